Source: an optimization exercise on an open RTL-to-GDS flow (aim: small area, a short achievable clock period and few clock cycles per item). Production flows keep margins and buffers that such runs may drop.
RTL that was checked went through simulation tests only; none was proved equivalent to the original.
The runs stand in the order in which they began. Some may have run side by side, so a run need not build on the results above it, and the first need not be the original design.
The series may have gaps, and a smaller design here may also do less where the tests do not look.
Function not checked in runs 2 to 5, 9, 12, 17, 18, 23 and 33: the RTL went through the layout flow alone.
No driver is modelled on the clock port, so clocking that relies on it looks cheaper here than on a real chip.

==> flow/design.v <==
`timescale 1ns/1ps
module dot8 (
    input  logic        clk,
    input  logic        rst,
    input  logic [63:0] a,
    input  logic [63:0] b,
    input  logic        vin,
    input  logic        lin,
    output logic [7:0]  res,
    output logic        vout,
    output logic        lout
);
    logic [11:0] p [8];
    logic v1, l1;
    logic signed [7:0]  av [8];
    logic signed [7:0]  bv [8];
    logic signed [15:0] pv [8];
    for (genvar m = 0; m < 8; m++) begin : g_m
        assign av[m] = a[8*m +: 8];
        assign bv[m] = b[8*m +: 8];
        assign pv[m] = av[m] * bv[m];
    end
    always_ff @(posedge clk) begin
        for (int m = 0; m < 8; m++)
            p[m] <= pv[m][11:0];
    end
    logic [11:0] s;
    always_comb begin
        s = '0;
        for (int m = 0; m < 8; m++) s = s + p[m];
    end
    always_ff @(posedge clk) res <= s[11:4];
    always_ff @(posedge clk or negedge rst) begin
        if (!rst) begin
            v1 <= 0; l1 <= 0; vout <= 0; lout <= 0;
        end else begin
            v1 <= vin; l1 <= lin; vout <= v1; lout <= l1;
        end
    end
endmodule
`timescale 1ns/1ps
module systolic_mm_top (
    input  logic                  clk,
    input  logic                  rst,
    input  logic                  in_valid,
    input  logic [8-1:0] in_data,
    output logic                  out_valid,
    output logic [8-1:0] out_data,
    output logic                  busy,
    output logic                  done
);
    logic       ld;        
    logic [6:0] icnt;      
    logic       start;
    logic       acc;
    logic [6:0] idx;       
    assign start = in_valid && (!busy || done);
    assign acc   = in_valid && (ld || start);
    assign idx   = start ? 7'd0 : icnt;
    logic       rm;        
    logic [5:0] rc;        
    logic       f127;      
    logic       rm_nxt;
    logic [5:0] rc_nxt;
    assign rm_nxt = f127 || (rm && rc != 6'd55);
    assign rc_nxt = f127 ? 6'd0 : rc + 6'd1;
    logic [7:0] d_r;       
    logic [7:0] aen;       
    logic       ben;       
    logic       tv;        
    logic       tlast;     
    logic [2:0] lane;
    assign lane = idx[2:0] - idx[5:3];
    always_ff @(posedge clk) begin
        d_r <= in_data;
    end
    always_ff @(posedge clk or negedge rst) begin
        if (!rst) begin
            ld    <= 1'b0;
            icnt  <= '0;
            busy  <= 1'b0;
            rm    <= 1'b0;
            rc    <= '0;
            f127  <= 1'b0;
            aen   <= '0;
            ben   <= 1'b0;
            tv    <= 1'b0;
            tlast <= 1'b0;
        end else begin
            busy <= start || (busy && !done);
            if (acc) begin
                icnt <= idx + 7'd1;
                ld   <= (idx != 7'd127);
            end
            f127 <= acc && (idx == 7'd127);
            rm   <= rm_nxt;
            rc   <= rm_nxt ? rc_nxt : 6'd0;
            for (int m = 0; m < 8; m++) begin
                aen[m] <= (acc && !idx[6] && lane == 3'(m))
                       || (acc && idx == 7'd127)
                       || (rm_nxt && rc_nxt[2:0] == 3'd7);
            end
            ben   <= (acc && idx[6]) || rm_nxt;
            tv    <= (acc && idx[6:3] == 4'hf) || rm_nxt;
            tlast <= rm_nxt && rc_nxt == 6'd55;
        end
    end
    logic [63:0]  la [8];   
    logic [511:0] bq;       
    logic [7:0]   tap7;
    assign tap7 = rm ? bq[7:0] : d_r;
    always_ff @(posedge clk) begin
        for (int m = 0; m < 8; m++) begin
            if (aen[m]) la[m] <= {d_r, la[m][63:8]};
        end
        if (ben) bq <= {tap7, bq[511:8]};
    end
    logic [63:0] ta;
    logic [63:0] tb;
    for (genvar m = 0; m < 8; m++) begin : g_tap
        assign ta[8*m +: 8] = la[m][7:0];
        if (m < 7) begin : g_q
            assign tb[8*m +: 8] = bq[8*(8*m+8) +: 8];
        end else begin : g_7
            assign tb[8*m +: 8] = tap7;
        end
    end
    dot8 dot8_inst (
        .clk    (clk),
        .rst    (rst),
        .a      (ta),
        .b      (tb),
        .vin    (tv),
        .lin    (tlast),
        .res    (out_data),
        .vout   (out_valid),
        .lout   (done)
    );
endmodule
==> flow/run.sh <==
#!/bin/bash
# synth_recipe.tcl (not shown) runs the flow's synth.tcl, then flattens the netlist and writes it again
# the make line also repeats each setting of config.mk as NAME=value (left out here)
make -C /OpenROAD-flow-scripts/flow DESIGN_CONFIG=/design/flow/config.mk WORK_HOME=/design/flow/orfs CLKGATE_MAP_FILE= SYNTH_SCRIPT=/design/flow/synth_recipe.tcl finish
==> flow/config.mk <==
export PLATFORM = sky130hd
export DESIGN_NAME = systolic_mm_top
export DESIGN_NICKNAME = systolic_mm_top
export VERILOG_FILES = /design/flow/design.v
export SDC_FILE = /design/flow/constraint.sdc
export NUM_CORES = 4
export LEC_CHECK = 0
export CAP_MARGIN = 20
export CORE_MARGIN = 2
export CORE_UTILIZATION = 40
export SLEW_MARGIN = 20
==> flow/constraint.sdc <==
create_clock -name core_clock -period 6.0 [get_ports {clk}]
set_input_delay 1.2000 -clock core_clock [delete_from_list [all_inputs] [get_ports {clk}]]
set_output_delay 1.2000 -clock core_clock [all_outputs]
set_load 0.01 [all_outputs]
==> results.tsv, run 1 <==
stage	metric	value	unit
status	status	timing/DRC/antenna clean	
detailed_routing	WL per Instance	16.9	um
cts	cts bufs inserted	114	
cts	Resized cells post-CTS	0	
cts	H-tree levels	3	
detailed_routing	first drt pass iteration count	4	
sta	Slew Viols, Final	0	
logic_synthesis	Synth area leaders	edfxtp_1, fa_1, ha_1, dfxtp_1, inv_1	
sta	Max Fclk	0.206	GHz
layout	register area	0.0338	sq mm
global_routing	GR Layer Usage met3	2.48	%
critical_path	maximum fanout along the worst path	10	
logic_synthesis	top-area cell type share of the netlist area	60.3	%
logic_synthesis	cell with the most instances after synthesis	edfxtp_1	
place	dpl hpwl	57500	um
layout	nets@finish	3870	
layout	Final Util	45.0	%
cts	worst skew pair latency	0.73	ns
place	GP Congestion	0.808	
place	Port Buf Inserts	21	
sta	Final Setup Violations	0	
critical_path	kind of critical path	flip-flop to flip-flop	
global_routing	GRT Overall Usage	13.7	%
logic_synthesis	synth warn	7	
logic_synthesis	synthesized area per cell	16.1	sq um
detailed_routing	final wirelength	85400	um
critical_path	CP startpoint kind	flip-flop	
floorplan	core area	0.127	sq mm
global_routing	global route overflow	0	
critical_path	Setup crit end kind	flip-flop	
logic_synthesis	synthesized flop and latch total	1168	
detailed_routing	DR iter-0 viols	1524	
sta	setup TNS	0	ns
floorplan	Starting Density	40.2	%
sta	worst-case clock skew	0.0387	ns
run	max-cap viol count	0	
logic_synthesis	count of flip-flops with a built-in enable after synthesis	1024	
logic_synthesis	Distinct cells, synth	37	
floorplan	area of the die	0.130	sq mm
floorplan	DIE HEIGHT	361	um
detailed_routing	post-route ant nets	0	
detailed_routing	Vias	22700	
critical_path	CP arrival	5.46	ns
cts	# clock sinks	1168	
cts	Post-CTS Setup Bufs	0	
layout	Area Overhead vs Synth	12.1	%
logic_synthesis	synth cell count leaders	edfxtp_1, inv_1, fa_1	
sta	RSZ-0062 raised after global routing	no	
floorplan	number of primary I/O pins	22	
global_routing	met2 Track Usage GR	21.3	%
cts	CTS tree	done	
sta	Final period util	80.8	%
sta	Worst Tran Pin Value	1.06	ns
layout	area of the multi-input gates	0.0150	sq mm
logic_synthesis	Syn Nets	3735	
logic_synthesis	asr flop ratio synth	2.74	%
sta	minimum clock period	4.85	ns
global_routing	vias in the first global route	24000	
global_routing	met1 Use GR	19.4	%
layout	share of cells above drive strength 1	6.24	%
critical_path	required time of the critical path	6.62	ns
cts	CTS Buffer Depth	3	
detailed_routing	drt via density	4.49	
logic_synthesis	Synth area leader	edfxtp_1	
logic_synthesis	sequential area share after synthesis	66.2	%
cts	CTS clk-pin slew, worst paths	0.07	ns
logic_synthesis	Post-Syn Area	0.0510	sq mm
sta	Final Hold Vio Count	0	
detailed_routing	# DRC	0	
global_routing	first-pass GRT wire length	137000	um
min_path	worst min-delay path category	flip-flop to flip-flop	
global_routing	GR peak layer	met2	
floorplan	Core Rows	131	
floorplan	die width	361	um
global_routing	initial antenna violation count	6	
logic_synthesis	synthesized instance count	3160	
cts	# hold bufs at CTS	0	
sta	Slew HR	29.4	%
cts	Root Driver	clkbuf_16	
global_routing	largest net degree at the start of global routing	167	
layout	FILL cells	11000	
logic_synthesis	dominant synthesized flop cell	edfxtp_1	
-- kinds of logic (layout without fill, tap and decap cells) --
group	count (synthesis)	in the layout	synth area share [%]
muxes	9	9	0.206
buffers and inverters	585	820	4.32
other	0	1	0
xor gates and xnor gates	178	178	3.11
adders and majority gates	564	564	19.1
AOI/OAI and AO/OA	118	118	1.37
DFF	1168	1168	66.2
and+or+nand+nor	538	538	5.66
-- final cells by class --
class                           count  share of cell area, %
Clock inverter                     74                   1.29
Tap cell                         1662                   3.64
Sequential cell                  1168                   59.1
Inverter                          563                   3.70
Timing Repair Buffer               41                  0.696
Clock buffer                      142                   5.26
Antenna cell                        1                0.00438
Multi-Input combinational cell   1407                   26.3
-- cells in the final DEF, fill, tap and decap left out, types with 27 or more instances in the layout --
master        n
xor2_1       27
edfxtp_1   1024
a21oi_1      48
fa_1        358
dfxtp_1     112
clkbuf_16   114
and2_1      272
xnor2_1     149
inv_1       563
ha_1        206
nor2b_1      36
nand2_1     164
o21ai_0      29
-- stage by stage --
step	instances	setup WS, ns	area (sq um)	hold slack, ns
after detailed placement	4841	1.08	53400	0.337
after floorplan	3160	1.80	51000	0.331
after global routing	5057	0.839	57200	0.363
final	5058	1.15	57200	0.352
after global placement	4841	1.20	53400	0.335
after CTS	5057	1.08	57200	0.352
-- per-layer routing --
layer	part of all wire, %	up-vias
met4	3.0	0
met1	47	11500
met3	3.7	128
li1	-	10700
met2	46	295
met5	0	-
-- flip-flops by register name, indices dropped and copies added (netlist names), 6 cells and up --
register,cells
la,512
dot8_inst.p,96
dot8_inst.res,8
d_r,8
rc,6
bq,512
aen,8
icnt,7
-- worst max-delay path, cell delays in order (launching register included) --
cell and delay, ns:
dfrtp_1 0.64, mux2i_1 0.75, nor2b_1 0.16, inv_1 0.12
fa_1 0.44, fa_1 0.51, inv_1 0.05, fa_1 0.53
inv_1 0.05, fa_1 0.47, inv_1 0.04, ha_1 0.30
inv_1 0.08, o21bai_1 0.07, a21oi_1 0.24, o21ai_0 0.15
xnor2_1 0.14
-- final timing paths --
kind | startpoint | endpoint | slack [ns] | cells past startpoint
setup / recovery | rm$_DFF_PN0_ | dot8_inst.p[7][11]$_DFF_P_ | 1.15 | 16
hold / removal | dot8_inst.l1$_DFF_PN0_ | dot8_inst.lout$_DFF_PN0_ | 0.35 | 0
setup reg to reg | rm$_DFF_PN0_ | dot8_inst.p[7][11]$_DFF_P_ | 1.15 | 16
hold reg to reg | dot8_inst.l1$_DFF_PN0_ | dot8_inst.lout$_DFF_PN0_ | 0.35 | 0
max in group asynchronous | rst | ben$_DFF_PN0_ | 4.80 | 2
min in group asynchronous | rst | rc[3]$_DFF_PN0_ | 0.87 | 2
Testbench counts, summed over its fixed seeds: cycles 23,816, jobs 128.
Power of run 1 is not shown: the default activity estimate is doubtful for this run.
==> run 2: too many edits to list; what changed since run 1 <==
flow/design.v: 139 -> 3004 lines; modules unchanged: 1
  dot8: edited, 39 -> 2904 lines, shown in part
==> module dot8, changes in run 2, first 85 of 2915 lines <==
@@ -11,29 +11,2894 @@
 );
-    logic [11:0] p [8];
-    logic v1, l1;
-    logic signed [7:0]  av [8];
-    logic signed [7:0]  bv [8];
-    logic signed [15:0] pv [8];
-    for (genvar m = 0; m < 8; m++) begin : g_m
-        assign av[m] = a[8*m +: 8];
-        assign bv[m] = b[8*m +: 8];
-        assign pv[m] = av[m] * bv[m];
-    end
+    logic pp0_0_0;
+    logic pp0_0_1;
+    logic pp0_0_2;
+    logic pp0_0_3;
+    logic pp0_0_4;
+    logic pp0_0_5;
+    logic pp0_0_6;
+    logic pp0_0_7;
+    logic pp0_1_0;
+    logic pp0_1_1;
+    logic pp0_1_2;
+    logic pp0_1_3;
+    logic pp0_1_4;
+    logic pp0_1_5;
+    logic pp0_1_6;
+    logic pp0_1_7;
+    logic pp0_2_0;
+    logic pp0_2_1;
+    logic pp0_2_2;
+    logic pp0_2_3;
+    logic pp0_2_4;
+    logic pp0_2_5;
+    logic pp0_2_6;
+    logic pp0_2_7;
+    logic pp0_3_0;
+    logic pp0_3_1;
+    logic pp0_3_2;
+    logic pp0_3_3;
+    logic pp0_3_4;
+    logic pp0_3_5;
+    logic pp0_3_6;
+    logic pp0_3_7;
+    logic pp0_4_0;
+    logic pp0_4_1;
+    logic pp0_4_2;
+    logic pp0_4_3;
+    logic pp0_4_4;
+    logic pp0_4_5;
+    logic pp0_4_6;
+    logic pp0_4_7;
+    logic pp0_5_0;
+    logic pp0_5_1;
+    logic pp0_5_2;
+    logic pp0_5_3;
+    logic pp0_5_4;
+    logic pp0_5_5;
+    logic pp0_5_6;
+    logic pp0_6_0;
+    logic pp0_6_1;
+    logic pp0_6_2;
+    logic pp0_6_3;
+    logic pp0_6_4;
+    logic pp0_6_5;
+    logic pp0_7_0;
+    logic pp0_7_1;
+    logic pp0_7_2;
+    logic pp0_7_3;
+    logic pp0_7_4;
+    logic pp1_0_0;
+    logic pp1_0_1;
+    logic pp1_0_2;
+    logic pp1_0_3;
+    logic pp1_0_4;
+    logic pp1_0_5;
+    logic pp1_0_6;
+    logic pp1_0_7;
+    logic pp1_1_0;
+    logic pp1_1_1;
+    logic pp1_1_2;
+    logic pp1_1_3;
+    logic pp1_1_4;
+    logic pp1_1_5;
+    logic pp1_1_6;
--- a/flow/config.mk
+++ b/flow/config.mk
@@ -10,2 +10,3 @@
 export CORE_UTILIZATION = 40
+export SETUP_SLACK_MARGIN = 3.6
 export SLEW_MARGIN = 20
==> results.tsv, run 2 <==
stage	metric	value	unit	change
sta	Final period util	48.9	%	-32 points
detailed_routing	final wirelength	97500	um	+14%
logic_synthesis	Simple-Gate Fraction of Synth Area	5.38	%	-0.28 points
sta	Max Fclk	0.341	GHz	+65%
floorplan	number of primary I/O pins	22		unchanged
floorplan	Core Rows	128		-2.3%
min_path	worst min-delay path category	flip-flop to flip-flop		
sta	minimum clock period	2.94	ns	-1.91 ns
detailed_routing	post-route ant nets	0		unchanged
logic_synthesis	synthesized area per cell	18.0	sq um	+12%
critical_path	CP arrival	3.61	ns	-1.85 ns
floorplan	DIE HEIGHT	353	um	-2.2%
detailed_routing	Vias	21800		-4.0%
layout	share of cells above drive strength 1	23.7	%	+17 points
logic_synthesis	Synth area leader	edfxtp_1		
sta	Worst Tran Pin Value	1.04	ns	-0.0215 ns
layout	register area	0.0359	sq mm	+6.3%
sta	worst-case clock skew	0.0552	ns	+0.0165 ns
critical_path	CP startpoint kind	flip-flop		
logic_synthesis	Adder-Cell Fraction of Synth Area	15.6	%	-3.5 points
global_routing	initial antenna violation count	4		-2
cts	# clock sinks	1273		+9.0%
critical_path	Setup crit end kind	flip-flop		
logic_synthesis	asr flop ratio synth	2.83	%	+0.088 points
critical_path	Crit path top cell by count	fa_2		
sta	Final Setup Violations	0		unchanged
layout	Area Overhead vs Synth	19.2	%	
detailed_routing	first drt pass iteration count	5		+1
cts	H-tree levels	3		unchanged
layout	commonest cells after routing, fill and taps aside	edfxtp_1, inv_1, fa_1		
logic_synthesis	synthesized flop and latch total	1273		+9.0%
logic_synthesis	sequential area share after synthesis	73.6	%	+7.4 points
logic_synthesis	Distinct cells, synth	43		+16%
logic_synthesis	main combinational cell family by area after synthesis	adder cells		
floorplan	Starting Density	40.2	%	about the same
global_routing	largest net degree at the start of global routing	195		+17%
logic_synthesis	Syn Nets	3099		-17%
layout	leading cell type in the layout, fill and taps excluded	edfxtp_1		
global_routing	global route overflow	0		unchanged
logic_synthesis	dominant synthesized flop cell	edfxtp_1		
logic_synthesis	top-area cell type share of the netlist area	63.0	%	+2.7 points
logic_synthesis	compound-gate portion of the synthesized area	0.364	%	-1.0 points
cts	CTS clk-pin slew, worst paths	0.07	ns	about the same
logic_synthesis	count of flip-flops with a built-in enable after synthesis	1024		unchanged
critical_path	Critical-path top delay cell	fa_2		
sta	Slew HR	30.8	%	+1.4 points
sta	Final Hold Vio Count	0		unchanged
floorplan	core area	0.121	sq mm	-4.4%
floorplan	die width	353	um	-2.2%
global_routing	first-pass GRT wire length	146000	um	+6.3%
global_routing	vias in the first global route	23100		-3.8%
cts	CTS Buffer Depth	3		unchanged
logic_synthesis	Synth area leaders	edfxtp_1, fa_1, dfxtp_1, inv_1, and2_1		
detailed_routing	drt via density	4.53		+1.0%
critical_path	kind of critical path	flip-flop to flip-flop		
logic_synthesis	synth warn	3		-4
layout	Largest regs	bq: 512 flops, la: 512 flops		
cts	cts bufs inserted	121		+6.1%
sta	RSZ-0062 raised after global routing	yes		
run	max-cap viol count	0		unchanged
layout	nets@finish	3470		-10%
cts	# hold bufs at CTS	0		unchanged
detailed_routing	# DRC	0		unchanged
critical_path	required time of the critical path	6.67	ns	+0.05 ns
logic_synthesis	post-synthesis mux area share	0.238	%	+0.032 points
cts	CTS tree	done		
logic_synthesis	synthesized instance count	2704		-14%
logic_synthesis	cell with the most instances after synthesis	edfxtp_1		
cts	worst skew pair latency	0.72	ns	about the same
layout	area of the multi-input gates	0.0120	sq mm	-20%
global_routing	GRT Overall Usage	15.8	%	+2.1 points
floorplan	area of the die	0.125	sq mm	-4.3%
critical_path	critical-path cell list	clkbuf_4, mux2_4, and2_4, fa_2, inv_1, fa_2, inv_1, fa_2		
sta	setup TNS	0	ns	unchanged
detailed_routing	WL per Instance	20.3	um	+20%
critical_path	Crit path largest cell delay	0.52	ns	-0.23 ns
cts	Root Driver	clkbuf_16		
place	Port Buf Inserts	21		unchanged
logic_synthesis	Post-Syn Area	0.0488	sq mm	-4.4%
logic_synthesis	XOR/XNOR Fraction of Synth Area	1.78	%	-1.3 points
sta	Slew Viols, Final	0		unchanged
place	GP Congestion	0.877		+8.5%
place	dpl hpwl	64700	um	+13%
logic_synthesis	synth cell count leaders	edfxtp_1, inv_1, fa_1		
detailed_routing	DR iter-0 viols	1793		+18%
critical_path	maximum fanout along the worst path	6		-4
layout	FILL cells	10300		-6.4%
status	status	timing/DRC/antenna clean		
## run 2: per-layer routing
metal,global-route usage [%],vias up,part of all wire [%]
met3,3.11,171,5.8
li1,-,9728,-
met4,6.31,2,4.0
met2,25.2,557,48
met5,0,-,0.013
met1,21.4,11300,42
## run 2: final timing paths
check,from,to,slack [ns],cells past startpoint
max,rm$_DFF_PN0_,dot8_inst.r3_s259$_DFF_P_,3.06,8
min,dot8_inst.r6_s350$_DFF_P_,dot8_inst.r8_r6_s350$_DFF_P_,0.33,0
max reg2reg,rm$_DFF_PN0_,dot8_inst.r3_s259$_DFF_P_,3.06,8
min reg2reg,dot8_inst.r6_s350$_DFF_P_,dot8_inst.r8_r6_s350$_DFF_P_,0.33,0
max in group asynchronous,rst,ben$_DFF_PN0_,4.75,2
min in group asynchronous,rst,tlast$_DFF_PN0_,0.90,2
## run 2: final cells by class
cell class	count	area share, %
antenna	2	0.00860
clock buffer	149	5.51
clock inverter	77	1.53
inverter	389	2.51
multi-input combinational	1037	20.6
sequential	1273	61.8
tap	1625	3.50
timing repair buffer	253	4.52
## run 2: kinds of logic after synthesis
family | after synthesis
multiplexers | 9
buffers and inverters | 394
flip-flops | 1273
AO/OA/AOI/OAI | 27
AND/OR/NAND/NOR | 525
XOR/XNOR | 92
adder cells (fa/ha/maj) | 384
## run 2: through the flow
step           instance area (sq um)  instances  hold WS, ns  setup WS, ns  utilization [%]
4_1_cts                        57400       4757        0.326          3.12             47.3
5_1_grt                        58200       4803        0.332          3.03             47.9
3_3_place_gp                   51400       4365        0.311          2.50             42.3
2_1_floorplan                  49000       2704        0.310          1.80                -
6_report                       58200       4805        0.326          3.06             47.9
3_5_place_dp                   51400       4365        0.312          2.49             42.3
## run 2: worst max-delay path, delay by kind of cell (launching register included)
kind	cells	cell delay [ns]
adders and majority gates	3	1.54
DFF	1	0.49
muxes	1	0.38
buffers and inverters	3	0.30
and+or+nand+nor	1	0.19
## run 2: what timing repair did
action,in CTS,in global routing
setup buffers,166,45
endpoints found under the hold margin,0,0
gates resized for setup,184,157
cloned,0,1
endpoints found under the setup margin,214,101
pin swaps,67,90
Power of run 2 is not shown: the default activity estimate is doubtful for this run.
==> inputs of run 3 (changes only) <==
--- a/flow/config.mk
+++ b/flow/config.mk
@@ -7,2 +7,3 @@
 export LEC_CHECK = 0
+export ABC_CLOCK_PERIOD_IN_PS = 2400
 export CAP_MARGIN = 20
==> results.tsv, run 3 <==
stage	metric	value	unit	change
logic_synthesis	asr flop ratio synth	2.83	%	unchanged
logic_synthesis	synthesized flop and latch total	1273		unchanged
global_routing	GRT Overall Usage	15.8	%	unchanged
cts	cts bufs inserted	121		unchanged
critical_path	R2R Path End	dot8_inst.r3_s259$_DFF_P_		
logic_synthesis	sequential area share after synthesis	73.6	%	unchanged
logic_synthesis	Post-Syn Area	0.0488	sq mm	unchanged
layout	Largest regs	bq: 512 flops, la: 512 flops		
critical_path	critical path buffer and inverter count	3		unchanged
floorplan	DIE HEIGHT	353	um	unchanged
run	max-cap viol count	0		unchanged
detailed_routing	post-route ant nets	0		unchanged
cts	H-tree levels	3		unchanged
critical_path	critical-path cell list	clkbuf_4, mux2_4, and2_4, fa_2, inv_1, fa_2, inv_1, fa_2		
detailed_routing	Vias	21800		unchanged
detailed_routing	final wirelength	97500	um	unchanged
layout	commonest cells after routing, fill and taps aside	edfxtp_1, inv_1, fa_1		
place	Port Buf Inserts	21		unchanged
logic_synthesis	count of flip-flops with a built-in enable after synthesis	1024		unchanged
detailed_routing	first drt pass iteration count	5		unchanged
logic_synthesis	top-area cell type share of the netlist area	63.0	%	unchanged
detailed_routing	DR iter-0 viols	1793		unchanged
cts	worst skew pair latency	0.72	ns	about the same
sta	Worst Tran Pin Value	1.04	ns	unchanged
floorplan	area of the die	0.125	sq mm	unchanged
layout	Area Overhead vs Synth	19.2	%	unchanged
global_routing	initial antenna violation count	4		unchanged
cts	CTS Buffer Depth	3		unchanged
logic_synthesis	Syn Nets	3099		unchanged
logic_synthesis	synthesized area per cell	18.0	sq um	unchanged
critical_path	kind of critical path	flip-flop to flip-flop		
floorplan	Core Rows	128		unchanged
cts	# hold bufs at CTS	0		unchanged
global_routing	first-pass GRT wire length	146000	um	unchanged
critical_path	Stages on worst setup path	8		unchanged
critical_path	reg2reg setup slack	3.06	ns	about the same
critical_path	r2r startpoint	rm$_DFF_PN0_		
critical_path	Crit path largest cell delay	0.52	ns	about the same
critical_path	Crit path top cell by count	fa_2		
global_routing	vias in the first global route	23100		unchanged
cts	CTS clk-pin slew, worst paths	0.07	ns	about the same
sta	Slew Viols, Final	0		unchanged
cts	CTS tree	done		
logic_synthesis	dominant synthesized flop cell	edfxtp_1		
critical_path	Critical-path top delay cell	fa_2		
logic_synthesis	synth cell count leaders	edfxtp_1, inv_1, fa_1		
sta	Final period util	48.9	%	unchanged
logic_synthesis	Distinct cells, synth	43		unchanged
logic_synthesis	Adder-Cell Fraction of Synth Area	15.6	%	unchanged
logic_synthesis	Synth area leader	edfxtp_1		
layout	leading cell type in the layout, fill and taps excluded	edfxtp_1		
sta	Final Hold Vio Count	0		unchanged
critical_path	CP delay by family, top	adder cells		
critical_path	CP startpoint kind	flip-flop		
sta	setup TNS	0	ns	unchanged
detailed_routing	drt via density	4.53		unchanged
floorplan	Starting Density	40.2	%	unchanged
logic_synthesis	XOR/XNOR Fraction of Synth Area	1.78	%	unchanged
critical_path	Worst setup startpoint	rm$_DFF_PN0_		
critical_path	required time of the critical path	6.67	ns	about the same
place	dpl hpwl	64700	um	unchanged
logic_synthesis	cell with the most instances after synthesis	edfxtp_1		
critical_path	maximum fanout along the worst path	6		unchanged
logic_synthesis	compound-gate portion of the synthesized area	0.364	%	unchanged
global_routing	largest net degree at the start of global routing	195		unchanged
logic_synthesis	post-synthesis mux area share	0.238	%	unchanged
sta	worst-case clock skew	0.0552	ns	unchanged
detailed_routing	# DRC	0		unchanged
cts	Root Driver	clkbuf_16		
floorplan	die width	353	um	unchanged
critical_path	Setup crit end kind	flip-flop		
layout	share of cells above drive strength 1	23.7	%	unchanged
logic_synthesis	Simple-Gate Fraction of Synth Area	5.38	%	unchanged
sta	Final Setup Violations	0		unchanged
logic_synthesis	synth warn	3		unchanged
logic_synthesis	Synth area leaders	edfxtp_1, fa_1, dfxtp_1, inv_1, and2_1		
floorplan	core area	0.121	sq mm	unchanged
place	GP Congestion	0.877		unchanged
sta	minimum clock period	2.94	ns	unchanged
logic_synthesis	synthesized instance count	2704		unchanged
detailed_routing	WL per Instance	20.3	um	unchanged
status	status	timing/DRC/antenna clean		
global_routing	global route overflow	0		unchanged
floorplan	number of primary I/O pins	22		unchanged
critical_path	CP Capture Point	dot8_inst.r3_s259$_DFF_P_		
min_path	worst min-delay path category	flip-flop to flip-flop		
sta	Max Fclk	0.341	GHz	unchanged
sta	Slew HR	30.8	%	unchanged
cts	# clock sinks	1273		unchanged
sta	RSZ-0062 raised after global routing	yes		
layout	nets@finish	3470		unchanged
critical_path	R2R cell count	8		unchanged
layout	FILL cells	10300		unchanged
critical_path	CP arrival	3.61	ns	about the same
logic_synthesis	main combinational cell family by area after synthesis	adder cells		
run 3: worst min-delay path by stage:
stage                                         start                                 end  slack [ns]  depth (start not counted)
global placement    dot8_inst.r6_r3_pp7_0_0$_DFF_P_  dot8_inst.r8_r6_r3_pp7_0_0$_DFF_P_        0.31                          0
finish                    dot8_inst.r6_s350$_DFF_P_        dot8_inst.r8_r6_s350$_DFF_P_        0.33                          0
CTS                       dot8_inst.r6_s350$_DFF_P_        dot8_inst.r8_r6_s350$_DFF_P_        0.33                          0
global route              dot8_inst.r6_s350$_DFF_P_        dot8_inst.r8_r6_s350$_DFF_P_        0.33                          0
detailed placement        dot8_inst.r6_s350$_DFF_P_        dot8_inst.r8_r6_s350$_DFF_P_        0.31                          0
floorplan              dot8_inst.r3_pp7_0_0$_DFF_P_     dot8_inst.r6_r3_pp7_0_0$_DFF_P_        0.31                          0
run 3: through the flow:
stage	worst slack (ns)	hold WS [ns]	area [sq um]	cells	util [%]
final	3.06	0.326	58200	4805	47.9
after global routing	3.03	0.332	58200	4803	47.9
after CTS	3.12	0.326	57400	4757	47.3
after detailed placement	2.49	0.312	51400	4365	42.3
after global placement	2.50	0.311	51400	4365	42.3
after floorplan	1.80	0.310	49000	2704	-
run 3: logic make-up (layout without fill, tap and decap cells):
| kind of cell | count (synthesis) | in the layout |
|---|---|---|
| DFF | 1273 | 1273 |
| and+or+nand+nor | 525 | 525 |
| buffers and inverters | 394 | 868 |
| adders and majority gates | 384 | 384 |
| xor gates and xnor gates | 92 | 92 |
| AOI/OAI and AO/OA | 27 | 27 |
| muxes | 9 | 9 |
| other | 0 | 2 |
run 3: worst register-to-register path, cell delays in order (launching register included):
cell	delay, ns
dfrtp_4	0.49
clkbuf_4	0.19
mux2_4	0.38
and2_4	0.19
fa_2	0.52
inv_1	0.06
fa_2	0.52
inv_1	0.05
fa_2	0.50
run 3: what timing repair did:
action                                  4_1_cts  5_1_grt
endpoints found under the setup margin      214      101
cloned                                        0        1
pin swaps                                    67       90
setup buffers                               166       45
gates resized for setup                     184      157
run 3: layer usage:
metal  track usage [%]  part of all wire (%)  up-vias
li1                  -                     -     9728
met1              21.4                    42    11300
met2              25.2                    48      557
met3              3.11                   5.8      171
met4              6.31                   4.0        2
met5                 0                 0.013        -
run 3: cell type report:
type                    instances  area [sq um]  area share (%)
well taps                    1625          2030            3.50
inverters                     389          1460            2.51
clock buffers                 149          3210            5.51
diodes                          2          5.00         0.00860
multi-input cells            1037         12000            20.6
flip-flops and latches       1273         35900            61.8
repair buffers                253          2630            4.52
clock inverters                77           892            1.53
Power of run 3 is not shown: the default activity estimate is doubtful for this run.
==> inputs of run 4 (changes only) <==
--- a/flow/design.v
+++ b/flow/design.v
@@ -1421,26 +1421,28 @@
     logic s403;
-    logic r8_r6_r3_s150;
-    logic r8_r6_r3_pp7_0_0;
-    logic r8_r6_s309;
-    logic r8_r6_s349;
-    logic r8_r6_s350;
-    logic r8_r6_c349;
-    logic r8_r6_s373;
-    logic r8_s389;
-    logic r8_s398;
-    logic r8_s399;
-    logic r8_c390;
-    logic r8_c398;
-    logic r8_s400;
-    logic r8_c399;
-    logic r8_s401;
-    logic r8_c392;
-    logic r8_c393;
-    logic r8_c400;
-    logic r8_s402;
-    logic r8_c394;
-    logic r8_c401;
-    logic r8_s403;
-    logic r8_c395;
-    logic r8_c402;
+    logic s404;
+    logic c404;
+    logic s405;
+    logic c405;
+    logic s406;
+    logic c406;
+    logic s407;
+    logic r9_r6_r3_s150;
+    logic r9_r6_r3_pp7_0_0;
+    logic r9_r6_s309;
+    logic r9_r6_s349;
+    logic r9_r6_s350;
+    logic r9_r6_c349;
+    logic r9_r6_s373;
+    logic r9_s389;
+    logic r9_s398;
+    logic r9_s404;
+    logic r9_s400;
+    logic r9_c399;
+    logic r9_c404;
+    logic r9_s405;
+    logic r9_c400;
+    logic r9_s406;
+    logic r9_c405;
+    logic r9_s407;
+    logic r9_c406;
     assign pp0_0_0 = a[0] & b[0];
@@ -2681,2 +2683,9 @@
     assign s403 = s396 ^ s397 ^ r6_c386;
+    assign s404 = s399 ^ c390 ^ c398;
+    assign c404 = (s399 & c390) | (s399 & c398) | (c390 & c398);
+    assign s405 = s401 ^ c392 ^ c393;
+    assign c405 = (s401 & c392) | (s401 & c393) | (c392 & c393);
+    assign s406 = s402 ^ c394 ^ c401;
+    assign c406 = (s402 & c394) | (s402 & c401) | (c394 & c401);
+    assign s407 = s403 ^ c395 ^ c402;
     always_ff @(posedge clk) begin
@@ -2855,37 +2864,30 @@
         r6_c386 <= c386;
-        r8_r6_r3_s150 <= r6_r3_s150;
-        r8_r6_r3_pp7_0_0 <= r6_r3_pp7_0_0;
-        r8_r6_s309 <= r6_s309;
-        r8_r6_s349 <= r6_s349;
-        r8_r6_s350 <= r6_s350;
-        r8_r6_c349 <= r6_c349;
-        r8_r6_s373 <= r6_s373;
-        r8_s389 <= s389;
-        r8_s398 <= s398;
-        r8_s399 <= s399;
-        r8_c390 <= c390;
-        r8_c398 <= c398;
-        r8_s400 <= s400;
-        r8_c399 <= c399;
-        r8_s401 <= s401;
-        r8_c392 <= c392;
-        r8_c393 <= c393;
-        r8_c400 <= c400;
-        r8_s402 <= s402;
-        r8_c394 <= c394;
-        r8_c401 <= c401;
-        r8_s403 <= s403;
-        r8_c395 <= c395;
-        r8_c402 <= c402;
+        r9_r6_r3_s150 <= r6_r3_s150;
+        r9_r6_r3_pp7_0_0 <= r6_r3_pp7_0_0;
+        r9_r6_s309 <= r6_s309;
+        r9_r6_s349 <= r6_s349;
+        r9_r6_s350 <= r6_s350;
+        r9_r6_c349 <= r6_c349;
+        r9_r6_s373 <= r6_s373;
+        r9_s389 <= s389;
+        r9_s398 <= s398;
+        r9_s404 <= s404;
+        r9_s400 <= s400;
+        r9_c399 <= c399;
+        r9_c404 <= c404;
+        r9_s405 <= s405;
+        r9_c400 <= c400;
+        r9_s406 <= s406;
+        r9_c405 <= c405;
+        r9_s407 <= s407;
+        r9_c406 <= c406;
     end
     logic [11:0] fr0;
-    assign fr0 = {r8_s403, r8_s402, r8_s401, r8_s400, r8_s399, r8_s398, r8_s389, r8_r6_s373, r8_r6_s350, r8_r6_s349, r8_r6_s309, r8_r6_r3_s150};
+    assign fr0 = {r9_s407, r9_s406, r9_s405, r9_s400, r9_s404, r9_s398, r9_s389, r9_r6_s373, r9_r6_s350, r9_r6_s349, r9_r6_s309, r9_r6_r3_s150};
     logic [11:0] fr1;
-    assign fr1 = {r8_c395, r8_c394, r8_c392, r8_c399, r8_c390, 1'b0, 1'b0, 1'b0, r8_r6_c349, 1'b0, 1'b0, r8_r6_r3_pp7_0_0};
+    assign fr1 = {r9_c406, r9_c405, r9_c400, r9_c399, 1'b0, 1'b0, 1'b0, 1'b0, r9_r6_c349, 1'b0, 1'b0, r9_r6_r3_pp7_0_0};
     logic [11:0] fr2;
-    assign fr2 = {r8_c402, r8_c401, r8_c393, 1'b0, r8_c398, 1'b0, 1'b0, 1'b0, 1'b0, 1'b0, 1'b0, 1'b0};
-    logic [11:0] fr3;
-    assign fr3 = {1'b0, 1'b0, r8_c400, 1'b0, 1'b0, 1'b0, 1'b0, 1'b0, 1'b0, 1'b0, 1'b0, 1'b0};
+    assign fr2 = {1'b0, 1'b0, 1'b0, r9_c404, 1'b0, 1'b0, 1'b0, 1'b0, 1'b0, 1'b0, 1'b0, 1'b0};
     logic [11:0] fs;
-    assign fs = fr0 + fr1 + fr2 + fr3;
+    assign fs = fr0 + fr1 + fr2;
     always_ff @(posedge clk) res <= {~fs[11], fs[10:4]};
@@ -2936,4 +2938,5 @@
     logic       tlast;     
-    logic [2:0] lane;
-    assign lane = idx[2:0] - idx[5:3];
+    logic [7:0] lh;
+    logic [7:0] lcur;
+    assign lcur = start ? 8'h01 : lh;
     always_ff @(posedge clk) begin
@@ -2945,2 +2948,3 @@
             icnt  <= '0;
+            lh    <= 8'h01;
             busy  <= 1'b0;
@@ -2956,2 +2960,3 @@
             if (acc) begin
+                lh <= (idx[2:0] == 3'd7) ? lcur : {lcur[6:0], lcur[7]};
                 icnt <= idx + 7'd1;
@@ -2963,3 +2968,3 @@
             for (int m = 0; m < 8; m++) begin
-                aen[m] <= (acc && !idx[6] && lane == 3'(m))
+                aen[m] <= (acc && !idx[6] && lcur[m])
                        || (acc && idx == 7'd127)
@@ -2976,2 +2981,6 @@
     assign tap7 = rm ? bq[7:0] : d_r;
+    logic [7:0] t7;
+    always_ff @(posedge clk) begin
+        t7 <= rm_nxt ? (ben ? bq[15:8] : bq[7:0]) : in_data;
+    end
     always_ff @(posedge clk) begin
@@ -2989,3 +2998,3 @@
         end else begin : g_7
-            assign tb[8*m +: 8] = tap7;
+            assign tb[8*m +: 8] = t7;
         end
--- a/flow/config.mk
+++ b/flow/config.mk
@@ -7,3 +7,2 @@
 export LEC_CHECK = 0
-export ABC_CLOCK_PERIOD_IN_PS = 2400
 export CAP_MARGIN = 20
==> results.tsv, run 4 <==
stage	metric	value	unit	change
status	status	timing/DRC/antenna clean		
layout	register area	0.0362	sq mm	+0.74%
cts	H-tree levels	4		+1
logic_synthesis	synth warn	3		unchanged
logic_synthesis	sequential area share after synthesis	73.8	%	+0.18 points
cts	CTS tree	done		
layout	Final Non-Filler Cells	4832		+0.56%
logic_synthesis	top-area cell type share of the netlist area	62.7	%	-0.31 points
floorplan	Core Rows	128		unchanged
place	dpl hpwl	66400	um	+2.6%
critical_path	CP startpoint kind	flip-flop		
floorplan	die width	354	um	+0.24%
layout	leading cell type in the layout, fill and taps excluded	edfxtp_1		
min_path	cell count of the worst hold path	0		unchanged
logic_synthesis	Synth area leaders	edfxtp_1, fa_1, dfxtp_1, inv_1, and2_1		
sta	Final period util	43.2	%	-5.7 points
sta	Final Setup Violations	0		unchanged
logic_synthesis	cell with the most instances after synthesis	edfxtp_1		
global_routing	global route overflow	0		unchanged
logic_synthesis	synthesized area per cell	18.0	sq um	-0.40%
detailed_routing	Vias	22000		+0.81%
layout	commonest cells after routing, fill and taps aside	edfxtp_1, inv_1, fa_1		
min_path	worst min-delay path category	flip-flop to flip-flop		
logic_synthesis	synthesized instance count	2728		+0.89%
critical_path	maximum fanout along the worst path	8		+2
floorplan	number of primary I/O pins	22		unchanged
cts	CTS clk-pin slew, worst paths	0.06	ns	about the same
layout	Final Util	47.9	%	-0.061 points
sta	Final Hold Vio Count	0		unchanged
detailed_routing	# DRC	0		unchanged
critical_path	CP arrival	3.22	ns	-0.39 ns
layout	area of the multi-input gates	0.0119	sq mm	-0.66%
place	Port Buf Inserts	21		unchanged
detailed_routing	post-route ant nets	0		unchanged
critical_path	required time of the critical path	6.63	ns	-0.04 ns
run	max-cap viol count	0		unchanged
detailed_routing	first drt pass iteration count	7		+2
layout	share of cells above drive strength 1	21.8	%	-1.8 points
critical_path	kind of critical path	flip-flop to flip-flop		
cts	cts bufs inserted	131		+8.3%
cts	# hold bufs at CTS	0		unchanged
logic_synthesis	asr flop ratio synth	3.43	%	+0.60 points
place	Placed Cells	4372		+0.16%
logic_synthesis	count of flip-flops with a built-in enable after synthesis	1024		unchanged
layout	nets@finish	3498		+0.81%
layout	Area Overhead vs Synth	18.8	%	
floorplan	DIE HEIGHT	354	um	+0.24%
sta	Slew HR	25.1	%	-5.7 points
logic_synthesis	Synth area leader	edfxtp_1		
detailed_routing	drt via density	4.54		+0.24%
sta	minimum clock period	2.59	ns	-0.343 ns
cts	# clock sinks	1284		+0.86%
logic_synthesis	synthesized flop and latch total	1284		+0.86%
sta	Worst Tran Pin Value	1.12	ns	+0.0857 ns
cts	worst skew pair latency	0.75	ns	+0.03 ns
sta	worst-case clock skew	0.0257	ns	-0.0295 ns
floorplan	core area	0.122	sq mm	+0.26%
global_routing	first-pass GRT wire length	148000	um	+1.3%
global_routing	initial antenna violation count	3		-1
logic_synthesis	Post-Syn Area	0.0490	sq mm	+0.49%
global_routing	vias in the first global route	23600		+2.1%
logic_synthesis	synth cell count leaders	edfxtp_1, fa_1, inv_1		
sta	Max Fclk	0.386	GHz	+13%
floorplan	Starting Density	40.3	%	+0.090 points
global_routing	largest net degree at the start of global routing	170		-13%
logic_synthesis	dominant synthesized flop cell	edfxtp_1		
detailed_routing	final wirelength	98100	um	+0.61%
critical_path	R2R cell count	6		-2
sta	RSZ-0062 raised after global routing	yes		
cts	CTS Buffer Depth	3		unchanged
critical_path	Setup crit end kind	flip-flop		
cts	Root Driver	clkbuf_16		
floorplan	area of the die	0.125	sq mm	+0.48%
global_routing	GRT Overall Usage	16.0	%	+0.25 points
layout	Largest regs	bq: 512 flops, la: 512 flops		
place	GP Congestion	0.875		-0.24%
detailed_routing	DR iter-0 viols	1729		-3.6%
detailed_routing	WL per Instance	20.3	um	about the same
sta	Slew Viols, Final	0		unchanged
logic_synthesis	Distinct cells, synth	40		-7.0%
layout	FILL cells	10300		-0.52%
logic_synthesis	Syn Nets	3120		+0.68%
sta	setup TNS	0	ns	unchanged
## run 4: stage by stage
step                      hold WS [ns]  area (sq um)  setup WS (ns)
final                            0.326         58300           3.41
after global routing             0.334         58200           3.39
after CTS                        0.327         57700           3.42
after detailed placement         0.315         51400           2.80
after global placement           0.311         51400           2.78
after floorplan                  0.310         49100           1.41
## run 4: worst paths after layout
| path | from | endpoint | slack [ns] |
|---|---|---|---|
| hold / removal | dot8_inst.r6_s309$_DFF_P_ | dot8_inst.r9_r6_s309$_DFF_P_ | 0.33 |
| setup reg to reg | la[3][3]$_DFFE_PP_ | dot8_inst.r3_s254$_DFF_P_ | 3.41 |
| hold reg to reg | dot8_inst.r6_s309$_DFF_P_ | dot8_inst.r9_r6_s309$_DFF_P_ | 0.33 |
| setup / recovery | la[3][3]$_DFFE_PP_ | dot8_inst.r3_s254$_DFF_P_ | 3.41 |
| max in group asynchronous | rst | ben$_DFF_PN0_ | 5.08 |
| min in group asynchronous | rst | rc[3]$_DFF_PN0_ | 0.42 |
## run 4: final cells by class
cell class | instances | area share (%)
well taps | 1625 | 3.49
inverters | 358 | 2.31
clock buffers | 180 | 6.22
multi-input cells | 1069 | 20.5
repair buffers | 262 | 4.38
clock inverters | 53 | 0.979
flip-flops and latches | 1284 | 62.1
diodes | 1 | 0.00430
## run 4: critical path: stages, from the launching register on
cell,delay [ns]
edfxtp_1,0.57
and2_4,0.25
fa_1,0.51
inv_2,0.05
fa_2,0.64
inv_2,0.05
fa_1,0.42
## run 4: repair_timing
action,4_1_cts,5_1_grt
gates resized for setup,205,138
pin swaps,88,95
setup buffers,195,29
setup endpoints to repair,123,110
cloned,1,0
## run 4: logic make-up (layout without fill, tap and decap cells)
| logic type | after synthesis | count (layout) | share of synthesized area, % |
|---|---|---|---|
| flip-flops | 1284 | 1284 | 73.8 |
| multiplexers | 22 | 22 | 0.475 |
| AND/OR/NAND/NOR | 544 | 544 | 5.37 |
| other | 0 | 1 | 0 |
| AO/OA/AOI/OAI | 34 | 34 | 0.434 |
| XOR/XNOR | 88 | 88 | 1.64 |
| buffers and inverters | 375 | 853 | 2.88 |
| adder cells (fa/ha/maj) | 381 | 381 | 15.4 |
## run 4: routing by layer
layer,share of wire [%],vias up,track usage (%)
met5,0,-,0
met4,4.0,0,7.25
met3,4.5,193,2.79
met2,49,508,26.1
met1,43,11400,21.2
li1,-,9870,-
Power of run 4 is not shown: the default activity estimate is doubtful for this run.
==> inputs of run 5 (changes only) <==
--- a/flow/design.v
+++ b/flow/design.v
@@ -1421,28 +1421,26 @@
     logic s403;
-    logic s404;
-    logic c404;
-    logic s405;
-    logic c405;
-    logic s406;
-    logic c406;
-    logic s407;
-    logic r9_r6_r3_s150;
-    logic r9_r6_r3_pp7_0_0;
-    logic r9_r6_s309;
-    logic r9_r6_s349;
-    logic r9_r6_s350;
-    logic r9_r6_c349;
-    logic r9_r6_s373;
-    logic r9_s389;
-    logic r9_s398;
-    logic r9_s404;
-    logic r9_s400;
-    logic r9_c399;
-    logic r9_c404;
-    logic r9_s405;
-    logic r9_c400;
-    logic r9_s406;
-    logic r9_c405;
-    logic r9_s407;
-    logic r9_c406;
+    logic r8_r6_r3_s150;
+    logic r8_r6_r3_pp7_0_0;
+    logic r8_r6_s309;
+    logic r8_r6_s349;
+    logic r8_r6_s350;
+    logic r8_r6_c349;
+    logic r8_r6_s373;
+    logic r8_s389;
+    logic r8_s398;
+    logic r8_s399;
+    logic r8_c390;
+    logic r8_c398;
+    logic r8_s400;
+    logic r8_c399;
+    logic r8_s401;
+    logic r8_c392;
+    logic r8_c393;
+    logic r8_c400;
+    logic r8_s402;
+    logic r8_c394;
+    logic r8_c401;
+    logic r8_s403;
+    logic r8_c395;
+    logic r8_c402;
     assign pp0_0_0 = a[0] & b[0];
@@ -2683,9 +2681,2 @@
     assign s403 = s396 ^ s397 ^ r6_c386;
-    assign s404 = s399 ^ c390 ^ c398;
-    assign c404 = (s399 & c390) | (s399 & c398) | (c390 & c398);
-    assign s405 = s401 ^ c392 ^ c393;
-    assign c405 = (s401 & c392) | (s401 & c393) | (c392 & c393);
-    assign s406 = s402 ^ c394 ^ c401;
-    assign c406 = (s402 & c394) | (s402 & c401) | (c394 & c401);
-    assign s407 = s403 ^ c395 ^ c402;
     always_ff @(posedge clk) begin
@@ -2864,30 +2855,37 @@
         r6_c386 <= c386;
-        r9_r6_r3_s150 <= r6_r3_s150;
-        r9_r6_r3_pp7_0_0 <= r6_r3_pp7_0_0;
-        r9_r6_s309 <= r6_s309;
-        r9_r6_s349 <= r6_s349;
-        r9_r6_s350 <= r6_s350;
-        r9_r6_c349 <= r6_c349;
-        r9_r6_s373 <= r6_s373;
-        r9_s389 <= s389;
-        r9_s398 <= s398;
-        r9_s404 <= s404;
-        r9_s400 <= s400;
-        r9_c399 <= c399;
-        r9_c404 <= c404;
-        r9_s405 <= s405;
-        r9_c400 <= c400;
-        r9_s406 <= s406;
-        r9_c405 <= c405;
-        r9_s407 <= s407;
-        r9_c406 <= c406;
+        r8_r6_r3_s150 <= r6_r3_s150;
+        r8_r6_r3_pp7_0_0 <= r6_r3_pp7_0_0;
+        r8_r6_s309 <= r6_s309;
+        r8_r6_s349 <= r6_s349;
+        r8_r6_s350 <= r6_s350;
+        r8_r6_c349 <= r6_c349;
+        r8_r6_s373 <= r6_s373;
+        r8_s389 <= s389;
+        r8_s398 <= s398;
+        r8_s399 <= s399;
+        r8_c390 <= c390;
+        r8_c398 <= c398;
+        r8_s400 <= s400;
+        r8_c399 <= c399;
+        r8_s401 <= s401;
+        r8_c392 <= c392;
+        r8_c393 <= c393;
+        r8_c400 <= c400;
+        r8_s402 <= s402;
+        r8_c394 <= c394;
+        r8_c401 <= c401;
+        r8_s403 <= s403;
+        r8_c395 <= c395;
+        r8_c402 <= c402;
     end
     logic [11:0] fr0;
-    assign fr0 = {r9_s407, r9_s406, r9_s405, r9_s400, r9_s404, r9_s398, r9_s389, r9_r6_s373, r9_r6_s350, r9_r6_s349, r9_r6_s309, r9_r6_r3_s150};
+    assign fr0 = {r8_s403, r8_s402, r8_s401, r8_s400, r8_s399, r8_s398, r8_s389, r8_r6_s373, r8_r6_s350, r8_r6_s349, r8_r6_s309, r8_r6_r3_s150};
     logic [11:0] fr1;
-    assign fr1 = {r9_c406, r9_c405, r9_c400, r9_c399, 1'b0, 1'b0, 1'b0, 1'b0, r9_r6_c349, 1'b0, 1'b0, r9_r6_r3_pp7_0_0};
+    assign fr1 = {r8_c395, r8_c394, r8_c392, r8_c399, r8_c390, 1'b0, 1'b0, 1'b0, r8_r6_c349, 1'b0, 1'b0, r8_r6_r3_pp7_0_0};
     logic [11:0] fr2;
-    assign fr2 = {1'b0, 1'b0, 1'b0, r9_c404, 1'b0, 1'b0, 1'b0, 1'b0, 1'b0, 1'b0, 1'b0, 1'b0};
+    assign fr2 = {r8_c402, r8_c401, r8_c393, 1'b0, r8_c398, 1'b0, 1'b0, 1'b0, 1'b0, 1'b0, 1'b0, 1'b0};
+    logic [11:0] fr3;
+    assign fr3 = {1'b0, 1'b0, r8_c400, 1'b0, 1'b0, 1'b0, 1'b0, 1'b0, 1'b0, 1'b0, 1'b0, 1'b0};
     logic [11:0] fs;
-    assign fs = fr0 + fr1 + fr2;
+    assign fs = fr0 + fr1 + fr2 + fr3;
     always_ff @(posedge clk) res <= {~fs[11], fs[10:4]};
==> results.tsv, run 5 <==
stage	metric	value	unit	change
logic_synthesis	synthesized area per cell	17.9	sq um	-0.53%
floorplan	Core Rows	128		unchanged
sta	Max Fclk	0.387	GHz	+0.29%
floorplan	Starting Density	40.4	%	+0.090 points
critical_path	required time of the critical path	6.69	ns	+0.06 ns
sta	worst-case clock skew	0.0345	ns	+0.00881 ns
sta	setup TNS	0	ns	unchanged
critical_path	maximum fanout along the worst path	3		-5
logic_synthesis	Synth area leaders	edfxtp_1, fa_1, dfxtp_1, inv_1, and2_1		
place	Placed Cells	4410		+0.87%
min_path	worst min-delay path category	flip-flop to flip-flop		
sta	post-route worst setup slack	3.42	ns	+0.00746 ns
logic_synthesis	synthesized instance count	2756		+1.0%
floorplan	number of primary I/O pins	22		unchanged
critical_path	CP arrival	3.27	ns	+0.05 ns
detailed_routing	WL per Instance	20.2	um	-0.69%
detailed_routing	DR iter-0 viols	1615		-6.6%
global_routing	largest net degree at the start of global routing	160		-5.9%
global_routing	global route overflow	0		unchanged
logic_synthesis	count of flip-flops with a built-in enable after synthesis	1024		unchanged
critical_path	Crit path largest cell delay	0.59	ns	-0.05 ns
floorplan	die width	355	um	+0.24%
logic_synthesis	synth cell count leaders	edfxtp_1, inv_1, fa_1		
critical_path	Critical-path top delay cell	fa_2		
cts	CTS clk-pin slew, worst paths	0.06	ns	about the same
cts	Root Driver	clkbuf_16		
sta	Slew Viols, Final	0		unchanged
place	GP Congestion	0.865		-1.1%
critical_path	reg2reg setup slack	3.42	ns	about the same
critical_path	Setup crit end kind	flip-flop		
floorplan	DIE HEIGHT	355	um	+0.24%
status	status	timing/DRC/antenna clean		
layout	leading cell type in the layout, fill and taps excluded	edfxtp_1		
critical_path	CP startpoint kind	flip-flop		
logic_synthesis	Post-Syn Area	0.0493	sq mm	+0.49%
logic_synthesis	top-area cell type share of the netlist area	62.4	%	-0.30 points
min_path	Hold Path End	dot8_inst.r8_r6_s373$_DFF_P_		
sta	minimum clock period	2.58	ns	-0.00746 ns
sta	Final Setup Violations	0		unchanged
logic_synthesis	Syn Nets	3150		+0.96%
layout	Final Non-Filler Cells	4860		+0.58%
floorplan	area of the die	0.126	sq mm	+0.48%
detailed_routing	post-route ant nets	0		unchanged
layout	Area Overhead vs Synth	19.0	%	
critical_path	Crit path top cell by count	fa_2		
sta	RSZ-0062 raised after global routing	yes		
sta	Final Hold Vio Count	0		unchanged
detailed_routing	Vias	22000		+0.21%
cts	# clock sinks	1289		+0.39%
cts	H-tree levels	4		unchanged
logic_synthesis	synth warn	3		unchanged
place	Port Buf Inserts	21		unchanged
global_routing	first-pass GRT wire length	147000	um	-0.14%
layout	nets@finish	3530		+0.91%
run	max-cap viol count	0		unchanged
sta	Worst Tran Pin Value	0.998	ns	-0.126 ns
logic_synthesis	dominant synthesized flop cell	edfxtp_1		
cts	CTS tree	done		
detailed_routing	final wirelength	98000	um	-0.12%
logic_synthesis	asr flop ratio synth	3.41	%	-0.013 points
min_path	HP Start	dot8_inst.r6_s373$_DFF_P_		
floorplan	core area	0.122	sq mm	+0.26%
global_routing	GRT Overall Usage	16.0	%	-0.092 points
critical_path	kind of critical path	flip-flop to flip-flop		
logic_synthesis	Distinct cells, synth	43		+7.5%
detailed_routing	drt via density	4.53		-0.36%
critical_path	r2r startpoint	la[0][0]$_DFFE_PP_		
sta	Slew HR	33.5	%	+8.4 points
layout	share of cells above drive strength 1	23.2	%	+1.3 points
place	dpl hpwl	65700	um	-1.1%
logic_synthesis	Synth area leader	edfxtp_1		
layout	FILL cells	10300		+0.35%
logic_synthesis	cell with the most instances after synthesis	edfxtp_1		
critical_path	R2R cell count	6		unchanged
global_routing	initial antenna violation count	4		+1
layout	Largest regs	bq: 512 flops, la: 512 flops		
sta	Final period util	43.1	%	-0.12 points
layout	commonest cells after routing, fill and taps aside	edfxtp_1, inv_1, fa_1		
logic_synthesis	sequential area share after synthesis	73.6	%	-0.15 points
global_routing	vias in the first global route	24000		+1.9%
detailed_routing	first drt pass iteration count	5		-2
critical_path	R2R Path End	dot8_inst.r3_s254$_DFF_P_		
critical_path	critical-path cell list	and2_4, fa_1, inv_1, fa_2, inv_2, fa_2		
cts	cts bufs inserted	133		+1.5%
min_path	cell count of the worst hold path	0		unchanged
logic_synthesis	synthesized flop and latch total	1289		+0.39%
place	Setup WS pre-CTS	2.63	ns	-0.164 ns
cts	worst skew pair latency	0.76	ns	about the same
detailed_routing	# DRC	0		unchanged
cts	CTS Buffer Depth	3		unchanged
## run 5: cells by family (layout without fill, tap and decap cells)
kind of cell    Yosys count  in the layout  share of synthesized area [%]
flops                  1289           1289                           73.6
simple gates            536            536                           5.32
buf+inv                 397            875                           3.05
fa+ha+maj               383            383                           15.4
xor+xnor                 89             89                           1.65
compound gates           44             44                          0.576
mux                      18             18                          0.391
other cells               0              1                              0
## run 5: worst max path at each step
stage | start | end | cells past startpoint
2_1_floorplan | ben$_DFF_PN0_ | t7[7]$_DFF_P_ | 3
6_report | la[0][0]$_DFFE_PP_ | dot8_inst.r3_s254$_DFF_P_ | 6
4_1_cts | dot8_inst.lp[3]$_DFF_PN0_ | done | 1
3_3_place_gp | in_valid | lh[1]$_DFFE_PN0N_ | 10
3_5_place_dp | in_valid | lh[1]$_DFFE_PN0N_ | 10
5_1_grt | bq[193]$_DFFE_PP_ | dot8_inst.r3_s271$_DFF_P_ | 7
## run 5: metrics by stage
stage	utilization [%]	cell area, sq um	hold WS [ns]
final	48.0	58600	0.328
after global routing	48.0	58600	0.339
after CTS	47.6	58000	0.325
after detailed placement	42.3	51700	0.312
after global placement	42.3	51700	0.312
after floorplan	-	49300	0.310
## run 5: area by class of cell
cell class                      instances  area (sq um)  area share [%]
Antenna cell                            1          2.50         0.00427
Clock buffer                          171          3530            6.02
Clock inverter                         62           694            1.18
Inverter                              390          1470            2.51
Multi-Input combinational cell       1070         12100            20.6
Sequential cell                      1289         36300            61.9
Tap cell                             1625          2030            3.47
Timing Repair Buffer                  252          2510            4.29
## run 5: worst max-delay path: cells and delay by family (launching register included)
kind                       cells  cell delay (ns)
adders and majority gates      3             1.64
DFF                            1             0.53
and+or+nand+nor                1             0.23
buffers and inverters          2             0.12
## run 5: metal layers
layer / share of wire, % / vias up / global-route usage [%]
met4: 4.1 / 0 / 7.15
met2: 49 / 518 / 26.0
met5: 0 / - / 0
met3: 5.0 / 187 / 3.24
li1: - / 9932 / -
met1: 42 / 11400 / 20.7
## run 5: what timing repair did
| action | CTS | global route |
|---|---|---|
| resized for setup | 262 | 163 |
| hold buffers | 0 | 0 |
| pin swaps | 123 | 98 |
| setup buffers | 189 | 27 |
| endpoints found under the setup margin | 134 | 95 |
Power of run 5 is not shown: the default activity estimate is doubtful for this run.
--- run 6: outline of the changes from run 5 ---
flow/design.v: 3011 -> 3183 lines; modules unchanged: 1
  dot8: edited, 2904 -> 3076 lines, shown in part
==> module dot8, changes in run 6, first 90 of 1458 lines <==
@@ -951,2 +951,201 @@
     logic s246;
+    logic r2_s150;
+    logic r2_pp7_0_0;
+    logic r2_s151;
+    logic r2_s152;
+    logic r2_c0;
+    logic r2_c1;
+    logic r2_c150;
+    logic r2_s153;
+    logic r2_s154;
+    logic r2_s155;
+    logic r2_s156;
+    logic r2_c6;
+    logic r2_c151;
+    logic r2_c152;
+    logic r2_s157;
+    logic r2_s158;
+    logic r2_s159;
+    logic r2_s160;
+    logic r2_s161;
+    logic r2_s162;
+    logic r2_c13;
+    logic r2_c14;
+    logic r2_c153;
+    logic r2_c154;
+    logic r2_c155;
+    logic r2_c156;
+    logic r2_s163;
+    logic r2_s164;
+    logic r2_s165;
+    logic r2_s166;
+    logic r2_s167;
+    logic r2_s168;
+    logic r2_s169;
+    logic r2_s170;
+    logic r2_c157;
+    logic r2_c158;
+    logic r2_c159;
+    logic r2_c160;
+    logic r2_c161;
+    logic r2_c162;
+    logic r2_s171;
+    logic r2_s172;
+    logic r2_s173;
+    logic r2_s174;
+    logic r2_s175;
+    logic r2_s176;
+    logic r2_s177;
+    logic r2_s178;
+    logic r2_s179;
+    logic r2_c36;
+    logic r2_c37;
+    logic r2_c163;
+    logic r2_c164;
+    logic r2_c165;
+    logic r2_c166;
+    logic r2_c167;
+    logic r2_c168;
+    logic r2_c169;
+    logic r2_c170;
+    logic r2_s180;
+    logic r2_s181;
+    logic r2_s182;
+    logic r2_s183;
+    logic r2_s184;
+    logic r2_s185;
+    logic r2_s186;
+    logic r2_s187;
+    logic r2_s188;
+    logic r2_s189;
+    logic r2_s190;
+    logic r2_s191;
+    logic r2_c171;
+    logic r2_c172;
+    logic r2_c173;
+    logic r2_c174;
+    logic r2_c175;
+    logic r2_c176;
+    logic r2_c177;
+    logic r2_c178;
+    logic r2_c179;
+    logic r2_s192;
+    logic r2_s193;
+    logic r2_s194;
+    logic r2_s195;
+    logic r2_s196;
+    logic r2_s197;
+    logic r2_s198;
+    logic r2_s199;
--- a/flow/config.mk
+++ b/flow/config.mk
@@ -10,3 +10,3 @@
 export CORE_UTILIZATION = 40
-export SETUP_SLACK_MARGIN = 3.6
+export SETUP_SLACK_MARGIN = 3.7
 export SLEW_MARGIN = 20
==> results.tsv, run 6 <==
stage	metric	value	unit	change
status	status	timing/DRC/antenna clean		
detailed_routing	first drt pass iteration count	5		unchanged
critical_path	CP startpoint kind	flip-flop		
logic_synthesis	Synth area leaders	edfxtp_1, fa_1, dfxtp_1, inv_1, nand2_1		
sta	Max Fclk	0.405	GHz	+4.6%
detailed_routing	post-route ant nets	0		unchanged
logic_synthesis	Synth area leader	edfxtp_1		
sta	setup TNS	0	ns	unchanged
sta	Final Hold Vio Count	0		unchanged
floorplan	Core Rows	130		+1.6%
detailed_routing	Vias	21500		-2.2%
logic_synthesis	synthesized instance count	2793		+1.3%
logic_synthesis	synth warn	3		unchanged
cts	cts bufs inserted	140		+5.3%
sta	Slew HR	27.1	%	-6.4 points
layout	nets@finish	3351		-5.1%
detailed_routing	# DRC	0		unchanged
cts	CTS Buffer Depth	3		unchanged
sta	Final period util	41.2	%	-1.9 points
layout	share of cells above drive strength 1	9.17	%	-14 points
critical_path	kind of critical path	flip-flop to output port		
sta	RSZ-0062 raised after global routing	yes		
detailed_routing	drt via density	4.56		+0.70%
sta	minimum clock period	2.47	ns	-0.113 ns
critical_path	critical path buffer and inverter count	1		-1
cts	worst skew pair latency	0.74	ns	-0.02 ns
layout	Area Overhead vs Synth	13.6	%	
layout	FILL cells	10800		+5.1%
global_routing	largest net degree at the start of global routing	181		+13%
logic_synthesis	cell with the most instances after synthesis	edfxtp_1		
cts	# hold bufs at CTS	0		unchanged
critical_path	Critical-path top delay cell	dfrtp_1		
global_routing	vias in the first global route	22500		-6.3%
logic_synthesis	dominant synthesized flop cell	edfxtp_1		
logic_synthesis	asr flop ratio synth	3.20	%	-0.21 points
layout	leading cell type in the layout, fill and taps excluded	edfxtp_1		
run	max-cap viol count	0		unchanged
floorplan	DIE HEIGHT	360	um	+1.5%
detailed_routing	DR iter-0 viols	1949		+21%
logic_synthesis	Distinct cells, synth	45		+4.7%
sta	post-route worst setup slack	3.53	ns	+0.113 ns
sta	worst-case clock skew	0.0407	ns	+0.00624 ns
sta	Slew Viols, Final	0		unchanged
logic_synthesis	Syn Nets	3187		+1.2%
floorplan	die width	360	um	+1.5%
floorplan	area of the die	0.130	sq mm	+3.1%
logic_synthesis	synth cell count leaders	edfxtp_1, fa_1, inv_1		
place	Setup WS pre-CTS	2.67	ns	+0.0427 ns
global_routing	initial antenna violation count	4		unchanged
cts	# clock sinks	1375		+6.7%
layout	commonest cells after routing, fill and taps aside	edfxtp_1, fa_1, inv_1		
cts	H-tree levels	4		unchanged
logic_synthesis	synthesized flop and latch total	1375		+6.7%
place	dpl hpwl	62700	um	-4.5%
logic_synthesis	sequential area share after synthesis	74.8	%	+1.1 points
logic_synthesis	Post-Syn Area	0.0508	sq mm	+3.1%
critical_path	CP delay by family, top	flip-flops		
cts	Root Driver	clkbuf_16		
detailed_routing	final wirelength	92900	um	-5.2%
floorplan	number of primary I/O pins	22		unchanged
global_routing	global route overflow	0		unchanged
critical_path	CP arrival	1.27	ns	-2.00 ns
critical_path	Crit path largest cell delay	0.39	ns	-0.20 ns
place	GP Congestion	0.824		-4.8%
cts	CTS clk-pin slew, worst paths	0.06	ns	about the same
logic_synthesis	count of flip-flops with a built-in enable after synthesis	1024		unchanged
layout	Final Non-Filler Cells	4718		-2.9%
min_path	worst min-delay path category	flip-flop to flip-flop		
critical_path	Setup crit end kind	output port		
layout	Largest regs	bq: 512 flops, la: 512 flops		
critical_path	critical-path cell list	buf_2		
sta	Worst Tran Pin Value	1.09	ns	+0.0960 ns
logic_synthesis	top-area cell type share of the netlist area	60.5	%	-1.9 points
global_routing	GRT Overall Usage	14.7	%	-1.3 points
sta	Final Setup Violations	0		unchanged
place	Port Buf Inserts	21		unchanged
floorplan	core area	0.126	sq mm	+3.2%
critical_path	maximum fanout along the worst path	2		-1
cts	CTS tree	done		
detailed_routing	WL per Instance	19.7	um	-2.4%
floorplan	Starting Density	40.4	%	about the same
place	Placed Cells	4460		+1.1%
global_routing	first-pass GRT wire length	140000	um	-4.8%
critical_path	required time of the critical path	4.80	ns	-1.89 ns
logic_synthesis	synthesized area per cell	18.2	sq um	+1.8%
run 6: cell types whose count changed after synthesis, sizes merged, moves of 3 or more:
cell	previous run	this run
inv	390	340
xnor2	66	63
o21ai	21	10
clkbuf	2	14
and2	208	181
nor2b	7	3
dfxtp	221	307
mux2i	8	0
nand2	281	304
nor3	4	0
nor2	18	13
xor2	21	17
mux2	10	26
run 6: through the flow:
stage | area (sq um) | hold slack, ns | util (%)
CTS | 57700 | 0.325 | 45.8
finish | 57700 | 0.324 | 45.9
detailed placement | 53200 | 0.312 | 42.3
global route | 57700 | 0.333 | 45.9
global placement | 53200 | 0.311 | 42.3
floorplan | 50900 | 0.310 | -
run 6: final cells by class:
type | count | area (sq um) | area share [%]
flip-flops and latches | 1375 | 38000 | 65.8
multi-input cells | 1059 | 11500 | 20.0
clock buffers | 199 | 3900 | 6.75
well taps | 1650 | 2060 | 3.58
inverters | 340 | 1280 | 2.21
clock inverters | 52 | 574 | 0.995
repair buffers | 41 | 364 | 0.631
diodes | 2 | 5.00 | 0.00867
run 6: per-layer routing:
layer	GRT usage, %	vias to the layer above	part of all wire [%]
li1	-	9683	-
met1	20.1	11100	44
met2	23.0	525	47
met3	2.75	188	5.0
met4	6.47	0	3.8
met5	0	-	0
run 6: kinds of logic (layout without fill, tap and decap cells):
logic type / Yosys count / count (layout) / share of synthesized area (%)
flops: 1375 / 1375 / 74.8
other cells: 0 / 2 / 0
fa+ha+maj: 383 / 383 / 14.9
xor+xnor: 84 / 84 / 1.56
mux: 26 / 26 / 0.576
compound gates: 41 / 41 / 0.586
simple gates: 525 / 525 / 4.92
buf+inv: 359 / 632 / 2.67
run 6: timing repair:
action,CTS,global route
pin swaps,2,1
setup endpoints to repair,332,21
resized for setup,46,8
setup buffers,3,2
run 6: path summary, 6_finish.rpt:
| path | depth (start not counted) | start | endpoint | slack [ns] |
|---|---|---|---|---|
| setup / recovery | 1 | dot8_inst.lp[3]$_DFF_PN0_ | done | 3.53 |
| hold / removal | 0 | dot8_inst.r5_s309$_DFF_P_ | dot8_inst.r8_r5_s309$_DFF_P_ | 0.32 |
| setup reg to reg | 8 | dot8_inst.r8_c401$_DFF_P_ | dot8_inst.res[7]$_DFF_P_ | 3.65 |
| hold reg to reg | 0 | dot8_inst.r5_s309$_DFF_P_ | dot8_inst.r8_r5_s309$_DFF_P_ | 0.32 |
| max in group asynchronous | 1 | rst | ben$_DFF_PN0_ | 4.69 |
| min in group asynchronous | 1 | rst | tlast$_DFF_PN0_ | 0.61 |
Testbench counts for the RTL of run 6, summed over its fixed seeds: cycles 24,072, jobs 128.
Power of run 6 is not shown: the default activity estimate is doubtful for this run.
==> inputs of run 7 (changes only) <==
--- a/flow/config.mk
+++ b/flow/config.mk
@@ -9,3 +9,4 @@
 export CORE_MARGIN = 2
-export CORE_UTILIZATION = 40
+export CORE_UTILIZATION = 60
+export CTS_CLUSTER_SIZE = 30
 export SETUP_SLACK_MARGIN = 3.7
==> results.tsv, run 7 <==
stage	metric	value	unit	change
critical_path	critical path buffer and inverter count	1		unchanged
global_routing	vias in the first global route	23100		+2.7%
logic_synthesis	sequential area share after synthesis	74.8	%	unchanged
sta	post-route worst setup slack	3.54	ns	+0.0125 ns
layout	nets@finish	3350		-0.030%
critical_path	Crit path largest cell delay	0.39	ns	about the same
layout	Area Overhead vs Synth	12.4	%	
sta	Slew Viols, Final	0		unchanged
sta	worst-case clock skew	0.0267	ns	-0.0141 ns
detailed_routing	final wirelength	94500	um	+1.7%
cts	CTS tree	done		
global_routing	initial antenna violation count	1		-3
cts	Root Driver	clkbuf_16		
min_path	worst min-delay path category	flip-flop to flip-flop		
sta	Max Fclk	0.407	GHz	+0.51%
layout	register area	0.0380	sq mm	about the same
layout	Largest regs	bq: 512 flops, la: 512 flops		
critical_path	critical-path cell list	buf_2		
logic_synthesis	Distinct cells, synth	45		unchanged
place	dpl hpwl	63700	um	+1.5%
detailed_routing	drt via density	5.15		+13%
logic_synthesis	synthesized flop and latch total	1375		unchanged
layout	leading cell type in the layout, fill and taps excluded	edfxtp_1		
cts	CTS Buffer Depth	3		unchanged
detailed_routing	first drt pass iteration count	5		unchanged
logic_synthesis	top-area cell type share of the netlist area	60.5	%	unchanged
layout	share of cells above drive strength 1	9.48	%	+0.31 points
critical_path	Setup crit end kind	output port		
critical_path	kind of critical path	flip-flop to output port		
floorplan	DIE HEIGHT	295	um	-18%
layout	commonest cells after routing, fill and taps aside	edfxtp_1, fa_1, inv_1		
logic_synthesis	synthesized area per cell	18.2	sq um	unchanged
critical_path	CP delay by family, top	flip-flops		
logic_synthesis	Synth area leader	edfxtp_1		
sta	Worst Tran Pin Value	0.964	ns	-0.130 ns
cts	worst skew pair latency	0.74	ns	about the same
critical_path	CP startpoint kind	flip-flop		
logic_synthesis	count of flip-flops with a built-in enable after synthesis	1024		unchanged
logic_synthesis	synth cell count leaders	edfxtp_1, fa_1, inv_1		
critical_path	Worst setup startpoint	dot8_inst.lp[3]$_DFF_PN0_		
sta	setup TNS	0	ns	unchanged
run	max-cap viol count	0		unchanged
detailed_routing	Vias	21600		+0.61%
floorplan	area of the die	0.0870	sq mm	-33%
place	Port Buf Inserts	21		unchanged
critical_path	CP arrival	1.26	ns	about the same
global_routing	GRT Overall Usage	23.0	%	+8.3 points
cts	cts bufs inserted	138		-1.4%
critical_path	maximum fanout along the worst path	2		unchanged
sta	Slew HR	35.7	%	+8.7 points
floorplan	Starting Density	60.6	%	+20 points
floorplan	die width	295	um	-18%
logic_synthesis	Synth area leaders	edfxtp_1, fa_1, dfxtp_1, inv_1, nand2_1		
logic_synthesis	dominant synthesized flop cell	edfxtp_1		
cts	H-tree levels	4		unchanged
global_routing	global route overflow	0		unchanged
cts	# hold bufs at CTS	0		unchanged
layout	FILL cells	5629		-48%
detailed_routing	post-route ant nets	0		unchanged
detailed_routing	WL per Instance	22.5	um	+14%
global_routing	largest net degree at the start of global routing	182		+0.55%
detailed_routing	# DRC	0		unchanged
logic_synthesis	synth warn	3		unchanged
floorplan	Core Rows	106		-18%
cts	# clock sinks	1375		unchanged
sta	Final period util	41.0	%	-0.21 points
logic_synthesis	asr flop ratio synth	3.20	%	unchanged
logic_synthesis	synthesized instance count	2793		unchanged
cts	CTS clk-pin slew, worst paths	0.06	ns	about the same
logic_synthesis	cell with the most instances after synthesis	edfxtp_1		
critical_path	required time of the critical path	4.80	ns	about the same
min_path	HP Start	dot8_inst.r5_r2_pp7_0_0$_DFF_P_		
place	Cell Area, Placed	0.0526	sq mm	-1.2%
sta	RSZ-0062 raised after global routing	yes		
detailed_routing	DR iter-0 viols	1712		-12%
global_routing	first-pass GRT wire length	142000	um	+1.5%
status	status	timing/DRC/antenna clean		
place	GP Congestion	0.842		+2.2%
sta	Final Setup Violations	0		unchanged
logic_synthesis	Post-Syn Area	0.0508	sq mm	unchanged
floorplan	core area	0.0838	sq mm	-33%
sta	minimum clock period	2.46	ns	-0.0125 ns
layout	Final Cell Area	0.0571	sq mm	-1.1%
critical_path	Critical-path top delay cell	dfrtp_1		
place	Setup WS pre-CTS	2.65	ns	-0.0213 ns
layout	area of the multi-input gates	0.0116	sq mm	+0.13%
floorplan	number of primary I/O pins	22		unchanged
sta	Final Hold Vio Count	0		unchanged
critical_path	r2r startpoint	dot8_inst.r8_c400$_DFF_P_		
sta	worst hold margin	0.321	ns	-0.00342 ns
logic_synthesis	Syn Nets	3187		unchanged
==> run 7: cell types whose count changed in the layout (fill, tap and decap cells not counted), sizes merged <==
cell,previous run,this run
clkinv,34,57
inv,349,348
clkbuf,200,182
diode,2,1
buf,32,33
clkinvlp,1,0
==> run 7: kinds of logic (layout without fill, tap and decap cells) <==
family	count (synthesis)	after routing	share of synthesized area, %
AO/OA/AOI/OAI	41	41	0.586
XOR/XNOR	84	84	1.56
adder cells (fa/ha/maj)	383	383	14.9
buffers and inverters	359	636	2.67
flip-flops	1375	1375	74.8
multiplexers	26	26	0.576
other	0	1	0
AND/OR/NAND/NOR	525	525	4.92
==> run 7: path summary, 6_finish.rpt <==
| kind | depth (start not counted) | slack [ns] | endpoint |
|---|---|---|---|
| worst min register to register | 0 | 0.32 | dot8_inst.r8_r5_r2_pp7_0_0$_DFF_P_ |
| max in group asynchronous | 1 | 4.67 | ben$_DFF_PN0_ |
| min in group asynchronous | 1 | 0.64 | dot8_inst.vp[0]$_DFF_PN0_ |
| worst min-delay path | 0 | 0.32 | dot8_inst.r8_r5_r2_pp7_0_0$_DFF_P_ |
| worst max register to register | 6 | 3.65 | dot8_inst.res[7]$_DFF_P_ |
| worst max-delay path | 1 | 3.54 | done |
==> run 7: repair_timing <==
action                     4_1_cts  5_1_grt
gates resized for setup         47       10
setup endpoints to repair      214       30
pin swaps                        2        4
setup buffers                    2        3
==> run 7: layout make-up <==
type	instances	share of cell area, %
antenna	1	0.00438
clock buffer	181	6.64
clock inverter	73	1.16
inverter	340	2.24
multi-input combinational	1059	20.3
sequential	1375	66.6
tap	1134	2.48
timing repair buffer	42	0.640
==> run 7: metal layers <==
metal / track usage [%] / up-vias / share of wire (%)
li1: - / 9692 / -
met5: 0 / - / 0
met1: 31.6 / 11200 / 42
met3: 4.63 / 179 / 5.5
met2: 36.3 / 593 / 49
met4: 10.1 / 0 / 3.8
==> run 7: per-stage QoR <==
step | std cells | util [%]
floorplan | 2793 | -
global placement | 3945 | 62.7
detailed placement | 3945 | 62.7
CTS | 4201 | 68.0
global route | 4204 | 68.1
finish | 4205 | 68.1
Power of run 7 is not shown: the default activity estimate is doubtful for this run.
==> inputs of run 8 (changes only) <==
--- a/flow/config.mk
+++ b/flow/config.mk
@@ -9,4 +9,5 @@
 export CORE_MARGIN = 2
-export CORE_UTILIZATION = 60
-export CTS_CLUSTER_SIZE = 30
+export CORE_UTILIZATION = 70
+export CTS_CLUSTER_DIAMETER = 60
+export CTS_CLUSTER_SIZE = 34
 export SETUP_SLACK_MARGIN = 3.7
==> results.tsv, run 8 <==
stage	metric	value	unit	change
logic_synthesis	Syn Nets	3187		unchanged
sta	worst hold margin	0.332	ns	+0.0111 ns
critical_path	critical-path cell list	buf_2		
critical_path	CP arrival	1.23	ns	-0.03 ns
layout	Area Overhead vs Synth	8.44	%	
logic_synthesis	cell with the most instances after synthesis	edfxtp_1		
logic_synthesis	synthesized instance count	2793		unchanged
detailed_routing	first drt pass iteration count	5		unchanged
cts	CTS clk-pin slew, worst paths	0.11	ns	+0.05 ns
detailed_routing	WL per Instance	24.5	um	+9.1%
min_path	worst min-delay path category	flip-flop to flip-flop		
global_routing	vias in the first global route	23600		+2.0%
detailed_routing	DR iter-0 viols	1992		+16%
sta	worst-case clock skew	0.0403	ns	+0.0136 ns
sta	Slew HR	31.9	%	-3.9 points
logic_synthesis	synthesized area per cell	18.2	sq um	unchanged
logic_synthesis	dominant synthesized flop cell	edfxtp_1		
critical_path	maximum fanout along the worst path	2		unchanged
layout	area of the multi-input gates	0.0116	sq mm	about the same
critical_path	Crit path largest cell delay	0.41	ns	+0.02 ns
floorplan	Core Rows	98		-7.5%
sta	minimum clock period	2.43	ns	-0.0337 ns
critical_path	CP delay by family, top	flip-flops		
logic_synthesis	Synth area leaders	edfxtp_1, fa_1, dfxtp_1, inv_1, nand2_1		
place	Port Buf Inserts	21		unchanged
logic_synthesis	synthesized flop and latch total	1375		unchanged
global_routing	global route overflow	0		unchanged
global_routing	first-pass GRT wire length	144000	um	+1.3%
cts	cts bufs inserted	72		-48%
layout	Largest regs	bq: 512 flops, la: 512 flops		
sta	Slew Viols, Final	0		unchanged
logic_synthesis	top-area cell type share of the netlist area	60.5	%	unchanged
critical_path	required time of the critical path	4.80	ns	about the same
logic_synthesis	Distinct cells, synth	45		unchanged
detailed_routing	final wirelength	95500	um	+1.0%
run	max-cap viol count	0		unchanged
floorplan	die width	273	um	-7.3%
cts	Root Driver	clkbuf_16		
global_routing	largest net degree at the start of global routing	193		+6.0%
cts	CTS tree	done		
layout	register area	0.0380	sq mm	about the same
sta	Max Fclk	0.412	GHz	+1.4%
critical_path	reg2reg setup slack	3.70	ns	+0.05 ns
place	dpl hpwl	63000	um	-1.1%
sta	setup TNS	0	ns	unchanged
status	status	timing/DRC/antenna clean		
critical_path	Setup crit end kind	output port		
sta	Worst Tran Pin Value	1.02	ns	+0.0581 ns
cts	worst skew pair latency	0.66	ns	-0.08 ns
logic_synthesis	synth warn	3		unchanged
cts	H-tree levels	3		-1
global_routing	initial antenna violation count	3		+2
sta	Final Hold Vio Count	0		unchanged
logic_synthesis	Post-Syn Area	0.0508	sq mm	unchanged
floorplan	Starting Density	70.9	%	+10 points
layout	leading cell type in the layout, fill and taps excluded	edfxtp_1		
floorplan	core area	0.0717	sq mm	-14%
logic_synthesis	asr flop ratio synth	3.20	%	unchanged
critical_path	kind of critical path	flip-flop to output port		
layout	nets@finish	3280		-2.1%
layout	FILL cells	3931		-30%
floorplan	DIE HEIGHT	273	um	-7.3%
detailed_routing	drt via density	5.60		+8.8%
cts	# clock sinks	1375		unchanged
sta	Final Setup Violations	0		unchanged
layout	commonest cells after routing, fill and taps aside	edfxtp_1, fa_1, inv_1		
sta	Final period util	40.4	%	-0.56 points
detailed_routing	# DRC	0		unchanged
critical_path	critical path buffer and inverter count	1		unchanged
critical_path	Critical-path top delay cell	dfrtp_1		
place	GP Congestion	0.871		+3.5%
logic_synthesis	sequential area share after synthesis	74.8	%	unchanged
global_routing	GRT Overall Usage	27.0	%	+4.0 points
detailed_routing	Vias	21800		+0.74%
cts	CTS Buffer Depth	3		unchanged
floorplan	area of the die	0.0748	sq mm	-14%
layout	share of cells above drive strength 1	7.20	%	-2.3 points
floorplan	number of primary I/O pins	22		unchanged
logic_synthesis	synth cell count leaders	edfxtp_1, fa_1, inv_1		
sta	RSZ-0062 raised after global routing	yes		
logic_synthesis	Synth area leader	edfxtp_1		
logic_synthesis	count of flip-flops with a built-in enable after synthesis	1024		unchanged
detailed_routing	post-route ant nets	0		unchanged
critical_path	CP startpoint kind	flip-flop		
[run 8: cell counts after synthesis]
Identical to the previous run, type by type.
[run 8: final timing paths]
| path | startpoint | endpoint | depth (start not counted) |
|---|---|---|---|
| hold reg to reg | dot8_inst.r5_r2_s150$_DFF_P_ | dot8_inst.r8_r5_r2_s150$_DFF_P_ | 0 |
| setup reg to reg | dot8_inst.r8_c392$_DFF_P_ | dot8_inst.res[7]$_DFF_P_ | 6 |
| min in group asynchronous | rst | lh[5]$_DFFE_PN0N_ | 1 |
| max in group asynchronous | rst | ben$_DFF_PN0_ | 1 |
| setup / recovery | dot8_inst.lp[3]$_DFF_PN0_ | done | 1 |
| hold / removal | dot8_inst.r5_r2_s150$_DFF_P_ | dot8_inst.r8_r5_r2_s150$_DFF_P_ | 0 |
[run 8: cell type report]
cell class | instances | area share (%)
Sequential cell | 1375 | 69.0
Multi-Input combinational cell | 1059 | 21.0
Clock buffer | 78 | 3.35
Inverter | 340 | 2.32
Tap cell | 950 | 2.16
Clock inverter | 53 | 1.42
Timing Repair Buffer | 38 | 0.772
Antenna cell | 2 | 0.00908
[run 8: kinds of logic (layout without fill, tap and decap cells)]
logic type,Yosys count,in the layout,share of synthesized area [%]
AO/OA/AOI/OAI,41,41,0.586
XOR/XNOR,84,84,1.56
adder cells (fa/ha/maj),383,383,14.9
buffers and inverters,359,509,2.67
flip-flops,1375,1375,74.8
multiplexers,26,26,0.576
other,0,2,0
AND/OR/NAND/NOR,525,525,4.92
[run 8: worst register-to-register path, stage by stage (launching register included)]
cell	delay [ns]
dfxtp_1	0.33
fa_1	0.55
fa_1	0.45
ha_4	0.24
and3_4	0.17
a311o_1	0.33
xnor2_1	0.13
[run 8: metal layers]
layer  share of wire [%]  GRT usage [%]  vias to the layer above
met5                   0              0                        -
met4                 4.5           11.3                        0
met3                 5.6           3.75                      203
met2                  51           45.4                      747
met1                  39           36.2                    11400
li1                    -              -                     9482
[run 8: timing repair]
item                       in CTS  in global routing
pin swaps                       1                  0
hold endpoints to repair        0                  0
setup endpoints to repair     180                159
gates cloned                    0                  1
gates resized for setup        56                  9
setup buffers                   3                  1
hold buffers                    0                  0
[run 8: per-stage QoR]
stage               area [sq um]  worst slack, ns  cells  utilization, %
floorplan                  50900             1.18   2793               -
global placement           52400             2.67   3757            73.0
detailed placement         52400             2.61   3757            73.0
CTS                        55000             3.53   3891            76.7
global route               55100             3.53   3893            76.8
finish                     55100             3.57   3895            76.8
Power of run 8 is not shown: the default activity estimate is doubtful for this run.
==> inputs of run 9 (changes only) <==
--- a/flow/design.v
+++ b/flow/design.v
@@ -3063,4 +3063,4 @@
     always_ff @(posedge clk) res <= {~fs[11], fs[10:4]};
-    logic [3:0] vp;
-    logic [3:0] lp;
+    logic [2:0] vp;
+    logic [2:0] lp;
     always_ff @(posedge clk or negedge rst) begin
@@ -3070,8 +3070,10 @@
         end else begin
-            vp <= {vp[2:0], vin};
-            lp <= {lp[2:0], lin};
+            vp <= {vp[1:0], vin};
+            lp <= {lp[1:0], lin};
         end
     end
-    assign vout = vp[3];
-    assign lout = lp[3];
+    always_ff @(posedge clk) begin
+        vout <= vp[2];
+        lout <= lp[2];
+    end
 endmodule
@@ -3093,3 +3095,6 @@
     logic [6:0] idx;       
-    assign start = in_valid && (!busy || done);
+    logic       bz;        
+    logic       bz_nxt;
+    assign start  = in_valid && (!bz || done);
+    assign bz_nxt = start || (bz && !done);
     assign acc   = in_valid && (ld || start);
@@ -3112,3 +3117,4 @@
     always_ff @(posedge clk) begin
-        d_r <= in_data;
+        d_r  <= in_data;
+        busy <= rst && bz_nxt;
     end
@@ -3119,3 +3125,3 @@
             lh    <= 8'h01;
-            busy  <= 1'b0;
+            bz    <= 1'b0;
             rm    <= 1'b0;
@@ -3128,3 +3134,3 @@
         end else begin
-            busy <= start || (busy && !done);
+            bz   <= bz_nxt;
             if (acc) begin
==> results.tsv, run 9 <==
stage	metric	value	unit	change
status	status	timing/DRC/antenna clean		
place	Cell Area, Placed	0.0524	sq mm	about the same
min_path	Hold Path End	dot8_inst.r5_r2_s150$_DFF_P_		
cts	Root Driver	clkbuf_16		
global_routing	GRT Overall Usage	26.4	%	-0.55 points
critical_path	kind of critical path	flip-flop to flip-flop		
global_routing	first-pass GRT wire length	141000	um	-2.1%
sta	setup TNS	0	ns	unchanged
detailed_routing	WL per Instance	24.1	um	-1.6%
cts	worst skew pair latency	0.65	ns	about the same
layout	Largest regs	bq: 512 flops, la: 512 flops		
critical_path	R2R Path End	dot8_inst.res[7]$_DFF_P_		
floorplan	DIE HEIGHT	273	um	about the same
floorplan	number of primary I/O pins	22		unchanged
place	GP Congestion	0.870		-0.15%
sta	Final Hold Vio Count	0		unchanged
min_path	cell count of the worst hold path	0		unchanged
logic_synthesis	sequential area share after synthesis	74.8	%	about the same
layout	share of cells above drive strength 1	7.48	%	+0.28 points
global_routing	initial antenna violation count	0		-3
detailed_routing	DR iter-0 viols	2035		+2.2%
critical_path	required time of the critical path	6.54	ns	+1.74 ns
detailed_routing	final wirelength	94100	um	-1.4%
logic_synthesis	synthesized area per cell	18.2	sq um	-0.17%
floorplan	die width	273	um	about the same
critical_path	r2r startpoint	dot8_inst.r8_c392$_DFF_P_		
sta	Worst Tran Pin Value	1.00	ns	-0.0203 ns
cts	CTS Buffer Depth	3		unchanged
cts	CTS tree	done		
critical_path	reg2reg setup slack	3.46	ns	-0.24 ns
critical_path	Setup crit end kind	flip-flop		
min_path	HP Start	dot8_inst.r2_s150$_DFF_P_		
floorplan	core area	0.0717	sq mm	unchanged
detailed_routing	# DRC	0		unchanged
detailed_routing	first drt pass iteration count	5		unchanged
critical_path	CP arrival	3.08	ns	+1.85 ns
logic_synthesis	asr flop ratio synth	3.05	%	-0.15 points
logic_synthesis	cell with the most instances after synthesis	edfxtp_1		
critical_path	R2R cell count	7		+1
layout	leading cell type in the layout, fill and taps excluded	edfxtp_1		
min_path	worst min-delay path category	flip-flop to flip-flop		
sta	Final period util	42.4	%	+1.9 points
logic_synthesis	synthesized instance count	2798		+0.18%
layout	nets@finish	3293		+0.40%
sta	worst-case clock skew	0.0310	ns	-0.00933 ns
sta	minimum clock period	2.54	ns	+0.116 ns
floorplan	Starting Density	70.9	%	about the same
logic_synthesis	Distinct cells, synth	43		-4.4%
detailed_routing	drt via density	5.56		-0.72%
layout	commonest cells after routing, fill and taps aside	edfxtp_1, fa_1, inv_1		
sta	Slew Viols, Final	0		unchanged
logic_synthesis	top-area cell type share of the netlist area	60.5	%	about the same
layout	Final Cell Area	0.0553	sq mm	+0.31%
logic_synthesis	count of flip-flops with a built-in enable after synthesis	1024		unchanged
global_routing	largest net degree at the start of global routing	188		-2.6%
layout	FILL cells	3905		-0.66%
sta	RSZ-0062 raised after global routing	yes		
cts	# hold bufs at CTS	0		unchanged
sta	Final Setup Violations	0		unchanged
logic_synthesis	synth warn	3		unchanged
global_routing	global route overflow	0		unchanged
detailed_routing	post-route ant nets	0		unchanged
layout	Final Util	77.1	%	+0.24 points
logic_synthesis	Post-Syn Area	0.0508	sq mm	about the same
cts	CTS clk-pin slew, worst paths	0.10	ns	about the same
run	max-cap viol count	0		unchanged
cts	cts bufs inserted	71		-1.4%
floorplan	Core Rows	98		unchanged
place	Port Buf Inserts	21		unchanged
global_routing	vias in the first global route	23100		-2.0%
logic_synthesis	Synth area leaders	edfxtp_1, fa_1, dfxtp_1, inv_1, nand2_1		
sta	Max Fclk	0.393	GHz	-4.6%
cts	H-tree levels	3		unchanged
cts	# clock sinks	1376		+0.073%
layout	Area Overhead vs Synth	8.77	%	
critical_path	maximum fanout along the worst path	2		unchanged
logic_synthesis	Synth area leader	edfxtp_1		
layout	ANT cells	0		-2
critical_path	CP startpoint kind	flip-flop		
detailed_routing	Vias	21700		-0.50%
floorplan	area of the die	0.0748	sq mm	about the same
logic_synthesis	synthesized flop and latch total	1376		+0.073%
place	dpl hpwl	62600	um	-0.63%
logic_synthesis	Syn Nets	3192		+0.16%
logic_synthesis	dominant synthesized flop cell	edfxtp_1		
sta	Slew HR	33.2	%	+1.4 points
logic_synthesis	synth cell count leaders	edfxtp_1, fa_1, inv_1		
-- run 9: cell types whose count changed in the layout (fill, tap and decap cells not counted), sizes merged, moves of 4 or more --
cell	before	now
buf	28	36
clkinv	23	19
nor3	0	4
xnor2	63	67
-- run 9: what timing repair did --
action / 4_1_cts / 5_1_grt
pin swaps: 0 / 2
setup endpoints to repair: 178 / 142
gates resized for setup: 52 / 13
setup buffers: 6 / 6
gates cloned: 0 / 0
-- run 9: how the worst max path moves through the flow --
| stage | to | slack, ns | startpoint |
|---|---|---|---|
| finish | dot8_inst.res[7]$_DFF_P_ | 3.46 | dot8_inst.r8_c392$_DFF_P_ |
| global route | dot8_inst.res[7]$_DFF_P_ | 3.42 | dot8_inst.r8_c392$_DFF_P_ |
| CTS | dot8_inst.res[7]$_DFF_P_ | 3.43 | dot8_inst.r8_c392$_DFF_P_ |
| detailed placement | lh[7]$_DFFE_PN0N_ | 2.70 | in_valid |
| global placement | lh[1]$_DFFE_PN0N_ | 2.70 | in_valid |
| floorplan | t7[0]$_DFF_P_ | 1.17 | ben$_DFF_PN0_ |
-- run 9: cell families after synthesis --
logic type	count (synthesis)	share of synthesized area (%)
muxes	26	0.576
AOI/OAI and AO/OA	35	0.478
xor gates and xnor gates	87	1.61
and+or+nand+nor	534	4.99
DFF	1376	74.8
adders and majority gates	383	14.9
buffers and inverters	357	2.65
-- run 9: routing by layer --
layer / track usage (%) / vias up / part of all wire (%)
met2: 44.1 / 688 / 51
met1: 36.1 / 11300 / 40
met5: 0 / - / 0
met4: 10.8 / 0 / 4.4
met3: 3.49 / 195 / 5.2
li1: - / 9485 / -
-- run 9: final cells by class --
class / count / area (sq um) / share of cell area, %
clock buffer: 76 / 1860 / 3.36
clock inverter: 52 / 887 / 1.60
inverter: 339 / 1270 / 2.30
multi-input combinational: 1065 / 11600 / 20.9
sequential: 1376 / 38000 / 68.8
tap: 950 / 1190 / 2.15
timing repair buffer: 46 / 467 / 0.844
-- run 9: per-stage QoR --
stage | hold WS (ns) | cells | worst slack (ns)
final | 0.336 | 3904 | 3.46
after global routing | 0.352 | 3904 | 3.42
after CTS | 0.341 | 3898 | 3.43
after detailed placement | 0.313 | 3764 | 2.70
after global placement | 0.311 | 3764 | 2.70
after floorplan | 0.310 | 2798 | 1.17
-- run 9: worst max-delay path, stage by stage (launching register included) --
cell	delay [ns]
dfxtp_2	0.34
fa_1	0.57
fa_1	0.46
ha_4	0.24
and3_4	0.18
and3_4	0.16
a221o_1	0.33
xnor2_1	0.15
Power of run 9 is not shown: the default activity estimate is doubtful for this run.
==> inputs of run 10 (changes only) <==
--- a/flow/design.v
+++ b/flow/design.v
@@ -1467,7 +1467,4 @@
     logic s381;
-    logic c381;
     logic s382;
-    logic c382;
     logic s383;
-    logic c383;
     logic s384;
@@ -1479,3 +1476,5 @@
     logic s387;
+    logic c387;
     logic s388;
+    logic c388;
     logic s389;
@@ -1493,5 +1492,5 @@
     logic s395;
-    logic c395;
     logic s396;
     logic s397;
+    logic c397;
     logic s398;
@@ -1513,19 +1512,25 @@
     logic r8_r5_c349;
-    logic r8_s373;
-    logic r8_s389;
+    logic r8_r5_s351;
+    logic r8_r5_s352;
+    logic r8_r5_c350;
+    logic r8_s397;
+    logic r8_r5_c351;
+    logic r8_r5_c352;
     logic r8_s398;
+    logic r8_c384;
+    logic r8_c397;
     logic r8_s399;
-    logic r8_c390;
+    logic r8_c386;
     logic r8_c398;
     logic r8_s400;
+    logic r8_c388;
     logic r8_c399;
     logic r8_s401;
-    logic r8_c392;
-    logic r8_c393;
+    logic r8_c390;
     logic r8_c400;
     logic r8_s402;
-    logic r8_c394;
+    logic r8_c392;
     logic r8_c401;
     logic r8_s403;
-    logic r8_c395;
+    logic r8_c394;
     logic r8_c402;
@@ -2710,59 +2715,58 @@
     assign s372 = c340 ^ c341 ^ c342;
-    assign s373 = r5_s351 ^ r5_s352 ^ r5_c350;
-    assign c373 = (r5_s351 & r5_s352) | (r5_s351 & r5_c350) | (r5_s352 & r5_c350);
-    assign s374 = r5_s353 ^ r5_s354 ^ r5_c314;
-    assign c374 = (r5_s353 & r5_s354) | (r5_s353 & r5_c314) | (r5_s354 & r5_c314);
-    assign s375 = r5_c315 ^ r5_c351 ^ r5_c352;
-    assign c375 = (r5_c315 & r5_c351) | (r5_c315 & r5_c352) | (r5_c351 & r5_c352);
-    assign s376 = r5_s355 ^ r5_s356 ^ r5_c317;
-    assign c376 = (r5_s355 & r5_s356) | (r5_s355 & r5_c317) | (r5_s356 & r5_c317);
-    assign s377 = r5_c318 ^ r5_c353 ^ r5_c354;
-    assign c377 = (r5_c318 & r5_c353) | (r5_c318 & r5_c354) | (r5_c353 & r5_c354);
-    assign s378 = r5_s357 ^ r5_s358 ^ r5_s359;
-    assign c378 = (r5_s357 & r5_s358) | (r5_s357 & r5_s359) | (r5_s358 & r5_s359);
-    assign s379 = r5_c321 ^ r5_c322 ^ r5_c355;
-    assign c379 = (r5_c321 & r5_c322) | (r5_c321 & r5_c355) | (r5_c322 & r5_c355);
-    assign s380 = r5_s360 ^ r5_s361 ^ r5_s362;
-    assign c380 = (r5_s360 & r5_s361) | (r5_s360 & r5_s362) | (r5_s361 & r5_s362);
-    assign s381 = r5_c326 ^ r5_c327 ^ r5_c357;
-    assign c381 = (r5_c326 & r5_c327) | (r5_c326 & r5_c357) | (r5_c327 & r5_c357);
-    assign s382 = r5_s363 ^ r5_s364 ^ r5_s365;
-    assign c382 = (r5_s363 & r5_s364) | (r5_s363 & r5_s365) | (r5_s364 & r5_s365);
-    assign s383 = r5_s366 ^ r5_c360 ^ r5_c361;
-    assign c383 = (r5_s366 & r5_c360) | (r5_s366 & r5_c361) | (r5_c360 & r5_c361);
-    assign s384 = r5_s367 ^ r5_s368 ^ r5_s369;
-    assign c384 = (r5_s367 & r5_s368) | (r5_s367 & r5_s369) | (r5_s368 & r5_s369);
-    assign s385 = r5_c338 ^ r5_c339 ^ r5_c363;
-    assign c385 = (r5_c338 & r5_c339) | (r5_c338 & r5_c363) | (r5_c339 & r5_c363);
-    assign s386 = r5_c364 ^ r5_c365 ^ r5_c366;
-    assign c386 = (r5_c364 & r5_c365) | (r5_c364 & r5_c366) | (r5_c365 & r5_c366);
-    assign s387 = r5_s370 ^ r5_s371 ^ r5_s372;
-    assign s388 = r5_c343 ^ r5_c344 ^ r5_c367;
-    assign s389 = s374 ^ s375 ^ c373;
-    assign c389 = (s374 & s375) | (s374 & c373) | (s375 & c373);
-    assign s390 = s376 ^ s377 ^ c374;
-    assign c390 = (s376 & s377) | (s376 & c374) | (s377 & c374);
-    assign s391 = s378 ^ s379 ^ r5_c356;
-    assign c391 = (s378 & s379) | (s378 & r5_c356) | (s379 & r5_c356);
-    assign s392 = s380 ^ s381 ^ r5_c358;
-    assign c392 = (s380 & s381) | (s380 & r5_c358) | (s381 & r5_c358);
-    assign s393 = r5_c359 ^ c378 ^ c379;
-    assign c393 = (r5_c359 & c378) | (r5_c359 & c379) | (c378 & c379);
-    assign s394 = s382 ^ s383 ^ r5_c362;
-    assign c394 = (s382 & s383) | (s382 & r5_c362) | (s383 & r5_c362);
-    assign s395 = s384 ^ s385 ^ s386;
-    assign c395 = (s384 & s385) | (s384 & s386) | (s385 & s386);
-    assign s396 = s387 ^ s388 ^ r5_c368;
-    assign s397 = r5_c369 ^ c384 ^ c385;
-    assign s398 = s390 ^ c375 ^ c389;
-    assign c398 = (s390 & c375) | (s390 & c389) | (c375 & c389);
-    assign s399 = s391 ^ c376 ^ c377;
-    assign c399 = (s391 & c376) | (s391 & c377) | (c376 & c377);
-    assign s400 = s392 ^ s393 ^ c391;
-    assign c400 = (s392 & s393) | (s392 & c391) | (s393 & c391);
-    assign s401 = s394 ^ c380 ^ c381;
-    assign c401 = (s394 & c380) | (s394 & c381) | (c380 & c381);
-    assign s402 = s395 ^ c382 ^ c383;
-    assign c402 = (s395 & c382) | (s395 & c383) | (c382 & c383);
-    assign s403 = s396 ^ s397 ^ c386;
+    assign s373 = r5_s357 ^ r5_s358;
+    assign c373 = r5_s357 & r5_s358;
+    assign s374 = r5_s360 ^ r5_s361 ^ r5_s362;
+    assign c374 = (r5_s360 & r5_s361) | (r5_s360 & r5_s362) | (r5_s361 & r5_s362);
+    assign s375 = r5_c326 ^ r5_c327;
+    assign c375 = r5_c326 & r5_c327;
+    assign s376 = r5_s363 ^ r5_s364 ^ r5_s365;
+    assign c376 = (r5_s363 & r5_s364) | (r5_s363 & r5_s365) | (r5_s364 & r5_s365);
+    assign s377 = r5_s366 ^ r5_c360;
+    assign c377 = r5_s366 & r5_c360;
+    assign s378 = r5_s367 ^ r5_s368 ^ r5_s369;
+    assign c378 = (r5_s367 & r5_s368) | (r5_s367 & r5_s369) | (r5_s368 & r5_s369);
+    assign s379 = r5_c338 ^ r5_c339 ^ r5_c363;
+    assign c379 = (r5_c338 & r5_c339) | (r5_c338 & r5_c363) | (r5_c339 & r5_c363);
+    assign s380 = r5_c364 ^ r5_c365;
+    assign c380 = r5_c364 & r5_c365;
+    assign s381 = r5_s370 ^ r5_s371 ^ r5_s372;
+    assign s382 = r5_c343 ^ r5_c344 ^ r5_c367;
+    assign s383 = r5_c368 ^ r5_c369;
+    assign s384 = r5_s353 ^ r5_s354 ^ r5_c314;
+    assign c384 = (r5_s353 & r5_s354) | (r5_s353 & r5_c314) | (r5_s354 & r5_c314);
+    assign s385 = r5_s355 ^ r5_s356 ^ r5_c317;
+    assign c385 = (r5_s355 & r5_s356) | (r5_s355 & r5_c317) | (r5_s356 & r5_c317);
+    assign s386 = r5_c318 ^ r5_c353;
+    assign c386 = r5_c318 & r5_c353;
+    assign s387 = s373 ^ r5_s359 ^ r5_c321;
+    assign c387 = (s373 & r5_s359) | (s373 & r5_c321) | (r5_s359 & r5_c321);
+    assign s388 = r5_c322 ^ r5_c355 ^ r5_c356;
+    assign c388 = (r5_c322 & r5_c355) | (r5_c322 & r5_c356) | (r5_c355 & r5_c356);
+    assign s389 = s374 ^ s375 ^ r5_c357;
+    assign c389 = (s374 & s375) | (s374 & r5_c357) | (s375 & r5_c357);
+    assign s390 = r5_c358 ^ r5_c359 ^ c373;
+    assign c390 = (r5_c358 & r5_c359) | (r5_c358 & c373) | (r5_c359 & c373);
+    assign s391 = s376 ^ s377 ^ r5_c361;
+    assign c391 = (s376 & s377) | (s376 & r5_c361) | (s377 & r5_c361);
+    assign s392 = r5_c362 ^ c374 ^ c375;
+    assign c392 = (r5_c362 & c374) | (r5_c362 & c375) | (c374 & c375);
+    assign s393 = s378 ^ s379 ^ s380;
+    assign c393 = (s378 & s379) | (s378 & s380) | (s379 & s380);
+    assign s394 = r5_c366 ^ c376 ^ c377;
+    assign c394 = (r5_c366 & c376) | (r5_c366 & c377) | (c376 & c377);
+    assign s395 = s381 ^ s382 ^ s383;
+    assign s396 = c378 ^ c379 ^ c380;
+    assign s397 = s384 ^ r5_c315;
+    assign c397 = s384 & r5_c315;
+    assign s398 = s385 ^ s386 ^ r5_c354;
+    assign c398 = (s385 & s386) | (s385 & r5_c354) | (s386 & r5_c354);
+    assign s399 = s387 ^ s388 ^ c385;
+    assign c399 = (s387 & s388) | (s387 & c385) | (s388 & c385);
+    assign s400 = s389 ^ s390 ^ c387;
+    assign c400 = (s389 & s390) | (s389 & c387) | (s390 & c387);
+    assign s401 = s391 ^ s392 ^ c389;
+    assign c401 = (s391 & s392) | (s391 & c389) | (s392 & c389);
+    assign s402 = s393 ^ s394 ^ c391;
+    assign c402 = (s393 & s394) | (s393 & c391) | (s394 & c391);
+    assign s403 = s395 ^ s396 ^ c393;
     always_ff @(posedge clk) begin
@@ -3033,19 +3037,25 @@
         r8_r5_c349 <= r5_c349;
-        r8_s373 <= s373;
-        r8_s389 <= s389;
+        r8_r5_s351 <= r5_s351;
+        r8_r5_s352 <= r5_s352;
+        r8_r5_c350 <= r5_c350;
+        r8_s397 <= s397;
+        r8_r5_c351 <= r5_c351;
+        r8_r5_c352 <= r5_c352;
         r8_s398 <= s398;
+        r8_c384 <= c384;
+        r8_c397 <= c397;
         r8_s399 <= s399;
-        r8_c390 <= c390;
+        r8_c386 <= c386;
         r8_c398 <= c398;
         r8_s400 <= s400;
+        r8_c388 <= c388;
         r8_c399 <= c399;
         r8_s401 <= s401;
-        r8_c392 <= c392;
-        r8_c393 <= c393;
+        r8_c390 <= c390;
         r8_c400 <= c400;
         r8_s402 <= s402;
-        r8_c394 <= c394;
+        r8_c392 <= c392;
         r8_c401 <= c401;
         r8_s403 <= s403;
-        r8_c395 <= c395;
+        r8_c394 <= c394;
         r8_c402 <= c402;
@@ -3053,11 +3063,9 @@
     logic [11:0] fr0;
-    assign fr0 = {r8_s403, r8_s402, r8_s401, r8_s400, r8_s399, r8_s398, r8_s389, r8_s373, r8_r5_s350, r8_r5_s349, r8_r5_s309, r8_r5_r2_s150};
+    assign fr0 = {r8_s403, r8_s402, r8_s401, r8_s400, r8_s399, r8_s398, r8_s397, r8_r5_s351, r8_r5_s350, r8_r5_s349, r8_r5_s309, r8_r5_r2_s150};
     logic [11:0] fr1;
-    assign fr1 = {r8_c395, r8_c394, r8_c392, r8_c399, r8_c390, 1'b0, 1'b0, 1'b0, r8_r5_c349, 1'b0, 1'b0, r8_r5_r2_pp7_0_0};
+    assign fr1 = {r8_c394, r8_c392, r8_c390, r8_c388, r8_c386, r8_c384, r8_r5_c351, r8_r5_s352, r8_r5_c349, 1'b0, 1'b0, r8_r5_r2_pp7_0_0};
     logic [11:0] fr2;
-    assign fr2 = {r8_c402, r8_c401, r8_c393, 1'b0, r8_c398, 1'b0, 1'b0, 1'b0, 1'b0, 1'b0, 1'b0, 1'b0};
-    logic [11:0] fr3;
-    assign fr3 = {1'b0, 1'b0, r8_c400, 1'b0, 1'b0, 1'b0, 1'b0, 1'b0, 1'b0, 1'b0, 1'b0, 1'b0};
+    assign fr2 = {r8_c402, r8_c401, r8_c400, r8_c399, r8_c398, r8_c397, r8_r5_c352, r8_r5_c350, 1'b0, 1'b0, 1'b0, 1'b0};
     logic [11:0] fs;
-    assign fs = fr0 + fr1 + fr2 + fr3;
+    assign fs = fr0 + fr1 + fr2;
     always_ff @(posedge clk) res <= {~fs[11], fs[10:4]};
--- a/flow/config.mk
+++ b/flow/config.mk
@@ -12,3 +12,3 @@
 export CTS_CLUSTER_SIZE = 34
-export SETUP_SLACK_MARGIN = 3.7
+export SETUP_SLACK_MARGIN = 3.85
 export SLEW_MARGIN = 20
==> results.tsv, run 10 <==
stage	metric	value	unit	change
cts	cts bufs inserted	75		+5.6%
critical_path	Stages on worst setup path	1		-6
cts	H-tree levels	3		unchanged
layout	Largest regs	bq: 512 flops, la: 512 flops		
layout	FILL cells	4047		+3.6%
detailed_routing	uppermost layer routed	met4		
critical_path	CP delay by family, top	flip-flops		
layout	ANT cells	0		unchanged
critical_path	required time of the critical path	4.80	ns	-1.74 ns
critical_path	critical path buffer and inverter count	1		+1
sta	Final period util	38.5	%	-3.8 points
critical_path	kind of critical path	flip-flop to output port		
sta	setup TNS	0	ns	unchanged
min_path	worst min-delay path category	flip-flop to flip-flop		
logic_synthesis	sequential area share after synthesis	74.6	%	-0.18 points
detailed_routing	DR iter-0 viols	2142		+5.3%
sta	RSZ-0062 raised after global routing	yes		
logic_synthesis	cell with the most instances after synthesis	edfxtp_1		
critical_path	CP Capture Point	done		
cts	CTS tree	done		
sta	Final Setup Violations	0		unchanged
detailed_routing	met3 WL post-DR	5920	um	+21%
critical_path	CP startpoint kind	flip-flop		
place	GP Congestion	0.897		+3.1%
global_routing	vias in the first global route	24000		+4.1%
sta	Worst Tran Pin Value	0.997	ns	-0.00435 ns
critical_path	CP arrival	1.11	ns	-1.97 ns
detailed_routing	drt via density	5.53		-0.49%
detailed_routing	first drt pass iteration count	5		unchanged
sta	Max Fclk	0.432	GHz	+9.9%
global_routing	first-pass GRT wire length	145000	um	+2.7%
detailed_routing	met1 WL	37000	um	-0.92%
critical_path	Setup crit end kind	output port		
detailed_routing	Met2 Wirelength	49800	um	+4.2%
status	status	timing/DRC/antenna clean		
layout	leading cell type in the layout, fill and taps excluded	edfxtp_1		
critical_path	R2R cell count	7		unchanged
floorplan	Starting Density	70.4	%	-0.45 points
floorplan	area of the die	0.0752	sq mm	+0.55%
critical_path	Crit path largest cell delay	0.37	ns	-0.20 ns
detailed_routing	post-route ant nets	0		unchanged
sta	Slew HR	33.5	%	+0.29 points
layout	commonest cells after routing, fill and taps aside	edfxtp_1, inv_1, nand2_1, fa_1, dfxtp_1		
layout	share of cells above drive strength 1	10.3	%	+2.8 points
logic_synthesis	synthesized flop and latch total	1382		+0.44%
detailed_routing	Vias	22500		+3.7%
detailed_routing	final wirelength	97900	um	+4.0%
logic_synthesis	dominant synthesized flop cell	edfxtp_1		
place	Port Buf Inserts	21		unchanged
logic_synthesis	Distinct cells, synth	44		+2.3%
critical_path	r2r startpoint	dot8_inst.r8_r5_c352$_DFF_P_		
sta	minimum clock period	2.31	ns	-0.229 ns
floorplan	die width	274	um	+0.27%
floorplan	DIE HEIGHT	274	um	+0.27%
floorplan	Core Rows	99		+1.0%
sta	worst-case clock skew	0.0424	ns	+0.0114 ns
cts	Root Driver	clkbuf_16		
logic_synthesis	top-area cell type share of the netlist area	60.2	%	-0.33 points
run	max-cap viol count	0		unchanged
critical_path	Critical-path top delay cell	dfxtp_2		
global_routing	GRT Overall Usage	27.1	%	+0.65 points
layout	Area Overhead vs Synth	10.1	%	
global_routing	initial antenna violation count	1		+1
logic_synthesis	count of flip-flops with a built-in enable after synthesis	1024		unchanged
critical_path	critical-path cell list	buf_6		
sta	Slew Viols, Final	0		unchanged
sta	Final Hold Vio Count	0		unchanged
global_routing	largest net degree at the start of global routing	210		+12%
layout	Final Util	77.5	%	+0.46 points
cts	# clock sinks	1382		+0.44%
logic_synthesis	Synth area leaders	edfxtp_1, fa_1, dfxtp_1, inv_1, nand2_1		
logic_synthesis	Syn Nets	3305		+3.5%
cts	# hold bufs at CTS	0		unchanged
cts	CTS clk-pin slew, worst paths	0.10	ns	about the same
floorplan	core area	0.0726	sq mm	+1.2%
critical_path	R2R Path End	dot8_inst.res[7]$_DFF_P_		
logic_synthesis	Post-Syn Area	0.0511	sq mm	+0.56%
logic_synthesis	synthesized instance count	2909		+4.0%
logic_synthesis	synth cell count leaders	edfxtp_1, inv_1, fa_1		
logic_synthesis	synthesized area per cell	17.6	sq um	-3.3%
global_routing	global route overflow	0		unchanged
cts	CTS Buffer Depth	3		unchanged
floorplan	number of primary I/O pins	22		unchanged
critical_path	reg2reg setup slack	3.79	ns	+0.33 ns
cts	worst skew pair latency	0.66	ns	about the same
place	dpl hpwl	65100	um	+4.0%
logic_synthesis	Synth area leader	edfxtp_1		
detailed_routing	WL per Instance	24.0	um	-0.24%
logic_synthesis	synth warn	3		unchanged
critical_path	maximum fanout along the worst path	3		+1
critical_path	Worst setup startpoint	dot8_inst.lout$_DFF_P_		
layout	nets@finish	3448		+4.7%
detailed_routing	# DRC	0		unchanged
logic_synthesis	asr flop ratio synth	3.04	%	-0.013 points
## run 10: cell families after synthesis
logic type                 count (synthesis)  share of synthesized area [%]
DFF                                     1382                           74.6
and+or+nand+nor                          535                           4.69
buffers and inverters                    450                           3.33
adders and majority gates                385                           14.8
xor gates and xnor gates                  89                           1.53
AOI/OAI and AO/OA                         50                          0.651
muxes                                     18                          0.377
## run 10: how the worst min path moves through the flow
stage / endpoint / depth (start not counted) / start
floorplan: dot8_inst.r5_r2_pp7_0_0$_DFF_P_ / 0 / dot8_inst.r2_pp7_0_0$_DFF_P_
global placement: dot8_inst.r8_r5_s350$_DFF_P_ / 0 / dot8_inst.r5_s350$_DFF_P_
detailed placement: dot8_inst.r8_r5_s351$_DFF_P_ / 0 / dot8_inst.r5_s351$_DFF_P_
CTS: dot8_inst.r8_r5_s351$_DFF_P_ / 0 / dot8_inst.r5_s351$_DFF_P_
global route: dot8_inst.r8_r5_s351$_DFF_P_ / 0 / dot8_inst.r5_s351$_DFF_P_
finish: dot8_inst.r8_r5_s351$_DFF_P_ / 0 / dot8_inst.r5_s351$_DFF_P_
## run 10: cell type report
type,instances,area (sq um),share of cell area [%]
clock buffer,80,1960,3.48
clock inverter,55,777,1.38
inverter,420,1580,2.80
multi-input combinational,1077,11500,20.4
sequential,1382,38200,67.8
tap,959,1200,2.13
timing repair buffer,96,1100,1.96
## run 10: repair_timing
| action | in CTS | in global routing |
|---|---|---|
| endpoints found under the setup margin | 399 | 171 |
| resized for setup | 76 | 46 |
| pin swaps | 20 | 23 |
| setup buffers | 29 | 30 |
| gates cloned | 0 | 1 |
## run 10: metrics by stage
stage               setup WS, ns  hold slack, ns  cell area (sq um)  std cells
floorplan                   1.41           0.310              51200       2909
global placement            2.83           0.310              52600       3874
detailed placement          2.77           0.312              52600       3874
CTS                         3.65           0.331              55800       4038
global route                3.64           0.339              56300       4069
finish                      3.69           0.330              56300       4069
## run 10: routing by layer
metal	GRT usage, %	vias to the layer above
li1	-	9841
met1	35.5	11600
met2	45.4	815
met3	4.05	246
met4	12.9	0
met5	0	-
Testbench counts for the RTL of run 10, summed over its fixed seeds: cycles 24,072, jobs 128.
Power of run 10 is not shown: the default activity estimate is doubtful for this run.
==> inputs of run 11 (changes only) <==
--- a/flow/config.mk
+++ b/flow/config.mk
@@ -12,3 +12,3 @@
 export CTS_CLUSTER_SIZE = 34
-export SETUP_SLACK_MARGIN = 3.85
+export SETUP_SLACK_MARGIN = 3.7
 export SLEW_MARGIN = 20
==> results.tsv, run 11 <==
stage	metric	value	unit	change
floorplan	Starting Density	70.4	%	unchanged
sta	RSZ-0062 raised after global routing	yes		
status	status	timing/DRC/antenna clean		
detailed_routing	Vias	21900		-2.6%
layout	nets@finish	3389		-1.7%
critical_path	critical path buffer and inverter count	1		unchanged
logic_synthesis	Adder-Cell Fraction of Synth Area	14.8	%	unchanged
logic_synthesis	synthesized instance count	2909		unchanged
global_routing	global route overflow	0		unchanged
floorplan	area of the die	0.0752	sq mm	unchanged
logic_synthesis	Post-Syn Area	0.0511	sq mm	unchanged
logic_synthesis	top-area cell type share of the netlist area	60.2	%	unchanged
logic_synthesis	synth cell count leaders	edfxtp_1, inv_1, fa_1		
cts	# clock sinks	1382		unchanged
cts	worst skew pair latency	0.65	ns	about the same
cts	CTS tree	done		
critical_path	reg2reg setup slack	3.75	ns	-0.04 ns
critical_path	CP startpoint kind	flip-flop		
sta	Final period util	38.6	%	about the same
logic_synthesis	Simple-Gate Fraction of Synth Area	4.69	%	unchanged
cts	H-tree levels	3		unchanged
logic_synthesis	sequential area share after synthesis	74.6	%	unchanged
detailed_routing	post-route ant nets	0		unchanged
critical_path	Critical-path top delay cell	dfxtp_2		
logic_synthesis	asr flop ratio synth	3.04	%	unchanged
logic_synthesis	Synth area leaders	edfxtp_1, fa_1, dfxtp_1, inv_1, nand2_1		
cts	cts bufs inserted	73		-2.7%
critical_path	maximum fanout along the worst path	2		-1
layout	FILL cells	4091		+1.1%
critical_path	R2R Path End	dot8_inst.r5_s355$_DFF_P_		
min_path	Hold Path End	dot8_inst.r8_r5_s351$_DFF_P_		
layout	share of cells above drive strength 1	6.95	%	-3.3 points
critical_path	R2R cell count	5		-2
critical_path	CP delay by family, top	flip-flops		
logic_synthesis	XOR/XNOR Fraction of Synth Area	1.53	%	unchanged
sta	worst-case clock skew	0.0293	ns	-0.0130 ns
floorplan	die width	274	um	unchanged
run	max-cap viol count	0		unchanged
critical_path	critical-path cell list	clkbuf_2		
min_path	HP Start	dot8_inst.r5_s351$_DFF_P_		
logic_synthesis	compound-gate portion of the synthesized area	0.651	%	unchanged
layout	Area Overhead vs Synth	8.35	%	
critical_path	Setup crit end kind	output port		
logic_synthesis	count of flip-flops with a built-in enable after synthesis	1024		unchanged
floorplan	number of primary I/O pins	22		unchanged
layout	leading cell type in the layout, fill and taps excluded	edfxtp_1		
layout	Largest regs	bq: 512 flops, la: 512 flops		
logic_synthesis	synthesized flop and latch total	1382		unchanged
critical_path	CP arrival	1.11	ns	about the same
detailed_routing	DR iter-0 viols	1940		-9.4%
floorplan	Core Rows	99		unchanged
sta	Final Hold Vio Count	0		unchanged
logic_synthesis	synthesized area per cell	17.6	sq um	unchanged
logic_synthesis	post-synthesis mux area share	0.377	%	unchanged
min_path	worst min-delay path category	flip-flop to flip-flop		
detailed_routing	final wirelength	93900	um	-4.0%
sta	Slew Viols, Final	0		unchanged
global_routing	largest net degree at the start of global routing	170		-19%
place	Port Buf Inserts	21		unchanged
detailed_routing	# DRC	0		unchanged
cts	# hold bufs at CTS	0		unchanged
detailed_routing	drt via density	5.46		-1.2%
sta	Max Fclk	0.432	GHz	about the same
critical_path	r2r startpoint	dot8_inst.r2_c173$_DFF_P_		
detailed_routing	first drt pass iteration count	5		unchanged
logic_synthesis	synth warn	3		unchanged
floorplan	DIE HEIGHT	274	um	unchanged
logic_synthesis	Synth area leader	edfxtp_1		
logic_synthesis	main combinational cell family by area after synthesis	adder cells		
logic_synthesis	cell with the most instances after synthesis	edfxtp_1		
min_path	cell count of the worst hold path	0		unchanged
cts	Root Driver	clkbuf_16		
logic_synthesis	dominant synthesized flop cell	edfxtp_1		
sta	setup TNS	0	ns	unchanged
place	dpl hpwl	63900	um	-1.8%
global_routing	vias in the first global route	23800		-0.92%
cts	CTS clk-pin slew, worst paths	0.10	ns	about the same
global_routing	first-pass GRT wire length	142000	um	-1.8%
critical_path	kind of critical path	flip-flop to output port		
global_routing	initial antenna violation count	0		-1
sta	Slew HR	28.0	%	-5.5 points
global_routing	GRT Overall Usage	26.3	%	-0.76 points
logic_synthesis	Syn Nets	3305		unchanged
layout	commonest cells after routing, fill and taps aside	edfxtp_1, inv_1, fa_1		
floorplan	core area	0.0726	sq mm	unchanged
critical_path	required time of the critical path	4.80	ns	about the same
sta	Worst Tran Pin Value	1.08	ns	+0.0825 ns
place	GP Congestion	0.909		+1.3%
cts	CTS Buffer Depth	3		unchanged
logic_synthesis	Distinct cells, synth	44		unchanged
critical_path	Crit path largest cell delay	0.35	ns	-0.02 ns
detailed_routing	WL per Instance	23.4	um	-2.7%
sta	minimum clock period	2.31	ns	+0.00119 ns
sta	Final Setup Violations	0		unchanged
run 11: what timing repair did:
| item | 4_1_cts | 5_1_grt |
|---|---|---|
| setup endpoints to repair | 33 | 134 |
| resized for setup | 51 | 13 |
| pin swaps | 2 | 4 |
| setup buffers | 1 | 3 |
run 11: layer usage:
metal	share of wire, %	vias to the layer above	GRT usage [%]
li1	-	9722	-
met4	3.5	0	9.51
met3	5.7	182	3.96
met2	51	726	44.8
met1	39	11300	35.2
met5	0	-	0
run 11: worst max-delay path by stage:
stage	cells after the start	slack, ns	to	from
after floorplan	3	1.41	t7[7]$_DFF_P_	ben$_DFF_PN0_
after global placement	8	2.85	lh[4]$_DFFE_PN0N_	in_valid
after detailed placement	8	2.81	lh[4]$_DFFE_PN0N_	in_valid
after CTS	1	3.51	done	dot8_inst.lout$_DFF_P_
after global routing	1	3.64	done	dot8_inst.lout$_DFF_P_
final	1	3.69	done	dot8_inst.lout$_DFF_P_
run 11: through the flow:
| stage | setup WS, ns | hold slack [ns] | util, % | cells | cell area, sq um |
|---|---|---|---|---|---|
| floorplan | 1.41 | 0.310 | - | 2909 | 51200 |
| global placement | 2.85 | 0.310 | 72.5 | 3873 | 52600 |
| detailed placement | 2.81 | 0.313 | 72.5 | 3873 | 52600 |
| CTS | 3.51 | 0.339 | 76.2 | 4008 | 55300 |
| global route | 3.64 | 0.337 | 76.3 | 4011 | 55400 |
| finish | 3.69 | 0.334 | 76.3 | 4012 | 55400 |
run 11: kinds of logic (layout without fill, tap and decap cells):
family / Yosys count / count (layout)
compound gates: 50 / 50
xor+xnor: 89 / 89
fa+ha+maj: 385 / 385
buf+inv: 450 / 593
flops: 1382 / 1382
mux: 18 / 18
other cells: 0 / 1
simple gates: 535 / 535
run 11: final cells by class:
| type | count | area, sq um | area share, % |
|---|---|---|---|
| Clock buffer | 76 | 1890 | 3.41 |
| Clock inverter | 58 | 830 | 1.50 |
| Antenna cell | 1 | 2.50 | 0.00452 |
| Sequential cell | 1382 | 38100 | 68.9 |
| Timing Repair Buffer | 39 | 359 | 0.648 |
| Inverter | 420 | 1580 | 2.85 |
| Tap cell | 959 | 1200 | 2.17 |
| Multi-Input combinational cell | 1077 | 11400 | 20.5 |
run 11: worst reg2reg max path, delay by kind of cell, from the launching register on:
kind                       cells  cell delay (ns)
DFF                            1             0.34
adders and majority gates      3             1.63
buffers and inverters          2             0.16
Power of run 11 is not shown: the default activity estimate is doubtful for this run.
==> inputs of run 12 (changes only) <==
--- a/flow/design.v
+++ b/flow/design.v
@@ -1536,466 +1536,466 @@
     logic r8_c402;
-    assign pp0_0_0 = a[0] & b[0];
-    assign pp0_0_1 = a[0] & b[1];
-    assign pp0_0_2 = a[0] & b[2];
-    assign pp0_0_3 = a[0] & b[3];
-    assign pp0_0_4 = a[0] & b[4];
-    assign pp0_0_5 = a[0] & b[5];
-    assign pp0_0_6 = a[0] & b[6];
-    assign pp0_0_7 = ~(a[0] & b[7]);
-    assign pp0_1_0 = a[1] & b[0];
-    assign pp0_1_1 = a[1] & b[1];
-    assign pp0_1_2 = a[1] & b[2];
-    assign pp0_1_3 = a[1] & b[3];
-    assign pp0_1_4 = a[1] & b[4];
-    assign pp0_1_5 = a[1] & b[5];
-    assign pp0_1_6 = a[1] & b[6];
-    assign pp0_1_7 = ~(a[1] & b[7]);
-    assign pp0_2_0 = a[2] & b[0];
-    assign pp0_2_1 = a[2] & b[1];
-    assign pp0_2_2 = a[2] & b[2];
-    assign pp0_2_3 = a[2] & b[3];
-    assign pp0_2_4 = a[2] & b[4];
-    assign pp0_2_5 = a[2] & b[5];
-    assign pp0_2_6 = a[2] & b[6];
-    assign pp0_2_7 = ~(a[2] & b[7]);
-    assign pp0_3_0 = a[3] & b[0];
-    assign pp0_3_1 = a[3] & b[1];
-    assign pp0_3_2 = a[3] & b[2];
-    assign pp0_3_3 = a[3] & b[3];
-    assign pp0_3_4 = a[3] & b[4];
-    assign pp0_3_5 = a[3] & b[5];
-    assign pp0_3_6 = a[3] & b[6];
-    assign pp0_3_7 = ~(a[3] & b[7]);
-    assign pp0_4_0 = a[4] & b[0];
-    assign pp0_4_1 = a[4] & b[1];
-    assign pp0_4_2 = a[4] & b[2];
-    assign pp0_4_3 = a[4] & b[3];
-    assign pp0_4_4 = a[4] & b[4];
-    assign pp0_4_5 = a[4] & b[5];
-    assign pp0_4_6 = a[4] & b[6];
-    assign pp0_4_7 = ~(a[4] & b[7]);
-    assign pp0_5_0 = a[5] & b[0];
-    assign pp0_5_1 = a[5] & b[1];
-    assign pp0_5_2 = a[5] & b[2];
-    assign pp0_5_3 = a[5] & b[3];
-    assign pp0_5_4 = a[5] & b[4];
-    assign pp0_5_5 = a[5] & b[5];
-    assign pp0_5_6 = a[5] & b[6];
-    assign pp0_6_0 = a[6] & b[0];
-    assign pp0_6_1 = a[6] & b[1];
-    assign pp0_6_2 = a[6] & b[2];
-    assign pp0_6_3 = a[6] & b[3];
-    assign pp0_6_4 = a[6] & b[4];
-    assign pp0_6_5 = a[6] & b[5];
-    assign pp0_7_0 = ~(a[7] & b[0]);
-    assign pp0_7_1 = ~(a[7] & b[1]);
-    assign pp0_7_2 = ~(a[7] & b[2]);
-    assign pp0_7_3 = ~(a[7] & b[3]);
-    assign pp0_7_4 = ~(a[7] & b[4]);
-    assign pp1_0_0 = a[8] & b[8];
-    assign pp1_0_1 = a[8] & b[9];
-    assign pp1_0_2 = a[8] & b[10];
-    assign pp1_0_3 = a[8] & b[11];
-    assign pp1_0_4 = a[8] & b[12];
-    assign pp1_0_5 = a[8] & b[13];
-    assign pp1_0_6 = a[8] & b[14];
-    assign pp1_0_7 = ~(a[8] & b[15]);
-    assign pp1_1_0 = a[9] & b[8];
-    assign pp1_1_1 = a[9] & b[9];
-    assign pp1_1_2 = a[9] & b[10];
-    assign pp1_1_3 = a[9] & b[11];
-    assign pp1_1_4 = a[9] & b[12];
-    assign pp1_1_5 = a[9] & b[13];
-    assign pp1_1_6 = a[9] & b[14];
-    assign pp1_1_7 = ~(a[9] & b[15]);
-    assign pp1_2_0 = a[10] & b[8];
-    assign pp1_2_1 = a[10] & b[9];
-    assign pp1_2_2 = a[10] & b[10];
-    assign pp1_2_3 = a[10] & b[11];
-    assign pp1_2_4 = a[10] & b[12];
-    assign pp1_2_5 = a[10] & b[13];
-    assign pp1_2_6 = a[10] & b[14];
-    assign pp1_2_7 = ~(a[10] & b[15]);
-    assign pp1_3_0 = a[11] & b[8];
-    assign pp1_3_1 = a[11] & b[9];
-    assign pp1_3_2 = a[11] & b[10];
-    assign pp1_3_3 = a[11] & b[11];
-    assign pp1_3_4 = a[11] & b[12];
-    assign pp1_3_5 = a[11] & b[13];
-    assign pp1_3_6 = a[11] & b[14];
-    assign pp1_3_7 = ~(a[11] & b[15]);
-    assign pp1_4_0 = a[12] & b[8];
-    assign pp1_4_1 = a[12] & b[9];
-    assign pp1_4_2 = a[12] & b[10];
-    assign pp1_4_3 = a[12] & b[11];
-    assign pp1_4_4 = a[12] & b[12];
-    assign pp1_4_5 = a[12] & b[13];
-    assign pp1_4_6 = a[12] & b[14];
-    assign pp1_4_7 = ~(a[12] & b[15]);
-    assign pp1_5_0 = a[13] & b[8];
-    assign pp1_5_1 = a[13] & b[9];
-    assign pp1_5_2 = a[13] & b[10];
-    assign pp1_5_3 = a[13] & b[11];
-    assign pp1_5_4 = a[13] & b[12];
-    assign pp1_5_5 = a[13] & b[13];
-    assign pp1_5_6 = a[13] & b[14];
-    assign pp1_6_0 = a[14] & b[8];
-    assign pp1_6_1 = a[14] & b[9];
-    assign pp1_6_2 = a[14] & b[10];
-    assign pp1_6_3 = a[14] & b[11];
-    assign pp1_6_4 = a[14] & b[12];
-    assign pp1_6_5 = a[14] & b[13];
-    assign pp1_7_0 = ~(a[15] & b[8]);
-    assign pp1_7_1 = ~(a[15] & b[9]);
-    assign pp1_7_2 = ~(a[15] & b[10]);
-    assign pp1_7_3 = ~(a[15] & b[11]);
-    assign pp1_7_4 = ~(a[15] & b[12]);
-    assign pp2_0_0 = a[16] & b[16];
-    assign pp2_0_1 = a[16] & b[17];
-    assign pp2_0_2 = a[16] & b[18];
-    assign pp2_0_3 = a[16] & b[19];
-    assign pp2_0_4 = a[16] & b[20];
-    assign pp2_0_5 = a[16] & b[21];
-    assign pp2_0_6 = a[16] & b[22];
-    assign pp2_0_7 = ~(a[16] & b[23]);
-    assign pp2_1_0 = a[17] & b[16];
-    assign pp2_1_1 = a[17] & b[17];
-    assign pp2_1_2 = a[17] & b[18];
-    assign pp2_1_3 = a[17] & b[19];
-    assign pp2_1_4 = a[17] & b[20];
-    assign pp2_1_5 = a[17] & b[21];
-    assign pp2_1_6 = a[17] & b[22];
-    assign pp2_1_7 = ~(a[17] & b[23]);
-    assign pp2_2_0 = a[18] & b[16];
-    assign pp2_2_1 = a[18] & b[17];
-    assign pp2_2_2 = a[18] & b[18];
-    assign pp2_2_3 = a[18] & b[19];
-    assign pp2_2_4 = a[18] & b[20];
-    assign pp2_2_5 = a[18] & b[21];
-    assign pp2_2_6 = a[18] & b[22];
-    assign pp2_2_7 = ~(a[18] & b[23]);
-    assign pp2_3_0 = a[19] & b[16];
-    assign pp2_3_1 = a[19] & b[17];
-    assign pp2_3_2 = a[19] & b[18];
-    assign pp2_3_3 = a[19] & b[19];
-    assign pp2_3_4 = a[19] & b[20];
-    assign pp2_3_5 = a[19] & b[21];
-    assign pp2_3_6 = a[19] & b[22];
-    assign pp2_3_7 = ~(a[19] & b[23]);
-    assign pp2_4_0 = a[20] & b[16];
-    assign pp2_4_1 = a[20] & b[17];
-    assign pp2_4_2 = a[20] & b[18];
-    assign pp2_4_3 = a[20] & b[19];
-    assign pp2_4_4 = a[20] & b[20];
-    assign pp2_4_5 = a[20] & b[21];
-    assign pp2_4_6 = a[20] & b[22];
-    assign pp2_4_7 = ~(a[20] & b[23]);
-    assign pp2_5_0 = a[21] & b[16];
-    assign pp2_5_1 = a[21] & b[17];
-    assign pp2_5_2 = a[21] & b[18];
-    assign pp2_5_3 = a[21] & b[19];
-    assign pp2_5_4 = a[21] & b[20];
-    assign pp2_5_5 = a[21] & b[21];
-    assign pp2_5_6 = a[21] & b[22];
-    assign pp2_6_0 = a[22] & b[16];
-    assign pp2_6_1 = a[22] & b[17];
-    assign pp2_6_2 = a[22] & b[18];
-    assign pp2_6_3 = a[22] & b[19];
-    assign pp2_6_4 = a[22] & b[20];
-    assign pp2_6_5 = a[22] & b[21];
-    assign pp2_7_0 = ~(a[23] & b[16]);
-    assign pp2_7_1 = ~(a[23] & b[17]);
-    assign pp2_7_2 = ~(a[23] & b[18]);
-    assign pp2_7_3 = ~(a[23] & b[19]);
-    assign pp2_7_4 = ~(a[23] & b[20]);
-    assign pp3_0_0 = a[24] & b[24];
-    assign pp3_0_1 = a[24] & b[25];
-    assign pp3_0_2 = a[24] & b[26];
-    assign pp3_0_3 = a[24] & b[27];
-    assign pp3_0_4 = a[24] & b[28];
-    assign pp3_0_5 = a[24] & b[29];
-    assign pp3_0_6 = a[24] & b[30];
-    assign pp3_0_7 = ~(a[24] & b[31]);
-    assign pp3_1_0 = a[25] & b[24];
-    assign pp3_1_1 = a[25] & b[25];
-    assign pp3_1_2 = a[25] & b[26];
-    assign pp3_1_3 = a[25] & b[27];
-    assign pp3_1_4 = a[25] & b[28];
-    assign pp3_1_5 = a[25] & b[29];
-    assign pp3_1_6 = a[25] & b[30];
-    assign pp3_1_7 = ~(a[25] & b[31]);
-    assign pp3_2_0 = a[26] & b[24];
-    assign pp3_2_1 = a[26] & b[25];
-    assign pp3_2_2 = a[26] & b[26];
-    assign pp3_2_3 = a[26] & b[27];
-    assign pp3_2_4 = a[26] & b[28];
-    assign pp3_2_5 = a[26] & b[29];
-    assign pp3_2_6 = a[26] & b[30];
-    assign pp3_2_7 = ~(a[26] & b[31]);
-    assign pp3_3_0 = a[27] & b[24];
-    assign pp3_3_1 = a[27] & b[25];
-    assign pp3_3_2 = a[27] & b[26];
-    assign pp3_3_3 = a[27] & b[27];
-    assign pp3_3_4 = a[27] & b[28];
-    assign pp3_3_5 = a[27] & b[29];
-    assign pp3_3_6 = a[27] & b[30];
-    assign pp3_3_7 = ~(a[27] & b[31]);
-    assign pp3_4_0 = a[28] & b[24];
-    assign pp3_4_1 = a[28] & b[25];
-    assign pp3_4_2 = a[28] & b[26];
-    assign pp3_4_3 = a[28] & b[27];
-    assign pp3_4_4 = a[28] & b[28];
-    assign pp3_4_5 = a[28] & b[29];
-    assign pp3_4_6 = a[28] & b[30];
-    assign pp3_4_7 = ~(a[28] & b[31]);
-    assign pp3_5_0 = a[29] & b[24];
-    assign pp3_5_1 = a[29] & b[25];
-    assign pp3_5_2 = a[29] & b[26];
-    assign pp3_5_3 = a[29] & b[27];
-    assign pp3_5_4 = a[29] & b[28];
-    assign pp3_5_5 = a[29] & b[29];
-    assign pp3_5_6 = a[29] & b[30];
-    assign pp3_6_0 = a[30] & b[24];
-    assign pp3_6_1 = a[30] & b[25];
-    assign pp3_6_2 = a[30] & b[26];
-    assign pp3_6_3 = a[30] & b[27];
-    assign pp3_6_4 = a[30] & b[28];
-    assign pp3_6_5 = a[30] & b[29];
-    assign pp3_7_0 = ~(a[31] & b[24]);
-    assign pp3_7_1 = ~(a[31] & b[25]);
-    assign pp3_7_2 = ~(a[31] & b[26]);
-    assign pp3_7_3 = ~(a[31] & b[27]);
-    assign pp3_7_4 = ~(a[31] & b[28]);
-    assign pp4_0_0 = a[32] & b[32];
-    assign pp4_0_1 = a[32] & b[33];
-    assign pp4_0_2 = a[32] & b[34];
-    assign pp4_0_3 = a[32] & b[35];
-    assign pp4_0_4 = a[32] & b[36];
-    assign pp4_0_5 = a[32] & b[37];
-    assign pp4_0_6 = a[32] & b[38];
-    assign pp4_0_7 = ~(a[32] & b[39]);
-    assign pp4_1_0 = a[33] & b[32];
-    assign pp4_1_1 = a[33] & b[33];
-    assign pp4_1_2 = a[33] & b[34];
-    assign pp4_1_3 = a[33] & b[35];
-    assign pp4_1_4 = a[33] & b[36];
-    assign pp4_1_5 = a[33] & b[37];
-    assign pp4_1_6 = a[33] & b[38];
-    assign pp4_1_7 = ~(a[33] & b[39]);
-    assign pp4_2_0 = a[34] & b[32];
-    assign pp4_2_1 = a[34] & b[33];
-    assign pp4_2_2 = a[34] & b[34];
-    assign pp4_2_3 = a[34] & b[35];
-    assign pp4_2_4 = a[34] & b[36];
-    assign pp4_2_5 = a[34] & b[37];
-    assign pp4_2_6 = a[34] & b[38];
-    assign pp4_2_7 = ~(a[34] & b[39]);
-    assign pp4_3_0 = a[35] & b[32];
-    assign pp4_3_1 = a[35] & b[33];
-    assign pp4_3_2 = a[35] & b[34];
-    assign pp4_3_3 = a[35] & b[35];
-    assign pp4_3_4 = a[35] & b[36];
-    assign pp4_3_5 = a[35] & b[37];
-    assign pp4_3_6 = a[35] & b[38];
-    assign pp4_3_7 = ~(a[35] & b[39]);
-    assign pp4_4_0 = a[36] & b[32];
-    assign pp4_4_1 = a[36] & b[33];
-    assign pp4_4_2 = a[36] & b[34];
-    assign pp4_4_3 = a[36] & b[35];
-    assign pp4_4_4 = a[36] & b[36];
-    assign pp4_4_5 = a[36] & b[37];
-    assign pp4_4_6 = a[36] & b[38];
-    assign pp4_4_7 = ~(a[36] & b[39]);
-    assign pp4_5_0 = a[37] & b[32];
-    assign pp4_5_1 = a[37] & b[33];
-    assign pp4_5_2 = a[37] & b[34];
-    assign pp4_5_3 = a[37] & b[35];
-    assign pp4_5_4 = a[37] & b[36];
-    assign pp4_5_5 = a[37] & b[37];
-    assign pp4_5_6 = a[37] & b[38];
-    assign pp4_6_0 = a[38] & b[32];
-    assign pp4_6_1 = a[38] & b[33];
-    assign pp4_6_2 = a[38] & b[34];
-    assign pp4_6_3 = a[38] & b[35];
-    assign pp4_6_4 = a[38] & b[36];
-    assign pp4_6_5 = a[38] & b[37];
-    assign pp4_7_0 = ~(a[39] & b[32]);
-    assign pp4_7_1 = ~(a[39] & b[33]);
-    assign pp4_7_2 = ~(a[39] & b[34]);
-    assign pp4_7_3 = ~(a[39] & b[35]);
-    assign pp4_7_4 = ~(a[39] & b[36]);
-    assign pp5_0_0 = a[40] & b[40];
-    assign pp5_0_1 = a[40] & b[41];
-    assign pp5_0_2 = a[40] & b[42];
-    assign pp5_0_3 = a[40] & b[43];
-    assign pp5_0_4 = a[40] & b[44];
-    assign pp5_0_5 = a[40] & b[45];
-    assign pp5_0_6 = a[40] & b[46];
-    assign pp5_0_7 = ~(a[40] & b[47]);
-    assign pp5_1_0 = a[41] & b[40];
-    assign pp5_1_1 = a[41] & b[41];
-    assign pp5_1_2 = a[41] & b[42];
-    assign pp5_1_3 = a[41] & b[43];
-    assign pp5_1_4 = a[41] & b[44];
-    assign pp5_1_5 = a[41] & b[45];
-    assign pp5_1_6 = a[41] & b[46];
-    assign pp5_1_7 = ~(a[41] & b[47]);
-    assign pp5_2_0 = a[42] & b[40];
-    assign pp5_2_1 = a[42] & b[41];
-    assign pp5_2_2 = a[42] & b[42];
-    assign pp5_2_3 = a[42] & b[43];
-    assign pp5_2_4 = a[42] & b[44];
-    assign pp5_2_5 = a[42] & b[45];
-    assign pp5_2_6 = a[42] & b[46];
-    assign pp5_2_7 = ~(a[42] & b[47]);
-    assign pp5_3_0 = a[43] & b[40];
-    assign pp5_3_1 = a[43] & b[41];
-    assign pp5_3_2 = a[43] & b[42];
-    assign pp5_3_3 = a[43] & b[43];
-    assign pp5_3_4 = a[43] & b[44];
-    assign pp5_3_5 = a[43] & b[45];
-    assign pp5_3_6 = a[43] & b[46];
-    assign pp5_3_7 = ~(a[43] & b[47]);
-    assign pp5_4_0 = a[44] & b[40];
-    assign pp5_4_1 = a[44] & b[41];
-    assign pp5_4_2 = a[44] & b[42];
-    assign pp5_4_3 = a[44] & b[43];
-    assign pp5_4_4 = a[44] & b[44];
-    assign pp5_4_5 = a[44] & b[45];
-    assign pp5_4_6 = a[44] & b[46];
-    assign pp5_4_7 = ~(a[44] & b[47]);
-    assign pp5_5_0 = a[45] & b[40];
-    assign pp5_5_1 = a[45] & b[41];
-    assign pp5_5_2 = a[45] & b[42];
-    assign pp5_5_3 = a[45] & b[43];
-    assign pp5_5_4 = a[45] & b[44];
-    assign pp5_5_5 = a[45] & b[45];
-    assign pp5_5_6 = a[45] & b[46];
-    assign pp5_6_0 = a[46] & b[40];
-    assign pp5_6_1 = a[46] & b[41];
-    assign pp5_6_2 = a[46] & b[42];
-    assign pp5_6_3 = a[46] & b[43];
-    assign pp5_6_4 = a[46] & b[44];
-    assign pp5_6_5 = a[46] & b[45];
-    assign pp5_7_0 = ~(a[47] & b[40]);
-    assign pp5_7_1 = ~(a[47] & b[41]);
-    assign pp5_7_2 = ~(a[47] & b[42]);
-    assign pp5_7_3 = ~(a[47] & b[43]);
-    assign pp5_7_4 = ~(a[47] & b[44]);
-    assign pp6_0_0 = a[48] & b[48];
-    assign pp6_0_1 = a[48] & b[49];
-    assign pp6_0_2 = a[48] & b[50];
-    assign pp6_0_3 = a[48] & b[51];
-    assign pp6_0_4 = a[48] & b[52];
-    assign pp6_0_5 = a[48] & b[53];
-    assign pp6_0_6 = a[48] & b[54];
-    assign pp6_0_7 = ~(a[48] & b[55]);
-    assign pp6_1_0 = a[49] & b[48];
-    assign pp6_1_1 = a[49] & b[49];
-    assign pp6_1_2 = a[49] & b[50];
-    assign pp6_1_3 = a[49] & b[51];
-    assign pp6_1_4 = a[49] & b[52];
-    assign pp6_1_5 = a[49] & b[53];
-    assign pp6_1_6 = a[49] & b[54];
-    assign pp6_1_7 = ~(a[49] & b[55]);
-    assign pp6_2_0 = a[50] & b[48];
-    assign pp6_2_1 = a[50] & b[49];
-    assign pp6_2_2 = a[50] & b[50];
-    assign pp6_2_3 = a[50] & b[51];
-    assign pp6_2_4 = a[50] & b[52];
-    assign pp6_2_5 = a[50] & b[53];
-    assign pp6_2_6 = a[50] & b[54];
-    assign pp6_2_7 = ~(a[50] & b[55]);
-    assign pp6_3_0 = a[51] & b[48];
-    assign pp6_3_1 = a[51] & b[49];
-    assign pp6_3_2 = a[51] & b[50];
-    assign pp6_3_3 = a[51] & b[51];
-    assign pp6_3_4 = a[51] & b[52];
-    assign pp6_3_5 = a[51] & b[53];
-    assign pp6_3_6 = a[51] & b[54];
-    assign pp6_3_7 = ~(a[51] & b[55]);
-    assign pp6_4_0 = a[52] & b[48];
-    assign pp6_4_1 = a[52] & b[49];
-    assign pp6_4_2 = a[52] & b[50];
-    assign pp6_4_3 = a[52] & b[51];
-    assign pp6_4_4 = a[52] & b[52];
-    assign pp6_4_5 = a[52] & b[53];
-    assign pp6_4_6 = a[52] & b[54];
-    assign pp6_4_7 = ~(a[52] & b[55]);
-    assign pp6_5_0 = a[53] & b[48];
-    assign pp6_5_1 = a[53] & b[49];
-    assign pp6_5_2 = a[53] & b[50];
-    assign pp6_5_3 = a[53] & b[51];
-    assign pp6_5_4 = a[53] & b[52];
-    assign pp6_5_5 = a[53] & b[53];
-    assign pp6_5_6 = a[53] & b[54];
-    assign pp6_6_0 = a[54] & b[48];
-    assign pp6_6_1 = a[54] & b[49];
-    assign pp6_6_2 = a[54] & b[50];
-    assign pp6_6_3 = a[54] & b[51];
-    assign pp6_6_4 = a[54] & b[52];
-    assign pp6_6_5 = a[54] & b[53];
-    assign pp6_7_0 = ~(a[55] & b[48]);
-    assign pp6_7_1 = ~(a[55] & b[49]);
-    assign pp6_7_2 = ~(a[55] & b[50]);
-    assign pp6_7_3 = ~(a[55] & b[51]);
-    assign pp6_7_4 = ~(a[55] & b[52]);
-    assign pp7_0_0 = a[56] & b[56];
-    assign pp7_0_1 = a[56] & b[57];
-    assign pp7_0_2 = a[56] & b[58];
-    assign pp7_0_3 = a[56] & b[59];
-    assign pp7_0_4 = a[56] & b[60];
-    assign pp7_0_5 = a[56] & b[61];
-    assign pp7_0_6 = a[56] & b[62];
-    assign pp7_0_7 = ~(a[56] & b[63]);
-    assign pp7_1_0 = a[57] & b[56];
-    assign pp7_1_1 = a[57] & b[57];
-    assign pp7_1_2 = a[57] & b[58];
-    assign pp7_1_3 = a[57] & b[59];
-    assign pp7_1_4 = a[57] & b[60];
-    assign pp7_1_5 = a[57] & b[61];
-    assign pp7_1_6 = a[57] & b[62];
-    assign pp7_1_7 = ~(a[57] & b[63]);
-    assign pp7_2_0 = a[58] & b[56];
-    assign pp7_2_1 = a[58] & b[57];
-    assign pp7_2_2 = a[58] & b[58];
-    assign pp7_2_3 = a[58] & b[59];
-    assign pp7_2_4 = a[58] & b[60];
-    assign pp7_2_5 = a[58] & b[61];
-    assign pp7_2_6 = a[58] & b[62];
-    assign pp7_2_7 = ~(a[58] & b[63]);
-    assign pp7_3_0 = a[59] & b[56];
-    assign pp7_3_1 = a[59] & b[57];
-    assign pp7_3_2 = a[59] & b[58];
-    assign pp7_3_3 = a[59] & b[59];
-    assign pp7_3_4 = a[59] & b[60];
-    assign pp7_3_5 = a[59] & b[61];
-    assign pp7_3_6 = a[59] & b[62];
-    assign pp7_3_7 = ~(a[59] & b[63]);
-    assign pp7_4_0 = a[60] & b[56];
-    assign pp7_4_1 = a[60] & b[57];
-    assign pp7_4_2 = a[60] & b[58];
-    assign pp7_4_3 = a[60] & b[59];
-    assign pp7_4_4 = a[60] & b[60];
-    assign pp7_4_5 = a[60] & b[61];
-    assign pp7_4_6 = a[60] & b[62];
-    assign pp7_4_7 = ~(a[60] & b[63]);
-    assign pp7_5_0 = a[61] & b[56];
-    assign pp7_5_1 = a[61] & b[57];
-    assign pp7_5_2 = a[61] & b[58];
-    assign pp7_5_3 = a[61] & b[59];
-    assign pp7_5_4 = a[61] & b[60];
-    assign pp7_5_5 = a[61] & b[61];
-    assign pp7_5_6 = a[61] & b[62];
-    assign pp7_6_0 = a[62] & b[56];
-    assign pp7_6_1 = a[62] & b[57];
-    assign pp7_6_2 = a[62] & b[58];
-    assign pp7_6_3 = a[62] & b[59];
-    assign pp7_6_4 = a[62] & b[60];
-    assign pp7_6_5 = a[62] & b[61];
-    assign pp7_7_0 = ~(a[63] & b[56]);
-    assign pp7_7_1 = ~(a[63] & b[57]);
-    assign pp7_7_2 = ~(a[63] & b[58]);
-    assign pp7_7_3 = ~(a[63] & b[59]);
-    assign pp7_7_4 = ~(a[63] & b[60]);
+    assign pp0_0_0 = ~(a[0] & b[0]);
+    assign pp0_0_1 = ~(a[0] & b[1]);
+    assign pp0_0_2 = ~(a[0] & b[2]);
+    assign pp0_0_3 = ~(a[0] & b[3]);
+    assign pp0_0_4 = ~(a[0] & b[4]);
+    assign pp0_0_5 = ~(a[0] & b[5]);
+    assign pp0_0_6 = ~(a[0] & b[6]);
+    assign pp0_0_7 = a[0] & b[7];
+    assign pp0_1_0 = ~(a[1] & b[0]);
+    assign pp0_1_1 = ~(a[1] & b[1]);
+    assign pp0_1_2 = ~(a[1] & b[2]);
+    assign pp0_1_3 = ~(a[1] & b[3]);
+    assign pp0_1_4 = ~(a[1] & b[4]);
+    assign pp0_1_5 = ~(a[1] & b[5]);
+    assign pp0_1_6 = ~(a[1] & b[6]);
+    assign pp0_1_7 = a[1] & b[7];
+    assign pp0_2_0 = ~(a[2] & b[0]);
+    assign pp0_2_1 = ~(a[2] & b[1]);
+    assign pp0_2_2 = ~(a[2] & b[2]);
+    assign pp0_2_3 = ~(a[2] & b[3]);
+    assign pp0_2_4 = ~(a[2] & b[4]);
+    assign pp0_2_5 = ~(a[2] & b[5]);
+    assign pp0_2_6 = ~(a[2] & b[6]);
+    assign pp0_2_7 = a[2] & b[7];
+    assign pp0_3_0 = ~(a[3] & b[0]);
+    assign pp0_3_1 = ~(a[3] & b[1]);
+    assign pp0_3_2 = ~(a[3] & b[2]);
+    assign pp0_3_3 = ~(a[3] & b[3]);
+    assign pp0_3_4 = ~(a[3] & b[4]);
+    assign pp0_3_5 = ~(a[3] & b[5]);
+    assign pp0_3_6 = ~(a[3] & b[6]);
+    assign pp0_3_7 = a[3] & b[7];
+    assign pp0_4_0 = ~(a[4] & b[0]);
+    assign pp0_4_1 = ~(a[4] & b[1]);
+    assign pp0_4_2 = ~(a[4] & b[2]);
+    assign pp0_4_3 = ~(a[4] & b[3]);
+    assign pp0_4_4 = ~(a[4] & b[4]);
+    assign pp0_4_5 = ~(a[4] & b[5]);
+    assign pp0_4_6 = ~(a[4] & b[6]);
+    assign pp0_4_7 = a[4] & b[7];
+    assign pp0_5_0 = ~(a[5] & b[0]);
+    assign pp0_5_1 = ~(a[5] & b[1]);
+    assign pp0_5_2 = ~(a[5] & b[2]);
+    assign pp0_5_3 = ~(a[5] & b[3]);
+    assign pp0_5_4 = ~(a[5] & b[4]);
+    assign pp0_5_5 = ~(a[5] & b[5]);
+    assign pp0_5_6 = ~(a[5] & b[6]);
+    assign pp0_6_0 = ~(a[6] & b[0]);
+    assign pp0_6_1 = ~(a[6] & b[1]);
+    assign pp0_6_2 = ~(a[6] & b[2]);
+    assign pp0_6_3 = ~(a[6] & b[3]);
+    assign pp0_6_4 = ~(a[6] & b[4]);
+    assign pp0_6_5 = ~(a[6] & b[5]);
+    assign pp0_7_0 = a[7] & b[0];
+    assign pp0_7_1 = a[7] & b[1];
+    assign pp0_7_2 = a[7] & b[2];
+    assign pp0_7_3 = a[7] & b[3];
+    assign pp0_7_4 = a[7] & b[4];
+    assign pp1_0_0 = ~(a[8] & b[8]);
+    assign pp1_0_1 = ~(a[8] & b[9]);
+    assign pp1_0_2 = ~(a[8] & b[10]);
+    assign pp1_0_3 = ~(a[8] & b[11]);
+    assign pp1_0_4 = ~(a[8] & b[12]);
+    assign pp1_0_5 = ~(a[8] & b[13]);
+    assign pp1_0_6 = ~(a[8] & b[14]);
+    assign pp1_0_7 = a[8] & b[15];
+    assign pp1_1_0 = ~(a[9] & b[8]);
+    assign pp1_1_1 = ~(a[9] & b[9]);
+    assign pp1_1_2 = ~(a[9] & b[10]);
+    assign pp1_1_3 = ~(a[9] & b[11]);
+    assign pp1_1_4 = ~(a[9] & b[12]);
+    assign pp1_1_5 = ~(a[9] & b[13]);
+    assign pp1_1_6 = ~(a[9] & b[14]);
+    assign pp1_1_7 = a[9] & b[15];
+    assign pp1_2_0 = ~(a[10] & b[8]);
+    assign pp1_2_1 = ~(a[10] & b[9]);
+    assign pp1_2_2 = ~(a[10] & b[10]);
+    assign pp1_2_3 = ~(a[10] & b[11]);
+    assign pp1_2_4 = ~(a[10] & b[12]);
+    assign pp1_2_5 = ~(a[10] & b[13]);
+    assign pp1_2_6 = ~(a[10] & b[14]);
+    assign pp1_2_7 = a[10] & b[15];
+    assign pp1_3_0 = ~(a[11] & b[8]);
+    assign pp1_3_1 = ~(a[11] & b[9]);
+    assign pp1_3_2 = ~(a[11] & b[10]);
+    assign pp1_3_3 = ~(a[11] & b[11]);
+    assign pp1_3_4 = ~(a[11] & b[12]);
+    assign pp1_3_5 = ~(a[11] & b[13]);
+    assign pp1_3_6 = ~(a[11] & b[14]);
+    assign pp1_3_7 = a[11] & b[15];
+    assign pp1_4_0 = ~(a[12] & b[8]);
+    assign pp1_4_1 = ~(a[12] & b[9]);
+    assign pp1_4_2 = ~(a[12] & b[10]);
+    assign pp1_4_3 = ~(a[12] & b[11]);
+    assign pp1_4_4 = ~(a[12] & b[12]);
+    assign pp1_4_5 = ~(a[12] & b[13]);
+    assign pp1_4_6 = ~(a[12] & b[14]);
+    assign pp1_4_7 = a[12] & b[15];
+    assign pp1_5_0 = ~(a[13] & b[8]);
+    assign pp1_5_1 = ~(a[13] & b[9]);
+    assign pp1_5_2 = ~(a[13] & b[10]);
+    assign pp1_5_3 = ~(a[13] & b[11]);
+    assign pp1_5_4 = ~(a[13] & b[12]);
+    assign pp1_5_5 = ~(a[13] & b[13]);
+    assign pp1_5_6 = ~(a[13] & b[14]);
+    assign pp1_6_0 = ~(a[14] & b[8]);
+    assign pp1_6_1 = ~(a[14] & b[9]);
+    assign pp1_6_2 = ~(a[14] & b[10]);
+    assign pp1_6_3 = ~(a[14] & b[11]);
+    assign pp1_6_4 = ~(a[14] & b[12]);
+    assign pp1_6_5 = ~(a[14] & b[13]);
+    assign pp1_7_0 = a[15] & b[8];
+    assign pp1_7_1 = a[15] & b[9];
+    assign pp1_7_2 = a[15] & b[10];
+    assign pp1_7_3 = a[15] & b[11];
+    assign pp1_7_4 = a[15] & b[12];
+    assign pp2_0_0 = ~(a[16] & b[16]);
+    assign pp2_0_1 = ~(a[16] & b[17]);
+    assign pp2_0_2 = ~(a[16] & b[18]);
+    assign pp2_0_3 = ~(a[16] & b[19]);
+    assign pp2_0_4 = ~(a[16] & b[20]);
+    assign pp2_0_5 = ~(a[16] & b[21]);
+    assign pp2_0_6 = ~(a[16] & b[22]);
+    assign pp2_0_7 = a[16] & b[23];
+    assign pp2_1_0 = ~(a[17] & b[16]);
+    assign pp2_1_1 = ~(a[17] & b[17]);
+    assign pp2_1_2 = ~(a[17] & b[18]);
+    assign pp2_1_3 = ~(a[17] & b[19]);
+    assign pp2_1_4 = ~(a[17] & b[20]);
+    assign pp2_1_5 = ~(a[17] & b[21]);
+    assign pp2_1_6 = ~(a[17] & b[22]);
+    assign pp2_1_7 = a[17] & b[23];
+    assign pp2_2_0 = ~(a[18] & b[16]);
+    assign pp2_2_1 = ~(a[18] & b[17]);
+    assign pp2_2_2 = ~(a[18] & b[18]);
+    assign pp2_2_3 = ~(a[18] & b[19]);
+    assign pp2_2_4 = ~(a[18] & b[20]);
+    assign pp2_2_5 = ~(a[18] & b[21]);
+    assign pp2_2_6 = ~(a[18] & b[22]);
+    assign pp2_2_7 = a[18] & b[23];
+    assign pp2_3_0 = ~(a[19] & b[16]);
+    assign pp2_3_1 = ~(a[19] & b[17]);
+    assign pp2_3_2 = ~(a[19] & b[18]);
+    assign pp2_3_3 = ~(a[19] & b[19]);
+    assign pp2_3_4 = ~(a[19] & b[20]);
+    assign pp2_3_5 = ~(a[19] & b[21]);
+    assign pp2_3_6 = ~(a[19] & b[22]);
+    assign pp2_3_7 = a[19] & b[23];
+    assign pp2_4_0 = ~(a[20] & b[16]);
+    assign pp2_4_1 = ~(a[20] & b[17]);
+    assign pp2_4_2 = ~(a[20] & b[18]);
+    assign pp2_4_3 = ~(a[20] & b[19]);
+    assign pp2_4_4 = ~(a[20] & b[20]);
+    assign pp2_4_5 = ~(a[20] & b[21]);
+    assign pp2_4_6 = ~(a[20] & b[22]);
+    assign pp2_4_7 = a[20] & b[23];
+    assign pp2_5_0 = ~(a[21] & b[16]);
+    assign pp2_5_1 = ~(a[21] & b[17]);
+    assign pp2_5_2 = ~(a[21] & b[18]);
+    assign pp2_5_3 = ~(a[21] & b[19]);
+    assign pp2_5_4 = ~(a[21] & b[20]);
+    assign pp2_5_5 = ~(a[21] & b[21]);
+    assign pp2_5_6 = ~(a[21] & b[22]);
+    assign pp2_6_0 = ~(a[22] & b[16]);
+    assign pp2_6_1 = ~(a[22] & b[17]);
+    assign pp2_6_2 = ~(a[22] & b[18]);
+    assign pp2_6_3 = ~(a[22] & b[19]);
+    assign pp2_6_4 = ~(a[22] & b[20]);
+    assign pp2_6_5 = ~(a[22] & b[21]);
+    assign pp2_7_0 = a[23] & b[16];
+    assign pp2_7_1 = a[23] & b[17];
+    assign pp2_7_2 = a[23] & b[18];
+    assign pp2_7_3 = a[23] & b[19];
+    assign pp2_7_4 = a[23] & b[20];
+    assign pp3_0_0 = ~(a[24] & b[24]);
+    assign pp3_0_1 = ~(a[24] & b[25]);
+    assign pp3_0_2 = ~(a[24] & b[26]);
+    assign pp3_0_3 = ~(a[24] & b[27]);
+    assign pp3_0_4 = ~(a[24] & b[28]);
+    assign pp3_0_5 = ~(a[24] & b[29]);
+    assign pp3_0_6 = ~(a[24] & b[30]);
+    assign pp3_0_7 = a[24] & b[31];
+    assign pp3_1_0 = ~(a[25] & b[24]);
+    assign pp3_1_1 = ~(a[25] & b[25]);
+    assign pp3_1_2 = ~(a[25] & b[26]);
+    assign pp3_1_3 = ~(a[25] & b[27]);
+    assign pp3_1_4 = ~(a[25] & b[28]);
+    assign pp3_1_5 = ~(a[25] & b[29]);
+    assign pp3_1_6 = ~(a[25] & b[30]);
+    assign pp3_1_7 = a[25] & b[31];
+    assign pp3_2_0 = ~(a[26] & b[24]);
+    assign pp3_2_1 = ~(a[26] & b[25]);
+    assign pp3_2_2 = ~(a[26] & b[26]);
+    assign pp3_2_3 = ~(a[26] & b[27]);
+    assign pp3_2_4 = ~(a[26] & b[28]);
+    assign pp3_2_5 = ~(a[26] & b[29]);
+    assign pp3_2_6 = ~(a[26] & b[30]);
+    assign pp3_2_7 = a[26] & b[31];
+    assign pp3_3_0 = ~(a[27] & b[24]);
+    assign pp3_3_1 = ~(a[27] & b[25]);
+    assign pp3_3_2 = ~(a[27] & b[26]);
+    assign pp3_3_3 = ~(a[27] & b[27]);
+    assign pp3_3_4 = ~(a[27] & b[28]);
+    assign pp3_3_5 = ~(a[27] & b[29]);
+    assign pp3_3_6 = ~(a[27] & b[30]);
+    assign pp3_3_7 = a[27] & b[31];
+    assign pp3_4_0 = ~(a[28] & b[24]);
+    assign pp3_4_1 = ~(a[28] & b[25]);
+    assign pp3_4_2 = ~(a[28] & b[26]);
+    assign pp3_4_3 = ~(a[28] & b[27]);
+    assign pp3_4_4 = ~(a[28] & b[28]);
+    assign pp3_4_5 = ~(a[28] & b[29]);
+    assign pp3_4_6 = ~(a[28] & b[30]);
+    assign pp3_4_7 = a[28] & b[31];
+    assign pp3_5_0 = ~(a[29] & b[24]);
+    assign pp3_5_1 = ~(a[29] & b[25]);
+    assign pp3_5_2 = ~(a[29] & b[26]);
+    assign pp3_5_3 = ~(a[29] & b[27]);
+    assign pp3_5_4 = ~(a[29] & b[28]);
+    assign pp3_5_5 = ~(a[29] & b[29]);
+    assign pp3_5_6 = ~(a[29] & b[30]);
+    assign pp3_6_0 = ~(a[30] & b[24]);
+    assign pp3_6_1 = ~(a[30] & b[25]);
+    assign pp3_6_2 = ~(a[30] & b[26]);
+    assign pp3_6_3 = ~(a[30] & b[27]);
+    assign pp3_6_4 = ~(a[30] & b[28]);
+    assign pp3_6_5 = ~(a[30] & b[29]);
+    assign pp3_7_0 = a[31] & b[24];
+    assign pp3_7_1 = a[31] & b[25];
+    assign pp3_7_2 = a[31] & b[26];
+    assign pp3_7_3 = a[31] & b[27];
+    assign pp3_7_4 = a[31] & b[28];
+    assign pp4_0_0 = ~(a[32] & b[32]);
+    assign pp4_0_1 = ~(a[32] & b[33]);
+    assign pp4_0_2 = ~(a[32] & b[34]);
+    assign pp4_0_3 = ~(a[32] & b[35]);
+    assign pp4_0_4 = ~(a[32] & b[36]);
+    assign pp4_0_5 = ~(a[32] & b[37]);
+    assign pp4_0_6 = ~(a[32] & b[38]);
+    assign pp4_0_7 = a[32] & b[39];
+    assign pp4_1_0 = ~(a[33] & b[32]);
+    assign pp4_1_1 = ~(a[33] & b[33]);
+    assign pp4_1_2 = ~(a[33] & b[34]);
+    assign pp4_1_3 = ~(a[33] & b[35]);
+    assign pp4_1_4 = ~(a[33] & b[36]);
+    assign pp4_1_5 = ~(a[33] & b[37]);
+    assign pp4_1_6 = ~(a[33] & b[38]);
+    assign pp4_1_7 = a[33] & b[39];
+    assign pp4_2_0 = ~(a[34] & b[32]);
+    assign pp4_2_1 = ~(a[34] & b[33]);
+    assign pp4_2_2 = ~(a[34] & b[34]);
+    assign pp4_2_3 = ~(a[34] & b[35]);
+    assign pp4_2_4 = ~(a[34] & b[36]);
+    assign pp4_2_5 = ~(a[34] & b[37]);
+    assign pp4_2_6 = ~(a[34] & b[38]);
+    assign pp4_2_7 = a[34] & b[39];
+    assign pp4_3_0 = ~(a[35] & b[32]);
+    assign pp4_3_1 = ~(a[35] & b[33]);
+    assign pp4_3_2 = ~(a[35] & b[34]);
+    assign pp4_3_3 = ~(a[35] & b[35]);
+    assign pp4_3_4 = ~(a[35] & b[36]);
+    assign pp4_3_5 = ~(a[35] & b[37]);
+    assign pp4_3_6 = ~(a[35] & b[38]);
+    assign pp4_3_7 = a[35] & b[39];
+    assign pp4_4_0 = ~(a[36] & b[32]);
+    assign pp4_4_1 = ~(a[36] & b[33]);
+    assign pp4_4_2 = ~(a[36] & b[34]);
+    assign pp4_4_3 = ~(a[36] & b[35]);
+    assign pp4_4_4 = ~(a[36] & b[36]);
+    assign pp4_4_5 = ~(a[36] & b[37]);
+    assign pp4_4_6 = ~(a[36] & b[38]);
+    assign pp4_4_7 = a[36] & b[39];
+    assign pp4_5_0 = ~(a[37] & b[32]);
+    assign pp4_5_1 = ~(a[37] & b[33]);
+    assign pp4_5_2 = ~(a[37] & b[34]);
+    assign pp4_5_3 = ~(a[37] & b[35]);
+    assign pp4_5_4 = ~(a[37] & b[36]);
+    assign pp4_5_5 = ~(a[37] & b[37]);
+    assign pp4_5_6 = ~(a[37] & b[38]);
+    assign pp4_6_0 = ~(a[38] & b[32]);
+    assign pp4_6_1 = ~(a[38] & b[33]);
+    assign pp4_6_2 = ~(a[38] & b[34]);
+    assign pp4_6_3 = ~(a[38] & b[35]);
+    assign pp4_6_4 = ~(a[38] & b[36]);
+    assign pp4_6_5 = ~(a[38] & b[37]);
+    assign pp4_7_0 = a[39] & b[32];
+    assign pp4_7_1 = a[39] & b[33];
+    assign pp4_7_2 = a[39] & b[34];
+    assign pp4_7_3 = a[39] & b[35];
+    assign pp4_7_4 = a[39] & b[36];
+    assign pp5_0_0 = ~(a[40] & b[40]);
+    assign pp5_0_1 = ~(a[40] & b[41]);
+    assign pp5_0_2 = ~(a[40] & b[42]);
+    assign pp5_0_3 = ~(a[40] & b[43]);
+    assign pp5_0_4 = ~(a[40] & b[44]);
+    assign pp5_0_5 = ~(a[40] & b[45]);
+    assign pp5_0_6 = ~(a[40] & b[46]);
+    assign pp5_0_7 = a[40] & b[47];
+    assign pp5_1_0 = ~(a[41] & b[40]);
+    assign pp5_1_1 = ~(a[41] & b[41]);
+    assign pp5_1_2 = ~(a[41] & b[42]);
+    assign pp5_1_3 = ~(a[41] & b[43]);
+    assign pp5_1_4 = ~(a[41] & b[44]);
+    assign pp5_1_5 = ~(a[41] & b[45]);
+    assign pp5_1_6 = ~(a[41] & b[46]);
+    assign pp5_1_7 = a[41] & b[47];
+    assign pp5_2_0 = ~(a[42] & b[40]);
+    assign pp5_2_1 = ~(a[42] & b[41]);
+    assign pp5_2_2 = ~(a[42] & b[42]);
+    assign pp5_2_3 = ~(a[42] & b[43]);
+    assign pp5_2_4 = ~(a[42] & b[44]);
+    assign pp5_2_5 = ~(a[42] & b[45]);
+    assign pp5_2_6 = ~(a[42] & b[46]);
+    assign pp5_2_7 = a[42] & b[47];
+    assign pp5_3_0 = ~(a[43] & b[40]);
+    assign pp5_3_1 = ~(a[43] & b[41]);
+    assign pp5_3_2 = ~(a[43] & b[42]);
+    assign pp5_3_3 = ~(a[43] & b[43]);
+    assign pp5_3_4 = ~(a[43] & b[44]);
+    assign pp5_3_5 = ~(a[43] & b[45]);
+    assign pp5_3_6 = ~(a[43] & b[46]);
+    assign pp5_3_7 = a[43] & b[47];
+    assign pp5_4_0 = ~(a[44] & b[40]);
+    assign pp5_4_1 = ~(a[44] & b[41]);
+    assign pp5_4_2 = ~(a[44] & b[42]);
+    assign pp5_4_3 = ~(a[44] & b[43]);
+    assign pp5_4_4 = ~(a[44] & b[44]);
+    assign pp5_4_5 = ~(a[44] & b[45]);
+    assign pp5_4_6 = ~(a[44] & b[46]);
+    assign pp5_4_7 = a[44] & b[47];
+    assign pp5_5_0 = ~(a[45] & b[40]);
+    assign pp5_5_1 = ~(a[45] & b[41]);
+    assign pp5_5_2 = ~(a[45] & b[42]);
+    assign pp5_5_3 = ~(a[45] & b[43]);
+    assign pp5_5_4 = ~(a[45] & b[44]);
+    assign pp5_5_5 = ~(a[45] & b[45]);
+    assign pp5_5_6 = ~(a[45] & b[46]);
+    assign pp5_6_0 = ~(a[46] & b[40]);
+    assign pp5_6_1 = ~(a[46] & b[41]);
+    assign pp5_6_2 = ~(a[46] & b[42]);
+    assign pp5_6_3 = ~(a[46] & b[43]);
+    assign pp5_6_4 = ~(a[46] & b[44]);
+    assign pp5_6_5 = ~(a[46] & b[45]);
+    assign pp5_7_0 = a[47] & b[40];
+    assign pp5_7_1 = a[47] & b[41];
+    assign pp5_7_2 = a[47] & b[42];
+    assign pp5_7_3 = a[47] & b[43];
+    assign pp5_7_4 = a[47] & b[44];
+    assign pp6_0_0 = ~(a[48] & b[48]);
+    assign pp6_0_1 = ~(a[48] & b[49]);
+    assign pp6_0_2 = ~(a[48] & b[50]);
+    assign pp6_0_3 = ~(a[48] & b[51]);
+    assign pp6_0_4 = ~(a[48] & b[52]);
+    assign pp6_0_5 = ~(a[48] & b[53]);
+    assign pp6_0_6 = ~(a[48] & b[54]);
+    assign pp6_0_7 = a[48] & b[55];
+    assign pp6_1_0 = ~(a[49] & b[48]);
+    assign pp6_1_1 = ~(a[49] & b[49]);
+    assign pp6_1_2 = ~(a[49] & b[50]);
+    assign pp6_1_3 = ~(a[49] & b[51]);
+    assign pp6_1_4 = ~(a[49] & b[52]);
+    assign pp6_1_5 = ~(a[49] & b[53]);
+    assign pp6_1_6 = ~(a[49] & b[54]);
+    assign pp6_1_7 = a[49] & b[55];
+    assign pp6_2_0 = ~(a[50] & b[48]);
+    assign pp6_2_1 = ~(a[50] & b[49]);
+    assign pp6_2_2 = ~(a[50] & b[50]);
+    assign pp6_2_3 = ~(a[50] & b[51]);
+    assign pp6_2_4 = ~(a[50] & b[52]);
+    assign pp6_2_5 = ~(a[50] & b[53]);
+    assign pp6_2_6 = ~(a[50] & b[54]);
+    assign pp6_2_7 = a[50] & b[55];
+    assign pp6_3_0 = ~(a[51] & b[48]);
+    assign pp6_3_1 = ~(a[51] & b[49]);
+    assign pp6_3_2 = ~(a[51] & b[50]);
+    assign pp6_3_3 = ~(a[51] & b[51]);
+    assign pp6_3_4 = ~(a[51] & b[52]);
+    assign pp6_3_5 = ~(a[51] & b[53]);
+    assign pp6_3_6 = ~(a[51] & b[54]);
+    assign pp6_3_7 = a[51] & b[55];
+    assign pp6_4_0 = ~(a[52] & b[48]);
+    assign pp6_4_1 = ~(a[52] & b[49]);
+    assign pp6_4_2 = ~(a[52] & b[50]);
+    assign pp6_4_3 = ~(a[52] & b[51]);
+    assign pp6_4_4 = ~(a[52] & b[52]);
+    assign pp6_4_5 = ~(a[52] & b[53]);
+    assign pp6_4_6 = ~(a[52] & b[54]);
+    assign pp6_4_7 = a[52] & b[55];
+    assign pp6_5_0 = ~(a[53] & b[48]);
+    assign pp6_5_1 = ~(a[53] & b[49]);
+    assign pp6_5_2 = ~(a[53] & b[50]);
+    assign pp6_5_3 = ~(a[53] & b[51]);
+    assign pp6_5_4 = ~(a[53] & b[52]);
+    assign pp6_5_5 = ~(a[53] & b[53]);
+    assign pp6_5_6 = ~(a[53] & b[54]);
+    assign pp6_6_0 = ~(a[54] & b[48]);
+    assign pp6_6_1 = ~(a[54] & b[49]);
+    assign pp6_6_2 = ~(a[54] & b[50]);
+    assign pp6_6_3 = ~(a[54] & b[51]);
+    assign pp6_6_4 = ~(a[54] & b[52]);
+    assign pp6_6_5 = ~(a[54] & b[53]);
+    assign pp6_7_0 = a[55] & b[48];
+    assign pp6_7_1 = a[55] & b[49];
+    assign pp6_7_2 = a[55] & b[50];
+    assign pp6_7_3 = a[55] & b[51];
+    assign pp6_7_4 = a[55] & b[52];
+    assign pp7_0_0 = ~(a[56] & b[56]);
+    assign pp7_0_1 = ~(a[56] & b[57]);
+    assign pp7_0_2 = ~(a[56] & b[58]);
+    assign pp7_0_3 = ~(a[56] & b[59]);
+    assign pp7_0_4 = ~(a[56] & b[60]);
+    assign pp7_0_5 = ~(a[56] & b[61]);
+    assign pp7_0_6 = ~(a[56] & b[62]);
+    assign pp7_0_7 = a[56] & b[63];
+    assign pp7_1_0 = ~(a[57] & b[56]);
+    assign pp7_1_1 = ~(a[57] & b[57]);
+    assign pp7_1_2 = ~(a[57] & b[58]);
+    assign pp7_1_3 = ~(a[57] & b[59]);
+    assign pp7_1_4 = ~(a[57] & b[60]);
+    assign pp7_1_5 = ~(a[57] & b[61]);
+    assign pp7_1_6 = ~(a[57] & b[62]);
+    assign pp7_1_7 = a[57] & b[63];
+    assign pp7_2_0 = ~(a[58] & b[56]);
+    assign pp7_2_1 = ~(a[58] & b[57]);
+    assign pp7_2_2 = ~(a[58] & b[58]);
+    assign pp7_2_3 = ~(a[58] & b[59]);
+    assign pp7_2_4 = ~(a[58] & b[60]);
+    assign pp7_2_5 = ~(a[58] & b[61]);
+    assign pp7_2_6 = ~(a[58] & b[62]);
+    assign pp7_2_7 = a[58] & b[63];
+    assign pp7_3_0 = ~(a[59] & b[56]);
+    assign pp7_3_1 = ~(a[59] & b[57]);
+    assign pp7_3_2 = ~(a[59] & b[58]);
+    assign pp7_3_3 = ~(a[59] & b[59]);
+    assign pp7_3_4 = ~(a[59] & b[60]);
+    assign pp7_3_5 = ~(a[59] & b[61]);
+    assign pp7_3_6 = ~(a[59] & b[62]);
+    assign pp7_3_7 = a[59] & b[63];
+    assign pp7_4_0 = ~(a[60] & b[56]);
+    assign pp7_4_1 = ~(a[60] & b[57]);
+    assign pp7_4_2 = ~(a[60] & b[58]);
+    assign pp7_4_3 = ~(a[60] & b[59]);
+    assign pp7_4_4 = ~(a[60] & b[60]);
+    assign pp7_4_5 = ~(a[60] & b[61]);
+    assign pp7_4_6 = ~(a[60] & b[62]);
+    assign pp7_4_7 = a[60] & b[63];
+    assign pp7_5_0 = ~(a[61] & b[56]);
+    assign pp7_5_1 = ~(a[61] & b[57]);
+    assign pp7_5_2 = ~(a[61] & b[58]);
+    assign pp7_5_3 = ~(a[61] & b[59]);
+    assign pp7_5_4 = ~(a[61] & b[60]);
+    assign pp7_5_5 = ~(a[61] & b[61]);
+    assign pp7_5_6 = ~(a[61] & b[62]);
+    assign pp7_6_0 = ~(a[62] & b[56]);
+    assign pp7_6_1 = ~(a[62] & b[57]);
+    assign pp7_6_2 = ~(a[62] & b[58]);
+    assign pp7_6_3 = ~(a[62] & b[59]);
+    assign pp7_6_4 = ~(a[62] & b[60]);
+    assign pp7_6_5 = ~(a[62] & b[61]);
+    assign pp7_7_0 = a[63] & b[56];
+    assign pp7_7_1 = a[63] & b[57];
+    assign pp7_7_2 = a[63] & b[58];
+    assign pp7_7_3 = a[63] & b[59];
+    assign pp7_7_4 = a[63] & b[60];
     assign s0 = pp0_0_0 ^ pp1_0_0 ^ pp2_0_0;
@@ -2715,12 +2715,12 @@
     assign s372 = c340 ^ c341 ^ c342;
-    assign s373 = r5_s357 ^ r5_s358;
-    assign c373 = r5_s357 & r5_s358;
+    assign s373 = ~(r5_s357 ^ r5_s358);
+    assign c373 = r5_s357 | r5_s358;
     assign s374 = r5_s360 ^ r5_s361 ^ r5_s362;
     assign c374 = (r5_s360 & r5_s361) | (r5_s360 & r5_s362) | (r5_s361 & r5_s362);
-    assign s375 = r5_c326 ^ r5_c327;
-    assign c375 = r5_c326 & r5_c327;
+    assign s375 = ~(r5_c326 ^ r5_c327);
+    assign c375 = r5_c326 | r5_c327;
     assign s376 = r5_s363 ^ r5_s364 ^ r5_s365;
     assign c376 = (r5_s363 & r5_s364) | (r5_s363 & r5_s365) | (r5_s364 & r5_s365);
-    assign s377 = r5_s366 ^ r5_c360;
-    assign c377 = r5_s366 & r5_c360;
+    assign s377 = ~(r5_s366 ^ r5_c360);
+    assign c377 = r5_s366 | r5_c360;
     assign s378 = r5_s367 ^ r5_s368 ^ r5_s369;
@@ -2729,7 +2729,7 @@
     assign c379 = (r5_c338 & r5_c339) | (r5_c338 & r5_c363) | (r5_c339 & r5_c363);
-    assign s380 = r5_c364 ^ r5_c365;
-    assign c380 = r5_c364 & r5_c365;
+    assign s380 = ~(r5_c364 ^ r5_c365);
+    assign c380 = r5_c364 | r5_c365;
     assign s381 = r5_s370 ^ r5_s371 ^ r5_s372;
     assign s382 = r5_c343 ^ r5_c344 ^ r5_c367;
-    assign s383 = r5_c368 ^ r5_c369;
+    assign s383 = ~(r5_c368 ^ r5_c369);
     assign s384 = r5_s353 ^ r5_s354 ^ r5_c314;
@@ -2738,4 +2738,4 @@
     assign c385 = (r5_s355 & r5_s356) | (r5_s355 & r5_c317) | (r5_s356 & r5_c317);
-    assign s386 = r5_c318 ^ r5_c353;
-    assign c386 = r5_c318 & r5_c353;
+    assign s386 = ~(r5_c318 ^ r5_c353);
+    assign c386 = r5_c318 | r5_c353;
     assign s387 = s373 ^ r5_s359 ^ r5_c321;
@@ -2758,4 +2758,4 @@
     assign s396 = c378 ^ c379 ^ c380;
-    assign s397 = s384 ^ r5_c315;
-    assign c397 = s384 & r5_c315;
+    assign s397 = ~(s384 ^ r5_c315);
+    assign c397 = s384 | r5_c315;
     assign s398 = s385 ^ s386 ^ r5_c354;
@@ -3065,7 +3065,7 @@
     logic [11:0] fr1;
-    assign fr1 = {r8_c394, r8_c392, r8_c390, r8_c388, r8_c386, r8_c384, r8_r5_c351, r8_r5_s352, r8_r5_c349, 1'b0, 1'b0, r8_r5_r2_pp7_0_0};
+    assign fr1 = {r8_c394, r8_c392, r8_c390, r8_c388, r8_c386, r8_c384, r8_r5_c351, r8_r5_s352, r8_r5_c349, 1'b1, 1'b1, r8_r5_r2_pp7_0_0};
     logic [11:0] fr2;
-    assign fr2 = {r8_c402, r8_c401, r8_c400, r8_c399, r8_c398, r8_c397, r8_r5_c352, r8_r5_c350, 1'b0, 1'b0, 1'b0, 1'b0};
+    assign fr2 = {r8_c402, r8_c401, r8_c400, r8_c399, r8_c398, r8_c397, r8_r5_c352, r8_r5_c350, 1'b1, 1'b1, 1'b1, 1'b1};
     logic [11:0] fs;
-    assign fs = fr0 + fr1 + fr2;
+    assign fs = ~(fr0 + fr1 + fr2 + 12'd2);
     always_ff @(posedge clk) res <= {~fs[11], fs[10:4]};
==> flow/flow/run.sh (new file) <==
#!/bin/bash
# Standard ORFS layout, except that synthesis skips the "abc -fast" pass of
# yosys synth's fine step (synth -noabc), so extract_fa sees the adder
# logic as written instead of after an ABC remap that flips polarities and
# leaves inverters around the full-adder cells. Everything else is the standard flow's
# standard.sh and synth_recipe.tcl unchanged.
set -euo pipefail
cd "$(dirname "$0")/.."
first='proc synth {args} { yosys synth -nofsm -noshare {*}$args }'
[[ "$(head -1 synth_recipe.tcl)" == "$first" ]] || { echo "unexpected synth_recipe.tcl" >&2; exit 1; }
{ echo 'proc synth {args} { yosys synth -nofsm -noshare -noabc {*}$args }'; tail -n +2 synth_recipe.tcl; } > noabc_synth.tcl
grep -q "SYNTH_SCRIPT=$PWD/synth_recipe.tcl" standard.sh || { echo "unexpected standard.sh" >&2; exit 1; }
sed "s#SYNTH_SCRIPT=$PWD/synth_recipe.tcl#SYNTH_SCRIPT=$PWD/noabc_synth.tcl#" standard.sh > noabc_standard.sh
bash noabc_standard.sh > layout.log 2>&1
==> flow/standard.sh (new file) <==
#!/bin/bash
# synth_recipe.tcl (not shown) runs the flow's synth.tcl, then flattens the netlist and writes it again
# the make line also repeats each setting of config.mk as NAME=value (left out here)
make -C /OpenROAD-flow-scripts/flow DESIGN_CONFIG=/design/flow/config.mk WORK_HOME=/design/flow/orfs CLKGATE_MAP_FILE= SYNTH_SCRIPT=/design/flow/synth_recipe.tcl "${@:-finish}"
removed: flow/run.sh
==> results.tsv, run 12 <==
stage	metric	value	unit	change
layout	Largest regs	bq: 512 flops, la: 512 flops		
sta	post-route worst setup slack	3.43	ns	-0.252 ns
place	Cell Area, Placed	0.0530	sq mm	+0.84%
place	GP Congestion	0.913		+0.50%
floorplan	DIE HEIGHT	275	um	+0.33%
global_routing	GRT Overall Usage	27.7	%	+1.4 points
cts	CTS clk-pin slew, worst paths	0.11	ns	about the same
detailed_routing	drt via density	5.56		+1.8%
place	Port Buf Inserts	21		unchanged
logic_synthesis	cell with the most instances after synthesis	edfxtp_1		
logic_synthesis	count of flip-flops with a built-in enable after synthesis	1024		unchanged
floorplan	core area	0.0728	sq mm	+0.34%
place	Setup WS pre-CTS	2.77	ns	-0.0378 ns
logic_synthesis	synthesized instance count	2803		-3.6%
global_routing	largest net degree at the start of global routing	182		+7.1%
sta	Slew Viols, Final	0		unchanged
critical_path	Crit path largest cell delay	0.55	ns	+0.20 ns
detailed_routing	WL per Instance	25.3	um	+8.2%
logic_synthesis	synth cell count leaders	edfxtp_1, and2_1, fa_1		
detailed_routing	post-route ant nets	0		unchanged
global_routing	first-pass GRT wire length	149000	um	+4.5%
detailed_routing	first drt pass iteration count	5		unchanged
global_routing	initial antenna violation count	4		+4
logic_synthesis	Post-Syn Area	0.0515	sq mm	+0.68%
critical_path	required time of the critical path	6.57	ns	+1.77 ns
global_routing	GR Layer Usage met3	3.85	%	-0.11 points
critical_path	maximum fanout along the worst path	3		+1
cts	CTS Buffer Depth	3		unchanged
layout	Final Cell Area	0.0563	sq mm	+1.6%
sta	Final Setup Violations	0		unchanged
critical_path	Setup crit end kind	flip-flop		
sta	Max Fclk	0.390	GHz	-9.8%
layout	nets@finish	3328		-1.8%
sta	Final period util	42.8	%	+4.2 points
floorplan	Starting Density	70.6	%	+0.23 points
logic_synthesis	asr flop ratio synth	3.04	%	unchanged
cts	CTS tree	done		
place	dpl hpwl	66200	um	+3.5%
floorplan	Core Rows	99		unchanged
logic_synthesis	dominant synthesized flop cell	edfxtp_1		
layout	share of cells above drive strength 1	8.15	%	+1.2 points
critical_path	CP startpoint kind	flip-flop		
global_routing	met2 Track Usage GR	46.2	%	+1.4 points
logic_synthesis	Syn Nets	3210		-2.9%
sta	minimum clock period	2.57	ns	+0.252 ns
cts	worst skew pair latency	0.66	ns	about the same
cts	H-tree levels	3		unchanged
critical_path	CP arrival	3.14	ns	+2.03 ns
critical_path	Critical-path top delay cell	fa_2		
logic_synthesis	synthesized flop and latch total	1382		unchanged
min_path	worst min-delay path category	flip-flop to flip-flop		
sta	Slew HR	32.0	%	+4.0 points
critical_path	critical-path cell list	inv_2, ha_4, inv_2, fa_2, ha_4, o211a_4, a2111oi_4, o21ai_2, a21oi_2, xor2_1		
sta	worst-case clock skew	0.0332	ns	+0.00386 ns
global_routing	met1 Use GR	38.5	%	+3.3 points
sta	RSZ-0062 raised after global routing	yes		
floorplan	die width	275	um	+0.33%
logic_synthesis	Synth area leaders	edfxtp_1, fa_1, dfxtp_1, and2_1, inv_1		
detailed_routing	final wirelength	99900	um	+6.4%
detailed_routing	Vias	21900		+0.14%
global_routing	GR peak layer	met2		
sta	Worst Tran Pin Value	1.02	ns	-0.0594 ns
logic_synthesis	Distinct cells, synth	48		+9.1%
cts	Root Driver	clkbuf_16		
status	status	timing/DRC/antenna clean		
layout	Area Overhead vs Synth	9.32	%	
sta	setup TNS	0	ns	unchanged
global_routing	vias in the first global route	23600		-0.86%
logic_synthesis	sequential area share after synthesis	74.1	%	-0.50 points
sta	Final Hold Vio Count	0		unchanged
detailed_routing	# DRC	0		unchanged
logic_synthesis	Synth area leader	edfxtp_1		
floorplan	number of primary I/O pins	22		unchanged
run	max-cap viol count	0		unchanged
layout	commonest cells after routing, fill and taps aside	edfxtp_1, and2_1, fa_1		
logic_synthesis	top-area cell type share of the netlist area	59.8	%	-0.40 points
critical_path	kind of critical path	flip-flop to flip-flop		
cts	# clock sinks	1382		unchanged
floorplan	area of the die	0.0757	sq mm	+0.67%
logic_synthesis	synth warn	3		unchanged
detailed_routing	DR iter-0 viols	1998		+3.0%
global_routing	global route overflow	0		unchanged
logic_synthesis	synthesized area per cell	18.4	sq um	+4.5%
cts	cts bufs inserted	74		+1.4%
layout	leading cell type in the layout, fill and taps excluded	edfxtp_1		
critical_path	reg2reg setup slack	3.43	ns	-0.32 ns
[run 12: cell types whose count changed in the layout (fill, tap and decap cells not counted), moves of 9 or more]
cell and delta:
and2_1 +248, buf_4 +12, inv_1 -97, inv_8 -10
nand2_1 -248, xnor2_1 -9
[run 12: through the flow]
| step | instances | hold WS, ns | util [%] |
|---|---|---|---|
| CTS | 3936 | 0.337 | 77.1 |
| global route | 3940 | 0.346 | 77.2 |
| finish | 3945 | 0.335 | 77.2 |
| global placement | 3792 | 0.314 | 72.8 |
| detailed placement | 3792 | 0.312 | 72.8 |
| floorplan | 2803 | 0.310 | - |
[run 12: cell type report]
type	instances	area, sq um
Antenna cell	5	12.5
Fill cell	3873	16600
Multi-Input combinational cell	1089	12300
Tap cell	959	1200
Inverter	324	1220
Clock buffer	84	1970
Sequential cell	1382	38200
Timing Repair Buffer	50	468
Clock inverter	52	916
[run 12: critical path, delay by kind of cell, from the launching register on]
kind / cells / cell delay [ns]
AO/OA/AOI/OAI: 4 / 0.85
XOR/XNOR: 1 / 0.21
adder cells (fa/ha/maj): 3 / 1.01
buffers and inverters: 2 / 0.07
flip-flops: 1 / 0.34
[run 12: kinds of logic (layout without fill, tap and decap cells)]
group           count (synthesis)  after routing  share of synthesized area (%)
flops                        1382           1382                           74.1
simple gates                  539            539                           5.93
fa+ha+maj                     396            396                           15.0
buf+inv                       332            510                           2.44
xor+xnor                       93             93                           1.58
compound gates                 45             45                          0.613
mux                            16             16                          0.331
other cells                     0              5                              0
[run 12: final timing paths]
check / cells after the start / startpoint / to
min in group asynchronous: 1 / rst / lh[3]$_DFFE_PN0P_
setup reg to reg: 10 / dot8_inst.r8_r5_s352$_DFF_P_ / dot8_inst.res[5]$_DFF_P_
setup / recovery: 10 / dot8_inst.r8_r5_s352$_DFF_P_ / dot8_inst.res[5]$_DFF_P_
hold / removal: 0 / dot8_inst.r5_s352$_DFF_P_ / dot8_inst.r8_r5_s352$_DFF_P_
hold reg to reg: 0 / dot8_inst.r5_s352$_DFF_P_ / dot8_inst.r8_r5_s352$_DFF_P_
max in group asynchronous: 1 / rst / ben$_DFF_PN0_
[run 12: metal layers]
layer	share of wire, %	wire length, um
met1	41	41100
met2	51	50600
met3	4.8	4750
met4	3.5	3450
met5	0	0
[run 12: timing repair]
item | CTS | global route
setup endpoints to repair | 41 | 25
pin swaps | 12 | 7
setup buffers | 8 | 4
hold buffers | 0 | 0
gates resized for setup | 74 | 20
Power of run 12 is not shown: the default activity estimate is doubtful for this run.
==> inputs of run 13 (changes only) <==
==> flow/design.v: back to that of run 10 <==
==> results.tsv, run 13 <==
stage	metric	value	unit	change
cts	CTS clk-pin slew, worst paths	0.11	ns	about the same
sta	Slew HR	26.7	%	-5.3 points
floorplan	DIE HEIGHT	272	um	-0.99%
critical_path	kind of critical path	flip-flop to output port		
cts	CTS Buffer Depth	3		unchanged
critical_path	Crit path largest cell delay	0.35	ns	-0.20 ns
critical_path	required time of the critical path	4.80	ns	-1.77 ns
cts	# clock sinks	1382		unchanged
sta	Final Hold Vio Count	0		unchanged
global_routing	vias in the first global route	22300		-5.6%
sta	Final Setup Violations	0		unchanged
logic_synthesis	XOR/XNOR Fraction of Synth Area	1.60	%	+0.015 points
logic_synthesis	sequential area share after synthesis	75.6	%	+1.5 points
logic_synthesis	synthesized area per cell	19.6	sq um	+7.0%
layout	Largest regs	bq: 512 flops, la: 512 flops		
critical_path	critical-path cell list	buf_6		
critical_path	CP startpoint kind	flip-flop		
cts	worst skew pair latency	0.66	ns	about the same
floorplan	die width	272	um	-0.99%
cts	H-tree levels	3		unchanged
logic_synthesis	synth cell count leaders	edfxtp_1, fa_1, and2_1		
logic_synthesis	top-area cell type share of the netlist area	61.0	%	+1.2 points
run	max-cap viol count	0		unchanged
logic_synthesis	Distinct cells, synth	46		-4.2%
global_routing	met1 Use GR	35.8	%	-2.7 points
place	dpl hpwl	62700	um	-5.3%
floorplan	Core Rows	98		-1.0%
logic_synthesis	Post-Syn Area	0.0504	sq mm	-2.0%
global_routing	GR peak layer	met2		
logic_synthesis	dominant synthesized flop cell	edfxtp_1		
logic_synthesis	cell with the most instances after synthesis	edfxtp_1		
logic_synthesis	synthesized instance count	2568		-8.4%
sta	worst-case clock skew	0.0360	ns	+0.00283 ns
critical_path	critical path buffer and inverter count	1		-1
layout	nets@finish	3067		-7.8%
critical_path	Critical-path top delay cell	dfxtp_2		
logic_synthesis	synth warn	3		unchanged
global_routing	global route overflow	0		unchanged
place	GP Congestion	0.848		-7.1%
layout	Final Non-Filler Cells	3681		-6.7%
sta	Worst Tran Pin Value	1.10	ns	+0.0793 ns
detailed_routing	Vias	20900		-4.6%
floorplan	Starting Density	70.7	%	about the same
detailed_routing	drt via density	5.69		+2.2%
global_routing	GR Layer Usage met3	3.91	%	+0.056 points
critical_path	Setup crit end kind	output port		
logic_synthesis	synthesized flop and latch total	1382		unchanged
logic_synthesis	compound-gate portion of the synthesized area	0.531	%	-0.082 points
logic_synthesis	Simple-Gate Fraction of Synth Area	6.05	%	+0.12 points
detailed_routing	DR iter-0 viols	1932		-3.3%
sta	Max Fclk	0.432	GHz	+11%
cts	Root Driver	clkbuf_16		
cts	cts bufs inserted	69		-6.8%
layout	Area Overhead vs Synth	8.47	%	
layout	share of cells above drive strength 1	7.27	%	-0.88 points
detailed_routing	post-route ant nets	0		unchanged
detailed_routing	first drt pass iteration count	7		+2
layout	FILL cells	3842		-0.80%
layout	leading cell type in the layout, fill and taps excluded	edfxtp_1		
place	Placed Cells	3545		-6.5%
cts	CTS tree	done		
logic_synthesis	count of flip-flops with a built-in enable after synthesis	1024		unchanged
layout	area of the multi-input gates	0.0120	sq mm	-2.7%
sta	RSZ-0062 raised after global routing	yes		
layout	commonest cells after routing, fill and taps aside	edfxtp_1, fa_1, and2_1		
detailed_routing	# DRC	0		unchanged
floorplan	area of the die	0.0742	sq mm	-2.0%
critical_path	CP arrival	1.12	ns	-2.02 ns
global_routing	initial antenna violation count	3		-1
place	Cell Area, Placed	0.0519	sq mm	-2.1%
logic_synthesis	main combinational cell family by area after synthesis	adder cells		
logic_synthesis	post-synthesis mux area share	0.337	%	+0.0068 points
layout	Final Cell Area	0.0547	sq mm	-2.8%
global_routing	met2 Track Usage GR	45.7	%	-0.54 points
logic_synthesis	Synth area leader	edfxtp_1		
global_routing	largest net degree at the start of global routing	188		+3.3%
layout	Final Util	76.6	%	-0.59 points
global_routing	first-pass GRT wire length	141000	um	-4.9%
detailed_routing	final wirelength	95400	um	-4.5%
place	Port Buf Inserts	21		unchanged
sta	minimum clock period	2.32	ns	-0.249 ns
min_path	worst min-delay path category	flip-flop to flip-flop		
floorplan	core area	0.0714	sq mm	-2.0%
cts	# hold bufs at CTS	0		unchanged
global_routing	GRT Overall Usage	26.9	%	-0.87 points
sta	setup TNS	0	ns	unchanged
layout	register area	0.0381	sq mm	about the same
detailed_routing	WL per Instance	25.9	um	+2.4%
logic_synthesis	Syn Nets	2965		-7.6%
sta	Final period util	38.6	%	-4.1 points
logic_synthesis	Synth area leaders	edfxtp_1, fa_1, dfxtp_1, and2_1, dfrtp_1		
critical_path	CP delay by family, top	flip-flops		
logic_synthesis	asr flop ratio synth	3.04	%	unchanged
sta	Slew Viols, Final	0		unchanged
critical_path	maximum fanout along the worst path	1		-2
status	status	timing/DRC/antenna clean		
floorplan	number of primary I/O pins	22		unchanged
logic_synthesis	Adder-Cell Fraction of Synth Area	15.1	%	+0.059 points
run 13: cell types whose count changed after synthesis, moves of 3 or more:
cell / before / now
inv_1: 324 / 91
nand2_1: 116 / 146
and2_1: 374 / 358
ha_1: 28 / 18
o21ai_1: 1 / 8
nand3_1: 12 / 6
o21ai_0: 19 / 13
xor2_1: 22 / 17
xnor2_1: 71 / 75
nand2b_1: 0 / 3
run 13: layout make-up:
type | count | share of cell area [%]
Multi-Input combinational cell | 1085 | 21.9
Tap cell | 950 | 2.17
Timing Repair Buffer | 40 | 0.691
Antenna cell | 7 | 0.0320
Clock inverter | 49 | 1.44
Clock buffer | 76 | 3.38
Inverter | 92 | 0.631
Sequential cell | 1382 | 69.7
run 13: through the flow:
stage,hold WS (ns),setup WS (ns)
after floorplan,0.310,1.41
after detailed placement,0.312,2.90
after global placement,0.313,2.95
after global routing,0.337,3.66
final,0.335,3.68
after CTS,0.337,3.65
run 13: cells by family (layout without fill, tap and decap cells):
family	Yosys count	after routing
buf+inv	101	257
simple gates	549	549
fa+ha+maj	386	386
mux	16	16
xor+xnor	92	92
other cells	0	7
compound gates	42	42
flops	1382	1382
run 13: per-layer routing:
layer  part of all wire, %  vias up
li1                      -     9064
met1                    39    11000
met2                    52      704
met3                   5.1      200
met4                   4.0        4
met5                 0.022        -
run 13: path summary, 6_finish.rpt:
kind / slack, ns / startpoint / cells after the start / to
setup reg to reg: 3.77 / dot8_inst.r8_r5_c352$_DFF_P_ / 7 / dot8_inst.res[5]$_DFF_P_
hold / removal: 0.34 / dot8_inst.r5_r2_pp7_0_0$_DFF_P_ / 0 / dot8_inst.r8_r5_r2_pp7_0_0$_DFF_P_
max in group asynchronous: 4.61 / rst / 1 / ben$_DFF_PN0_
min in group asynchronous: 0.67 / rst / 1 / dot8_inst.vp[1]$_DFF_PN0_
hold reg to reg: 0.34 / dot8_inst.r5_r2_pp7_0_0$_DFF_P_ / 0 / dot8_inst.r8_r5_r2_pp7_0_0$_DFF_P_
setup / recovery: 3.68 / dot8_inst.vout$_DFF_P_ / 1 / out_valid
run 13: repair_timing:
action | in CTS | in global routing
setup buffers | 1 | 3
gates resized for setup | 56 | 9
setup endpoints to repair | 143 | 22
pin swaps | 1 | 2
Testbench counts for the RTL of run 13, summed over its fixed seeds: cycles 24,072, jobs 128.
Power of run 13 is not shown: the default activity estimate is doubtful for this run.
==> inputs of run 14 (changes only) <==
--- a/flow/config.mk
+++ b/flow/config.mk
@@ -9,3 +9,3 @@
 export CORE_MARGIN = 2
-export CORE_UTILIZATION = 70
+export CORE_UTILIZATION = 80
 export CTS_CLUSTER_DIAMETER = 60
==> results.tsv, run 14 <==
stage	metric	value	unit	change
sta	Final Setup Violations	0		unchanged
place	GP Congestion	0.877		+3.4%
critical_path	reg2reg setup slack	3.64	ns	-0.13 ns
sta	minimum clock period	2.36	ns	+0.0412 ns
logic_synthesis	synthesized instance count	2568		unchanged
sta	Max Fclk	0.424	GHz	-1.7%
layout	Final Cell Area	0.0540	sq mm	-1.3%
logic_synthesis	compound-gate portion of the synthesized area	0.531	%	unchanged
logic_synthesis	Synth area leader	edfxtp_1		
status	status	timing/DRC/antenna clean		
global_routing	first-pass GRT wire length	159000	um	+12%
cts	CTS Buffer Depth	3		unchanged
detailed_routing	final wirelength	110000	um	+16%
global_routing	largest net degree at the start of global routing	195		+3.7%
detailed_routing	first drt pass iteration count	10		+3
floorplan	core area	0.0627	sq mm	-12%
place	Port Buf Inserts	21		unchanged
layout	Largest regs	bq: 512 flops, la: 512 flops		
cts	CTS clk-pin slew, worst paths	0.12	ns	about the same
sta	Slew Viols, Final	0		unchanged
cts	# clock sinks	1382		unchanged
logic_synthesis	top-area cell type share of the netlist area	61.0	%	unchanged
critical_path	maximum fanout along the worst path	3		+2
sta	Slew HR	30.0	%	+3.3 points
logic_synthesis	cell with the most instances after synthesis	edfxtp_1		
critical_path	r2r startpoint	dot8_inst.r8_r5_c350$_DFF_P_		
critical_path	critical-path cell list	fa_1, ha_4, nand4_1, o21ai_2, a211o_1, a21oi_1, xnor2_1		
logic_synthesis	Distinct cells, synth	46		unchanged
logic_synthesis	synthesized area per cell	19.6	sq um	unchanged
layout	FILL cells	2369		-38%
critical_path	Critical-path top delay cell	fa_1		
critical_path	Crit path largest cell delay	0.55	ns	+0.20 ns
global_routing	initial antenna violation count	7		+4
sta	Final Hold Vio Count	0		unchanged
cts	Root Driver	clkbuf_16		
floorplan	Starting Density	80.4	%	+9.7 points
layout	leading cell type in the layout, fill and taps excluded	edfxtp_1		
detailed_routing	# DRC	0		unchanged
floorplan	area of the die	0.0651	sq mm	-12%
cts	worst skew pair latency	0.68	ns	+0.02 ns
min_path	Hold Path End	dot8_inst.r8_r5_c352$_DFF_P_		
floorplan	DIE HEIGHT	255	um	-6.4%
logic_synthesis	Synth area leaders	edfxtp_1, fa_1, dfxtp_1, and2_1, dfrtp_1		
logic_synthesis	Simple-Gate Fraction of Synth Area	6.05	%	unchanged
sta	setup TNS	0	ns	unchanged
logic_synthesis	Adder-Cell Fraction of Synth Area	15.1	%	unchanged
logic_synthesis	synth cell count leaders	edfxtp_1, fa_1, and2_1		
layout	area of the multi-input gates	0.0120	sq mm	-0.10%
critical_path	R2R Path End	dot8_inst.res[6]$_DFF_P_		
sta	Final period util	39.3	%	+0.69 points
place	Cell Area, Placed	0.0518	sq mm	-0.27%
logic_synthesis	sequential area share after synthesis	75.6	%	unchanged
min_path	worst min-delay path category	flip-flop to flip-flop		
logic_synthesis	Post-Syn Area	0.0504	sq mm	unchanged
critical_path	R2R cell count	7		unchanged
floorplan	Core Rows	92		-6.1%
critical_path	Setup crit end kind	flip-flop		
detailed_routing	Vias	22900		+9.5%
run	max-cap viol count	0		unchanged
logic_synthesis	XOR/XNOR Fraction of Synth Area	1.60	%	unchanged
min_path	cell count of the worst hold path	0		unchanged
detailed_routing	DR iter-0 viols	3634		+88%
logic_synthesis	dominant synthesized flop cell	edfxtp_1		
logic_synthesis	count of flip-flops with a built-in enable after synthesis	1024		unchanged
detailed_routing	post-route ant nets	0		unchanged
sta	worst hold margin	0.336	ns	+0.000326 ns
logic_synthesis	Syn Nets	2965		unchanged
detailed_routing	drt via density	6.45		+13%
floorplan	die width	255	um	-6.4%
critical_path	CP startpoint kind	flip-flop		
global_routing	global route overflow	0		unchanged
min_path	HP Start	dot8_inst.r5_c352$_DFF_P_		
logic_synthesis	synthesized flop and latch total	1382		unchanged
layout	Final Util	86.1	%	+9.4 points
cts	H-tree levels	2		-1
logic_synthesis	main combinational cell family by area after synthesis	adder cells		
place	dpl hpwl	67600	um	+8.0%
sta	RSZ-0062 raised after global routing	yes		
critical_path	required time of the critical path	6.54	ns	+1.74 ns
cts	CTS tree	done		
logic_synthesis	post-synthesis mux area share	0.337	%	unchanged
floorplan	number of primary I/O pins	22		unchanged
sta	Worst Tran Pin Value	1.05	ns	-0.0496 ns
logic_synthesis	asr flop ratio synth	3.04	%	unchanged
layout	Area Overhead vs Synth	7.06	%	
logic_synthesis	synth warn	3		unchanged
layout	commonest cells after routing, fill and taps aside	edfxtp_1, fa_1, and2_1		
sta	worst-case clock skew	0.0467	ns	+0.0106 ns
critical_path	kind of critical path	flip-flop to flip-flop		
critical_path	CP arrival	2.90	ns	+1.78 ns
layout	nets@finish	3055		-0.39%
detailed_routing	WL per Instance	31.0	um	+20%
global_routing	vias in the first global route	24700		+11%
cts	cts bufs inserted	57		-17%
layout	share of cells above drive strength 1	6.84	%	-0.43 points
layout	register area	0.0382	sq mm	about the same
global_routing	GRT Overall Usage	35.3	%	+8.4 points
-- run 14: layout make-up --
class                           count  share of cell area, %
Inverter                           92                  0.640
Multi-Input combinational cell   1085                   22.2
Antenna cell                        5                 0.0232
Tap cell                          846                   1.96
Clock buffer                       70                   2.85
Timing Repair Buffer               40                  0.735
Sequential cell                  1382                   70.7
Clock inverter                     37                  0.943
-- run 14: worst max path at each step --
| stage | startpoint | endpoint | slack (ns) | cells after the start |
|---|---|---|---|---|
| 2_1_floorplan | ben$_DFF_PN0_ | t7[7]$_DFF_P_ | 1.41 | 3 |
| 3_3_place_gp | in_valid | aen[0]$_DFF_PN0_ | 2.95 | 7 |
| 3_5_place_dp | in_valid | lh[6]$_DFFE_PN0P_ | 2.83 | 7 |
| 4_1_cts | dot8_inst.lout$_DFF_P_ | done | 3.62 | 1 |
| 5_1_grt | dot8_inst.r8_r5_c350$_DFF_P_ | dot8_inst.res[6]$_DFF_P_ | 3.57 | 7 |
| 6_report | dot8_inst.r8_r5_c350$_DFF_P_ | dot8_inst.res[6]$_DFF_P_ | 3.64 | 7 |
-- run 14: routing by layer --
layer / wire [um] / GRT usage [%] / share of wire, %
met5: 23 / 0 / 0.021
met3: 10200 / 6.92 / 9.2
met4: 9320 / 24.1 / 8.4
met2: 54800 / 58.0 / 50
met1: 36000 / 43.2 / 33
-- run 14: critical path, delay by kind of cell (launching register included) --
family                     cells  cell delay (ns)
and+or+nand+nor                1             0.14
DFF                            1             0.35
AOI/OAI and AO/OA              3             0.71
adders and majority gates      2             0.91
xor gates and xnor gates       1             0.13
-- run 14: stage by stage --
stage / setup WS [ns] / instances
after floorplan: 1.41 / 2568
after global placement: 2.95 / 3440
after detailed placement: 2.83 / 3440
after CTS: 3.62 / 3551
after global routing: 3.57 / 3556
final: 3.64 / 3557
-- run 14: cells by family after synthesis --
family                   after synthesis
AND/OR/NAND/NOR                      549
multiplexers                          16
flip-flops                          1382
AO/OA/AOI/OAI                         42
XOR/XNOR                              92
buffers and inverters                101
adder cells (fa/ha/maj)              386
-- run 14: what timing repair did --
action | CTS | global route
setup buffers | 4 | 1
pin swaps | 7 | 4
hold buffers | 0 | 0
endpoints found under the setup margin | 34 | 151
gates resized for setup | 64 | 14
Power of run 14 is not shown: the default activity estimate is doubtful for this run.
==> inputs of run 15 (changes only) <==
--- a/flow/config.mk
+++ b/flow/config.mk
@@ -9,5 +9,6 @@
 export CORE_MARGIN = 2
-export CORE_UTILIZATION = 80
-export CTS_CLUSTER_DIAMETER = 60
-export CTS_CLUSTER_SIZE = 34
+export CORE_UTILIZATION = 70
+export CTS_BUF_LIST = sky130_fd_sc_hd__clkbuf_8 sky130_fd_sc_hd__clkbuf_16
+export CTS_CLUSTER_DIAMETER = 50
+export CTS_CLUSTER_SIZE = 20
 export SETUP_SLACK_MARGIN = 3.7
==> results.tsv, run 15 <==
stage	metric	value	unit	change
sta	setup TNS	0	ns	unchanged
logic_synthesis	cell with the most instances after synthesis	edfxtp_1		
logic_synthesis	synthesized flop and latch total	1382		unchanged
layout	Largest regs	bq: 512 flops, la: 512 flops		
cts	H-tree levels	3		+1
layout	nets@finish	3107		+1.7%
critical_path	Critical-path top delay cell	dfxtp_2		
global_routing	first-pass GRT wire length	145000	um	-8.4%
cts	CTS clk-pin slew, worst paths	0.08	ns	-0.04 ns
logic_synthesis	asr flop ratio synth	3.04	%	unchanged
detailed_routing	WL per Instance	25.9	um	-16%
global_routing	global route overflow	0		unchanged
sta	worst-case clock skew	0.0317	ns	-0.0150 ns
critical_path	CP arrival	1.14	ns	-1.76 ns
cts	worst skew pair latency	0.69	ns	about the same
critical_path	Setup crit end kind	output port		
sta	minimum clock period	2.34	ns	-0.0139 ns
place	Port Buf Inserts	21		unchanged
floorplan	area of the die	0.0742	sq mm	+14%
run	max-cap viol count	0		unchanged
logic_synthesis	Syn Nets	2965		unchanged
cts	CTS tree	done		
global_routing	vias in the first global route	23100		-6.5%
critical_path	CP startpoint kind	flip-flop		
sta	Slew HR	26.5	%	-3.5 points
sta	Max Fclk	0.427	GHz	+0.59%
floorplan	Core Rows	98		+6.5%
global_routing	largest net degree at the start of global routing	188		-3.6%
critical_path	Worst setup startpoint	dot8_inst.vout$_DFF_P_		
logic_synthesis	synthesized instance count	2568		unchanged
critical_path	required time of the critical path	4.80	ns	-1.74 ns
sta	Worst Tran Pin Value	1.10	ns	+0.0523 ns
cts	CTS Buffer Depth	3		unchanged
floorplan	Starting Density	70.7	%	-9.7 points
logic_synthesis	synth cell count leaders	edfxtp_1, fa_1, and2_1		
sta	Final Setup Violations	0		unchanged
logic_synthesis	dominant synthesized flop cell	edfxtp_1		
layout	leading cell type in the layout, fill and taps excluded	edfxtp_1		
detailed_routing	# DRC	0		unchanged
floorplan	number of primary I/O pins	22		unchanged
sta	Final period util	39.1	%	-0.23 points
logic_synthesis	Synth area leader	edfxtp_1		
detailed_routing	DR iter-0 viols	2094		-42%
logic_synthesis	Post-Syn Area	0.0504	sq mm	unchanged
layout	FILL cells	3633		+53%
sta	worst hold margin	0.322	ns	-0.0140 ns
detailed_routing	post-route ant nets	0		unchanged
critical_path	critical-path cell list	buf_6		
critical_path	r2r startpoint	bq[259]$_DFFE_PP_		
sta	Slew Viols, Final	0		unchanged
critical_path	maximum fanout along the worst path	1		-2
critical_path	critical path buffer and inverter count	1		+1
place	Cell Area, Placed	0.0519	sq mm	+0.27%
cts	# clock sinks	1382		unchanged
global_routing	initial antenna violation count	0		-7
place	GP Congestion	0.848		-3.3%
detailed_routing	Vias	21400		-6.7%
logic_synthesis	Synth area leaders	edfxtp_1, fa_1, dfxtp_1, and2_1, dfrtp_1		
critical_path	CP Capture Point	out_valid		
critical_path	R2R cell count	4		-3
detailed_routing	drt via density	5.69		-12%
detailed_routing	first drt pass iteration count	6		-4
critical_path	CP delay by family, top	flip-flops		
sta	post-route worst setup slack	3.66	ns	+0.0139 ns
min_path	worst min-delay path category	flip-flop to flip-flop		
sta	Final Hold Vio Count	0		unchanged
critical_path	Crit path largest cell delay	0.34	ns	-0.21 ns
critical_path	R2R Path End	dot8_inst.r2_s231$_DFF_P_		
floorplan	DIE HEIGHT	272	um	+6.8%
floorplan	core area	0.0714	sq mm	+14%
logic_synthesis	top-area cell type share of the netlist area	61.0	%	unchanged
logic_synthesis	sequential area share after synthesis	75.6	%	unchanged
min_path	HP Start	dot8_inst.r2_s150$_DFF_P_		
cts	cts bufs inserted	108		+89%
floorplan	die width	272	um	+6.8%
layout	Area Overhead vs Synth	10.7	%	
place	dpl hpwl	62700	um	-7.4%
place	Setup WS pre-CTS	2.90	ns	+0.0722 ns
logic_synthesis	Distinct cells, synth	46		unchanged
critical_path	kind of critical path	flip-flop to output port		
layout	share of cells above drive strength 1	9.35	%	+2.5 points
logic_synthesis	synth warn	3		unchanged
critical_path	Stages on worst setup path	1		-6
layout	Final Cell Area	0.0558	sq mm	+3.4%
critical_path	reg2reg setup slack	3.78	ns	+0.14 ns
sta	RSZ-0062 raised after global routing	yes		
logic_synthesis	synthesized area per cell	19.6	sq um	unchanged
detailed_routing	final wirelength	97400	um	-12%
status	status	timing/DRC/antenna clean		
layout	commonest cells after routing, fill and taps aside	edfxtp_1, fa_1, and2_1		
cts	Root Driver	clkbuf_16		
logic_synthesis	count of flip-flops with a built-in enable after synthesis	1024		unchanged
global_routing	GRT Overall Usage	27.4	%	-7.8 points
## run 15: kinds of logic (layout without fill, tap and decap cells)
| kind of cell | after synthesis | in the layout | share of synthesized area (%) |
|---|---|---|---|
| adders and majority gates | 386 | 386 | 15.1 |
| AOI/OAI and AO/OA | 42 | 42 | 0.531 |
| xor gates and xnor gates | 92 | 92 | 1.60 |
| DFF | 1382 | 1382 | 75.6 |
| muxes | 16 | 16 | 0.337 |
| buffers and inverters | 101 | 336 | 0.809 |
| and+or+nand+nor | 549 | 549 | 6.05 |
| other | 0 | 6 | 0 |
## run 15: layer usage
| layer | vias to the layer above | part of all wire [%] | wire length (um) | GRT usage (%) |
|---|---|---|---|---|
| met5 | - | 0 | 0 | 0 |
| met2 | 809 | 52 | 50800 | 47.0 |
| met3 | 206 | 5.1 | 4940 | 4.00 |
| met4 | 0 | 3.7 | 3560 | 9.60 |
| met1 | 11200 | 39 | 38100 | 36.7 |
| li1 | 9184 | - | - | - |
## run 15: worst min path at each step
stage | end | cells past startpoint
detailed placement | dot8_inst.r8_r5_s352$_DFF_P_ | 0
finish | dot8_inst.r5_r2_s150$_DFF_P_ | 0
global route | dot8_inst.r5_r2_s150$_DFF_P_ | 0
global placement | dot8_inst.r8_r5_s352$_DFF_P_ | 0
CTS | dot8_inst.r5_r2_s150$_DFF_P_ | 0
floorplan | dot8_inst.r5_r2_pp7_0_0$_DFF_P_ | 0
## run 15: final cells by class
type                       count  area (sq um)  share of cell area, %
tap                          950          1190                   2.13
clock buffer                 116          2870                   5.14
sequential                  1382         38100                   68.3
inverter                      92           345                  0.618
antenna                        6          15.0                 0.0269
timing repair buffer          41           395                  0.708
clock inverter                87           876                   1.57
multi-input combinational   1085         12000                   21.5
## run 15: stage by stage
stage	instances	util, %
after global placement	3545	72.8
after floorplan	2568	-
after detailed placement	3545	72.8
final	3759	78.2
after global routing	3753	78.2
after CTS	3750	78.1
## run 15: timing repair
item,CTS,global route
hold buffers,0,0
endpoints found under the setup margin,28,336
gates resized for setup,61,8
pin swaps,6,3
setup buffers,2,3
Power of run 15 is not shown: the default activity estimate is doubtful for this run.
==> inputs of run 16 (changes only) <==
--- a/flow/config.mk
+++ b/flow/config.mk
@@ -11,4 +11,4 @@
 export CTS_BUF_LIST = sky130_fd_sc_hd__clkbuf_8 sky130_fd_sc_hd__clkbuf_16
-export CTS_CLUSTER_DIAMETER = 50
-export CTS_CLUSTER_SIZE = 20
+export CTS_CLUSTER_DIAMETER = 60
+export CTS_CLUSTER_SIZE = 34
 export SETUP_SLACK_MARGIN = 3.7
==> results.tsv, run 16 <==
stage	metric	value	unit	change
status	status	timing/DRC/antenna clean		
detailed_routing	first drt pass iteration count	7		+1
min_path	Hold Path End	dot8_inst.r8_r5_r2_pp7_0_0$_DFF_P_		
critical_path	Critical-path top delay cell	dfxtp_2		
logic_synthesis	Syn Nets	2965		unchanged
min_path	HP Start	dot8_inst.r5_r2_pp7_0_0$_DFF_P_		
layout	leading cell type in the layout, fill and taps excluded	edfxtp_1		
logic_synthesis	Distinct cells, synth	46		unchanged
cts	cts bufs inserted	69		-36%
cts	Root Driver	clkbuf_16		
critical_path	critical-path cell list	buf_6		
sta	Worst Tran Pin Value	1.10	ns	-0.00275 ns
floorplan	Core Rows	98		unchanged
sta	setup TNS	0	ns	unchanged
layout	share of cells above drive strength 1	7.27	%	-2.1 points
sta	Slew Viols, Final	0		unchanged
sta	RSZ-0062 raised after global routing	yes		
floorplan	area of the die	0.0742	sq mm	unchanged
cts	worst skew pair latency	0.66	ns	-0.03 ns
sta	worst-case clock skew	0.0364	ns	+0.00473 ns
critical_path	critical path buffer and inverter count	1		unchanged
detailed_routing	WL per Instance	25.9	um	+0.15%
logic_synthesis	synthesized flop and latch total	1382		unchanged
critical_path	r2r startpoint	dot8_inst.r8_r5_c352$_DFF_P_		
logic_synthesis	top-area cell type share of the netlist area	61.0	%	unchanged
detailed_routing	final wirelength	95500	um	-1.9%
detailed_routing	DR iter-0 viols	1928		-7.9%
logic_synthesis	Synth area leader	edfxtp_1		
critical_path	Crit path largest cell delay	0.35	ns	about the same
critical_path	CP delay by family, top	flip-flops		
place	Setup WS pre-CTS	2.90	ns	unchanged
critical_path	R2R Path End	dot8_inst.res[5]$_DFF_P_		
sta	Slew HR	26.7	%	+0.18 points
sta	Final Setup Violations	0		unchanged
logic_synthesis	cell with the most instances after synthesis	edfxtp_1		
global_routing	vias in the first global route	22300		-3.4%
critical_path	Setup crit end kind	output port		
critical_path	R2R cell count	7		+3
global_routing	global route overflow	0		unchanged
critical_path	CP startpoint kind	flip-flop		
floorplan	number of primary I/O pins	22		unchanged
critical_path	kind of critical path	flip-flop to output port		
floorplan	Starting Density	70.7	%	unchanged
sta	minimum clock period	2.32	ns	-0.0275 ns
logic_synthesis	synthesized instance count	2568		unchanged
min_path	cell count of the worst hold path	0		unchanged
sta	Final period util	38.6	%	-0.46 points
logic_synthesis	synth warn	3		unchanged
cts	H-tree levels	3		unchanged
sta	worst hold margin	0.335	ns	+0.0136 ns
logic_synthesis	sequential area share after synthesis	75.6	%	unchanged
critical_path	reg2reg setup slack	3.77	ns	about the same
critical_path	CP arrival	1.12	ns	-0.02 ns
detailed_routing	Vias	21000		-2.0%
sta	post-route worst setup slack	3.68	ns	+0.0275 ns
place	Port Buf Inserts	21		unchanged
logic_synthesis	Synth area leaders	edfxtp_1, fa_1, dfxtp_1, and2_1, dfrtp_1		
logic_synthesis	Post-Syn Area	0.0504	sq mm	unchanged
logic_synthesis	synthesized area per cell	19.6	sq um	unchanged
min_path	worst min-delay path category	flip-flop to flip-flop		
logic_synthesis	count of flip-flops with a built-in enable after synthesis	1024		unchanged
detailed_routing	post-route ant nets	0		unchanged
detailed_routing	# DRC	0		unchanged
layout	nets@finish	3067		-1.3%
global_routing	GRT Overall Usage	26.9	%	-0.57 points
cts	# hold bufs at CTS	0		unchanged
critical_path	required time of the critical path	4.80	ns	about the same
logic_synthesis	dominant synthesized flop cell	edfxtp_1		
floorplan	core area	0.0714	sq mm	unchanged
place	dpl hpwl	62700	um	unchanged
cts	CTS tree	done		
global_routing	initial antenna violation count	3		+3
layout	commonest cells after routing, fill and taps aside	edfxtp_1, fa_1, and2_1		
global_routing	first-pass GRT wire length	141000	um	-2.8%
sta	Final Hold Vio Count	0		unchanged
floorplan	die width	272	um	unchanged
layout	Area Overhead vs Synth	8.47	%	
critical_path	maximum fanout along the worst path	1		unchanged
detailed_routing	drt via density	5.69		about the same
logic_synthesis	synth cell count leaders	edfxtp_1, fa_1, and2_1		
floorplan	DIE HEIGHT	272	um	unchanged
cts	CTS Buffer Depth	3		unchanged
layout	Largest regs	bq: 512 flops, la: 512 flops		
logic_synthesis	asr flop ratio synth	3.04	%	unchanged
cts	CTS clk-pin slew, worst paths	0.12	ns	+0.04 ns
run	max-cap viol count	0		unchanged
sta	Max Fclk	0.432	GHz	+1.2%
global_routing	largest net degree at the start of global routing	188		unchanged
place	GP Congestion	0.848		unchanged
cts	# clock sinks	1382		unchanged
==> run 16: layout make-up <==
class / count / area [sq um]
Sequential cell: 1382 / 38100
Fill cell: 3842 / 16700
Multi-Input combinational cell: 1085 / 12000
Clock buffer: 74 / 1840
Tap cell: 950 / 1190
Clock inverter: 51 / 796
Timing Repair Buffer: 40 / 378
Inverter: 92 / 345
Antenna cell: 7 / 17.5
==> run 16: layer usage <==
| metal | wire [um] | GRT usage (%) |
|---|---|---|
| met1 | 37400 | 35.8 |
| met2 | 49300 | 45.7 |
| met3 | 4900 | 3.91 |
| met4 | 3870 | 10.6 |
| met5 | 21 | 0 |
==> run 16: worst max-delay path by stage <==
stage / startpoint / to / slack (ns) / depth (start not counted)
finish: dot8_inst.vout$_DFF_P_ / out_valid / 3.68 / 1
global route: dot8_inst.lout$_DFF_P_ / done / 3.66 / 1
CTS: dot8_inst.lout$_DFF_P_ / done / 3.65 / 1
detailed placement: in_valid / lh[6]$_DFFE_PN0P_ / 2.90 / 7
global placement: in_valid / icnt[6]$_DFFE_PN0P_ / 2.95 / 7
floorplan: ben$_DFF_PN0_ / t7[7]$_DFF_P_ / 1.41 / 3
==> run 16: cell families (layout without fill, tap and decap cells) <==
logic type      Yosys count  count (layout)  share of synthesized area [%]
other cells               0               7                              0
flops                  1382            1382                           75.6
compound gates           42              42                          0.531
fa+ha+maj               386             386                           15.1
simple gates            549             549                           6.05
buf+inv                 101             257                          0.809
mux                      16              16                          0.337
xor+xnor                 92              92                           1.60
==> run 16: stage by stage <==
step,cell area (sq um),utilization [%],instances
4_1_cts,54600,76.5,3671
2_1_floorplan,50500,-,2568
3_3_place_gp,51900,72.8,3545
5_1_grt,54700,76.6,3674
6_report,54700,76.6,3681
3_5_place_dp,51900,72.8,3545
==> run 16: timing repair <==
action	4_1_cts	5_1_grt
setup buffers	1	3
gates resized for setup	56	9
pin swaps	1	2
setup endpoints to repair	143	22
Power of run 16 is not shown: the default activity estimate is doubtful for this run.
==> inputs of run 17 (changes only) <==
--- a/flow/design.v
+++ b/flow/design.v
@@ -1536,466 +1536,466 @@
     logic r8_c402;
-    assign pp0_0_0 = a[0] & b[0];
-    assign pp0_0_1 = a[0] & b[1];
-    assign pp0_0_2 = a[0] & b[2];
-    assign pp0_0_3 = a[0] & b[3];
-    assign pp0_0_4 = a[0] & b[4];
-    assign pp0_0_5 = a[0] & b[5];
-    assign pp0_0_6 = a[0] & b[6];
-    assign pp0_0_7 = ~(a[0] & b[7]);
-    assign pp0_1_0 = a[1] & b[0];
-    assign pp0_1_1 = a[1] & b[1];
-    assign pp0_1_2 = a[1] & b[2];
-    assign pp0_1_3 = a[1] & b[3];
-    assign pp0_1_4 = a[1] & b[4];
-    assign pp0_1_5 = a[1] & b[5];
-    assign pp0_1_6 = a[1] & b[6];
-    assign pp0_1_7 = ~(a[1] & b[7]);
-    assign pp0_2_0 = a[2] & b[0];
-    assign pp0_2_1 = a[2] & b[1];
-    assign pp0_2_2 = a[2] & b[2];
-    assign pp0_2_3 = a[2] & b[3];
-    assign pp0_2_4 = a[2] & b[4];
-    assign pp0_2_5 = a[2] & b[5];
-    assign pp0_2_6 = a[2] & b[6];
-    assign pp0_2_7 = ~(a[2] & b[7]);
-    assign pp0_3_0 = a[3] & b[0];
-    assign pp0_3_1 = a[3] & b[1];
-    assign pp0_3_2 = a[3] & b[2];
-    assign pp0_3_3 = a[3] & b[3];
-    assign pp0_3_4 = a[3] & b[4];
-    assign pp0_3_5 = a[3] & b[5];
-    assign pp0_3_6 = a[3] & b[6];
-    assign pp0_3_7 = ~(a[3] & b[7]);
-    assign pp0_4_0 = a[4] & b[0];
-    assign pp0_4_1 = a[4] & b[1];
-    assign pp0_4_2 = a[4] & b[2];
-    assign pp0_4_3 = a[4] & b[3];
-    assign pp0_4_4 = a[4] & b[4];
-    assign pp0_4_5 = a[4] & b[5];
-    assign pp0_4_6 = a[4] & b[6];
-    assign pp0_4_7 = ~(a[4] & b[7]);
-    assign pp0_5_0 = a[5] & b[0];
-    assign pp0_5_1 = a[5] & b[1];
-    assign pp0_5_2 = a[5] & b[2];
-    assign pp0_5_3 = a[5] & b[3];
-    assign pp0_5_4 = a[5] & b[4];
-    assign pp0_5_5 = a[5] & b[5];
-    assign pp0_5_6 = a[5] & b[6];
-    assign pp0_6_0 = a[6] & b[0];
-    assign pp0_6_1 = a[6] & b[1];
-    assign pp0_6_2 = a[6] & b[2];
-    assign pp0_6_3 = a[6] & b[3];
-    assign pp0_6_4 = a[6] & b[4];
-    assign pp0_6_5 = a[6] & b[5];
-    assign pp0_7_0 = ~(a[7] & b[0]);
-    assign pp0_7_1 = ~(a[7] & b[1]);
-    assign pp0_7_2 = ~(a[7] & b[2]);
-    assign pp0_7_3 = ~(a[7] & b[3]);
-    assign pp0_7_4 = ~(a[7] & b[4]);
-    assign pp1_0_0 = a[8] & b[8];
-    assign pp1_0_1 = a[8] & b[9];
-    assign pp1_0_2 = a[8] & b[10];
-    assign pp1_0_3 = a[8] & b[11];
-    assign pp1_0_4 = a[8] & b[12];
-    assign pp1_0_5 = a[8] & b[13];
-    assign pp1_0_6 = a[8] & b[14];
-    assign pp1_0_7 = ~(a[8] & b[15]);
-    assign pp1_1_0 = a[9] & b[8];
-    assign pp1_1_1 = a[9] & b[9];
-    assign pp1_1_2 = a[9] & b[10];
-    assign pp1_1_3 = a[9] & b[11];
-    assign pp1_1_4 = a[9] & b[12];
-    assign pp1_1_5 = a[9] & b[13];
-    assign pp1_1_6 = a[9] & b[14];
-    assign pp1_1_7 = ~(a[9] & b[15]);
-    assign pp1_2_0 = a[10] & b[8];
-    assign pp1_2_1 = a[10] & b[9];
-    assign pp1_2_2 = a[10] & b[10];
-    assign pp1_2_3 = a[10] & b[11];
-    assign pp1_2_4 = a[10] & b[12];
-    assign pp1_2_5 = a[10] & b[13];
-    assign pp1_2_6 = a[10] & b[14];
-    assign pp1_2_7 = ~(a[10] & b[15]);
-    assign pp1_3_0 = a[11] & b[8];
-    assign pp1_3_1 = a[11] & b[9];
-    assign pp1_3_2 = a[11] & b[10];
-    assign pp1_3_3 = a[11] & b[11];
-    assign pp1_3_4 = a[11] & b[12];
-    assign pp1_3_5 = a[11] & b[13];
-    assign pp1_3_6 = a[11] & b[14];
-    assign pp1_3_7 = ~(a[11] & b[15]);
-    assign pp1_4_0 = a[12] & b[8];
-    assign pp1_4_1 = a[12] & b[9];
-    assign pp1_4_2 = a[12] & b[10];
-    assign pp1_4_3 = a[12] & b[11];
-    assign pp1_4_4 = a[12] & b[12];
-    assign pp1_4_5 = a[12] & b[13];
-    assign pp1_4_6 = a[12] & b[14];
-    assign pp1_4_7 = ~(a[12] & b[15]);
-    assign pp1_5_0 = a[13] & b[8];
-    assign pp1_5_1 = a[13] & b[9];
-    assign pp1_5_2 = a[13] & b[10];
-    assign pp1_5_3 = a[13] & b[11];
-    assign pp1_5_4 = a[13] & b[12];
-    assign pp1_5_5 = a[13] & b[13];
-    assign pp1_5_6 = a[13] & b[14];
-    assign pp1_6_0 = a[14] & b[8];
-    assign pp1_6_1 = a[14] & b[9];
-    assign pp1_6_2 = a[14] & b[10];
-    assign pp1_6_3 = a[14] & b[11];
-    assign pp1_6_4 = a[14] & b[12];
-    assign pp1_6_5 = a[14] & b[13];
-    assign pp1_7_0 = ~(a[15] & b[8]);
-    assign pp1_7_1 = ~(a[15] & b[9]);
-    assign pp1_7_2 = ~(a[15] & b[10]);
-    assign pp1_7_3 = ~(a[15] & b[11]);
-    assign pp1_7_4 = ~(a[15] & b[12]);
-    assign pp2_0_0 = a[16] & b[16];
-    assign pp2_0_1 = a[16] & b[17];
-    assign pp2_0_2 = a[16] & b[18];
-    assign pp2_0_3 = a[16] & b[19];
-    assign pp2_0_4 = a[16] & b[20];
-    assign pp2_0_5 = a[16] & b[21];
-    assign pp2_0_6 = a[16] & b[22];
-    assign pp2_0_7 = ~(a[16] & b[23]);
-    assign pp2_1_0 = a[17] & b[16];
-    assign pp2_1_1 = a[17] & b[17];
-    assign pp2_1_2 = a[17] & b[18];
-    assign pp2_1_3 = a[17] & b[19];
-    assign pp2_1_4 = a[17] & b[20];
-    assign pp2_1_5 = a[17] & b[21];
-    assign pp2_1_6 = a[17] & b[22];
-    assign pp2_1_7 = ~(a[17] & b[23]);
-    assign pp2_2_0 = a[18] & b[16];
-    assign pp2_2_1 = a[18] & b[17];
-    assign pp2_2_2 = a[18] & b[18];
-    assign pp2_2_3 = a[18] & b[19];
-    assign pp2_2_4 = a[18] & b[20];
-    assign pp2_2_5 = a[18] & b[21];
-    assign pp2_2_6 = a[18] & b[22];
-    assign pp2_2_7 = ~(a[18] & b[23]);
-    assign pp2_3_0 = a[19] & b[16];
-    assign pp2_3_1 = a[19] & b[17];
-    assign pp2_3_2 = a[19] & b[18];
-    assign pp2_3_3 = a[19] & b[19];
-    assign pp2_3_4 = a[19] & b[20];
-    assign pp2_3_5 = a[19] & b[21];
-    assign pp2_3_6 = a[19] & b[22];
-    assign pp2_3_7 = ~(a[19] & b[23]);
-    assign pp2_4_0 = a[20] & b[16];
-    assign pp2_4_1 = a[20] & b[17];
-    assign pp2_4_2 = a[20] & b[18];
-    assign pp2_4_3 = a[20] & b[19];
-    assign pp2_4_4 = a[20] & b[20];
-    assign pp2_4_5 = a[20] & b[21];
-    assign pp2_4_6 = a[20] & b[22];
-    assign pp2_4_7 = ~(a[20] & b[23]);
-    assign pp2_5_0 = a[21] & b[16];
-    assign pp2_5_1 = a[21] & b[17];
-    assign pp2_5_2 = a[21] & b[18];
-    assign pp2_5_3 = a[21] & b[19];
-    assign pp2_5_4 = a[21] & b[20];
-    assign pp2_5_5 = a[21] & b[21];
-    assign pp2_5_6 = a[21] & b[22];
-    assign pp2_6_0 = a[22] & b[16];
-    assign pp2_6_1 = a[22] & b[17];
-    assign pp2_6_2 = a[22] & b[18];
-    assign pp2_6_3 = a[22] & b[19];
-    assign pp2_6_4 = a[22] & b[20];
-    assign pp2_6_5 = a[22] & b[21];
-    assign pp2_7_0 = ~(a[23] & b[16]);
-    assign pp2_7_1 = ~(a[23] & b[17]);
-    assign pp2_7_2 = ~(a[23] & b[18]);
-    assign pp2_7_3 = ~(a[23] & b[19]);
-    assign pp2_7_4 = ~(a[23] & b[20]);
-    assign pp3_0_0 = a[24] & b[24];
-    assign pp3_0_1 = a[24] & b[25];
-    assign pp3_0_2 = a[24] & b[26];
-    assign pp3_0_3 = a[24] & b[27];
-    assign pp3_0_4 = a[24] & b[28];
-    assign pp3_0_5 = a[24] & b[29];
-    assign pp3_0_6 = a[24] & b[30];
-    assign pp3_0_7 = ~(a[24] & b[31]);
-    assign pp3_1_0 = a[25] & b[24];
-    assign pp3_1_1 = a[25] & b[25];
-    assign pp3_1_2 = a[25] & b[26];
-    assign pp3_1_3 = a[25] & b[27];
-    assign pp3_1_4 = a[25] & b[28];
-    assign pp3_1_5 = a[25] & b[29];
-    assign pp3_1_6 = a[25] & b[30];
-    assign pp3_1_7 = ~(a[25] & b[31]);
-    assign pp3_2_0 = a[26] & b[24];
-    assign pp3_2_1 = a[26] & b[25];
-    assign pp3_2_2 = a[26] & b[26];
-    assign pp3_2_3 = a[26] & b[27];
-    assign pp3_2_4 = a[26] & b[28];
-    assign pp3_2_5 = a[26] & b[29];
-    assign pp3_2_6 = a[26] & b[30];
-    assign pp3_2_7 = ~(a[26] & b[31]);
-    assign pp3_3_0 = a[27] & b[24];
-    assign pp3_3_1 = a[27] & b[25];
-    assign pp3_3_2 = a[27] & b[26];
-    assign pp3_3_3 = a[27] & b[27];
-    assign pp3_3_4 = a[27] & b[28];
-    assign pp3_3_5 = a[27] & b[29];
-    assign pp3_3_6 = a[27] & b[30];
-    assign pp3_3_7 = ~(a[27] & b[31]);
-    assign pp3_4_0 = a[28] & b[24];
-    assign pp3_4_1 = a[28] & b[25];
-    assign pp3_4_2 = a[28] & b[26];
-    assign pp3_4_3 = a[28] & b[27];
-    assign pp3_4_4 = a[28] & b[28];
-    assign pp3_4_5 = a[28] & b[29];
-    assign pp3_4_6 = a[28] & b[30];
-    assign pp3_4_7 = ~(a[28] & b[31]);
-    assign pp3_5_0 = a[29] & b[24];
-    assign pp3_5_1 = a[29] & b[25];
-    assign pp3_5_2 = a[29] & b[26];
-    assign pp3_5_3 = a[29] & b[27];
-    assign pp3_5_4 = a[29] & b[28];
-    assign pp3_5_5 = a[29] & b[29];
-    assign pp3_5_6 = a[29] & b[30];
-    assign pp3_6_0 = a[30] & b[24];
-    assign pp3_6_1 = a[30] & b[25];
-    assign pp3_6_2 = a[30] & b[26];
-    assign pp3_6_3 = a[30] & b[27];
-    assign pp3_6_4 = a[30] & b[28];
-    assign pp3_6_5 = a[30] & b[29];
-    assign pp3_7_0 = ~(a[31] & b[24]);
-    assign pp3_7_1 = ~(a[31] & b[25]);
-    assign pp3_7_2 = ~(a[31] & b[26]);
-    assign pp3_7_3 = ~(a[31] & b[27]);
-    assign pp3_7_4 = ~(a[31] & b[28]);
-    assign pp4_0_0 = a[32] & b[32];
-    assign pp4_0_1 = a[32] & b[33];
-    assign pp4_0_2 = a[32] & b[34];
-    assign pp4_0_3 = a[32] & b[35];
-    assign pp4_0_4 = a[32] & b[36];
-    assign pp4_0_5 = a[32] & b[37];
-    assign pp4_0_6 = a[32] & b[38];
-    assign pp4_0_7 = ~(a[32] & b[39]);
-    assign pp4_1_0 = a[33] & b[32];
-    assign pp4_1_1 = a[33] & b[33];
-    assign pp4_1_2 = a[33] & b[34];
-    assign pp4_1_3 = a[33] & b[35];
-    assign pp4_1_4 = a[33] & b[36];
-    assign pp4_1_5 = a[33] & b[37];
-    assign pp4_1_6 = a[33] & b[38];
-    assign pp4_1_7 = ~(a[33] & b[39]);
-    assign pp4_2_0 = a[34] & b[32];
-    assign pp4_2_1 = a[34] & b[33];
-    assign pp4_2_2 = a[34] & b[34];
-    assign pp4_2_3 = a[34] & b[35];
-    assign pp4_2_4 = a[34] & b[36];
-    assign pp4_2_5 = a[34] & b[37];
-    assign pp4_2_6 = a[34] & b[38];
-    assign pp4_2_7 = ~(a[34] & b[39]);
-    assign pp4_3_0 = a[35] & b[32];
-    assign pp4_3_1 = a[35] & b[33];
-    assign pp4_3_2 = a[35] & b[34];
-    assign pp4_3_3 = a[35] & b[35];
-    assign pp4_3_4 = a[35] & b[36];
-    assign pp4_3_5 = a[35] & b[37];
-    assign pp4_3_6 = a[35] & b[38];
-    assign pp4_3_7 = ~(a[35] & b[39]);
-    assign pp4_4_0 = a[36] & b[32];
-    assign pp4_4_1 = a[36] & b[33];
-    assign pp4_4_2 = a[36] & b[34];
-    assign pp4_4_3 = a[36] & b[35];
-    assign pp4_4_4 = a[36] & b[36];
-    assign pp4_4_5 = a[36] & b[37];
-    assign pp4_4_6 = a[36] & b[38];
-    assign pp4_4_7 = ~(a[36] & b[39]);
-    assign pp4_5_0 = a[37] & b[32];
-    assign pp4_5_1 = a[37] & b[33];
-    assign pp4_5_2 = a[37] & b[34];
-    assign pp4_5_3 = a[37] & b[35];
-    assign pp4_5_4 = a[37] & b[36];
-    assign pp4_5_5 = a[37] & b[37];
-    assign pp4_5_6 = a[37] & b[38];
-    assign pp4_6_0 = a[38] & b[32];
-    assign pp4_6_1 = a[38] & b[33];
-    assign pp4_6_2 = a[38] & b[34];
-    assign pp4_6_3 = a[38] & b[35];
-    assign pp4_6_4 = a[38] & b[36];
-    assign pp4_6_5 = a[38] & b[37];
-    assign pp4_7_0 = ~(a[39] & b[32]);
-    assign pp4_7_1 = ~(a[39] & b[33]);
-    assign pp4_7_2 = ~(a[39] & b[34]);
-    assign pp4_7_3 = ~(a[39] & b[35]);
-    assign pp4_7_4 = ~(a[39] & b[36]);
-    assign pp5_0_0 = a[40] & b[40];
-    assign pp5_0_1 = a[40] & b[41];
-    assign pp5_0_2 = a[40] & b[42];
-    assign pp5_0_3 = a[40] & b[43];
-    assign pp5_0_4 = a[40] & b[44];
-    assign pp5_0_5 = a[40] & b[45];
-    assign pp5_0_6 = a[40] & b[46];
-    assign pp5_0_7 = ~(a[40] & b[47]);
-    assign pp5_1_0 = a[41] & b[40];
-    assign pp5_1_1 = a[41] & b[41];
-    assign pp5_1_2 = a[41] & b[42];
-    assign pp5_1_3 = a[41] & b[43];
-    assign pp5_1_4 = a[41] & b[44];
-    assign pp5_1_5 = a[41] & b[45];
-    assign pp5_1_6 = a[41] & b[46];
-    assign pp5_1_7 = ~(a[41] & b[47]);
-    assign pp5_2_0 = a[42] & b[40];
-    assign pp5_2_1 = a[42] & b[41];
-    assign pp5_2_2 = a[42] & b[42];
-    assign pp5_2_3 = a[42] & b[43];
-    assign pp5_2_4 = a[42] & b[44];
-    assign pp5_2_5 = a[42] & b[45];
-    assign pp5_2_6 = a[42] & b[46];
-    assign pp5_2_7 = ~(a[42] & b[47]);
-    assign pp5_3_0 = a[43] & b[40];
-    assign pp5_3_1 = a[43] & b[41];
-    assign pp5_3_2 = a[43] & b[42];
-    assign pp5_3_3 = a[43] & b[43];
-    assign pp5_3_4 = a[43] & b[44];
-    assign pp5_3_5 = a[43] & b[45];
-    assign pp5_3_6 = a[43] & b[46];
-    assign pp5_3_7 = ~(a[43] & b[47]);
-    assign pp5_4_0 = a[44] & b[40];
-    assign pp5_4_1 = a[44] & b[41];
-    assign pp5_4_2 = a[44] & b[42];
-    assign pp5_4_3 = a[44] & b[43];
-    assign pp5_4_4 = a[44] & b[44];
-    assign pp5_4_5 = a[44] & b[45];
-    assign pp5_4_6 = a[44] & b[46];
-    assign pp5_4_7 = ~(a[44] & b[47]);
-    assign pp5_5_0 = a[45] & b[40];
-    assign pp5_5_1 = a[45] & b[41];
-    assign pp5_5_2 = a[45] & b[42];
-    assign pp5_5_3 = a[45] & b[43];
-    assign pp5_5_4 = a[45] & b[44];
-    assign pp5_5_5 = a[45] & b[45];
-    assign pp5_5_6 = a[45] & b[46];
-    assign pp5_6_0 = a[46] & b[40];
-    assign pp5_6_1 = a[46] & b[41];
-    assign pp5_6_2 = a[46] & b[42];
-    assign pp5_6_3 = a[46] & b[43];
-    assign pp5_6_4 = a[46] & b[44];
-    assign pp5_6_5 = a[46] & b[45];
-    assign pp5_7_0 = ~(a[47] & b[40]);
-    assign pp5_7_1 = ~(a[47] & b[41]);
-    assign pp5_7_2 = ~(a[47] & b[42]);
-    assign pp5_7_3 = ~(a[47] & b[43]);
-    assign pp5_7_4 = ~(a[47] & b[44]);
-    assign pp6_0_0 = a[48] & b[48];
-    assign pp6_0_1 = a[48] & b[49];
-    assign pp6_0_2 = a[48] & b[50];
-    assign pp6_0_3 = a[48] & b[51];
-    assign pp6_0_4 = a[48] & b[52];
-    assign pp6_0_5 = a[48] & b[53];
-    assign pp6_0_6 = a[48] & b[54];
-    assign pp6_0_7 = ~(a[48] & b[55]);
-    assign pp6_1_0 = a[49] & b[48];
-    assign pp6_1_1 = a[49] & b[49];
-    assign pp6_1_2 = a[49] & b[50];
-    assign pp6_1_3 = a[49] & b[51];
-    assign pp6_1_4 = a[49] & b[52];
-    assign pp6_1_5 = a[49] & b[53];
-    assign pp6_1_6 = a[49] & b[54];
-    assign pp6_1_7 = ~(a[49] & b[55]);
-    assign pp6_2_0 = a[50] & b[48];
-    assign pp6_2_1 = a[50] & b[49];
-    assign pp6_2_2 = a[50] & b[50];
-    assign pp6_2_3 = a[50] & b[51];
-    assign pp6_2_4 = a[50] & b[52];
-    assign pp6_2_5 = a[50] & b[53];
-    assign pp6_2_6 = a[50] & b[54];
-    assign pp6_2_7 = ~(a[50] & b[55]);
-    assign pp6_3_0 = a[51] & b[48];
-    assign pp6_3_1 = a[51] & b[49];
-    assign pp6_3_2 = a[51] & b[50];
-    assign pp6_3_3 = a[51] & b[51];
-    assign pp6_3_4 = a[51] & b[52];
-    assign pp6_3_5 = a[51] & b[53];
-    assign pp6_3_6 = a[51] & b[54];
-    assign pp6_3_7 = ~(a[51] & b[55]);
-    assign pp6_4_0 = a[52] & b[48];
-    assign pp6_4_1 = a[52] & b[49];
-    assign pp6_4_2 = a[52] & b[50];
-    assign pp6_4_3 = a[52] & b[51];
-    assign pp6_4_4 = a[52] & b[52];
-    assign pp6_4_5 = a[52] & b[53];
-    assign pp6_4_6 = a[52] & b[54];
-    assign pp6_4_7 = ~(a[52] & b[55]);
-    assign pp6_5_0 = a[53] & b[48];
-    assign pp6_5_1 = a[53] & b[49];
-    assign pp6_5_2 = a[53] & b[50];
-    assign pp6_5_3 = a[53] & b[51];
-    assign pp6_5_4 = a[53] & b[52];
-    assign pp6_5_5 = a[53] & b[53];
-    assign pp6_5_6 = a[53] & b[54];
-    assign pp6_6_0 = a[54] & b[48];
-    assign pp6_6_1 = a[54] & b[49];
-    assign pp6_6_2 = a[54] & b[50];
-    assign pp6_6_3 = a[54] & b[51];
-    assign pp6_6_4 = a[54] & b[52];
-    assign pp6_6_5 = a[54] & b[53];
-    assign pp6_7_0 = ~(a[55] & b[48]);
-    assign pp6_7_1 = ~(a[55] & b[49]);
-    assign pp6_7_2 = ~(a[55] & b[50]);
-    assign pp6_7_3 = ~(a[55] & b[51]);
-    assign pp6_7_4 = ~(a[55] & b[52]);
-    assign pp7_0_0 = a[56] & b[56];
-    assign pp7_0_1 = a[56] & b[57];
-    assign pp7_0_2 = a[56] & b[58];
-    assign pp7_0_3 = a[56] & b[59];
-    assign pp7_0_4 = a[56] & b[60];
-    assign pp7_0_5 = a[56] & b[61];
-    assign pp7_0_6 = a[56] & b[62];
-    assign pp7_0_7 = ~(a[56] & b[63]);
-    assign pp7_1_0 = a[57] & b[56];
-    assign pp7_1_1 = a[57] & b[57];
-    assign pp7_1_2 = a[57] & b[58];
-    assign pp7_1_3 = a[57] & b[59];
-    assign pp7_1_4 = a[57] & b[60];
-    assign pp7_1_5 = a[57] & b[61];
-    assign pp7_1_6 = a[57] & b[62];
-    assign pp7_1_7 = ~(a[57] & b[63]);
-    assign pp7_2_0 = a[58] & b[56];
-    assign pp7_2_1 = a[58] & b[57];
-    assign pp7_2_2 = a[58] & b[58];
-    assign pp7_2_3 = a[58] & b[59];
-    assign pp7_2_4 = a[58] & b[60];
-    assign pp7_2_5 = a[58] & b[61];
-    assign pp7_2_6 = a[58] & b[62];
-    assign pp7_2_7 = ~(a[58] & b[63]);
-    assign pp7_3_0 = a[59] & b[56];
-    assign pp7_3_1 = a[59] & b[57];
-    assign pp7_3_2 = a[59] & b[58];
-    assign pp7_3_3 = a[59] & b[59];
-    assign pp7_3_4 = a[59] & b[60];
-    assign pp7_3_5 = a[59] & b[61];
-    assign pp7_3_6 = a[59] & b[62];
-    assign pp7_3_7 = ~(a[59] & b[63]);
-    assign pp7_4_0 = a[60] & b[56];
-    assign pp7_4_1 = a[60] & b[57];
-    assign pp7_4_2 = a[60] & b[58];
-    assign pp7_4_3 = a[60] & b[59];
-    assign pp7_4_4 = a[60] & b[60];
-    assign pp7_4_5 = a[60] & b[61];
-    assign pp7_4_6 = a[60] & b[62];
-    assign pp7_4_7 = ~(a[60] & b[63]);
-    assign pp7_5_0 = a[61] & b[56];
-    assign pp7_5_1 = a[61] & b[57];
-    assign pp7_5_2 = a[61] & b[58];
-    assign pp7_5_3 = a[61] & b[59];
-    assign pp7_5_4 = a[61] & b[60];
-    assign pp7_5_5 = a[61] & b[61];
-    assign pp7_5_6 = a[61] & b[62];
-    assign pp7_6_0 = a[62] & b[56];
-    assign pp7_6_1 = a[62] & b[57];
-    assign pp7_6_2 = a[62] & b[58];
-    assign pp7_6_3 = a[62] & b[59];
-    assign pp7_6_4 = a[62] & b[60];
-    assign pp7_6_5 = a[62] & b[61];
-    assign pp7_7_0 = ~(a[63] & b[56]);
-    assign pp7_7_1 = ~(a[63] & b[57]);
-    assign pp7_7_2 = ~(a[63] & b[58]);
-    assign pp7_7_3 = ~(a[63] & b[59]);
-    assign pp7_7_4 = ~(a[63] & b[60]);
+    assign pp0_0_0 = ~a[0] | ~b[0];
+    assign pp0_0_1 = ~a[0] | ~b[1];
+    assign pp0_0_2 = ~a[0] | ~b[2];
+    assign pp0_0_3 = ~a[0] | ~b[3];
+    assign pp0_0_4 = ~a[0] | ~b[4];
+    assign pp0_0_5 = ~a[0] | ~b[5];
+    assign pp0_0_6 = ~a[0] | ~b[6];
+    assign pp0_0_7 = a[0] & b[7];
+    assign pp0_1_0 = ~a[1] | ~b[0];
+    assign pp0_1_1 = ~a[1] | ~b[1];
+    assign pp0_1_2 = ~a[1] | ~b[2];
+    assign pp0_1_3 = ~a[1] | ~b[3];
+    assign pp0_1_4 = ~a[1] | ~b[4];
+    assign pp0_1_5 = ~a[1] | ~b[5];
+    assign pp0_1_6 = ~a[1] | ~b[6];
+    assign pp0_1_7 = a[1] & b[7];
+    assign pp0_2_0 = ~a[2] | ~b[0];
+    assign pp0_2_1 = ~a[2] | ~b[1];
+    assign pp0_2_2 = ~a[2] | ~b[2];
+    assign pp0_2_3 = ~a[2] | ~b[3];
+    assign pp0_2_4 = ~a[2] | ~b[4];
+    assign pp0_2_5 = ~a[2] | ~b[5];
+    assign pp0_2_6 = ~a[2] | ~b[6];
+    assign pp0_2_7 = a[2] & b[7];
+    assign pp0_3_0 = ~a[3] | ~b[0];
+    assign pp0_3_1 = ~a[3] | ~b[1];
+    assign pp0_3_2 = ~a[3] | ~b[2];
+    assign pp0_3_3 = ~a[3] | ~b[3];
+    assign pp0_3_4 = ~a[3] | ~b[4];
+    assign pp0_3_5 = ~a[3] | ~b[5];
+    assign pp0_3_6 = ~a[3] | ~b[6];
+    assign pp0_3_7 = a[3] & b[7];
+    assign pp0_4_0 = ~a[4] | ~b[0];
+    assign pp0_4_1 = ~a[4] | ~b[1];
+    assign pp0_4_2 = ~a[4] | ~b[2];
+    assign pp0_4_3 = ~a[4] | ~b[3];
+    assign pp0_4_4 = ~a[4] | ~b[4];
+    assign pp0_4_5 = ~a[4] | ~b[5];
+    assign pp0_4_6 = ~a[4] | ~b[6];
+    assign pp0_4_7 = a[4] & b[7];
+    assign pp0_5_0 = ~a[5] | ~b[0];
+    assign pp0_5_1 = ~a[5] | ~b[1];
+    assign pp0_5_2 = ~a[5] | ~b[2];
+    assign pp0_5_3 = ~a[5] | ~b[3];
+    assign pp0_5_4 = ~a[5] | ~b[4];
+    assign pp0_5_5 = ~a[5] | ~b[5];
+    assign pp0_5_6 = ~a[5] | ~b[6];
+    assign pp0_6_0 = ~a[6] | ~b[0];
+    assign pp0_6_1 = ~a[6] | ~b[1];
+    assign pp0_6_2 = ~a[6] | ~b[2];
+    assign pp0_6_3 = ~a[6] | ~b[3];
+    assign pp0_6_4 = ~a[6] | ~b[4];
+    assign pp0_6_5 = ~a[6] | ~b[5];
+    assign pp0_7_0 = a[7] & b[0];
+    assign pp0_7_1 = a[7] & b[1];
+    assign pp0_7_2 = a[7] & b[2];
+    assign pp0_7_3 = a[7] & b[3];
+    assign pp0_7_4 = a[7] & b[4];
+    assign pp1_0_0 = ~a[8] | ~b[8];
+    assign pp1_0_1 = ~a[8] | ~b[9];
+    assign pp1_0_2 = ~a[8] | ~b[10];
+    assign pp1_0_3 = ~a[8] | ~b[11];
+    assign pp1_0_4 = ~a[8] | ~b[12];
+    assign pp1_0_5 = ~a[8] | ~b[13];
+    assign pp1_0_6 = ~a[8] | ~b[14];
+    assign pp1_0_7 = a[8] & b[15];
+    assign pp1_1_0 = ~a[9] | ~b[8];
+    assign pp1_1_1 = ~a[9] | ~b[9];
+    assign pp1_1_2 = ~a[9] | ~b[10];
+    assign pp1_1_3 = ~a[9] | ~b[11];
+    assign pp1_1_4 = ~a[9] | ~b[12];
+    assign pp1_1_5 = ~a[9] | ~b[13];
+    assign pp1_1_6 = ~a[9] | ~b[14];
+    assign pp1_1_7 = a[9] & b[15];
+    assign pp1_2_0 = ~a[10] | ~b[8];
+    assign pp1_2_1 = ~a[10] | ~b[9];
+    assign pp1_2_2 = ~a[10] | ~b[10];
+    assign pp1_2_3 = ~a[10] | ~b[11];
+    assign pp1_2_4 = ~a[10] | ~b[12];
+    assign pp1_2_5 = ~a[10] | ~b[13];
+    assign pp1_2_6 = ~a[10] | ~b[14];
+    assign pp1_2_7 = a[10] & b[15];
+    assign pp1_3_0 = ~a[11] | ~b[8];
+    assign pp1_3_1 = ~a[11] | ~b[9];
+    assign pp1_3_2 = ~a[11] | ~b[10];
+    assign pp1_3_3 = ~a[11] | ~b[11];
+    assign pp1_3_4 = ~a[11] | ~b[12];
+    assign pp1_3_5 = ~a[11] | ~b[13];
+    assign pp1_3_6 = ~a[11] | ~b[14];
+    assign pp1_3_7 = a[11] & b[15];
+    assign pp1_4_0 = ~a[12] | ~b[8];
+    assign pp1_4_1 = ~a[12] | ~b[9];
+    assign pp1_4_2 = ~a[12] | ~b[10];
+    assign pp1_4_3 = ~a[12] | ~b[11];
+    assign pp1_4_4 = ~a[12] | ~b[12];
+    assign pp1_4_5 = ~a[12] | ~b[13];
+    assign pp1_4_6 = ~a[12] | ~b[14];
+    assign pp1_4_7 = a[12] & b[15];
+    assign pp1_5_0 = ~a[13] | ~b[8];
+    assign pp1_5_1 = ~a[13] | ~b[9];
+    assign pp1_5_2 = ~a[13] | ~b[10];
+    assign pp1_5_3 = ~a[13] | ~b[11];
+    assign pp1_5_4 = ~a[13] | ~b[12];
+    assign pp1_5_5 = ~a[13] | ~b[13];
+    assign pp1_5_6 = ~a[13] | ~b[14];
+    assign pp1_6_0 = ~a[14] | ~b[8];
+    assign pp1_6_1 = ~a[14] | ~b[9];
+    assign pp1_6_2 = ~a[14] | ~b[10];
+    assign pp1_6_3 = ~a[14] | ~b[11];
+    assign pp1_6_4 = ~a[14] | ~b[12];
+    assign pp1_6_5 = ~a[14] | ~b[13];
+    assign pp1_7_0 = a[15] & b[8];
+    assign pp1_7_1 = a[15] & b[9];
+    assign pp1_7_2 = a[15] & b[10];
+    assign pp1_7_3 = a[15] & b[11];
+    assign pp1_7_4 = a[15] & b[12];
+    assign pp2_0_0 = ~a[16] | ~b[16];
+    assign pp2_0_1 = ~a[16] | ~b[17];
+    assign pp2_0_2 = ~a[16] | ~b[18];
+    assign pp2_0_3 = ~a[16] | ~b[19];
+    assign pp2_0_4 = ~a[16] | ~b[20];
+    assign pp2_0_5 = ~a[16] | ~b[21];
+    assign pp2_0_6 = ~a[16] | ~b[22];
+    assign pp2_0_7 = a[16] & b[23];
+    assign pp2_1_0 = ~a[17] | ~b[16];
+    assign pp2_1_1 = ~a[17] | ~b[17];
+    assign pp2_1_2 = ~a[17] | ~b[18];
+    assign pp2_1_3 = ~a[17] | ~b[19];
+    assign pp2_1_4 = ~a[17] | ~b[20];
+    assign pp2_1_5 = ~a[17] | ~b[21];
+    assign pp2_1_6 = ~a[17] | ~b[22];
+    assign pp2_1_7 = a[17] & b[23];
+    assign pp2_2_0 = ~a[18] | ~b[16];
+    assign pp2_2_1 = ~a[18] | ~b[17];
+    assign pp2_2_2 = ~a[18] | ~b[18];
+    assign pp2_2_3 = ~a[18] | ~b[19];
+    assign pp2_2_4 = ~a[18] | ~b[20];
+    assign pp2_2_5 = ~a[18] | ~b[21];
+    assign pp2_2_6 = ~a[18] | ~b[22];
+    assign pp2_2_7 = a[18] & b[23];
+    assign pp2_3_0 = ~a[19] | ~b[16];
+    assign pp2_3_1 = ~a[19] | ~b[17];
+    assign pp2_3_2 = ~a[19] | ~b[18];
+    assign pp2_3_3 = ~a[19] | ~b[19];
+    assign pp2_3_4 = ~a[19] | ~b[20];
+    assign pp2_3_5 = ~a[19] | ~b[21];
+    assign pp2_3_6 = ~a[19] | ~b[22];
+    assign pp2_3_7 = a[19] & b[23];
+    assign pp2_4_0 = ~a[20] | ~b[16];
+    assign pp2_4_1 = ~a[20] | ~b[17];
+    assign pp2_4_2 = ~a[20] | ~b[18];
+    assign pp2_4_3 = ~a[20] | ~b[19];
+    assign pp2_4_4 = ~a[20] | ~b[20];
+    assign pp2_4_5 = ~a[20] | ~b[21];
+    assign pp2_4_6 = ~a[20] | ~b[22];
+    assign pp2_4_7 = a[20] & b[23];
+    assign pp2_5_0 = ~a[21] | ~b[16];
+    assign pp2_5_1 = ~a[21] | ~b[17];
+    assign pp2_5_2 = ~a[21] | ~b[18];
+    assign pp2_5_3 = ~a[21] | ~b[19];
+    assign pp2_5_4 = ~a[21] | ~b[20];
+    assign pp2_5_5 = ~a[21] | ~b[21];
+    assign pp2_5_6 = ~a[21] | ~b[22];
+    assign pp2_6_0 = ~a[22] | ~b[16];
+    assign pp2_6_1 = ~a[22] | ~b[17];
+    assign pp2_6_2 = ~a[22] | ~b[18];
+    assign pp2_6_3 = ~a[22] | ~b[19];
+    assign pp2_6_4 = ~a[22] | ~b[20];
+    assign pp2_6_5 = ~a[22] | ~b[21];
+    assign pp2_7_0 = a[23] & b[16];
+    assign pp2_7_1 = a[23] & b[17];
+    assign pp2_7_2 = a[23] & b[18];
+    assign pp2_7_3 = a[23] & b[19];
+    assign pp2_7_4 = a[23] & b[20];
+    assign pp3_0_0 = ~a[24] | ~b[24];
+    assign pp3_0_1 = ~a[24] | ~b[25];
+    assign pp3_0_2 = ~a[24] | ~b[26];
+    assign pp3_0_3 = ~a[24] | ~b[27];
+    assign pp3_0_4 = ~a[24] | ~b[28];
+    assign pp3_0_5 = ~a[24] | ~b[29];
+    assign pp3_0_6 = ~a[24] | ~b[30];
+    assign pp3_0_7 = a[24] & b[31];
+    assign pp3_1_0 = ~a[25] | ~b[24];
+    assign pp3_1_1 = ~a[25] | ~b[25];
+    assign pp3_1_2 = ~a[25] | ~b[26];
+    assign pp3_1_3 = ~a[25] | ~b[27];
+    assign pp3_1_4 = ~a[25] | ~b[28];
+    assign pp3_1_5 = ~a[25] | ~b[29];
+    assign pp3_1_6 = ~a[25] | ~b[30];
+    assign pp3_1_7 = a[25] & b[31];
+    assign pp3_2_0 = ~a[26] | ~b[24];
+    assign pp3_2_1 = ~a[26] | ~b[25];
+    assign pp3_2_2 = ~a[26] | ~b[26];
+    assign pp3_2_3 = ~a[26] | ~b[27];
+    assign pp3_2_4 = ~a[26] | ~b[28];
+    assign pp3_2_5 = ~a[26] | ~b[29];
+    assign pp3_2_6 = ~a[26] | ~b[30];
+    assign pp3_2_7 = a[26] & b[31];
+    assign pp3_3_0 = ~a[27] | ~b[24];
+    assign pp3_3_1 = ~a[27] | ~b[25];
+    assign pp3_3_2 = ~a[27] | ~b[26];
+    assign pp3_3_3 = ~a[27] | ~b[27];
+    assign pp3_3_4 = ~a[27] | ~b[28];
+    assign pp3_3_5 = ~a[27] | ~b[29];
+    assign pp3_3_6 = ~a[27] | ~b[30];
+    assign pp3_3_7 = a[27] & b[31];
+    assign pp3_4_0 = ~a[28] | ~b[24];
+    assign pp3_4_1 = ~a[28] | ~b[25];
+    assign pp3_4_2 = ~a[28] | ~b[26];
+    assign pp3_4_3 = ~a[28] | ~b[27];
+    assign pp3_4_4 = ~a[28] | ~b[28];
+    assign pp3_4_5 = ~a[28] | ~b[29];
+    assign pp3_4_6 = ~a[28] | ~b[30];
+    assign pp3_4_7 = a[28] & b[31];
+    assign pp3_5_0 = ~a[29] | ~b[24];
+    assign pp3_5_1 = ~a[29] | ~b[25];
+    assign pp3_5_2 = ~a[29] | ~b[26];
+    assign pp3_5_3 = ~a[29] | ~b[27];
+    assign pp3_5_4 = ~a[29] | ~b[28];
+    assign pp3_5_5 = ~a[29] | ~b[29];
+    assign pp3_5_6 = ~a[29] | ~b[30];
+    assign pp3_6_0 = ~a[30] | ~b[24];
+    assign pp3_6_1 = ~a[30] | ~b[25];
+    assign pp3_6_2 = ~a[30] | ~b[26];
+    assign pp3_6_3 = ~a[30] | ~b[27];
+    assign pp3_6_4 = ~a[30] | ~b[28];
+    assign pp3_6_5 = ~a[30] | ~b[29];
+    assign pp3_7_0 = a[31] & b[24];
+    assign pp3_7_1 = a[31] & b[25];
+    assign pp3_7_2 = a[31] & b[26];
+    assign pp3_7_3 = a[31] & b[27];
+    assign pp3_7_4 = a[31] & b[28];
+    assign pp4_0_0 = ~a[32] | ~b[32];
+    assign pp4_0_1 = ~a[32] | ~b[33];
+    assign pp4_0_2 = ~a[32] | ~b[34];
+    assign pp4_0_3 = ~a[32] | ~b[35];
+    assign pp4_0_4 = ~a[32] | ~b[36];
+    assign pp4_0_5 = ~a[32] | ~b[37];
+    assign pp4_0_6 = ~a[32] | ~b[38];
+    assign pp4_0_7 = a[32] & b[39];
+    assign pp4_1_0 = ~a[33] | ~b[32];
+    assign pp4_1_1 = ~a[33] | ~b[33];
+    assign pp4_1_2 = ~a[33] | ~b[34];
+    assign pp4_1_3 = ~a[33] | ~b[35];
+    assign pp4_1_4 = ~a[33] | ~b[36];
+    assign pp4_1_5 = ~a[33] | ~b[37];
+    assign pp4_1_6 = ~a[33] | ~b[38];
+    assign pp4_1_7 = a[33] & b[39];
+    assign pp4_2_0 = ~a[34] | ~b[32];
+    assign pp4_2_1 = ~a[34] | ~b[33];
+    assign pp4_2_2 = ~a[34] | ~b[34];
+    assign pp4_2_3 = ~a[34] | ~b[35];
+    assign pp4_2_4 = ~a[34] | ~b[36];
+    assign pp4_2_5 = ~a[34] | ~b[37];
+    assign pp4_2_6 = ~a[34] | ~b[38];
+    assign pp4_2_7 = a[34] & b[39];
+    assign pp4_3_0 = ~a[35] | ~b[32];
+    assign pp4_3_1 = ~a[35] | ~b[33];
+    assign pp4_3_2 = ~a[35] | ~b[34];
+    assign pp4_3_3 = ~a[35] | ~b[35];
+    assign pp4_3_4 = ~a[35] | ~b[36];
+    assign pp4_3_5 = ~a[35] | ~b[37];
+    assign pp4_3_6 = ~a[35] | ~b[38];
+    assign pp4_3_7 = a[35] & b[39];
+    assign pp4_4_0 = ~a[36] | ~b[32];
+    assign pp4_4_1 = ~a[36] | ~b[33];
+    assign pp4_4_2 = ~a[36] | ~b[34];
+    assign pp4_4_3 = ~a[36] | ~b[35];
+    assign pp4_4_4 = ~a[36] | ~b[36];
+    assign pp4_4_5 = ~a[36] | ~b[37];
+    assign pp4_4_6 = ~a[36] | ~b[38];
+    assign pp4_4_7 = a[36] & b[39];
+    assign pp4_5_0 = ~a[37] | ~b[32];
+    assign pp4_5_1 = ~a[37] | ~b[33];
+    assign pp4_5_2 = ~a[37] | ~b[34];
+    assign pp4_5_3 = ~a[37] | ~b[35];
+    assign pp4_5_4 = ~a[37] | ~b[36];
+    assign pp4_5_5 = ~a[37] | ~b[37];
+    assign pp4_5_6 = ~a[37] | ~b[38];
+    assign pp4_6_0 = ~a[38] | ~b[32];
+    assign pp4_6_1 = ~a[38] | ~b[33];
+    assign pp4_6_2 = ~a[38] | ~b[34];
+    assign pp4_6_3 = ~a[38] | ~b[35];
+    assign pp4_6_4 = ~a[38] | ~b[36];
+    assign pp4_6_5 = ~a[38] | ~b[37];
+    assign pp4_7_0 = a[39] & b[32];
+    assign pp4_7_1 = a[39] & b[33];
+    assign pp4_7_2 = a[39] & b[34];
+    assign pp4_7_3 = a[39] & b[35];
+    assign pp4_7_4 = a[39] & b[36];
+    assign pp5_0_0 = ~a[40] | ~b[40];
+    assign pp5_0_1 = ~a[40] | ~b[41];
+    assign pp5_0_2 = ~a[40] | ~b[42];
+    assign pp5_0_3 = ~a[40] | ~b[43];
+    assign pp5_0_4 = ~a[40] | ~b[44];
+    assign pp5_0_5 = ~a[40] | ~b[45];
+    assign pp5_0_6 = ~a[40] | ~b[46];
+    assign pp5_0_7 = a[40] & b[47];
+    assign pp5_1_0 = ~a[41] | ~b[40];
+    assign pp5_1_1 = ~a[41] | ~b[41];
+    assign pp5_1_2 = ~a[41] | ~b[42];
+    assign pp5_1_3 = ~a[41] | ~b[43];
+    assign pp5_1_4 = ~a[41] | ~b[44];
+    assign pp5_1_5 = ~a[41] | ~b[45];
+    assign pp5_1_6 = ~a[41] | ~b[46];
+    assign pp5_1_7 = a[41] & b[47];
+    assign pp5_2_0 = ~a[42] | ~b[40];
+    assign pp5_2_1 = ~a[42] | ~b[41];
+    assign pp5_2_2 = ~a[42] | ~b[42];
+    assign pp5_2_3 = ~a[42] | ~b[43];
+    assign pp5_2_4 = ~a[42] | ~b[44];
+    assign pp5_2_5 = ~a[42] | ~b[45];
+    assign pp5_2_6 = ~a[42] | ~b[46];
+    assign pp5_2_7 = a[42] & b[47];
+    assign pp5_3_0 = ~a[43] | ~b[40];
+    assign pp5_3_1 = ~a[43] | ~b[41];
+    assign pp5_3_2 = ~a[43] | ~b[42];
+    assign pp5_3_3 = ~a[43] | ~b[43];
+    assign pp5_3_4 = ~a[43] | ~b[44];
+    assign pp5_3_5 = ~a[43] | ~b[45];
+    assign pp5_3_6 = ~a[43] | ~b[46];
+    assign pp5_3_7 = a[43] & b[47];
+    assign pp5_4_0 = ~a[44] | ~b[40];
+    assign pp5_4_1 = ~a[44] | ~b[41];
+    assign pp5_4_2 = ~a[44] | ~b[42];
+    assign pp5_4_3 = ~a[44] | ~b[43];
+    assign pp5_4_4 = ~a[44] | ~b[44];
+    assign pp5_4_5 = ~a[44] | ~b[45];
+    assign pp5_4_6 = ~a[44] | ~b[46];
+    assign pp5_4_7 = a[44] & b[47];
+    assign pp5_5_0 = ~a[45] | ~b[40];
+    assign pp5_5_1 = ~a[45] | ~b[41];
+    assign pp5_5_2 = ~a[45] | ~b[42];
+    assign pp5_5_3 = ~a[45] | ~b[43];
+    assign pp5_5_4 = ~a[45] | ~b[44];
+    assign pp5_5_5 = ~a[45] | ~b[45];
+    assign pp5_5_6 = ~a[45] | ~b[46];
+    assign pp5_6_0 = ~a[46] | ~b[40];
+    assign pp5_6_1 = ~a[46] | ~b[41];
+    assign pp5_6_2 = ~a[46] | ~b[42];
+    assign pp5_6_3 = ~a[46] | ~b[43];
+    assign pp5_6_4 = ~a[46] | ~b[44];
+    assign pp5_6_5 = ~a[46] | ~b[45];
+    assign pp5_7_0 = a[47] & b[40];
+    assign pp5_7_1 = a[47] & b[41];
+    assign pp5_7_2 = a[47] & b[42];
+    assign pp5_7_3 = a[47] & b[43];
+    assign pp5_7_4 = a[47] & b[44];
+    assign pp6_0_0 = ~a[48] | ~b[48];
+    assign pp6_0_1 = ~a[48] | ~b[49];
+    assign pp6_0_2 = ~a[48] | ~b[50];
+    assign pp6_0_3 = ~a[48] | ~b[51];
+    assign pp6_0_4 = ~a[48] | ~b[52];
+    assign pp6_0_5 = ~a[48] | ~b[53];
+    assign pp6_0_6 = ~a[48] | ~b[54];
+    assign pp6_0_7 = a[48] & b[55];
+    assign pp6_1_0 = ~a[49] | ~b[48];
+    assign pp6_1_1 = ~a[49] | ~b[49];
+    assign pp6_1_2 = ~a[49] | ~b[50];
+    assign pp6_1_3 = ~a[49] | ~b[51];
+    assign pp6_1_4 = ~a[49] | ~b[52];
+    assign pp6_1_5 = ~a[49] | ~b[53];
+    assign pp6_1_6 = ~a[49] | ~b[54];
+    assign pp6_1_7 = a[49] & b[55];
+    assign pp6_2_0 = ~a[50] | ~b[48];
+    assign pp6_2_1 = ~a[50] | ~b[49];
+    assign pp6_2_2 = ~a[50] | ~b[50];
+    assign pp6_2_3 = ~a[50] | ~b[51];
+    assign pp6_2_4 = ~a[50] | ~b[52];
+    assign pp6_2_5 = ~a[50] | ~b[53];
+    assign pp6_2_6 = ~a[50] | ~b[54];
+    assign pp6_2_7 = a[50] & b[55];
+    assign pp6_3_0 = ~a[51] | ~b[48];
+    assign pp6_3_1 = ~a[51] | ~b[49];
+    assign pp6_3_2 = ~a[51] | ~b[50];
+    assign pp6_3_3 = ~a[51] | ~b[51];
+    assign pp6_3_4 = ~a[51] | ~b[52];
+    assign pp6_3_5 = ~a[51] | ~b[53];
+    assign pp6_3_6 = ~a[51] | ~b[54];
+    assign pp6_3_7 = a[51] & b[55];
+    assign pp6_4_0 = ~a[52] | ~b[48];
+    assign pp6_4_1 = ~a[52] | ~b[49];
+    assign pp6_4_2 = ~a[52] | ~b[50];
+    assign pp6_4_3 = ~a[52] | ~b[51];
+    assign pp6_4_4 = ~a[52] | ~b[52];
+    assign pp6_4_5 = ~a[52] | ~b[53];
+    assign pp6_4_6 = ~a[52] | ~b[54];
+    assign pp6_4_7 = a[52] & b[55];
+    assign pp6_5_0 = ~a[53] | ~b[48];
+    assign pp6_5_1 = ~a[53] | ~b[49];
+    assign pp6_5_2 = ~a[53] | ~b[50];
+    assign pp6_5_3 = ~a[53] | ~b[51];
+    assign pp6_5_4 = ~a[53] | ~b[52];
+    assign pp6_5_5 = ~a[53] | ~b[53];
+    assign pp6_5_6 = ~a[53] | ~b[54];
+    assign pp6_6_0 = ~a[54] | ~b[48];
+    assign pp6_6_1 = ~a[54] | ~b[49];
+    assign pp6_6_2 = ~a[54] | ~b[50];
+    assign pp6_6_3 = ~a[54] | ~b[51];
+    assign pp6_6_4 = ~a[54] | ~b[52];
+    assign pp6_6_5 = ~a[54] | ~b[53];
+    assign pp6_7_0 = a[55] & b[48];
+    assign pp6_7_1 = a[55] & b[49];
+    assign pp6_7_2 = a[55] & b[50];
+    assign pp6_7_3 = a[55] & b[51];
+    assign pp6_7_4 = a[55] & b[52];
+    assign pp7_0_0 = ~a[56] | ~b[56];
+    assign pp7_0_1 = ~a[56] | ~b[57];
+    assign pp7_0_2 = ~a[56] | ~b[58];
+    assign pp7_0_3 = ~a[56] | ~b[59];
+    assign pp7_0_4 = ~a[56] | ~b[60];
+    assign pp7_0_5 = ~a[56] | ~b[61];
+    assign pp7_0_6 = ~a[56] | ~b[62];
+    assign pp7_0_7 = a[56] & b[63];
+    assign pp7_1_0 = ~a[57] | ~b[56];
+    assign pp7_1_1 = ~a[57] | ~b[57];
+    assign pp7_1_2 = ~a[57] | ~b[58];
+    assign pp7_1_3 = ~a[57] | ~b[59];
+    assign pp7_1_4 = ~a[57] | ~b[60];
+    assign pp7_1_5 = ~a[57] | ~b[61];
+    assign pp7_1_6 = ~a[57] | ~b[62];
+    assign pp7_1_7 = a[57] & b[63];
+    assign pp7_2_0 = ~a[58] | ~b[56];
+    assign pp7_2_1 = ~a[58] | ~b[57];
+    assign pp7_2_2 = ~a[58] | ~b[58];
+    assign pp7_2_3 = ~a[58] | ~b[59];
+    assign pp7_2_4 = ~a[58] | ~b[60];
+    assign pp7_2_5 = ~a[58] | ~b[61];
+    assign pp7_2_6 = ~a[58] | ~b[62];
+    assign pp7_2_7 = a[58] & b[63];
+    assign pp7_3_0 = ~a[59] | ~b[56];
+    assign pp7_3_1 = ~a[59] | ~b[57];
+    assign pp7_3_2 = ~a[59] | ~b[58];
+    assign pp7_3_3 = ~a[59] | ~b[59];
+    assign pp7_3_4 = ~a[59] | ~b[60];
+    assign pp7_3_5 = ~a[59] | ~b[61];
+    assign pp7_3_6 = ~a[59] | ~b[62];
+    assign pp7_3_7 = a[59] & b[63];
+    assign pp7_4_0 = ~a[60] | ~b[56];
+    assign pp7_4_1 = ~a[60] | ~b[57];
+    assign pp7_4_2 = ~a[60] | ~b[58];
+    assign pp7_4_3 = ~a[60] | ~b[59];
+    assign pp7_4_4 = ~a[60] | ~b[60];
+    assign pp7_4_5 = ~a[60] | ~b[61];
+    assign pp7_4_6 = ~a[60] | ~b[62];
+    assign pp7_4_7 = a[60] & b[63];
+    assign pp7_5_0 = ~a[61] | ~b[56];
+    assign pp7_5_1 = ~a[61] | ~b[57];
+    assign pp7_5_2 = ~a[61] | ~b[58];
+    assign pp7_5_3 = ~a[61] | ~b[59];
+    assign pp7_5_4 = ~a[61] | ~b[60];
+    assign pp7_5_5 = ~a[61] | ~b[61];
+    assign pp7_5_6 = ~a[61] | ~b[62];
+    assign pp7_6_0 = ~a[62] | ~b[56];
+    assign pp7_6_1 = ~a[62] | ~b[57];
+    assign pp7_6_2 = ~a[62] | ~b[58];
+    assign pp7_6_3 = ~a[62] | ~b[59];
+    assign pp7_6_4 = ~a[62] | ~b[60];
+    assign pp7_6_5 = ~a[62] | ~b[61];
+    assign pp7_7_0 = a[63] & b[56];
+    assign pp7_7_1 = a[63] & b[57];
+    assign pp7_7_2 = a[63] & b[58];
+    assign pp7_7_3 = a[63] & b[59];
+    assign pp7_7_4 = a[63] & b[60];
     assign s0 = pp0_0_0 ^ pp1_0_0 ^ pp2_0_0;
@@ -2715,12 +2715,12 @@
     assign s372 = c340 ^ c341 ^ c342;
-    assign s373 = r5_s357 ^ r5_s358;
-    assign c373 = r5_s357 & r5_s358;
+    assign s373 = ~(r5_s357 ^ r5_s358);
+    assign c373 = r5_s357 | r5_s358;
     assign s374 = r5_s360 ^ r5_s361 ^ r5_s362;
     assign c374 = (r5_s360 & r5_s361) | (r5_s360 & r5_s362) | (r5_s361 & r5_s362);
-    assign s375 = r5_c326 ^ r5_c327;
-    assign c375 = r5_c326 & r5_c327;
+    assign s375 = ~(r5_c326 ^ r5_c327);
+    assign c375 = r5_c326 | r5_c327;
     assign s376 = r5_s363 ^ r5_s364 ^ r5_s365;
     assign c376 = (r5_s363 & r5_s364) | (r5_s363 & r5_s365) | (r5_s364 & r5_s365);
-    assign s377 = r5_s366 ^ r5_c360;
-    assign c377 = r5_s366 & r5_c360;
+    assign s377 = ~(r5_s366 ^ r5_c360);
+    assign c377 = r5_s366 | r5_c360;
     assign s378 = r5_s367 ^ r5_s368 ^ r5_s369;
@@ -2729,7 +2729,7 @@
     assign c379 = (r5_c338 & r5_c339) | (r5_c338 & r5_c363) | (r5_c339 & r5_c363);
-    assign s380 = r5_c364 ^ r5_c365;
-    assign c380 = r5_c364 & r5_c365;
+    assign s380 = ~(r5_c364 ^ r5_c365);
+    assign c380 = r5_c364 | r5_c365;
     assign s381 = r5_s370 ^ r5_s371 ^ r5_s372;
     assign s382 = r5_c343 ^ r5_c344 ^ r5_c367;
-    assign s383 = r5_c368 ^ r5_c369;
+    assign s383 = ~(r5_c368 ^ r5_c369);
     assign s384 = r5_s353 ^ r5_s354 ^ r5_c314;
@@ -2738,4 +2738,4 @@
     assign c385 = (r5_s355 & r5_s356) | (r5_s355 & r5_c317) | (r5_s356 & r5_c317);
-    assign s386 = r5_c318 ^ r5_c353;
-    assign c386 = r5_c318 & r5_c353;
+    assign s386 = ~(r5_c318 ^ r5_c353);
+    assign c386 = r5_c318 | r5_c353;
     assign s387 = s373 ^ r5_s359 ^ r5_c321;
@@ -2758,4 +2758,4 @@
     assign s396 = c378 ^ c379 ^ c380;
-    assign s397 = s384 ^ r5_c315;
-    assign c397 = s384 & r5_c315;
+    assign s397 = ~(s384 ^ r5_c315);
+    assign c397 = s384 | r5_c315;
     assign s398 = s385 ^ s386 ^ r5_c354;
@@ -3065,7 +3065,7 @@
     logic [11:0] fr1;
-    assign fr1 = {r8_c394, r8_c392, r8_c390, r8_c388, r8_c386, r8_c384, r8_r5_c351, r8_r5_s352, r8_r5_c349, 1'b0, 1'b0, r8_r5_r2_pp7_0_0};
+    assign fr1 = {r8_c394, r8_c392, r8_c390, r8_c388, r8_c386, r8_c384, r8_r5_c351, r8_r5_s352, r8_r5_c349, 1'b1, 1'b1, r8_r5_r2_pp7_0_0};
     logic [11:0] fr2;
-    assign fr2 = {r8_c402, r8_c401, r8_c400, r8_c399, r8_c398, r8_c397, r8_r5_c352, r8_r5_c350, 1'b0, 1'b0, 1'b0, 1'b0};
+    assign fr2 = {r8_c402, r8_c401, r8_c400, r8_c399, r8_c398, r8_c397, r8_r5_c352, r8_r5_c350, 1'b1, 1'b1, 1'b1, 1'b1};
     logic [11:0] fs;
-    assign fs = fr0 + fr1 + fr2;
+    assign fs = ~(fr0 + fr1 + fr2 + 12'd2);
     always_ff @(posedge clk) res <= {~fs[11], fs[10:4]};
--- a/flow/config.mk
+++ b/flow/config.mk
@@ -10,3 +10,2 @@
 export CORE_UTILIZATION = 70
-export CTS_BUF_LIST = sky130_fd_sc_hd__clkbuf_8 sky130_fd_sc_hd__clkbuf_16
 export CTS_CLUSTER_DIAMETER = 60
==> results.tsv, run 17 <==
stage	metric	value	unit	change
status	status	timing/DRC/antenna clean		
sta	RSZ-0062 raised after global routing	yes		
detailed_routing	final wirelength	102000	um	+7.0%
logic_synthesis	Synth area leader	edfxtp_1		
floorplan	number of primary I/O pins	22		unchanged
layout	Largest regs	bq: 512 flops, la: 512 flops		
sta	Final Hold Vio Count	0		unchanged
logic_synthesis	dominant synthesized flop cell	edfxtp_1		
logic_synthesis	synthesized flop and latch total	1382		unchanged
critical_path	Critical-path top delay cell	fa_1		
floorplan	Core Rows	97		-1.0%
critical_path	critical-path cell list	fa_1, ha_1, ha_1, a21o_1, a21o_1, a21o_1, a41oi_2, xnor2_1		
sta	minimum clock period	2.58	ns	+0.267 ns
floorplan	area of the die	0.0735	sq mm	-0.90%
place	Cell Area, Placed	0.0512	sq mm	-1.5%
critical_path	critical path buffer and inverter count	0		-1
global_routing	largest net degree at the start of global routing	176		-6.4%
sta	Slew HR	24.9	%	-1.8 points
sta	Final Setup Violations	0		unchanged
logic_synthesis	count of flip-flops with a built-in enable after synthesis	1024		unchanged
cts	worst skew pair latency	0.67	ns	about the same
detailed_routing	# DRC	0		unchanged
logic_synthesis	synth warn	3		unchanged
critical_path	CP delay by family, top	adder cells		
global_routing	vias in the first global route	23400		+4.8%
sta	worst-case clock skew	0.0447	ns	+0.00827 ns
place	Port Buf Inserts	21		unchanged
critical_path	Crit path largest cell delay	0.49	ns	+0.14 ns
critical_path	maximum fanout along the worst path	5		+4
logic_synthesis	top-area cell type share of the netlist area	61.5	%	+0.56 points
layout	share of cells above drive strength 1	8.26	%	+0.99 points
detailed_routing	Vias	21700		+3.5%
global_routing	GRT Overall Usage	29.0	%	+2.1 points
detailed_routing	post-route ant nets	0		unchanged
sta	Max Fclk	0.387	GHz	-10%
detailed_routing	first drt pass iteration count	6		-1
sta	Final period util	43.1	%	+4.4 points
logic_synthesis	synthesized area per cell	19.1	sq um	-2.6%
cts	CTS Buffer Depth	3		unchanged
detailed_routing	drt via density	5.95		+4.6%
floorplan	DIE HEIGHT	271	um	-0.45%
run	max-cap viol count	0		unchanged
cts	H-tree levels	3		unchanged
floorplan	die width	271	um	-0.45%
layout	nets@finish	3050		-0.55%
logic_synthesis	Distinct cells, synth	47		+2.2%
critical_path	CP startpoint kind	flip-flop		
sta	Worst Tran Pin Value	1.13	ns	+0.0268 ns
cts	CTS tree	done		
cts	CTS clk-pin slew, worst paths	0.11	ns	about the same
critical_path	required time of the critical path	6.57	ns	+1.77 ns
floorplan	Starting Density	71.0	%	+0.32 points
layout	Final Cell Area	0.0542	sq mm	-0.91%
layout	Final Util	77.0	%	+0.35 points
logic_synthesis	Synth area leaders	edfxtp_1, fa_1, dfxtp_1, nand2_1, dfrtp_1		
sta	Slew Viols, Final	0		unchanged
global_routing	global route overflow	0		unchanged
critical_path	Crit path top cell by count	a21o_1		
layout	commonest cells after routing, fill and taps aside	edfxtp_1, nand2_1, fa_1		
layout	Area Overhead vs Synth	8.48	%	about the same
min_path	worst min-delay path category	flip-flop to flip-flop		
logic_synthesis	sequential area share after synthesis	76.3	%	+0.69 points
cts	# clock sinks	1382		unchanged
logic_synthesis	synthesized instance count	2613		+1.8%
sta	setup TNS	0	ns	unchanged
floorplan	core area	0.0704	sq mm	-1.4%
place	dpl hpwl	65700	um	+4.8%
place	GP Congestion	0.918		+8.3%
logic_synthesis	cell with the most instances after synthesis	edfxtp_1		
detailed_routing	DR iter-0 viols	2398		+24%
logic_synthesis	Post-Syn Area	0.0500	sq mm	-0.91%
critical_path	Setup crit end kind	flip-flop		
logic_synthesis	Syn Nets	3020		+1.9%
critical_path	kind of critical path	flip-flop to flip-flop		
critical_path	CP arrival	3.16	ns	+2.04 ns
global_routing	first-pass GRT wire length	152000	um	+7.4%
cts	cts bufs inserted	72		+4.3%
detailed_routing	WL per Instance	28.1	um	+8.2%
global_routing	initial antenna violation count	6		+3
cts	Root Driver	clkbuf_16		
logic_synthesis	asr flop ratio synth	3.04	%	unchanged
logic_synthesis	synth cell count leaders	edfxtp_1, nand2_1, fa_1		
layout	leading cell type in the layout, fill and taps excluded	edfxtp_1		
-- run 17: cells by family (layout without fill, tap and decap cells) --
kind of cell | count (synthesis) | count (layout) | synth area share, %
XOR/XNOR | 92 | 92 | 1.61
other | 0 | 2 | 0
adder cells (fa/ha/maj) | 396 | 396 | 15.4
multiplexers | 16 | 16 | 0.341
flip-flops | 1382 | 1382 | 76.3
AND/OR/NAND/NOR | 551 | 551 | 4.65
buffers and inverters | 132 | 219 | 1.06
AO/OA/AOI/OAI | 44 | 44 | 0.576
-- run 17: layer usage --
metal | routed length [um] | GRT usage (%)
met1 | 41200 | 41.1
met2 | 50400 | 47.0
met3 | 6250 | 4.32
met4 | 4410 | 10.9
met5 | 0 | 0
-- run 17: path summary, 6_finish.rpt --
check | startpoint | endpoint | slack, ns | cells after the start
worst max-delay path | dot8_inst.r8_c398$_DFF_P_ | dot8_inst.res[7]$_DFF_P_ | 3.42 | 8
worst min-delay path | dot8_inst.r5_s309$_DFF_P_ | dot8_inst.r8_r5_s309$_DFF_P_ | 0.32 | 0
worst max register to register | dot8_inst.r8_c398$_DFF_P_ | dot8_inst.res[7]$_DFF_P_ | 3.42 | 8
worst min register to register | dot8_inst.r5_s309$_DFF_P_ | dot8_inst.r8_r5_s309$_DFF_P_ | 0.32 | 0
max in group asynchronous | rst | ben$_DFF_PN0_ | 4.64 | 1
min in group asynchronous | rst | lh[5]$_DFFE_PN0P_ | 0.65 | 1
-- run 17: through the flow --
step	std cells	hold WS [ns]	worst slack, ns
4_1_cts	3634	0.331	3.41
2_1_floorplan	2613	0.310	1.41
6_report	3642	0.324	3.42
5_1_grt	3640	0.337	3.33
3_3_place_gp	3500	0.313	2.95
3_5_place_dp	3500	0.312	2.89
-- run 17: layout make-up --
class / instances / area [sq um]
flip-flops and latches: 1382 / 38200
fillers: 3700 / 16200
clock buffers: 81 / 1950
clock inverters: 50 / 887
repair buffers: 45 / 440
inverters: 43 / 161
diodes: 2 / 5.00
multi-input cells: 1099 / 11400
well taps: 940 / 1180
-- run 17: worst register-to-register path, delay by kind of cell, from the launching register on --
| kind | cells | cell delay [ns] |
|---|---|---|
| xor+xnor | 1 | 0.15 |
| fa+ha+maj | 3 | 1.21 |
| compound gates | 4 | 0.82 |
| flops | 1 | 0.35 |
-- run 17: timing repair --
| action | CTS | global route |
|---|---|---|
| setup buffers | 3 | 6 |
| endpoints found under the setup margin | 195 | 35 |
| hold buffers | 0 | 0 |
| pin swaps | 9 | 6 |
| gates resized for setup | 66 | 20 |
| gates cloned | 0 | 0 |
Power of run 17 is not shown: the default activity estimate is doubtful for this run.
==> inputs of run 18 (changes only) <==
--- a/flow/design.v
+++ b/flow/design.v
@@ -3100,2 +3100,4 @@
     logic [6:0] icnt;      
+    logic       bz;        
+    logic       bz_nxt;
     logic       start;
@@ -3103,20 +3105,6 @@
     logic [6:0] idx;       
-    logic       bz;        
-    logic       bz_nxt;
     assign start  = in_valid && (!bz || done);
+    assign acc    = in_valid && (ld || start);
+    assign idx    = start ? 7'd0 : icnt;
     assign bz_nxt = start || (bz && !done);
-    assign acc   = in_valid && (ld || start);
-    assign idx   = start ? 7'd0 : icnt;
-    logic       rm;        
-    logic [5:0] rc;        
-    logic       f127;      
-    logic       rm_nxt;
-    logic [5:0] rc_nxt;
-    assign rm_nxt = f127 || (rm && rc != 6'd55);
-    assign rc_nxt = f127 ? 6'd0 : rc + 6'd1;
-    logic [7:0] d_r;       
-    logic [7:0] aen;       
-    logic       ben;       
-    logic       tv;        
-    logic       tlast;     
     logic [7:0] lh;
@@ -3124,38 +3112,29 @@
     assign lcur = start ? 8'h01 : lh;
-    always_ff @(posedge clk) begin
-        d_r  <= in_data;
-        busy <= rst && bz_nxt;
-    end
+    logic       rm;
+    logic [5:0] rc;
+    logic       tvr;       
+    logic       rm_nxt;
+    assign rm_nxt = (acc && idx == 7'd127) || (rm && rc != 6'd56);
     always_ff @(posedge clk or negedge rst) begin
         if (!rst) begin
-            ld    <= 1'b0;
-            icnt  <= '0;
-            lh    <= 8'h01;
-            bz    <= 1'b0;
-            rm    <= 1'b0;
-            rc    <= '0;
-            f127  <= 1'b0;
-            aen   <= '0;
-            ben   <= 1'b0;
-            tv    <= 1'b0;
-            tlast <= 1'b0;
+            ld   <= 1'b0;
+            bz   <= 1'b0;
+            rm   <= 1'b0;
+            tvr  <= 1'b0;
         end else begin
-            bz   <= bz_nxt;
             if (acc) begin
-                lh <= (idx[2:0] == 3'd7) ? lcur : {lcur[6:0], lcur[7]};
-                icnt <= idx + 7'd1;
-                ld   <= (idx != 7'd127);
+                ld <= (idx != 7'd127);
             end
-            f127 <= acc && (idx == 7'd127);
-            rm   <= rm_nxt;
-            rc   <= rm_nxt ? rc_nxt : 6'd0;
-            for (int m = 0; m < 8; m++) begin
-                aen[m] <= (acc && !idx[6] && lcur[m])
-                       || (acc && idx == 7'd127)
-                       || (rm_nxt && rc_nxt[2:0] == 3'd7);
-            end
-            ben   <= (acc && idx[6]) || rm_nxt;
-            tv    <= (acc && idx[6:3] == 4'hf) || rm_nxt;
-            tlast <= rm_nxt && rc_nxt == 6'd55;
+            bz  <= bz_nxt;
+            rm  <= rm_nxt;
+            tvr <= acc && idx[6:3] == 4'hf && idx[2:0] != 3'd7;
+        end
+    end
+    always_ff @(posedge clk) begin
+        if (acc) begin
+            icnt <= idx + 7'd1;
+            lh   <= (idx[2:0] == 3'd7) ? lcur : {lcur[6:0], lcur[7]};
         end
+        rc   <= rm ? rc + 6'd1 : 6'd0;
+        busy <= rst && bz_nxt;   
     end
@@ -3163,13 +3142,15 @@
     logic [511:0] bq;       
-    logic [7:0]   tap7;
-    assign tap7 = rm ? bq[7:0] : d_r;
-    logic [7:0] t7;
-    always_ff @(posedge clk) begin
-        t7 <= rm_nxt ? (ben ? bq[15:8] : bq[7:0]) : in_data;
+    logic [7:0]   aen;
+    logic         ben;
+    always_comb begin
+        for (int m = 0; m < 8; m++) begin
+            aen[m] = (acc && !idx[6] && lcur[m]) || (rm && rc[2:0] == 3'd0);
+        end
     end
+    assign ben = (acc && idx[6]) || rm;
     always_ff @(posedge clk) begin
         for (int m = 0; m < 8; m++) begin
-            if (aen[m]) la[m] <= {d_r, la[m][63:8]};
+            if (aen[m]) la[m] <= {in_data, la[m][63:8]};
         end
-        if (ben) bq <= {tap7, bq[511:8]};
+        if (ben) bq <= {(rm ? bq[7:0] : in_data), bq[511:8]};
     end
@@ -3179,7 +3160,3 @@
         assign ta[8*m +: 8] = la[m][7:0];
-        if (m < 7) begin : g_q
-            assign tb[8*m +: 8] = bq[8*(8*m+8) +: 8];
-        end else begin : g_7
-            assign tb[8*m +: 8] = t7;
-        end
+        assign tb[8*m +: 8] = bq[8*(8*m+7) +: 8];
     end
@@ -3190,4 +3167,4 @@
         .b      (tb),
-        .vin    (tv),
-        .lin    (tlast),
+        .vin    (tvr || rm),
+        .lin    (rm && rc == 6'd56),
         .res    (out_data),
==> results.tsv, run 18 <==
stage	metric	value	unit	change
status	status	timing/DRC/antenna clean		
cts	Root Driver	clkbuf_16		
place	Placed Cells	3447		-1.5%
sta	Slew HR	48.9	%	+24 points
sta	Final Hold Vio Count	0		unchanged
floorplan	area of the die	0.0725	sq mm	-1.4%
layout	Area Overhead vs Synth	9.48	%	
critical_path	CP delay by family, top	flip-flops		
global_routing	largest net degree at the start of global routing	60		-66%
sta	Final period util	38.6	%	-4.4 points
detailed_routing	DR iter-0 viols	2030		-15%
sta	Slew Viols, Final	0		unchanged
place	GP Congestion	0.877		-4.5%
global_routing	first-pass GRT wire length	142000	um	-6.7%
critical_path	critical-path cell list	buf_6		
sta	minimum clock period	2.32	ns	-0.266 ns
logic_synthesis	Adder-Cell Fraction of Synth Area	15.7	%	+0.22 points
critical_path	required time of the critical path	4.80	ns	-1.77 ns
cts	CTS tree	done		
cts	CTS Buffer Depth	3		unchanged
detailed_routing	post-route ant nets	0		unchanged
layout	FILL cells	3823		+3.3%
global_routing	initial antenna violation count	2		-4
logic_synthesis	Syn Nets	2956		-2.1%
logic_synthesis	Synth area leader	edfxtp_1		
critical_path	critical path buffer and inverter count	1		+1
critical_path	Critical-path top delay cell	dfxtp_2		
sta	post-route worst setup slack	3.68	ns	+0.266 ns
place	Port Buf Inserts	21		unchanged
logic_synthesis	cell with the most instances after synthesis	edfxtp_1		
global_routing	GRT Overall Usage	27.2	%	-1.8 points
logic_synthesis	synthesized instance count	2549		-2.4%
logic_synthesis	synthesized flop and latch total	1355		-2.0%
logic_synthesis	Simple-Gate Fraction of Synth Area	4.65	%	about the same
layout	Final Non-Filler Cells	3632		-0.27%
detailed_routing	Vias	21100		-2.9%
min_path	worst min-delay path category	flip-flop to flip-flop		
logic_synthesis	top-area cell type share of the netlist area	63.3	%	+1.8 points
floorplan	Core Rows	97		unchanged
place	Setup WS pre-CTS	1.89	ns	-1.01 ns
critical_path	CP arrival	1.12	ns	-2.04 ns
cts	CTS clk-pin slew, worst paths	0.11	ns	about the same
cts	worst skew pair latency	0.65	ns	-0.02 ns
detailed_routing	WL per Instance	26.4	um	-5.9%
cts	H-tree levels	3		unchanged
sta	Worst Tran Pin Value	0.767	ns	-0.359 ns
logic_synthesis	Distinct cells, synth	39		-17%
sta	worst-case clock skew	0.0459	ns	+0.00122 ns
logic_synthesis	sequential area share after synthesis	76.3	%	about the same
detailed_routing	drt via density	5.80		-2.6%
logic_synthesis	synth warn	3		unchanged
global_routing	vias in the first global route	22500		-3.9%
layout	Largest regs	bq: 512 flops, la: 512 flops		
floorplan	DIE HEIGHT	269	um	-0.68%
layout	commonest cells after routing, fill and taps aside	edfxtp_1, nand2_1, fa_1		
logic_synthesis	XOR/XNOR Fraction of Synth Area	1.71	%	+0.099 points
detailed_routing	final wirelength	95900	um	-6.2%
layout	share of cells above drive strength 1	10.1	%	+1.9 points
logic_synthesis	post-synthesis mux area share	0.183	%	-0.16 points
layout	register area	0.0376	sq mm	-1.5%
cts	cts bufs inserted	70		-2.8%
detailed_routing	# DRC	0		unchanged
sta	Final Setup Violations	0		unchanged
logic_synthesis	count of flip-flops with a built-in enable after synthesis	1039		+1.5%
logic_synthesis	synthesized area per cell	19.3	sq um	+1.1%
sta	setup TNS	0	ns	unchanged
layout	area of the multi-input gates	0.0116	sq mm	+1.4%
floorplan	Starting Density	70.5	%	-0.49 points
critical_path	Crit path largest cell delay	0.34	ns	-0.15 ns
critical_path	maximum fanout along the worst path	2		-3
floorplan	core area	0.0699	sq mm	-0.69%
sta	RSZ-0062 raised after global routing	yes		
run	max-cap viol count	0		unchanged
logic_synthesis	main combinational cell family by area after synthesis	adder cells		
logic_synthesis	asr flop ratio synth	0.738	%	-2.3 points
layout	nets@finish	3044		-0.20%
global_routing	global route overflow	0		unchanged
logic_synthesis	compound-gate portion of the synthesized area	0.432	%	-0.14 points
logic_synthesis	Post-Syn Area	0.0493	sq mm	-1.4%
floorplan	die width	269	um	-0.68%
logic_synthesis	Synth area leaders	edfxtp_1, fa_1, dfxtp_1, nand2_1, xnor2_1		
critical_path	Setup crit end kind	output port		
logic_synthesis	dominant synthesized flop cell	edfxtp_1		
detailed_routing	first drt pass iteration count	6		unchanged
layout	leading cell type in the layout, fill and taps excluded	edfxtp_1		
critical_path	kind of critical path	flip-flop to output port		
place	dpl hpwl	61300	um	-6.7%
critical_path	CP startpoint kind	flip-flop		
sta	worst hold margin	0.322	ns	-0.00237 ns
floorplan	number of primary I/O pins	22		unchanged
logic_synthesis	synth cell count leaders	edfxtp_1, nand2_1, fa_1		
sta	Max Fclk	0.431	GHz	+11%
cts	# clock sinks	1355		-2.0%
[run 18: final cells by class]
cell class	instances	share of cell area, %
multi-input combinational	1083	21.5
antenna	2	0.00928
clock buffer	74	3.32
timing repair buffer	80	1.68
clock inverter	51	1.36
sequential	1355	69.7
tap	940	2.18
inverter	47	0.327
[run 18: logic make-up after synthesis]
| family | Yosys count |
|---|---|
| flops | 1355 |
| simple gates | 539 |
| fa+ha+maj | 396 |
| buf+inv | 131 |
| xor+xnor | 92 |
| compound gates | 28 |
| mux | 8 |
[run 18: timing repair]
action / in CTS / in global routing
hold buffers: 0 / 0
gates cloned: 19 / 3
setup endpoints to repair: 1070 / 171
resized for setup: 102 / 19
pin swaps: 6 / 5
setup buffers: 13 / 23
[run 18: worst paths after layout]
path,start,to,slack [ns],depth (start not counted)
max,dot8_inst.lout$_DFF_P_,done,3.68,1
max reg2reg,dot8_inst.r8_r5_s352$_DFF_P_,dot8_inst.res[5]$_DFF_P_,3.70,9
min reg2reg,dot8_inst.r5_r2_s150$_DFF_P_,dot8_inst.r8_r5_r2_s150$_DFF_P_,0.32,0
max in group asynchronous,rst,rm$_DFF_PN0_,4.85,1
min,dot8_inst.r5_r2_s150$_DFF_P_,dot8_inst.r8_r5_r2_s150$_DFF_P_,0.32,0
min in group asynchronous,rst,bz$_DFF_PN0_,0.83,1
[run 18: layer usage]
layer,track usage [%],vias to the layer above,share of wire [%]
li1,-,8980,-
met1,36.3,11000,39
met2,45.7,856,51
met3,5.00,185,6.3
met4,10.1,0,4.3
met5,0,-,0
[run 18: per-stage QoR]
stage | util, % | area, sq um
after floorplan | - | 49300
after global placement | 72.3 | 50500
after detailed placement | 72.3 | 50500
after CTS | 76.7 | 53600
after global routing | 77.2 | 53900
final | 77.2 | 53900
Power of run 18 is not shown: the default activity estimate is doubtful for this run.
==> inputs of run 19 (changes only) <==
--- a/flow/design.v
+++ b/flow/design.v
@@ -3069,3 +3069,3 @@
     logic [11:0] fs;
-    assign fs = ~(fr0 + fr1 + fr2 + 12'd2);
+    assign fs = ~fr0 + ~fr1 + ~fr2;
     always_ff @(posedge clk) res <= {~fs[11], fs[10:4]};
==> results.tsv, run 19 <==
stage	metric	value	unit	change
status	status	timing/DRC/antenna clean		
layout	area of the multi-input gates	0.0114	sq mm	-1.7%
layout	commonest cells after routing, fill and taps aside	edfxtp_1, nand2_1, fa_1		
logic_synthesis	Distinct cells, synth	33		-15%
layout	register area	0.0376	sq mm	about the same
layout	leading cell type in the layout, fill and taps excluded	edfxtp_1		
sta	Final Setup Violations	0		unchanged
global_routing	GRT Overall Usage	27.2	%	+0.030 points
critical_path	CP startpoint kind	flip-flop		
global_routing	vias in the first global route	21600		-3.6%
layout	nets@finish	3005		-1.3%
cts	worst skew pair latency	0.65	ns	about the same
logic_synthesis	synth cell count leaders	edfxtp_1, nand2_1, fa_1		
global_routing	global route overflow	0		unchanged
logic_synthesis	dominant synthesized flop cell	edfxtp_1		
critical_path	required time of the critical path	4.80	ns	about the same
cts	H-tree levels	3		unchanged
logic_synthesis	main combinational cell family by area after synthesis	adder cells		
global_routing	initial antenna violation count	2		unchanged
floorplan	die width	269	um	-0.24%
critical_path	kind of critical path	flip-flop to output port		
min_path	worst min-delay path category	flip-flop to flip-flop		
floorplan	DIE HEIGHT	269	um	-0.24%
layout	share of cells above drive strength 1	8.85	%	-1.3 points
sta	Slew Viols, Final	0		unchanged
logic_synthesis	Post-Syn Area	0.0490	sq mm	-0.48%
detailed_routing	first drt pass iteration count	5		-1
detailed_routing	DR iter-0 viols	1746		-14%
floorplan	Starting Density	70.4	%	-0.092 points
logic_synthesis	cell with the most instances after synthesis	edfxtp_1		
cts	# clock sinks	1355		unchanged
logic_synthesis	synthesized area per cell	19.3	sq um	-0.36%
logic_synthesis	top-area cell type share of the netlist area	63.6	%	+0.30 points
sta	Final Hold Vio Count	0		unchanged
logic_synthesis	sequential area share after synthesis	76.6	%	+0.37 points
floorplan	area of the die	0.0722	sq mm	-0.47%
sta	Worst Tran Pin Value	0.783	ns	+0.0162 ns
critical_path	Setup crit end kind	output port		
sta	Slew HR	47.8	%	-1.1 points
detailed_routing	post-route ant nets	0		unchanged
logic_synthesis	synthesized flop and latch total	1355		unchanged
layout	Final Cell Area	0.0536	sq mm	-0.72%
logic_synthesis	Simple-Gate Fraction of Synth Area	4.64	%	-0.0083 points
place	GP Congestion	0.850		-3.1%
cts	CTS tree	done		
logic_synthesis	XOR/XNOR Fraction of Synth Area	1.63	%	-0.086 points
critical_path	critical-path cell list	buf_6		
critical_path	critical path buffer and inverter count	1		unchanged
cts	Root Driver	clkbuf_16		
logic_synthesis	Synth area leaders	edfxtp_1, fa_1, dfxtp_1, nand2_1, xnor2_1		
floorplan	Core Rows	97		unchanged
detailed_routing	final wirelength	93500	um	-2.5%
logic_synthesis	compound-gate portion of the synthesized area	0.352	%	-0.080 points
logic_synthesis	synth warn	3		unchanged
cts	cts bufs inserted	70		unchanged
logic_synthesis	post-synthesis mux area share	0.184	%	+0.00088 points
place	Cell Area, Placed	0.0503	sq mm	-0.36%
place	Port Buf Inserts	21		unchanged
detailed_routing	drt via density	5.72		-1.3%
critical_path	Crit path largest cell delay	0.34	ns	about the same
sta	Final period util	38.0	%	-0.67 points
sta	worst-case clock skew	0.0340	ns	-0.0119 ns
layout	Area Overhead vs Synth	9.21	%	
logic_synthesis	synthesized instance count	2546		-0.12%
layout	ANT cells	0		-2
place	dpl hpwl	59900	um	-2.2%
sta	setup TNS	0	ns	unchanged
sta	RSZ-0062 raised after global routing	yes		
logic_synthesis	asr flop ratio synth	0.738	%	unchanged
cts	CTS Buffer Depth	3		unchanged
layout	FILL cells	3888		+1.7%
critical_path	Critical-path top delay cell	dfxtp_2		
layout	Largest regs	bq: 512 flops, la: 512 flops		
cts	CTS clk-pin slew, worst paths	0.10	ns	about the same
logic_synthesis	Syn Nets	2943		-0.44%
sta	Max Fclk	0.439	GHz	+1.8%
floorplan	core area	0.0697	sq mm	-0.35%
global_routing	first-pass GRT wire length	137000	um	-3.0%
detailed_routing	Vias	20600		-2.3%
sta	minimum clock period	2.28	ns	-0.0399 ns
critical_path	CP delay by family, top	flip-flops		
detailed_routing	WL per Instance	26.0	um	-1.6%
logic_synthesis	count of flip-flops with a built-in enable after synthesis	1039		unchanged
logic_synthesis	Synth area leader	edfxtp_1		
detailed_routing	# DRC	0		unchanged
global_routing	largest net degree at the start of global routing	57		-5.0%
run	max-cap viol count	0		unchanged
critical_path	CP arrival	1.08	ns	-0.04 ns
logic_synthesis	Adder-Cell Fraction of Synth Area	15.5	%	-0.18 points
floorplan	number of primary I/O pins	22		unchanged
critical_path	maximum fanout along the worst path	2		unchanged
[run 19: cell type report]
class | instances | share of cell area [%]
clock buffer | 72 | 3.32
clock inverter | 48 | 1.33
tap | 940 | 2.20
multi-input combinational | 1068 | 21.3
inverter | 56 | 0.399
timing repair buffer | 57 | 1.31
sequential | 1355 | 70.2
[run 19: what timing repair did]
item / 4_1_cts / 5_1_grt
pin swaps: 6 / 6
cloned: 21 / 1
endpoints found under the setup margin: 1067 / 347
hold buffers: 0 / 0
setup buffers: 13 / 1
resized for setup: 95 / 18
[run 19: cell families (layout without fill, tap and decap cells)]
family                     after synthesis  in the layout
AOI/OAI and AO/OA                       26             39
xor gates and xnor gates                91             91
adders and majority gates              386            386
buffers and inverters                  140            233
DFF                                   1355           1355
muxes                                    8              8
and+or+nand+nor                        540            544
[run 19: final timing paths]
path                            slack, ns                            to  cells after the start                       from
worst max-delay path                 3.72                          done                      1     dot8_inst.lout$_DFF_P_
worst min-delay path                 0.33  dot8_inst.r8_r5_s349$_DFF_P_                      0  dot8_inst.r5_s349$_DFF_P_
worst max register to register       3.73     dot8_inst.r2_s223$_DFF_P_                      3          bq[507]$_DFFE_PP_
worst min register to register       0.33  dot8_inst.r8_r5_s349$_DFF_P_                      0  dot8_inst.r5_s349$_DFF_P_
max in group asynchronous            4.71                  rm$_DFF_PN0_                      1                        rst
min in group asynchronous            0.91                  bz$_DFF_PN0_                      1                        rst
[run 19: per-stage QoR]
| stage | utilization [%] | hold slack [ns] | setup WS (ns) | instances |
|---|---|---|---|---|
| finish | 76.9 | 0.331 | 3.72 | 3596 |
| global route | 76.9 | 0.336 | 3.67 | 3596 |
| CTS | 76.7 | 0.330 | 3.68 | 3594 |
| detailed placement | 72.3 | 0.312 | 1.69 | 3440 |
| global placement | 72.3 | 0.311 | 1.81 | 3440 |
| floorplan | - | 0.310 | 2.14 | 2546 |
[run 19: layer usage]
layer	vias up	GRT usage, %	wire (um)
li1	8881	-	-
met1	10800	37.0	36800
met2	733	45.5	47500
met3	165	4.39	5440
met4	2	9.92	3770
met5	-	0	7
Testbench counts for the RTL of run 19, summed over its fixed seeds: cycles 24,072, jobs 128.
Power of run 19 is not shown: the default activity estimate is doubtful for this run.
==> inputs of run 20 (changes only) <==
==> flow/flow/run.sh (replaced) <==
#!/bin/bash
set -euo pipefail
cd "$(dirname "$0")/.."
first='proc synth {args} { yosys synth -nofsm -noshare {*}$args }'
[[ "$(head -1 synth_recipe.tcl)" == "$first" ]] || { echo "unexpected synth_recipe.tcl" >&2; exit 1; }
{ echo 'proc synth {args} { yosys synth -nofsm -noshare -noabc {*}$args }'; tail -n +2 synth_recipe.tcl; } > noabc_synth.tcl
sed "s#SYNTH_SCRIPT=$PWD/synth_recipe.tcl#SYNTH_SCRIPT=$PWD/noabc_synth.tcl#; s#^make #make CTS_ARGS='-sink_clustering_enable -repair_clock_nets -sink_clustering_size 34 -sink_clustering_max_diameter 60 -num_static_layers 1' #" standard.sh > noabc_standard.sh
bash noabc_standard.sh > layout.log 2>&1
==> results.tsv, run 20 <==
stage	metric	value	unit	change
layout	nets@finish	3007		+0.067%
floorplan	core area	0.0697	sq mm	unchanged
detailed_routing	# DRC	0		unchanged
detailed_routing	uppermost layer routed	met4		
logic_synthesis	top-area cell type share of the netlist area	63.6	%	unchanged
cts	H-tree levels	3		unchanged
status	status	timing/DRC/antenna clean		
cts	# clock sinks	1355		unchanged
critical_path	Setup crit end kind	flip-flop		
floorplan	DIE HEIGHT	269	um	unchanged
logic_synthesis	cell with the most instances after synthesis	edfxtp_1		
sta	RSZ-0062 raised after global routing	yes		
floorplan	area of the die	0.0722	sq mm	unchanged
logic_synthesis	sequential area share after synthesis	76.6	%	unchanged
layout	Area Overhead vs Synth	9.46	%	
min_path	HP Start	dot8_inst.r5_s349$_DFF_P_		
logic_synthesis	Synth area leader	edfxtp_1		
sta	minimum clock period	2.30	ns	+0.0208 ns
critical_path	required time of the critical path	6.53	ns	+1.73 ns
logic_synthesis	dominant synthesized flop cell	edfxtp_1		
logic_synthesis	synthesized instance count	2546		unchanged
critical_path	CP startpoint kind	primary input		
logic_synthesis	synth warn	3		unchanged
sta	Max Fclk	0.435	GHz	-0.90%
cts	CTS tree	done		
detailed_routing	drt via density	5.72		about the same
run	max-cap viol count	0		unchanged
critical_path	maximum fanout along the worst path	15		+13
detailed_routing	first drt pass iteration count	8		+3
global_routing	global route overflow	0		unchanged
place	GP Congestion	0.850		unchanged
detailed_routing	Met2 Wirelength	48500	um	+2.1%
floorplan	Core Rows	97		unchanged
logic_synthesis	count of flip-flops with a built-in enable after synthesis	1039		unchanged
logic_synthesis	asr flop ratio synth	0.738	%	unchanged
detailed_routing	Vias	20600		+0.14%
place	dpl hpwl	59900	um	unchanged
critical_path	r2r startpoint	la[2][0]$_DFFE_PP_		
detailed_routing	DR iter-0 viols	2014		+15%
sta	Slew Viols, Final	0		unchanged
floorplan	die width	269	um	unchanged
layout	FILL cells	3886		-0.051%
cts	cts bufs inserted	70		unchanged
detailed_routing	met3 WL post-DR	5350	um	-1.7%
critical_path	reg2reg setup slack	3.75	ns	+0.02 ns
logic_synthesis	Distinct cells, synth	33		unchanged
logic_synthesis	synthesized flop and latch total	1355		unchanged
global_routing	initial antenna violation count	2		unchanged
detailed_routing	met1 WL	36800	um	about the same
layout	share of cells above drive strength 1	8.99	%	+0.14 points
sta	Final Hold Vio Count	0		unchanged
layout	commonest cells after routing, fill and taps aside	edfxtp_1, nand2_1, fa_1		
cts	worst skew pair latency	0.65	ns	about the same
detailed_routing	WL per Instance	26.1	um	+0.35%
detailed_routing	final wirelength	93900	um	+0.43%
sta	Final Setup Violations	0		unchanged
global_routing	first-pass GRT wire length	137000	um	-0.62%
critical_path	Worst setup startpoint	in_valid		
min_path	worst min-delay path category	flip-flop to flip-flop		
layout	area of the multi-input gates	0.0113	sq mm	-0.31%
cts	CTS Buffer Depth	3		unchanged
logic_synthesis	Syn Nets	2943		unchanged
global_routing	GRT Overall Usage	27.1	%	-0.12 points
cts	Root Driver	clkbuf_16		
logic_synthesis	Synth area leaders	edfxtp_1, fa_1, dfxtp_1, nand2_1, xnor2_1		
place	Port Buf Inserts	21		unchanged
layout	Largest regs	bq: 512 flops, la: 512 flops		
layout	leading cell type in the layout, fill and taps excluded	edfxtp_1		
global_routing	largest net degree at the start of global routing	57		unchanged
logic_synthesis	Post-Syn Area	0.0490	sq mm	unchanged
sta	Slew HR	47.8	%	about the same
detailed_routing	post-route ant nets	0		unchanged
sta	setup TNS	0	ns	unchanged
floorplan	Starting Density	70.4	%	unchanged
layout	register area	0.0376	sq mm	about the same
sta	Final period util	38.3	%	+0.35 points
sta	Worst Tran Pin Value	0.783	ns	-0.000104 ns
sta	worst-case clock skew	0.0333	ns	-0.000715 ns
critical_path	CP arrival	2.83	ns	+1.75 ns
cts	CTS clk-pin slew, worst paths	0.10	ns	about the same
logic_synthesis	synthesized area per cell	19.3	sq um	unchanged
global_routing	vias in the first global route	21500		-0.68%
logic_synthesis	synth cell count leaders	edfxtp_1, nand2_1, fa_1		
layout	ANT cells	0		unchanged
floorplan	number of primary I/O pins	22		unchanged
critical_path	kind of critical path	primary input to flip-flop		
-- run 20: cell counts after synthesis --
Identical to the previous run, type by type.
-- run 20: per-stage QoR --
step	worst slack (ns)	hold WS (ns)	util (%)	cells	instance area, sq um
after floorplan	2.14	0.310	-	2546	49100
after global placement	1.81	0.311	72.3	3440	50300
after detailed placement	1.69	0.312	72.3	3440	50300
after CTS	3.68	0.330	76.8	3593	53500
after global routing	3.63	0.336	77.1	3599	53700
final	3.70	0.331	77.1	3599	53700
-- run 20: cell families (layout without fill, tap and decap cells) --
family	count (synthesis)	after routing	synth area share (%)
compound gates	26	37	0.352
xor+xnor	91	91	1.63
fa+ha+maj	386	386	15.5
simple gates	540	544	4.64
buf+inv	140	238	1.09
mux	8	8	0.184
flops	1355	1355	76.6
-- run 20: layout make-up --
cell class	instances	area share (%)
sequential	1355	70.0
clock buffer	74	3.41
inverter	56	0.399
timing repair buffer	61	1.52
clock inverter	47	1.31
multi-input combinational	1066	21.1
tap	940	2.19
-- run 20: worst paths after layout --
kind,endpoint,cells past startpoint
setup reg to reg,dot8_inst.r2_s150$_DFF_P_,3
setup / recovery,ld$_DFFE_PN0P_,8
hold / removal,dot8_inst.r8_r5_s349$_DFF_P_,0
min in group asynchronous,bz$_DFF_PN0_,1
max in group asynchronous,rm$_DFF_PN0_,1
hold reg to reg,dot8_inst.r8_r5_s349$_DFF_P_,0
-- run 20: metal layers --
layer  GRT usage [%]  up-vias
li1                -     8883
met1            36.6    10800
met2            46.3      755
met3            4.15      144
met4            8.72        0
met5               0        -
-- run 20: critical path, stage by stage --
cell	delay, ns
clkdlybuf4s15_2	0.27
nand2_4	0.22
nand2_1	0.10
inv_1	0.09
ha_1	0.19
nand3_2	0.20
or3_1	0.44
o21a_1	0.12
-- run 20: what timing repair did --
item	4_1_cts	5_1_grt
hold buffers	0	0
pin swaps	7	6
resized for setup	97	19
endpoints found under the hold margin	0	0
setup buffers	13	3
setup endpoints to repair	1067	281
cloned	19	3
Power of run 20 is not shown: the default activity estimate is doubtful for this run.
==> inputs of run 21 (changes only) <==
==> flow/flow/run.sh (replaced) <==
#!/bin/bash
set -euo pipefail
cd "$(dirname "$0")/.."
first='proc synth {args} { yosys synth -nofsm -noshare {*}$args }'
[[ "$(head -1 synth_recipe.tcl)" == "$first" ]] || { echo "unexpected synth_recipe.tcl" >&2; exit 1; }
{ echo 'proc synth {args} { yosys synth -nofsm -noshare -noabc {*}$args }'; tail -n +2 synth_recipe.tcl; } > noabc_synth.tcl
sed "s#SYNTH_SCRIPT=$PWD/synth_recipe.tcl#SYNTH_SCRIPT=$PWD/noabc_synth.tcl#; s#^make #make CTS_ARGS='-sink_clustering_enable -repair_clock_nets -sink_clustering_size 34 -sink_clustering_max_diameter 60 -sink_clustering_levels 1' #" standard.sh > noabc_standard.sh
bash noabc_standard.sh > layout.log 2>&1
==> results.tsv, run 21 <==
stage	metric	value	unit	change
logic_synthesis	XOR/XNOR Fraction of Synth Area	1.63	%	unchanged
floorplan	DIE HEIGHT	269	um	unchanged
logic_synthesis	asr flop ratio synth	0.738	%	unchanged
min_path	worst min-delay path category	flip-flop to flip-flop		
layout	Largest regs	bq: 512 flops, la: 512 flops		
logic_synthesis	Synth area leaders	edfxtp_1, fa_1, dfxtp_1, nand2_1, xnor2_1		
sta	Final Hold Vio Count	0		unchanged
detailed_routing	# DRC	0		unchanged
logic_synthesis	sequential area share after synthesis	76.6	%	unchanged
critical_path	CP startpoint kind	flip-flop		
critical_path	critical-path cell list	buf_6		
sta	Worst Tran Pin Value	0.783	ns	+0.000104 ns
logic_synthesis	main combinational cell family by area after synthesis	adder cells		
cts	H-tree levels	3		unchanged
logic_synthesis	synthesized flop and latch total	1355		unchanged
sta	worst-case clock skew	0.0340	ns	+0.000715 ns
global_routing	first-pass GRT wire length	137000	um	+0.62%
layout	ANT cells	0		unchanged
sta	minimum clock period	2.28	ns	-0.0208 ns
status	status	timing/DRC/antenna clean		
cts	# clock sinks	1355		unchanged
min_path	Hold Path End	dot8_inst.r8_r5_s349$_DFF_P_		
global_routing	initial antenna violation count	2		unchanged
place	GP Congestion	0.850		unchanged
sta	Final Setup Violations	0		unchanged
layout	nets@finish	3005		-0.067%
detailed_routing	DR iter-0 viols	1746		-13%
cts	CTS tree	done		
critical_path	R2R cell count	3		unchanged
layout	Area Overhead vs Synth	9.21	%	
sta	Slew Viols, Final	0		unchanged
detailed_routing	final wirelength	93500	um	-0.43%
sta	Slew HR	47.8	%	about the same
layout	leading cell type in the layout, fill and taps excluded	edfxtp_1		
floorplan	number of primary I/O pins	22		unchanged
layout	commonest cells after routing, fill and taps aside	edfxtp_1, nand2_1, fa_1		
logic_synthesis	Syn Nets	2943		unchanged
critical_path	Setup crit end kind	output port		
cts	worst skew pair latency	0.65	ns	about the same
detailed_routing	WL per Instance	26.0	um	-0.35%
min_path	HP Start	dot8_inst.r5_s349$_DFF_P_		
cts	# hold bufs at CTS	0		unchanged
logic_synthesis	dominant synthesized flop cell	edfxtp_1		
cts	cts bufs inserted	70		unchanged
logic_synthesis	synth cell count leaders	edfxtp_1, nand2_1, fa_1		
critical_path	Critical-path top delay cell	dfxtp_2		
floorplan	Starting Density	70.4	%	unchanged
floorplan	die width	269	um	unchanged
logic_synthesis	synth warn	3		unchanged
logic_synthesis	top-area cell type share of the netlist area	63.6	%	unchanged
detailed_routing	Vias	20600		-0.14%
run	max-cap viol count	0		unchanged
logic_synthesis	Synth area leader	edfxtp_1		
critical_path	reg2reg setup slack	3.73	ns	-0.02 ns
sta	Final period util	38.0	%	-0.35 points
logic_synthesis	Distinct cells, synth	33		unchanged
min_path	cell count of the worst hold path	0		unchanged
logic_synthesis	Post-Syn Area	0.0490	sq mm	unchanged
logic_synthesis	cell with the most instances after synthesis	edfxtp_1		
floorplan	area of the die	0.0722	sq mm	unchanged
detailed_routing	met1 WL	36800	um	about the same
place	Port Buf Inserts	21		unchanged
cts	CTS Buffer Depth	3		unchanged
critical_path	maximum fanout along the worst path	2		-13
logic_synthesis	synthesized instance count	2546		unchanged
floorplan	Core Rows	97		unchanged
detailed_routing	met3 WL post-DR	5440	um	+1.8%
sta	setup TNS	0	ns	unchanged
layout	FILL cells	3888		+0.051%
critical_path	critical path buffer and inverter count	1		-1
critical_path	Crit path largest cell delay	0.34	ns	-0.10 ns
logic_synthesis	count of flip-flops with a built-in enable after synthesis	1039		unchanged
critical_path	CP arrival	1.08	ns	-1.75 ns
cts	Root Driver	clkbuf_16		
critical_path	r2r startpoint	bq[507]$_DFFE_PP_		
global_routing	vias in the first global route	21600		+0.68%
critical_path	R2R Path End	dot8_inst.r2_s223$_DFF_P_		
logic_synthesis	post-synthesis mux area share	0.184	%	unchanged
logic_synthesis	Adder-Cell Fraction of Synth Area	15.5	%	unchanged
cts	CTS clk-pin slew, worst paths	0.10	ns	about the same
logic_synthesis	compound-gate portion of the synthesized area	0.352	%	unchanged
detailed_routing	uppermost layer routed	met5		
sta	RSZ-0062 raised after global routing	yes		
global_routing	global route overflow	0		unchanged
global_routing	largest net degree at the start of global routing	57		unchanged
detailed_routing	first drt pass iteration count	5		-3
detailed_routing	post-route ant nets	0		unchanged
critical_path	required time of the critical path	4.80	ns	-1.73 ns
layout	share of cells above drive strength 1	8.85	%	-0.14 points
sta	Max Fclk	0.439	GHz	+0.91%
place	dpl hpwl	59900	um	unchanged
logic_synthesis	synthesized area per cell	19.3	sq um	unchanged
critical_path	kind of critical path	flip-flop to output port		
detailed_routing	drt via density	5.72		about the same
critical_path	CP delay by family, top	flip-flops		
global_routing	GRT Overall Usage	27.2	%	+0.12 points
floorplan	core area	0.0697	sq mm	unchanged
detailed_routing	Met2 Wirelength	47500	um	-2.1%
logic_synthesis	Simple-Gate Fraction of Synth Area	4.64	%	unchanged
[run 21: area by class of cell]
class	count	area [sq um]	share of cell area, %
Inverter	56	214	0.399
Tap cell	940	1180	2.20
Sequential cell	1355	37600	70.2
Timing Repair Buffer	57	702	1.31
Clock inverter	48	714	1.33
Multi-Input combinational cell	1068	11400	21.3
Clock buffer	72	1780	3.32
[run 21: how the worst max path moves through the flow]
stage                                start  slack, ns  depth (start not counted)             endpoint
CTS                 dot8_inst.lout$_DFF_P_       3.68                          1                 done
global route        dot8_inst.lout$_DFF_P_       3.67                          1                 done
global placement                  in_valid       1.81                          5   la[7][1]$_DFFE_PP_
floorplan                         in_valid       2.14                          4      bq[0]$_DFFE_PP_
finish              dot8_inst.lout$_DFF_P_       3.72                          1                 done
detailed placement                in_valid       1.69                          5  la[6][10]$_DFFE_PP_
[run 21: cells by family after synthesis]
group                    count (synthesis)
flip-flops                            1355
AND/OR/NAND/NOR                        540
adder cells (fa/ha/maj)                386
XOR/XNOR                                91
multiplexers                             8
AO/OA/AOI/OAI                           26
buffers and inverters                  140
[run 21: metal layers]
metal / global-route usage (%) / vias to the layer above
met2: 45.5 / 733
li1: - / 8881
met3: 4.39 / 165
met4: 9.92 / 2
met1: 37.0 / 10800
met5: 0 / -
[run 21: metrics by stage]
step	cells	utilization [%]	cell area (sq um)	hold WS, ns	setup WS (ns)
6_report	3596	76.9	53600	0.331	3.72
5_1_grt	3596	76.9	53600	0.336	3.67
4_1_cts	3594	76.7	53400	0.330	3.68
3_5_place_dp	3440	72.3	50300	0.312	1.69
3_3_place_gp	3440	72.3	50300	0.311	1.81
2_1_floorplan	2546	-	49100	0.310	2.14
[run 21: what timing repair did]
item / in CTS / in global routing
setup buffers: 13 / 1
resized for setup: 95 / 18
hold endpoints to repair: 0 / 0
endpoints found under the setup margin: 1067 / 347
pin swaps: 6 / 6
gates cloned: 21 / 1
Power of run 21 is not shown: the default activity estimate is doubtful for this run.
==> inputs of run 22 (changes only) <==
==> flow/flow/run.sh (replaced) <==
#!/bin/bash
# Standard ORFS layout, except that synthesis skips the "abc -fast" pass of
# yosys synth's fine step (synth -noabc), so extract_fa sees the adder
# logic as written instead of after an ABC remap that flips polarities and
# leaves inverters around the full-adder cells. Everything else is the standard flow's
# standard.sh and synth_recipe.tcl unchanged.
set -euo pipefail
cd "$(dirname "$0")/.."
first='proc synth {args} { yosys synth -nofsm -noshare {*}$args }'
[[ "$(head -1 synth_recipe.tcl)" == "$first" ]] || { echo "unexpected synth_recipe.tcl" >&2; exit 1; }
{ echo 'proc synth {args} { yosys synth -nofsm -noshare -noabc {*}$args }'; tail -n +2 synth_recipe.tcl; } > noabc_synth.tcl
grep -q "SYNTH_SCRIPT=$PWD/synth_recipe.tcl" standard.sh || { echo "unexpected standard.sh" >&2; exit 1; }
sed "s#SYNTH_SCRIPT=$PWD/synth_recipe.tcl#SYNTH_SCRIPT=$PWD/noabc_synth.tcl#" standard.sh > noabc_standard.sh
bash noabc_standard.sh > layout.log 2>&1
--- a/flow/config.mk
+++ b/flow/config.mk
@@ -11,3 +11,3 @@
 export CTS_CLUSTER_DIAMETER = 60
-export CTS_CLUSTER_SIZE = 34
+export CTS_CLUSTER_SIZE = 30
 export SETUP_SLACK_MARGIN = 3.7
==> results.tsv, run 22 <==
stage	metric	value	unit	change
floorplan	core area	0.0697	sq mm	unchanged
logic_synthesis	Syn Nets	2943		unchanged
cts	cts bufs inserted	72		+2.9%
global_routing	first-pass GRT wire length	139000	um	+0.83%
detailed_routing	# DRC	0		unchanged
place	dpl hpwl	59900	um	unchanged
logic_synthesis	synthesized flop and latch total	1355		unchanged
sta	Worst Tran Pin Value	0.802	ns	+0.0192 ns
layout	share of cells above drive strength 1	9.51	%	+0.66 points
run	max-cap viol count	0		unchanged
cts	CTS clk-pin slew, worst paths	0.10	ns	about the same
sta	setup TNS	0	ns	unchanged
global_routing	GRT Overall Usage	27.4	%	+0.16 points
sta	post-route worst setup slack	3.70	ns	-0.0268 ns
critical_path	critical path buffer and inverter count	1		unchanged
logic_synthesis	dominant synthesized flop cell	edfxtp_1		
sta	minimum clock period	2.30	ns	+0.0268 ns
floorplan	Starting Density	70.4	%	unchanged
logic_synthesis	count of flip-flops with a built-in enable after synthesis	1039		unchanged
detailed_routing	uppermost layer routed	met4		
logic_synthesis	synthesized instance count	2546		unchanged
detailed_routing	final wirelength	97300	um	+4.0%
layout	nets@finish	3025		+0.67%
min_path	worst min-delay path category	flip-flop to flip-flop		
global_routing	largest net degree at the start of global routing	57		unchanged
sta	Final period util	38.4	%	+0.45 points
place	GP Congestion	0.850		unchanged
detailed_routing	met1 WL	37100	um	+0.90%
critical_path	Critical-path top delay cell	dfxtp_2		
detailed_routing	post-route ant nets	0		unchanged
global_routing	vias in the first global route	21900		+1.3%
logic_synthesis	sequential area share after synthesis	76.6	%	unchanged
floorplan	DIE HEIGHT	269	um	unchanged
logic_synthesis	synth warn	3		unchanged
detailed_routing	DR iter-0 viols	2065		+18%
critical_path	Crit path largest cell delay	0.34	ns	about the same
sta	Slew HR	46.5	%	-1.3 points
cts	H-tree levels	3		unchanged
layout	commonest cells after routing, fill and taps aside	edfxtp_1, nand2_1, fa_1		
logic_synthesis	top-area cell type share of the netlist area	63.6	%	unchanged
floorplan	Core Rows	97		unchanged
cts	CTS tree	done		
sta	Slew Viols, Final	0		unchanged
layout	Largest regs	bq: 512 flops, la: 512 flops		
place	Port Buf Inserts	21		unchanged
cts	# clock sinks	1355		unchanged
cts	CTS Buffer Depth	3		unchanged
critical_path	kind of critical path	flip-flop to output port		
detailed_routing	Vias	20900		+1.8%
detailed_routing	met3 WL post-DR	6340	um	+16%
sta	Final Hold Vio Count	0		unchanged
critical_path	Setup crit end kind	output port		
cts	Root Driver	clkbuf_16		
critical_path	critical-path cell list	buf_6		
logic_synthesis	synth cell count leaders	edfxtp_1, nand2_1, fa_1		
floorplan	area of the die	0.0722	sq mm	unchanged
cts	worst skew pair latency	0.67	ns	+0.02 ns
logic_synthesis	Synth area leaders	edfxtp_1, fa_1, dfxtp_1, nand2_1, xnor2_1		
logic_synthesis	Synth area leader	edfxtp_1		
sta	RSZ-0062 raised after global routing	yes		
logic_synthesis	synthesized area per cell	19.3	sq um	unchanged
critical_path	required time of the critical path	4.80	ns	about the same
detailed_routing	Met2 Wirelength	49500	um	+4.3%
logic_synthesis	Post-Syn Area	0.0490	sq mm	unchanged
place	Setup WS pre-CTS	1.69	ns	unchanged
logic_synthesis	Distinct cells, synth	33		unchanged
detailed_routing	drt via density	5.78		+0.97%
critical_path	CP startpoint kind	flip-flop		
global_routing	global route overflow	0		unchanged
status	status	timing/DRC/antenna clean		
floorplan	number of primary I/O pins	22		unchanged
critical_path	CP arrival	1.10	ns	+0.02 ns
floorplan	die width	269	um	unchanged
logic_synthesis	asr flop ratio synth	0.738	%	unchanged
layout	FILL cells	3833		-1.4%
global_routing	initial antenna violation count	1		-1
sta	worst-case clock skew	0.0382	ns	+0.00418 ns
sta	Final Setup Violations	0		unchanged
critical_path	maximum fanout along the worst path	2		unchanged
layout	leading cell type in the layout, fill and taps excluded	edfxtp_1		
detailed_routing	WL per Instance	26.8	um	+3.2%
layout	Area Overhead vs Synth	9.81	%	
critical_path	CP delay by family, top	flip-flops		
detailed_routing	first drt pass iteration count	6		+1
logic_synthesis	cell with the most instances after synthesis	edfxtp_1		
sta	Max Fclk	0.434	GHz	-1.2%
[run 22: cell counts after synthesis]
No cell type changed its count.
[run 22: logic make-up after synthesis]
logic type	Yosys count	share of synthesized area [%]
multiplexers	8	0.184
adder cells (fa/ha/maj)	386	15.5
AO/OA/AOI/OAI	26	0.352
flip-flops	1355	76.6
AND/OR/NAND/NOR	540	4.64
XOR/XNOR	91	1.63
buffers and inverters	140	1.09
[run 22: worst paths after layout]
| path | start | end | slack, ns | cells past startpoint |
|---|---|---|---|---|
| min in group asynchronous | rst | bz$_DFF_PN0_ | 0.87 | 1 |
| max in group asynchronous | rst | rm$_DFF_PN0_ | 4.74 | 1 |
| min reg2reg | dot8_inst.r5_s349$_DFF_P_ | dot8_inst.r8_r5_s349$_DFF_P_ | 0.33 | 0 |
| max | dot8_inst.lout$_DFF_P_ | done | 3.70 | 1 |
| min | dot8_inst.r5_s349$_DFF_P_ | dot8_inst.r8_r5_s349$_DFF_P_ | 0.33 | 0 |
| max reg2reg | bq[506]$_DFFE_PP_ | dot8_inst.r2_s223$_DFF_P_ | 3.74 | 3 |
[run 22: through the flow]
stage          util [%]  area, sq um  hold WS (ns)  instances
3_5_place_dp       72.3        50300         0.312       3440
4_1_cts            76.8        53500         0.332       3602
3_3_place_gp       72.3        50300         0.311       3440
6_report           77.3        53900         0.332       3625
5_1_grt            77.3        53800         0.340       3621
2_1_floorplan         -        49100         0.310       2546
[run 22: routing by layer]
metal	up-vias	global-route usage (%)
met1	10900	36.9
met2	870	46.0
li1	8935	-
met3	196	4.33
met4	0	10.7
met5	-	0
[run 22: cell type report]
cell class,instances,area (sq um),share of cell area [%]
Antenna cell,4,10.0,0.0186
Multi-Input combinational cell,1070,11400,21.2
Sequential cell,1355,37600,69.8
Tap cell,940,1180,2.18
Clock inverter,44,637,1.18
Timing Repair Buffer,73,895,1.66
Inverter,56,214,0.397
Clock buffer,83,1910,3.54
[run 22: repair_timing]
item	CTS	global route
gates resized for setup	96	26
cloned	21	5
pin swaps	7	10
setup endpoints to repair	1067	405
hold buffers	0	0
setup buffers	14	14
Power of run 22 is not shown: the default activity estimate is doubtful for this run.
==> inputs of run 23 (changes only) <==
--- a/flow/design.v
+++ b/flow/design.v
@@ -3109,5 +3109,4 @@
     assign bz_nxt = start || (bz && !done);
-    logic [7:0] lh;
-    logic [7:0] lcur;
-    assign lcur = start ? 8'h01 : lh;
+    logic [2:0] lnxt;
+    assign lnxt = icnt[2:0] - icnt[5:3];
     logic       rm;
@@ -3135,3 +3134,2 @@
             icnt <= idx + 7'd1;
-            lh   <= (idx[2:0] == 3'd7) ? lcur : {lcur[6:0], lcur[7]};
         end
@@ -3144,8 +3142,18 @@
     logic         ben;
-    always_comb begin
-        for (int m = 0; m < 8; m++) begin
-            aen[m] = (acc && !idx[6] && lcur[m]) || (rm && rc[2:0] == 3'd0);
+    logic       idle;      
+    logic [7:0] a_ok;      
+    logic       b_ok;      
+    logic       adv;       
+    assign idle = !bz || done;
+    assign adv  = rm && rc[2:0] == 3'd0;
+    assign b_ok = ld && icnt[6];
+    for (genvar m = 0; m < 8; m++) begin : g_aen
+        if (m == 0) begin : g_0
+            assign a_ok[m] = idle || (ld && !icnt[6] && lnxt == 3'd0);
+        end else begin : g_m
+            assign a_ok[m] = ld && !icnt[6] && lnxt == 3'(m);
         end
+        assign aen[m] = (in_valid && a_ok[m]) || adv;
     end
-    assign ben = (acc && idx[6]) || rm;
+    assign ben = (in_valid && b_ok) || rm;
     always_ff @(posedge clk) begin
==> results.tsv, run 23 <==
stage	metric	value	unit	change
place	GP Congestion	0.881		+3.7%
sta	setup TNS	0	ns	unchanged
sta	post-route worst setup slack	3.38	ns	-0.317 ns
sta	Worst Tran Pin Value	0.951	ns	+0.149 ns
cts	CTS Buffer Depth	3		unchanged
cts	CTS tree	done		
global_routing	GRT Overall Usage	29.1	%	+1.7 points
logic_synthesis	synthesized flop and latch total	1347		-0.59%
logic_synthesis	dominant synthesized flop cell	edfxtp_1		
floorplan	core area	0.0688	sq mm	-1.2%
global_routing	initial antenna violation count	2		+1
place	dpl hpwl	60300	um	+0.73%
layout	FILL cells	3391		-12%
critical_path	Setup crit end kind	flip-flop		
logic_synthesis	Distinct cells, synth	39		+18%
detailed_routing	first drt pass iteration count	8		+2
place	Port Buf Inserts	21		unchanged
cts	worst skew pair latency	0.67	ns	about the same
layout	Final Non-Filler Cells	3660		+0.97%
logic_synthesis	Post-Syn Area	0.0488	sq mm	-0.41%
place	Setup WS pre-CTS	1.94	ns	+0.254 ns
cts	cts bufs inserted	67		-6.9%
logic_synthesis	Synth area leader	edfxtp_1		
floorplan	number of primary I/O pins	22		unchanged
logic_synthesis	Synth area leaders	edfxtp_1, fa_1, dfxtp_1, nand2_1, xnor2_1		
global_routing	vias in the first global route	22600		+3.0%
layout	nets@finish	3077		+1.7%
layout	leading cell type in the layout, fill and taps excluded	edfxtp_1		
global_routing	largest net degree at the start of global routing	86		+51%
cts	# hold bufs at CTS	0		unchanged
detailed_routing	WL per Instance	29.3	um	+9.4%
place	Cell Area, Placed	0.0502	sq mm	-0.36%
sta	Final period util	43.7	%	+5.3 points
critical_path	required time of the critical path	6.39	ns	+1.59 ns
logic_synthesis	synthesized area per cell	19.4	sq um	+0.50%
cts	CTS clk-pin slew, worst paths	0.11	ns	about the same
logic_synthesis	top-area cell type share of the netlist area	63.4	%	-0.23 points
critical_path	CP arrival	3.01	ns	+1.91 ns
detailed_routing	DR iter-0 viols	2368		+15%
sta	Slew Viols, Final	0		unchanged
layout	share of cells above drive strength 1	11.7	%	+2.2 points
layout	Final Cell Area	0.0549	sq mm	+1.9%
logic_synthesis	synthesized instance count	2523		-0.90%
logic_synthesis	synth cell count leaders	edfxtp_1, nand2_1, fa_1		
logic_synthesis	count of flip-flops with a built-in enable after synthesis	1031		-0.77%
detailed_routing	# DRC	0		unchanged
floorplan	Core Rows	96		-1.0%
detailed_routing	final wirelength	107000	um	+10%
place	Placed Cells	3413		-0.78%
detailed_routing	drt via density	6.01		+4.1%
floorplan	DIE HEIGHT	268	um	-0.20%
layout	register area	0.0373	sq mm	-0.66%
logic_synthesis	cell with the most instances after synthesis	edfxtp_1		
sta	Max Fclk	0.382	GHz	-12%
logic_synthesis	synth warn	3		unchanged
layout	commonest cells after routing, fill and taps aside	edfxtp_1, nand2_1, fa_1		
cts	Root Driver	clkbuf_16		
floorplan	die width	268	um	-0.20%
critical_path	maximum fanout along the worst path	20		+18
sta	Final Setup Violations	0		unchanged
layout	Largest regs	bq: 512 flops, la: 512 flops, dot8_inst.res: 8 flops		
sta	RSZ-0062 raised after global routing	yes		
critical_path	kind of critical path	flip-flop to flip-flop		
global_routing	global route overflow	0		unchanged
detailed_routing	post-route ant nets	0		unchanged
logic_synthesis	asr flop ratio synth	0.742	%	+0.0044 points
global_routing	first-pass GRT wire length	146000	um	+5.4%
sta	Final Hold Vio Count	0		unchanged
run	max-cap viol count	0		unchanged
cts	# clock sinks	1347		-0.59%
min_path	worst min-delay path category	flip-flop to flip-flop		
status	status	timing/DRC/antenna clean		
sta	worst-case clock skew	0.0505	ns	+0.0123 ns
floorplan	Starting Density	71.0	%	+0.57 points
logic_synthesis	Syn Nets	2922		-0.71%
layout	area of the multi-input gates	0.0113	sq mm	-0.90%
sta	minimum clock period	2.62	ns	+0.317 ns
logic_synthesis	sequential area share after synthesis	76.4	%	-0.18 points
detailed_routing	Vias	22000		+5.1%
cts	H-tree levels	3		unchanged
sta	Slew HR	36.6	%	-9.9 points
layout	Area Overhead vs Synth	12.4	%	
floorplan	area of the die	0.0719	sq mm	-0.40%
critical_path	CP startpoint kind	flip-flop		
## run 23: cell count changes in the layout (fill, tap and decap cells not counted), moves of 6 or more
cell and change:
clkbuf_16 +8, o21ai_4 +15, buf_12 +33, nand2_2 +8, nand3_1 -6, buf_6 +20, nand2_8 -6, buf_16 +11
nand2_1 -19, buf_8 +6, edfxtp_1 -8, a21o_2 -6, inv_8 -7, a21o_4 -16
## run 23: logic make-up after synthesis
group,after synthesis,synth area share [%]
xor gates and xnor gates,92,1.73
DFF,1347,76.4
AOI/OAI and AO/OA,27,0.313
muxes,8,0.184
buffers and inverters,141,1.19
adders and majority gates,388,15.6
and+or+nand+nor,520,4.53
## run 23: layer usage
metal / track usage, % / wire [um] / vias to the layer above
li1: - / - / 8989
met1: 39.1 / 39800 / 11500
met2: 48.6 / 54400 / 1188
met3: 4.47 / 7810 / 269
met4: 12.0 / 5390 / 2
met5: 0 / 11 / -
## run 23: worst paths after layout
kind	start	slack [ns]	to	cells after the start
min	dot8_inst.r5_c350$_DFF_P_	0.32	dot8_inst.r8_r5_c350$_DFF_P_	0
min in group asynchronous	rst	0.84	dot8_inst.lp[1]$_DFF_PN0_	1
max	rm$_DFF_PN0_	3.38	la[0][29]$_DFFE_PP_	7
max reg2reg	rm$_DFF_PN0_	3.38	la[0][29]$_DFFE_PP_	7
max in group asynchronous	rst	4.84	tvr$_DFF_PN0_	1
min reg2reg	dot8_inst.r5_c350$_DFF_P_	0.32	dot8_inst.r8_r5_c350$_DFF_P_	0
## run 23: critical path, stage by stage (launching register included)
cell and delay [ns]:
dfrtp_1 0.98, nand3b_1 0.25, buf_4 0.30, buf_12 0.19, o211ai_1 0.12, buf_4 0.22
buf_6 0.15, buf_12 0.13
## run 23: timing repair
item | 4_1_cts | 5_1_grt
gates resized for setup | 126 | 49
setup buffers | 62 | 20
pin swaps | 19 | 10
endpoints found under the setup margin | 1043 | 882
gates cloned | 25 | 20
## run 23: final cells by class
| type | count | area share (%) |
|---|---|---|
| clock buffer | 83 | 3.25 |
| inverter | 58 | 0.397 |
| sequential | 1347 | 68.0 |
| tap | 931 | 2.12 |
| timing repair buffer | 159 | 4.60 |
| antenna | 2 | 0.00912 |
| clock inverter | 35 | 0.944 |
| multi-input combinational | 1045 | 20.6 |
## run 23: through the flow
step	hold WS (ns)	utilization (%)
finish	0.323	79.7
detailed placement	0.312	72.9
floorplan	0.310	-
CTS	0.325	78.4
global route	0.337	79.7
global placement	0.312	72.9
Power of run 23 is not shown: the default activity estimate is doubtful for this run.
==> inputs of run 24 (changes only) <==
--- a/flow/design.v
+++ b/flow/design.v
@@ -3109,4 +3109,5 @@
     assign bz_nxt = start || (bz && !done);
-    logic [2:0] lnxt;
-    assign lnxt = icnt[2:0] - icnt[5:3];
+    logic [7:0] lh;
+    logic [7:0] lcur;
+    assign lcur = start ? 8'h01 : lh;
     logic       rm;
@@ -3134,2 +3135,3 @@
             icnt <= idx + 7'd1;
+            lh   <= (idx[2:0] == 3'd7) ? lcur : {lcur[6:0], lcur[7]};
         end
@@ -3142,18 +3144,8 @@
     logic         ben;
-    logic       idle;      
-    logic [7:0] a_ok;      
-    logic       b_ok;      
-    logic       adv;       
-    assign idle = !bz || done;
-    assign adv  = rm && rc[2:0] == 3'd0;
-    assign b_ok = ld && icnt[6];
-    for (genvar m = 0; m < 8; m++) begin : g_aen
-        if (m == 0) begin : g_0
-            assign a_ok[m] = idle || (ld && !icnt[6] && lnxt == 3'd0);
-        end else begin : g_m
-            assign a_ok[m] = ld && !icnt[6] && lnxt == 3'(m);
+    always_comb begin
+        for (int m = 0; m < 8; m++) begin
+            aen[m] = (acc && !idx[6] && lcur[m]) || (rm && rc[2:0] == 3'd0);
         end
-        assign aen[m] = (in_valid && a_ok[m]) || adv;
     end
-    assign ben = (in_valid && b_ok) || rm;
+    assign ben = (acc && idx[6]) || rm;
     always_ff @(posedge clk) begin
--- a/flow/flow/run.sh
+++ b/flow/flow/run.sh
@@ -12,3 +12,3 @@
 grep -q "SYNTH_SCRIPT=$PWD/synth_recipe.tcl" standard.sh || { echo "unexpected standard.sh" >&2; exit 1; }
-sed "s#SYNTH_SCRIPT=$PWD/synth_recipe.tcl#SYNTH_SCRIPT=$PWD/noabc_synth.tcl#" standard.sh > noabc_standard.sh
+sed "s#SYNTH_SCRIPT=$PWD/synth_recipe.tcl#SYNTH_SCRIPT=$PWD/noabc_synth.tcl#; s#^make #make POST_CTS_TCL=$PWD/flow/clock_top.tcl #" standard.sh > noabc_standard.sh
 bash noabc_standard.sh > layout.log 2>&1
==> flow/flow/clock_top.tcl (new file) <==
# POST_CTS_TCL hook: flatten the top of the clock tree that clock_tree_synthesis
# built. Its leaf buffers (the ones driving flip-flops) are kept as they are;
# the root and branch buffers above them are replaced by four clkbuf_16 roots
# on the clock port, one per quadrant of the leaves, so every flip-flop sees
# two buffers (root, leaf) instead of three. Setup and hold are then repaired
# again as in the CTS step.
set block [ord::get_db_block]
set db [ord::get_db]
set clk_net [$block findNet clk]
set bufmaster [$db findMaster sky130_fd_sc_hd__clkbuf_16]

proc out_net {inst} {
  foreach it [$inst getITerms] {
    if {[$it isOutputSignal]} { return [$it getNet] }
  }
  return ""
}
proc is_clkbuf {inst} {
  return [string match "sky130_fd_sc_hd__clkbuf_*" [[$inst getMaster] getName]]
}

# walk the tree from the port
set internal {}
set leaves {}
set frontier [list $clk_net]
while {[llength $frontier]} {
  set net [lindex $frontier 0]
  set frontier [lrange $frontier 1 end]
  foreach it [$net getITerms] {
    if {[$it isOutputSignal]} continue
    set inst [$it getInst]
    if {![is_clkbuf $inst]} {
      error "clock_top: $net drives non-buffer [$inst getName] above the leaves"
    }
    set on [out_net $inst]
    set kids_buf 0
    set kids_other 0
    foreach it2 [$on getITerms] {
      if {[$it2 isOutputSignal]} continue
      if {[is_clkbuf [$it2 getInst]]} { incr kids_buf } else { incr kids_other }
    }
    if {$kids_other > 0 && $kids_buf > 0} {
      error "clock_top: [$inst getName] drives both buffers and sinks"
    }
    if {$kids_other > 0} {
      lappend leaves $inst
    } else {
      lappend internal $inst
      lappend frontier $on
    }
  }
}
puts "clock_top: [llength $leaves] leaf buffers, [llength $internal] buffers above them"

# quadrants by the medians of the leaf positions
set xs {}
set ys {}
foreach l $leaves {
  set bb [$l getBBox]
  lappend xs [expr {([$bb xMin] + [$bb xMax]) / 2}]
  lappend ys [expr {([$bb yMin] + [$bb yMax]) / 2}]
}
set mx [lindex [lsort -integer $xs] [expr {[llength $xs] / 2}]]
set my [lindex [lsort -integer $ys] [expr {[llength $ys] / 2}]]
array set grp {}
foreach l $leaves x $xs y $ys {
  set g [expr {($x >= $mx ? 1 : 0) + ($y >= $my ? 2 : 0)}]
  lappend grp($g) [list $l $x $y]
}

# remove the old upper tree
foreach inst $internal {
  set on [out_net $inst]
  foreach it [$inst getITerms] { $it disconnect }
  odb::dbInst_destroy $inst
  if {$on ne "" && $on ne $clk_net} { odb::dbNet_destroy $on }
}

# new roots
foreach g [lsort [array names grp]] {
  set sx 0
  set sy 0
  foreach e $grp($g) { incr sx [lindex $e 1]; incr sy [lindex $e 2] }
  set n [llength $grp($g)]
  set cx [expr {$sx / $n}]
  set cy [expr {$sy / $n}]
  set root [odb::dbInst_create $block $bufmaster "clkroot_${g}_clk"]
  $root setLocation [expr {$cx - [$bufmaster getWidth] / 2}] [expr {$cy - [$bufmaster getHeight] / 2}]
  $root setPlacementStatus PLACED
  set rnet [odb::dbNet_create $block "clknet_root_${g}_clk"]
  $rnet setSigType CLOCK
  [$root findITerm A] connect $clk_net
  [$root findITerm X] connect $rnet
  foreach e $grp($g) {
    set l [lindex $e 0]
    set ai [$l findITerm A]
    $ai disconnect
    $ai connect $rnet
  }
  puts "clock_top: root $g at ($cx, $cy) drives $n leaves"
}

detailed_placement
estimate_parasitics -placement
repair_timing_helper
detailed_placement
check_placement -verbose
estimate_parasitics -placement
report_clock_skew
report_worst_slack
==> results.tsv, run 24 <==
stage	metric	value	unit	change
logic_synthesis	asr flop ratio synth	0.738	%	-0.0044 points
logic_synthesis	sequential area share after synthesis	76.6	%	+0.18 points
place	Port Buf Inserts	21		unchanged
logic_synthesis	synthesized area per cell	19.3	sq um	-0.50%
place	GP Congestion	0.850		-3.6%
logic_synthesis	synthesized instance count	2546		+0.91%
logic_synthesis	Simple-Gate Fraction of Synth Area	4.64	%	+0.11 points
logic_synthesis	count of flip-flops with a built-in enable after synthesis	1039		+0.78%
floorplan	Starting Density	70.4	%	-0.57 points
logic_synthesis	post-synthesis mux area share	0.184	%	-0.00075 points
logic_synthesis	Post-Syn Area	0.0490	sq mm	+0.41%
logic_synthesis	cell with the most instances after synthesis	edfxtp_1		
floorplan	Core Rows	97		+1.0%
logic_synthesis	XOR/XNOR Fraction of Synth Area	1.63	%	-0.10 points
floorplan	number of primary I/O pins	22		unchanged
logic_synthesis	top-area cell type share of the netlist area	63.6	%	+0.23 points
logic_synthesis	synth warn	3		unchanged
logic_synthesis	main combinational cell family by area after synthesis	adder cells		
logic_synthesis	synth cell count leaders	edfxtp_1, nand2_1, fa_1		
floorplan	die width	269	um	+0.20%
logic_synthesis	Distinct cells, synth	33		-15%
floorplan	DIE HEIGHT	269	um	+0.20%
place	Setup WS pre-CTS	1.69	ns	-0.254 ns
logic_synthesis	synthesized flop and latch total	1355		+0.59%
logic_synthesis	Synth area leaders	edfxtp_1, fa_1, dfxtp_1, nand2_1, xnor2_1		
place	dpl hpwl	59900	um	-0.72%
cts	# clock sinks	1355		+0.59%
logic_synthesis	Syn Nets	2943		+0.72%
status	status	aborted with a tool error		
logic_synthesis	Synth area leader	edfxtp_1		
logic_synthesis	compound-gate portion of the synthesized area	0.352	%	+0.040 points
logic_synthesis	Adder-Cell Fraction of Synth Area	15.5	%	-0.13 points
status	tool error	Error: cts.tcl, 90 clock_top: clkbuf_3_6__f_clk drives both buffers and sinks		
status	Stop stage	clock tree synthesis (4_1_cts)		
logic_synthesis	dominant synthesized flop cell	edfxtp_1		
[run 24: cell count changes after synthesis, moves of 3 or more]
| cell | before | now |
|---|---|---|
| edfxtp_1 | 1031 | 1039 |
| nand3_1 | 9 | 12 |
| clkbuf_1 | 71 | 76 |
| o21ai_0 | 13 | 6 |
| buf_4 | 4 | 0 |
| nand2_1 | 407 | 428 |
| xnor2_2 | 5 | 0 |
| nand2_2 | 5 | 0 |
| buf_6 | 4 | 0 |
| buf_2 | 4 | 8 |
| nand4_1 | 0 | 3 |
| a21o_1 | 1 | 8 |
| nor2_1 | 9 | 12 |
[run 24: worst max-delay path by stage]
stage / start / endpoint / depth (start not counted)
2_1_floorplan: in_valid / bq[0]$_DFFE_PP_ / 4
3_3_place_gp: in_valid / la[7][1]$_DFFE_PP_ / 5
3_5_place_dp: in_valid / la[6][10]$_DFFE_PP_ / 5
[run 24: per-stage QoR]
stage	hold WS [ns]	util [%]	cell area [sq um]	instances
after detailed placement	0.312	72.3	50300	3440
after global placement	0.311	72.3	50300	3440
after floorplan	0.310	-	49100	2546
[run 24: cells by family after synthesis]
group | Yosys count
buf+inv | 140
xor+xnor | 91
compound gates | 26
mux | 8
simple gates | 540
fa+ha+maj | 386
flops | 1355
Testbench counts for the RTL of run 24, summed over its fixed seeds: cycles 24,072, jobs 128.
==> inputs of run 25 (changes only) <==
--- a/flow/config.mk
+++ b/flow/config.mk
@@ -12,3 +12,3 @@
 export CTS_CLUSTER_SIZE = 30
-export SETUP_SLACK_MARGIN = 3.7
+export SETUP_SLACK_MARGIN = 3.9
 export SLEW_MARGIN = 20
==> results.tsv, run 25 <==
stage	metric	value	unit	change
status	status	aborted with a tool error		
status	Stop stage	clock tree synthesis (4_1_cts)		
status	tool error	Error: cts.tcl, 90 clock_top: clkbuf_3_6__f_clk drives both buffers and sinks		
logic_synthesis	dominant synthesized flop cell	edfxtp_1		
logic_synthesis	Synth area leader	edfxtp_1		
place	Port Buf Inserts	21		unchanged
place	Placed Cells	3440		unchanged
logic_synthesis	synth cell count leaders	edfxtp_1, nand2_1, fa_1		
cts	# clock sinks	1355		unchanged
logic_synthesis	Post-Syn Area	0.0490	sq mm	unchanged
logic_synthesis	Distinct cells, synth	33		unchanged
floorplan	Starting Density	70.4	%	unchanged
logic_synthesis	sequential area share after synthesis	76.6	%	unchanged
logic_synthesis	synthesized area per cell	19.3	sq um	unchanged
logic_synthesis	synthesized instance count	2546		unchanged
floorplan	Core Rows	97		unchanged
logic_synthesis	synth warn	3		unchanged
logic_synthesis	top-area cell type share of the netlist area	63.6	%	unchanged
logic_synthesis	Syn Nets	2943		unchanged
logic_synthesis	asr flop ratio synth	0.738	%	unchanged
floorplan	number of primary I/O pins	22		unchanged
place	Cell Area, Placed	0.0503	sq mm	unchanged
floorplan	die width	269	um	unchanged
place	GP Congestion	0.850		unchanged
place	dpl hpwl	59900	um	unchanged
logic_synthesis	Synth area leaders	edfxtp_1, fa_1, dfxtp_1, nand2_1, xnor2_1		
logic_synthesis	synthesized flop and latch total	1355		unchanged
logic_synthesis	cell with the most instances after synthesis	edfxtp_1		
floorplan	DIE HEIGHT	269	um	unchanged
logic_synthesis	count of flip-flops with a built-in enable after synthesis	1039		unchanged
[run 25: cell counts after synthesis]
Identical to the previous run, type by type.
[run 25: cell families after synthesis]
| kind of cell | synth area share, % |
|---|---|
| adder cells (fa/ha/maj) | 15.5 |
| multiplexers | 0.184 |
| AND/OR/NAND/NOR | 4.64 |
| AO/OA/AOI/OAI | 0.352 |
| XOR/XNOR | 1.63 |
| flip-flops | 76.6 |
| buffers and inverters | 1.09 |
[run 25: worst max path at each step]
| stage | endpoint | slack (ns) | depth (start not counted) |
|---|---|---|---|
| 2_1_floorplan | bq[0]$_DFFE_PP_ | 2.14 | 4 |
| 3_3_place_gp | la[7][1]$_DFFE_PP_ | 1.81 | 5 |
| 3_5_place_dp | la[6][10]$_DFFE_PP_ | 1.69 | 5 |
[run 25: through the flow]
step / hold slack, ns / worst slack [ns]
after global placement: 0.311 / 1.81
after floorplan: 0.310 / 2.14
after detailed placement: 0.312 / 1.69
==> inputs of run 26 (changes only) <==
--- a/flow/flow/clock_top.tcl
+++ b/flow/flow/clock_top.tcl
@@ -41,5 +41,4 @@
     }
-    if {$kids_other > 0 && $kids_buf > 0} {
-      error "clock_top: [$inst getName] drives both buffers and sinks"
-    }
+    # a buffer with any flip-flop load is a leaf; buffers below it are
+    # moved onto the new roots as well
     if {$kids_other > 0} {
@@ -48,2 +47,4 @@
       lappend internal $inst
+    }
+    if {$kids_buf > 0} {
       lappend frontier $on
--- a/flow/config.mk
+++ b/flow/config.mk
@@ -12,3 +12,3 @@
 export CTS_CLUSTER_SIZE = 30
-export SETUP_SLACK_MARGIN = 3.9
+export SETUP_SLACK_MARGIN = 3.7
 export SLEW_MARGIN = 20
==> results.tsv, run 26 <==
stage	metric	value	unit	change
logic_synthesis	count of flip-flops with a built-in enable after synthesis	1039		unchanged
logic_synthesis	dominant synthesized flop cell	edfxtp_1		
logic_synthesis	Synth area leaders	edfxtp_1, fa_1, dfxtp_1, nand2_1, xnor2_1		
logic_synthesis	synth cell count leaders	edfxtp_1, nand2_1, fa_1		
status	tool error	"Error: cts.tcl, 90 invalid command name ""NULL"""		
status	Stop stage	clock tree synthesis (4_1_cts)		
logic_synthesis	top-area cell type share of the netlist area	63.6	%	unchanged
logic_synthesis	synthesized flop and latch total	1355		unchanged
place	dpl hpwl	59900	um	unchanged
floorplan	Starting Density	70.4	%	unchanged
logic_synthesis	synth warn	3		unchanged
logic_synthesis	sequential area share after synthesis	76.6	%	unchanged
logic_synthesis	synthesized area per cell	19.3	sq um	unchanged
logic_synthesis	asr flop ratio synth	0.738	%	unchanged
place	Port Buf Inserts	21		unchanged
place	GP Congestion	0.850		unchanged
floorplan	die width	269	um	unchanged
status	status	aborted with a tool error		
logic_synthesis	Syn Nets	2943		unchanged
floorplan	DIE HEIGHT	269	um	unchanged
floorplan	Core Rows	97		unchanged
logic_synthesis	Distinct cells, synth	33		unchanged
floorplan	number of primary I/O pins	22		unchanged
logic_synthesis	synthesized instance count	2546		unchanged
logic_synthesis	Post-Syn Area	0.0490	sq mm	unchanged
logic_synthesis	cell with the most instances after synthesis	edfxtp_1		
cts	# clock sinks	1355		unchanged
logic_synthesis	Synth area leader	edfxtp_1		
[run 26: cell counts after synthesis]
Identical to the previous run, type by type.
[run 26: worst min path at each step]
| stage | start | end | slack, ns | cells past startpoint |
|---|---|---|---|---|
| 3_5_place_dp | dot8_inst.r5_r2_s150$_DFF_P_ | dot8_inst.r8_r5_r2_s150$_DFF_P_ | 0.31 | 0 |
| 2_1_floorplan | dot8_inst.r2_pp7_0_0$_DFF_P_ | dot8_inst.r5_r2_pp7_0_0$_DFF_P_ | 0.31 | 0 |
| 3_3_place_gp | dot8_inst.r2_pp7_0_0$_DFF_P_ | dot8_inst.r5_r2_pp7_0_0$_DFF_P_ | 0.31 | 0 |
[run 26: per-stage QoR]
step           util [%]  cells  instance area, sq um  worst slack [ns]
3_3_place_gp       72.3   3440                 50300              1.81
2_1_floorplan         -   2546                 49100              2.14
3_5_place_dp       72.3   3440                 50300              1.69
[run 26: kinds of logic after synthesis]
family	count (synthesis)	synth area share [%]
DFF	1355	76.6
and+or+nand+nor	540	4.64
adders and majority gates	386	15.5
buffers and inverters	140	1.09
xor gates and xnor gates	91	1.63
AOI/OAI and AO/OA	26	0.352
muxes	8	0.184
==> inputs of run 27 (changes only) <==
--- a/flow/config.mk
+++ b/flow/config.mk
@@ -12,3 +12,3 @@
 export CTS_CLUSTER_SIZE = 30
-export SETUP_SLACK_MARGIN = 3.7
+export SETUP_SLACK_MARGIN = 3.9
 export SLEW_MARGIN = 20
==> results.tsv, run 27 <==
stage	metric	value	unit	change
cts	# clock sinks	1355		unchanged
logic_synthesis	synth warn	3		unchanged
logic_synthesis	asr flop ratio synth	0.738	%	unchanged
floorplan	Core Rows	97		unchanged
logic_synthesis	Distinct cells, synth	33		unchanged
floorplan	DIE HEIGHT	269	um	unchanged
status	Stop stage	clock tree synthesis (4_1_cts)		
logic_synthesis	synthesized area per cell	19.3	sq um	unchanged
logic_synthesis	sequential area share after synthesis	76.6	%	unchanged
logic_synthesis	Post-Syn Area	0.0490	sq mm	unchanged
place	dpl hpwl	59900	um	unchanged
floorplan	number of primary I/O pins	22		unchanged
status	status	aborted with a tool error		
logic_synthesis	cell with the most instances after synthesis	edfxtp_1		
place	GP Congestion	0.850		unchanged
logic_synthesis	synth cell count leaders	edfxtp_1, nand2_1, fa_1		
logic_synthesis	top-area cell type share of the netlist area	63.6	%	unchanged
logic_synthesis	synthesized flop and latch total	1355		unchanged
place	Port Buf Inserts	21		unchanged
status	tool error	"Error: cts.tcl, 90 invalid command name ""NULL"""		
floorplan	Starting Density	70.4	%	unchanged
logic_synthesis	dominant synthesized flop cell	edfxtp_1		
logic_synthesis	Synth area leaders	edfxtp_1, fa_1, dfxtp_1, nand2_1, xnor2_1		
logic_synthesis	synthesized instance count	2546		unchanged
logic_synthesis	Syn Nets	2943		unchanged
logic_synthesis	count of flip-flops with a built-in enable after synthesis	1039		unchanged
floorplan	die width	269	um	unchanged
logic_synthesis	Synth area leader	edfxtp_1		
==> run 27: cell counts after synthesis <==
Identical to the previous run, type by type.
==> run 27: worst max path at each step <==
stage                     endpoint  cells past startpoint  slack (ns)  startpoint
2_1_floorplan      bq[0]$_DFFE_PP_                      4        2.14    in_valid
3_3_place_gp    la[7][1]$_DFFE_PP_                      5        1.81    in_valid
3_5_place_dp   la[6][10]$_DFFE_PP_                      5        1.69    in_valid
==> run 27: metrics by stage <==
step | std cells | area [sq um] | util [%] | hold WS (ns) | setup slack [ns]
3_3_place_gp | 3440 | 50300 | 72.3 | 0.311 | 1.81
2_1_floorplan | 2546 | 49100 | - | 0.310 | 2.14
3_5_place_dp | 3440 | 50300 | 72.3 | 0.312 | 1.69
==> run 27: cells by family after synthesis <==
family / share of synthesized area, %
flops: 76.6
xor+xnor: 1.63
mux: 0.184
fa+ha+maj: 15.5
buf+inv: 1.09
compound gates: 0.352
simple gates: 4.64
==> inputs of run 28 (changes only) <==
--- a/flow/flow/clock_top.tcl
+++ b/flow/flow/clock_top.tcl
@@ -13,3 +13,7 @@
   foreach it [$inst getITerms] {
-    if {[$it isOutputSignal]} { return [$it getNet] }
+    if {[$it isOutputSignal]} {
+      set n [$it getNet]
+      if {$n eq "NULL"} { return "" }
+      return $n
+    }
   }
@@ -31,8 +35,22 @@
     set inst [$it getInst]
+    set on [out_net $inst]
     if {![is_clkbuf $inst]} {
-      error "clock_top: $net drives non-buffer [$inst getName] above the leaves"
+      if {$on eq ""} {
+        # a dummy load that clock_tree_synthesis added for balance
+        lappend internal $inst
+        continue
+      }
+      if {$net eq $clk_net} {
+        error "clock_top: the clock port drives [$inst getName] directly"
+      }
+      # a sink on a leaf's net, which also drives buffers
+      continue
     }
-    set on [out_net $inst]
     set kids_buf 0
     set kids_other 0
+    if {$on eq ""} {
+      # a dummy load that clock_tree_synthesis added for balance
+      lappend internal $inst
+      continue
+    }
     foreach it2 [$on getITerms] {
@@ -74,3 +92,5 @@
   set on [out_net $inst]
-  foreach it [$inst getITerms] { $it disconnect }
+  foreach it [$inst getITerms] {
+    if {[$it getNet] ne "NULL"} { $it disconnect }
+  }
   odb::dbInst_destroy $inst
--- a/flow/config.mk
+++ b/flow/config.mk
@@ -12,3 +12,3 @@
 export CTS_CLUSTER_SIZE = 30
-export SETUP_SLACK_MARGIN = 3.9
+export SETUP_SLACK_MARGIN = 3.7
 export SLEW_MARGIN = 20
==> results.tsv, run 28 <==
stage	metric	value	unit	change
critical_path	Crit path top cell by count	buf_12		
floorplan	area of the die	0.0722	sq mm	
logic_synthesis	top-area cell type share of the netlist area	63.6	%	unchanged
logic_synthesis	count of flip-flops with a built-in enable after synthesis	1039		unchanged
detailed_routing	met3 WL post-DR	5870	um	
logic_synthesis	synth cell count leaders	edfxtp_1, nand2_1, fa_1		
critical_path	critical path buffer and inverter count	4		
detailed_routing	Vias	21200		
sta	Final Setup Violations	0		
layout	Final Non-Filler Cells	3635		
logic_synthesis	synthesized flop and latch total	1355		unchanged
cts	worst skew pair latency	0.51	ns	
logic_synthesis	dominant synthesized flop cell	edfxtp_1		
critical_path	r2r startpoint	bq[253]$_DFFE_PP_		
critical_path	CP arrival	2.53	ns	
sta	setup TNS	0	ns	
global_routing	first-pass GRT wire length	143000	um	
detailed_routing	met1 WL	38100	um	
layout	Largest regs	bq: 512 flops, la: 512 flops		
floorplan	die width	269	um	unchanged
detailed_routing	uppermost layer routed	met4		
critical_path	Worst setup startpoint	in_valid		
detailed_routing	first drt pass iteration count	6		
logic_synthesis	asr flop ratio synth	0.738	%	unchanged
layout	Area Overhead vs Synth	10.2	%	
sta	worst-case clock skew	0.0509	ns	
sta	Final period util	38.6	%	
sta	post-route worst setup slack	3.69	ns	
floorplan	DIE HEIGHT	269	um	unchanged
global_routing	largest net degree at the start of global routing	56		
floorplan	Starting Density	70.4	%	unchanged
critical_path	CP Capture Point	la[3][36]$_DFFE_PP_		
place	dpl hpwl	59900	um	unchanged
critical_path	maximum fanout along the worst path	19		
layout	nets@finish	3050		
logic_synthesis	Synth area leaders	edfxtp_1, fa_1, dfxtp_1, nand2_1, xnor2_1		
logic_synthesis	Post-Syn Area	0.0490	sq mm	unchanged
sta	Slew HR	49.4	%	
sta	Worst Tran Pin Value	0.759	ns	
logic_synthesis	synthesized instance count	2546		unchanged
sta	Final Hold Vio Count	0		
detailed_routing	post-route ant nets	0		
logic_synthesis	Syn Nets	2943		unchanged
logic_synthesis	cell with the most instances after synthesis	edfxtp_1		
global_routing	global route overflow	0		
cts	# clock sinks	1355		unchanged
critical_path	Stages on worst setup path	7		
critical_path	Setup crit end kind	flip-flop		
status	status	timing/DRC/antenna clean		
layout	register area	0.0376	sq mm	
detailed_routing	Met2 Wirelength	52000	um	
critical_path	critical-path cell list	clkbuf_4, and2_4, nor3_4, buf_12, buf_12, a21o_4, bufbuf_16		
critical_path	Crit path largest cell delay	0.31	ns	
logic_synthesis	synthesized area per cell	19.3	sq um	unchanged
cts	CTS clk-pin slew, worst paths	0.12	ns	
critical_path	required time of the critical path	6.21	ns	
cts	CTS tree	done		
place	GP Congestion	0.850		unchanged
critical_path	CP startpoint kind	primary input		
detailed_routing	DR iter-0 viols	2130		
global_routing	vias in the first global route	22300		
layout	FILL cells	3822		
logic_synthesis	sequential area share after synthesis	76.6	%	unchanged
critical_path	kind of critical path	primary input to flip-flop		
layout	area of the multi-input gates	0.0116	sq mm	
detailed_routing	WL per Instance	27.5	um	
sta	RSZ-0062 raised after global routing	yes		
layout	leading cell type in the layout, fill and taps excluded	edfxtp_1		
sta	Slew Viols, Final	0		
place	Port Buf Inserts	21		unchanged
place	Placed Cells	3440		unchanged
layout	share of cells above drive strength 1	10.1	%	
floorplan	Core Rows	97		unchanged
floorplan	core area	0.0697	sq mm	
detailed_routing	# DRC	0		
sta	Max Fclk	0.432	GHz	
logic_synthesis	synth warn	3		unchanged
run	max-cap viol count	0		
detailed_routing	final wirelength	99800	um	
critical_path	reg2reg setup slack	3.74	ns	
critical_path	R2R cell count	3		
critical_path	R2R Path End	dot8_inst.r2_s230$_DFF_P_		
critical_path	CP delay by family, top	buffers and inverters		
detailed_routing	drt via density	5.84		
place	Setup WS pre-CTS	1.69	ns	unchanged
critical_path	Critical-path top delay cell	bufbuf_16		
layout	commonest cells after routing, fill and taps aside	edfxtp_1, nand2_1, fa_1		
global_routing	initial antenna violation count	1		
floorplan	number of primary I/O pins	22		unchanged
min_path	worst min-delay path category	flip-flop to flip-flop		
logic_synthesis	Synth area leader	edfxtp_1		
global_routing	GRT Overall Usage	28.4	%	
logic_synthesis	Distinct cells, synth	33		unchanged
sta	minimum clock period	2.31	ns	
## run 28: cell counts after synthesis
No cell type changed its count.
## run 28: metrics by stage
step                      hold WS, ns  area, sq um  utilization [%]
after detailed placement        0.312        50300             72.3
after global placement          0.311        50300             72.3
final                           0.333        54000             77.6
after global routing            0.340        54000             77.6
after floorplan                 0.310        49100                -
## run 28: cell type report, without the clock buffers
type | count | share of cell area, %
Tap cell | 940 | 2.18
Inverter | 56 | 0.396
Buffer | 4 | 0.185
Timing Repair Buffer | 92 | 2.07
Sequential cell | 1355 | 69.6
Antenna cell | 3 | 0.0139
Multi-Input combinational cell | 1078 | 21.4
Clock inverter | 41 | 1.12
## run 28: how the worst min path moves through the flow
stage / end / depth (start not counted) / slack (ns) / start
2_1_floorplan: dot8_inst.r5_r2_pp7_0_0$_DFF_P_ / 0 / 0.31 / dot8_inst.r2_pp7_0_0$_DFF_P_
3_3_place_gp: dot8_inst.r5_r2_pp7_0_0$_DFF_P_ / 0 / 0.31 / dot8_inst.r2_pp7_0_0$_DFF_P_
3_5_place_dp: dot8_inst.r8_r5_r2_s150$_DFF_P_ / 0 / 0.31 / dot8_inst.r5_r2_s150$_DFF_P_
5_1_grt: dot8_inst.r8_r5_s349$_DFF_P_ / 0 / 0.34 / dot8_inst.r5_s349$_DFF_P_
6_report: dot8_inst.r8_r5_r2_pp7_0_0$_DFF_P_ / 0 / 0.33 / dot8_inst.r5_r2_pp7_0_0$_DFF_P_
## run 28: worst register-to-register path, delay by kind of cell, from the launching register on
family        cells  cell delay (ns)
fa+ha+maj         2             1.09
simple gates      1             0.25
flops             1             0.80
## run 28: cell families (layout without fill, tap and decap cells)
| family | Yosys count | count (layout) | share of synthesized area (%) |
|---|---|---|---|
| mux | 8 | 8 | 0.184 |
| flops | 1355 | 1355 | 76.6 |
| other cells | 0 | 3 | 0 |
| buf+inv | 140 | 259 | 1.09 |
| simple gates | 540 | 545 | 4.64 |
| xor+xnor | 91 | 91 | 1.63 |
| compound gates | 26 | 48 | 0.352 |
| fa+ha+maj | 386 | 386 | 15.5 |
## run 28: layer usage
layer	vias up	track usage, %
li1	9000	-
met1	11200	38.1
met2	848	49.0
met3	181	3.56
met4	0	9.86
met5	-	0
Power of run 28 is not shown: the default activity estimate is doubtful for this run.
==> inputs of run 29 (changes only) <==
--- a/flow/config.mk
+++ b/flow/config.mk
@@ -12,3 +12,3 @@
 export CTS_CLUSTER_SIZE = 30
-export SETUP_SLACK_MARGIN = 3.7
+export SETUP_SLACK_MARGIN = 3.9
 export SLEW_MARGIN = 20
==> results.tsv, run 29 <==
stage	metric	value	unit	change
logic_synthesis	count of flip-flops with a built-in enable after synthesis	1039		unchanged
logic_synthesis	synthesized flop and latch total	1355		unchanged
sta	RSZ-0062 raised after global routing	yes		
layout	FILL cells	3366		-12%
critical_path	CP arrival	2.48	ns	-0.05 ns
layout	area of the multi-input gates	0.0119	sq mm	+2.4%
sta	Max Fclk	0.437	GHz	+1.0%
place	Cell Area, Placed	0.0503	sq mm	unchanged
critical_path	Crit path largest cell delay	0.19	ns	-0.12 ns
global_routing	first-pass GRT wire length	154000	um	+7.2%
global_routing	largest net degree at the start of global routing	53		-5.4%
critical_path	Setup crit end kind	flip-flop		
sta	Slew HR	48.6	%	-0.83 points
layout	register area	0.0376	sq mm	about the same
cts	CTS clk-pin slew, worst paths	0.09	ns	-0.03 ns
sta	Final Hold Vio Count	0		unchanged
place	Port Buf Inserts	21		unchanged
floorplan	number of primary I/O pins	22		unchanged
detailed_routing	first drt pass iteration count	5		-1
detailed_routing	Vias	22800		+7.2%
detailed_routing	DR iter-0 viols	2475		+16%
sta	worst-case clock skew	0.0376	ns	-0.0132 ns
sta	minimum clock period	2.29	ns	-0.0235 ns
logic_synthesis	Distinct cells, synth	33		unchanged
critical_path	maximum fanout along the worst path	8		-11
logic_synthesis	sequential area share after synthesis	76.6	%	unchanged
logic_synthesis	synthesized area per cell	19.3	sq um	unchanged
layout	commonest cells after routing, fill and taps aside	edfxtp_1, nand2_1, fa_1		
detailed_routing	drt via density	5.97		+2.3%
place	GP Congestion	0.850		unchanged
run	max-cap viol count	0		unchanged
sta	Worst Tran Pin Value	0.772	ns	+0.0124 ns
layout	nets@finish	3223		+5.7%
floorplan	die width	269	um	unchanged
sta	Final period util	38.2	%	-0.39 points
cts	# clock sinks	1355		unchanged
logic_synthesis	synthesized instance count	2546		unchanged
min_path	worst min-delay path category	flip-flop to flip-flop		
logic_synthesis	Synth area leaders	edfxtp_1, fa_1, dfxtp_1, nand2_1, xnor2_1		
detailed_routing	WL per Instance	29.8	um	+8.5%
floorplan	Core Rows	97		unchanged
critical_path	Crit path top cell by count	buf_12		
place	dpl hpwl	59900	um	unchanged
cts	CTS tree	done		
global_routing	vias in the first global route	23400		+4.9%
layout	leading cell type in the layout, fill and taps excluded	edfxtp_1		
detailed_routing	final wirelength	113000	um	+14%
sta	setup TNS	0	ns	unchanged
critical_path	Critical-path top delay cell	and2_4		
detailed_routing	# DRC	0		unchanged
floorplan	Starting Density	70.4	%	unchanged
global_routing	GRT Overall Usage	30.5	%	+2.2 points
sta	Final Setup Violations	0		unchanged
logic_synthesis	synth cell count leaders	edfxtp_1, nand2_1, fa_1		
sta	Slew Viols, Final	0		unchanged
critical_path	kind of critical path	primary input to flip-flop		
status	status	timing/DRC/antenna clean		
logic_synthesis	cell with the most instances after synthesis	edfxtp_1		
critical_path	required time of the critical path	6.19	ns	-0.02 ns
logic_synthesis	Synth area leader	edfxtp_1		
critical_path	CP delay by family, top	simple AND/OR/NAND/NOR gates		
logic_synthesis	asr flop ratio synth	0.738	%	unchanged
logic_synthesis	synth warn	3		unchanged
critical_path	critical-path cell list	buf_12, buf_4, nand2_8, and2_4, ha_4, nand3_4, buf_12, o21ai_0, nand2_1		
logic_synthesis	top-area cell type share of the netlist area	63.6	%	unchanged
global_routing	initial antenna violation count	1		unchanged
critical_path	critical path buffer and inverter count	3		-1
cts	worst skew pair latency	0.50	ns	about the same
floorplan	area of the die	0.0722	sq mm	unchanged
logic_synthesis	Post-Syn Area	0.0490	sq mm	unchanged
critical_path	CP startpoint kind	primary input		
floorplan	core area	0.0697	sq mm	unchanged
logic_synthesis	dominant synthesized flop cell	edfxtp_1		
layout	share of cells above drive strength 1	16.5	%	+6.4 points
floorplan	DIE HEIGHT	269	um	unchanged
layout	Final Cell Area	0.0569	sq mm	+5.3%
layout	Largest regs	bq: 512 flops, la: 512 flops		
detailed_routing	post-route ant nets	0		unchanged
layout	Area Overhead vs Synth	16.0	%	
global_routing	global route overflow	0		unchanged
logic_synthesis	Syn Nets	2943		unchanged
run 29: cell counts after synthesis:
No cell type changed its count.
run 29: layout make-up, without the clock buffers:
type                       count  area share (%)
inverter                      56           0.381
timing repair buffer         254            6.47
tap                          940            2.07
sequential                  1355            66.1
clock inverter                41            1.06
buffer                         4           0.176
antenna                        4          0.0176
multi-input combinational   1089            20.8
run 29: final timing paths:
path | startpoint | end | cells past startpoint | slack [ns]
max in group asynchronous | rst | rm$_DFF_PN0_ | 1 | 4.51
min | dot8_inst.r5_c352$_DFF_P_ | dot8_inst.r8_r5_c352$_DFF_P_ | 0 | 0.33
max reg2reg | dot8_inst.r8_c399$_DFF_P_ | dot8_inst.res[7]$_DFF_P_ | 8 | 3.79
min in group asynchronous | rst | dot8_inst.vp[0]$_DFF_PN0_ | 1 | 1.07
max | in_valid | lh[1]$_DFFE_PP_ | 9 | 3.71
min reg2reg | dot8_inst.r5_c352$_DFF_P_ | dot8_inst.r8_r5_c352$_DFF_P_ | 0 | 0.33
run 29: metal layers:
layer	global-route usage [%]	wire, um
met2	51.6	58200
met1	41.1	40800
met4	12.4	6050
met3	4.20	8500
met5	0	0
run 29: metrics by stage:
| stage | hold slack (ns) | util [%] | instances | worst slack (ns) |
|---|---|---|---|---|
| 6_report | 0.333 | 81.7 | 3809 | 3.71 |
| 5_1_grt | 0.341 | 81.6 | 3805 | 3.70 |
| 3_5_place_dp | 0.312 | 72.3 | 3440 | 1.69 |
| 3_3_place_gp | 0.311 | 72.3 | 3440 | 1.81 |
| 2_1_floorplan | 0.310 | - | 2546 | 2.14 |
run 29: logic make-up (layout without fill, tap and decap cells):
group | after synthesis | in the layout | share of synthesized area (%)
DFF | 1355 | 1355 | 76.6
and+or+nand+nor | 540 | 546 | 4.64
adders and majority gates | 386 | 386 | 15.5
buffers and inverters | 140 | 421 | 1.09
xor gates and xnor gates | 91 | 91 | 1.63
AOI/OAI and AO/OA | 26 | 58 | 0.352
muxes | 8 | 8 | 0.184
other | 0 | 4 | 0
run 29: worst register-to-register path, cell delays in order, from the launching register on:
cell     delay [ns]
dfxtp_2        0.33
fa_1           0.54
inv_2          0.05
ha_4           0.22
a21o_1         0.16
a21oi_2        0.11
or3b_4         0.42
a21oi_2        0.17
xnor2_1        0.13
Power of run 29 is not shown: the default activity estimate is doubtful for this run.
==> inputs of run 30 (changes only) <==
--- a/flow/design.v
+++ b/flow/design.v
@@ -3144,8 +3144,18 @@
     logic         ben;
-    always_comb begin
-        for (int m = 0; m < 8; m++) begin
-            aen[m] = (acc && !idx[6] && lcur[m]) || (rm && rc[2:0] == 3'd0);
+    logic       idle;      
+    logic [7:0] a_ok;      
+    logic       b_ok;      
+    logic       adv;       
+    assign idle = !bz || done;
+    assign adv  = rm && rc[2:0] == 3'd0;
+    assign b_ok = ld && icnt[6];
+    for (genvar m = 0; m < 8; m++) begin : g_aen
+        if (m == 0) begin : g_0
+            assign a_ok[m] = idle || (ld && !icnt[6] && lh[m]);
+        end else begin : g_m
+            assign a_ok[m] = ld && !icnt[6] && lh[m];
         end
+        assign aen[m] = (in_valid && a_ok[m]) || adv;
     end
-    assign ben = (acc && idx[6]) || rm;
+    assign ben = (in_valid && b_ok) || rm;
     always_ff @(posedge clk) begin
--- a/flow/config.mk
+++ b/flow/config.mk
@@ -12,3 +12,3 @@
 export CTS_CLUSTER_SIZE = 30
-export SETUP_SLACK_MARGIN = 3.9
+export SETUP_SLACK_MARGIN = 3.8
 export SLEW_MARGIN = 20
==> results.tsv, run 30 <==
stage	metric	value	unit	change
critical_path	kind of critical path	flip-flop to flip-flop		
logic_synthesis	sequential area share after synthesis	76.6	%	about the same
floorplan	die width	269	um	about the same
layout	commonest cells after routing, fill and taps aside	edfxtp_1, nand2_1, fa_1		
sta	Slew HR	52.8	%	+4.2 points
floorplan	number of primary I/O pins	22		unchanged
logic_synthesis	Syn Nets	2940		-0.10%
global_routing	first-pass GRT wire length	141000	um	-8.2%
sta	setup TNS	0	ns	unchanged
logic_synthesis	Distinct cells, synth	34		+3.0%
logic_synthesis	count of flip-flops with a built-in enable after synthesis	1039		unchanged
cts	CTS clk-pin slew, worst paths	0.11	ns	+0.02 ns
critical_path	required time of the critical path	6.36	ns	+0.17 ns
detailed_routing	first drt pass iteration count	7		+2
layout	Area Overhead vs Synth	10.3	%	
critical_path	Crit path top cell by count	fa_1		
cts	# clock sinks	1355		unchanged
global_routing	vias in the first global route	22100		-5.6%
global_routing	global route overflow	0		unchanged
floorplan	Starting Density	70.4	%	about the same
sta	minimum clock period	2.23	ns	-0.0569 ns
logic_synthesis	synthesized area per cell	19.3	sq um	+0.14%
layout	Largest regs	bq: 512 flops, la: 512 flops		
detailed_routing	drt via density	5.77		-3.4%
sta	worst-case clock skew	0.0793	ns	+0.0417 ns
global_routing	initial antenna violation count	4		+3
detailed_routing	DR iter-0 viols	2099		-15%
detailed_routing	WL per Instance	26.7	um	-10%
critical_path	Setup crit end kind	flip-flop		
detailed_routing	final wirelength	97300	um	-14%
sta	Final Setup Violations	0		unchanged
min_path	worst min-delay path category	flip-flop to flip-flop		
logic_synthesis	synth warn	3		unchanged
logic_synthesis	synthesized flop and latch total	1355		unchanged
critical_path	CP startpoint kind	flip-flop		
global_routing	GRT Overall Usage	27.7	%	-2.9 points
floorplan	DIE HEIGHT	269	um	about the same
logic_synthesis	dominant synthesized flop cell	edfxtp_1		
sta	Worst Tran Pin Value	0.708	ns	-0.0637 ns
sta	Slew Viols, Final	0		unchanged
cts	worst skew pair latency	0.53	ns	+0.03 ns
logic_synthesis	Post-Syn Area	0.0490	sq mm	about the same
sta	Final period util	37.2	%	-0.95 points
critical_path	CP arrival	2.60	ns	+0.12 ns
critical_path	CP delay by family, top	adder cells		
logic_synthesis	Synth area leaders	edfxtp_1, fa_1, dfxtp_1, nand2_1, xnor2_1		
logic_synthesis	synth cell count leaders	edfxtp_1, nand2_1, fa_1		
cts	CTS tree	done		
place	GP Congestion	0.855		+0.61%
floorplan	core area	0.0697	sq mm	unchanged
critical_path	critical-path cell list	nand2_1, fa_1, fa_1		
logic_synthesis	top-area cell type share of the netlist area	63.6	%	about the same
floorplan	area of the die	0.0722	sq mm	about the same
logic_synthesis	asr flop ratio synth	0.738	%	unchanged
detailed_routing	# DRC	0		unchanged
logic_synthesis	synthesized instance count	2543		-0.12%
detailed_routing	post-route ant nets	0		unchanged
layout	share of cells above drive strength 1	10.5	%	-6.0 points
layout	leading cell type in the layout, fill and taps excluded	edfxtp_1		
run	max-cap viol count	0		unchanged
critical_path	critical path buffer and inverter count	0		-3
place	dpl hpwl	60500	um	+0.92%
detailed_routing	Vias	21000		-7.5%
global_routing	largest net degree at the start of global routing	62		+17%
place	Port Buf Inserts	21		unchanged
floorplan	Core Rows	97		unchanged
sta	RSZ-0062 raised after global routing	yes		
critical_path	maximum fanout along the worst path	9		+1
status	status	timing/DRC/antenna clean		
critical_path	Crit path largest cell delay	0.79	ns	+0.60 ns
sta	Final Hold Vio Count	0		unchanged
critical_path	Critical-path top delay cell	fa_1		
layout	nets@finish	3057		-5.2%
logic_synthesis	Synth area leader	edfxtp_1		
logic_synthesis	cell with the most instances after synthesis	edfxtp_1		
sta	Max Fclk	0.448	GHz	+2.5%
-- run 30: cells by family (layout without fill, tap and decap cells) --
logic type | after synthesis | in the layout | synth area share, %
AND/OR/NAND/NOR | 534 | 536 | 4.57
AO/OA/AOI/OAI | 28 | 49 | 0.431
other | 0 | 3 | 0
buffers and inverters | 141 | 281 | 1.10
adder cells (fa/ha/maj) | 386 | 386 | 15.5
flip-flops | 1355 | 1355 | 76.6
multiplexers | 8 | 8 | 0.184
XOR/XNOR | 91 | 91 | 1.62
-- run 30: path summary, 6_finish.rpt --
| path | start | end | slack, ns | cells after the start |
|---|---|---|---|---|
| min | dot8_inst.r5_c352$_DFF_P_ | dot8_inst.r8_r5_c352$_DFF_P_ | 0.33 | 0 |
| max in group asynchronous | rst | rm$_DFF_PN0_ | 4.60 | 1 |
| max | la[2][0]$_DFFE_PP_ | dot8_inst.r2_s150$_DFF_P_ | 3.77 | 3 |
| min reg2reg | dot8_inst.r5_c352$_DFF_P_ | dot8_inst.r8_r5_c352$_DFF_P_ | 0.33 | 0 |
| max reg2reg | la[2][0]$_DFFE_PP_ | dot8_inst.r2_s150$_DFF_P_ | 3.77 | 3 |
| min in group asynchronous | rst | bz$_DFF_PN0_ | 1.04 | 1 |
-- run 30: cell type report, without the clock buffers --
type	count	area, sq um
antenna	3	7.51
inverter	57	214
clock inverter	48	647
sequential	1355	37600
multi-input combinational	1070	11500
tap	940	1180
timing repair buffer	105	1240
buffer	4	100
fill	3773	15600
-- run 30: worst register-to-register path, stage by stage (launching register included) --
cell	delay (ns)
edfxtp_1	0.63
nand2_1	0.16
fa_1	0.79
fa_1	0.48
-- run 30: layer usage --
layer / vias to the layer above / track usage (%) / part of all wire [%] / wire length (um)
li1: 9006 / - / - / -
met1: 11100 / 37.3 / 38 / 37300
met2: 797 / 47.2 / 52 / 50600
met3: 158 / 3.79 / 5.6 / 5460
met4: 0 / 9.89 / 4.0 / 3910
met5: - / 0 / 0 / 0
-- run 30: per-stage QoR --
stage	worst slack, ns	std cells	util, %	cell area (sq um)	hold WS (ns)
2_1_floorplan	0.475	2543	-	49100	0.310
3_3_place_gp	2.20	3441	72.3	50300	0.311
3_5_place_dp	2.13	3441	72.3	50300	0.312
5_1_grt	3.73	3646	77.7	54100	0.339
6_report	3.77	3649	77.7	54100	0.333
Testbench counts for the RTL of run 30, summed over its fixed seeds: cycles 24,072, jobs 128.
Power of run 30 is not shown: the default activity estimate is doubtful for this run.
==> inputs of run 31 (changes only) <==
--- a/flow/config.mk
+++ b/flow/config.mk
@@ -14 +14,2 @@
 export SLEW_MARGIN = 20
+export TNS_END_PERCENT = 0
==> results.tsv, run 31 <==
stage	metric	value	unit	change
global_routing	initial antenna violation count	1		-3
critical_path	critical path buffer and inverter count	1		+1
logic_synthesis	synth warn	3		unchanged
critical_path	Critical-path top delay cell	dfxtp_1		
cts	CTS tree	done		
layout	nets@finish	3006		-1.7%
sta	setup TNS	0	ns	unchanged
logic_synthesis	sequential area share after synthesis	76.6	%	unchanged
logic_synthesis	synthesized area per cell	19.3	sq um	unchanged
critical_path	reg2reg setup slack	3.77	ns	about the same
global_routing	global route overflow	0		unchanged
layout	Final Non-Filler Cells	3581		-1.9%
global_routing	met1 Use GR	36.7	%	-0.61 points
layout	Largest regs	bq: 512 flops, la: 512 flops		
cts	CTS clk-pin slew, worst paths	0.10	ns	about the same
min_path	worst min-delay path category	flip-flop to flip-flop		
detailed_routing	DR iter-0 viols	2042		-2.7%
critical_path	Setup crit end kind	output port		
logic_synthesis	Synth area leaders	edfxtp_1, fa_1, dfxtp_1, nand2_1, xnor2_1		
sta	Final Hold Vio Count	0		unchanged
detailed_routing	WL per Instance	26.2	um	-1.7%
sta	Final Setup Violations	0		unchanged
layout	Area Overhead vs Synth	8.19	%	
global_routing	GR Layer Usage met3	3.82	%	+0.027 points
sta	minimum clock period	2.26	ns	+0.0288 ns
detailed_routing	final wirelength	93900	um	-3.5%
global_routing	largest net degree at the start of global routing	86		+39%
critical_path	CP delay by family, top	flip-flops		
detailed_routing	drt via density	5.80		+0.54%
logic_synthesis	Synth area leader	edfxtp_1		
critical_path	maximum fanout along the worst path	1		-8
detailed_routing	first drt pass iteration count	5		-2
critical_path	critical-path cell list	dlygate4sd2_1		
floorplan	Core Rows	97		unchanged
global_routing	GR peak layer	met2		
logic_synthesis	synth cell count leaders	edfxtp_1, nand2_1, fa_1		
floorplan	die width	269	um	unchanged
status	status	timing/DRC/antenna clean		
logic_synthesis	synthesized flop and latch total	1355		unchanged
detailed_routing	post-route ant nets	0		unchanged
global_routing	vias in the first global route	21600		-2.4%
critical_path	CP arrival	1.06	ns	-1.54 ns
logic_synthesis	dominant synthesized flop cell	edfxtp_1		
logic_synthesis	Distinct cells, synth	34		unchanged
global_routing	GRT Overall Usage	27.1	%	-0.60 points
floorplan	number of primary I/O pins	22		unchanged
critical_path	CP startpoint kind	flip-flop		
place	GP Congestion	0.881		+3.1%
global_routing	first-pass GRT wire length	138000	um	-2.5%
sta	RSZ-0062 raised after global routing	yes		
sta	Max Fclk	0.442	GHz	-1.3%
layout	commonest cells after routing, fill and taps aside	edfxtp_1, nand2_1, fa_1		
logic_synthesis	cell with the most instances after synthesis	edfxtp_1		
place	Port Buf Inserts	21		unchanged
detailed_routing	Vias	20800		-1.3%
logic_synthesis	Post-Syn Area	0.0490	sq mm	unchanged
sta	worst-case clock skew	0.0555	ns	-0.0239 ns
run	max-cap viol count	0		unchanged
logic_synthesis	count of flip-flops with a built-in enable after synthesis	1039		unchanged
sta	Slew HR	46.9	%	-5.9 points
sta	Slew Viols, Final	0		unchanged
logic_synthesis	top-area cell type share of the netlist area	63.6	%	unchanged
critical_path	Crit path largest cell delay	0.31	ns	-0.48 ns
critical_path	required time of the critical path	4.80	ns	-1.56 ns
floorplan	Starting Density	70.4	%	unchanged
floorplan	core area	0.0697	sq mm	unchanged
logic_synthesis	synthesized instance count	2543		unchanged
cts	# clock sinks	1355		unchanged
logic_synthesis	asr flop ratio synth	0.738	%	unchanged
sta	Final period util	37.7	%	+0.48 points
floorplan	area of the die	0.0722	sq mm	unchanged
global_routing	met2 Track Usage GR	46.3	%	-0.92 points
place	Placed Cells	3441		unchanged
sta	Worst Tran Pin Value	0.796	ns	+0.0883 ns
detailed_routing	# DRC	0		unchanged
critical_path	kind of critical path	flip-flop to output port		
cts	worst skew pair latency	0.50	ns	-0.03 ns
floorplan	DIE HEIGHT	269	um	unchanged
place	dpl hpwl	62300	um	+3.0%
layout	ANT cells	0		-3
logic_synthesis	Syn Nets	2940		unchanged
layout	leading cell type in the layout, fill and taps excluded	edfxtp_1		
layout	share of cells above drive strength 1	7.99	%	-2.5 points
==> run 31: cell families after synthesis <==
| logic type | count (synthesis) | share of synthesized area, % |
|---|---|---|
| AND/OR/NAND/NOR | 534 | 4.57 |
| XOR/XNOR | 91 | 1.62 |
| flip-flops | 1355 | 76.6 |
| buffers and inverters | 141 | 1.10 |
| AO/OA/AOI/OAI | 28 | 0.431 |
| multiplexers | 8 | 0.184 |
| adder cells (fa/ha/maj) | 386 | 15.5 |
==> run 31: area by class of cell, without the clock buffers <==
cell class	count	area, sq um
timing repair buffer	70	774
sequential	1355	37600
multi-input combinational	1059	11200
tap	940	1180
buffer	4	100
fill	3962	16600
inverter	57	214
clock inverter	34	437
==> run 31: path summary, 6_finish.rpt <==
| path | startpoint | to | cells past startpoint |
|---|---|---|---|
| min | dot8_inst.r5_c352$_DFF_P_ | dot8_inst.r8_r5_c352$_DFF_P_ | 0 |
| max | dot8_inst.res[6]$_DFF_P_ | out_data[6] | 1 |
| min reg2reg | dot8_inst.r5_c352$_DFF_P_ | dot8_inst.r8_r5_c352$_DFF_P_ | 0 |
| min in group asynchronous | rst | tvr$_DFF_PN0_ | 1 |
| max in group asynchronous | rst | rm$_DFF_PN0_ | 1 |
| max reg2reg | dot8_inst.r8_s397$_DFF_P_ | dot8_inst.res[6]$_DFF_P_ | 8 |
==> run 31: per-stage QoR <==
stage	area, sq um	hold WS (ns)	worst slack [ns]	utilization (%)
2_1_floorplan	49100	0.310	0.475	-
3_3_place_gp	50300	0.314	1.99	72.3
3_5_place_dp	50300	0.312	1.82	72.3
5_1_grt	53100	0.333	3.68	76.2
6_report	53100	0.332	3.74	76.2
==> run 31: per-layer routing <==
layer  wire length (um)  up-vias
met5                  0        -
met4               3340        0
met3               5730      162
met2              48600      802
met1              36300    11000
li1                   -     8846
Power of run 31 is not shown: the default activity estimate is doubtful for this run.
==> inputs of run 32 (changes only) <==
--- a/flow/config.mk
+++ b/flow/config.mk
@@ -12,3 +12,3 @@
 export CTS_CLUSTER_SIZE = 30
-export SETUP_SLACK_MARGIN = 3.8
+export SETUP_SLACK_MARGIN = 3.9
 export SLEW_MARGIN = 20
==> results.tsv, run 32 <==
stage	metric	value	unit	change
status	status	timing/DRC/antenna clean		
critical_path	Critical-path top delay cell	clkdlybuf4s50_1		
floorplan	area of the die	0.0722	sq mm	unchanged
detailed_routing	post-route ant nets	0		unchanged
global_routing	global route overflow	0		unchanged
logic_synthesis	top-area cell type share of the netlist area	63.6	%	unchanged
layout	Final Cell Area	0.0531	sq mm	about the same
sta	RSZ-0062 raised after global routing	yes		
place	GP Congestion	0.881		unchanged
floorplan	DIE HEIGHT	269	um	unchanged
logic_synthesis	Post-Syn Area	0.0490	sq mm	unchanged
sta	minimum clock period	2.26	ns	-0.00128 ns
logic_synthesis	dominant synthesized flop cell	edfxtp_1		
layout	Largest regs	bq: 512 flops, la: 512 flops		
sta	Final Hold Vio Count	0		unchanged
critical_path	CP arrival	2.48	ns	+1.42 ns
global_routing	largest net degree at the start of global routing	86		unchanged
critical_path	kind of critical path	primary input to flip-flop		
global_routing	vias in the first global route	21600		+0.21%
sta	Max Fclk	0.442	GHz	about the same
sta	post-route worst setup slack	3.74	ns	+0.00128 ns
sta	worst-case clock skew	0.0588	ns	+0.00331 ns
floorplan	Core Rows	97		unchanged
logic_synthesis	asr flop ratio synth	0.738	%	unchanged
sta	Final period util	37.7	%	about the same
logic_synthesis	count of flip-flops with a built-in enable after synthesis	1039		unchanged
floorplan	die width	269	um	unchanged
logic_synthesis	synth warn	3		unchanged
critical_path	maximum fanout along the worst path	9		+8
cts	CTS clk-pin slew, worst paths	0.10	ns	about the same
critical_path	required time of the critical path	6.22	ns	+1.42 ns
sta	Slew Viols, Final	0		unchanged
logic_synthesis	synthesized area per cell	19.3	sq um	unchanged
layout	Area Overhead vs Synth	8.26	%	about the same
cts	CTS tree	done		
logic_synthesis	synthesized instance count	2543		unchanged
run	max-cap viol count	0		unchanged
layout	leading cell type in the layout, fill and taps excluded	edfxtp_1		
cts	worst skew pair latency	0.50	ns	about the same
layout	nets@finish	3010		+0.13%
logic_synthesis	Syn Nets	2940		unchanged
sta	setup TNS	0	ns	unchanged
logic_synthesis	Synth area leader	edfxtp_1		
sta	Final Setup Violations	0		unchanged
logic_synthesis	sequential area share after synthesis	76.6	%	unchanged
detailed_routing	drt via density	5.79		-0.10%
layout	ANT cells	0		unchanged
floorplan	core area	0.0697	sq mm	unchanged
critical_path	CP startpoint kind	primary input		
cts	# clock sinks	1355		unchanged
layout	share of cells above drive strength 1	8.43	%	+0.44 points
critical_path	critical path buffer and inverter count	1		unchanged
place	Port Buf Inserts	21		unchanged
min_path	worst min-delay path category	flip-flop to flip-flop		
place	Setup WS pre-CTS	1.82	ns	unchanged
critical_path	CP delay by family, top	buffers and inverters		
place	dpl hpwl	62300	um	unchanged
logic_synthesis	cell with the most instances after synthesis	edfxtp_1		
detailed_routing	final wirelength	93900	um	about the same
critical_path	Crit path largest cell delay	0.79	ns	+0.48 ns
sta	Slew HR	47.6	%	+0.68 points
place	Cell Area, Placed	0.0503	sq mm	unchanged
layout	commonest cells after routing, fill and taps aside	edfxtp_1, nand2_1, fa_1		
logic_synthesis	synth cell count leaders	edfxtp_1, nand2_1, fa_1		
detailed_routing	# DRC	0		unchanged
detailed_routing	first drt pass iteration count	7		+2
global_routing	GRT Overall Usage	27.2	%	+0.070 points
global_routing	first-pass GRT wire length	138000	um	+0.21%
detailed_routing	Vias	20800		+0.0096%
floorplan	Starting Density	70.4	%	unchanged
sta	Worst Tran Pin Value	0.786	ns	-0.0103 ns
logic_synthesis	Distinct cells, synth	34		unchanged
detailed_routing	WL per Instance	26.2	um	-0.12%
logic_synthesis	Synth area leaders	edfxtp_1, fa_1, dfxtp_1, nand2_1, xnor2_1		
global_routing	initial antenna violation count	2		+1
logic_synthesis	synthesized flop and latch total	1355		unchanged
detailed_routing	DR iter-0 viols	2017		-1.2%
critical_path	Setup crit end kind	flip-flop		
critical_path	critical-path cell list	clkdlybuf4s50_1, mux2_2		
floorplan	number of primary I/O pins	22		unchanged
[run 32: final cells by class, without the clock buffers]
class | instances | area, sq um
buffer | 4 | 100
tap | 940 | 1180
sequential | 1355 | 37600
multi-input combinational | 1059 | 11200
timing repair buffer | 74 | 808
inverter | 57 | 214
fill | 3947 | 16600
clock inverter | 34 | 437
[run 32: metrics by stage]
stage	instances	utilization [%]	hold slack, ns
final	3585	76.2	0.332
after global routing	3585	76.2	0.333
after detailed placement	3441	72.3	0.312
after global placement	3441	72.3	0.314
after floorplan	2543	-	0.310
[run 32: path summary, 6_finish.rpt]
kind                            slack, ns                      start                            to  cells after the start
worst max-delay path                 3.74                 in_data[2]             bq[506]$_DFFE_PP_                      2
worst min-delay path                 0.33  dot8_inst.r5_c352$_DFF_P_  dot8_inst.r8_r5_c352$_DFF_P_                      0
worst max register to register       3.76  dot8_inst.r8_s397$_DFF_P_      dot8_inst.res[6]$_DFF_P_                      8
worst min register to register       0.33  dot8_inst.r5_c352$_DFF_P_  dot8_inst.r8_r5_c352$_DFF_P_                      0
max in group asynchronous            4.59                        rst                  rm$_DFF_PN0_                      1
min in group asynchronous            1.06                        rst                ld$_DFFE_PN0P_                      1
[run 32: cells by family after synthesis]
logic type | share of synthesized area (%)
AOI/OAI and AO/OA | 0.431
xor gates and xnor gates | 1.62
adders and majority gates | 15.5
buffers and inverters | 1.10
DFF | 76.6
muxes | 0.184
and+or+nand+nor | 4.57
[run 32: per-layer routing]
metal | track usage, % | vias to the layer above | routed length (um)
met2 | 46.6 | 832 | 48600
met5 | 0 | - | 0
met4 | 9.16 | 0 | 3460
li1 | - | 8854 | -
met1 | 36.6 | 10900 | 36100
met3 | 3.84 | 166 | 5760
Power of run 32 is not shown: the default activity estimate is doubtful for this run.
==> inputs of run 33 (changes only) <==
--- a/flow/design.v
+++ b/flow/design.v
@@ -3109,5 +3109,4 @@
     assign bz_nxt = start || (bz && !done);
-    logic [7:0] lh;
-    logic [7:0] lcur;
-    assign lcur = start ? 8'h01 : lh;
+    logic [2:0] lnxt;
+    assign lnxt = icnt[2:0] - icnt[5:3];
     logic       rm;
@@ -3135,3 +3134,2 @@
             icnt <= idx + 7'd1;
-            lh   <= (idx[2:0] == 3'd7) ? lcur : {lcur[6:0], lcur[7]};
         end
@@ -3153,5 +3151,5 @@
         if (m == 0) begin : g_0
-            assign a_ok[m] = idle || (ld && !icnt[6] && lh[m]);
+            assign a_ok[m] = idle || (ld && !icnt[6] && lnxt == 3'd0);
         end else begin : g_m
-            assign a_ok[m] = ld && !icnt[6] && lh[m];
+            assign a_ok[m] = ld && !icnt[6] && lnxt == 3'(m);
         end
--- a/flow/config.mk
+++ b/flow/config.mk
@@ -12,3 +12,3 @@
 export CTS_CLUSTER_SIZE = 30
-export SETUP_SLACK_MARGIN = 3.9
+export SETUP_SLACK_MARGIN = 3.8
 export SLEW_MARGIN = 20
==> results.tsv, run 33 <==
stage	metric	value	unit	change
detailed_routing	drt via density	5.79		about the same
layout	Area Overhead vs Synth	9.61	%	
sta	Worst Tran Pin Value	0.853	ns	+0.0666 ns
min_path	cell count of the worst hold path	0		unchanged
floorplan	core area	0.0688	sq mm	-1.2%
layout	Final Cell Area	0.0535	sq mm	+0.81%
critical_path	kind of critical path	flip-flop to flip-flop		
floorplan	area of the die	0.0719	sq mm	-0.42%
layout	share of cells above drive strength 1	8.57	%	+0.14 points
logic_synthesis	synthesized instance count	2523		-0.79%
sta	minimum clock period	2.53	ns	+0.274 ns
logic_synthesis	sequential area share after synthesis	76.4	%	-0.16 points
sta	RSZ-0062 raised after global routing	yes		
critical_path	Setup crit end kind	flip-flop		
floorplan	die width	268	um	-0.21%
critical_path	CP startpoint kind	flip-flop		
min_path	Hold Path End	dot8_inst.r8_r5_c351$_DFF_P_		
layout	Largest regs	bq: 512 flops, la: 512 flops, dot8_inst.res: 8 flops		
logic_synthesis	cell with the most instances after synthesis	edfxtp_1		
critical_path	required time of the critical path	6.21	ns	about the same
critical_path	R2R cell count	8		unchanged
logic_synthesis	Post-Syn Area	0.0488	sq mm	-0.43%
critical_path	maximum fanout along the worst path	9		unchanged
logic_synthesis	Distinct cells, synth	39		+15%
sta	Slew HR	43.2	%	-4.4 points
logic_synthesis	dominant synthesized flop cell	edfxtp_1		
status	status	timing/DRC/antenna clean		
detailed_routing	first drt pass iteration count	5		-2
global_routing	global route overflow	0		unchanged
floorplan	DIE HEIGHT	268	um	-0.21%
sta	worst hold margin	0.333	ns	+0.000766 ns
layout	ANT cells	0		unchanged
detailed_routing	Vias	20700		-0.16%
cts	CTS tree	done		
critical_path	r2r startpoint	icnt[3]$_DFFE_PP_		
critical_path	CP arrival	2.75	ns	+0.27 ns
global_routing	met2 Track Usage GR	47.0	%	+0.46 points
detailed_routing	final wirelength	95300	um	+1.4%
sta	Max Fclk	0.395	GHz	-11%
sta	worst-case clock skew	0.0288	ns	-0.0300 ns
global_routing	GRT Overall Usage	27.6	%	+0.39 points
detailed_routing	DR iter-0 viols	2129		+5.6%
cts	worst skew pair latency	0.49	ns	about the same
logic_synthesis	top-area cell type share of the netlist area	63.4	%	-0.22 points
floorplan	Starting Density	71.0	%	+0.55 points
global_routing	first-pass GRT wire length	140000	um	+1.7%
cts	# clock sinks	1347		-0.59%
logic_synthesis	synth cell count leaders	edfxtp_1, nand2_1, fa_1		
layout	nets@finish	3008		-0.066%
sta	Slew Viols, Final	0		unchanged
logic_synthesis	synthesized area per cell	19.4	sq um	+0.36%
layout	commonest cells after routing, fill and taps aside	edfxtp_1, nand2_1, fa_1		
logic_synthesis	count of flip-flops with a built-in enable after synthesis	1031		-0.77%
detailed_routing	# DRC	0		unchanged
logic_synthesis	synthesized flop and latch total	1347		-0.59%
place	Setup WS pre-CTS	1.89	ns	+0.0716 ns
global_routing	GR peak layer	met2		
global_routing	largest net degree at the start of global routing	106		+23%
sta	Final Setup Violations	0		unchanged
place	dpl hpwl	60700	um	-2.6%
sta	Final Hold Vio Count	0		unchanged
logic_synthesis	Synth area leaders	edfxtp_1, fa_1, dfxtp_1, nand2_1, xnor2_1		
global_routing	initial antenna violation count	5		+3
logic_synthesis	asr flop ratio synth	0.742	%	+0.0044 points
critical_path	reg2reg setup slack	3.47	ns	-0.29 ns
min_path	worst min-delay path category	flip-flop to flip-flop		
run	max-cap viol count	0		unchanged
sta	setup TNS	0	ns	unchanged
critical_path	R2R Path End	la[7][34]$_DFFE_PP_		
logic_synthesis	Syn Nets	2922		-0.61%
detailed_routing	WL per Instance	26.6	um	+1.6%
global_routing	met1 Use GR	36.6	%	about the same
logic_synthesis	synth warn	3		unchanged
detailed_routing	post-route ant nets	0		unchanged
floorplan	number of primary I/O pins	22		unchanged
place	Cell Area, Placed	0.0501	sq mm	-0.40%
global_routing	GR Layer Usage met3	4.01	%	+0.18 points
logic_synthesis	Synth area leader	edfxtp_1		
place	Port Buf Inserts	21		unchanged
place	GP Congestion	0.888		+0.79%
sta	post-route worst setup slack	3.47	ns	-0.274 ns
cts	CTS clk-pin slew, worst paths	0.11	ns	about the same
min_path	HP Start	dot8_inst.r5_c351$_DFF_P_		
global_routing	vias in the first global route	22200		+2.8%
layout	leading cell type in the layout, fill and taps excluded	edfxtp_1		
sta	Final period util	42.2	%	+4.6 points
floorplan	Core Rows	96		-1.0%
run 33: cell families (layout without fill, tap and decap cells):
logic type / count (synthesis) / in the layout / synth area share, %
XOR/XNOR: 92 / 92 / 1.73
AND/OR/NAND/NOR: 520 / 522 / 4.53
flip-flops: 1347 / 1347 / 76.4
multiplexers: 8 / 8 / 0.184
AO/OA/AOI/OAI: 27 / 31 / 0.313
adder cells (fa/ha/maj): 388 / 388 / 15.6
buffers and inverters: 141 / 260 / 1.19
run 33: cell type report, without the clock buffers:
type	count	area [sq um]
inverter	58	218
multi-input combinational	1041	11200
timing repair buffer	91	1170
sequential	1347	37300
tap	931	1160
buffer	4	100
fill	3661	15300
clock inverter	41	704
run 33: critical path, stage by stage, from the launching register on:
cell and delay, ns:
edfxtp_1 0.45, ha_4 0.19, fa_2 0.42, xnor2_4 0.31, xor2_4 0.19, buf_12 0.19
o21ai_4 0.17, buf_12 0.16, clkbuf_16 0.16
run 33: per-stage QoR:
stage               utilization (%)  instances
floorplan                         -       2523
finish                         77.8       3579
global route                   77.8       3579
detailed placement             72.9       3413
global placement               72.9       3413
run 33: worst max-delay path by stage:
| stage | cells past startpoint | endpoint | startpoint |
|---|---|---|---|
| floorplan | 2 | bq[0]$_DFFE_PP_ | in_valid |
| global placement | 6 | la[1][0]$_DFFE_PP_ | in_valid |
| detailed placement | 6 | la[1][4]$_DFFE_PP_ | in_valid |
| global route | 8 | la[7][52]$_DFFE_PP_ | icnt[3]$_DFFE_PP_ |
| finish | 8 | la[7][34]$_DFFE_PP_ | icnt[3]$_DFFE_PP_ |
run 33: metal layers:
metal	vias to the layer above	part of all wire (%)	routed length, um
met5	-	0	0
met4	0	4.1	3900
met3	198	6.1	5820
met2	866	52	49200
met1	10900	38	36300
li1	8811	-	-
Power of run 33 is not shown: the default activity estimate is doubtful for this run.
==> inputs of run 34 (changes only) <==
--- a/flow/design.v
+++ b/flow/design.v
@@ -3109,4 +3109,5 @@
     assign bz_nxt = start || (bz && !done);
-    logic [2:0] lnxt;
-    assign lnxt = icnt[2:0] - icnt[5:3];
+    logic [7:0] lh;
+    logic [7:0] lcur;
+    assign lcur = start ? 8'h01 : lh;
     logic       rm;
@@ -3134,2 +3135,3 @@
             icnt <= idx + 7'd1;
+            lh   <= (idx[2:0] == 3'd7) ? lcur : {lcur[6:0], lcur[7]};
         end
@@ -3151,5 +3153,5 @@
         if (m == 0) begin : g_0
-            assign a_ok[m] = idle || (ld && !icnt[6] && lnxt == 3'd0);
+            assign a_ok[m] = idle || (ld && !icnt[6] && lh[m]);
         end else begin : g_m
-            assign a_ok[m] = ld && !icnt[6] && lnxt == 3'(m);
+            assign a_ok[m] = ld && !icnt[6] && lh[m];
         end
--- a/flow/flow/run.sh
+++ b/flow/flow/run.sh
@@ -1,7 +1,14 @@
 #!/bin/bash
-# Standard ORFS layout, except that synthesis skips the "abc -fast" pass of
-# yosys synth's fine step (synth -noabc), so extract_fa sees the adder
-# logic as written instead of after an ABC remap that flips polarities and
-# leaves inverters around the full-adder cells. Everything else is the standard flow's
-# standard.sh and synth_recipe.tcl unchanged.
+# Standard ORFS layout with two changes:
+# - synthesis skips the "abc -fast" pass of yosys synth's fine step
+#   (synth -noabc), so extract_fa sees the adder logic as written instead of
+#   after an ABC remap that flips polarities and leaves inverters around the
+#   full-adder cells; registers come out as in the standard synthesis;
+# - flow/clock_top.tcl runs at the end of the CTS step (POST_CTS_TCL): it keeps
+#   the leaf clock buffers clock_tree_synthesis made and replaces the buffers
+#   above them with four root buffers on the clock port, one per quadrant, so
+#   every flip-flop sees two clock buffers instead of three (lower, balanced
+#   insertion delay), then repairs setup and hold again.
+# Everything else is standard.sh and synth_recipe.tcl unchanged; the
+# whole make output goes to layout.log, each ORFS step's log to orfs/logs.
 set -euo pipefail
--- a/flow/config.mk
+++ b/flow/config.mk
@@ -9,6 +9,6 @@
 export CORE_MARGIN = 2
-export CORE_UTILIZATION = 70
+export CORE_UTILIZATION = 65
 export CTS_CLUSTER_DIAMETER = 60
 export CTS_CLUSTER_SIZE = 30
-export SETUP_SLACK_MARGIN = 3.8
+export SETUP_SLACK_MARGIN = 3.85
 export SLEW_MARGIN = 20
==> results.tsv, run 34 <==
stage	metric	value	unit	change
global_routing	first-pass GRT wire length	135000	um	-3.8%
global_routing	initial antenna violation count	2		-3
logic_synthesis	synthesized flop and latch total	1355		+0.59%
detailed_routing	WL per Instance	24.9	um	-6.4%
floorplan	die width	279	um	+3.9%
logic_synthesis	synth cell count leaders	edfxtp_1, nand2_1, fa_1		
cts	CTS tree	done		
detailed_routing	# DRC	0		unchanged
logic_synthesis	top-area cell type share of the netlist area	63.6	%	+0.22 points
layout	Largest regs	bq: 512 flops, la: 512 flops		
place	GP Congestion	0.866		-2.5%
logic_synthesis	Syn Nets	2940		+0.62%
detailed_routing	post-route ant nets	0		unchanged
critical_path	CP delay by family, top	buffers and inverters		
detailed_routing	drt via density	5.60		-3.4%
sta	Slew Viols, Final	0		unchanged
logic_synthesis	asr flop ratio synth	0.738	%	-0.0044 points
floorplan	core area	0.0746	sq mm	+8.3%
sta	minimum clock period	2.27	ns	-0.269 ns
place	Port Buf Inserts	21		unchanged
layout	nets@finish	3023		+0.50%
sta	Final period util	37.8	%	-4.5 points
place	dpl hpwl	61400	um	+1.3%
global_routing	vias in the first global route	21500		-3.3%
cts	worst skew pair latency	0.50	ns	about the same
detailed_routing	Vias	20400		-1.8%
sta	Final Hold Vio Count	0		unchanged
global_routing	GRT Overall Usage	24.2	%	-3.4 points
critical_path	Crit path largest cell delay	0.31	ns	-0.14 ns
sta	Max Fclk	0.441	GHz	+12%
critical_path	kind of critical path	primary input to flip-flop		
logic_synthesis	Distinct cells, synth	34		-13%
critical_path	maximum fanout along the worst path	75		+66
cts	CTS clk-pin slew, worst paths	0.10	ns	about the same
logic_synthesis	count of flip-flops with a built-in enable after synthesis	1039		+0.78%
sta	Final Setup Violations	0		unchanged
logic_synthesis	cell with the most instances after synthesis	edfxtp_1		
floorplan	DIE HEIGHT	279	um	+3.9%
layout	share of cells above drive strength 1	9.29	%	+0.72 points
logic_synthesis	synthesized instance count	2543		+0.79%
layout	leading cell type in the layout, fill and taps excluded	edfxtp_1		
sta	RSZ-0062 raised after global routing	yes		
critical_path	CP arrival	2.39	ns	-0.36 ns
global_routing	largest net degree at the start of global routing	76		-28%
critical_path	Setup crit end kind	flip-flop		
logic_synthesis	sequential area share after synthesis	76.6	%	+0.16 points
floorplan	number of primary I/O pins	22		unchanged
logic_synthesis	Post-Syn Area	0.0490	sq mm	+0.43%
layout	commonest cells after routing, fill and taps aside	edfxtp_1, nand2_1, fa_1		
sta	worst-case clock skew	0.0423	ns	+0.0135 ns
critical_path	critical-path cell list	clkdlybuf4s15_2, and3_4, or2_4, buf_12, buf_16		
logic_synthesis	synth warn	3		unchanged
sta	Worst Tran Pin Value	0.788	ns	-0.0651 ns
floorplan	area of the die	0.0777	sq mm	+8.0%
critical_path	Critical-path top delay cell	buf_16		
logic_synthesis	Synth area leader	edfxtp_1		
detailed_routing	first drt pass iteration count	5		unchanged
critical_path	critical path buffer and inverter count	3		unchanged
status	status	timing/DRC/antenna clean		
sta	Slew HR	47.5	%	+4.3 points
logic_synthesis	synthesized area per cell	19.3	sq um	-0.36%
detailed_routing	DR iter-0 viols	1954		-8.2%
detailed_routing	final wirelength	90600	um	-4.8%
critical_path	CP startpoint kind	primary input		
floorplan	Core Rows	100		+4.2%
cts	# clock sinks	1355		+0.59%
critical_path	required time of the critical path	6.13	ns	-0.08 ns
run	max-cap viol count	0		unchanged
min_path	worst min-delay path category	flip-flop to flip-flop		
sta	setup TNS	0	ns	unchanged
logic_synthesis	dominant synthesized flop cell	edfxtp_1		
layout	Area Overhead vs Synth	9.05	%	
floorplan	Starting Density	65.8	%	-5.2 points
logic_synthesis	Synth area leaders	edfxtp_1, fa_1, dfxtp_1, nand2_1, xnor2_1		
global_routing	global route overflow	0		unchanged
==> run 34: cell types whose count changed after synthesis, sizes merged, moves of 4 or more <==
cell	delta
a21o	+9
buf	-4
clkbuf	+5
edfxtp	+8
nand2	+14
nand3	+5
o21ai	-8
xnor2	-5
xor2	+4
==> run 34: cells by family (layout without fill, tap and decap cells) <==
group	count (synthesis)	count (layout)	synth area share, %
DFF	1355	1355	76.6
buffers and inverters	141	253	1.10
adders and majority gates	386	386	15.5
AOI/OAI and AO/OA	28	41	0.431
and+or+nand+nor	534	536	4.57
xor gates and xnor gates	91	91	1.62
muxes	8	8	0.184
other	0	1	0
==> run 34: metrics by stage <==
step	hold WS, ns	cells	area, sq um	setup WS, ns	util, %
after global placement	0.312	3473	50400	1.93	67.6
final	0.332	3640	53500	3.73	71.7
after detailed placement	0.313	3473	50400	1.91	67.6
after global routing	0.334	3639	53500	3.71	71.7
after floorplan	0.310	2543	49100	0.475	-
==> run 34: area by class of cell, without the clock buffers <==
| class | instances | area, sq um |
|---|---|---|
| inverter | 57 | 214 |
| clock inverter | 46 | 566 |
| timing repair buffer | 81 | 916 |
| buffer | 4 | 100 |
| antenna | 1 | 2.50 |
| tap | 969 | 1210 |
| sequential | 1355 | 37600 |
| multi-input combinational | 1062 | 11300 |
| fill | 4602 | 21100 |
==> run 34: metal layers <==
layer | global-route usage [%] | part of all wire, % | vias to the layer above
met5 | 0 | 0 | -
met4 | 6.22 | 2.8 | 0
met3 | 3.12 | 4.9 | 125
met2 | 41.6 | 52 | 549
met1 | 33.5 | 41 | 10800
li1 | - | - | 8917
==> run 34: final timing paths <==
| kind | from | to | slack, ns | cells past startpoint |
|---|---|---|---|---|
| max in group asynchronous | rst | rm$_DFF_PN0_ | 4.54 | 1 |
| max | in_valid | bq[180]$_DFFE_PP_ | 3.73 | 5 |
| min | dot8_inst.r5_c352$_DFF_P_ | dot8_inst.r8_r5_c352$_DFF_P_ | 0.33 | 0 |
| max reg2reg | bq[509]$_DFFE_PP_ | dot8_inst.r2_s185$_DFF_P_ | 3.75 | 3 |
| min reg2reg | dot8_inst.r5_c352$_DFF_P_ | dot8_inst.r8_r5_c352$_DFF_P_ | 0.33 | 0 |
| min in group asynchronous | rst | bz$_DFF_PN0_ | 1.07 | 1 |
Testbench counts for the RTL of run 34, summed over its fixed seeds: cycles 24,072, jobs 128.
Power of run 34 is not shown: the default activity estimate is doubtful for this run.
==> inputs of run 35 (changes only) <==
--- a/flow/config.mk
+++ b/flow/config.mk
@@ -9,6 +9,7 @@
 export CORE_MARGIN = 2
-export CORE_UTILIZATION = 65
+export CORE_UTILIZATION = 70
 export CTS_CLUSTER_DIAMETER = 60
 export CTS_CLUSTER_SIZE = 30
-export SETUP_SLACK_MARGIN = 3.85
+export GPL_ROUTABILITY_DRIVEN = 0
+export SETUP_SLACK_MARGIN = 3.8
 export SLEW_MARGIN = 20
==> results.tsv, run 35 <==
stage	metric	value	unit	change
status	status	timing/DRC/antenna clean		
logic_synthesis	Syn Nets	2940		unchanged
global_routing	GRT Overall Usage	26.5	%	+2.3 points
global_routing	met2 Track Usage GR	43.9	%	+2.3 points
floorplan	Core Rows	97		-3.0%
global_routing	initial antenna violation count	2		unchanged
place	Port Buf Inserts	21		unchanged
sta	Final period util	38.7	%	+0.98 points
critical_path	CP startpoint kind	primary input		
logic_synthesis	synthesized area per cell	19.3	sq um	unchanged
logic_synthesis	synthesized instance count	2543		unchanged
critical_path	Crit path largest cell delay	0.27	ns	-0.04 ns
sta	Final Setup Violations	0		unchanged
floorplan	number of primary I/O pins	22		unchanged
sta	Slew Viols, Final	0		unchanged
global_routing	met1 Use GR	36.6	%	+3.1 points
logic_synthesis	synth warn	3		unchanged
logic_synthesis	Adder-Cell Fraction of Synth Area	15.5	%	unchanged
sta	Worst Tran Pin Value	0.776	ns	-0.0115 ns
detailed_routing	Vias	20600		+1.1%
critical_path	Crit path top cell by count	nand2_1		
global_routing	vias in the first global route	21500		+0.22%
sta	Final Hold Vio Count	0		unchanged
critical_path	Setup crit end kind	flip-flop		
cts	worst skew pair latency	0.53	ns	+0.03 ns
sta	RSZ-0062 raised after global routing	yes		
logic_synthesis	count of flip-flops with a built-in enable after synthesis	1039		unchanged
critical_path	R2R cell count	3		unchanged
min_path	worst min-delay path category	flip-flop to flip-flop		
layout	Largest regs	bq: 512 flops, la: 512 flops		
layout	share of cells above drive strength 1	7.92	%	-1.4 points
run	max-cap viol count	0		unchanged
layout	FILL cells	3930		-15%
detailed_routing	post-route ant nets	0		unchanged
detailed_routing	WL per Instance	25.7	um	+3.1%
logic_synthesis	top-area cell type share of the netlist area	63.6	%	unchanged
floorplan	DIE HEIGHT	269	um	-3.6%
logic_synthesis	asr flop ratio synth	0.738	%	unchanged
layout	Final Util	76.4	%	+4.6 points
global_routing	first-pass GRT wire length	135000	um	+0.14%
layout	commonest cells after routing, fill and taps aside	edfxtp_1, nand2_1, fa_1		
layout	Area Overhead vs Synth	8.44	%	
detailed_routing	first drt pass iteration count	5		unchanged
logic_synthesis	Simple-Gate Fraction of Synth Area	4.57	%	unchanged
logic_synthesis	synthesized flop and latch total	1355		unchanged
floorplan	area of the die	0.0722	sq mm	-7.0%
global_routing	global route overflow	0		unchanged
sta	minimum clock period	2.32	ns	+0.0586 ns
logic_synthesis	Synth area leaders	edfxtp_1, fa_1, dfxtp_1, nand2_1, xnor2_1		
detailed_routing	# DRC	0		unchanged
sta	Max Fclk	0.430	GHz	-2.5%
sta	Slew HR	48.3	%	+0.76 points
critical_path	kind of critical path	primary input to flip-flop		
global_routing	GR peak layer	met2		
cts	# clock sinks	1355		unchanged
min_path	cell count of the worst hold path	0		unchanged
sta	worst-case clock skew	0.0903	ns	+0.0480 ns
global_routing	GR Layer Usage met3	3.95	%	+0.82 points
floorplan	Starting Density	70.4	%	+4.6 points
layout	nets@finish	3003		-0.66%
cts	CTS clk-pin slew, worst paths	0.11	ns	about the same
critical_path	critical-path cell list	clkdlybuf4s15_2, nand2_2, and2_1, ha_1, and3_1, nand2_1, nand2_1		
critical_path	maximum fanout along the worst path	14		-81%
floorplan	die width	269	um	-3.6%
detailed_routing	drt via density	5.75		+2.7%
critical_path	required time of the critical path	6.24	ns	+0.11 ns
detailed_routing	final wirelength	92000	um	+1.4%
logic_synthesis	dominant synthesized flop cell	edfxtp_1		
global_routing	largest net degree at the start of global routing	70		-7.9%
logic_synthesis	compound-gate portion of the synthesized area	0.431	%	unchanged
detailed_routing	DR iter-0 viols	1950		-0.20%
cts	CTS tree	done		
logic_synthesis	XOR/XNOR Fraction of Synth Area	1.62	%	unchanged
sta	setup TNS	0	ns	unchanged
logic_synthesis	Distinct cells, synth	34		unchanged
logic_synthesis	Synth area leader	edfxtp_1		
logic_synthesis	Post-Syn Area	0.0490	sq mm	unchanged
floorplan	core area	0.0697	sq mm	-6.6%
logic_synthesis	synth cell count leaders	edfxtp_1, nand2_1, fa_1		
logic_synthesis	cell with the most instances after synthesis	edfxtp_1		
logic_synthesis	post-synthesis mux area share	0.184	%	unchanged
critical_path	Critical-path top delay cell	and3_1		
critical_path	CP arrival	2.57	ns	+0.18 ns
logic_synthesis	sequential area share after synthesis	76.6	%	unchanged
place	dpl hpwl	61100	um	-0.60%
layout	leading cell type in the layout, fill and taps excluded	edfxtp_1		
logic_synthesis	main combinational cell family by area after synthesis	adder cells		
## run 35: cell type report, without the clock buffers
cell class	instances	area [sq um]	area share (%)
sequential	1355	37600	70.7
multi-input combinational	1058	11200	21.0
tap	940	1180	2.21
timing repair buffer	65	766	1.44
clock inverter	36	564	1.06
inverter	57	214	0.402
buffer	4	100	0.188
antenna	1	2.50	0.00470
## run 35: per-layer routing
metal / routed length [um] / up-vias / share of wire (%)
met4: 4050 / 0 / 4.4
met2: 45900 / 718 / 50
met5: 0 / - / 0
met3: 5390 / 180 / 5.9
met1: 36600 / 10800 / 40
li1: - / 8851 / -
## run 35: critical path: cells and delay by family
kind	cells	cell delay (ns)
simple gates	5	0.90
buf+inv	1	0.25
fa+ha+maj	1	0.22
## run 35: final timing paths
kind,start,end,slack [ns]
worst max-delay path,in_valid,lh[4]$_DFFE_PP_,3.68
worst min-delay path,dot8_inst.r5_s350$_DFF_P_,dot8_inst.r8_r5_s350$_DFF_P_,0.33
worst max register to register,bq[123]$_DFFE_PP_,dot8_inst.r2_s163$_DFF_P_,3.73
worst min register to register,dot8_inst.r5_s350$_DFF_P_,dot8_inst.r8_r5_s350$_DFF_P_,0.33
max in group asynchronous,rst,rm$_DFF_PN0_,4.56
min in group asynchronous,rst,bz$_DFF_PN0_,1.06
## run 35: logic make-up after synthesis
kind of cell / count (synthesis)
compound gates: 28
fa+ha+maj: 386
buf+inv: 141
xor+xnor: 91
mux: 8
simple gates: 534
flops: 1355
## run 35: stage by stage
stage               hold WS, ns  std cells  worst slack [ns]  instance area, sq um
global placement          0.311       3442              1.95                 50300
detailed placement        0.313       3442              1.79                 50400
finish                    0.334       3581              3.68                 53200
global route              0.347       3580              3.62                 53200
floorplan                 0.310       2543             0.475                 49100
Power of run 35 is not shown: the default activity estimate is doubtful for this run.
==> inputs of run 36 (changes only) <==
--- a/flow/config.mk
+++ b/flow/config.mk
@@ -12,3 +12,3 @@
 export CTS_CLUSTER_SIZE = 30
-export GPL_ROUTABILITY_DRIVEN = 0
+export PLACE_DENSITY = 0.85
 export SETUP_SLACK_MARGIN = 3.8
==> results.tsv, run 36 <==
stage	metric	value	unit	change
critical_path	CP Capture Point	la[5][52]$_DFFE_PP_		
logic_synthesis	Syn Nets	2940		unchanged
floorplan	area of the die	0.0722	sq mm	unchanged
sta	Slew HR	50.9	%	+2.6 points
sta	Final period util	38.1	%	-0.63 points
floorplan	die width	269	um	unchanged
logic_synthesis	synth cell count leaders	edfxtp_1, nand2_1, fa_1		
floorplan	Starting Density	70.4	%	unchanged
layout	Largest regs	bq: 512 flops, la: 512 flops		
floorplan	Core Rows	97		unchanged
logic_synthesis	top-area cell type share of the netlist area	63.6	%	unchanged
sta	setup TNS	0	ns	unchanged
floorplan	core area	0.0697	sq mm	unchanged
layout	nets@finish	3026		+0.77%
status	status	timing/DRC/antenna clean		
sta	minimum clock period	2.29	ns	-0.0378 ns
logic_synthesis	Post-Syn Area	0.0490	sq mm	unchanged
detailed_routing	post-route ant nets	0		unchanged
detailed_routing	first drt pass iteration count	6		+1
cts	CTS clk-pin slew, worst paths	0.10	ns	about the same
global_routing	global route overflow	0		unchanged
logic_synthesis	synthesized flop and latch total	1355		unchanged
run	max-cap viol count	0		unchanged
layout	Final Cell Area	0.0535	sq mm	+0.63%
logic_synthesis	Distinct cells, synth	34		unchanged
detailed_routing	final wirelength	99500	um	+8.2%
detailed_routing	drt via density	6.02		+4.8%
critical_path	required time of the critical path	6.16	ns	-0.08 ns
global_routing	largest net degree at the start of global routing	51		-27%
cts	# clock sinks	1355		unchanged
sta	Final Hold Vio Count	0		unchanged
logic_synthesis	dominant synthesized flop cell	edfxtp_1		
floorplan	number of primary I/O pins	22		unchanged
sta	Max Fclk	0.437	GHz	+1.7%
critical_path	R2R cell count	3		unchanged
detailed_routing	WL per Instance	27.6	um	+7.3%
detailed_routing	Vias	21700		+5.6%
critical_path	Critical-path top delay cell	buf_4		
critical_path	CP startpoint kind	primary input		
detailed_routing	# DRC	0		unchanged
layout	leading cell type in the layout, fill and taps excluded	edfxtp_1		
logic_synthesis	sequential area share after synthesis	76.6	%	unchanged
sta	Worst Tran Pin Value	0.736	ns	-0.0396 ns
detailed_routing	DR iter-0 viols	2508		+29%
critical_path	R2R Path End	dot8_inst.r2_s194$_DFF_P_		
sta	Final Setup Violations	0		unchanged
place	Port Buf Inserts	21		unchanged
min_path	worst min-delay path category	flip-flop to flip-flop		
place	GP Congestion	0.894		
logic_synthesis	Synth area leader	edfxtp_1		
global_routing	GRT Overall Usage	28.4	%	+1.9 points
logic_synthesis	synth warn	3		unchanged
min_path	HP Start	dot8_inst.r5_s350$_DFF_P_		
global_routing	vias in the first global route	22500		+4.4%
logic_synthesis	count of flip-flops with a built-in enable after synthesis	1039		unchanged
critical_path	reg2reg setup slack	3.74	ns	about the same
layout	share of cells above drive strength 1	8.99	%	+1.1 points
sta	RSZ-0062 raised after global routing	yes		
global_routing	initial antenna violation count	6		+4
layout	commonest cells after routing, fill and taps aside	edfxtp_1, nand2_1, fa_1		
logic_synthesis	cell with the most instances after synthesis	edfxtp_1		
logic_synthesis	synthesized instance count	2543		unchanged
critical_path	r2r startpoint	bq[253]$_DFFE_PP_		
logic_synthesis	asr flop ratio synth	0.738	%	unchanged
place	Cell Area, Placed	0.0503	sq mm	-0.11%
logic_synthesis	Synth area leaders	edfxtp_1, fa_1, dfxtp_1, nand2_1, xnor2_1		
critical_path	Worst setup startpoint	in_valid		
cts	worst skew pair latency	0.50	ns	-0.03 ns
layout	Area Overhead vs Synth	9.12	%	
global_routing	first-pass GRT wire length	145000	um	+7.0%
critical_path	maximum fanout along the worst path	18		+4
critical_path	kind of critical path	primary input to flip-flop		
critical_path	critical-path cell list	clkdlybuf4s15_2, nand2_1, nor2_4, buf_12, buf_4, a21o_4		
critical_path	CP arrival	2.45	ns	-0.12 ns
critical_path	Setup crit end kind	flip-flop		
sta	Slew Viols, Final	0		unchanged
cts	CTS tree	done		
logic_synthesis	synthesized area per cell	19.3	sq um	unchanged
critical_path	Crit path largest cell delay	0.25	ns	-0.02 ns
sta	worst-case clock skew	0.0594	ns	-0.0309 ns
floorplan	DIE HEIGHT	269	um	unchanged
place	dpl hpwl	60600	um	-0.81%
## run 36: worst max-delay path, delay by kind of cell
kind                   cells  cell delay [ns]
buffers and inverters      3             0.69
AND/OR/NAND/NOR            2             0.33
AO/OA/AOI/OAI              1             0.23
## run 36: cells by family after synthesis
kind of cell | Yosys count | share of synthesized area (%)
DFF | 1355 | 76.6
and+or+nand+nor | 534 | 4.57
AOI/OAI and AO/OA | 28 | 0.431
muxes | 8 | 0.184
adders and majority gates | 386 | 15.5
buffers and inverters | 141 | 1.10
xor gates and xnor gates | 91 | 1.62
## run 36: layout make-up, without the clock buffers
class | instances | area, sq um
Sequential cell | 1355 | 37600
Fill cell | 3633 | 16100
Multi-Input combinational cell | 1068 | 11300
Tap cell | 940 | 1180
Timing Repair Buffer | 79 | 932
Clock inverter | 42 | 597
Inverter | 57 | 214
Buffer | 4 | 100
Antenna cell | 1 | 2.50
## run 36: layer usage
layer	part of all wire, %	wire length [um]	global-route usage, %
met5	0	0	0
met1	37	36500	38.2
met3	7.7	7630	4.23
met2	51	50300	47.4
met4	5.0	5020	12.0
## run 36: worst min-delay path by stage
stage,depth (start not counted),end
2_1_floorplan,0,dot8_inst.r5_r2_pp7_0_0$_DFF_P_
3_3_place_gp,0,dot8_inst.r8_r5_r2_s150$_DFF_P_
3_5_place_dp,0,dot8_inst.r8_r5_r2_s150$_DFF_P_
5_1_grt,0,dot8_inst.r5_r2_s150$_DFF_P_
6_report,0,dot8_inst.r8_r5_s350$_DFF_P_
## run 36: stage by stage
stage	util, %	hold slack, ns	setup slack (ns)	cells
after detailed placement	72.2	0.312	1.92	3436
after global placement	72.2	0.310	2.00	3436
after floorplan	-	0.310	0.475	2543
after global routing	76.8	0.343	3.71	3609
final	76.8	0.335	3.71	3610
Power of run 36 is not shown: the default activity estimate is doubtful for this run.
==> inputs of run 37 (changes only) <==
--- a/flow/flow/run.sh
+++ b/flow/flow/run.sh
@@ -10,3 +10,4 @@
 #   every flip-flop sees two clock buffers instead of three (lower, balanced
-#   insertion delay), then repairs setup and hold again.
+#   insertion delay), swaps the input ports' buffers from the delay cells
+#   placement chose to buf_4, then repairs setup and hold again.
 # Everything else is standard.sh and synth_recipe.tcl unchanged; the
--- a/flow/flow/clock_top.tcl
+++ b/flow/flow/clock_top.tcl
@@ -4,4 +4,6 @@
 # on the clock port, one per quadrant of the leaves, so every flip-flop sees
-# two buffers (root, leaf) instead of three. Setup and hold are then repaired
-# again as in the CTS step.
+# two buffers (root, leaf) instead of three. The input ports' buffers, which
+# placement made as slow delay cells (clkdlybuf4s50) that footprint-matched
+# resizing cannot replace, become buf_4 (every port keeps its buffer). Setup
+# and hold are then repaired again as in the CTS step.
 set block [ord::get_db_block]
@@ -123,2 +125,18 @@
 
+# input port buffers
+set inbuf [$db findMaster sky130_fd_sc_hd__buf_4]
+foreach bt [$block getBTerms] {
+  if {[$bt getIoType] ne "INPUT" || [$bt getName] eq "clk"} continue
+  set n [$bt getNet]
+  if {$n eq "NULL"} continue
+  foreach it [$n getITerms] {
+    set inst [$it getInst]
+    set mn [[$inst getMaster] getName]
+    if {[string match "sky130_fd_sc_hd__clkdlybuf*" $mn] || [string match "sky130_fd_sc_hd__dlygate*" $mn]} {
+      $inst swapMaster $inbuf
+      puts "clock_top: input buffer [$inst getName] of [$bt getName]: $mn -> buf_4"
+    }
+  }
+}
+
 detailed_placement
--- a/flow/config.mk
+++ b/flow/config.mk
@@ -12,3 +12,2 @@
 export CTS_CLUSTER_SIZE = 30
-export PLACE_DENSITY = 0.85
 export SETUP_SLACK_MARGIN = 3.8
==> results.tsv, run 37 <==
stage	metric	value	unit	change
critical_path	Setup crit end kind	flip-flop		
floorplan	area of the die	0.0722	sq mm	unchanged
logic_synthesis	synth warn	3		unchanged
logic_synthesis	synthesized flop and latch total	1355		unchanged
global_routing	initial antenna violation count	3		-3
logic_synthesis	synthesized area per cell	19.3	sq um	unchanged
floorplan	Starting Density	70.4	%	unchanged
sta	minimum clock period	2.25	ns	-0.0327 ns
critical_path	Crit path top cell by count	fa_1		
sta	worst-case clock skew	0.0582	ns	-0.00122 ns
layout	nets@finish	2997		-0.96%
logic_synthesis	XOR/XNOR Fraction of Synth Area	1.62	%	unchanged
detailed_routing	Vias	20700		-4.8%
min_path	Hold Path End	dot8_inst.r8_r5_c351$_DFF_P_		
global_routing	global route overflow	0		unchanged
logic_synthesis	synthesized instance count	2543		unchanged
logic_synthesis	Post-Syn Area	0.0490	sq mm	unchanged
cts	worst skew pair latency	0.50	ns	about the same
layout	Final Util	76.0	%	-0.87 points
sta	setup TNS	0	ns	unchanged
cts	CTS clk-pin slew, worst paths	0.11	ns	about the same
sta	Slew Viols, Final	0		unchanged
critical_path	kind of critical path	flip-flop to flip-flop		
detailed_routing	DR iter-0 viols	1985		-21%
floorplan	number of primary I/O pins	22		unchanged
sta	Slew HR	47.4	%	-3.5 points
logic_synthesis	top-area cell type share of the netlist area	63.6	%	unchanged
sta	RSZ-0062 raised after global routing	yes		
detailed_routing	first drt pass iteration count	7		+1
logic_synthesis	Synth area leader	edfxtp_1		
logic_synthesis	post-synthesis mux area share	0.184	%	unchanged
sta	worst hold margin	0.336	ns	+0.000980 ns
floorplan	Core Rows	97		unchanged
logic_synthesis	dominant synthesized flop cell	edfxtp_1		
layout	Largest regs	bq: 512 flops, la: 512 flops		
detailed_routing	final wirelength	93800	um	-5.7%
logic_synthesis	Synth area leaders	edfxtp_1, fa_1, dfxtp_1, nand2_1, xnor2_1		
layout	Area Overhead vs Synth	7.88	%	
global_routing	GRT Overall Usage	27.0	%	-1.3 points
floorplan	core area	0.0697	sq mm	unchanged
logic_synthesis	Distinct cells, synth	34		unchanged
logic_synthesis	cell with the most instances after synthesis	edfxtp_1		
critical_path	Crit path largest cell delay	0.86	ns	+0.61 ns
logic_synthesis	count of flip-flops with a built-in enable after synthesis	1039		unchanged
logic_synthesis	synth cell count leaders	edfxtp_1, nand2_1, fa_1		
critical_path	CP arrival	2.58	ns	+0.13 ns
critical_path	R2R Path End	dot8_inst.r2_s198$_DFF_P_		
min_path	worst min-delay path category	flip-flop to flip-flop		
critical_path	reg2reg setup slack	3.75	ns	about the same
detailed_routing	drt via density	5.79		-3.9%
critical_path	CP delay by family, top	adder cells		
global_routing	vias in the first global route	21500		-4.2%
critical_path	required time of the critical path	6.33	ns	+0.17 ns
status	status	timing/DRC/antenna clean		
critical_path	critical path buffer and inverter count	0		-3
floorplan	die width	269	um	unchanged
global_routing	first-pass GRT wire length	137000	um	-5.0%
layout	share of cells above drive strength 1	7.83	%	-1.2 points
logic_synthesis	Syn Nets	2940		unchanged
critical_path	Critical-path top delay cell	edfxtp_1		
sta	Final Hold Vio Count	0		unchanged
sta	Max Fclk	0.444	GHz	+1.5%
critical_path	maximum fanout along the worst path	9		-9
place	GP Congestion	0.881		-1.4%
floorplan	DIE HEIGHT	269	um	unchanged
detailed_routing	# DRC	0		unchanged
detailed_routing	WL per Instance	26.2	um	-4.8%
layout	leading cell type in the layout, fill and taps excluded	edfxtp_1		
cts	CTS tree	done		
place	Port Buf Inserts	21		unchanged
sta	Final period util	37.6	%	-0.55 points
min_path	cell count of the worst hold path	0		unchanged
critical_path	CP startpoint kind	flip-flop		
min_path	HP Start	dot8_inst.r5_c351$_DFF_P_		
critical_path	R2R cell count	3		unchanged
cts	# clock sinks	1355		unchanged
logic_synthesis	compound-gate portion of the synthesized area	0.431	%	unchanged
layout	commonest cells after routing, fill and taps aside	edfxtp_1, nand2_1, fa_1		
sta	Worst Tran Pin Value	0.789	ns	+0.0529 ns
critical_path	r2r startpoint	bq[505]$_DFFE_PP_		
logic_synthesis	Simple-Gate Fraction of Synth Area	4.57	%	unchanged
run	max-cap viol count	0		unchanged
detailed_routing	post-route ant nets	0		unchanged
logic_synthesis	main combinational cell family by area after synthesis	adder cells		
sta	Final Setup Violations	0		unchanged
logic_synthesis	asr flop ratio synth	0.738	%	unchanged
place	dpl hpwl	62300	um	+2.8%
critical_path	critical-path cell list	nand2_1, fa_1, fa_1		
logic_synthesis	Adder-Cell Fraction of Synth Area	15.5	%	unchanged
logic_synthesis	sequential area share after synthesis	76.6	%	unchanged
global_routing	largest net degree at the start of global routing	86		+69%
[run 37: cell count changes in the layout (fill, tap and decap cells not counted), moves of 4 or more]
cell             before  now
a21o_4               16   11
buf_16                8    4
buf_6                 8    1
clkdlybuf4s50_1       9    0
inv_12                9    1
inv_6                 3    8
[run 37: worst register-to-register path, delay by kind of cell, from the launching register on]
kind                     cells  cell delay [ns]
AND/OR/NAND/NOR              1             0.19
flip-flops                   1             0.86
adder cells (fa/ha/maj)      2             1.03
[run 37: cell type report, without the clock buffers]
type / instances / area [sq um]
Sequential cell: 1355 / 37600
Multi-Input combinational cell: 1059 / 11200
Buffer: 4 / 100
Clock inverter: 34 / 437
Fill cell: 3988 / 16700
Timing Repair Buffer: 61 / 668
Tap cell: 940 / 1180
Antenna cell: 3 / 7.51
Inverter: 57 / 214
[run 37: cell families after synthesis]
logic type,after synthesis
AOI/OAI and AO/OA,28
xor gates and xnor gates,91
adders and majority gates,386
buffers and inverters,141
DFF,1355
muxes,8
and+or+nand+nor,534
[run 37: through the flow]
step	cell area (sq um)	worst slack (ns)	instances
after floorplan	49100	0.475	2543
after global placement	50300	1.99	3441
after global routing	52900	3.66	3572
after detailed placement	50300	1.82	3441
final	52900	3.75	3575
[run 37: how the worst max path moves through the flow]
stage                                       from                         to  slack (ns)  cells past startpoint
floorplan                               in_valid            bq[0]$_DFFE_PP_        0.47                      2
global placement                        in_valid         la[4][2]$_DFFE_PP_        1.99                      5
detailed placement                      in_valid         la[4][6]$_DFFE_PP_        1.82                      5
global route        dot8_inst.r8_r5_c352$_DFF_P_   dot8_inst.res[7]$_DFF_P_        3.66                      8
finish                         bq[505]$_DFFE_PP_  dot8_inst.r2_s198$_DFF_P_        3.75                      3
[run 37: metal layers]
| metal | GRT usage (%) | wire length, um |
|---|---|---|
| met4 | 9.02 | 3420 |
| met3 | 3.73 | 5290 |
| met5 | 0 | 13 |
| met2 | 46.3 | 48400 |
| met1 | 36.6 | 36700 |
Power of run 37 is not shown: the default activity estimate is doubtful for this run.

==> static timing again, ports no longer ideal <==
In the flow no input, the clock included, has a driving cell. The finished layouts below were timed again as built, in two steps.
Step 1 assumes that a clkbuf_16 drives the clock port and a buf_2 every other input.
Step 2 moves the port delays by t, midway between the first and last clock arrival at a register: inputs arrive t later, outputs are due t later. That takes back most of the time a late clock gives input paths.
Three values: ideal, step 1, step 2; two values: the first two.
run | t (ns) | slack for setup (ns) | latest minus earliest clock arrival (ns) | worst slew at a driven data input, ns | pins driven straight from the clock port
run 1 | 0.780 | 1.153 / 1.153 / 1.153 | 0.043 / 0.043 | 0.03 | 1
run 2 | 0.763 | 3.064 / 3.064 / 3.002 | 0.055 / 0.056 | 0.03 | 1
run 3 | 0.763 | 3.064 / 3.064 / 3.002 | 0.055 / 0.056 | 0.03 | 1
run 4 | 0.805 | 3.408 / 3.408 / 3.136 | 0.027 / 0.027 | 0.04 | 1
run 5 | 0.816 | 3.415 / 3.415 / 2.942 | 0.036 / 0.035 | 0.04 | 1
run 6 | 0.786 | 3.528 / 3.462 / 3.298 | 0.045 / 0.045 | 0.03 | 1
run 7 | 0.794 | 3.541 / 3.475 / 3.240 | 0.027 / 0.026 | 0.03 | 1
run 8 | 0.706 | 3.574 / 3.512 / 3.157 | 0.041 / 0.040 | 0.04 | 1
run 9 | 0.707 | 3.458 / 3.458 / 3.237 | 0.038 / 0.038 | 0.03 | 1
run 10 | 0.703 | 3.688 / 3.621 / 3.236 | 0.043 / 0.044 | 0.04 | 1
run 11 | 0.709 | 3.686 / 3.615 / 3.344 | 0.034 / 0.034 | 0.04 | 1
run 12 | 0.714 | 3.434 / 3.434 / 3.103 | 0.039 / 0.039 | 0.04 | 1
run 13 | 0.706 | 3.683 / 3.616 / 3.455 | 0.043 / 0.042 | 0.03 | 1
run 14 | 0.722 | 3.642 / 3.606 / 3.384 | 0.053 / 0.053 | 0.05 | 1
run 15 | 0.738 | 3.655 / 3.591 / 3.069 | 0.037 / 0.037 | 0.04 | 1
run 16 | 0.707 | 3.683 / 3.616 / 3.455 | 0.043 / 0.043 | 0.03 | 1
run 17 | 0.713 | 3.416 / 3.416 / 3.416 | 0.048 / 0.048 | 0.04 | 1
run 18 | 0.706 | 3.682 / 3.611 / 3.039 | 0.054 / 0.055 | 0.04 | 1
run 19 | 0.695 | 3.722 / 3.656 / 3.087 | 0.039 / 0.040 | 0.04 | 1
run 20 | 0.693 | 3.701 / 3.661 / 3.041 | 0.038 / 0.038 | 0.04 | 1
run 21 | 0.695 | 3.722 / 3.656 / 3.087 | 0.039 / 0.040 | 0.04 | 1
run 22 | 0.721 | 3.695 / 3.628 / 3.029 | 0.050 / 0.050 | 0.04 | 1
run 23 | 0.709 | 3.379 / 3.379 / 2.932 | 0.057 / 0.056 | 0.04 | 1
run 28 | 0.625 | 3.686 / 3.730 / 3.172 | 0.054 / 0.055 | 0.04 | 4
run 29 | 0.621 | 3.710 / 3.725 / 3.169 | 0.042 / 0.041 | 0.07 | 4
run 30 | 0.621 | 3.767 / 3.732 / 3.259 | 0.086 / 0.087 | 0.04 | 4
run 31 | 0.609 | 3.738 / 3.601 / 3.244 | 0.060 / 0.061 | 0.04 | 4
run 32 | 0.605 | 3.739 / 3.710 / 3.241 | 0.059 / 0.059 | 0.04 | 4
run 33 | 0.615 | 3.465 / 3.465 / 3.001 | 0.035 / 0.036 | 0.06 | 4
run 34 | 0.619 | 3.735 / 3.718 / 3.231 | 0.049 / 0.049 | 0.03 | 4
run 35 | 0.619 | 3.676 / 3.709 / 3.163 | 0.099 / 0.100 | 0.04 | 4
run 36 | 0.617 | 3.714 / 3.717 / 3.215 | 0.067 / 0.067 | 0.04 | 4
run 37 | 0.608 | 3.746 / 3.633 / 3.254 | 0.060 / 0.060 | 0.04 | 4
After both steps every run listed still meets setup and hold. The setup slack of run 22, which loses most, moves by -0.067 ns with the drivers and by -0.666 ns with both steps.
